Background: an optimization exercise with open tools, aiming at small area. Do not read the settings as production practice. Where RTL was checked, it was by simulation tests only, not by an equivalence proof against the original. Runs are listed by start time; runs that overlapped did not see each other's results, and the first one shown may already differ from the original design. Some runs may be left out. An edit can pass the tests and still lose a function that they never use. Function not checked in runs 3, 4, 6, 14, 16, 17, 21, 23, 24 and 27 to 30: the RTL went through the layout flow alone. No driver is modelled on the clock port, so clocking that relies on it looks cheaper here than on a real chip.

$ cat design.v
package isaPkg;
  typedef enum logic [3:0] {
    RTYPE  = 4'b0000,   
    ANDI   = 4'b0001,
    ORI    = 4'b0010,
    XORI   = 4'b0011,
    SCOND  = 4'b0100,   
    ADDI   = 4'b0101,
    JRA    = 4'b0110,   
    LOAD   = 4'b0111,
    RTYPE2 = 4'b1000,   
    SUBI   = 4'b1001,
    STR    = 4'b1010,
    CMPI   = 4'b1011,
    BCOND  = 4'b1100,
    J      = 4'b1101,
    MULTI  = 4'b1110,
    JAL    = 4'b1111
  } opCodeE;
  typedef enum logic [3:0] {
    AND  = 4'b0001,
    OR   = 4'b0010,
    XOR  = 4'b0011,
    NOT  = 4'b0100,
    ADD  = 4'b0101,
    ADDU = 4'b0110,   
    SUB  = 4'b1001,
    CMP  = 4'b1011,
    MULT = 4'b1110
  } functCodeE;
  parameter functCodeE LSH  = functCodeE'(4'b0100);   
  parameter functCodeE LSHI = functCodeE'(4'b0000);   
  parameter functCodeE ASH  = functCodeE'(4'b0110);
  parameter functCodeE ASHI = functCodeE'(4'b0011);   
  typedef enum logic [3:0] {
    EQ = 4'd0, NE = 4'd1, CS = 4'd2, CC = 4'd3, HI = 4'd4,
    LS = 4'd5, GT = 4'd6, LE = 4'd7, FS = 4'd8, FC = 4'd9,
    UC = 4'd14   
  } condCodeE;
  typedef struct packed {
    opCodeE     opCode;
    logic [3:0] rDest;   
    functCodeE  funct;
    logic [3:0] rSrc;
  } rFormT;
  typedef struct packed {
    opCodeE     opCode;
    logic [3:0] rDest;
    logic [7:0] imm;     
  } iFormT;
  typedef union packed {
    rFormT rView;
    iFormT iView;
  } instrWord;
endpackage
package ctrlPkg;
  typedef enum logic [2:0] {
    ALU_ADD  = 3'b000,
    ALU_SUB  = 3'b001,
    ALU_OR   = 3'b010,
    ALU_AND  = 3'b011,
    ALU_XOR  = 3'b100,
    ALU_NOT  = 3'b101,
    ALU_MULT = 3'b110,
    ALU_CMP  = 3'b111
  } aluOpE;
  typedef struct packed {
    logic  branch;       
    logic  jump;         
    logic  jumpRa;       
    logic  cfWrite;      
    logic  lznWrite;     
    logic  wbPsr;        
    logic  rtSrcReg;     
    logic  wbSrc;        
    logic  memSrc;       
    logic  shiftSrc;     
    logic  aluSrcB;      
    logic  regWriteEn;
    logic  raWrite;      
    logic  shiftType;    
    logic  memWrite;
    logic  enRam;        
    aluOpE aluOp;
  } ctrlSignals;
  typedef struct packed {
    logic c;   
    logic l;   
    logic f;   
    logic z;
    logic n;   
  } psrFlags;
endpackage
`timescale 1ns/10ps
import isaPkg::*;
import ctrlPkg::*;
module logicController (
  input  logic                clk,
  input  logic                reset,
  input  isaPkg::opCodeE      opCode,
  input  isaPkg::functCodeE   functionCode,
  output ctrlPkg::ctrlSignals ctrl,
  output logic                pcEn
);
  typedef enum logic {EX, MEM} stateE;
  stateE      state;       
  stateE      nextState;
  logic       memOp;       
  ctrlPkg::ctrlSignals dec;         
  assign memOp = (opCode == LOAD) || (opCode == STR);
  always_ff @(posedge clk)
  begin
    if (reset)
      state <= EX;
    else
      state <= nextState;
  end
  always_comb
  begin
    nextState = EX;
    if ((state == EX) && memOp)
      nextState = MEM;   
  end
  assign pcEn = !reset && ((state == MEM) || !memOp);
  always_comb
  begin
    dec = '0;
    case (opCode)
      ADDI:
      begin
        dec            = '0;   
        dec.wbSrc      = 1'b1;   
        dec.memSrc     = 1'b1;   
        dec.regWriteEn = 1'b1;
        dec.aluSrcB    = 1'b0;
        dec.aluOp      = ALU_ADD;
        dec.cfWrite = 1'b1;
      end
      SUBI:
      begin
        dec            = '0;   
        dec.wbSrc      = 1'b1;   
        dec.memSrc     = 1'b1;   
        dec.regWriteEn = 1'b1;
        dec.aluSrcB    = 1'b0;
        dec.aluOp      = ALU_SUB;
        dec.cfWrite = 1'b1;
      end
      MULTI:
      begin
        dec            = '0;   
        dec.wbSrc      = 1'b1;   
        dec.memSrc     = 1'b1;   
        dec.regWriteEn = 1'b1;
        dec.aluSrcB    = 1'b0;
        dec.aluOp      = ALU_MULT;
      end
      CMPI:
      begin
        dec            = '0;   
        dec.wbSrc      = 1'b1;   
        dec.memSrc     = 1'b1;   
        dec.regWriteEn = 1'b1;
        dec.aluSrcB    = 1'b0;
        dec.aluOp      = ALU_CMP;
        dec.regWriteEn = 1'b0;   
        dec.lznWrite   = 1'b1;
      end
      ANDI:
      begin
        dec            = '0;   
        dec.wbSrc      = 1'b1;   
        dec.memSrc     = 1'b1;   
        dec.regWriteEn = 1'b1;
        dec.aluSrcB    = 1'b0;
        dec.aluOp      = ALU_AND;
      end
      ORI:
      begin
        dec            = '0;   
        dec.wbSrc      = 1'b1;   
        dec.memSrc     = 1'b1;   
        dec.regWriteEn = 1'b1;
        dec.aluSrcB    = 1'b0;
        dec.aluOp      = ALU_OR;
      end
      XORI:
      begin
        dec            = '0;   
        dec.wbSrc      = 1'b1;   
        dec.memSrc     = 1'b1;   
        dec.regWriteEn = 1'b1;
        dec.aluSrcB    = 1'b0;
        dec.aluOp      = ALU_XOR;
      end
      BCOND: dec.branch = 1'b1;
      J:     dec.jump = 1'b1;
      JAL:
      begin
        dec.jump       = 1'b1;
        dec.raWrite    = 1'b1;   
        dec.regWriteEn = 1'b1;
      end
      JRA:   dec.jumpRa = 1'b1;
      RTYPE:
      begin
        case (functionCode)
          ADDU:
          begin
            dec            = '0;   
            dec.wbSrc      = 1'b1;   
            dec.memSrc     = 1'b1;   
            dec.regWriteEn = 1'b1;
            dec.aluSrcB    = 1'b1;
            dec.aluOp      = ALU_ADD;
          end
          MULT:
          begin
            dec            = '0;   
            dec.wbSrc      = 1'b1;   
            dec.memSrc     = 1'b1;   
            dec.regWriteEn = 1'b1;
            dec.aluSrcB    = 1'b1;
            dec.aluOp      = ALU_MULT;
          end
          AND:
          begin
            dec            = '0;   
            dec.wbSrc      = 1'b1;   
            dec.memSrc     = 1'b1;   
            dec.regWriteEn = 1'b1;
            dec.aluSrcB    = 1'b1;
            dec.aluOp      = ALU_AND;
          end
          OR:
          begin
            dec            = '0;   
            dec.wbSrc      = 1'b1;   
            dec.memSrc     = 1'b1;   
            dec.regWriteEn = 1'b1;
            dec.aluSrcB    = 1'b1;
            dec.aluOp      = ALU_OR;
          end
          XOR:
          begin
            dec            = '0;   
            dec.wbSrc      = 1'b1;   
            dec.memSrc     = 1'b1;   
            dec.regWriteEn = 1'b1;
            dec.aluSrcB    = 1'b1;
            dec.aluOp      = ALU_XOR;
          end
          NOT:
          begin
            dec            = '0;   
            dec.wbSrc      = 1'b1;   
            dec.memSrc     = 1'b1;   
            dec.regWriteEn = 1'b1;
            dec.aluSrcB    = 1'b1;
            dec.aluOp      = ALU_NOT;
          end
          SUB:
          begin
            dec            = '0;   
            dec.wbSrc      = 1'b1;   
            dec.memSrc     = 1'b1;   
            dec.regWriteEn = 1'b1;
            dec.aluSrcB    = 1'b1;
            dec.aluOp      = ALU_SUB;
            dec.cfWrite = 1'b1;
          end
          CMP:
          begin
            dec            = '0;   
            dec.wbSrc      = 1'b1;   
            dec.memSrc     = 1'b1;   
            dec.regWriteEn = 1'b1;
            dec.aluSrcB    = 1'b1;
            dec.aluOp      = ALU_CMP;
            dec.regWriteEn = 1'b0;
            dec.lznWrite   = 1'b1;
          end
          default:   
          begin
            dec            = '0;   
            dec.wbSrc      = 1'b1;   
            dec.memSrc     = 1'b1;   
            dec.regWriteEn = 1'b1;
            dec.aluSrcB    = 1'b1;
            dec.aluOp      = ALU_ADD;
            dec.cfWrite = 1'b1;
          end
        endcase
      end
      RTYPE2:
      begin
        dec.wbSrc      = 1'b1;   
        dec.regWriteEn = 1'b1;
        casez (functionCode)
          LSH:     dec.shiftSrc = 1'b1;
          ASH:
          begin
            dec.shiftSrc  = 1'b1;
            dec.shiftType = 1'b1;
          end
          4'b000?: dec.shiftSrc = 1'b0;    
          4'b001?: dec.shiftType = 1'b1;   
          default: dec.shiftSrc = 1'b1;
        endcase
      end
      LOAD:
      begin
        dec.enRam      = 1'b1;
        dec.regWriteEn = 1'b1;   
      end
      STR:
      begin
        dec.enRam    = 1'b1;
        dec.memWrite = 1'b1;
        dec.rtSrcReg = 1'b1;     
      end
      SCOND:
      begin
        dec.regWriteEn = 1'b1;
        dec.wbPsr      = 1'b1;
      end
      default:
      begin
        dec.wbSrc  = 1'b1;
        dec.memSrc = 1'b1;
      end
    endcase
  end
  always_comb
  begin
    ctrl            = dec;
    ctrl.memWrite   = dec.memWrite && pcEn && (state == MEM);   
    ctrl.regWriteEn = dec.regWriteEn && pcEn;                   
    ctrl.enRam      = dec.enRam && !reset;
  end
endmodule
`timescale 1ns/10ps
module regFile (
  input  logic                          clk,
  input  logic                          reset,
  input  logic [$clog2(16)-1:0] rdAddrA,
  input  logic [$clog2(16)-1:0] rdAddrB,
  input  logic [$clog2(16)-1:0] wrAddr,
  input  logic                          wrEn,
  input  logic [16-1:0]        wrData,
  output logic [16-1:0]        rdA,
  output logic [16-1:0]        rdB
);
  logic [16-1:0] regs [16];
  assign rdA = regs[rdAddrA];   
  assign rdB = regs[rdAddrB];
  always_ff @(posedge clk)
  begin
    if (reset)
    begin
      for (int i = 0; i < 16; i++)
        regs[i] <= '0;
    end
    else if (wrEn)
      regs[wrAddr] <= wrData;
  end
endmodule
`timescale 1ns/10ps
import ctrlPkg::*;
module aluUnit (
  input  logic [16-1:0] opA,        
  input  logic [16-1:0] opB,        
  input  ctrlPkg::aluOpE         aluOp,
  output logic [16-1:0] result,
  output ctrlPkg::psrFlags       aluFlags
);
  localparam int msb = 16 - 1;
  logic [16:0] sum;    
  logic [16:0] diff;   
  assign sum  = {1'b0, opA} + {1'b0, opB};
  assign diff = {1'b0, opA} - {1'b0, opB};
  always_comb
  begin
    case (aluOp)
      ALU_ADD:  result = sum[msb:0];
      ALU_SUB:  result = diff[msb:0];
      ALU_OR:   result = opA | opB;
      ALU_AND:  result = opA & opB;
      ALU_XOR:  result = opA ^ opB;
      ALU_NOT:  result = ~opB;
      ALU_MULT: result = opA * opB;   
      default:  result = diff[msb:0];   
    endcase
  end
  always_comb
  begin
    if (aluOp == ALU_SUB)
    begin
      aluFlags.c = diff[16];   
      aluFlags.f = (opA[msb] != opB[msb]) && (diff[msb] != opA[msb]);
    end
    else
    begin
      aluFlags.c = sum[16];
      aluFlags.f = (opA[msb] == opB[msb]) && (sum[msb] != opA[msb]);
    end
    aluFlags.z = (opA == opB);                     
    aluFlags.l = (opB > opA);                      
    aluFlags.n = ($signed(opB) > $signed(opA));    
  end
endmodule
`timescale 1ns/10ps
module shiftUnit (
  input  logic [16-1:0] src,      
  input  logic signed [4:0]      amount,   
  input  logic                   arith,    
  output logic [16-1:0] result
);
  logic [4:0] mag;   
  assign mag = -amount;
  always_comb
  begin
    if (!amount[4])
      result = src << amount[3:0];
    else if (arith)
      result = $signed(src) >>> mag;
    else
      result = src >> mag;   
  end
endmodule
`timescale 1ns/10ps
import isaPkg::*;
import ctrlPkg::*;
module psrUnit (
  input  logic             clk,
  input  logic             reset,
  input  ctrlPkg::psrFlags aluFlags,
  input  logic             cfWrite,
  input  logic             lznWrite,
  input  isaPkg::condCodeE cond,       
  output logic             condTrue
);
  ctrlPkg::psrFlags flags;   
  always_ff @(posedge clk)
  begin
    if (reset)
      flags <= '0;
    else
    begin
      if (cfWrite)
      begin
        flags.c <= aluFlags.c;
        flags.f <= aluFlags.f;
      end
      if (lznWrite)
      begin
        flags.l <= aluFlags.l;
        flags.z <= aluFlags.z;
        flags.n <= aluFlags.n;
      end
    end
  end
  always_comb
  begin
    case (cond)
      EQ:      condTrue = flags.z;
      NE:      condTrue = !flags.z;
      CS:      condTrue = flags.c;
      CC:      condTrue = !flags.c;
      HI:      condTrue = flags.l;
      LS:      condTrue = !flags.l;
      GT:      condTrue = flags.n;
      LE:      condTrue = !flags.n;
      FS:      condTrue = flags.f;
      FC:      condTrue = !flags.f;
      UC:      condTrue = 1'b1;
      default: condTrue = 1'b0;   
    endcase
  end
endmodule
`timescale 1ns/10ps
module pcUnit (
  input  logic                 clk,
  input  logic                 reset,
  input  logic                 pcEn,         
  input  logic                 branch,
  input  logic                 jump,
  input  logic                 jumpRa,
  input  logic                 condTrue,
  input  logic [16-1:0] disp,         
  input  logic [16-1:0] jumpTarget,   
  input  logic [16-1:0] linkTarget,   
  output logic [16-1:0] pc
);
  logic [16-1:0] pcNext;
  always_comb
  begin
    if (branch && condTrue)
      pcNext = pc + disp;   
    else if (jump)
      pcNext = jumpTarget;
    else if (jumpRa)
      pcNext = linkTarget;
    else
      pcNext = pc + 1'b1;
  end
  always_ff @(posedge clk)
  begin
    if (reset)
      pc <= '0;
    else if (pcEn)
      pc <= pcNext;   
  end
endmodule
`timescale 1ns/10ps
module resultSelect (
  input  logic [16-1:0]        aluResult,
  input  logic [16-1:0]        shiftResult,
  input  logic [16-1:0]        memRdata,
  input  logic [16-1:0]        pcLink,      
  input  logic                          condTrue,
  input  ctrlPkg::ctrlSignals           ctrl,
  input  logic [$clog2(16)-1:0] rDest,
  output logic [16-1:0]        wbData,
  output logic [$clog2(16)-1:0] wbAddr
);
  localparam int addrBits = $clog2(16);
  localparam logic [addrBits-1:0] linkAddr = addrBits'(15);
  logic [16-1:0] exResult;   
  assign exResult = ctrl.memSrc ? aluResult : shiftResult;
  always_comb
  begin
    if (ctrl.wbPsr)
      wbData = {{(16-1){1'b0}}, condTrue};   
    else if (ctrl.raWrite)
      wbData = pcLink;
    else if (ctrl.wbSrc)
      wbData = exResult;
    else
      wbData = memRdata;   
  end
  assign wbAddr = ctrl.raWrite ? linkAddr : rDest;
endmodule
`timescale 1ns/10ps
import isaPkg::*;
import ctrlPkg::*;
module cpuTop (
  input  logic                   clk,
  input  logic                   reset,
  input  logic [15:0]            instr,     
  input  logic [16-1:0] memRdata,
  output logic [16-1:0]   pc,
  output logic [16-1:0] memAddr,
  output logic [16-1:0] memWdata,
  output logic                   memWrite,
  output logic                   memEn
);
  isaPkg::instrWord iw;   
  assign iw = instr;
  localparam int addrBits = $clog2(16);
  localparam logic [addrBits-1:0] linkAddr = addrBits'(15);
  ctrlPkg::ctrlSignals             ctrl;
  logic                   pcEn;
  ctrlPkg::psrFlags                aluFlags;
  logic                   condTrue;
  logic [addrBits-1:0]    rdAddrA;
  logic [addrBits-1:0]    wbAddr;
  logic [16-1:0] rdA;
  logic [16-1:0] rdB;
  logic [16-1:0] immExt;
  logic [16-1:0] aluOpB;
  logic [16-1:0] aluResult;
  logic [16-1:0] shiftResult;
  logic [16-1:0] pcLink;
  logic [16-1:0] wbData;
  logic [4:0]             shiftAmt;
  logic [16-1:0]   disp;
  assign rdAddrA  = ctrl.jumpRa ? linkAddr : iw.rView.rDest;   
  assign immExt   = {{(16-8){iw.iView.imm[7]}}, iw.iView.imm};
  assign disp     = {{(16-8){iw.iView.imm[7]}}, iw.iView.imm};
  assign aluOpB   = ctrl.aluSrcB ? rdB : immExt;
  assign shiftAmt = ctrl.shiftSrc ? rdB[4:0] : iw.iView.imm[4:0];   
  assign pcLink   = 16'(pc + 1'b1);
  assign memAddr  = rdB;                            
  assign memWdata = ctrl.rtSrcReg ? rdA : rdB;      
  assign memWrite = ctrl.memWrite;
  assign memEn    = ctrl.enRam;
  logicController u_ctrl (
    .clk(clk), .reset(reset),
    .opCode(iw.rView.opCode), .functionCode(iw.rView.funct),
    .ctrl(ctrl), .pcEn(pcEn)
  );
  regFile u_regs (
    .clk(clk), .reset(reset),
    .rdAddrA(rdAddrA), .rdAddrB(iw.rView.rSrc),
    .wrAddr(wbAddr), .wrEn(ctrl.regWriteEn), .wrData(wbData),
    .rdA(rdA), .rdB(rdB)
  );
  aluUnit u_alu (
    .opA(rdA), .opB(aluOpB), .aluOp(ctrl.aluOp),
    .result(aluResult), .aluFlags(aluFlags)
  );
  shiftUnit u_shift (
    .src(rdA), .amount(shiftAmt), .arith(ctrl.shiftType), .result(shiftResult)
  );
  psrUnit u_psr (
    .clk(clk), .reset(reset), .aluFlags(aluFlags),
    .cfWrite(ctrl.cfWrite), .lznWrite(ctrl.lznWrite),
    .cond(isaPkg::condCodeE'(iw.rView.rDest)), .condTrue(condTrue)
  );
  pcUnit u_pc (
    .clk(clk), .reset(reset), .pcEn(pcEn),
    .branch(ctrl.branch), .jump(ctrl.jump), .jumpRa(ctrl.jumpRa), .condTrue(condTrue),
    .disp(disp), .jumpTarget(16'(rdB)), .linkTarget(16'(rdA)),
    .pc(pc)
  );
  resultSelect u_wb (
    .aluResult(aluResult), .shiftResult(shiftResult), .memRdata(memRdata),
    .pcLink(pcLink), .condTrue(condTrue), .ctrl(ctrl), .rDest(iw.rView.rDest),
    .wbData(wbData), .wbAddr(wbAddr)
  );
endmodule
$ cat run.sh
#!/bin/bash
# synth_recipe.tcl (not shown) runs the flow's synth.tcl, then flattens the netlist and writes it again
# the make line also repeats each setting of config.mk as NAME=value (left out here)
make -C /OpenROAD-flow-scripts/flow DESIGN_CONFIG=/design/flow/config.mk WORK_HOME=/design/flow/orfs CLKGATE_MAP_FILE= SYNTH_SCRIPT=/design/flow/synth_recipe.tcl finish
$ cat config.mk
export PLATFORM = sky130hd
export DESIGN_NAME = cpuTop
export DESIGN_NICKNAME = cpuTop
export VERILOG_FILES = /design/flow/design.v
export SDC_FILE = /design/flow/constraint.sdc
export NUM_CORES = 4
export LEC_CHECK = 0
export CAP_MARGIN = 20
export CORE_MARGIN = 2
export CORE_UTILIZATION = 40
export SLEW_MARGIN = 20
$ cat constraint.sdc
create_clock -name core_clock -period 11.0 [get_ports {clk}]
set_input_delay 2.2000 -clock core_clock [delete_from_list [all_inputs] [get_ports {clk}]]
set_output_delay 2.2000 -clock core_clock [all_outputs]
set_load 0.01 [all_outputs]
==> results of run 1 <==
[metrics by stage]
step | cells | hold WS, ps | worst slack [ps] | util | cell area, um^2
finish | 3743 | 506 | 819 | 0.456 | 29300
CTS | 3743 | 499 | 961 | 0.456 | 29300
global route | 3743 | 521 | 545 | 0.456 | 29300
floorplan | 2752 | 433 | 1200 | - | 25900
global placement | 3687 | 476 | 535 | 0.442 | 28400
detailed placement | 3687 | 481 | 396 | 0.442 | 28400
[registers in the layout, summed over array words and instances, names as in the netlist]
| name | count |
|---|---|
| u_ctrl.state | 1 |
| u_pc.pc | 16 |
| u_psr.flags | 5 |
| u_regs.regs | 256 |
[cells by family (layout without fill, tap and decap cells)]
logic type               Yosys count  after routing
AO/OA/AOI/OAI                    659            659
XOR/XNOR                          88             88
adder cells (fa/ha/maj)          218            218
buffers and inverters            390            526
flip-flops                       278            278
multiplexers                     193            193
AND/OR/NAND/NOR                  926            926
[worst max-delay path: cells and delay by family]
family / cells / cell delay (ps)
fa+ha+maj: 8 / 3160
buf+inv: 10 / 1820
compound gates: 8 / 2650
simple gates: 4 / 470
xor+xnor: 1 / 160
[per-layer routing]
| layer | share of wire | vias up |
|---|---|---|
| li1 | - | 10200 |
| met1 | 0.40 | 12000 |
| met2 | 0.44 | 1694 |
| met3 | 0.11 | 294 |
| met4 | 0.050 | 4 |
| met5 | 0.00020 | - |
[synth_stat cells, types with 8 or more instances]
library cell / number
fa_1: 83
a2bb2oi_1: 11
o31ai_1: 9
o221ai_1: 30
ha_1: 135
buf_6: 20
and3_1: 10
xnor2_1: 59
o21ai_0: 155
edfxtp_1: 256
a211o_1: 8
and2_1: 9
nor2b_1: 32
buf_1: 11
mux2_2: 43
nand2b_1: 19
o22ai_1: 14
nor2_1: 431
a21o_1: 21
o211ai_1: 26
a311oi_1: 28
nor3_2: 9
nor3_1: 54
nand2_1: 232
xor2_1: 22
mux2i_1: 65
mux4_1: 19
dfxtp_1: 22
a22oi_1: 14
a21oi_1: 143
a31oi_1: 24
inv_1: 185
a2111oi_0: 8
o21bai_1: 12
mux4_2: 61
buf_4: 14
nor4_1: 8
a22o_1: 10
buf_2: 47
clkbuf_1: 87
nand3_1: 83
a211oi_1: 44
[worst paths after layout]
check | from | to
max | instr[14] | u_regs.regs[3][14]$_SDFFCE_PN0P_
min | u_psr.flags[1]$_SDFFE_PP0P_ | u_psr.flags[1]$_SDFFE_PP0P_
max reg2reg | u_regs.regs[15][5]$_SDFFCE_PN0P_ | u_regs.regs[3][14]$_SDFFCE_PN0P_
min reg2reg | u_psr.flags[1]$_SDFFE_PP0P_ | u_psr.flags[1]$_SDFFE_PP0P_
[cells in the final DEF, fill, tap and decap left out, types with 24 or more instances in the layout]
master,n
nor2_1,429
edfxtp_1,256
nand2_1,232
inv_1,185
buf_4,177
o21ai_0,155
a21oi_1,143
ha_1,135
nand3_1,83
fa_1,83
clkdlybuf4s50_1,78
mux2i_1,65
mux4_2,61
xnor2_1,59
nor3_1,52
a211oi_1,44
mux2_2,43
nor2b_1,32
clkbuf_16,32
o221ai_1,30
a311oi_1,28
o211ai_1,26
a31oi_1,24
[layout make-up]
class	count	area share
repair buffers	273	0.0827
inverters	197	0.0254
multi-input cells	2084	0.546
clock buffers	43	0.0291
flip-flops and latches	278	0.277
well taps	855	0.0365
clock inverters	13	0.00299
==> metrics.md, run 1 <==
| Metric | Value |
|---|---|
| Layout area overhead | `13.2%` |
| Critical-path top delay cell | `a311oi_2` |
| Worst Path Required | `around 11000 ps` |
| Initial Utilization | `0.403` |
| Initial antenna violation count | `2` |
| Layout cell share with drive strength beyond 1 | `0.146` |
| Area share of the largest cell type after synthesis | `0.297` |
| XOR/XNOR Fraction of Synth Area | `0.0330` |
| Max-slew headroom | `0.263` |
| Final HPWL DP | `just over 80000 um` |
| Multi-input gate area | `~0.016 mm^2` |
| Setup repair after global routing missed its margin | `false` |
| Final nets | `3116` |
| First drt pass iteration count | `6` |
| GP Congestion | `1.04` |
| DRC | `0` |
| Rows | `93` |
| Reg area | `around 0.0081 mm^2` |
| I/O pin cnt | `84` |
| Core area | `approximately 0.064 mm^2` |
| Min Tclk post-route | `about 10000 ps` |
| Hold-fix buffers, CTS | `0` |
| Final hold vios | `0` |
| Post-synth EDFFs | `256` |
| Yosys warnings | `7` |
| Synth Area per Inst | `9.40 um^2` |
| HP Class | `flop to flop` |
| Met3 global-route usage | `0.0578` |
| CP endpoint kind | `flop` |
| Asr flop ratio synth | `0` |
| Fin. max-slew vios | `0` |
| Hold depth | `2` |
| Crit start category | `input pin` |
| Mux cell area share after synthesis | `0.119` |
| Post-CTS Setup Inserts | `0` |
| Unique masters post-synth | `about 110` |
| Worst R2R Path Depth | `28` |
| Root Buffer | `clkbuf_16` |
| Met1 GRT Util | `0.452` |
| Worst EP arrival | `10530 ps` |
| Synth Net Count | `between 3k and 4k` |
| Port Buf Inserts | `between 80 and 90` |
| Final critical-path share of the clock period | `0.926` |
| Simple-Gate Fraction of Synth Area | `0.157` |
| Filler cells | `around 6.2k` |
| DIE AREA | `~0.067 mm^2` |
| Setup_tns | `0 ps` |
| CTS Buf Count | `30` |
| Top Usage Layer GRT | `met2` |
| Status | `timing/DRC/antenna clean` |
| TritonCTS clock tree | `done` |
| Max-capacitance violation count | `0` |
| H-tree depth | `1` |
| Fraction of the mapped netlist area in compound gates | `0.175` |
| CP max FO | `28` |
| Reg clk slew, reported paths | `approximately 60 ps` |
| Mapped Area | `between 0.02 and 0.03 mm^2` |
| GRT Util Overall | `0.328` |
| Main combinational cell family by area after synthesis | `compound AO/OA/AOI/OAI gates` |
| DRT iter0 DRCs | `about 3.6k` |
| Worst-Margin Slew | `~1100 ps` |
| Flops & latches, synth | `around 280` |
| FMAX | `about 98 MHz` |
| Worst-skew pair later-pin latency | `roughly 620 ps` |
| CTS Sinks | `278` |
| Flop2flop setup slack | `between 2000 and 3000 ps` |
| Clk buf depth | `3` |
| Synth Instances | `approximately 2.8k` |
| Register area share after synthesis | `0.314` |
| Die span in y | `roughly 260 um` |
| Top cells by area, synth | `edfxtp_1 (30%), ha_1 (6.5%), fa_1 (6.4%)` |
| Routed via count | `between 20k and 25k` |
| Global-route wire length before repair | `about 160000 um` |
| Count of final setup violators | `0` |
| Adder-cell share of the synthesized area | `0.129` |
| Antenna-violating nets left | `0` |
| Post_cts resized | `0` |
| M2 GR Usage | `0.510` |
| Post-synth top area cell | `edfxtp_1` |
| Primary FF master, synth | `edfxtp_1` |
| Clock skew | `between 50 and 60 ps` |
| Ant diodes | `0` |
| Largest net degree at the start of global routing | `63` |
| Drt wl/cell | `29.9 um` |
| Crit path kind | `input pin to flop` |
| Die Wd | `about 260 um` |
| Gr ovfl total | `0` |
| Vias in the first global route | `23.6k` |
| CP max stage delay | `950 ps` |
| WL final | `112000 um` |
| Via density | `between 6 and 7` |
Power of run 1 is not shown: the default activity estimate is doubtful for this run.
==> inputs of run 2 (changes only) <==
==> design.v (replaced) <==
`timescale 1ns/10ps
module cpuTop (
  input  logic        clk,
  input  logic        reset,
  input  logic [15:0] instr,
  input  logic [15:0] memRdata,
  output logic [15:0] pc,
  output logic [15:0] memAddr,
  output logic [15:0] memWdata,
  output logic        memWrite,
  output logic        memEn
);
  logic [2:0] ph;     
  logic       r2;     
  logic       clr;    
  logic       pend;   
  wire [3:0] op = instr[15:12];
  wire [3:0] rd = instr[11:8];
  wire [3:0] fn = instr[7:4];
  wire [3:0] rs = instr[3:0];
  wire [7:0] imm = instr[7:0];
  wire isR    = (op == 4'd0);
  wire isScnd = (op == 4'd4);
  wire isJra  = (op == 4'd6);
  wire isLd   = (op == 4'd7);
  wire isSh   = (op == 4'd8);
  wire isSt   = (op == 4'd10);
  wire isBc   = (op == 4'd12);
  wire isJ    = (op == 4'd13);
  wire isJal  = (op == 4'd15);
  wire [3:0] code  = isR ? fn : op;
  wire aluOp  = isR || op == 4'd1 || op == 4'd2 || op == 4'd3 || op == 4'd5 ||
                op == 4'd9 || op == 4'd11 || op == 4'd14;
  wire isMul  = aluOp && code == 4'd14;
  wire isCmp  = aluOp && code == 4'd11;
  wire isAnd  = code == 4'd1;
  wire isOr   = code == 4'd2;
  wire isXor  = code == 4'd3;
  wire isNot  = isR && fn == 4'd4;
  wire isSub  = code == 4'd9 || code == 4'd11;
  wire logicOp = isAnd || isOr || isXor || isNot;
  wire cfW    = aluOp && !logicOp && !isMul && !isCmp && !(isR && fn == 4'd6);
  wire twoTurn = isLd || isMul || isSh;
  wire active  = !clr;
  wire last    = (ph == 3'd7);
  wire done    = active && last && (r2 || !twoTurn);
  always_ff @(posedge clk)
  begin
    if (reset)
    begin
      ph   <= 3'd0;
      r2   <= 1'b0;
      clr  <= 1'b1;
      pend <= 1'b0;
    end
    else
    begin
      ph   <= ph + 3'd1;
      if (last)
      begin
        r2  <= active && twoTurn && !r2;
        clr <= 1'b0;
      end
      pend <= active && last && isSt;
    end
  end
  logic [7:0] rf0 [16];   
  logic [7:0] rf1 [16];   
  wire [3:0] raA = rd;
  wire [3:0] raB = rs | {4{isJra}};
  wire [1:0] rA  = {rf1[raA][0], rf0[raA][0]};
  wire [1:0] rB  = {rf1[raB][0], rf0[raB][0]};
  logic [1:0] wd;
  logic       wen;
  wire  [3:0] wa = rd | {4{isJal}};
  always_ff @(posedge clk)
  begin
    for (int r = 0; r < 16; r++)
    begin
      if (clr)
      begin
        rf0[r] <= {1'b0, rf0[r][7:1]};
        rf1[r] <= {1'b0, rf1[r][7:1]};
      end
      else if (wen && wa == r[3:0])
      begin
        rf0[r] <= {wd[0], rf0[r][7:1]};
        rf1[r] <= {wd[1], rf1[r][7:1]};
      end
      else
      begin
        rf0[r] <= {rf0[r][0], rf0[r][7:1]};
        rf1[r] <= {rf1[r][0], rf1[r][7:1]};
      end
    end
  end
  logic fc, ff, fz, fl, fn_;
  logic cond;
  always_comb
  begin
    case (rd)
      4'd0:    cond = fz;
      4'd1:    cond = !fz;
      4'd2:    cond = fc;
      4'd3:    cond = !fc;
      4'd4:    cond = fl;
      4'd5:    cond = !fl;
      4'd6:    cond = fn_;
      4'd7:    cond = !fn_;
      4'd8:    cond = ff;
      4'd9:    cond = !ff;
      4'd14:   cond = 1'b1;
      default: cond = 1'b0;
    endcase
  end
  logic [15:0] mar;    
  logic [15:0] acc;    
  logic        cy;     
  logic        sgn;    
  wire [1:0] pcDig  = pc[{ph, 1'b0} +: 2];
  wire [1:0] immDig = ph[2] ? {2{imm[7]}} : imm[{ph[1:0], 1'b0} +: 2];
  wire usePc = isBc || isJal;
  wire [1:0] aD = usePc ? pcDig : rA;
  wire [1:0] xRaw = isR ? rB : immDig;
  wire xEn = isBc ? cond : !isJal;
  wire inv = aluOp && isSub;
  wire [1:0] xD = (xRaw & {2{xEn}}) ^ {2{inv}};
  wire cin0 = inv || isJal || (isBc && !cond);
  wire c0 = (ph == 3'd0) ? cin0 : cy;
  wire s0 = aD[0] ^ xD[0] ^ c0;
  wire c1 = (aD[0] & xD[0]) | (c0 & (aD[0] ^ xD[0]));
  wire s1 = aD[1] ^ xD[1] ^ c1;
  wire c2 = (aD[1] & xD[1]) | (c1 & (aD[1] ^ xD[1]));
  logic [1:0] aluDig;
  always_comb
  begin
    if (isAnd)      aluDig = aD & xRaw;
    else if (isOr)  aluDig = aD | xRaw;
    else if (isXor) aluDig = aD ^ xRaw;
    else if (isNot) aluDig = ~xRaw;
    else            aluDig = {s1, s0};
  end
  always_ff @(posedge clk)
  begin
    cy <= c2;
    if (reset)
    begin
      fc <= 1'b0; ff <= 1'b0; fz <= 1'b0; fl <= 1'b0; fn_ <= 1'b0;
    end
    else if (active && !r2)
    begin
      if (last && cfW)
      begin
        fc <= c2 ^ inv;
        ff <= !(aD[1] ^ xD[1]) && (s1 ^ aD[1]);
      end
      if (isCmp)
      begin
        fz <= (ph == 3'd0 || fz) && !s0 && !s1;
        if (last)
        begin
          fl <= !c2;
          fn_ <= c2 ^ aD[1] ^ xD[1];
        end
      end
    end
  end
  wire [1:0]  marIn   = isBc ? {s1, s0} : (isMul ? xRaw : rB);
  wire [15:0] marNext = {marIn, mar[15:2]};
  always_ff @(posedge clk)
  begin
    if (!r2)
      mar <= marNext;
  end
  wire mulStep = isMul && r2;
  wire [15:0] pp1 = (mulStep && rA[0]) ? mar : 16'd0;
  wire [15:0] pp2 = (mulStep && rA[1]) ? {mar[14:0], 1'b0} : 16'd0;
  wire [15:0] psum = acc + pp1 + pp2;
  wire [1:0]  accTop = isMul ? 2'b00 : rA;
  always_ff @(posedge clk)
  begin
    acc <= {accTop, psum[15:2]};
    if (last && !r2)
      sgn <= rA[1];
  end
  wire [4:0] amt   = (fn[3:2] == 2'b00) ? instr[4:0] : mar[4:0];
  wire       arith = (fn[3:1] == 3'b001) || (fn == 4'b0110);
  wire [3:0] idx0  = 4'd0 - amt[3:0];
  wire [3:0] idx1  = 4'd1 - amt[3:0];
  wire       ge0   = {ph, 1'b0} >= amt[3:0];
  wire       ge1   = {ph, 1'b1} >= amt[3:0];
  wire       fill  = amt[4] && arith && sgn;
  wire [1:0] shDig = {(ge1 ^ amt[4]) ? acc[idx1] : fill,
                      (ge0 ^ amt[4]) ? acc[idx0] : fill};
  wire [1:0] memDig = memRdata[{ph, 1'b0} +: 2];
  always_comb
  begin
    wen = 1'b0;
    wd  = aluDig;
    if (active)
    begin
      if (r2)
      begin
        wen = 1'b1;
        if (isLd)       wd = memDig;
        else if (isMul) wd = psum[1:0];
        else            wd = shDig;
      end
      else if (isScnd)
      begin
        wen = 1'b1;
        wd  = {1'b0, cond && ph == 3'd0};
      end
      else if (isJal)
      begin
        wen = 1'b1;
        wd  = {s1, s0};
      end
      else if (aluOp && !isCmp && !isMul)
        wen = 1'b1;
    end
  end
  wire jmp = isBc || isJ || isJal || isJra;
  always_ff @(posedge clk)
  begin
    if (reset)
      pc <= 16'd0;
    else if (done)
      pc <= jmp ? marNext : pc + 16'd1;
  end
  assign memAddr  = mar;
  assign memWdata = acc;
  assign memWrite = pend && !reset;
  assign memEn    = (pend || (active && r2 && isLd)) && !reset;
endmodule
==> run 2 against run 1 <==
Against the previous run: worst setup slack improved by 2400 ps; flip-flop and latch count increased by 39; synthesized cell count decreased by 61%; via count decreased by 66%; non-clock buffer count decreased by 186; final cell count decreased by 59%; sequential share of layout area increased by 19 points; clock-buffer cell count decreased by 4; register-to-register slack improved by 3100 ps; global-route usage decreased by 14 points; maximum frequency increased by 32%; critical path type unchanged.
==> metrics.md, run 2 <==
| Metric | Value |
|---|---|
| Status | `timing/DRC/antenna clean (unchanged)` |
| Count of final setup violators | `0 (unchanged)` |
| Min Tclk post-route | `7740 ps (was 10180 ps)` |
| Worst EP arrival | `8190 ps (was 10530 ps)` |
| Core area | `0.0289 mm^2 (was 0.0642 mm^2)` |
| Critical-path top delay cell | `clkdlybuf4s50_1 (was a311oi_2)` |
| CTS Sinks | `317 (was 278)` |
| Routed via count | `8162 (was 24.2k)` |
| Final HPWL DP | `20400 um (was 83000 um)` |
| Unique masters post-synth | `81 (was 113)` |
| Gr ovfl total | `0 (unchanged)` |
| Initial Utilization | `0.409 (was 0.403)` |
| Worst-skew pair later-pin latency | `580 ps (was 620 ps)` |
| Most frequent cells in the layout | `dfxtp_1 (300), clkdlybuf4s50_1 (83), nand2_1 (66) (was nor2_1 (429), edfxtp_1 (256), nand2_1 (232))` |
| WP buf/inv | `2 (was 10)` |
| Fin. max-slew vios | `0 (unchanged)` |
| H-tree depth | `1 (unchanged)` |
| Clk buf depth | `3 (unchanged)` |
| Die span in y | `176 um (was 258 um)` |
| CTS Buf Count | `31 (was 30)` |
| Synth top cells by count | `dfxtp_1 (300), nand2_1 (66), nor2_1 (63) (was nor2_1 (431), edfxtp_1 (256), nand2_1 (232))` |
| DRT iter0 DRCs | `710 (was 3606)` |
| Synth Instances | `1077 (was 2752)` |
| Ant diodes | `0 (unchanged)` |
| Setup_tns | `0 ps (unchanged)` |
| Flops & latches, synth | `317 (was 278)` |
| Final critical-path share of the clock period | `0.704 (was 0.926)` |
| Reg clk slew, reported paths | `70 ps (was 60 ps)` |
| Port Buf Inserts | `83 (unchanged)` |
| Cell Chain, Critical Path | `clkdlybuf4s50_1, nor2_1, a22oi_1, o221ai_1, nand2_1, nor2_1, and2_1, fa_1, ha_1, inv_1, fa_1, nor2b_1, o21ai_0, a21boi_0, o41ai_1, o21ai_0, o41ai_1, o21ai_0, xnor2_1` |
| Post-Layout Inst Area | `0.0139 mm^2 (was 0.0293 mm^2)` |
| TritonCTS clock tree | `done (unchanged)` |
| Worst-Margin Slew | `926 ps (was 1100 ps)` |
| Post-synth top area cell | `dfxtp_1 (was edfxtp_1)` |
| WL final | `28700 um (was 112000 um)` |
| Post-CTS Setup Inserts | `0 (unchanged)` |
| Worst hold margin | `304 ps (was 506 ps)` |
| GP Congestion | `0.901 (was 1.04)` |
| Post-placement cell area | `0.0129 mm^2 (was 0.0284 mm^2)` |
| Finished Core Util | `0.481 (was 0.456)` |
| Top cells by area, synth | `dfxtp_1 (51%), edfxtp_1 (4.3%), ha_1 (3.2%) (was edfxtp_1 (30%), ha_1 (6.5%), fa_1 (6.4%))` |
| CP max FO | `18 (was 28)` |
| Synth Net Count | `1159 (was 3004)` |
| FMAX | `129 MHz (was 98.2 MHz)` |
| Hold-fix buffers, CTS | `0 (unchanged)` |
| First drt pass iteration count | `5 (was 6)` |
| Post_cts resized | `0 (unchanged)` |
| Drt wl/cell | `18.5 um (was 29.9 um)` |
| HP Class | `flop to flop (unchanged)` |
| Final hold vios | `0 (unchanged)` |
| Global-route wire length before repair | `45300 um (was 163000 um)` |
| DRC | `0 (unchanged)` |
| Yosys warnings | `3 (was 7)` |
| Initial antenna violation count | `0 (was 2)` |
| Asr flop ratio synth | `0 (unchanged)` |
| Vias in the first global route | `7946 (was 23.6k)` |
| Flop2flop setup slack | `5590 ps (was 2530 ps)` |
| Max-capacitance violation count | `0 (unchanged)` |
| Most common cell on crit path | `o21ai_0` |
| CP endpoint kind | `flop (unchanged)` |
| Layout area overhead | `17.6% (was 13.2%)` |
| CP max stage delay | `780 ps (was 950 ps)` |
| DIE AREA | `0.0310 mm^2 (was 0.0668 mm^2)` |
| Root Buffer | `clkbuf_16 (unchanged)` |
| Via density | `5.26 (was 6.46)` |
| Worst Path Required | `11450 ps (was 11350 ps)` |
| Primary FF master, synth | `dfxtp_1 (was edfxtp_1)` |
| Commonest non-fill, non-tap cell in the layout | `dfxtp_1 (was nor2_1)` |
| Antenna-violating nets left | `0 (unchanged)` |
| I/O pin cnt | `84 (unchanged)` |
| Synth Area per Inst | `11.0 um^2 (was 9.40 um^2)` |
| Layout cell share with drive strength beyond 1 | `0.0932 (was 0.146)` |
| Register area share after synthesis | `0.550 (was 0.314)` |
| Mapped Area | `0.0118 mm^2 (was 0.0259 mm^2)` |
| Largest registers | `rf0 x128, rf1 x128 (was u_regs.regs x256, u_pc.pc x16, u_psr.flags x5)` |
| Clock skew | `24.8 ps (was 60.0 ps)` |
| Largest net degree at the start of global routing | `33 (was 63)` |
| Crit start category | `input pin (unchanged)` |
| Crit path kind | `input pin to flop (unchanged)` |
| Die Wd | `176 um (was 258 um)` |
| Rows | `62 (was 93)` |
| Top-count cell post-synth | `dfxtp_1 (was nor2_1)` |
| Post-synth EDFFs | `17 (was 256)` |
| Final nets | `1227 (was 3116)` |
| Max-slew headroom | `0.382 (was 0.263)` |
| Critical path's top delay family | `compound AO/OA/AOI/OAI gates (was adder cells)` |
| Setup repair after global routing missed its margin | `false (unchanged)` |
| Area share of the largest cell type after synthesis | `0.507 (was 0.297)` |
| GRT Util Overall | `0.187 (was 0.328)` |
-- run 2: through the flow --
| stage | instances | setup slack [ps] |
|---|---|---|
| final | 1553 | 3260 |
| after global routing | 1553 | 2560 |
| after CTS | 1553 | 3350 |
| after detailed placement | 1496 | 2740 |
| after global placement | 1496 | 2950 |
| after floorplan | 1077 | 4530 |
-- run 2: cells by family (layout without fill, tap and decap cells) --
logic type / count (synthesis) / after routing / share of synthesized area
simple gates: 324 / 324 / 0.145
mux: 59 / 59 / 0.0679
fa+ha+maj: 48 / 48 / 0.0621
compound gates: 217 / 217 / 0.122
flops: 317 / 317 / 0.550
xor+xnor: 24 / 24 / 0.0178
buf+inv: 88 / 180 / 0.0345
-- run 2: path summary, 6_finish.rpt --
| path | endpoint | start | cells past startpoint |
|---|---|---|---|
| max reg2reg | acc[13]$_DFF_P_ | rf1[11][0]$_DFF_P_ | 19 |
| max | acc[13]$_DFF_P_ | instr[11] | 19 |
| min reg2reg | rf1[9][0]$_DFF_P_ | rf1[9][1]$_DFF_P_ | 0 |
| min | rf1[9][0]$_DFF_P_ | rf1[9][1]$_DFF_P_ | 0 |
-- run 2: final cells by class --
cell class                 count  area (um^2)
timing repair buffer          87          861
inverter                      36          135
sequential                   317         6520
tap                          384          480
clock buffer                  39          866
clock inverter                18          145
multi-input combinational    672         4910
fill                        2653        15000
-- run 2: layer usage --
layer | vias up | routed length [um] | track usage
met3 | 60 | 1500 | 0.0299
met2 | 228 | 12900 | 0.301
met5 | - | 0 | 0
met4 | 0 | 1050 | 0.0637
met1 | 3900 | 13300 | 0.257
li1 | 3974 | - | -
Power of run 2 is not shown: the default activity estimate is doubtful for this run.
==> inputs of run 3 (changes only) <==
--- a/design.v
+++ b/design.v
@@ -174,24 +174,47 @@
   end
   wire mulStep = isMul && r2;
-  wire [15:0] pp1 = (mulStep && rA[0]) ? mar : 16'd0;
-  wire [15:0] pp2 = (mulStep && rA[1]) ? {mar[14:0], 1'b0} : 16'd0;
-  wire [15:0] psum = acc + pp1 + pp2;
-  wire [1:0]  accTop = isMul ? 2'b00 : rA;
+  wire ldStep  = isLd && r2 && ph == 3'd0;   
+  wire bLow  = pb && ph != 3'd0;
+  wire bOne  = mulStep && (rA[0] ^ bLow);
+  wire bTwo  = mulStep && ((rA[1] & !rA[0] & !bLow) | (!rA[1] & rA[0] & bLow));
+  wire bNeg  = mulStep && rA[1] && !(rA[0] && bLow);
+  wire [15:0] bpp = (({16{bOne}} & mar) | ({16{bTwo}} & {mar[14:0], 1'b0}) | (ldStep ? memRdata : 16'd0)) ^ {16{bNeg}};
+  wire [15:0] psum = acc + bpp + {15'd0, bNeg};
+  wire [4:0] amt   = (fn[3:2] == 2'b00) ? instr[4:0] : mar[4:0];
+  wire       arith = (fn[3:1] == 3'b001) || (fn == 4'b0110);
+  wire [2:0] q     = amt[3:1];
+  logic      pb;    
+  logic      rb;    
+  wire       rOdd  = (fn[3:2] == 2'b00) ? instr[0] : ((ph == 3'd0 && !r2) ? rB[0] : rb);
+  wire [1:0] sIn   = rOdd ? {rA[0], pb} : rA;
+  logic [1:0] tap;
+  always_comb
+  begin
+    case (q)
+      3'd0: tap = sIn;
+      3'd1: tap = acc[15:14];
+      3'd2: tap = acc[13:12];
+      3'd3: tap = acc[11:10];
+      3'd4: tap = acc[9:8];
+      3'd5: tap = acc[7:6];
+      3'd6: tap = acc[5:4];
+      default: tap = acc[3:2];
+    endcase
+  end
+  wire       ge1   = ph >= q;                          
+  wire       ge0   = ph > q || (ph == q && !rOdd);   
+  wire       fill  = amt[4] && arith && sgn;
+  wire [1:0] shDig = {(ge1 ^ amt[4]) ? tap[1] : fill,
+                      (ge0 ^ amt[4]) ? tap[0] : fill};
+  wire [1:0]  accTop = isSh ? sIn : ((isMul || isLd) ? 2'b00 : rA);
   always_ff @(posedge clk)
   begin
     acc <= {accTop, psum[15:2]};
+    pb  <= rA[1];
+    if (ph == 3'd0 && !r2)
+      rb <= rB[0];
     if (last && !r2)
       sgn <= rA[1];
   end
-  wire [4:0] amt   = (fn[3:2] == 2'b00) ? instr[4:0] : mar[4:0];
-  wire       arith = (fn[3:1] == 3'b001) || (fn == 4'b0110);
-  wire [3:0] idx0  = 4'd0 - amt[3:0];
-  wire [3:0] idx1  = 4'd1 - amt[3:0];
-  wire       ge0   = {ph, 1'b0} >= amt[3:0];
-  wire       ge1   = {ph, 1'b1} >= amt[3:0];
-  wire       fill  = amt[4] && arith && sgn;
-  wire [1:0] shDig = {(ge1 ^ amt[4]) ? acc[idx1] : fill,
-                      (ge0 ^ amt[4]) ? acc[idx0] : fill};
-  wire [1:0] memDig = memRdata[{ph, 1'b0} +: 2];
   always_comb
   begin
@@ -203,6 +226,5 @@
       begin
         wen = 1'b1;
-        if (isLd)       wd = memDig;
-        else if (isMul) wd = psum[1:0];
+        if (isLd || isMul) wd = psum[1:0];
         else            wd = shDig;
       end
@@ -222,14 +244,15 @@
   end
   wire jmp = isBc || isJ || isJal || isJra;
+  wire [15:0] pcInc = pc + {15'd0, done && !jmp};
   always_ff @(posedge clk)
   begin
     if (reset)
       pc <= 16'd0;
-    else if (done)
-      pc <= jmp ? marNext : pc + 16'd1;
+    else
+      pc <= (done && jmp) ? marNext : pcInc;
   end
   assign memAddr  = mar;
   assign memWdata = acc;
   assign memWrite = pend && !reset;
-  assign memEn    = (pend || (active && r2 && isLd)) && !reset;
+  assign memEn    = (pend || (active && ldStep)) && !reset;
 endmodule
--- a/config.mk
+++ b/config.mk
@@ -9,3 +9,6 @@
 export CORE_MARGIN = 2
 export CORE_UTILIZATION = 40
+export CTS_BUF_LIST = sky130_fd_sc_hd__clkbuf_8
+export CTS_CLUSTER_DIAMETER = 60
+export CTS_CLUSTER_SIZE = 20
 export SLEW_MARGIN = 20
==> run 3 against run 2 <==
Against the previous run: synthesized cell count decreased by 5.2%; global-route usage fell by 1.0 points; still clean on timing, DRC and antenna; critical path depth unchanged; clock-buffer cell count decreased by 11; via count decreased by 6.1%; area after synthesis fell by 3.9%.
==> metrics.md, run 3 <==
| Metric | Value |
|---|---|
| Status | `timing/DRC/antenna clean (unchanged)` |
| DIE AREA | `0.0298 mm^2 (was 0.0310 mm^2)` |
| Layout cell share with drive strength beyond 1 | `0.0883 (was 0.0932)` |
| Antenna-violating nets left | `0 (unchanged)` |
| Setup repair after global routing missed its margin | `false (unchanged)` |
| Initial antenna violation count | `0 (unchanged)` |
| Worst EP arrival | `7850 ps (was 8190 ps)` |
| CP max FO | `27 (was 18)` |
| Post_cts resized | `0 (unchanged)` |
| CP endpoint kind | `flop (unchanged)` |
| Worst Path Required | `11480 ps (was 11450 ps)` |
| Final HPWL DP | `19700 um (was 20400 um)` |
| Top-count cell post-synth | `dfxtp_1 (unchanged)` |
| CTS Sinks | `319 (was 317)` |
| Root Buffer | `clkbuf_8 (was clkbuf_16)` |
| Port Buf Inserts | `83 (unchanged)` |
| Clk buf depth | `3 (unchanged)` |
| Worst-Margin Slew | `936 ps (was 926 ps)` |
| Synth Area per Inst | `11.1 um^2 (was 11.0 um^2)` |
| Vias in the first global route | `7353 (was 7946)` |
| Max-slew headroom | `0.375 (was 0.382)` |
| Top cells by area, synth | `dfxtp_1 (53%), edfxtp_1 (4.5%), ha_1 (3.1%) (was dfxtp_1 (51%), edfxtp_1 (4.3%), ha_1 (3.2%))` |
| Clock skew | `22.9 ps (was 24.8 ps)` |
| Area share of the largest cell type after synthesis | `0.531 (was 0.507)` |
| Reg clk slew, reported paths | `100 ps (was 70 ps)` |
| Mux cell area share after synthesis | `0.0432 (was 0.0679)` |
| DRT iter0 DRCs | `770 (was 710)` |
| Mapped Area | `0.0114 mm^2 (was 0.0118 mm^2)` |
| HP Class | `flop to flop (unchanged)` |
| Final nets | `1152 (was 1227)` |
| Via density | `5.19 (was 5.26)` |
| Initial Utilization | `0.407 (was 0.409)` |
| XOR/XNOR Fraction of Synth Area | `0.0377 (was 0.0178)` |
| Global-route wire length before repair | `42100 um (was 45300 um)` |
| H-tree depth | `1 (unchanged)` |
| Post-synth EDFFs | `17 (unchanged)` |
| GP Congestion | `0.857 (was 0.901)` |
| Min Tclk post-route | `7370 ps (was 7740 ps)` |
| Post-CTS Setup Inserts | `0 (unchanged)` |
| Simple-Gate Fraction of Synth Area | `0.129 (was 0.145)` |
| Fraction of the mapped netlist area in compound gates | `0.146 (was 0.122)` |
| Setup_tns | `0 ps (unchanged)` |
| Post-synth top area cell | `dfxtp_1 (unchanged)` |
| Final critical-path share of the clock period | `0.670 (was 0.704)` |
| Largest registers | `rf0 x128, rf1 x128 (unchanged)` |
| Crit path kind | `input pin to flop (unchanged)` |
| Synth Net Count | `1087 (was 1159)` |
| CTS Buf Count | `27 (was 31)` |
| Most frequent cells in the layout | `dfxtp_1 (302), clkdlybuf4s50_1 (83), nor2_1 (65) (was dfxtp_1 (300), clkdlybuf4s50_1 (83), nand2_1 (66))` |
| Synth Instances | `1021 (was 1077)` |
| Flops & latches, synth | `319 (was 317)` |
| Flop2flop setup slack | `5940 ps (was 5590 ps)` |
| GRT Util Overall | `0.177 (was 0.187)` |
| First drt pass iteration count | `8 (was 5)` |
| Asr flop ratio synth | `0 (unchanged)` |
| Ant diodes | `0 (unchanged)` |
| Main combinational cell family by area after synthesis | `compound AO/OA/AOI/OAI gates (was simple AND/OR/NAND/NOR gates)` |
| Primary FF master, synth | `dfxtp_1 (unchanged)` |
| Crit start category | `input pin (unchanged)` |
| Register area share after synthesis | `0.576 (was 0.550)` |
| Finished Core Util | `0.468 (was 0.481)` |
| Place WS | `3070 ps (was 2740 ps)` |
| Count of final setup violators | `0 (unchanged)` |
| Yosys warnings | `3 (unchanged)` |
| Die Wd | `173 um (was 176 um)` |
| Max-capacitance violation count | `0 (unchanged)` |
| Worst-skew pair later-pin latency | `580 ps (about the same)` |
| Fin. max-slew vios | `0 (unchanged)` |
| Adder-cell share of the synthesized area | `0.0378 (was 0.0621)` |
| Layout area overhead | `14.9% (was 17.6%)` |
| Largest net degree at the start of global routing | `31 (was 33)` |
| DRC | `0 (unchanged)` |
| FMAX | `136 MHz (was 129 MHz)` |
| TritonCTS clock tree | `done (unchanged)` |
| Final hold vios | `0 (unchanged)` |
| Core area | `0.0279 mm^2 (was 0.0289 mm^2)` |
| Drt wl/cell | `18.2 um (was 18.5 um)` |
| WL final | `26900 um (was 28700 um)` |
| Worst hold margin | `319 ps (was 304 ps)` |
| I/O pin cnt | `84 (unchanged)` |
| Die span in y | `173 um (was 176 um)` |
| Commonest non-fill, non-tap cell in the layout | `dfxtp_1 (unchanged)` |
| Unique masters post-synth | `87 (was 81)` |
| Rows | `61 (was 62)` |
| Gr ovfl total | `0 (unchanged)` |
| Routed via count | `7664 (was 8162)` |
| Final setup margin | `3630 ps (was 3260 ps)` |
| Hold-fix buffers, CTS | `0 (unchanged)` |
| Synth top cells by count | `dfxtp_1 (302), nor2_1 (65), a21oi_1 (48) (was dfxtp_1 (300), nand2_1 (66), nor2_1 (63))` |
-- run 3: cell types whose count changed after synthesis, moves of 11 or more --
cell,delta
xnor2_1,+19
o21ai_1,-17
mux2i_1,-12
nand3_1,-36
a222oi_1,+13
fa_1,-14
a21o_1,+16
nor3_1,+14
nand2_1,-26
and2_1,-28
nor3b_1,+11
-- run 3: cells by family (layout without fill, tap and decap cells) --
logic type	Yosys count	in the layout
flip-flops	319	319
AND/OR/NAND/NOR	270	270
AO/OA/AOI/OAI	230	230
buffers and inverters	82	160
XOR/XNOR	49	49
multiplexers	39	39
adder cells (fa/ha/maj)	32	32
-- run 3: worst max-delay path: stages --
cell and delay [ps]:
clkdlybuf4s50_1 890, or3b_2 660, a21oi_1 140, o21ai_0 140, a31oi_2 520, ha_1 340
and3_1 340, a222oi_1 390, xnor2_1 160, ha_1 310, nor2b_1 150, o21ai_0 190
a21boi_0 150, o21ai_0 210, a21oi_1 110, o21ai_0 210, a21boi_0 190, o21a_1 240
o311ai_0 290
-- run 3: worst paths after layout --
kind | start | to | depth (start not counted)
max | instr[8] | acc[12]$_DFF_P_ | 19
min | rf1[0][1]$_DFF_P_ | rf1[0][0]$_DFF_P_ | 0
max reg2reg | rf0[8][0]$_DFF_P_ | acc[12]$_DFF_P_ | 18
min reg2reg | rf1[0][1]$_DFF_P_ | rf1[0][0]$_DFF_P_ | 0
-- run 3: metrics by stage --
step           instances  area (um^2)
2_1_floorplan       1021        11400
3_3_place_gp        1434        12500
3_5_place_dp        1435        12500
4_1_cts             1477        13100
5_1_grt             1477        13100
6_report            1477        13100
-- run 3: layout make-up --
cell class                      count  area [um^2]
Timing Repair Buffer               88          868
Sequential cell                   319         6560
Clock buffer                       28          385
Inverter                           30          113
Multi-Input combinational cell    620         4480
Fill cell                        2650        14900
Tap cell                          378          473
Clock inverter                     14          195
-- run 3: routing by layer --
| layer | track usage | vias up | share of wire |
|---|---|---|---|
| met2 | 0.272 | 227 | 0.43 |
| met4 | 0.0459 | 0 | 0.022 |
| met5 | 0 | - | 0 |
| met3 | 0.0229 | 40 | 0.052 |
| li1 | - | 3803 | - |
| met1 | 0.263 | 3594 | 0.49 |
Power of run 3 is not shown: the default activity estimate is doubtful for this run.
==> inputs of run 4 (changes only) <==
--- a/config.mk
+++ b/config.mk
@@ -9,6 +9,6 @@
 export CORE_MARGIN = 2
 export CORE_UTILIZATION = 40
-export CTS_BUF_LIST = sky130_fd_sc_hd__clkbuf_8
-export CTS_CLUSTER_DIAMETER = 60
-export CTS_CLUSTER_SIZE = 20
+export CTS_BUF_LIST = sky130_fd_sc_hd__clkbuf_4 sky130_fd_sc_hd__clkbuf_8 sky130_fd_sc_hd__clkbuf_16
+export CTS_CLUSTER_DIAMETER = 50
+export CTS_CLUSTER_SIZE = 12
 export SLEW_MARGIN = 20
==> run 4 against run 3 <==
Against the previous run: worst hold slack got worse by 39 ps; final area rose by 5.0%; register-to-register slack improved by 20 ps; worst setup slack got worse by 38 ps; global-route usage rose by 0.55 points; maximum frequency fell by 0.52%; synthesized cell count did not move; critical endpoint unchanged.
==> metrics.md, run 4 <==
| Metric | Value |
|---|---|
| Core area | `0.0279 mm^2 (unchanged)` |
| Multi-input gate area | `0.00448 mm^2 (unchanged)` |
| Area share of the largest cell type after synthesis | `0.531 (unchanged)` |
| Final HPWL DP | `19700 um (unchanged)` |
| H-tree depth | `2 (was 1)` |
| Max-capacitance violation count | `0 (unchanged)` |
| Count of final setup violators | `0 (unchanged)` |
| Setup repair after global routing missed its margin | `false (unchanged)` |
| Final setup margin | `3590 ps (was 3630 ps)` |
| Clk buf depth | `3 (unchanged)` |
| CP max FO | `27 (unchanged)` |
| Flops & latches, synth | `319 (unchanged)` |
| Critical-path top delay cell | `clkdlybuf4s50_1 (unchanged)` |
| Post-CTS Setup Inserts | `0 (unchanged)` |
| GP Congestion | `0.857 (unchanged)` |
| Min Tclk post-route | `7410 ps (was 7370 ps)` |
| Port Buf Inserts | `83 (unchanged)` |
| Final hold vios | `0 (unchanged)` |
| Routed via count | `7823 (was 7664)` |
| Reg clk slew, reported paths | `50 ps (was 100 ps)` |
| Ant diodes | `0 (unchanged)` |
| Post-synth EDFFs | `17 (unchanged)` |
| Largest net degree at the start of global routing | `31 (unchanged)` |
| HP Class | `flop to flop (unchanged)` |
| Mapped Area | `0.0114 mm^2 (unchanged)` |
| I/O pin cnt | `84 (unchanged)` |
| Worst-Margin Slew | `936 ps (about the same)` |
| Cell Chain, Critical Path | `clkdlybuf4s50_1, or3b_2, a21oi_1, o21ai_0, a31oi_2, ha_1, and3_1, a222oi_1, xnor2_1, ha_1, nor2b_1, o21ai_0, a21boi_0, o21ai_0, a21oi_1, o21ai_0, a21boi_0, o21a_1, o311ai_0 (unchanged)` |
| Synth Instances | `1021 (unchanged)` |
| Crit path kind | `input pin to flop (unchanged)` |
| Commonest non-fill, non-tap cell in the layout | `dfxtp_1 (unchanged)` |
| Register area share after synthesis | `0.576 (unchanged)` |
| Most frequent cells in the layout | `dfxtp_1 (302), clkdlybuf4s50_1 (83), nor2_1 (65) (unchanged)` |
| Initial Utilization | `0.407 (unchanged)` |
| Most common cell on crit path | `o21ai_0 (unchanged)` |
| Worst EP arrival | `7840 ps (was 7850 ps)` |
| Vias in the first global route | `7530 (was 7353)` |
| Die span in y | `173 um (unchanged)` |
| Hold-fix buffers, CTS | `0 (unchanged)` |
| Reg area | `0.00656 mm^2 (unchanged)` |
| Synth top cells by count | `dfxtp_1 (302), nor2_1 (65), a21oi_1 (48) (unchanged)` |
| Synth Area per Inst | `11.1 um^2 (unchanged)` |
| Global-route wire length before repair | `43000 um (was 42100 um)` |
| Primary FF master, synth | `dfxtp_1 (unchanged)` |
| Drt wl/cell | `18.4 um (was 18.2 um)` |
| Worst-skew pair later-pin latency | `550 ps (was 580 ps)` |
| Layout area overhead | `20.6% (was 14.9%)` |
| Crit start category | `input pin (unchanged)` |
| Max-slew headroom | `0.374 (was 0.375)` |
| CTS Buf Count | `40 (was 27)` |
| Setup_tns | `0 ps (unchanged)` |
| FMAX | `135 MHz (was 136 MHz)` |
| Post_cts resized | `0 (unchanged)` |
| GRT Util Overall | `0.183 (was 0.177)` |
| WL final | `27500 um (was 26900 um)` |
| Synth Net Count | `1087 (unchanged)` |
| Fin. max-slew vios | `0 (unchanged)` |
| Clock skew | `45.4 ps (was 22.9 ps)` |
| First drt pass iteration count | `10 (was 8)` |
| Post-synth top area cell | `dfxtp_1 (unchanged)` |
| Finished Core Util | `0.491 (was 0.468)` |
| Top-count cell post-synth | `dfxtp_1 (unchanged)` |
| Place WS | `3070 ps (unchanged)` |
| CP endpoint kind | `flop (unchanged)` |
| DRC | `0 (unchanged)` |
| Filler cells | `2586 (was 2650)` |
| Layout cell share with drive strength beyond 1 | `0.100 (was 0.0883)` |
| DIE AREA | `0.0298 mm^2 (unchanged)` |
| Gr ovfl total | `0 (unchanged)` |
| Status | `timing/DRC/antenna clean (unchanged)` |
| Top cells by area, synth | `dfxtp_1 (53%), edfxtp_1 (4.5%), ha_1 (3.1%) (unchanged)` |
| Asr flop ratio synth | `0 (unchanged)` |
| Die Wd | `173 um (unchanged)` |
| Root Buffer | `clkbuf_16 (was clkbuf_8)` |
| Via density | `5.24 (was 5.19)` |
| CP max stage delay | `880 ps (was 890 ps)` |
| Final nets | `1165 (was 1152)` |
| Final critical-path share of the clock period | `0.673 (was 0.670)` |
| Initial antenna violation count | `0 (unchanged)` |
| CTS Sinks | `319 (unchanged)` |
| TritonCTS clock tree | `done (unchanged)` |
| Worst Path Required | `11430 ps (was 11480 ps)` |
| Yosys warnings | `3 (unchanged)` |
| Largest registers | `rf0 x128, rf1 x128 (unchanged)` |
| Antenna-violating nets left | `0 (unchanged)` |
| DRT iter0 DRCs | `778 (was 770)` |
| Unique masters post-synth | `87 (unchanged)` |
| Rows | `61 (unchanged)` |
[run 4: cell counts after synthesis]
No cell type changed its count.
[run 4: worst max-delay path, delay by kind of cell]
family | cells | cell delay, ps
AOI/OAI and AO/OA | 12 | 2760
xor gates and xnor gates | 1 | 160
adders and majority gates | 2 | 650
buffers and inverters | 1 | 880
and+or+nand+nor | 3 | 1160
[run 4: routing by layer]
layer | part of all wire | GRT usage
met1 | 0.49 | 0.266
met2 | 0.43 | 0.276
met3 | 0.050 | 0.0303
met4 | 0.023 | 0.0593
met5 | 0 | 0
[run 4: worst paths after layout]
kind                            from                 end  slack, ps  cells after the start
hold reg to reg   rf0[15][5]$_DFF_P_  rf0[15][4]$_DFF_P_        280                      0
setup reg to reg   rf0[8][0]$_DFF_P_     acc[12]$_DFF_P_       5960                     18
hold / removal    rf0[15][5]$_DFF_P_  rf0[15][4]$_DFF_P_        280                      0
setup / recovery            instr[8]     acc[12]$_DFF_P_       3590                     19
[run 4: kinds of logic after synthesis]
| logic type | after synthesis | synth area share |
|---|---|---|
| AND/OR/NAND/NOR | 270 | 0.129 |
| buffers and inverters | 82 | 0.0306 |
| XOR/XNOR | 49 | 0.0377 |
| multiplexers | 39 | 0.0432 |
| AO/OA/AOI/OAI | 230 | 0.146 |
| adder cells (fa/ha/maj) | 32 | 0.0378 |
| flip-flops | 319 | 0.576 |
[run 4: per-stage QoR]
stage,area [um^2],cells,hold WS (ps)
6_report,13700,1493,280
3_3_place_gp,12500,1434,310
3_5_place_dp,12500,1435,312
4_1_cts,13700,1493,281
5_1_grt,13700,1493,278
2_1_floorplan,11400,1021,310
[run 4: final cells by class]
| class | count | area share |
|---|---|---|
| timing repair buffer | 88 | 0.0633 |
| multi-input combinational | 620 | 0.327 |
| inverter | 30 | 0.00820 |
| clock buffer | 42 | 0.0740 |
| sequential | 319 | 0.478 |
| tap | 378 | 0.0345 |
| clock inverter | 16 | 0.0159 |
Power of run 4 is not shown: the default activity estimate is doubtful for this run.
==> inputs of run 5 (changes only) <==
--- a/design.v
+++ b/design.v
@@ -1,3 +1,32 @@
 `timescale 1ns/10ps
+module mux4c (
+  input  logic [3:0] d,
+  input  logic [1:0] s,
+  output logic       y
+);
+  assign y = d[s];
+endmodule
+module mux8c (
+  input  logic [7:0] d,
+  input  logic [2:0] s,
+  output logic       y
+);
+  logic [1:0] m;
+  mux4c u_lo (.d(d[3:0]), .s(s[1:0]), .y(m[0]));
+  mux4c u_hi (.d(d[7:4]), .s(s[1:0]), .y(m[1]));
+  assign y = s[2] ? m[1] : m[0];
+endmodule
+module mux16c (
+  input  logic [15:0] d,
+  input  logic [3:0]  s,
+  output logic        y
+);
+  logic [3:0] m;
+  mux4c u_0 (.d(d[3:0]),   .s(s[1:0]), .y(m[0]));
+  mux4c u_1 (.d(d[7:4]),   .s(s[1:0]), .y(m[1]));
+  mux4c u_2 (.d(d[11:8]),  .s(s[1:0]), .y(m[2]));
+  mux4c u_3 (.d(d[15:12]), .s(s[1:0]), .y(m[3]));
+  mux4c u_4 (.d(m),        .s(s[3:2]), .y(y));
+endmodule
 module cpuTop (
   input  logic        clk,
@@ -69,6 +98,16 @@
   wire [3:0] raA = rd;
   wire [3:0] raB = rs | {4{isJra}};
-  wire [1:0] rA  = {rf1[raA][0], rf0[raA][0]};
-  wire [1:0] rB  = {rf1[raB][0], rf0[raB][0]};
+  logic [15:0] head0, head1;   
+  always_comb
+    for (int r = 0; r < 16; r++)
+    begin
+      head0[r] = rf0[r][0];
+      head1[r] = rf1[r][0];
+    end
+  logic [1:0] rA, rB;
+  mux16c u_rA0 (.d(head0), .s(raA), .y(rA[0]));
+  mux16c u_rA1 (.d(head1), .s(raA), .y(rA[1]));
+  mux16c u_rB0 (.d(head0), .s(raB), .y(rB[0]));
+  mux16c u_rB1 (.d(head1), .s(raB), .y(rB[1]));
   logic [1:0] wd;
   logic       wen;
@@ -118,5 +157,7 @@
   logic        cy;     
   logic        sgn;    
-  wire [1:0] pcDig  = pc[{ph, 1'b0} +: 2];
+  logic [1:0] pcDig;
+  mux8c u_pc0 (.d({pc[14], pc[12], pc[10], pc[8], pc[6], pc[4], pc[2], pc[0]}), .s(ph), .y(pcDig[0]));
+  mux8c u_pc1 (.d({pc[15], pc[13], pc[11], pc[9], pc[7], pc[5], pc[3], pc[1]}), .s(ph), .y(pcDig[1]));
   wire [1:0] immDig = ph[2] ? {2{imm[7]}} : imm[{ph[1:0], 1'b0} +: 2];
   wire usePc = isBc || isJal;
@@ -189,17 +230,6 @@
   wire [1:0] sIn   = rOdd ? {rA[0], pb} : rA;
   logic [1:0] tap;
-  always_comb
-  begin
-    case (q)
-      3'd0: tap = sIn;
-      3'd1: tap = acc[15:14];
-      3'd2: tap = acc[13:12];
-      3'd3: tap = acc[11:10];
-      3'd4: tap = acc[9:8];
-      3'd5: tap = acc[7:6];
-      3'd6: tap = acc[5:4];
-      default: tap = acc[3:2];
-    endcase
-  end
+  mux8c u_tap0 (.d({acc[2], acc[4], acc[6], acc[8], acc[10], acc[12], acc[14], sIn[0]}), .s(q), .y(tap[0]));
+  mux8c u_tap1 (.d({acc[3], acc[5], acc[7], acc[9], acc[11], acc[13], acc[15], sIn[1]}), .s(q), .y(tap[1]));
   wire       ge1   = ph >= q;                          
   wire       ge0   = ph > q || (ph == q && !rOdd);   
--- a/config.mk
+++ b/config.mk
@@ -9,6 +9,7 @@
 export CORE_MARGIN = 2
 export CORE_UTILIZATION = 40
-export CTS_BUF_LIST = sky130_fd_sc_hd__clkbuf_4 sky130_fd_sc_hd__clkbuf_8 sky130_fd_sc_hd__clkbuf_16
-export CTS_CLUSTER_DIAMETER = 50
-export CTS_CLUSTER_SIZE = 12
+export CTS_BUF_LIST = sky130_fd_sc_hd__clkbuf_8
+export CTS_CLUSTER_DIAMETER = 60
+export CTS_CLUSTER_SIZE = 20
 export SLEW_MARGIN = 20
+export SYNTH_HIERARCHICAL = 1
==> run 5 against run 4 <==
Against the previous run: die area is 2.0% lower; first-iteration DRC count is 2.8% higher; critical path depth is 2 lower; final cell count is 6.0% lower; via count is 8.5% lower; wire length is 7.5% lower; non-clock buffer count is 1 higher; area after synthesis is 2.0% lower; sequential share of layout area is 3.2 points higher; worst setup slack worse by 270 ps; flip-flop and latch count stayed put; core utilization is 2.6 points lower.
==> metrics.md, run 5 <==
| Metric | Value |
|---|---|
| Status | `timing/DRC/antenna clean (unchanged)` |
| Gr ovfl total | `0 (unchanged)` |
| Die span in y | `171 um (was 173 um)` |
| Hold_sp | `rf1[14][1]$_DFF_P_ (was rf0[15][5]$_DFF_P_)` |
| Setup repair after global routing missed its margin | `false (unchanged)` |
| Layout area overhead | `15.4% (was 20.6%)` |
| Min Tclk post-route | `7680 ps (was 7410 ps)` |
| Max-capacitance violation count | `0 (unchanged)` |
| Largest net degree at the start of global routing | `31 (unchanged)` |
| Register area share after synthesis | `0.588 (was 0.576)` |
| Most frequent cells in the layout | `dfxtp_1 (302), nor2_1 (84), clkdlybuf4s50_1 (83) (was dfxtp_1 (302), clkdlybuf4s50_1 (83), nor2_1 (65))` |
| DIE AREA | `0.0292 mm^2 (was 0.0298 mm^2)` |
| Rows | `61 (unchanged)` |
| CTS Sinks | `319 (unchanged)` |
| Post-synth EDFFs | `17 (unchanged)` |
| Root Buffer | `clkbuf_8 (was clkbuf_16)` |
| Cells after DPL | `1366 (was 1435)` |
| Post_cts resized | `0 (unchanged)` |
| Yosys warnings | `9 (was 3)` |
| DRT iter0 DRCs | `800 (was 778)` |
| Global-route wire length before repair | `38800 um (was 43000 um)` |
| Multi-input gate area | `0.00436 mm^2 (was 0.00448 mm^2)` |
| Ant diodes | `0 (unchanged)` |
| Max-slew headroom | `0.315 (was 0.374)` |
| Setup_tns | `0 ps (unchanged)` |
| CP max stage delay | `1000 ps (was 880 ps)` |
| Critical path's top delay family | `compound AO/OA/AOI/OAI gates (unchanged)` |
| GP Congestion | `0.909 (was 0.857)` |
| Synth Instances | `932 (was 1021)` |
| Filler cells | `2562 (was 2586)` |
| CP max FO | `15 (was 27)` |
| Clock skew | `24.7 ps (was 45.4 ps)` |
| Crit path kind | `input pin to flop (unchanged)` |
| Worst-Margin Slew | `1030 ps (was 936 ps)` |
| Initial antenna violation count | `1 (was 0)` |
| Final HPWL DP | `18600 um (was 19700 um)` |
| Post-CTS Setup Inserts | `0 (unchanged)` |
| Mapped Area | `0.0112 mm^2 (was 0.0114 mm^2)` |
| Final hold vios | `0 (unchanged)` |
| Reg clk slew, reported paths | `110 ps (was 50 ps)` |
| Top-count cell post-synth | `dfxtp_1 (unchanged)` |
| First drt pass iteration count | `8 (was 10)` |
| Flops & latches, synth | `319 (unchanged)` |
| Reg area | `0.00656 mm^2 (unchanged)` |
| Primary FF master, synth | `dfxtp_1 (unchanged)` |
| Area share of the largest cell type after synthesis | `0.542 (was 0.531)` |
| DRC | `0 (unchanged)` |
| WL final | `25400 um (was 27500 um)` |
| Final nets | `1082 (was 1165)` |
| Antenna-violating nets left | `0 (unchanged)` |
| Worst EP arrival | `8170 ps (was 7840 ps)` |
| Post-placement cell area | `0.0124 mm^2 (was 0.0125 mm^2)` |
| Top cells by area, synth | `dfxtp_1 (54%), mux4_2 (6.1%), edfxtp_1 (4.6%) (was dfxtp_1 (53%), edfxtp_1 (4.5%), ha_1 (3.1%))` |
| Layout cell share with drive strength beyond 1 | `0.0985 (was 0.100)` |
| Worst r2r src | `rf0[3][0]$_DFF_P_ (was rf0[8][0]$_DFF_P_)` |
| Post-Layout Inst Area | `0.0129 mm^2 (was 0.0137 mm^2)` |
| Drt wl/cell | `18.1 um (was 18.4 um)` |
| Via density | `5.10 (was 5.24)` |
| WP buf/inv | `2 (was 1)` |
| Unique masters post-synth | `75 (was 87)` |
| Asr flop ratio synth | `0 (unchanged)` |
| Cell Chain, Critical Path | `clkdlybuf4s50_1, mux4_2, mux4_2, a211o_1, a2111oi_4, a222oi_1, xnor2_1, inv_1, fa_1, nor2b_1, o21ai_0, a21boi_0, o21ai_0, a21oi_1, a311oi_1, or4_1, o211ai_1 (was clkdlybuf4s50_1, or3b_2, a21oi_1, o21ai_0, a31oi_2, ha_1, and3_1, a222oi_1, xnor2_1, ha_1, nor2b_1, o21ai_0, a21boi_0, o21ai_0, a21oi_1, o21ai_0, a21boi_0, o21a_1, o311ai_0)` |
| I/O pin cnt | `84 (unchanged)` |
| Synth Net Count | `1000 (was 1087)` |
| TritonCTS clock tree | `done (unchanged)` |
| Hold-fix buffers, CTS | `0 (unchanged)` |
| Die Wd | `171 um (was 173 um)` |
| Commonest non-fill, non-tap cell in the layout | `dfxtp_1 (unchanged)` |
| Clk buf depth | `3 (unchanged)` |
| Synth Area per Inst | `12.0 um^2 (was 11.1 um^2)` |
| Core area | `0.0276 mm^2 (was 0.0279 mm^2)` |
| Largest registers | `rf0 x128, rf1 x128 (unchanged)` |
| FMAX | `130 MHz (was 135 MHz)` |
| CP startpoint | `instr[8] (unchanged)` |
| Crit start category | `input pin (unchanged)` |
| Critical-path top delay cell | `clkdlybuf4s50_1 (unchanged)` |
| Fin. max-slew vios | `0 (unchanged)` |
| Final critical-path share of the clock period | `0.698 (was 0.673)` |
| Non-filler instance count after layout | `1403 (was 1493)` |
| Synth top cells by count | `dfxtp_1 (302), nor2_1 (85), nand2_1 (54) (was dfxtp_1 (302), nor2_1 (65), a21oi_1 (48))` |
| Count of final setup violators | `0 (unchanged)` |
| Worst-skew pair later-pin latency | `580 ps (was 550 ps)` |
| HP Class | `flop to flop (unchanged)` |
| GRT Util Overall | `0.173 (was 0.183)` |
| Vias in the first global route | `6776 (was 7530)` |
| Port Buf Inserts | `83 (unchanged)` |
| CP endpoint kind | `flop (unchanged)` |
| Initial Utilization | `0.404 (was 0.407)` |
| Routed via count | `7161 (was 7823)` |
| CTS Buf Count | `24 (was 40)` |
| Post-synth top area cell | `dfxtp_1 (unchanged)` |
| H-tree depth | `1 (was 2)` |
| Worst Path Required | `11490 ps (was 11430 ps)` |
run 5: cell types whose count changed in the layout (fill, tap and decap cells not counted), sizes merged, moves of 16 or more:
cell / previous run / this run
a21o: 21 / 5
a21oi: 51 / 26
a31oi: 23 / 4
clkbuf: 42 / 24
mux4: 7 / 30
nor2: 68 / 86
run 5: kinds of logic after synthesis:
kind of cell	count (synthesis)	share of synthesized area
AO/OA/AOI/OAI	146	0.100
XOR/XNOR	49	0.0385
buffers and inverters	61	0.0215
adder cells (fa/ha/maj)	34	0.0408
AND/OR/NAND/NOR	251	0.110
flip-flops	319	0.588
multiplexers	72	0.101
run 5: worst register-to-register path: cells and delay by family (launching register included):
kind | cells | cell delay [ps]
AO/OA/AOI/OAI | 9 | 2350
XOR/XNOR | 1 | 280
adder cells (fa/ha/maj) | 1 | 440
buffers and inverters | 1 | 100
flip-flops | 1 | 400
multiplexers | 2 | 1100
AND/OR/NAND/NOR | 2 | 590
run 5: modules after synthesis, one instance, submodules excluded, a selection:
module	copies in the design	cells	cell area [um^2]	flops+latches
cpuTop	1	900	10500	319
mux4c	28	1	22.5	0
mux8c	4	1	15.0	0
run 5: final cells by class:
| cell class | instances | share of cell area |
|---|---|---|
| multi-input combinational | 552 | 0.339 |
| clock inverter | 13 | 0.0129 |
| timing repair buffer | 89 | 0.0681 |
| tap | 378 | 0.0368 |
| inverter | 28 | 0.00817 |
| sequential | 319 | 0.510 |
| clock buffer | 24 | 0.0257 |
run 5: path summary, 6_finish.rpt:
path	endpoint	slack [ps]	cells past startpoint
worst min-delay path	rf1[14][0]$_DFF_P_	330	0
worst max register to register	acc[12]$_DFF_P_	5650	16
worst min register to register	rf1[14][0]$_DFF_P_	330	0
worst max-delay path	acc[12]$_DFF_P_	3320	17
run 5: routing by layer:
| metal | vias to the layer above | wire, um | GRT usage |
|---|---|---|---|
| li1 | 3492 | - | - |
| met1 | 3368 | 12000 | 0.238 |
| met2 | 244 | 10900 | 0.273 |
| met3 | 55 | 1670 | 0.0347 |
| met4 | 2 | 890 | 0.0597 |
| met5 | - | 13 | 0 |
run 5: metrics by stage:
stage	hold WS (ps)	util	setup WS (ps)
after global placement	310	0.448	2880
after detailed placement	312	0.448	2770
after global routing	332	0.466	2870
after CTS	333	0.466	3360
after floorplan	310	-	4130
final	329	0.466	3320
Power of run 5 is not shown: the default activity estimate is doubtful for this run.
==> inputs of run 6 (changes only) <==
--- a/design.v
+++ b/design.v
@@ -1,3 +1,34 @@
 `timescale 1ns/10ps
+module fa1 (
+  input  logic a,
+  input  logic b,
+  input  logic c,
+  output logic s,
+  output logic co
+);
+  assign {co, s} = a + b + c;
+endmodule
+module ha1 (
+  input  logic a,
+  input  logic b,
+  output logic s,
+  output logic co
+);
+  assign {co, s} = a + b;
+endmodule
+module boothCell (
+  input  logic acc,
+  input  logic b,      
+  input  logic bm1,    
+  input  logic one,
+  input  logic two,
+  input  logic neg,
+  input  logic c,
+  output logic s,
+  output logic co
+);
+  wire pp = ((one & b) | (two & bm1)) ^ neg;
+  fa1 u_fa (.a(acc), .b(pp), .c(c), .s(s), .co(co));
+endmodule
 module mux4c (
   input  logic [3:0] d,
@@ -220,6 +251,14 @@
   wire bTwo  = mulStep && ((rA[1] & !rA[0] & !bLow) | (!rA[1] & rA[0] & bLow));
   wire bNeg  = mulStep && rA[1] && !(rA[0] && bLow);
-  wire [15:0] bpp = (({16{bOne}} & mar) | ({16{bTwo}} & {mar[14:0], 1'b0}) | (ldStep ? memRdata : 16'd0)) ^ {16{bNeg}};
-  wire [15:0] psum = acc + bpp + {15'd0, bNeg};
+  wire [15:0] accIn = acc | (ldStep ? memRdata : 16'd0);
+  logic [15:0] psum;
+  logic [16:0] pc_;    
+  assign pc_[0] = bNeg;
+  genvar gk;
+  for (gk = 0; gk < 16; gk++)
+  begin : g_row
+    boothCell u_c (.acc(accIn[gk]), .b(mar[gk]), .bm1(gk == 0 ? 1'b0 : mar[gk == 0 ? 0 : gk - 1]),
+                   .one(bOne), .two(bTwo), .neg(bNeg), .c(pc_[gk]), .s(psum[gk]), .co(pc_[gk + 1]));
+  end
   wire [4:0] amt   = (fn[3:2] == 2'b00) ? instr[4:0] : mar[4:0];
   wire       arith = (fn[3:1] == 3'b001) || (fn == 4'b0110);
@@ -274,5 +313,12 @@
   end
   wire jmp = isBc || isJ || isJal || isJra;
-  wire [15:0] pcInc = pc + {15'd0, done && !jmp};
+  logic [15:0] pcInc;
+  logic [16:0] ic;
+  assign ic[0] = done && !jmp;
+  genvar gi;
+  for (gi = 0; gi < 16; gi++)
+  begin : g_inc
+    ha1 u_h (.a(pc[gi]), .b(ic[gi]), .s(pcInc[gi]), .co(ic[gi + 1]));
+  end
   always_ff @(posedge clk)
   begin
==> run 6 against run 5 <==
Against the previous run: still clean; global-route usage is 0.89 points lower; area after synthesis is 2.6% lower; clock-buffer cell count is 2 higher; die area is 2.6% lower; wire length is 7.8% lower; non-clock buffer count is 21 higher; critical endpoint is now acc[13]$_DFF_P_.
==> metrics.md, run 6 <==
| Metric | Value |
|---|---|
| Metal2 WL | `10300 um (was 10900 um)` |
| Synth Net Count | `893 (was 1000)` |
| Unique masters post-synth | `75 (unchanged)` |
| HP Class | `flop to flop (unchanged)` |
| Flop2flop setup slack | `2250 ps (was 5650 ps)` |
| Via density | `5.12 (was 5.10)` |
| DIE AREA | `0.0285 mm^2 (was 0.0292 mm^2)` |
| Post-CTS Setup Inserts | `0 (unchanged)` |
| DRT iter0 DRCs | `513 (was 800)` |
| Top layer in use | `met4 (was met5)` |
| Post-synth EDFFs | `17 (unchanged)` |
| Yosys warnings | `9 (unchanged)` |
| TritonCTS clock tree | `done (unchanged)` |
| Layout area overhead | `17.2% (was 15.4%)` |
| Setup repair after global routing missed its margin | `false (unchanged)` |
| Top cells by area, synth | `dfxtp_1 (56%), mux4_2 (6.2%), edfxtp_1 (4.7%) (was dfxtp_1 (54%), mux4_2 (6.1%), edfxtp_1 (4.6%))` |
| CP max stage delay | `550 ps (was 1000 ps)` |
| Top-count cell post-synth | `dfxtp_1 (unchanged)` |
| Final nets | `1003 (was 1082)` |
| Routed via count | `6526 (was 7161)` |
| CP max FO | `7 (was 15)` |
| Post-synth top area cell | `dfxtp_1 (unchanged)` |
| GRT Util Overall | `0.164 (was 0.173)` |
| I/O pin cnt | `84 (unchanged)` |
| CP endpoint kind | `flop (unchanged)` |
| Wl on met1 | `11400 um (was 12000 um)` |
| Crit path kind | `input pin to flop (unchanged)` |
| Hold_sp | `rf0[14][5]$_DFF_P_ (was rf1[14][1]$_DFF_P_)` |
| Antenna-violating nets left | `0 (unchanged)` |
| Vias in the first global route | `6222 (was 6776)` |
| FMAX | `93.6 MHz (was 130 MHz)` |
| Mapped Area | `0.0109 mm^2 (was 0.0112 mm^2)` |
| Synth Instances | `812 (was 932)` |
| Max-capacitance violation count | `0 (unchanged)` |
| Ant diodes | `0 (unchanged)` |
| Worst EP arrival | `11130 ps (was 8170 ps)` |
| Final hold vios | `0 (unchanged)` |
| Hold-fix buffers, CTS | `0 (unchanged)` |
| Global-route wire length before repair | `36400 um (was 38800 um)` |
| Flops & latches, synth | `319 (unchanged)` |
| Met3 WL | `1370 um (was 1670 um)` |
| Initial antenna violation count | `0 (was 1)` |
| Final HPWL DP | `17300 um (was 18600 um)` |
| Max-slew headroom | `0.440 (was 0.315)` |
| Port Buf Inserts | `83 (unchanged)` |
| Core area | `0.0268 mm^2 (was 0.0276 mm^2)` |
| Drt wl/cell | `18.4 um (was 18.1 um)` |
| Asr flop ratio synth | `0 (unchanged)` |
| Most frequent cells in the layout | `dfxtp_1 (302), clkdlybuf4s50_1 (83), o21ai_0 (39) (was dfxtp_1 (302), nor2_1 (84), clkdlybuf4s50_1 (83))` |
| Synth Area per Inst | `13.4 um^2 (was 12.0 um^2)` |
| First drt pass iteration count | `5 (was 8)` |
| Layout cell share with drive strength beyond 1 | `0.163 (was 0.0985)` |
| Count of final setup violators | `0 (unchanged)` |
| Final critical-path share of the clock period | `0.971 (was 0.698)` |
| CTS Buf Count | `25 (was 24)` |
| Die Wd | `169 um (was 171 um)` |
| Clk buf depth | `3 (unchanged)` |
| Critical-path top delay cell | `mux4_2 (was clkdlybuf4s50_1)` |
| Primary FF master, synth | `dfxtp_1 (unchanged)` |
| Largest net degree at the start of global routing | `38 (was 31)` |
| Worst Path Required | `11450 ps (was 11490 ps)` |
| Hold depth | `0 (unchanged)` |
| Worst-skew pair later-pin latency | `580 ps (about the same)` |
| Cell Chain, Critical Path | `clkdlybuf4s50_1, buf_4, mux4_2, mux4_2, ha_1, and3_1, a22oi_2, xnor2_1, fa_1, fa_1, fa_1, fa_1, fa_1, fa_1, fa_1, fa_1, fa_1, fa_1, fa_1, fa_1, fa_1, fa_1, fa_1, fa_1 (was clkdlybuf4s50_1, mux4_2, mux4_2, a211o_1, a2111oi_4, a222oi_1, xnor2_1, inv_1, fa_1, nor2b_1, o21ai_0, a21boi_0, o21ai_0, a21oi_1, a311oi_1, or4_1, o211ai_1)` |
| Gr ovfl total | `0 (unchanged)` |
| Commonest non-fill, non-tap cell in the layout | `dfxtp_1 (unchanged)` |
| Status | `timing/DRC/antenna clean (unchanged)` |
| GP Congestion | `0.908 (was 0.909)` |
| Reg clk slew, reported paths | `110 ps (about the same)` |
| Die span in y | `169 um (was 171 um)` |
| Hold Crit Endpoint | `rf0[14][4]$_DFF_P_ (was rf1[14][0]$_DFF_P_)` |
| Setup_tns | `0 ps (unchanged)` |
| Rows | `60 (was 61)` |
| Crit Reg-Reg Endpoint | `acc[13]$_DFF_P_ (was acc[12]$_DFF_P_)` |
| Most common cell on crit path | `fa_1` |
| Worst-Margin Slew | `837 ps (was 1030 ps)` |
| WL final | `23400 um (was 25400 um)` |
| Worst r2r src | `rf0[1][0]$_DFF_P_ (was rf0[3][0]$_DFF_P_)` |
| Clock skew | `43.0 ps (was 24.7 ps)` |
| Fin. max-slew vios | `0 (unchanged)` |
| Initial Utilization | `0.405 (was 0.404)` |
| DRC | `0 (unchanged)` |
| Crit start category | `input pin (unchanged)` |
| Root Buffer | `clkbuf_8 (unchanged)` |
| Synth top cells by count | `dfxtp_1 (302), o21ai_0 (39), nor2_1 (37) (was dfxtp_1 (302), nor2_1 (85), nand2_1 (54))` |
| H-tree depth | `1 (unchanged)` |
| Post_cts resized | `0 (unchanged)` |
| Largest registers | `rf0 x128, rf1 x128 (unchanged)` |
| Worst R2R Path Depth | `22 (was 16)` |
| Min Tclk post-route | `10680 ps (was 7680 ps)` |
| Register area share after synthesis | `0.604 (was 0.588)` |
| Area share of the largest cell type after synthesis | `0.557 (was 0.542)` |
| CTS Sinks | `319 (unchanged)` |
## run 6: changes by cell type in the layout (fill, tap and decap cells not counted), sizes merged, moves of 15 or more
| cell | delta |
|---|---|
| nor2 | -49 |
| a222oi | -15 |
| xnor2 | -15 |
| fa | +15 |
| nand2 | -31 |
| nor3 | -17 |
| a22oi | +16 |
| buf | +21 |
## run 6: area by class of cell
cell class	instances	area (um^2)
well taps	341	427
fillers	2340	14100
repair buffers	110	1030
inverters	19	71.3
flip-flops and latches	319	6560
clock inverters	13	178
multi-input cells	447	4110
clock buffers	26	358
## run 6: worst max path at each step
stage / from / to / slack [ps] / cells after the start
floorplan: instr[8] / acc[13]$_DFF_P_ / 40 / 21
global placement: instr[8] / acc[13]$_DFF_P_ / -160 / 24
detailed placement: instr[8] / acc[13]$_DFF_P_ / -250 / 24
CTS: instr[8] / acc[13]$_DFF_P_ / 360 / 24
global route: instr[8] / acc[13]$_DFF_P_ / 80 / 24
finish: instr[8] / acc[13]$_DFF_P_ / 320 / 24
## run 6: modules after synthesis, one instance, submodules excluded, excerpt
module,times used,cells,area (um^2)
cpuTop,1,716,9310
mux4c,28,1,22.5
boothCell,16,2,21.3
fa1,16,1,20.0
mux8c,4,1,15.0
ha1,16,1,12.5
## run 6: cells by family (layout without fill, tap and decap cells)
family,count (synthesis),after routing,synth area share
other,1,1,0.000345
multiplexers,62,62,0.0940
AO/OA/AOI/OAI,183,183,0.130
AND/OR/NAND/NOR,133,133,0.0687
adder cells (fa/ha/maj),47,47,0.0673
XOR/XNOR,21,21,0.0169
buffers and inverters,46,168,0.0194
flip-flops,319,319,0.604
## run 6: critical path, delay by kind of cell
kind | cells | cell delay, ps
AOI/OAI and AO/OA | 1 | 200
muxes | 2 | 1080
xor gates and xnor gates | 1 | 120
buffers and inverters | 2 | 630
and+or+nand+nor | 1 | 190
adders and majority gates | 17 | 6700
## run 6: metrics by stage
step	hold WS (ps)	instance area [um^2]	utilization	worst slack, ps	std cells
after detailed placement	312	12200	0.455	-245	1236
after floorplan	310	10900	-	39.9	812
after global routing	316	12700	0.475	79.3	1275
after CTS	320	12700	0.475	356	1275
final	320	12700	0.475	321	1275
after global placement	310	12200	0.455	-158	1236
## run 6: routing by layer
layer / GRT usage / vias to the layer above
met4: 0.0409 / 0
met1: 0.241 / 3174
met2: 0.254 / 171
li1: - / 3155
met5: 0 / -
met3: 0.0278 / 26
Power of run 6 is not shown: the default activity estimate is doubtful for this run.
==> inputs of run 7 (changes only) <==
--- a/design.v
+++ b/design.v
@@ -1,34 +1,3 @@
 `timescale 1ns/10ps
-module fa1 (
-  input  logic a,
-  input  logic b,
-  input  logic c,
-  output logic s,
-  output logic co
-);
-  assign {co, s} = a + b + c;
-endmodule
-module ha1 (
-  input  logic a,
-  input  logic b,
-  output logic s,
-  output logic co
-);
-  assign {co, s} = a + b;
-endmodule
-module boothCell (
-  input  logic acc,
-  input  logic b,      
-  input  logic bm1,    
-  input  logic one,
-  input  logic two,
-  input  logic neg,
-  input  logic c,
-  output logic s,
-  output logic co
-);
-  wire pp = ((one & b) | (two & bm1)) ^ neg;
-  fa1 u_fa (.a(acc), .b(pp), .c(c), .s(s), .co(co));
-endmodule
 module mux4c (
   input  logic [3:0] d,
@@ -251,14 +220,6 @@
   wire bTwo  = mulStep && ((rA[1] & !rA[0] & !bLow) | (!rA[1] & rA[0] & bLow));
   wire bNeg  = mulStep && rA[1] && !(rA[0] && bLow);
-  wire [15:0] accIn = acc | (ldStep ? memRdata : 16'd0);
-  logic [15:0] psum;
-  logic [16:0] pc_;    
-  assign pc_[0] = bNeg;
-  genvar gk;
-  for (gk = 0; gk < 16; gk++)
-  begin : g_row
-    boothCell u_c (.acc(accIn[gk]), .b(mar[gk]), .bm1(gk == 0 ? 1'b0 : mar[gk == 0 ? 0 : gk - 1]),
-                   .one(bOne), .two(bTwo), .neg(bNeg), .c(pc_[gk]), .s(psum[gk]), .co(pc_[gk + 1]));
-  end
+  wire [15:0] bpp = (({16{bOne}} & mar) | ({16{bTwo}} & {mar[14:0], 1'b0}) | (ldStep ? memRdata : 16'd0)) ^ {16{bNeg}};
+  wire [15:0] psum = acc + bpp + {15'd0, bNeg};
   wire [4:0] amt   = (fn[3:2] == 2'b00) ? instr[4:0] : mar[4:0];
   wire       arith = (fn[3:1] == 3'b001) || (fn == 4'b0110);
@@ -313,12 +274,5 @@
   end
   wire jmp = isBc || isJ || isJal || isJra;
-  logic [15:0] pcInc;
-  logic [16:0] ic;
-  assign ic[0] = done && !jmp;
-  genvar gi;
-  for (gi = 0; gi < 16; gi++)
-  begin : g_inc
-    ha1 u_h (.a(pc[gi]), .b(ic[gi]), .s(pcInc[gi]), .co(ic[gi + 1]));
-  end
+  wire [15:0] pcInc = pc + {15'd0, done && !jmp};
   always_ff @(posedge clk)
   begin
==> flow/run.sh (new file) <==
#!/bin/bash
# Own flow: the standard layout (standard.sh, unchanged synthesis) with
# two settings passed through ORFS's own variables:
#  - port buffers are the smallest buffer, sky130_fd_sc_hd__buf_1 (every
#    input and output port still gets its own buffer);
#  - clock tree synthesis uses clkbuf_8 clusters and adds no dummy loads.
# make's full output goes to flow.log here; ORFS keeps each step's log under
# orfs/logs/.
set -euo pipefail
export BUFFER_PORTS_ARGS="-buffer_cell sky130_fd_sc_hd__buf_1"
export CTS_ARGS="-sink_clustering_enable -repair_clock_nets -dont_use_dummy_load -buf_list sky130_fd_sc_hd__clkbuf_8 -sink_clustering_size 20 -sink_clustering_max_diameter 60"
bash standard.sh > flow.log 2>&1
==> standard.sh (new file) <==
#!/bin/bash
# synth_recipe.tcl (not shown) runs the flow's synth.tcl, then flattens the netlist and writes it again
# the make line also repeats each setting of config.mk as NAME=value (left out here)
make -C /OpenROAD-flow-scripts/flow DESIGN_CONFIG=/design/flow/config.mk WORK_HOME=/design/flow/orfs CLKGATE_MAP_FILE= SYNTH_SCRIPT=/design/flow/synth_recipe.tcl "${@:-finish}"
--- a/config.mk
+++ b/config.mk
@@ -9,7 +9,4 @@
 export CORE_MARGIN = 2
 export CORE_UTILIZATION = 40
-export CTS_BUF_LIST = sky130_fd_sc_hd__clkbuf_8
-export CTS_CLUSTER_DIAMETER = 60
-export CTS_CLUSTER_SIZE = 20
 export SLEW_MARGIN = 20
 export SYNTH_HIERARCHICAL = 1
removed: run.sh
==> run 7 against run 6 <==
Against the previous run: non-clock buffer count is 20 lower; worst hold slack got worse by 27 ps; core utilization is 3.4 points lower; via count increased by 11%; synthesized cell count grew 15%; clock-buffer cell count is 2 lower; final cell count rose by 9.1%; clock skew rose by 36 ps; die area is 2.7% higher; worst setup slack better by 3100 ps; flip-flop and latch count stayed put; register-to-register slack improved by 3300 ps; critical endpoint is now acc[12]$_DFF_P_.
==> metrics.md, run 7 <==
| Metric | Value |
|---|---|
| Status | `timing/DRC/antenna clean (unchanged)` |
| Most frequent cells in the layout | `dfxtp_1 (302), nor2_1 (85), buf_1 (83) (was dfxtp_1 (302), clkdlybuf4s50_1 (83), o21ai_0 (39))` |
| Min Tclk post-route | `7550 ps (was 10680 ps)` |
| Post_cts resized | `0 (unchanged)` |
| DIE AREA | `0.0292 mm^2 (was 0.0285 mm^2)` |
| Via density | `5.21 (was 5.12)` |
| Antenna-violating nets left | `0 (unchanged)` |
| Post-CTS Setup Inserts | `0 (unchanged)` |
| Mapped Area | `0.0112 mm^2 (was 0.0109 mm^2)` |
| Crit path kind | `input pin to flop (unchanged)` |
| Synth Instances | `932 (was 812)` |
| Area share of the largest cell type after synthesis | `0.542 (was 0.557)` |
| Worst EP arrival | `7970 ps (was 11130 ps)` |
| Ant diodes | `0 (unchanged)` |
| Adder-cell share of the synthesized area | `0.0408 (was 0.0673)` |
| Core area | `0.0276 mm^2 (was 0.0268 mm^2)` |
| Synth Area per Inst | `12.0 um^2 (was 13.4 um^2)` |
| Drt wl/cell | `18.0 um (was 18.4 um)` |
| Gr ovfl total | `0 (unchanged)` |
| Synth top cells by count | `dfxtp_1 (302), nor2_1 (85), nand2_1 (54) (was dfxtp_1 (302), o21ai_0 (39), nor2_1 (37))` |
| HP Class | `flop to flop (unchanged)` |
| Fraction of the mapped netlist area in compound gates | `0.100 (was 0.130)` |
| Global-route wire length before repair | `39200 um (was 36400 um)` |
| Rows | `61 (was 60)` |
| Flops & latches, synth | `319 (unchanged)` |
| Reg clk slew, reported paths | `100 ps (was 110 ps)` |
| First drt pass iteration count | `7 (was 5)` |
| Yosys warnings | `9 (unchanged)` |
| GRT Util Overall | `0.172 (was 0.164)` |
| Clock skew | `79.2 ps (was 43.0 ps)` |
| Final HPWL DP | `18200 um (was 17300 um)` |
| Commonest non-fill, non-tap cell in the layout | `dfxtp_1 (unchanged)` |
| Layout cell share with drive strength beyond 1 | `0.0869 (was 0.163)` |
| CTS Sinks | `319 (unchanged)` |
| Synth Net Count | `1000 (was 893)` |
| Initial Utilization | `0.404 (was 0.405)` |
| Mux cell area share after synthesis | `0.101 (was 0.0940)` |
| FMAX | `132 MHz (was 93.6 MHz)` |
| TritonCTS clock tree | `done (unchanged)` |
| Max-capacitance violation count | `0 (unchanged)` |
| Count of final setup violators | `0 (unchanged)` |
| Cells after DPL | `1367 (was 1236)` |
| Max-slew headroom | `0.312 (was 0.440)` |
| Asr flop ratio synth | `0 (unchanged)` |
| Final hold vios | `0 (unchanged)` |
| Clk buf depth | `3 (unchanged)` |
| Largest net degree at the start of global routing | `31 (was 38)` |
| Initial antenna violation count | `2 (was 0)` |
| DRT iter0 DRCs | `764 (was 513)` |
| Die Wd | `171 um (was 169 um)` |
| WL final | `25000 um (was 23400 um)` |
| Register area share after synthesis | `0.588 (was 0.604)` |
| CP max FO | `15 (was 7)` |
| Port Buf Inserts | `83 (unchanged)` |
| DRC | `0 (unchanged)` |
| CP endpoint kind | `flop (unchanged)` |
| GP Congestion | `0.899 (was 0.908)` |
| XOR/XNOR Fraction of Synth Area | `0.0385 (was 0.0169)` |
| Root Buffer | `clkbuf_8 (unchanged)` |
| Top-count cell post-synth | `dfxtp_1 (unchanged)` |
| Top cells by area, synth | `dfxtp_1 (54%), mux4_2 (6.1%), edfxtp_1 (4.6%) (was dfxtp_1 (56%), mux4_2 (6.2%), edfxtp_1 (4.7%))` |
| Unique masters post-synth | `75 (unchanged)` |
| Hold-fix buffers, CTS | `0 (unchanged)` |
| Final critical-path share of the clock period | `0.687 (was 0.971)` |
| Routed via count | `7244 (was 6526)` |
| Largest registers | `rf0 x128, rf1 x128 (unchanged)` |
| CTS Buf Count | `24 (was 25)` |
| Main combinational cell family by area after synthesis | `simple AND/OR/NAND/NOR gates (was compound AO/OA/AOI/OAI gates)` |
| Worst-skew pair later-pin latency | `570 ps (was 580 ps)` |
| Reg area | `0.00656 mm^2 (unchanged)` |
| Multi-input gate area | `0.00436 mm^2 (was 0.00411 mm^2)` |
| Post-synth EDFFs | `17 (unchanged)` |
| Vias in the first global route | `6951 (was 6222)` |
| Primary FF master, synth | `dfxtp_1 (unchanged)` |
| Worst Path Required | `11420 ps (was 11450 ps)` |
| Non-filler instance count after layout | `1391 (was 1275)` |
| Setup_tns | `0 ps (unchanged)` |
| H-tree depth | `1 (unchanged)` |
| Final nets | `1083 (was 1003)` |
| I/O pin cnt | `84 (unchanged)` |
| Setup repair after global routing missed its margin | `false (unchanged)` |
| Layout area overhead | `9.25% (was 17.2%)` |
| Worst-Margin Slew | `1030 ps (was 837 ps)` |
| Filler cells | `2646 (was 2340)` |
| Crit start category | `input pin (unchanged)` |
| Fin. max-slew vios | `0 (unchanged)` |
| Simple-Gate Fraction of Synth Area | `0.110 (was 0.0687)` |
| Die span in y | `171 um (was 169 um)` |
| Post-synth top area cell | `dfxtp_1 (unchanged)` |
-- run 7: cell types whose count changed after synthesis, sizes merged, moves of 12 or more --
cell,previous run,this run
a22oi,16,0
xor2,1,14
nor3,7,24
o21ai,39,27
fa,19,4
clkbuf,9,29
nand2,23,54
nor2,37,86
a222oi,0,15
xnor2,20,35
nand3,3,15
buf,18,4
a31oi,17,4
a21o,17,5
-- run 7: worst max-delay path, stage by stage --
cell	delay, ps
buf_1	700
mux4_2	620
mux4_2	600
a211o_1	300
a2111oi_4	880
a222oi_1	240
xnor2_1	260
inv_1	90
fa_1	440
nor2b_1	110
o21ai_0	100
a21boi_0	240
o21ai_0	140
a21oi_1	270
a311oi_1	160
or4_1	480
o211ai_1	110
-- run 7: logic make-up after synthesis --
logic type | Yosys count
simple gates | 251
fa+ha+maj | 34
flops | 319
mux | 72
xor+xnor | 49
buf+inv | 61
compound gates | 146
-- run 7: final timing paths --
path                            end               from  slack [ps]  cells after the start
hold reg to reg   rf1[0][3]$_DFF_P_  rf1[0][4]$_DFF_P_         290                      0
setup / recovery    acc[12]$_DFF_P_           instr[8]        3450                     17
setup reg to reg    acc[12]$_DFF_P_  rf0[4][0]$_DFF_P_        5540                     16
hold / removal    rf1[0][3]$_DFF_P_  rf1[0][4]$_DFF_P_         290                      0
-- run 7: stage by stage --
stage          utilization  hold WS [ps]  instance area (um^2)  setup WS (ps)
3_5_place_dp         0.429           312                 11900           3000
6_report             0.441           293                 12200           3450
3_3_place_gp         0.429           310                 11900           3200
4_1_cts              0.441           296                 12200           3540
2_1_floorplan            -           310                 11200           4130
5_1_grt              0.441           289                 12200           3130
-- run 7: Yosys stat by module (local to each module, per instance), a selection --
module / flip-flops and latches / cells
cpuTop: 319 / 900
mux4c: 0 / 1
mux8c: 0 / 1
-- run 7: final cells by class --
class / count / area share
Inverter: 28 / 0.00862
Timing Repair Buffer: 90 / 0.0299
Multi-Input combinational cell: 552 / 0.358
Clock buffer: 24 / 0.0271
Tap cell: 378 / 0.0388
Sequential cell: 319 / 0.538
-- run 7: layer usage --
metal,vias to the layer above,part of all wire,routed length (um),track usage
met5,-,0.0011,27,0
met4,4,0.034,847,0.0571
met3,56,0.071,1770,0.0354
met2,266,0.44,11000,0.271
met1,3442,0.46,11400,0.236
li1,3476,-,-,-
Power of run 7 is not shown: the default activity estimate is doubtful for this run.
==> inputs of run 8 (changes only) <==
--- a/design.v
+++ b/design.v
@@ -1,3 +1,52 @@
 `timescale 1ns/10ps
+module fa1 (
+  input  logic a,
+  input  logic b,
+  input  logic c,
+  output logic s,
+  output logic co
+);
+  assign {co, s} = a + b + c;
+endmodule
+module ha1 (
+  input  logic a,
+  input  logic b,
+  output logic s,
+  output logic co
+);
+  assign {co, s} = a + b;
+endmodule
+module boothCell (
+  input  logic acc,
+  input  logic b,      
+  input  logic bm1,    
+  input  logic one,
+  input  logic two,
+  input  logic neg,
+  input  logic c,
+  output logic s,
+  output logic co
+);
+  wire pp = ((one & b) | (two & bm1)) ^ neg;
+  fa1 u_fa (.a(acc), .b(pp), .c(c), .s(s), .co(co));
+endmodule
+module wrDecode (
+  input  logic [3:0]  wa,
+  input  logic        wen,
+  input  logic        clr,
+  output logic [15:0] sel
+);
+  always_comb
+    for (int r = 0; r < 16; r++)
+      sel[r] = clr || (wen && wa == r[3:0]);
+endmodule
+module mux2c (
+  input  logic a,
+  input  logic b,
+  input  logic s,
+  output logic y
+);
+  assign y = s ? b : a;
+endmodule
 module mux4c (
   input  logic [3:0] d,
@@ -113,23 +162,20 @@
   logic       wen;
   wire  [3:0] wa = rd | {4{isJal}};
+  logic [15:0] wsel;
+  logic [15:0] tail0, tail1;   
+  wire  [1:0]  wdat = wd & {2{!clr}};
+  wrDecode u_wdec (.wa(wa), .wen(wen), .clr(clr), .sel(wsel));
+  genvar gr;
+  for (gr = 0; gr < 16; gr++)
+  begin : g_wr
+    mux2c u_t0 (.a(head0[gr]), .b(wdat[0]), .s(wsel[gr]), .y(tail0[gr]));
+    mux2c u_t1 (.a(head1[gr]), .b(wdat[1]), .s(wsel[gr]), .y(tail1[gr]));
+  end
   always_ff @(posedge clk)
   begin
     for (int r = 0; r < 16; r++)
     begin
-      if (clr)
-      begin
-        rf0[r] <= {1'b0, rf0[r][7:1]};
-        rf1[r] <= {1'b0, rf1[r][7:1]};
-      end
-      else if (wen && wa == r[3:0])
-      begin
-        rf0[r] <= {wd[0], rf0[r][7:1]};
-        rf1[r] <= {wd[1], rf1[r][7:1]};
-      end
-      else
-      begin
-        rf0[r] <= {rf0[r][0], rf0[r][7:1]};
-        rf1[r] <= {rf1[r][0], rf1[r][7:1]};
-      end
+      rf0[r] <= {tail0[r], rf0[r][7:1]};
+      rf1[r] <= {tail1[r], rf1[r][7:1]};
     end
   end
@@ -157,4 +203,5 @@
   logic        cy;     
   logic        sgn;    
+  logic        pb;     
   logic [1:0] pcDig;
   mux8c u_pc0 (.d({pc[14], pc[12], pc[10], pc[8], pc[6], pc[4], pc[2], pc[0]}), .s(ph), .y(pcDig[0]));
@@ -220,10 +267,17 @@
   wire bTwo  = mulStep && ((rA[1] & !rA[0] & !bLow) | (!rA[1] & rA[0] & bLow));
   wire bNeg  = mulStep && rA[1] && !(rA[0] && bLow);
-  wire [15:0] bpp = (({16{bOne}} & mar) | ({16{bTwo}} & {mar[14:0], 1'b0}) | (ldStep ? memRdata : 16'd0)) ^ {16{bNeg}};
-  wire [15:0] psum = acc + bpp + {15'd0, bNeg};
+  wire [15:0] accIn = acc | (ldStep ? memRdata : 16'd0);
+  logic [15:0] psum;
+  logic [16:0] pc_;    
+  assign pc_[0] = bNeg;
+  genvar gk;
+  for (gk = 0; gk < 16; gk++)
+  begin : g_row
+    boothCell u_c (.acc(accIn[gk]), .b(mar[gk]), .bm1(gk == 0 ? 1'b0 : mar[gk == 0 ? 0 : gk - 1]),
+                   .one(bOne), .two(bTwo), .neg(bNeg), .c(pc_[gk]), .s(psum[gk]), .co(pc_[gk + 1]));
+  end
   wire [4:0] amt   = (fn[3:2] == 2'b00) ? instr[4:0] : mar[4:0];
   wire       arith = (fn[3:1] == 3'b001) || (fn == 4'b0110);
   wire [2:0] q     = amt[3:1];
-  logic      pb;    
   logic      rb;    
   wire       rOdd  = (fn[3:2] == 2'b00) ? instr[0] : ((ph == 3'd0 && !r2) ? rB[0] : rb);
@@ -274,5 +328,12 @@
   end
   wire jmp = isBc || isJ || isJal || isJra;
-  wire [15:0] pcInc = pc + {15'd0, done && !jmp};
+  logic [15:0] pcInc;
+  logic [16:0] ic;
+  assign ic[0] = done && !jmp;
+  genvar gi;
+  for (gi = 0; gi < 16; gi++)
+  begin : g_inc
+    ha1 u_h (.a(pc[gi]), .b(ic[gi]), .s(pcInc[gi]), .co(ic[gi + 1]));
+  end
   always_ff @(posedge clk)
   begin
==> flow/run.sh (replaced) <==
#!/bin/bash
# Own flow: the standard layout (standard.sh, with its standard
# synthesis unchanged) with three settings passed through ORFS's own
# variables:
#  - port buffers are the smallest buffer, sky130_fd_sc_hd__buf_1 (every
#    input and output port still gets its own buffer);
#  - clock tree synthesis uses clkbuf_8 clusters and adds no dummy loads;
#  - before global routing, gates off the critical paths are downsized
#    (flow/recover.tcl); global routing's repair steps then run as usual.
# make's full output goes to flow.log here; ORFS keeps each step's log under
# orfs/logs/.
set -euo pipefail
export BUFFER_PORTS_ARGS="-buffer_cell sky130_fd_sc_hd__buf_1"
export CTS_ARGS="-sink_clustering_enable -repair_clock_nets -dont_use_dummy_load -buf_list sky130_fd_sc_hd__clkbuf_8 -sink_clustering_size 20 -sink_clustering_max_diameter 60"
export PRE_GLOBAL_ROUTE_TCL="$PWD/flow/recover.tcl"
bash standard.sh > flow.log 2>&1
==> flow/recover.tcl (new file) <==
# Sourced by ORFS before global routing (PRE_GLOBAL_ROUTE_TCL): downsize
# gates that have timing slack to spare. Global routing's own repair_design
# and repair_timing run after this and fix any slew, capacitance or timing
# this leaves, and its detailed placement legalises the resized cells.
estimate_parasitics -placement
repair_timing -recover_power 100 -verbose
==> run 8 against run 7 <==
Against the previous run: still clean; core utilization up 0.10 points; final cell count down 11%; global-route usage down 1.3 points; non-clock buffer count up 9; maximum frequency down 27%; register-to-register slack worse by 3400 ps; critical path type unchanged.
==> metrics.md, run 8 <==
| Metric | Value |
|---|---|
| Status | `timing/DRC/antenna clean (unchanged)` |
| DRT iter0 DRCs | `403 (was 764)` |
| First drt pass iteration count | `5 (was 7)` |
| CP endpoint kind | `flop (unchanged)` |
| Clk buf depth | `3 (unchanged)` |
| Final hold vios | `0 (unchanged)` |
| Setup repair after global routing missed its margin | `false (unchanged)` |
| Drt wl/cell | `18.4 um (was 18.0 um)` |
| Crit Reg-Reg Endpoint | `acc[13]$_DFF_P_ (was acc[12]$_DFF_P_)` |
| Root Buffer | `clkbuf_8 (unchanged)` |
| Flops & latches, synth | `319 (unchanged)` |
| HP Class | `flop to flop (unchanged)` |
| Die Wd | `169 um (was 171 um)` |
| Gr ovfl total | `0 (unchanged)` |
| Worst-Margin Slew | `898 ps (was 1030 ps)` |
| Antenna-violating nets left | `0 (unchanged)` |
| Setup_tns | `0 ps (unchanged)` |
| Worst Path Required | `11400 ps (was 11420 ps)` |
| Post-synth EDFFs | `17 (unchanged)` |
| CTS Sinks | `319 (unchanged)` |
| Global-route wire length before repair | `35000 um (was 39200 um)` |
| Synth Net Count | `876 (was 1000)` |
| Rows | `60 (was 61)` |
| Worst R2R Path Depth | `25 (was 16)` |
| Flop2flop setup slack | `2140 ps (was 5540 ps)` |
| GP Congestion | `0.889 (was 0.899)` |
| Crit start category | `input pin (unchanged)` |
| CP max FO | `13 (was 15)` |
| Top-count cell post-synth | `dfxtp_1 (unchanged)` |
| Hold_sp | `rf1[15][3]$_DFF_P_ (was rf1[0][4]$_DFF_P_)` |
| Largest registers | `rf0 x128, rf1 x128 (unchanged)` |
| Area share of the largest cell type after synthesis | `0.556 (was 0.542)` |
| Vias in the first global route | `5958 (was 6951)` |
| Hold-fix buffers, CTS | `0 (unchanged)` |
| Count of final setup violators | `0 (unchanged)` |
| Non-filler instance count after layout | `1239 (was 1391)` |
| Post-CTS Setup Inserts | `0 (unchanged)` |
| Synth top cells by count | `dfxtp_1 (302), nand2_1 (53), mux2_4 (36) (was dfxtp_1 (302), nor2_1 (85), nand2_1 (54))` |
| TritonCTS clock tree | `done (unchanged)` |
| I/O pin cnt | `84 (unchanged)` |
| Via density | `5.01 (was 5.21)` |
| GRT Util Overall | `0.159 (was 0.172)` |
| Initial Utilization | `0.406 (was 0.404)` |
| Asr flop ratio synth | `0 (unchanged)` |
| Yosys warnings | `10 (was 9)` |
| Layout cell share with drive strength beyond 1 | `0.132 (was 0.0869)` |
| DIE AREA | `0.0285 mm^2 (was 0.0292 mm^2)` |
| Primary FF master, synth | `dfxtp_1 (unchanged)` |
| Core area | `0.0268 mm^2 (was 0.0276 mm^2)` |
| Final critical-path share of the clock period | `0.945 (was 0.687)` |
| Most frequent cells in the layout | `dfxtp_1 (302), buf_1 (82), nand2_1 (53) (was dfxtp_1 (302), nor2_1 (85), buf_1 (83))` |
| H-tree depth | `1 (unchanged)` |
| Unique masters post-synth | `75 (unchanged)` |
| Register area share after synthesis | `0.603 (was 0.588)` |
| Top cells by area, synth | `dfxtp_1 (56%), mux4_2 (5.8%), mux2_4 (5.0%) (was dfxtp_1 (54%), mux4_2 (6.1%), edfxtp_1 (4.6%))` |
| FMAX | `96.2 MHz (was 132 MHz)` |
| Reg clk slew, reported paths | `100 ps (about the same)` |
| Worst r2r src | `ph[0]$_SDFF_PP0_ (was rf0[4][0]$_DFF_P_)` |
| Final nets | `979 (was 1083)` |
| Max-capacitance violation count | `0 (unchanged)` |
| Post-synth top area cell | `dfxtp_1 (unchanged)` |
| Largest net degree at the start of global routing | `30 (was 31)` |
| Cells after DPL | `1212 (was 1367)` |
| Min Tclk post-route | `10400 ps (was 7550 ps)` |
| Initial antenna violation count | `3 (was 2)` |
| DRC | `0 (unchanged)` |
| Crit path kind | `input pin to flop (unchanged)` |
| Hold Crit Endpoint | `rf1[15][2]$_DFF_P_ (was rf1[0][3]$_DFF_P_)` |
| Clock skew | `65.8 ps (was 79.2 ps)` |
| Commonest non-fill, non-tap cell in the layout | `dfxtp_1 (unchanged)` |
| Routed via count | `6211 (was 7244)` |
| Synth Area per Inst | `13.7 um^2 (was 12.0 um^2)` |
| Synth Instances | `795 (was 932)` |
| Hold depth | `0 (unchanged)` |
| CTS Buf Count | `25 (was 24)` |
| Fin. max-slew vios | `0 (unchanged)` |
| Max-slew headroom | `0.401 (was 0.312)` |
| Worst-skew pair later-pin latency | `560 ps (was 570 ps)` |
| Layout area overhead | `8.89% (was 9.25%)` |
| WL final | `22800 um (was 25000 um)` |
| Final HPWL DP | `16600 um (was 18200 um)` |
| Worst EP arrival | `10800 ps (was 7970 ps)` |
| Port Buf Inserts | `83 (unchanged)` |
| Post_cts resized | `0 (unchanged)` |
| Mapped Area | `0.0109 mm^2 (was 0.0112 mm^2)` |
| Die span in y | `169 um (was 171 um)` |
-- run 8: layout make-up --
cell class / instances / area, um^2
antenna: 2 / 5.00
multi-input combinational: 428 / 3990
timing repair buffer: 99 / 435
clock buffer: 25 / 344
inverter: 25 / 93.8
sequential: 319 / 6560
tap: 341 / 427
fill: 2470 / 15000
-- run 8: critical path: stages --
cell     delay (ps)
buf_1           120
buf_12          170
mux4_2          500
mux4_2          550
ha_1            310
and3_2          200
a22oi_1         210
xnor2_1         120
fa_1            430
fa_1            410
fa_1            410
fa_1            390
fa_1            400
fa_1            410
fa_1            410
fa_1            390
fa_1            400
fa_1            390
fa_1            380
fa_1            390
fa_1            390
fa_1            400
fa_1            390
fa_1            430
-- run 8: routing by layer --
metal  part of all wire  GRT usage  routed length [um]  vias to the layer above
met3              0.059     0.0346                1350                       37
li1                   -          -                   -                     2987
met4              0.023     0.0397                 529                        0
met1               0.49      0.236               11200                     3040
met5                  0          0                   0                        -
met2               0.42      0.237                9660                      147
-- run 8: per-module statistics from Yosys, one instance, submodules excluded, excerpt --
module / flops+latches / cells inside / times used
ha1: 0 / 1 / 16
boothCell: 0 / 2 / 16
cpuTop: 319 / 638 / 1
mux2c: 0 / 1 / 32
mux8c: 0 / 1 / 4
wrDecode: 0 / 29 / 1
mux4c: 0 / 1 / 28
fa1: 0 / 1 / 16
-- run 8: worst max path at each step --
| stage | startpoint | to | slack [ps] | depth (start not counted) |
|---|---|---|---|---|
| after floorplan | instr[8] | acc[13]$_DFF_P_ | 30 | 21 |
| after global placement | instr[8] | acc[13]$_DFF_P_ | 200 | 24 |
| after detailed placement | instr[8] | acc[13]$_DFF_P_ | 130 | 24 |
| after CTS | instr[8] | acc[13]$_DFF_P_ | 670 | 24 |
| after global routing | instr[8] | acc[13]$_DFF_P_ | 370 | 24 |
| final | instr[8] | acc[13]$_DFF_P_ | 600 | 24 |
-- run 8: cell families after synthesis --
family,synth area share
compound gates,0.0903
xor+xnor,0.0209
fa+ha+maj,0.0671
buf+inv,0.0200
flops,0.603
mux,0.128
other cells,0.000345
simple gates,0.0712
-- run 8: metrics by stage --
stage                     hold slack (ps)  cell area (um^2)   util  setup WS [ps]
after floorplan                       310             10900      -           33.6
final                                 302             11800  0.442            603
after global routing                  299             11800  0.442            367
after CTS                             307             12000  0.447            671
after detailed placement              312             11600  0.434            130
after global placement                310             11600  0.434            200
Power of run 8 is not shown: the default activity estimate is doubtful for this run.
==> inputs of run 9 (changes only) <==
--- a/design.v
+++ b/design.v
@@ -92,5 +92,4 @@
   logic       r2;     
   logic       clr;    
-  logic       pend;   
   wire [3:0] op = instr[15:12];
   wire [3:0] rd = instr[11:8];
@@ -119,5 +118,5 @@
   wire logicOp = isAnd || isOr || isXor || isNot;
   wire cfW    = aluOp && !logicOp && !isMul && !isCmp && !(isR && fn == 4'd6);
-  wire twoTurn = isLd || isMul || isSh;
+  wire twoTurn = isLd || isMul || isSh || isSt;
   wire active  = !clr;
   wire last    = (ph == 3'd7);
@@ -130,5 +129,4 @@
       r2   <= 1'b0;
       clr  <= 1'b1;
-      pend <= 1'b0;
     end
     else
@@ -140,5 +138,4 @@
         clr <= 1'b0;
       end
-      pend <= active && last && isSt;
     end
   end
@@ -280,10 +277,11 @@
   wire       arith = (fn[3:1] == 3'b001) || (fn == 4'b0110);
   wire [2:0] q     = amt[3:1];
-  logic      rb;    
-  wire       rOdd  = (fn[3:2] == 2'b00) ? instr[0] : ((ph == 3'd0 && !r2) ? rB[0] : rb);
-  wire [1:0] sIn   = rOdd ? {rA[0], pb} : rA;
-  logic [1:0] tap;
-  mux8c u_tap0 (.d({acc[2], acc[4], acc[6], acc[8], acc[10], acc[12], acc[14], sIn[0]}), .s(q), .y(tap[0]));
-  mux8c u_tap1 (.d({acc[3], acc[5], acc[7], acc[9], acc[11], acc[13], acc[15], sIn[1]}), .s(q), .y(tap[1]));
+  wire       rOdd  = amt[0];
+  wire [3:0] j     = {1'b0, q} + {3'd0, rOdd};
+  logic       tapE, tapO, tapO8;
+  mux8c u_tapE (.d({acc[2], acc[4], acc[6], acc[8], acc[10], acc[12], acc[14], rA[0]}), .s(q), .y(tapE));
+  mux8c u_tapO (.d({acc[3], acc[5], acc[7], acc[9], acc[11], acc[13], acc[15], rA[1]}), .s(j[2:0]), .y(tapO8));
+  assign tapO = j[3] ? acc[1] : tapO8;
+  wire [1:0] tap = rOdd ? {tapE, tapO} : {tapO, tapE};
   wire       ge1   = ph >= q;                          
   wire       ge0   = ph > q || (ph == q && !rOdd);   
@@ -291,11 +289,9 @@
   wire [1:0] shDig = {(ge1 ^ amt[4]) ? tap[1] : fill,
                       (ge0 ^ amt[4]) ? tap[0] : fill};
-  wire [1:0]  accTop = isSh ? sIn : ((isMul || isLd) ? 2'b00 : rA);
+  wire [1:0]  accTop = (isMul || isLd) ? 2'b00 : rA;
   always_ff @(posedge clk)
   begin
     acc <= {accTop, psum[15:2]};
     pb  <= rA[1];
-    if (ph == 3'd0 && !r2)
-      rb <= rB[0];
     if (last && !r2)
       sgn <= rA[1];
@@ -310,4 +306,5 @@
       begin
         wen = 1'b1;
+        wen = !isSt;
         if (isLd || isMul) wd = psum[1:0];
         else            wd = shDig;
@@ -345,5 +342,6 @@
   assign memAddr  = mar;
   assign memWdata = acc;
-  assign memWrite = pend && !reset;
-  assign memEn    = (pend || (active && ldStep)) && !reset;
+  wire memStep = active && r2 && ph == 3'd0 && (isLd || isSt);
+  assign memWrite = memStep && isSt && !reset;
+  assign memEn    = memStep && !reset;
 endmodule
==> flow/run.sh (replaced) <==
#!/bin/bash
# Own flow: the standard layout (standard.sh, with its standard
# synthesis unchanged) with three settings passed through ORFS's own
# variables:
#  - port buffers are the smallest buffer, sky130_fd_sc_hd__buf_1 (every
#    input and output port still gets its own buffer);
#  - clock tree synthesis uses clkbuf_8 clusters and adds no dummy loads;
#  - before global routing, logic cells with timing to spare are swapped
#    for smaller cells of the same function (flow/downsize.tcl); global
#    routing's repair steps then run as usual.
# make's full output goes to flow.log here; ORFS keeps each step's log under
# orfs/logs/.
set -euo pipefail
export BUFFER_PORTS_ARGS="-buffer_cell sky130_fd_sc_hd__buf_1"
export CTS_ARGS="-sink_clustering_enable -repair_clock_nets -dont_use_dummy_load -buf_list sky130_fd_sc_hd__clkbuf_8 -sink_clustering_size 20 -sink_clustering_max_diameter 60"
export PRE_GLOBAL_ROUTE_TCL="$PWD/flow/downsize.tcl"
bash standard.sh > flow.log 2>&1
==> flow/downsize.tcl (new file) <==
# Sourced by ORFS before global routing (PRE_GLOBAL_ROUTE_TCL). Global
# routing's own repair_design and repair_timing run after this and fix any
# slew, capacitance or timing it leaves; its detailed placement legalises
# the resized cells.
estimate_parasitics -placement
# Greedy downsizing: swap each logic cell for the smallest cell of the same
# family (same name up to the drive suffix, so the same function and pins)
# when setup slack stays above a margin and no max slew or capacitance
# limit is broken. Clock tree cells and port buffers are left alone.
set ds_margin 0.3e-9
set db [ord::get_db]
set block [ord::get_db_block]
set dont_use {}
if { [info exists ::env(DONT_USE_CELLS)] } { set dont_use $::env(DONT_USE_CELLS) }
array set fam {}
foreach lib [$db getLibs] {
  foreach m [$lib getMasters] {
    set n [$m getName]
    if { [regexp {^(sky130_fd_sc_hd__[a-z0-9]+(?:_[a-z][a-z0-9]*)*)_([0-9]+)$} $n -> base sz] } {
      if { [lsearch -exact $dont_use $n] < 0 } { lappend fam($base) $m }
    }
  }
}
proc ds_area { m } { return [expr { double([$m getWidth]) * [$m getHeight] }] }
proc ds_ok { margin } {
  if { [sta::worst_slack_cmd max] < $margin } { return 0 }
  if { [sta::max_slew_violation_count] > 0 } { return 0 }
  if { [sta::max_capacitance_violation_count] > 0 } { return 0 }
  return 1
}
set saved 0.0
set swaps 0
foreach inst [$block getInsts] {
  set m [$inst getMaster]
  set n [$m getName]
  set iname [$inst getName]
  if { [$inst isFixed] } { continue }
  if { [regexp {clkbuf|clkinv|clkdly|dlygate|tapvpwr|fill|decap|conb|df|dl|sdf|edf} $n] } { continue }
  if { [regexp {^(input|output)[0-9]+$} $iname] } { continue }
  if { ![regexp {^(sky130_fd_sc_hd__[a-z0-9]+(?:_[a-z][a-z0-9]*)*)_([0-9]+)$} $n -> base sz] } { continue }
  if { ![info exists fam($base)] } { continue }
  set cur [ds_area $m]
  set cands {}
  foreach c $fam($base) {
    if { [ds_area $c] < $cur } { lappend cands [list [ds_area $c] $c] }
  }
  foreach pair [lsort -real -index 0 $cands] {
    set c [lindex $pair 1]
    replace_cell $iname [$c getName]
    if { [ds_ok $ds_margin] } {
      set saved [expr { $saved + $cur - [lindex $pair 0] }]
      incr swaps
      break
    }
    replace_cell $iname $n
  }
}
puts "downsize: $swaps cells swapped, [expr {$saved / 1e6}] um2 saved"
removed: flow/recover.tcl
==> run 9 against run 8 <==
Against the previous run: the run now fails in global routing; area after synthesis barely moved; synthesized cell count rose by 0.75%.
==> metrics.md, run 9 <==
| Metric | Value |
|---|---|
| Asr flop ratio synth | `0 (unchanged)` |
| Post-synth EDFFs | `17 (unchanged)` |
| Synth Area per Inst | `13.6 um^2 (was 13.7 um^2)` |
| CTS Sinks | `317 (was 319)` |
| H-tree depth | `1 (unchanged)` |
| Synth Net Count | `884 (was 876)` |
| Status | `aborted with a tool error (was timing/DRC/antenna clean)` |
| Stop err | `[ERROR EST-0104] inconsistent parasitics state` |
| Post_cts resized | `0 (unchanged)` |
| Yosys warnings | `10 (unchanged)` |
| Initial Utilization | `0.406 (about the same)` |
| Stop stage | `global routing` |
| CTS Buf Count | `25 (unchanged)` |
| Port Buf Inserts | `83 (unchanged)` |
| Top-count cell post-synth | `dfxtp_1 (unchanged)` |
| Rows | `60 (unchanged)` |
| Primary FF master, synth | `dfxtp_1 (unchanged)` |
| Register area share after synthesis | `0.599 (was 0.603)` |
| Die Wd | `169 um (about the same)` |
| Synth Instances | `801 (was 795)` |
| Clk buf depth | `3 (unchanged)` |
| Top cells by area, synth | `dfxtp_1 (55%), mux4_2 (6.2%), mux2_4 (5.0%) (was dfxtp_1 (56%), mux4_2 (5.8%), mux2_4 (5.0%))` |
| Cells after DPL | `1213 (was 1212)` |
| Synth top cells by count | `dfxtp_1 (300), nand2_1 (48), mux2_4 (36) (was dfxtp_1 (302), nand2_1 (53), mux2_4 (36))` |
| GP Congestion | `0.932 (was 0.889)` |
| Final HPWL DP | `16300 um (was 16600 um)` |
| Die span in y | `169 um (about the same)` |
| Post-CTS Setup Inserts | `0 (unchanged)` |
| Unique masters post-synth | `73 (was 75)` |
| Root Buffer | `clkbuf_8 (unchanged)` |
| Largest net degree at the start of global routing | `31` |
| Hold-fix buffers, CTS | `0 (unchanged)` |
| Flops & latches, synth | `317 (was 319)` |
| Mapped Area | `0.0109 mm^2 (about the same)` |
| Post-synth top area cell | `dfxtp_1 (unchanged)` |
| Area share of the largest cell type after synthesis | `0.552 (was 0.556)` |
| I/O pin cnt | `84 (unchanged)` |
## run 9: changes by cell type after synthesis, sizes merged, moves of 5 or more
cell	previous run	this run
a21oi	31	26
buf	13	8
clkbuf	10	15
mux2	42	37
nand2	53	48
o21ai	16	23
## run 9: cell families after synthesis
logic type | share of synthesized area
AOI/OAI and AO/OA | 0.0957
xor gates and xnor gates | 0.0225
adders and majority gates | 0.0695
buffers and inverters | 0.0184
DFF | 0.599
muxes | 0.124
other | 0.000345
and+or+nand+nor | 0.0708
## run 9: how the worst max path moves through the flow
| stage | depth (start not counted) | end | startpoint | slack [ps] |
|---|---|---|---|---|
| after floorplan | 21 | acc[13]$_DFF_P_ | instr[8] | 50 |
| after global placement | 24 | acc[13]$_DFF_P_ | instr[8] | 180 |
| after detailed placement | 24 | acc[13]$_DFF_P_ | instr[8] | 110 |
| after CTS | 24 | acc[13]$_DFF_P_ | instr[8] | 620 |
## run 9: stage by stage
stage               cell area (um^2)  setup slack [ps]  hold WS [ps]
detailed placement             11600               107           312
CTS                            12000               625           254
floorplan                      10900              52.4           310
global placement               11600               176           310
## run 9: Yosys stat by module, one instance, submodules excluded, excerpt
module / cells / flops+latches / cell area [um^2]
cpuTop: 644 / 317 / 8630
wrDecode: 29 / 0 / 215
mux4c: 1 / 0 / 22.5
boothCell: 2 / 0 / 21.3
fa1: 1 / 0 / 20.0
mux2c: 1 / 0 / 15.0
mux8c: 1 / 0 / 15.0
ha1: 1 / 0 / 12.5
==> inputs of run 10 (changes only) <==
--- a/flow/run.sh
+++ b/flow/run.sh
@@ -6,5 +6,5 @@
 #    input and output port still gets its own buffer);
 #  - clock tree synthesis uses clkbuf_8 clusters and adds no dummy loads;
-#  - before global routing, logic cells with timing to spare are swapped
+#  - after clock tree synthesis, logic cells with timing to spare are swapped
 #    for smaller cells of the same function (flow/downsize.tcl); global
 #    routing's repair steps then run as usual.
@@ -14,4 +14,4 @@
 export BUFFER_PORTS_ARGS="-buffer_cell sky130_fd_sc_hd__buf_1"
 export CTS_ARGS="-sink_clustering_enable -repair_clock_nets -dont_use_dummy_load -buf_list sky130_fd_sc_hd__clkbuf_8 -sink_clustering_size 20 -sink_clustering_max_diameter 60"
-export PRE_GLOBAL_ROUTE_TCL="$PWD/flow/downsize.tcl"
+export POST_CTS_TCL="$PWD/flow/downsize.tcl"
 bash standard.sh > flow.log 2>&1
--- a/flow/downsize.tcl
+++ b/flow/downsize.tcl
@@ -1,6 +1,6 @@
-# Sourced by ORFS before global routing (PRE_GLOBAL_ROUTE_TCL). Global
-# routing's own repair_design and repair_timing run after this and fix any
-# slew, capacitance or timing it leaves; its detailed placement legalises
-# the resized cells.
+# Sourced by ORFS at the end of clock tree synthesis (POST_CTS_TCL), before
+# the CTS result is written. Global routing's own repair_design and
+# repair_timing run later, in their own step, and fix any slew, capacitance
+# or timing this leaves.
 estimate_parasitics -placement
 # Greedy downsizing: swap each logic cell for the smallest cell of the same
@@ -57,2 +57,4 @@
 }
 puts "downsize: $swaps cells swapped, [expr {$saved / 1e6}] um2 saved"
+detailed_placement
+check_placement -verbose
==> run 10 against run 9 <==
Against the previous run: the run now finishes clean; area after synthesis unchanged; synthesized cell count unchanged.
==> metrics.md, run 10 <==
| Metric | Value |
|---|---|
| Synth top cells by count | `dfxtp_1 (300), nand2_1 (48), mux2_4 (36) (unchanged)` |
| Worst-Margin Slew | `about 850 ps` |
| Primary FF master, synth | `dfxtp_1 (unchanged)` |
| Setup repair after global routing missed its margin | `false` |
| Top-count cell post-synth | `dfxtp_1 (unchanged)` |
| Gr ovfl total | `0` |
| Post-synth EDFFs | `17 (unchanged)` |
| Ant diodes | `0` |
| Global-route wire length before repair | `33600 um` |
| DRT iter0 DRCs | `slightly above 400` |
| Crit path kind | `input pin to flop` |
| GRT Util Overall | `0.152` |
| First drt pass iteration count | `5` |
| Non-filler instance count after layout | `~1.2k` |
| Core area | `roughly 0.027 mm^2` |
| XOR/XNOR Fraction of Synth Area | `0.0225 (unchanged)` |
| Worst-skew pair later-pin latency | `~580 ps` |
| Mapped Area | `0.0109 mm^2 (unchanged)` |
| Filler cells | `2492` |
| TritonCTS clock tree | `done` |
| Area share of the largest cell type after synthesis | `0.552 (unchanged)` |
| Main combinational cell family by area after synthesis | `multiplexers (unchanged)` |
| Crit start category | `input pin` |
| Max-slew headroom | `0.431` |
| Multi-input gate area | `roughly 0.0039 mm^2` |
| HP Class | `flop to flop` |
| Via density | `4.99` |
| Synth Instances | `801 (unchanged)` |
| Yosys warnings | `10 (unchanged)` |
| Simple-Gate Fraction of Synth Area | `0.0708 (unchanged)` |
| Antenna-violating nets left | `0` |
| Adder-cell share of the synthesized area | `0.0695 (unchanged)` |
| I/O pin cnt | `84 (unchanged)` |
| Initial Utilization | `0.406 (unchanged)` |
| Asr flop ratio synth | `0 (unchanged)` |
| Max-capacitance violation count | `0` |
| Worst EP arrival | `around 11000 ps` |
| Commonest non-fill, non-tap cell in the layout | `dfxtp_1` |
| Unique masters post-synth | `73 (unchanged)` |
| Drt wl/cell | `roughly 18 um` |
| Die Wd | `169 um (unchanged)` |
| FMAX | `around 95 MHz` |
| Layout cell share with drive strength beyond 1 | `0.0870` |
| DIE AREA | `0.0285 mm^2` |
| Fin. max-slew vios | `0` |
| Setup_tns | `0 ps` |
| Final HPWL DP | `16300 um (unchanged)` |
| Clock skew | `about 100 ps` |
| Post-synth top area cell | `dfxtp_1 (unchanged)` |
| Register area share after synthesis | `0.599 (unchanged)` |
| Cells after DPL | `1213 (unchanged)` |
| Reg clk slew, reported paths | `100 ps` |
| Status | `timing/DRC/antenna clean (was aborted with a tool error)` |
| Reg area | `0.00652 mm^2` |
| CTS Sinks | `317 (unchanged)` |
| Flops & latches, synth | `317 (unchanged)` |
| Synth Net Count | `884 (unchanged)` |
| Count of final setup violators | `0` |
| Rows | `60 (unchanged)` |
| Layout area overhead | `6.84%` |
| DRC | `0` |
| Mux cell area share after synthesis | `0.124 (unchanged)` |
| Final critical-path share of the clock period | `0.961` |
| Worst hold margin | `around 260 ps` |
| CP max FO | `12` |
| Fraction of the mapped netlist area in compound gates | `0.0957 (unchanged)` |
| GP Congestion | `0.932 (unchanged)` |
| Final hold vios | `0` |
| Initial antenna violation count | `0` |
| Min Tclk post-route | `approximately 11000 ps` |
| Top cells by area, synth | `dfxtp_1 (55%), mux4_2 (6.2%), mux2_4 (5.0%) (unchanged)` |
| Die span in y | `169 um (unchanged)` |
| Largest registers | `rf0 x128, rf1 x128` |
| Vias in the first global route | `5761` |
| Synth Area per Inst | `13.6 um^2 (unchanged)` |
| Largest net degree at the start of global routing | `31` |
| CP endpoint kind | `flop` |
| Most frequent cells in the layout | `dfxtp_1 (300), buf_1 (90), nand2_1 (48)` |
| WL final | `~22000 um` |
| Routed via count | `slightly above 6k` |
| Port Buf Inserts | `83 (unchanged)` |
| Final nets | `982` |
| Worst Path Required | `approximately 11000 ps` |
-- run 10: area by class of cell --
| type | instances | area share |
|---|---|---|
| clock buffers | 25 | 0.0296 |
| inverters | 24 | 0.00775 |
| multi-input cells | 437 | 0.335 |
| flip-flops and latches | 317 | 0.561 |
| well taps | 341 | 0.0367 |
| repair buffers | 94 | 0.0308 |
-- run 10: critical path, cell delays in order --
cell and delay [ps]:
buf_1 60, buf_2 340, mux4_2 560, mux4_2 610, ha_1 330, and3_1 180
a22oi_1 210, xnor2_1 120, fa_1 420, fa_1 410, fa_1 410, fa_1 390
fa_1 390, fa_1 410, fa_1 400, fa_1 390, fa_1 390, fa_1 380
fa_1 380, fa_1 390, fa_1 380, fa_1 380, fa_1 390, fa_1 430
-- run 10: kinds of logic after synthesis --
family | after synthesis
other | 1
muxes | 79
adders and majority gates | 49
AOI/OAI and AO/OA | 135
xor gates and xnor gates | 28
and+or+nand+nor | 145
buffers and inverters | 47
DFF | 317
-- run 10: metrics by stage --
stage / util / area [um^2] / worst slack, ps
after floorplan: - / 10900 / 52.4
after global placement: 0.434 / 11600 / 176
final: 0.434 / 11600 / 426
after detailed placement: 0.434 / 11600 / 107
after global routing: 0.434 / 11600 / 54.8
-- run 10: path summary, 6_finish.rpt --
| check | cells after the start | endpoint | startpoint | slack [ps] |
|---|---|---|---|---|
| setup / recovery | 24 | acc[13]$_DFF_P_ | instr[8] | 430 |
| hold / removal | 0 | rf0[0][5]$_DFF_P_ | rf0[0][6]$_DFF_P_ | 260 |
| setup reg to reg | 24 | acc[13]$_DFF_P_ | ph[0]$_SDFF_PP0_ | 2080 |
| hold reg to reg | 0 | rf0[0][5]$_DFF_P_ | rf0[0][6]$_DFF_P_ | 260 |
-- run 10: Yosys stat by module, one instance, submodules excluded, a selection --
module	flops+latches	cells	area [um^2]
cpuTop	317	644	8630
fa1	0	1	20.0
wrDecode	0	29	215
ha1	0	1	12.5
mux8c	0	1	15.0
mux2c	0	1	15.0
mux4c	0	1	22.5
boothCell	0	2	21.3
-- run 10: layer usage --
metal,vias to the layer above,track usage,part of all wire
met5,-,0,0
met3,26,0.0253,0.048
li1,3010,-,-
met1,2995,0.227,0.50
met4,0,0.0382,0.016
met2,149,0.230,0.44
Power of run 10 is not shown: the default activity estimate is doubtful for this run.
==> inputs of run 11 (changes only) <==
==> flow/run.sh (replaced) <==
#!/bin/bash
# Own flow: the standard layout (standard.sh, with its standard
# synthesis unchanged) with three settings passed through ORFS's own
# variables:
#  - port buffers are the smallest buffer, sky130_fd_sc_hd__buf_1 (every
#    input and output port still gets its own buffer);
#  - clock tree synthesis uses clkbuf_16 clusters and adds no dummy loads;
#  - after clock tree synthesis, logic cells with timing to spare are swapped
#    for smaller cells of the same function (flow/downsize.tcl); global
#    routing's repair steps then run as usual.
# make's full output goes to flow.log here; ORFS keeps each step's log under
# orfs/logs/.
set -euo pipefail
export BUFFER_PORTS_ARGS="-buffer_cell sky130_fd_sc_hd__buf_1"
export CTS_ARGS="-sink_clustering_enable -repair_clock_nets -dont_use_dummy_load -buf_list sky130_fd_sc_hd__clkbuf_16 -sink_clustering_size 40 -sink_clustering_max_diameter 80"
export POST_CTS_TCL="$PWD/flow/downsize.tcl"
bash standard.sh > flow.log 2>&1
==> run 11 against run 10 <==
Against the previous run: final area increased by 0.29%; die area unchanged; via count is 0.52% lower; first-iteration DRC count up 25%; area after synthesis unchanged; critical endpoint unchanged; largest cell class unchanged.
==> metrics.md, run 11 <==
| Metric | Value |
|---|---|
| Status | `timing/DRC/antenna clean (unchanged)` |
| Post-synth EDFFs | `17 (unchanged)` |
| Synth top cells by count | `dfxtp_1 (300), nand2_1 (48), mux2_4 (36) (unchanged)` |
| DRC | `0 (unchanged)` |
| Setup repair after global routing missed its margin | `false (unchanged)` |
| Flops & latches, synth | `317 (unchanged)` |
| I/O pin cnt | `84 (unchanged)` |
| Clock skew | `91.7 ps (was 104 ps)` |
| DRT iter0 DRCs | `519 (was 415)` |
| Largest registers | `rf0 x128, rf1 x128 (unchanged)` |
| Hold_sp | `rf1[0][1]$_DFF_P_ (was rf0[0][6]$_DFF_P_)` |
| Global-route wire length before repair | `33400 um (was 33600 um)` |
| CP endpoint kind | `flop (unchanged)` |
| Ant diodes | `0 (unchanged)` |
| Port Buf Inserts | `83 (unchanged)` |
| Die Wd | `169 um (unchanged)` |
| Worst EP arrival | `10870 ps (was 10950 ps)` |
| Final hold vios | `0 (unchanged)` |
| First drt pass iteration count | `5 (unchanged)` |
| Count of final setup violators | `0 (unchanged)` |
| Synth Net Count | `884 (unchanged)` |
| Worst Path Required | `11320 ps (was 11380 ps)` |
| Die span in y | `169 um (unchanged)` |
| Layout area overhead | `7.15% (was 6.84%)` |
| Worst-Margin Slew | `858 ps (was 850 ps)` |
| Hold depth | `0 (unchanged)` |
| Area share of the largest cell type after synthesis | `0.552 (unchanged)` |
| Initial Utilization | `0.406 (unchanged)` |
| Asr flop ratio synth | `0 (unchanged)` |
| TritonCTS clock tree | `done (unchanged)` |
| Vias in the first global route | `5704 (was 5761)` |
| WL final | `21700 um (about the same)` |
| Worst r2r src | `ph[0]$_SDFF_PP0_ (unchanged)` |
| Antenna-violating nets left | `0 (unchanged)` |
| Crit start category | `input pin (unchanged)` |
| Post-synth top area cell | `dfxtp_1 (unchanged)` |
| Initial antenna violation count | `0 (unchanged)` |
| Max-capacitance violation count | `0 (unchanged)` |
| Setup_tns | `0 ps (unchanged)` |
| Unique masters post-synth | `73 (unchanged)` |
| Yosys warnings | `10 (unchanged)` |
| Crit Reg-Reg Endpoint | `acc[13]$_DFF_P_ (unchanged)` |
| Worst R2R Path Depth | `24 (unchanged)` |
| GP Congestion | `0.932 (unchanged)` |
| Synth Instances | `801 (unchanged)` |
| Final HPWL DP | `16300 um (unchanged)` |
| Worst-skew pair later-pin latency | `520 ps (was 580 ps)` |
| Via density | `5.01 (was 4.99)` |
| DIE AREA | `0.0285 mm^2 (unchanged)` |
| Synth Area per Inst | `13.6 um^2 (unchanged)` |
| FMAX | `94.8 MHz (was 94.6 MHz)` |
| Drt wl/cell | `17.7 um (was 17.6 um)` |
| Flop2flop setup slack | `2110 ps (was 2080 ps)` |
| Hold Crit Endpoint | `rf1[0][0]$_DFF_P_ (was rf0[0][5]$_DFF_P_)` |
| Top-count cell post-synth | `dfxtp_1 (unchanged)` |
| Final critical-path share of the clock period | `0.959 (was 0.961)` |
| Commonest non-fill, non-tap cell in the layout | `dfxtp_1 (unchanged)` |
| Most frequent cells in the layout | `dfxtp_1 (300), buf_1 (90), nand2_1 (48) (unchanged)` |
| Layout cell share with drive strength beyond 1 | `0.0767 (was 0.0870)` |
| Filler cells | `2497 (was 2492)` |
| Reg clk slew, reported paths | `100 ps (about the same)` |
| Mapped Area | `0.0109 mm^2 (unchanged)` |
| CTS Sinks | `317 (unchanged)` |
| Routed via count | `6148 (was 6180)` |
| Rows | `60 (unchanged)` |
| Final nets | `972 (was 982)` |
| Core area | `0.0268 mm^2 (unchanged)` |
| HP Class | `flop to flop (unchanged)` |
| Gr ovfl total | `0 (unchanged)` |
| Fin. max-slew vios | `0 (unchanged)` |
| GRT Util Overall | `0.151 (was 0.152)` |
| Max-slew headroom | `0.426 (was 0.431)` |
| Top cells by area, synth | `dfxtp_1 (55%), mux4_2 (6.2%), mux2_4 (5.0%) (unchanged)` |
| CP max FO | `12 (unchanged)` |
| Primary FF master, synth | `dfxtp_1 (unchanged)` |
| Min Tclk post-route | `10550 ps (was 10570 ps)` |
| Register area share after synthesis | `0.599 (unchanged)` |
| Largest net degree at the start of global routing | `41 (was 31)` |
| Crit path kind | `input pin to flop (unchanged)` |
## run 11: cell counts after synthesis
Identical to the previous run, type by type.
## run 11: cell type report
class                      instances  area, um^2  area share
tap                              341         427      0.0366
timing repair buffer              94         360      0.0309
multi-input combinational        437        3890       0.334
sequential                       317        6520       0.559
inverter                          24        90.1     0.00773
clock buffer                      15         375      0.0322
## run 11: modules after synthesis (local to each module, per instance), a selection
module     area [um^2]  cells  times used
cpuTop            8630    644           1
wrDecode           215     29           1
mux4c             22.5      1          28
boothCell         21.3      2          16
fa1               20.0      1          16
mux2c             15.0      1          32
mux8c             15.0      1           4
ha1               12.5      1          16
## run 11: worst max path at each step
stage,cells past startpoint,to,from
floorplan,21,acc[13]$_DFF_P_,instr[8]
global placement,24,acc[13]$_DFF_P_,instr[8]
detailed placement,24,acc[13]$_DFF_P_,instr[8]
global route,24,acc[13]$_DFF_P_,instr[8]
finish,24,acc[13]$_DFF_P_,instr[8]
## run 11: cells by family (layout without fill, tap and decap cells)
group,count (synthesis),count (layout),share of synthesized area
XOR/XNOR,28,28,0.0225
AND/OR/NAND/NOR,145,145,0.0708
AO/OA/AOI/OAI,135,135,0.0957
adder cells (fa/ha/maj),49,49,0.0695
other,1,1,0.000345
multiplexers,79,79,0.124
flip-flops,317,317,0.599
buffers and inverters,47,133,0.0184
## run 11: critical path, cell delays in order
cell and delay, ps:
buf_1 70, clkbuf_4 270, mux4_2 540, mux4_2 610, ha_1 330, and3_1 180, a22oi_1 210, xnor2_1 130
fa_1 420, fa_1 400, fa_1 410, fa_1 390, fa_1 390, fa_1 410, fa_1 400, fa_1 390
fa_1 390, fa_1 380, fa_1 380, fa_1 390, fa_1 380, fa_1 380, fa_1 390, fa_1 430
## run 11: layer usage
metal	vias up	GRT usage	wire, um
li1	2995	-	-
met1	2987	0.230	10900
met2	149	0.231	9540
met3	17	0.0231	976
met4	0	0.0259	238
met5	-	0	0
## run 11: per-stage QoR
| stage | hold slack, ps | util | area, um^2 | std cells | setup slack [ps] |
|---|---|---|---|---|---|
| global route | 269 | 0.435 | 11700 | 1228 | 84.6 |
| finish | 284 | 0.435 | 11700 | 1228 | 451 |
| floorplan | 310 | - | 10900 | 801 | 52.4 |
| global placement | 310 | 0.434 | 11600 | 1213 | 176 |
| detailed placement | 312 | 0.434 | 11600 | 1213 | 107 |
Power of run 11 is not shown: the default activity estimate is doubtful for this run.
==> inputs of run 12 (changes only) <==
==> flow/run.sh (replaced) <==
#!/bin/bash
# Own flow: the standard layout (standard.sh, with its standard
# synthesis unchanged) with three settings passed through ORFS's own
# variables:
#  - port buffers are the smallest buffer, sky130_fd_sc_hd__buf_1 (every
#    input and output port still gets its own buffer);
#  - clock tree synthesis uses clkbuf_4 clusters and adds no dummy loads;
#  - after clock tree synthesis, logic cells with timing to spare are swapped
#    for smaller cells of the same function (flow/downsize.tcl); global
#    routing's repair steps then run as usual.
# make's full output goes to flow.log here; ORFS keeps each step's log under
# orfs/logs/.
set -euo pipefail
export BUFFER_PORTS_ARGS="-buffer_cell sky130_fd_sc_hd__buf_1"
export CTS_ARGS="-sink_clustering_enable -repair_clock_nets -dont_use_dummy_load -buf_list sky130_fd_sc_hd__clkbuf_4 -sink_clustering_size 12 -sink_clustering_max_diameter 40"
export POST_CTS_TCL="$PWD/flow/downsize.tcl"
bash standard.sh > flow.log 2>&1
==> run 12 against run 11 <==
Against the previous run: synthesized cell count did not move; clock-buffer cell count rose by 25; global-route usage rose by 0.40 points; final cell count rose by 2.1%; area after synthesis did not move; core utilization fell by 0.28 points; critical path depth did not move; worst setup slack improved by 39 ps; sequential share of layout area rose by 0.36 points; final area fell by 0.64%; register-to-register slack got worse by 60 ps; clock skew rose by 39 ps; critical path type unchanged.
==> metrics.md, run 12 <==
| Metric | Value |
|---|---|
| GRT Util Overall | `0.155 (was 0.151)` |
| Largest net degree at the start of global routing | `31 (was 41)` |
| Unique masters post-synth | `73 (unchanged)` |
| Cell Chain, Critical Path | `buf_1, buf_2, mux4_2, mux4_2, ha_1, and3_1, a22oi_1, xnor2_1, fa_1, fa_1, fa_1, fa_1, fa_1, fa_1, fa_1, fa_1, fa_1, fa_1, fa_1, fa_1, fa_1, fa_1, fa_1, fa_1 (was buf_1, clkbuf_4, mux4_2, mux4_2, ha_1, and3_1, a22oi_1, xnor2_1, fa_1, fa_1, fa_1, fa_1, fa_1, fa_1, fa_1, fa_1, fa_1, fa_1, fa_1, fa_1, fa_1, fa_1, fa_1, fa_1)` |
| Flops & latches, synth | `317 (unchanged)` |
| Final HPWL DP | `16300 um (unchanged)` |
| DRC | `0 (unchanged)` |
| Top cells by area, synth | `dfxtp_1 (55%), mux4_2 (6.2%), mux2_4 (5.0%) (unchanged)` |
| Drt wl/cell | `17.6 um (was 17.7 um)` |
| Post-synth EDFFs | `17 (unchanged)` |
| TritonCTS clock tree | `done (unchanged)` |
| Port Buf Inserts | `83 (unchanged)` |
| Most frequent cells in the layout | `dfxtp_1 (300), buf_1 (90), nand2_1 (48) (unchanged)` |
| Worst r2r src | `ph[0]$_SDFF_PP0_ (unchanged)` |
| Fin. max-slew vios | `0 (unchanged)` |
| Critical path's top delay family | `adder cells (unchanged)` |
| Most common cell on crit path | `fa_1 (unchanged)` |
| Status | `timing/DRC/antenna clean (unchanged)` |
| CP max stage delay | `610 ps (about the same)` |
| Setup_tns | `0 ps (unchanged)` |
| Top-count cell post-synth | `dfxtp_1 (unchanged)` |
| Antenna-violating nets left | `0 (unchanged)` |
| CP endpoint kind | `flop (unchanged)` |
| CP startpoint | `instr[8] (unchanged)` |
| Yosys warnings | `10 (unchanged)` |
| Final hold vios | `0 (unchanged)` |
| Synth Instances | `801 (unchanged)` |
| Final critical-path share of the clock period | `0.956 (was 0.959)` |
| DRT iter0 DRCs | `455 (was 519)` |
| I/O pin cnt | `84 (unchanged)` |
| Worst EP arrival | `10970 ps (was 10870 ps)` |
| Post-synth top area cell | `dfxtp_1 (unchanged)` |
| Hold_sp | `rf1[0][6]$_DFF_P_ (was rf1[0][1]$_DFF_P_)` |
| Crit start category | `input pin (unchanged)` |
| Die Wd | `169 um (unchanged)` |
| Largest registers | `rf0 x128, rf1 x128 (unchanged)` |
| CP max FO | `12 (unchanged)` |
| Layout cell share with drive strength beyond 1 | `0.102 (was 0.0767)` |
| Crit path kind | `input pin to flop (unchanged)` |
| Worst-skew pair later-pin latency | `680 ps (was 520 ps)` |
| Critical-path top delay cell | `mux4_2 (unchanged)` |
| Max-slew headroom | `0.434 (was 0.426)` |
| Asr flop ratio synth | `0 (unchanged)` |
| WP buf/inv | `2 (unchanged)` |
| Synth top cells by count | `dfxtp_1 (300), nand2_1 (48), mux2_4 (36) (unchanged)` |
| Worst-Margin Slew | `846 ps (was 858 ps)` |
| WL final | `22100 um (was 21700 um)` |
| Core area | `0.0268 mm^2 (unchanged)` |
| Rows | `60 (unchanged)` |
| Synth Area per Inst | `13.6 um^2 (unchanged)` |
| Setup repair after global routing missed its margin | `false (unchanged)` |
| FMAX | `95.1 MHz (was 94.8 MHz)` |
| Worst hold margin | `255 ps (was 284 ps)` |
| Primary FF master, synth | `dfxtp_1 (unchanged)` |
| Die span in y | `169 um (unchanged)` |
| Commonest non-fill, non-tap cell in the layout | `dfxtp_1 (unchanged)` |
| Mapped Area | `0.0109 mm^2 (unchanged)` |
| Worst Path Required | `11460 ps (was 11320 ps)` |
| GP Congestion | `0.932 (unchanged)` |
| Count of final setup violators | `0 (unchanged)` |
| Layout area overhead | `6.46% (was 7.15%)` |
| Final nets | `997 (was 972)` |
| Routed via count | `6306 (was 6148)` |
| Register area share after synthesis | `0.599 (unchanged)` |
| DIE AREA | `0.0285 mm^2 (unchanged)` |
| First drt pass iteration count | `5 (unchanged)` |
| Gr ovfl total | `0 (unchanged)` |
| Global-route wire length before repair | `34100 um (was 33400 um)` |
| Synth Net Count | `884 (unchanged)` |
| Vias in the first global route | `5905 (was 5704)` |
| Min Tclk post-route | `10510 ps (was 10550 ps)` |
| Via density | `5.03 (was 5.01)` |
| Reg clk slew, reported paths | `110 ps (was 100 ps)` |
| CTS Sinks | `317 (unchanged)` |
| Area share of the largest cell type after synthesis | `0.552 (unchanged)` |
| Initial antenna violation count | `1 (was 0)` |
| Max-capacitance violation count | `0 (unchanged)` |
| Initial Utilization | `0.406 (unchanged)` |
| HP Class | `flop to flop (unchanged)` |
| Clock skew | `130 ps (was 91.7 ps)` |
-- run 12: changes by cell type in the layout (fill, tap and decap cells not counted) --
cell	delta
clkbuf_16	-15
clkbuf_4	+39
diode_2	+1
buf_2	+1
-- run 12: metrics by stage --
step	cell area, um^2	instances	util	setup WS (ps)
detailed placement	11600	1213	0.434	107
global placement	11600	1213	0.434	176
floorplan	10900	801	-	52.4
finish	11600	1254	0.432	489
global route	11600	1254	0.432	115
-- run 12: cell families (layout without fill, tap and decap cells) --
group	Yosys count	count (layout)	share of synthesized area
simple gates	145	145	0.0708
other cells	1	2	0.000345
fa+ha+maj	49	49	0.0695
mux	79	79	0.124
compound gates	135	135	0.0957
buf+inv	47	158	0.0184
flops	317	317	0.599
xor+xnor	28	28	0.0225
-- run 12: worst register-to-register path, cell delays in order (launching register included) --
cell and delay [ps]:
dfxtp_1 500, inv_1 210, ha_1 160, nor2b_1 590
nor2b_1 170, ha_1 310, and3_1 180, a22oi_1 210
xnor2_1 130, fa_1 420, fa_1 400, fa_1 410
fa_1 390, fa_1 390, fa_1 410, fa_1 390
fa_1 390, fa_1 390, fa_1 380, fa_1 380
fa_1 390, fa_1 380, fa_1 380, fa_1 390
fa_1 440
-- run 12: area by class of cell --
class	instances	area (um^2)
diodes	1	2.50
clock buffers	40	300
inverters	24	90.1
repair buffers	94	358
multi-input cells	437	3890
fillers	2513	15200
flip-flops and latches	317	6520
well taps	341	427
-- run 12: worst paths after layout --
| check | to | slack (ps) | cells after the start |
|---|---|---|---|
| max reg2reg | acc[13]$_DFF_P_ | 2050 | 24 |
| min reg2reg | rf1[0][5]$_DFF_P_ | 250 | 0 |
| min | rf1[0][5]$_DFF_P_ | 250 | 0 |
| max | acc[13]$_DFF_P_ | 490 | 24 |
-- run 12: Yosys stat by module (local to each module, per instance), a selection --
| module | flops+latches | cells |
|---|---|---|
| fa1 | 0 | 1 |
| wrDecode | 0 | 29 |
| ha1 | 0 | 1 |
| mux4c | 0 | 1 |
| boothCell | 0 | 2 |
| mux8c | 0 | 1 |
| cpuTop | 317 | 644 |
| mux2c | 0 | 1 |
-- run 12: metal layers --
metal  share of wire  vias up  global-route usage  wire (um)
li1                -     3056                   -          -
met1            0.49     3055               0.227      10900
met2            0.44      159               0.233       9680
met3           0.050       36              0.0323       1110
met4           0.020        0              0.0461        450
met5               0        -                   0          0
Power of run 12 is not shown: the default activity estimate is doubtful for this run.
==> inputs of run 13 (changes only) <==
==> flow/run.sh (replaced) <==
#!/bin/bash
# Own flow: the standard layout (standard.sh, with its standard
# synthesis unchanged) with three settings passed through ORFS's own
# variables:
#  - port buffers are the smallest buffer, sky130_fd_sc_hd__buf_1 (every
#    input and output port still gets its own buffer);
#  - clock tree synthesis uses clkbuf_8 clusters and adds no dummy loads;
#  - after clock tree synthesis, logic cells with timing to spare are swapped
#    for smaller cells of the same function (flow/downsize.tcl); global
#    routing's repair steps then run as usual.
# make's full output goes to flow.log here; ORFS keeps each step's log under
# orfs/logs/.
set -euo pipefail
export BUFFER_PORTS_ARGS="-buffer_cell sky130_fd_sc_hd__buf_1"
export CTS_ARGS="-sink_clustering_enable -repair_clock_nets -dont_use_dummy_load -buf_list sky130_fd_sc_hd__clkbuf_8 -sink_clustering_size 20 -sink_clustering_max_diameter 60"
export POST_CTS_TCL="$PWD/flow/downsize.tcl"
bash standard.sh > flow.log 2>&1
--- a/flow/downsize.tcl
+++ b/flow/downsize.tcl
@@ -8,5 +8,5 @@
 # when setup slack stays above a margin and no max slew or capacitance
 # limit is broken. Clock tree cells and port buffers are left alone.
-set ds_margin 0.3e-9
+set ds_margin 0.15e-9
 set db [ord::get_db]
 set block [ord::get_db_block]
--- a/config.mk
+++ b/config.mk
@@ -8,5 +8,5 @@
 export CAP_MARGIN = 20
 export CORE_MARGIN = 2
-export CORE_UTILIZATION = 40
+export CORE_UTILIZATION = 65
 export SLEW_MARGIN = 20
 export SYNTH_HIERARCHICAL = 1
==> run 13 against run 12 <==
Against the previous run: non-clock buffer count unchanged; flip-flop and latch count unchanged; wire length increased by 6.6%; synthesized cell count unchanged; first-iteration DRC count increased by 14%; critical path depth unchanged; critical path type unchanged; final cell count decreased by 11%; worst hold slack improved by 26 ps; final area decreased by 1.4%; worst setup slack got worse by 120 ps; register-to-register slack got worse by 150 ps.
==> metrics.md, run 13 <==
| Metric | Value |
|---|---|
| Status | `timing/DRC/antenna clean (unchanged)` |
| Asr flop ratio synth | `0 (unchanged)` |
| DIE AREA | `0.0178 mm^2 (was 0.0285 mm^2)` |
| Initial antenna violation count | `1 (unchanged)` |
| Final HPWL DP | `17800 um (was 16300 um)` |
| Antenna-violating nets left | `0 (unchanged)` |
| Post-placement cell area | `0.0115 mm^2 (was 0.0116 mm^2)` |
| Worst R2R Path Depth | `25 (was 24)` |
| Critical-path top delay cell | `mux4_2 (unchanged)` |
| Setup_tns | `0 ps (unchanged)` |
| FMAX | `94.0 MHz (was 95.1 MHz)` |
| Multi-input gate area | `0.00389 mm^2 (unchanged)` |
| Main combinational cell family by area after synthesis | `multiplexers (unchanged)` |
| DRC | `0 (unchanged)` |
| Post-synth EDFFs | `17 (unchanged)` |
| Final hold vios | `0 (unchanged)` |
| Post-synth top area cell | `dfxtp_1 (unchanged)` |
| Cell Chain, Critical Path | `buf_1, buf_2, mux4_2, mux4_2, ha_1, and3_1, buf_1, a22oi_1, xnor2_1, fa_1, fa_1, fa_1, fa_1, fa_1, fa_1, fa_1, fa_1, fa_1, fa_1, fa_1, fa_1, fa_1, fa_1, fa_1 (was buf_1, buf_2, mux4_2, mux4_2, ha_1, and3_1, a22oi_1, xnor2_1, fa_1, fa_1, fa_1, fa_1, fa_1, fa_1, fa_1, fa_1, fa_1, fa_1, fa_1, fa_1, fa_1, fa_1, fa_1, fa_1)` |
| Layout area overhead | `4.96% (was 6.46%)` |
| Top-count cell post-synth | `dfxtp_1 (unchanged)` |
| Synth Net Count | `884 (unchanged)` |
| DRT iter0 DRCs | `518 (was 455)` |
| Area share of the largest cell type after synthesis | `0.552 (unchanged)` |
| Die span in y | `133 um (was 169 um)` |
| Register area share after synthesis | `0.599 (unchanged)` |
| Max-capacitance violation count | `0 (unchanged)` |
| Yosys warnings | `10 (unchanged)` |
| First drt pass iteration count | `5 (unchanged)` |
| WP buf/inv | `3 (was 2)` |
| Fraction of the mapped netlist area in compound gates | `0.0957 (unchanged)` |
| CTS Sinks | `317 (unchanged)` |
| GP Congestion | `0.964 (was 0.932)` |
| CP max FO | `15 (was 12)` |
| I/O pin cnt | `84 (unchanged)` |
| Worst Path Required | `11450 ps (was 11460 ps)` |
| Primary FF master, synth | `dfxtp_1 (unchanged)` |
| Die Wd | `133 um (was 169 um)` |
| Crit path kind | `input pin to flop (unchanged)` |
| GRT Util Overall | `0.269 (was 0.155)` |
| Layout cell share with drive strength beyond 1 | `0.0817 (was 0.102)` |
| Final setup margin | `366 ps (was 489 ps)` |
| Worst-skew pair later-pin latency | `560 ps (was 680 ps)` |
| Reg clk slew, reported paths | `110 ps (about the same)` |
| Top cells by area, synth | `dfxtp_1 (55%), mux4_2 (6.2%), mux2_4 (5.0%) (unchanged)` |
| Worst hold margin | `281 ps (was 255 ps)` |
| Synth Area per Inst | `13.6 um^2 (unchanged)` |
| Vias in the first global route | `6508 (was 5905)` |
| XOR/XNOR Fraction of Synth Area | `0.0225 (unchanged)` |
| Adder-cell share of the synthesized area | `0.0695 (unchanged)` |
| Final critical-path share of the clock period | `0.967 (was 0.956)` |
| Mapped Area | `0.0109 mm^2 (unchanged)` |
| Gr ovfl total | `0 (unchanged)` |
| Clock skew | `66.0 ps (was 130 ps)` |
| WL final | `23600 um (was 22100 um)` |
| Hold depth | `0 (unchanged)` |
| Filler cells | `1233 (was 2513)` |
| Commonest non-fill, non-tap cell in the layout | `dfxtp_1 (unchanged)` |
| CP endpoint kind | `flop (unchanged)` |
| Setup repair after global routing missed its margin | `false (unchanged)` |
| Core area | `0.0165 mm^2 (was 0.0268 mm^2)` |
| Port Buf Inserts | `83 (unchanged)` |
| Flops & latches, synth | `317 (unchanged)` |
| Largest registers | `rf0 x128, rf1 x128 (unchanged)` |
| Fin. max-slew vios | `0 (unchanged)` |
| Most frequent cells in the layout | `dfxtp_1 (300), buf_1 (91), nand2_1 (48) (was dfxtp_1 (300), buf_1 (90), nand2_1 (48))` |
| TritonCTS clock tree | `done (unchanged)` |
| Rows | `47 (was 60)` |
| Final nets | `978 (was 997)` |
| Routed via count | `6478 (was 6306)` |
| Largest net degree at the start of global routing | `31 (unchanged)` |
| Synth top cells by count | `dfxtp_1 (300), nand2_1 (48), mux2_4 (36) (unchanged)` |
| Reg area | `0.00652 mm^2 (unchanged)` |
| HP Class | `flop to flop (unchanged)` |
| Min Tclk post-route | `10630 ps (was 10510 ps)` |
| Max-slew headroom | `0.343 (was 0.434)` |
| Unique masters post-synth | `73 (unchanged)` |
| Worst EP arrival | `11080 ps (was 10970 ps)` |
| Worst-Margin Slew | `982 ps (was 846 ps)` |
| Drt wl/cell | `21.2 um (was 17.6 um)` |
| Place WS | `80.2 ps (was 107 ps)` |
| Crit start category | `input pin (unchanged)` |
| Synth Instances | `801 (unchanged)` |
| CP max stage delay | `580 ps (was 610 ps)` |
| Post-Layout Inst Area | `0.0114 mm^2 (was 0.0116 mm^2)` |
| Initial Utilization | `0.661 (was 0.406)` |
| Crit. path cell count | `24 (unchanged)` |
| Count of final setup violators | `0 (unchanged)` |
| Most common cell on crit path | `fa_1 (unchanged)` |
| Critical path's top delay family | `adder cells (unchanged)` |
| Simple-Gate Fraction of Synth Area | `0.0708 (unchanged)` |
| Via density | `5.82 (was 5.03)` |
| Global-route wire length before repair | `36400 um (was 34100 um)` |
| Mux cell area share after synthesis | `0.124 (unchanged)` |
-- run 13: cell counts after synthesis --
Identical to the previous run, type by type.
-- run 13: final timing paths --
check	slack [ps]	startpoint	endpoint
worst min-delay path	280	rf0[15][6]$_DFF_P_	rf0[15][5]$_DFF_P_
worst min register to register	280	rf0[15][6]$_DFF_P_	rf0[15][5]$_DFF_P_
worst max-delay path	370	instr[8]	acc[13]$_DFF_P_
worst max register to register	1900	ph[0]$_SDFF_PP0_	acc[13]$_DFF_P_
-- run 13: kinds of logic (layout without fill, tap and decap cells) --
family / Yosys count / in the layout
compound gates: 135 / 135
xor+xnor: 28 / 28
fa+ha+maj: 49 / 49
buf+inv: 47 / 139
flops: 317 / 317
mux: 79 / 79
other cells: 1 / 2
simple gates: 145 / 145
-- run 13: through the flow --
stage / utilization / cells
2_1_floorplan: - / 801
3_3_place_gp: 0.697 / 1092
3_5_place_dp: 0.697 / 1092
5_1_grt: 0.694 / 1114
6_report: 0.694 / 1114
-- run 13: layer usage --
layer  routed length, um  global-route usage
met5                   0                   0
met2               10800               0.433
met4                 579              0.0733
met3                1690              0.0495
met1               10500               0.381
-- run 13: per-module statistics from Yosys, one instance, submodules excluded, a selection --
module	times used	flops+latches	area (um^2)
mux8c	4	0	15.0
boothCell	16	0	21.3
fa1	16	0	20.0
ha1	16	0	12.5
wrDecode	1	0	215
mux2c	32	0	15.0
mux4c	28	0	22.5
cpuTop	1	317	8630
-- run 13: cell type report --
cell class,instances,share of cell area
timing repair buffer,94,0.0312
multi-input combinational,437,0.341
sequential,317,0.571
tap,220,0.0241
clock buffer,21,0.0253
antenna,1,0.000219
inverter,24,0.00789
Power of run 13 is not shown: the default activity estimate is doubtful for this run.
==> inputs of run 14 (changes only) <==
--- a/design.v
+++ b/design.v
@@ -31,4 +31,82 @@
   fa1 u_fa (.a(acc), .b(pp), .c(c), .s(s), .co(co));
 endmodule
+module condUnit (
+  input  logic [3:0] k,
+  input  logic       fz,
+  input  logic       fc,
+  input  logic       fl,
+  input  logic       fn_,
+  input  logic       ff,
+  output logic       cond
+);
+  always_comb
+  begin
+    case (k)
+      4'd0:    cond = fz;
+      4'd1:    cond = !fz;
+      4'd2:    cond = fc;
+      4'd3:    cond = !fc;
+      4'd4:    cond = fl;
+      4'd5:    cond = !fl;
+      4'd6:    cond = fn_;
+      4'd7:    cond = !fn_;
+      4'd8:    cond = ff;
+      4'd9:    cond = !ff;
+      4'd14:   cond = 1'b1;
+      default: cond = 1'b0;
+    endcase
+  end
+endmodule
+module aluSlice (
+  input  logic [1:0] a,
+  input  logic [1:0] x,      
+  input  logic       xEn,
+  input  logic       inv,
+  input  logic       c0,
+  input  logic       isAnd,
+  input  logic       isOr,
+  input  logic       isXor,
+  input  logic       isNot,
+  output logic [1:0] sum,
+  output logic [1:0] res,
+  output logic       x1,     
+  output logic       c2
+);
+  wire [1:0] xD = (x & {2{xEn}}) ^ {2{inv}};
+  wire c1 = (a[0] & xD[0]) | (c0 & (a[0] ^ xD[0]));
+  assign sum[0] = a[0] ^ xD[0] ^ c0;
+  assign sum[1] = a[1] ^ xD[1] ^ c1;
+  assign c2 = (a[1] & xD[1]) | (c1 & (a[1] ^ xD[1]));
+  assign x1 = xD[1];
+  always_comb
+  begin
+    if (isAnd)      res = a & x;
+    else if (isOr)  res = a | x;
+    else if (isXor) res = a ^ x;
+    else if (isNot) res = ~x;
+    else            res = sum;
+  end
+endmodule
+module shiftOut (
+  input  logic [15:0] acc,
+  input  logic [1:0]  aNow,    
+  input  logic [4:0]  amt,
+  input  logic [2:0]  ph,
+  input  logic        fillBit,
+  output logic [1:0]  dig
+);
+  wire [2:0] q    = amt[3:1];
+  wire       rOdd = amt[0];
+  wire [3:0] j    = {1'b0, q} + {3'd0, rOdd};
+  logic tapE, tapO8;
+  mux8c u_tapE (.d({acc[2], acc[4], acc[6], acc[8], acc[10], acc[12], acc[14], aNow[0]}), .s(q), .y(tapE));
+  mux8c u_tapO (.d({acc[3], acc[5], acc[7], acc[9], acc[11], acc[13], acc[15], aNow[1]}), .s(j[2:0]), .y(tapO8));
+  wire tapO = j[3] ? acc[1] : tapO8;
+  wire [1:0] tap = rOdd ? {tapE, tapO} : {tapO, tapE};
+  wire ge1 = ph >= q;                        
+  wire ge0 = ph > q || (ph == q && !rOdd);   
+  assign dig = {(ge1 ^ amt[4]) ? tap[1] : fillBit,
+                (ge0 ^ amt[4]) ? tap[0] : fillBit};
+endmodule
 module wrDecode (
   input  logic [3:0]  wa,
@@ -179,21 +257,5 @@
   logic fc, ff, fz, fl, fn_;
   logic cond;
-  always_comb
-  begin
-    case (rd)
-      4'd0:    cond = fz;
-      4'd1:    cond = !fz;
-      4'd2:    cond = fc;
-      4'd3:    cond = !fc;
-      4'd4:    cond = fl;
-      4'd5:    cond = !fl;
-      4'd6:    cond = fn_;
-      4'd7:    cond = !fn_;
-      4'd8:    cond = ff;
-      4'd9:    cond = !ff;
-      4'd14:   cond = 1'b1;
-      default: cond = 1'b0;
-    endcase
-  end
+  condUnit u_cond (.k(rd), .fz(fz), .fc(fc), .fl(fl), .fn_(fn_), .ff(ff), .cond(cond));
   logic [15:0] mar;    
   logic [15:0] acc;    
@@ -207,23 +269,18 @@
   wire usePc = isBc || isJal;
   wire [1:0] aD = usePc ? pcDig : rA;
-  wire [1:0] xRaw = isR ? rB : immDig;
+  wire useImm = op == 4'd1 || op == 4'd2 || op == 4'd3 || op == 4'd5 ||
+                op == 4'd9 || op == 4'd11 || op == 4'd12 || op == 4'd14;
+  wire [1:0] xRaw = useImm ? immDig : rB;
   wire xEn = isBc ? cond : !isJal;
   wire inv = aluOp && isSub;
-  wire [1:0] xD = (xRaw & {2{xEn}}) ^ {2{inv}};
   wire cin0 = inv || isJal || (isBc && !cond);
   wire c0 = (ph == 3'd0) ? cin0 : cy;
-  wire s0 = aD[0] ^ xD[0] ^ c0;
-  wire c1 = (aD[0] & xD[0]) | (c0 & (aD[0] ^ xD[0]));
-  wire s1 = aD[1] ^ xD[1] ^ c1;
-  wire c2 = (aD[1] & xD[1]) | (c1 & (aD[1] ^ xD[1]));
-  logic [1:0] aluDig;
-  always_comb
-  begin
-    if (isAnd)      aluDig = aD & xRaw;
-    else if (isOr)  aluDig = aD | xRaw;
-    else if (isXor) aluDig = aD ^ xRaw;
-    else if (isNot) aluDig = ~xRaw;
-    else            aluDig = {s1, s0};
-  end
+  logic [1:0] sumD, aluDig;
+  logic       x1, c2;
+  aluSlice u_alu (.a(aD), .x(xRaw), .xEn(xEn), .inv(inv), .c0(c0),
+                  .isAnd(isAnd), .isOr(isOr), .isXor(isXor), .isNot(isNot),
+                  .sum(sumD), .res(aluDig), .x1(x1), .c2(c2));
+  wire s0 = sumD[0];
+  wire s1 = sumD[1];
   always_ff @(posedge clk)
   begin
@@ -238,5 +295,5 @@
       begin
         fc <= c2 ^ inv;
-        ff <= !(aD[1] ^ xD[1]) && (s1 ^ aD[1]);
+        ff <= !(aD[1] ^ x1) && (s1 ^ aD[1]);
       end
       if (isCmp)
@@ -246,10 +303,10 @@
         begin
           fl <= !c2;
-          fn_ <= c2 ^ aD[1] ^ xD[1];
+          fn_ <= c2 ^ aD[1] ^ x1;
         end
       end
     end
   end
-  wire [1:0]  marIn   = isBc ? {s1, s0} : (isMul ? xRaw : rB);
+  wire [1:0]  marIn   = isBc ? {s1, s0} : xRaw;
   wire [15:0] marNext = {marIn, mar[15:2]};
   always_ff @(posedge clk)
@@ -276,17 +333,7 @@
   wire [4:0] amt   = (fn[3:2] == 2'b00) ? instr[4:0] : mar[4:0];
   wire       arith = (fn[3:1] == 3'b001) || (fn == 4'b0110);
-  wire [2:0] q     = amt[3:1];
-  wire       rOdd  = amt[0];
-  wire [3:0] j     = {1'b0, q} + {3'd0, rOdd};
-  logic       tapE, tapO, tapO8;
-  mux8c u_tapE (.d({acc[2], acc[4], acc[6], acc[8], acc[10], acc[12], acc[14], rA[0]}), .s(q), .y(tapE));
-  mux8c u_tapO (.d({acc[3], acc[5], acc[7], acc[9], acc[11], acc[13], acc[15], rA[1]}), .s(j[2:0]), .y(tapO8));
-  assign tapO = j[3] ? acc[1] : tapO8;
-  wire [1:0] tap = rOdd ? {tapE, tapO} : {tapO, tapE};
-  wire       ge1   = ph >= q;                          
-  wire       ge0   = ph > q || (ph == q && !rOdd);   
   wire       fill  = amt[4] && arith && sgn;
-  wire [1:0] shDig = {(ge1 ^ amt[4]) ? tap[1] : fill,
-                      (ge0 ^ amt[4]) ? tap[0] : fill};
+  logic [1:0] shDig;
+  shiftOut u_sh (.acc(acc), .aNow(rA), .amt(amt), .ph(ph), .fillBit(fill), .dig(shDig));
   wire [1:0]  accTop = (isMul || isLd) ? 2'b00 : rA;
   always_ff @(posedge clk)
@@ -315,11 +362,6 @@
         wd  = {1'b0, cond && ph == 3'd0};
       end
-      else if (isJal)
-      begin
-        wen = 1'b1;
-        wd  = {s1, s0};
-      end
-      else if (aluOp && !isCmp && !isMul)
-        wen = 1'b1;
+      else if (isJal || (aluOp && !isCmp && !isMul))
+        wen = 1'b1;   
     end
   end
==> flow/run.sh (replaced) <==
#!/bin/bash
# Own flow: the standard layout (standard.sh, with its standard
# synthesis unchanged) with three settings passed through ORFS's own
# variables:
#  - port buffers are the smallest buffer, sky130_fd_sc_hd__buf_1 (every
#    input and output port still gets its own buffer);
#  - clock tree synthesis uses clkbuf_4 clusters and adds no dummy loads;
#  - after clock tree synthesis, logic cells with timing to spare are swapped
#    for smaller cells of the same function (flow/downsize.tcl); global
#    routing's repair steps then run as usual.
# make's full output goes to flow.log here; ORFS keeps each step's log under
# orfs/logs/.
set -euo pipefail
export BUFFER_PORTS_ARGS="-buffer_cell sky130_fd_sc_hd__buf_1"
export CTS_ARGS="-sink_clustering_enable -repair_clock_nets -dont_use_dummy_load -buf_list sky130_fd_sc_hd__clkbuf_4 -sink_clustering_size 12 -sink_clustering_max_diameter 40"
export POST_CTS_TCL="$PWD/flow/downsize.tcl"
bash standard.sh > flow.log 2>&1
==> run 14 against run 13 <==
Against the previous run: still clean; area after synthesis up 0.48%; via count fell by 0.36%; clock-buffer cell count grew 17; maximum frequency increased by 0.40%; final cell count is 0.81% higher; critical path type unchanged; critical endpoint unchanged.
==> metrics.md, run 14 <==
| Metric | Value |
|---|---|
| CP max stage delay | `570 ps (was 580 ps)` |
| Post-synth EDFFs | `17 (unchanged)` |
| Initial Utilization | `0.662 (was 0.661)` |
| Port Buf Inserts | `83 (unchanged)` |
| Reg clk slew, reported paths | `110 ps (about the same)` |
| DRC | `0 (unchanged)` |
| Synth Area per Inst | `13.9 um^2 (was 13.6 um^2)` |
| Critical path's top delay family | `adder cells (unchanged)` |
| Main combinational cell family by area after synthesis | `multiplexers (unchanged)` |
| Via density | `5.75 (was 5.82)` |
| Mapped Area | `0.0109 mm^2 (about the same)` |
| GP Congestion | `0.930 (was 0.964)` |
| Max-slew headroom | `0.279 (was 0.343)` |
| Top cells by area, synth | `dfxtp_1 (55%), mux4_2 (6.2%), mux2_4 (5.4%) (was dfxtp_1 (55%), mux4_2 (6.2%), mux2_4 (5.0%))` |
| DRT iter0 DRCs | `450 (was 518)` |
| WP buf/inv | `3 (unchanged)` |
| Flops & latches, synth | `317 (unchanged)` |
| Final hold vios | `0 (unchanged)` |
| TritonCTS clock tree | `done (unchanged)` |
| Final nets | `986 (was 978)` |
| WL final | `23900 um (was 23600 um)` |
| Core area | `0.0165 mm^2 (about the same)` |
| CP max FO | `15 (unchanged)` |
| Crit. path cell count | `24 (unchanged)` |
| CP endpoint kind | `flop (unchanged)` |
| Worst R2R Path Depth | `24 (was 25)` |
| Yosys warnings | `12 (was 10)` |
| Layout area overhead | `4.42% (was 4.96%)` |
| Count of final setup violators | `0 (unchanged)` |
| Setup repair after global routing missed its margin | `false (unchanged)` |
| Fin. max-slew vios | `0 (unchanged)` |
| Rows | `47 (unchanged)` |
| Worst EP arrival | `11060 ps (was 11080 ps)` |
| Filler cells | `1269 (was 1233)` |
| Mux cell area share after synthesis | `0.143 (was 0.124)` |
| Synth Net Count | `869 (was 884)` |
| Clock skew | `73.6 ps (was 66.0 ps)` |
| Crit start category | `input pin (unchanged)` |
| FMAX | `94.4 MHz (was 94.0 MHz)` |
| Commonest non-fill, non-tap cell in the layout | `dfxtp_1 (unchanged)` |
| Unique masters post-synth | `66 (was 73)` |
| First drt pass iteration count | `5 (unchanged)` |
| DIE AREA | `0.0179 mm^2 (was 0.0178 mm^2)` |
| Most frequent cells in the layout | `dfxtp_1 (300), buf_1 (94), nor2_1 (42) (was dfxtp_1 (300), buf_1 (91), nand2_1 (48))` |
| Initial antenna violation count | `0 (was 1)` |
| Layout cell share with drive strength beyond 1 | `0.0963 (was 0.0817)` |
| Antenna-violating nets left | `0 (unchanged)` |
| Gr ovfl total | `0 (unchanged)` |
| Drt wl/cell | `21.3 um (was 21.2 um)` |
| Post-synth top area cell | `dfxtp_1 (unchanged)` |
| Die span in y | `134 um (was 133 um)` |
| Synth Instances | `788 (was 801)` |
| Max-capacitance violation count | `0 (unchanged)` |
| HP Class | `flop to flop (unchanged)` |
| Crit path kind | `input pin to flop (unchanged)` |
| GRT Util Overall | `0.273 (was 0.269)` |
| Largest registers | `rf0 x128, rf1 x128 (unchanged)` |
| Worst-Margin Slew | `1050 ps (was 982 ps)` |
| Top-count cell post-synth | `dfxtp_1 (unchanged)` |
| XOR/XNOR Fraction of Synth Area | `0.0240 (was 0.0225)` |
| Hold Crit Endpoint | `rf1[13][3]$_DFF_P_ (was rf0[15][5]$_DFF_P_)` |
| Worst-skew pair later-pin latency | `640 ps (was 560 ps)` |
| Min Tclk post-route | `10590 ps (was 10630 ps)` |
| Status | `timing/DRC/antenna clean (unchanged)` |
| Synth top cells by count | `dfxtp_1 (300), nor2_1 (40), mux2_4 (39) (was dfxtp_1 (300), nand2_1 (48), mux2_4 (36))` |
| Hold_sp | `rf1[13][4]$_DFF_P_ (was rf0[15][6]$_DFF_P_)` |
| Die Wd | `134 um (was 133 um)` |
| Critical-path top delay cell | `mux4_2 (unchanged)` |
| Final critical-path share of the clock period | `0.963 (was 0.967)` |
| Largest net degree at the start of global routing | `31 (unchanged)` |
| Global-route wire length before repair | `37300 um (was 36400 um)` |
| Crit Reg-Reg Endpoint | `acc[13]$_DFF_P_ (unchanged)` |
| Ant diodes | `0 (was 1)` |
| Most common cell on crit path | `fa_1 (unchanged)` |
| Adder-cell share of the synthesized area | `0.0661 (was 0.0695)` |
| Vias in the first global route | `6645 (was 6508)` |
| I/O pin cnt | `84 (unchanged)` |
| Hold depth | `0 (unchanged)` |
| Primary FF master, synth | `dfxtp_1 (unchanged)` |
| Area share of the largest cell type after synthesis | `0.549 (was 0.552)` |
| Worst r2r src | `ph[0]$_SDFF_PP0_ (unchanged)` |
| Worst Path Required | `11470 ps (was 11450 ps)` |
| CTS Sinks | `317 (unchanged)` |
| Asr flop ratio synth | `0 (unchanged)` |
| Fraction of the mapped netlist area in compound gates | `0.0832 (was 0.0957)` |
| Setup_tns | `0 ps (unchanged)` |
| Cell Chain, Critical Path | `buf_1, buf_1, mux4_2, mux4_2, ha_1, and2_1, buf_1, a22oi_1, xnor2_1, fa_1, fa_1, fa_1, fa_1, fa_1, fa_1, fa_1, fa_1, fa_1, fa_1, fa_1, fa_1, fa_1, fa_1, fa_1 (was buf_1, buf_2, mux4_2, mux4_2, ha_1, and3_1, buf_1, a22oi_1, xnor2_1, fa_1, fa_1, fa_1, fa_1, fa_1, fa_1, fa_1, fa_1, fa_1, fa_1, fa_1, fa_1, fa_1, fa_1, fa_1)` |
| Simple-Gate Fraction of Synth Area | `0.0671 (was 0.0708)` |
| Flop2flop setup slack | `2070 ps (was 1900 ps)` |
| Final HPWL DP | `17800 um (about the same)` |
| Routed via count | `6455 (was 6478)` |
| Register area share after synthesis | `0.596 (was 0.599)` |
==> run 14: cell types whose count changed after synthesis, moves of 6 or more <==
cell,before,now
nand2_1,48,25
nor2_1,28,40
inv_1,24,30
a21oi_1,26,9
mux2i_1,12,23
clkbuf_1,15,5
==> run 14: area by class of cell <==
class                      instances  area, um^2  share of cell area
clock buffer                      38         285              0.0250
timing repair buffer              97         368              0.0322
tap                              220         275              0.0241
sequential                       317        6520               0.571
multi-input combinational        421        3860               0.338
inverter                          30         113             0.00986
==> run 14: per-module statistics from Yosys, one instance, submodules excluded, a selection <==
module,flip-flops and latches,copies in the design
cpuTop,317,1
condUnit,0,1
wrDecode,0,1
mux2c,0,32
mux8c,0,4
ha1,0,16
shiftOut,0,1
fa1,0,16
mux4c,0,28
aluSlice,0,1
boothCell,0,16
==> run 14: worst register-to-register path, delay by kind of cell, from the launching register on <==
| family | cells | cell delay, ps |
|---|---|---|
| and+or+nand+nor | 3 | 660 |
| xor gates and xnor gates | 1 | 180 |
| AOI/OAI and AO/OA | 1 | 220 |
| buffers and inverters | 2 | 610 |
| adders and majority gates | 17 | 6320 |
| DFF | 1 | 780 |
==> run 14: cells by family (layout without fill, tap and decap cells) <==
logic type               count (synthesis)  in the layout
other                                    1              1
buffers and inverters                   50            165
XOR/XNOR                                30             30
multiplexers                            98             98
AND/OR/NAND/NOR                        132            132
AO/OA/AOI/OAI                          113            113
adder cells (fa/ha/maj)                 47             47
flip-flops                             317            317
==> run 14: layer usage <==
metal / GRT usage / share of wire
met3: 0.0559 / 0.063
met5: 0 / 0
met4: 0.0644 / 0.012
met1: 0.391 / 0.45
met2: 0.433 / 0.47
==> run 14: through the flow <==
stage | setup WS, ps | std cells | utilization | hold WS [ps] | cell area [um^2]
final | 408 | 1123 | 0.691 | 261 | 11400
after global routing | 110 | 1123 | 0.691 | 248 | 11400
after detailed placement | 123 | 1085 | 0.697 | 312 | 11500
after global placement | 357 | 1085 | 0.697 | 310 | 11500
after floorplan | 107 | 788 | - | 310 | 10900
==> run 14: worst max-delay path by stage <==
stage                        start         endpoint  slack [ps]
after floorplan           instr[8]  acc[13]$_DFF_P_         110
after global placement    instr[8]  acc[13]$_DFF_P_         360
after detailed placement  instr[8]  acc[13]$_DFF_P_         120
after global routing      instr[9]  acc[13]$_DFF_P_         110
final                     instr[9]  acc[13]$_DFF_P_         410
Power of run 14 is not shown: the default activity estimate is doubtful for this run.
==> inputs of run 15 (changes only) <==
==> design.v: back to that of run 9 <==
==> run 15 against run 14 <==
Against the previous run: worst hold slack gained 29 ps; maximum frequency decreased by 0.45%; die area decreased by 0.46%; flip-flop and latch count unchanged; sequential share of layout area increased by 0.063 points; final cell count up 0.62%; synthesized cell count is 1.6% higher; worst setup slack worse by 48 ps; final area is 0.11% lower; core utilization is 0.17 points higher; first-iteration DRC count down 8.7%; largest cell class unchanged.
==> metrics.md, run 15 <==
| Metric | Value |
|---|---|
| Initial Utilization | `0.661 (was 0.662)` |
| Rows | `47 (unchanged)` |
| Top cells by area, synth | `dfxtp_1 (55%), mux4_2 (6.2%), mux2_4 (5.0%) (was dfxtp_1 (55%), mux4_2 (6.2%), mux2_4 (5.4%))` |
| GP Congestion | `0.964 (was 0.930)` |
| Worst Path Required | `11500 ps (was 11470 ps)` |
| Final hold vios | `0 (unchanged)` |
| Crit start category | `input pin (unchanged)` |
| Mapped Area | `0.0109 mm^2 (about the same)` |
| Routed via count | `6576 (was 6455)` |
| Global-route wire length before repair | `36600 um (was 37300 um)` |
| Reg clk slew, reported paths | `110 ps (about the same)` |
| TritonCTS clock tree | `done (unchanged)` |
| Layout cell share with drive strength beyond 1 | `0.0969 (was 0.0963)` |
| Primary FF master, synth | `dfxtp_1 (unchanged)` |
| First drt pass iteration count | `5 (unchanged)` |
| Worst-skew pair later-pin latency | `620 ps (was 640 ps)` |
| Critical-path top delay cell | `mux4_2 (unchanged)` |
| Asr flop ratio synth | `0 (unchanged)` |
| CP max FO | `15 (unchanged)` |
| Antenna-violating nets left | `0 (unchanged)` |
| Filler cells | `1243 (was 1269)` |
| Place WS | `80.2 ps (was 123 ps)` |
| FMAX | `94.0 MHz (was 94.4 MHz)` |
| Post-synth EDFFs | `17 (unchanged)` |
| Area share of the largest cell type after synthesis | `0.552 (was 0.549)` |
| CP max stage delay | `580 ps (was 570 ps)` |
| WL final | `23600 um (was 23900 um)` |
| Die span in y | `133 um (was 134 um)` |
| Core area | `0.0165 mm^2 (about the same)` |
| Synth Area per Inst | `13.6 um^2 (was 13.9 um^2)` |
| Max-slew headroom | `0.334 (was 0.279)` |
| Synth top cells by count | `dfxtp_1 (300), nand2_1 (48), mux2_4 (36) (was dfxtp_1 (300), nor2_1 (40), mux2_4 (39))` |
| Synth Net Count | `884 (was 869)` |
| Vias in the first global route | `6606 (was 6645)` |
| Min Tclk post-route | `10640 ps (was 10590 ps)` |
| Most frequent cells in the layout | `dfxtp_1 (300), buf_1 (91), nand2_1 (48) (was dfxtp_1 (300), buf_1 (94), nor2_1 (42))` |
| CP endpoint kind | `flop (unchanged)` |
| Gr ovfl total | `0 (unchanged)` |
| Die Wd | `133 um (was 134 um)` |
| Yosys warnings | `10 (was 12)` |
| GRT Util Overall | `0.272 (was 0.273)` |
| Status | `timing/DRC/antenna clean (unchanged)` |
| Worst EP arrival | `11140 ps (was 11060 ps)` |
| Final critical-path share of the clock period | `0.967 (was 0.963)` |
| Setup repair after global routing missed its margin | `false (unchanged)` |
| Crit path kind | `input pin to flop (unchanged)` |
| Drt wl/cell | `20.9 um (was 21.3 um)` |
| Layout area overhead | `4.81% (was 4.42%)` |
| Final setup margin | `360 ps (was 408 ps)` |
| Initial antenna violation count | `2 (was 0)` |
| Count of final setup violators | `0 (unchanged)` |
| Worst hold margin | `290 ps (was 261 ps)` |
| Largest registers | `rf0 x128, rf1 x128 (unchanged)` |
| Worst-Margin Slew | `995 ps (was 1050 ps)` |
| Most common cell on crit path | `fa_1 (unchanged)` |
| I/O pin cnt | `84 (unchanged)` |
| HP Class | `flop to flop (unchanged)` |
| Metal2 WL | `10800 um (was 11300 um)` |
| Via density | `5.82 (was 5.75)` |
| Final nets | `993 (was 986)` |
| Final HPWL DP | `17800 um (about the same)` |
| Unique masters post-synth | `73 (was 66)` |
| Top layer in use | `met4 (unchanged)` |
| DIE AREA | `0.0178 mm^2 (was 0.0179 mm^2)` |
| Top-count cell post-synth | `dfxtp_1 (unchanged)` |
| DRC | `0 (unchanged)` |
| Hold depth | `0 (unchanged)` |
| CTS Sinks | `317 (unchanged)` |
| Register area share after synthesis | `0.599 (was 0.596)` |
| Port Buf Inserts | `83 (unchanged)` |
| Max-capacitance violation count | `0 (unchanged)` |
| Fin. max-slew vios | `0 (unchanged)` |
| DRT iter0 DRCs | `411 (was 450)` |
| Commonest non-fill, non-tap cell in the layout | `dfxtp_1 (unchanged)` |
| Largest net degree at the start of global routing | `31 (unchanged)` |
| Met3 WL | `1750 um (was 1500 um)` |
| Wl on met1 | `10500 um (was 10700 um)` |
| Setup_tns | `0 ps (unchanged)` |
| Synth Instances | `801 (was 788)` |
| Post-synth top area cell | `dfxtp_1 (unchanged)` |
| Flops & latches, synth | `317 (unchanged)` |
| Worst R2R Path Depth | `25 (was 24)` |
| Clock skew | `89.1 ps (was 73.6 ps)` |
| Cell Chain, Critical Path | `buf_1, clkbuf_2, mux4_2, mux4_2, ha_1, and3_1, buf_1, a22oi_1, xnor2_1, fa_1, fa_1, fa_1, fa_1, fa_1, fa_1, fa_1, fa_1, fa_1, fa_1, fa_1, fa_1, fa_1, fa_1, fa_1 (was buf_1, buf_1, mux4_2, mux4_2, ha_1, and2_1, buf_1, a22oi_1, xnor2_1, fa_1, fa_1, fa_1, fa_1, fa_1, fa_1, fa_1, fa_1, fa_1, fa_1, fa_1, fa_1, fa_1, fa_1, fa_1)` |
run 15: changes by cell type after synthesis, moves of 5 or more:
cell	delta
nor2_1	-12
mux2i_1	-11
nand2_1	+23
inv_1	-6
nor4_1	-5
a21oi_1	+17
buf_2	-5
clkbuf_1	+10
mux2_2	-5
run 15: kinds of logic after synthesis:
family | count (synthesis) | share of synthesized area
flip-flops | 317 | 0.599
AO/OA/AOI/OAI | 135 | 0.0957
adder cells (fa/ha/maj) | 49 | 0.0695
XOR/XNOR | 28 | 0.0225
other | 1 | 0.000345
multiplexers | 79 | 0.124
buffers and inverters | 47 | 0.0184
AND/OR/NAND/NOR | 145 | 0.0708
run 15: final cells by class:
class | instances | area (um^2) | area share
antenna | 2 | 5.00 | 0.000439
clock buffer | 36 | 270 | 0.0237
inverter | 24 | 90.1 | 0.00790
multi-input combinational | 437 | 3890 | 0.341
sequential | 317 | 6520 | 0.571
tap | 220 | 275 | 0.0241
timing repair buffer | 94 | 357 | 0.0313
run 15: path summary, 6_finish.rpt:
| path | from | to | slack, ps |
|---|---|---|---|
| worst max-delay path | instr[8] | acc[13]$_DFF_P_ | 360 |
| worst min-delay path | rf0[13][7]$_DFF_P_ | rf0[13][6]$_DFF_P_ | 290 |
| worst max register to register | ph[0]$_SDFF_PP0_ | acc[13]$_DFF_P_ | 1910 |
| worst min register to register | rf0[13][7]$_DFF_P_ | rf0[13][6]$_DFF_P_ | 290 |
run 15: worst max-delay path, delay by kind of cell:
family          cells  cell delay (ps)
xor+xnor            1              180
buf+inv             3              920
compound gates      1              210
simple gates        1              170
fa+ha+maj          16             6300
mux                 2             1140
run 15: stage by stage:
stage / instances / util / cell area, um^2
after floorplan: 801 / - / 10900
after global placement: 1092 / 0.697 / 11500
after detailed placement: 1092 / 0.697 / 11500
after global routing: 1130 / 0.693 / 11400
final: 1130 / 0.693 / 11400
run 15: metal layers:
layer,up-vias,track usage
li1,3048,-
met1,3195,0.382
met2,284,0.428
met3,49,0.0537
met4,0,0.0957
met5,-,0
run 15: per-module statistics from Yosys, one instance, submodules excluded, excerpt:
module	cells	times used
mux2c	1	32
mux4c	1	28
fa1	1	16
mux8c	1	4
wrDecode	29	1
boothCell	2	16
cpuTop	644	1
ha1	1	16
Power of run 15 is not shown: the default activity estimate is doubtful for this run.
==> inputs of run 16 (changes only) <==
--- a/design.v
+++ b/design.v
@@ -207,5 +207,7 @@
   wire usePc = isBc || isJal;
   wire [1:0] aD = usePc ? pcDig : rA;
-  wire [1:0] xRaw = isR ? rB : immDig;
+  wire useImm = op == 4'd1 || op == 4'd2 || op == 4'd3 || op == 4'd5 ||
+                op == 4'd9 || op == 4'd11 || op == 4'd12 || op == 4'd14;
+  wire [1:0] xRaw = useImm ? immDig : rB;
   wire xEn = isBc ? cond : !isJal;
   wire inv = aluOp && isSub;
@@ -251,5 +253,5 @@
     end
   end
-  wire [1:0]  marIn   = isBc ? {s1, s0} : (isMul ? xRaw : rB);
+  wire [1:0]  marIn   = isBc ? {s1, s0} : xRaw;
   wire [15:0] marNext = {marIn, mar[15:2]};
   always_ff @(posedge clk)
@@ -315,11 +317,6 @@
         wd  = {1'b0, cond && ph == 3'd0};
       end
-      else if (isJal)
-      begin
-        wen = 1'b1;
-        wd  = {s1, s0};
-      end
-      else if (aluOp && !isCmp && !isMul)
-        wen = 1'b1;
+      else if (isJal || (aluOp && !isCmp && !isMul))
+        wen = 1'b1;   
     end
   end
==> run 16 against run 15 <==
Against the previous run: die area grew 0.19%; maximum frequency is 0.19% lower; register-to-register slack better by 120 ps; sequential share of layout area increased by 0.22 points; clock-buffer cell count stayed put; clock skew up 5.8 ps; worst setup slack got worse by 21 ps; non-clock buffer count grew 1; synthesized cell count decreased by 1.6%; critical path depth decreased by 1; via count decreased by 2.5%; critical path type unchanged.
==> metrics.md, run 16 <==
| Metric | Value |
|---|---|
| Status | `timing/DRC/antenna clean (unchanged)` |
| Unique masters post-synth | `78 (was 73)` |
| WL final | `22500 um (was 23600 um)` |
| DRC | `0 (unchanged)` |
| Max-capacitance violation count | `0 (unchanged)` |
| Worst Path Required | `11490 ps (was 11500 ps)` |
| CP max stage delay | `600 ps (was 580 ps)` |
| Worst EP arrival | `11150 ps (was 11140 ps)` |
| Yosys warnings | `10 (unchanged)` |
| DRT iter0 DRCs | `518 (was 411)` |
| GRT Util Overall | `0.259 (was 0.272)` |
| Reg clk slew, reported paths | `110 ps (about the same)` |
| I/O pin cnt | `84 (unchanged)` |
| Synth Net Count | `871 (was 884)` |
| Largest registers | `rf0 x128, rf1 x128 (unchanged)` |
| Layout area overhead | `4.20% (was 4.81%)` |
| Area share of the largest cell type after synthesis | `0.551 (was 0.552)` |
| Min Tclk post-route | `10660 ps (was 10640 ps)` |
| Met3 global-route usage | `0.0575 (was 0.0537)` |
| FMAX | `93.8 MHz (was 94.0 MHz)` |
| Commonest non-fill, non-tap cell in the layout | `dfxtp_1 (unchanged)` |
| Core area | `0.0165 mm^2 (unchanged)` |
| Setup_tns | `0 ps (unchanged)` |
| Worst-skew pair later-pin latency | `640 ps (was 620 ps)` |
| Asr flop ratio synth | `0 (unchanged)` |
| Via density | `5.70 (was 5.82)` |
| Clock skew | `94.9 ps (was 89.1 ps)` |
| M2 GR Usage | `0.401 (was 0.428)` |
| Top cells by area, synth | `dfxtp_1 (55%), mux4_2 (6.2%), mux2_4 (5.0%) (unchanged)` |
| Vias in the first global route | `6315 (was 6606)` |
| Rows | `47 (unchanged)` |
| Synth Area per Inst | `13.8 um^2 (was 13.6 um^2)` |
| Worst-Margin Slew | `997 ps (was 995 ps)` |
| Routed via count | `6409 (was 6576)` |
| Worst hold margin | `272 ps (was 290 ps)` |
| TritonCTS clock tree | `done (unchanged)` |
| DIE AREA | `0.0178 mm^2 (about the same)` |
| Synth Instances | `788 (was 801)` |
| Initial Utilization | `0.662 (was 0.661)` |
| HP Class | `flop to flop (unchanged)` |
| Top Usage Layer GRT | `met2 (unchanged)` |
| Final hold vios | `0 (unchanged)` |
| Die Wd | `134 um (was 133 um)` |
| Drt wl/cell | `20.0 um (was 20.9 um)` |
| First drt pass iteration count | `5 (unchanged)` |
| Critical-path top delay cell | `mux4_2 (unchanged)` |
| Gr ovfl total | `0 (unchanged)` |
| Crit start category | `input pin (unchanged)` |
| Register area share after synthesis | `0.598 (was 0.599)` |
| CP endpoint kind | `flop (unchanged)` |
| Primary FF master, synth | `dfxtp_1 (unchanged)` |
| Top-count cell post-synth | `dfxtp_1 (unchanged)` |
| Largest net degree at the start of global routing | `28 (was 31)` |
| Die span in y | `134 um (was 133 um)` |
| Global-route wire length before repair | `35200 um (was 36600 um)` |
| CP max FO | `16 (was 15)` |
| Initial antenna violation count | `5 (was 2)` |
| Port Buf Inserts | `83 (unchanged)` |
| Cell Chain, Critical Path | `buf_1, buf_2, buf_1, mux4_2, mux4_2, and3b_1, clkbuf_2, fa_1, fa_1, fa_1, fa_1, fa_1, fa_1, fa_1, fa_1, fa_1, fa_1, fa_1, fa_1, fa_1, fa_1, fa_1, fa_1 (was buf_1, clkbuf_2, mux4_2, mux4_2, ha_1, and3_1, buf_1, a22oi_1, xnor2_1, fa_1, fa_1, fa_1, fa_1, fa_1, fa_1, fa_1, fa_1, fa_1, fa_1, fa_1, fa_1, fa_1, fa_1, fa_1)` |
| CTS Sinks | `317 (unchanged)` |
| Met1 GRT Util | `0.365 (was 0.382)` |
| Post-synth top area cell | `dfxtp_1 (unchanged)` |
| Post-synth EDFFs | `17 (unchanged)` |
| Max-slew headroom | `0.332 (was 0.334)` |
| Layout cell share with drive strength beyond 1 | `0.0989 (was 0.0969)` |
| Final nets | `985 (was 993)` |
| Count of final setup violators | `0 (unchanged)` |
| Mapped Area | `0.0109 mm^2 (about the same)` |
| Antenna-violating nets left | `0 (unchanged)` |
| Flops & latches, synth | `317 (unchanged)` |
| Crit path kind | `input pin to flop (unchanged)` |
| GP Congestion | `0.940 (was 0.964)` |
| Final critical-path share of the clock period | `0.969 (was 0.967)` |
| Synth top cells by count | `dfxtp_1 (300), nand2_1 (52), mux2_4 (36) (was dfxtp_1 (300), nand2_1 (48), mux2_4 (36))` |
| Final HPWL DP | `16800 um (was 17800 um)` |
| Most frequent cells in the layout | `dfxtp_1 (300), buf_1 (91), nand2_1 (52) (was dfxtp_1 (300), buf_1 (91), nand2_1 (48))` |
| Most common cell on crit path | `fa_1 (unchanged)` |
| Fin. max-slew vios | `0 (unchanged)` |
| Setup repair after global routing missed its margin | `false (unchanged)` |
## run 16: cell count changes after synthesis, sizes merged, moves of 4 or more
cell and delta:
xnor2 -5, nor3 +4, a31oi -4, clkbuf -10
nand3b -4, nand2 +4, mux2 +5, xor2 +7
buf +6
## run 16: metal layers
metal	up-vias	routed length, um
li1	2999	-
met1	3133	9880
met2	234	10500
met3	43	1560
met4	0	618
met5	-	0
## run 16: cells by family after synthesis
group,count (synthesis),synth area share
flip-flops,317,0.598
AND/OR/NAND/NOR,146,0.0716
AO/OA/AOI/OAI,120,0.0909
multiplexers,83,0.128
adder cells (fa/ha/maj),49,0.0693
buffers and inverters,42,0.0181
XOR/XNOR,30,0.0241
other,1,0.000344
## run 16: layout make-up
| cell class | instances | area, um^2 |
|---|---|---|
| Sequential cell | 317 | 6520 |
| Fill cell | 1225 | 5110 |
| Multi-Input combinational cell | 429 | 3840 |
| Timing Repair Buffer | 95 | 364 |
| Tap cell | 220 | 275 |
| Clock buffer | 36 | 270 |
| Inverter | 23 | 86.3 |
| Antenna cell | 4 | 10.0 |
## run 16: final timing paths
check / start / to / slack, ps / cells past startpoint
min reg2reg: rf1[0][7]$_DFF_P_ / rf1[0][6]$_DFF_P_ / 270 / 0
min: rf1[0][7]$_DFF_P_ / rf1[0][6]$_DFF_P_ / 270 / 0
max: instr[8] / acc[13]$_DFF_P_ / 340 / 23
max reg2reg: r2$_SDFFE_PP0N_ / acc[13]$_DFF_P_ / 2030 / 21
## run 16: critical path: cells and delay by family
family        cells  cell delay (ps)
fa+ha+maj        16             6440
buf+inv           4             1070
mux               2             1160
simple gates      1              260
## run 16: Yosys stat by module, one instance, submodules excluded, excerpt
module / flip-flops and latches / cells / area, um^2 / copies in the design
cpuTop: 317 / 631 / 8650 / 1
wrDecode: 0 / 29 / 215 / 1
mux4c: 0 / 1 / 22.5 / 28
boothCell: 0 / 2 / 21.3 / 16
fa1: 0 / 1 / 20.0 / 16
mux2c: 0 / 1 / 15.0 / 32
mux8c: 0 / 1 / 15.0 / 4
ha1: 0 / 1 / 12.5 / 16
## run 16: stage by stage
stage	utilization	area, um^2	setup WS [ps]	std cells
final	0.690	11400	339	1124
after floorplan	-	10900	320	788
after detailed placement	0.697	11500	117	1083
after global routing	0.690	11400	29.4	1122
after global placement	0.697	11500	277	1083
Power of run 16 is not shown: the default activity estimate is doubtful for this run.
==> inputs of run 17 (changes only) <==
--- a/design.v
+++ b/design.v
@@ -24,11 +24,91 @@
   input  logic two,
   input  logic neg,
+  input  logic m,      
+  input  logic ld,     
   input  logic c,
   output logic s,
   output logic co
 );
-  wire pp = ((one & b) | (two & bm1)) ^ neg;
+  wire pp = ((one & b) | (two & bm1) | (ld & m)) ^ neg;
   fa1 u_fa (.a(acc), .b(pp), .c(c), .s(s), .co(co));
 endmodule
+module condUnit (
+  input  logic [3:0] k,
+  input  logic       fz,
+  input  logic       fc,
+  input  logic       fl,
+  input  logic       fn_,
+  input  logic       ff,
+  output logic       cond
+);
+  always_comb
+  begin
+    case (k)
+      4'd0:    cond = fz;
+      4'd1:    cond = !fz;
+      4'd2:    cond = fc;
+      4'd3:    cond = !fc;
+      4'd4:    cond = fl;
+      4'd5:    cond = !fl;
+      4'd6:    cond = fn_;
+      4'd7:    cond = !fn_;
+      4'd8:    cond = ff;
+      4'd9:    cond = !ff;
+      4'd14:   cond = 1'b1;
+      default: cond = 1'b0;
+    endcase
+  end
+endmodule
+module aluSlice (
+  input  logic [1:0] a,
+  input  logic [1:0] x,      
+  input  logic       xEn,
+  input  logic       inv,
+  input  logic       c0,
+  input  logic       isAnd,
+  input  logic       isOr,
+  input  logic       isXor,
+  input  logic       isNot,
+  output logic [1:0] sum,
+  output logic [1:0] res,
+  output logic       x1,     
+  output logic       c2
+);
+  wire [1:0] xD = (x & {2{xEn}}) ^ {2{inv}};
+  wire c1 = (a[0] & xD[0]) | (c0 & (a[0] ^ xD[0]));
+  assign sum[0] = a[0] ^ xD[0] ^ c0;
+  assign sum[1] = a[1] ^ xD[1] ^ c1;
+  assign c2 = (a[1] & xD[1]) | (c1 & (a[1] ^ xD[1]));
+  assign x1 = xD[1];
+  always_comb
+  begin
+    if (isAnd)      res = a & x;
+    else if (isOr)  res = a | x;
+    else if (isXor) res = a ^ x;
+    else if (isNot) res = ~x;
+    else            res = sum;
+  end
+endmodule
+module shiftOut (
+  input  logic [15:0] acc,
+  input  logic [1:0]  aNow,    
+  input  logic [4:0]  amt,
+  input  logic [2:0]  ph,
+  input  logic        fillBit,
+  output logic [1:0]  dig
+);
+  wire [2:0] q    = amt[3:1];
+  wire       rOdd = amt[0];
+  wire [3:0] j    = {1'b0, q} + {3'd0, rOdd};
+  logic tapE, tapO8;
+  mux8c u_tapE (.d({acc[2], acc[4], acc[6], acc[8], acc[10], acc[12], acc[14], aNow[0]}), .s(q), .y(tapE));
+  mux8c u_tapO (.d({acc[3], acc[5], acc[7], acc[9], acc[11], acc[13], acc[15], aNow[1]}), .s(j[2:0]), .y(tapO8));
+  wire tapO = j[3] ? acc[1] : tapO8;
+  wire [1:0] tap = rOdd ? {tapE, tapO} : {tapO, tapE};
+  wire ge1 = ph >= q;                        
+  wire ge0 = ph > q || (ph == q && !rOdd);   
+  assign dig = {(ge1 ^ amt[4]) ? tap[1] : fillBit,
+                (ge0 ^ amt[4]) ? tap[0] : fillBit};
+endmodule
 module wrDecode (
   input  logic [3:0]  wa,
@@ -179,21 +259,5 @@
   logic fc, ff, fz, fl, fn_;
   logic cond;
-  always_comb
-  begin
-    case (rd)
-      4'd0:    cond = fz;
-      4'd1:    cond = !fz;
-      4'd2:    cond = fc;
-      4'd3:    cond = !fc;
-      4'd4:    cond = fl;
-      4'd5:    cond = !fl;
-      4'd6:    cond = fn_;
-      4'd7:    cond = !fn_;
-      4'd8:    cond = ff;
-      4'd9:    cond = !ff;
-      4'd14:   cond = 1'b1;
-      default: cond = 1'b0;
-    endcase
-  end
+  condUnit u_cond (.k(rd), .fz(fz), .fc(fc), .fl(fl), .fn_(fn_), .ff(ff), .cond(cond));
   logic [15:0] mar;    
   logic [15:0] acc;    
@@ -208,24 +272,18 @@
   wire [1:0] aD = usePc ? pcDig : rA;
   wire useImm = op == 4'd1 || op == 4'd2 || op == 4'd3 || op == 4'd5 ||
-                op == 4'd9 || op == 4'd11 || op == 4'd12 || op == 4'd14;
+                op == 4'd9 || op == 4'd11 || op == 4'd12 || op == 4'd14 ||
+                (isSh && fn[3:2] == 2'b00);
   wire [1:0] xRaw = useImm ? immDig : rB;
   wire xEn = isBc ? cond : !isJal;
   wire inv = aluOp && isSub;
-  wire [1:0] xD = (xRaw & {2{xEn}}) ^ {2{inv}};
   wire cin0 = inv || isJal || (isBc && !cond);
   wire c0 = (ph == 3'd0) ? cin0 : cy;
-  wire s0 = aD[0] ^ xD[0] ^ c0;
-  wire c1 = (aD[0] & xD[0]) | (c0 & (aD[0] ^ xD[0]));
-  wire s1 = aD[1] ^ xD[1] ^ c1;
-  wire c2 = (aD[1] & xD[1]) | (c1 & (aD[1] ^ xD[1]));
-  logic [1:0] aluDig;
-  always_comb
-  begin
-    if (isAnd)      aluDig = aD & xRaw;
-    else if (isOr)  aluDig = aD | xRaw;
-    else if (isXor) aluDig = aD ^ xRaw;
-    else if (isNot) aluDig = ~xRaw;
-    else            aluDig = {s1, s0};
-  end
+  logic [1:0] sumD, aluDig;
+  logic       x1, c2;
+  aluSlice u_alu (.a(aD), .x(xRaw), .xEn(xEn), .inv(inv), .c0(c0),
+                  .isAnd(isAnd), .isOr(isOr), .isXor(isXor), .isNot(isNot),
+                  .sum(sumD), .res(aluDig), .x1(x1), .c2(c2));
+  wire s0 = sumD[0];
+  wire s1 = sumD[1];
   always_ff @(posedge clk)
   begin
@@ -240,5 +298,5 @@
       begin
         fc <= c2 ^ inv;
-        ff <= !(aD[1] ^ xD[1]) && (s1 ^ aD[1]);
+        ff <= !(aD[1] ^ x1) && (s1 ^ aD[1]);
       end
       if (isCmp)
@@ -248,5 +306,5 @@
         begin
           fl <= !c2;
-          fn_ <= c2 ^ aD[1] ^ xD[1];
+          fn_ <= c2 ^ aD[1] ^ x1;
         end
       end
@@ -266,5 +324,4 @@
   wire bTwo  = mulStep && ((rA[1] & !rA[0] & !bLow) | (!rA[1] & rA[0] & bLow));
   wire bNeg  = mulStep && rA[1] && !(rA[0] && bLow);
-  wire [15:0] accIn = acc | (ldStep ? memRdata : 16'd0);
   logic [15:0] psum;
   logic [16:0] pc_;    
@@ -273,22 +330,12 @@
   for (gk = 0; gk < 16; gk++)
   begin : g_row
-    boothCell u_c (.acc(accIn[gk]), .b(mar[gk]), .bm1(gk == 0 ? 1'b0 : mar[gk == 0 ? 0 : gk - 1]),
+    boothCell u_c (.acc(acc[gk]), .m(memRdata[gk]), .ld(ldStep), .b(mar[gk]), .bm1(gk == 0 ? 1'b0 : mar[gk == 0 ? 0 : gk - 1]),
                    .one(bOne), .two(bTwo), .neg(bNeg), .c(pc_[gk]), .s(psum[gk]), .co(pc_[gk + 1]));
   end
-  wire [4:0] amt   = (fn[3:2] == 2'b00) ? instr[4:0] : mar[4:0];
+  wire [4:0] amt   = mar[4:0];   
   wire       arith = (fn[3:1] == 3'b001) || (fn == 4'b0110);
-  wire [2:0] q     = amt[3:1];
-  wire       rOdd  = amt[0];
-  wire [3:0] j     = {1'b0, q} + {3'd0, rOdd};
-  logic       tapE, tapO, tapO8;
-  mux8c u_tapE (.d({acc[2], acc[4], acc[6], acc[8], acc[10], acc[12], acc[14], rA[0]}), .s(q), .y(tapE));
-  mux8c u_tapO (.d({acc[3], acc[5], acc[7], acc[9], acc[11], acc[13], acc[15], rA[1]}), .s(j[2:0]), .y(tapO8));
-  assign tapO = j[3] ? acc[1] : tapO8;
-  wire [1:0] tap = rOdd ? {tapE, tapO} : {tapO, tapE};
-  wire       ge1   = ph >= q;                          
-  wire       ge0   = ph > q || (ph == q && !rOdd);   
   wire       fill  = amt[4] && arith && sgn;
-  wire [1:0] shDig = {(ge1 ^ amt[4]) ? tap[1] : fill,
-                      (ge0 ^ amt[4]) ? tap[0] : fill};
+  logic [1:0] shDig;
+  shiftOut u_sh (.acc(acc), .aNow(rA), .amt(amt), .ph(ph), .fillBit(fill), .dig(shDig));
   wire [1:0]  accTop = (isMul || isLd) ? 2'b00 : rA;
   always_ff @(posedge clk)
==> run 17 against run 16 <==
Against the previous run: register-to-register slack lost 210 ps; worst setup slack lost 140 ps; critical path depth grew 1; first-iteration DRC count grew 26%; final area shrank 0.84%; highest routed layer unchanged; via count shrank 1.2%; maximum frequency shrank 1.3%; critical endpoint unchanged.
==> metrics.md, run 17 <==
| Metric | Value |
|---|---|
| Status | `timing/DRC/antenna clean (unchanged)` |
| Post-Layout Inst Area | `0.0113 mm^2 (was 0.0114 mm^2)` |
| CP max FO | `15 (was 16)` |
| Commonest non-fill, non-tap cell in the layout | `dfxtp_1 (unchanged)` |
| Reg area | `0.00652 mm^2 (unchanged)` |
| Worst-Margin Slew | `897 ps (was 997 ps)` |
| Drt wl/cell | `21.5 um (was 20.0 um)` |
| Layout area overhead | `5.77% (was 4.20%)` |
| Worst hold margin | `217 ps (was 272 ps)` |
| Worst-skew pair later-pin latency | `650 ps (was 640 ps)` |
| Setup_tns | `0 ps (unchanged)` |
| Clock skew | `120 ps (was 94.9 ps)` |
| I/O pin cnt | `84 (unchanged)` |
| Register area share after synthesis | `0.612 (was 0.598)` |
| Worst Path Required | `11450 ps (was 11490 ps)` |
| Synth Area per Inst | `14.1 um^2 (was 13.8 um^2)` |
| First drt pass iteration count | `6 (was 5)` |
| DRT iter0 DRCs | `651 (was 518)` |
| Flop2flop setup slack | `1820 ps (was 2030 ps)` |
| Top cells by area, synth | `dfxtp_1 (56%), mux4_2 (5.9%), mux2_4 (5.2%) (was dfxtp_1 (55%), mux4_2 (6.2%), mux2_4 (5.0%))` |
| Largest net degree at the start of global routing | `26 (was 28)` |
| Global-route wire length before repair | `36800 um (was 35200 um)` |
| Port Buf Inserts | `83 (unchanged)` |
| Post-synth EDFFs | `17 (unchanged)` |
| Crit path kind | `input pin to flop (unchanged)` |
| Die span in y | `132 um (was 134 um)` |
| Max-capacitance violation count | `0 (unchanged)` |
| Most frequent cells in the layout | `dfxtp_1 (300), buf_1 (93), clkbuf_4 (38) (was dfxtp_1 (300), buf_1 (91), nand2_1 (52))` |
| HP Class | `flop to flop (unchanged)` |
| Top Usage Layer GRT | `met2 (unchanged)` |
| DRC | `0 (unchanged)` |
| DIE AREA | `0.0174 mm^2 (was 0.0178 mm^2)` |
| Multi-input gate area | `0.00371 mm^2 (was 0.00384 mm^2)` |
| Setup repair after global routing missed its margin | `false (unchanged)` |
| Min Tclk post-route | `10800 ps (was 10660 ps)` |
| GP Congestion | `0.903 (was 0.940)` |
| Die Wd | `132 um (was 134 um)` |
| Worst EP arrival | `11250 ps (was 11150 ps)` |
| Synth Net Count | `835 (was 871)` |
| Area share of the largest cell type after synthesis | `0.564 (was 0.551)` |
| Ant diodes | `0 (was 4)` |
| Mapped Area | `0.0107 mm^2 (was 0.0109 mm^2)` |
| M2 GR Usage | `0.448 (was 0.401)` |
| Yosys warnings | `12 (was 10)` |
| Fin. max-slew vios | `0 (unchanged)` |
| CTS Sinks | `317 (unchanged)` |
| Routed via count | `6329 (was 6409)` |
| Worst r2r src | `r2$_SDFFE_PP0N_ (unchanged)` |
| Filler cells | `1131 (was 1225)` |
| FMAX | `92.6 MHz (was 93.8 MHz)` |
| Via density | `5.80 (was 5.70)` |
| Primary FF master, synth | `dfxtp_1 (unchanged)` |
| Layout cell share with drive strength beyond 1 | `0.0983 (was 0.0989)` |
| Met1 GRT Util | `0.360 (was 0.365)` |
| Rows | `46 (was 47)` |
| Synth top cells by count | `dfxtp_1 (300), mux2_4 (37), nor2_1 (35) (was dfxtp_1 (300), nand2_1 (52), mux2_4 (36))` |
| Final hold vios | `0 (unchanged)` |
| Post-synth top area cell | `dfxtp_1 (unchanged)` |
| Hold_sp | `rf0[4][1]$_DFF_P_ (was rf1[0][7]$_DFF_P_)` |
| Largest registers | `rf0 x128, rf1 x128 (unchanged)` |
| Final critical-path share of the clock period | `0.982 (was 0.969)` |
| Count of final setup violators | `0 (unchanged)` |
| Vias in the first global route | `6509 (was 6315)` |
| Synth Instances | `754 (was 788)` |
| Gr ovfl total | `0 (unchanged)` |
| Reg clk slew, reported paths | `110 ps (about the same)` |
| Core area | `0.0159 mm^2 (was 0.0165 mm^2)` |
| Hold Crit Endpoint | `rf0[4][0]$_DFF_P_ (was rf1[0][6]$_DFF_P_)` |
| TritonCTS clock tree | `done (unchanged)` |
| Flops & latches, synth | `317 (unchanged)` |
| CP endpoint kind | `flop (unchanged)` |
| Initial antenna violation count | `0 (was 5)` |
| Max-slew headroom | `0.402 (was 0.332)` |
| Met3 global-route usage | `0.0527 (was 0.0575)` |
| GRT Util Overall | `0.274 (was 0.259)` |
| Final HPWL DP | `17000 um (was 16800 um)` |
| Hold depth | `0 (unchanged)` |
| Final nets | `958 (was 985)` |
| Initial Utilization | `0.668 (was 0.662)` |
| Post-placement cell area | `0.0113 mm^2 (was 0.0115 mm^2)` |
| Antenna-violating nets left | `0 (unchanged)` |
| Top-count cell post-synth | `dfxtp_1 (unchanged)` |
| Crit start category | `input pin (unchanged)` |
| Worst R2R Path Depth | `21 (unchanged)` |
| Unique masters post-synth | `70 (was 78)` |
| Crit Reg-Reg Endpoint | `acc[13]$_DFF_P_ (unchanged)` |
| Asr flop ratio synth | `0 (unchanged)` |
| WL final | `23400 um (was 22500 um)` |
## run 17: cell count changes after synthesis, moves of 4 or more
cell,delta
a21o_1,-13
a21oi_1,-11
a222oi_1,+16
a22oi_2,-17
mux2i_1,+15
nand2_1,-34
nand2b_1,+4
nand3_1,+4
nor2_1,+8
nor2b_1,+5
xor2_1,-4
## run 17: kinds of logic (layout without fill, tap and decap cells)
family / after synthesis / after routing / synth area share
compound gates: 98 / 98 / 0.0732
xor+xnor: 29 / 29 / 0.0238
fa+ha+maj: 47 / 47 / 0.0679
buf+inv: 42 / 163 / 0.0182
flops: 317 / 317 / 0.612
mux: 94 / 94 / 0.140
other cells: 1 / 1 / 0.000352
simple gates: 126 / 126 / 0.0643
## run 17: how the worst max path moves through the flow
stage                        start               to  slack (ps)  cells past startpoint
after floorplan           instr[8]  acc[13]$_DFF_P_          50                     21
after global placement    instr[8]  acc[13]$_DFF_P_          90                     25
after detailed placement  instr[8]  acc[13]$_DFF_P_        -110                     25
after global routing      instr[8]  acc[13]$_DFF_P_          20                     24
final                     instr[8]  acc[13]$_DFF_P_         200                     24
## run 17: worst max-delay path, cell delays in order
cell and delay, ps:
buf_1 90, buf_2 340, mux4_2 560, mux4_2 530, buf_1 170, or3b_2 480
a21oi_1 200, buf_1 570, a222oi_1 180, xnor2_1 190, fa_1 430, fa_1 390
fa_1 390, fa_1 390, fa_1 400, fa_1 420, fa_1 450, fa_1 410
fa_1 410, fa_1 400, fa_1 410, fa_1 390, fa_1 380, fa_1 450
## run 17: final cells by class
cell class                      instances  area share
Tap cell                              216      0.0240
Timing Repair Buffer                   98      0.0338
Inverter                               27     0.00900
Multi-Input combinational cell        395       0.329
Sequential cell                       317       0.578
Clock buffer                           38      0.0253
## run 17: routing by layer
layer	vias to the layer above	part of all wire
li1	2932	-
met3	60	0.059
met4	0	0.039
met5	-	0
met2	255	0.49
met1	3082	0.41
## run 17: per-module statistics from Yosys, one instance, submodules excluded, a selection
| module | flops+latches | area [um^2] | cells inside | times used |
|---|---|---|---|---|
| fa1 | 0 | 20.0 | 1 | 16 |
| shiftOut | 0 | 204 | 25 | 1 |
| mux2c | 0 | 15.0 | 1 | 32 |
| ha1 | 0 | 12.5 | 1 | 16 |
| mux8c | 0 | 15.0 | 1 | 4 |
| wrDecode | 0 | 215 | 29 | 1 |
| boothCell | 0 | 18.8 | 2 | 16 |
| condUnit | 0 | 83.8 | 12 | 1 |
| aluSlice | 0 | 216 | 28 | 1 |
| cpuTop | 317 | 7940 | 532 | 1 |
| mux4c | 0 | 22.5 | 1 | 28 |
## run 17: stage by stage
stage / util / worst slack [ps] / cells
2_1_floorplan: - / 54.6 / 754
3_3_place_gp: 0.707 / 88.9 / 1052
3_5_place_dp: 0.707 / -110 / 1052
5_1_grt: 0.707 / 18.2 / 1091
6_report: 0.707 / 203 / 1091
Power of run 17 is not shown: the default activity estimate is doubtful for this run.
==> inputs of run 18 (changes only) <==
--- a/design.v
+++ b/design.v
@@ -33,82 +33,4 @@
   fa1 u_fa (.a(acc), .b(pp), .c(c), .s(s), .co(co));
 endmodule
-module condUnit (
-  input  logic [3:0] k,
-  input  logic       fz,
-  input  logic       fc,
-  input  logic       fl,
-  input  logic       fn_,
-  input  logic       ff,
-  output logic       cond
-);
-  always_comb
-  begin
-    case (k)
-      4'd0:    cond = fz;
-      4'd1:    cond = !fz;
-      4'd2:    cond = fc;
-      4'd3:    cond = !fc;
-      4'd4:    cond = fl;
-      4'd5:    cond = !fl;
-      4'd6:    cond = fn_;
-      4'd7:    cond = !fn_;
-      4'd8:    cond = ff;
-      4'd9:    cond = !ff;
-      4'd14:   cond = 1'b1;
-      default: cond = 1'b0;
-    endcase
-  end
-endmodule
-module aluSlice (
-  input  logic [1:0] a,
-  input  logic [1:0] x,      
-  input  logic       xEn,
-  input  logic       inv,
-  input  logic       c0,
-  input  logic       isAnd,
-  input  logic       isOr,
-  input  logic       isXor,
-  input  logic       isNot,
-  output logic [1:0] sum,
-  output logic [1:0] res,
-  output logic       x1,     
-  output logic       c2
-);
-  wire [1:0] xD = (x & {2{xEn}}) ^ {2{inv}};
-  wire c1 = (a[0] & xD[0]) | (c0 & (a[0] ^ xD[0]));
-  assign sum[0] = a[0] ^ xD[0] ^ c0;
-  assign sum[1] = a[1] ^ xD[1] ^ c1;
-  assign c2 = (a[1] & xD[1]) | (c1 & (a[1] ^ xD[1]));
-  assign x1 = xD[1];
-  always_comb
-  begin
-    if (isAnd)      res = a & x;
-    else if (isOr)  res = a | x;
-    else if (isXor) res = a ^ x;
-    else if (isNot) res = ~x;
-    else            res = sum;
-  end
-endmodule
-module shiftOut (
-  input  logic [15:0] acc,
-  input  logic [1:0]  aNow,    
-  input  logic [4:0]  amt,
-  input  logic [2:0]  ph,
-  input  logic        fillBit,
-  output logic [1:0]  dig
-);
-  wire [2:0] q    = amt[3:1];
-  wire       rOdd = amt[0];
-  wire [3:0] j    = {1'b0, q} + {3'd0, rOdd};
-  logic tapE, tapO8;
-  mux8c u_tapE (.d({acc[2], acc[4], acc[6], acc[8], acc[10], acc[12], acc[14], aNow[0]}), .s(q), .y(tapE));
-  mux8c u_tapO (.d({acc[3], acc[5], acc[7], acc[9], acc[11], acc[13], acc[15], aNow[1]}), .s(j[2:0]), .y(tapO8));
-  wire tapO = j[3] ? acc[1] : tapO8;
-  wire [1:0] tap = rOdd ? {tapE, tapO} : {tapO, tapE};
-  wire ge1 = ph >= q;                        
-  wire ge0 = ph > q || (ph == q && !rOdd);   
-  assign dig = {(ge1 ^ amt[4]) ? tap[1] : fillBit,
-                (ge0 ^ amt[4]) ? tap[0] : fillBit};
-endmodule
 module wrDecode (
   input  logic [3:0]  wa,
@@ -259,5 +181,21 @@
   logic fc, ff, fz, fl, fn_;
   logic cond;
-  condUnit u_cond (.k(rd), .fz(fz), .fc(fc), .fl(fl), .fn_(fn_), .ff(ff), .cond(cond));
+  always_comb
+  begin
+    case (rd)
+      4'd0:    cond = fz;
+      4'd1:    cond = !fz;
+      4'd2:    cond = fc;
+      4'd3:    cond = !fc;
+      4'd4:    cond = fl;
+      4'd5:    cond = !fl;
+      4'd6:    cond = fn_;
+      4'd7:    cond = !fn_;
+      4'd8:    cond = ff;
+      4'd9:    cond = !ff;
+      4'd14:   cond = 1'b1;
+      default: cond = 1'b0;
+    endcase
+  end
   logic [15:0] mar;    
   logic [15:0] acc;    
@@ -277,13 +215,20 @@
   wire xEn = isBc ? cond : !isJal;
   wire inv = aluOp && isSub;
+  wire [1:0] xD = (xRaw & {2{xEn}}) ^ {2{inv}};
   wire cin0 = inv || isJal || (isBc && !cond);
   wire c0 = (ph == 3'd0) ? cin0 : cy;
-  logic [1:0] sumD, aluDig;
-  logic       x1, c2;
-  aluSlice u_alu (.a(aD), .x(xRaw), .xEn(xEn), .inv(inv), .c0(c0),
-                  .isAnd(isAnd), .isOr(isOr), .isXor(isXor), .isNot(isNot),
-                  .sum(sumD), .res(aluDig), .x1(x1), .c2(c2));
-  wire s0 = sumD[0];
-  wire s1 = sumD[1];
+  wire s0 = aD[0] ^ xD[0] ^ c0;
+  wire c1 = (aD[0] & xD[0]) | (c0 & (aD[0] ^ xD[0]));
+  wire s1 = aD[1] ^ xD[1] ^ c1;
+  wire c2 = (aD[1] & xD[1]) | (c1 & (aD[1] ^ xD[1]));
+  logic [1:0] aluDig;
+  always_comb
+  begin
+    if (isAnd)      aluDig = aD & xRaw;
+    else if (isOr)  aluDig = aD | xRaw;
+    else if (isXor) aluDig = aD ^ xRaw;
+    else if (isNot) aluDig = ~xRaw;
+    else            aluDig = {s1, s0};
+  end
   always_ff @(posedge clk)
   begin
@@ -298,5 +243,5 @@
       begin
         fc <= c2 ^ inv;
-        ff <= !(aD[1] ^ x1) && (s1 ^ aD[1]);
+        ff <= !(aD[1] ^ xD[1]) && (s1 ^ aD[1]);
       end
       if (isCmp)
@@ -306,5 +251,5 @@
         begin
           fl <= !c2;
-          fn_ <= c2 ^ aD[1] ^ x1;
+          fn_ <= c2 ^ aD[1] ^ xD[1];
         end
       end
@@ -335,7 +280,17 @@
   wire [4:0] amt   = mar[4:0];   
   wire       arith = (fn[3:1] == 3'b001) || (fn == 4'b0110);
+  wire [2:0] q     = amt[3:1];
+  wire       rOdd  = amt[0];
+  wire [3:0] j     = {1'b0, q} + {3'd0, rOdd};
+  logic       tapE, tapO, tapO8;
+  mux8c u_tapE (.d({acc[2], acc[4], acc[6], acc[8], acc[10], acc[12], acc[14], rA[0]}), .s(q), .y(tapE));
+  mux8c u_tapO (.d({acc[3], acc[5], acc[7], acc[9], acc[11], acc[13], acc[15], rA[1]}), .s(j[2:0]), .y(tapO8));
+  assign tapO = j[3] ? acc[1] : tapO8;
+  wire [1:0] tap = rOdd ? {tapE, tapO} : {tapO, tapE};
+  wire       ge1   = ph >= q;                          
+  wire       ge0   = ph > q || (ph == q && !rOdd);   
   wire       fill  = amt[4] && arith && sgn;
-  logic [1:0] shDig;
-  shiftOut u_sh (.acc(acc), .aNow(rA), .amt(amt), .ph(ph), .fillBit(fill), .dig(shDig));
+  wire [1:0] shDig = {(ge1 ^ amt[4]) ? tap[1] : fill,
+                      (ge0 ^ amt[4]) ? tap[0] : fill};
   wire [1:0]  accTop = (isMul || isLd) ? 2'b00 : rA;
   always_ff @(posedge clk)
==> run 18 against run 17 <==
Against the previous run: still clean on timing, DRC and antenna; global-route usage fell by 0.089 points; worst hold slack improved by 65 ps; final area fell by 0.68%; clock skew fell by 48 ps; register-to-register slack barely moved; maximum frequency rose by 1.6%; synthesized cell count rose by 1.2%; sequential share of layout area rose by 0.40 points; critical path type unchanged.
==> metrics.md, run 18 <==
| Metric | Value |
|---|---|
| Unique masters post-synth | `68 (was 70)` |
| Mux cell area share after synthesis | `0.129 (was 0.140)` |
| Vias in the first global route | `6513 (was 6509)` |
| HP Class | `flop to flop (unchanged)` |
| Filler cells | `1165 (was 1131)` |
| Yosys warnings | `10 (was 12)` |
| CTS Sinks | `317 (unchanged)` |
| Rows | `46 (unchanged)` |
| Layout cell share with drive strength beyond 1 | `0.0971 (was 0.0983)` |
| Final hold vios | `0 (unchanged)` |
| Die Wd | `131 um (was 132 um)` |
| Die span in y | `131 um (was 132 um)` |
| Final nets | `960 (was 958)` |
| GRT Util Overall | `0.273 (was 0.274)` |
| Fin. max-slew vios | `0 (unchanged)` |
| Setup repair after global routing missed its margin | `false (unchanged)` |
| Main combinational cell family by area after synthesis | `multiplexers (unchanged)` |
| Antenna-violating nets left | `0 (unchanged)` |
| XOR/XNOR Fraction of Synth Area | `0.0191 (was 0.0238)` |
| Critical-path top delay cell | `mux4_2 (was buf_1)` |
| Primary FF master, synth | `dfxtp_1 (unchanged)` |
| Worst EP arrival | `11110 ps (was 11250 ps)` |
| Simple-Gate Fraction of Synth Area | `0.0647 (was 0.0643)` |
| Count of final setup violators | `0 (unchanged)` |
| Core area | `0.0159 mm^2 (about the same)` |
| Register area share after synthesis | `0.617 (was 0.612)` |
| DRC | `0 (unchanged)` |
| Final HPWL DP | `17100 um (was 17000 um)` |
| TritonCTS clock tree | `done (unchanged)` |
| Post-synth EDFFs | `17 (unchanged)` |
| Largest net degree at the start of global routing | `28 (was 26)` |
| Max-slew headroom | `0.279 (was 0.402)` |
| Worst-Margin Slew | `1080 ps (was 897 ps)` |
| Clock skew | `71.9 ps (was 120 ps)` |
| Crit path kind | `input pin to flop (unchanged)` |
| Max-capacitance violation count | `0 (unchanged)` |
| Adder-cell share of the synthesized area | `0.0716 (was 0.0679)` |
| CP max FO | `13 (was 15)` |
| Top-count cell post-synth | `dfxtp_1 (unchanged)` |
| Drt wl/cell | `21.0 um (was 21.5 um)` |
| Initial Utilization | `0.665 (was 0.668)` |
| Worst Path Required | `11480 ps (was 11450 ps)` |
| GP Congestion | `0.989 (was 0.903)` |
| Post-synth top area cell | `dfxtp_1 (unchanged)` |
| Crit start category | `input pin (unchanged)` |
| Global-route wire length before repair | `36200 um (was 36800 um)` |
| Synth Area per Inst | `13.8 um^2 (was 14.1 um^2)` |
| Synth Net Count | `846 (was 835)` |
| Routed via count | `6488 (was 6329)` |
| Fraction of the mapped netlist area in compound gates | `0.0790 (was 0.0732)` |
| Layout area overhead | `5.94% (was 5.77%)` |
| Flops & latches, synth | `317 (unchanged)` |
| Area share of the largest cell type after synthesis | `0.569 (was 0.564)` |
| I/O pin cnt | `84 (unchanged)` |
| Most common cell on crit path | `fa_1 (unchanged)` |
| Gr ovfl total | `0 (unchanged)` |
| DIE AREA | `0.0173 mm^2 (was 0.0174 mm^2)` |
| WL final | `22900 um (was 23400 um)` |
| Initial antenna violation count | `2 (was 0)` |
| Multi-input gate area | `0.00366 mm^2 (was 0.00371 mm^2)` |
| Most frequent cells in the layout | `dfxtp_1 (300), buf_1 (92), nand2_1 (47) (was dfxtp_1 (300), buf_1 (93), clkbuf_4 (38))` |
| Port Buf Inserts | `83 (unchanged)` |
| Synth Instances | `763 (was 754)` |
| Critical path's top delay family | `adder cells (unchanged)` |
| Commonest non-fill, non-tap cell in the layout | `dfxtp_1 (unchanged)` |
| DRT iter0 DRCs | `407 (was 651)` |
| FMAX | `94.1 MHz (was 92.6 MHz)` |
| Largest registers | `rf0 x128, rf1 x128 (unchanged)` |
| Mapped Area | `0.0106 mm^2 (was 0.0107 mm^2)` |
| Synth top cells by count | `dfxtp_1 (300), nand2_1 (47), mux2_4 (36) (was dfxtp_1 (300), mux2_4 (37), nor2_1 (35))` |
| Final critical-path share of the clock period | `0.966 (was 0.982)` |
| Min Tclk post-route | `10630 ps (was 10800 ps)` |
| Setup_tns | `0 ps (unchanged)` |
| Worst-skew pair later-pin latency | `620 ps (was 650 ps)` |
| WP buf/inv | `3 (was 4)` |
| Reg clk slew, reported paths | `110 ps (about the same)` |
| First drt pass iteration count | `6 (unchanged)` |
| Asr flop ratio synth | `0 (unchanged)` |
| Top cells by area, synth | `dfxtp_1 (57%), mux4_2 (6.0%), mux2_4 (5.1%) (was dfxtp_1 (56%), mux4_2 (5.9%), mux2_4 (5.2%))` |
| CP endpoint kind | `flop (unchanged)` |
| CP max stage delay | `570 ps (about the same)` |
| Via density | `5.94 (was 5.80)` |
| Reg area | `0.00652 mm^2 (unchanged)` |
| Status | `timing/DRC/antenna clean (unchanged)` |
-- run 18: cell types whose count changed in the layout (fill, tap and decap cells not counted), moves of 4 or more --
| cell | before | now |
|---|---|---|
| a2111oi_0 | 0 | 4 |
| a21oi_1 | 14 | 25 |
| mux2i_1 | 26 | 13 |
| nand2_1 | 18 | 47 |
| nor2_1 | 35 | 27 |
| nor2b_1 | 12 | 5 |
| xnor2_1 | 24 | 18 |
-- run 18: worst reg2reg max path: cells and delay by family, from the launching register on --
kind | cells | cell delay, ps
adder cells (fa/ha/maj) | 17 | 6620
AND/OR/NAND/NOR | 3 | 770
flip-flops | 1 | 510
XOR/XNOR | 1 | 180
buffers and inverters | 2 | 770
AO/OA/AOI/OAI | 1 | 220
-- run 18: cell type report --
cell class              count  share of cell area
diodes                      1            0.000224
clock buffers              36              0.0242
inverters                  27             0.00906
multi-input cells         399               0.327
flip-flops and latches    317               0.582
well taps                 216              0.0242
repair buffers             96              0.0327
-- run 18: per-layer routing --
layer / up-vias / track usage / wire length [um]
met1: 3116 / 0.343 / 9150
met4: 2 / 0.134 / 1160
met2: 321 / 0.454 / 11100
met5: - / 0 / 15
li1: 2955 / - / -
met3: 94 / 0.0540 / 1540
-- run 18: modules after synthesis (local to each module, per instance), excerpt --
module     times used  flops+latches  area [um^2]  cells
fa1                16              0         20.0      1
boothCell          16              0         18.8      2
mux4c              28              0         22.5      1
cpuTop              1            317         8350    606
ha1                16              0         12.5      1
mux2c              32              0         15.0      1
mux8c               4              0         15.0      1
wrDecode            1              0          215     29
-- run 18: cell families after synthesis --
family	count (synthesis)
other cells	1
mux	81
compound gates	114
flops	317
fa+ha+maj	49
simple gates	131
xor+xnor	23
buf+inv	47
-- run 18: stage by stage --
step | cell area [um^2] | hold WS (ps) | worst slack (ps) | cells | utilization
after detailed placement | 11200 | 312 | 4.27 | 1055 | 0.704
after global routing | 11200 | 280 | 13.3 | 1092 | 0.704
after global placement | 11200 | 310 | 130 | 1055 | 0.704
after floorplan | 10600 | 310 | 46.8 | 763 | -
final | 11200 | 282 | 375 | 1092 | 0.704
-- run 18: worst paths after layout --
| path | start | to | slack (ps) | depth (start not counted) |
|---|---|---|---|---|
| max | instr[8] | acc[13]$_DFF_P_ | 370 | 25 |
| min | rf0[4][5]$_DFF_P_ | rf0[4][4]$_DFF_P_ | 280 | 0 |
| max reg2reg | ph[0]$_SDFF_PP0_ | acc[13]$_DFF_P_ | 1820 | 24 |
| min reg2reg | rf0[4][5]$_DFF_P_ | rf0[4][4]$_DFF_P_ | 280 | 0 |
Power of run 18 is not shown: the default activity estimate is doubtful for this run.
==> inputs of run 19 (changes only) <==
--- a/flow/downsize.tcl
+++ b/flow/downsize.tcl
@@ -8,5 +8,5 @@
 # when setup slack stays above a margin and no max slew or capacitance
 # limit is broken. Clock tree cells and port buffers are left alone.
-set ds_margin 0.15e-9
+set ds_margin 0.05e-9
 set db [ord::get_db]
 set block [ord::get_db_block]
--- a/config.mk
+++ b/config.mk
@@ -9,4 +9,5 @@
 export CORE_MARGIN = 2
 export CORE_UTILIZATION = 65
+export GPL_TIMING_DRIVEN = 0
 export SLEW_MARGIN = 20
 export SYNTH_HIERARCHICAL = 1
==> run 19 against run 18 <==
Against the previous run: still clean; sequential share of layout area down 1.5 points; clock-buffer cell count stayed put; largest cell class unchanged; critical endpoint unchanged; via count down 3.0%.
==> metrics.md, run 19 <==
| Metric | Value |
|---|---|
| Status | `timing/DRC/antenna clean (unchanged)` |
| Setup_tns | `0 ps (unchanged)` |
| Register area share after synthesis | `0.617 (unchanged)` |
| Reg clk slew, reported paths | `110 ps (about the same)` |
| Met1 GRT Util | `0.334 (was 0.343)` |
| Min Tclk post-route | `10700 ps (was 10630 ps)` |
| Crit Reg-Reg Endpoint | `acc[13]$_DFF_P_ (unchanged)` |
| DRC | `0 (unchanged)` |
| Synth Instances | `763 (unchanged)` |
| Vias in the first global route | `6547 (was 6513)` |
| Max-capacitance violation count | `0 (unchanged)` |
| Hold depth | `0 (unchanged)` |
| Cell Chain, Critical Path | `buf_4, mux4_2, mux4_2, ha_1, inv_1, nor2_4, a222oi_1, xnor2_1, fa_1, fa_1, fa_1, fa_1, fa_1, fa_1, fa_1, fa_1, fa_1, fa_1, fa_1, fa_1, fa_1, fa_1, fa_1, fa_1` |
| Final HPWL DP | `16600 um (was 17100 um)` |
| Worst Path Required | `11410 ps (was 11480 ps)` |
| WL final | `22500 um (was 22900 um)` |
| CP endpoint kind | `flop (unchanged)` |
| Rows | `46 (unchanged)` |
| Final nets | `968 (was 960)` |
| Most frequent cells in the layout | `dfxtp_1 (300), buf_1 (79), nand2_1 (47) (was dfxtp_1 (300), buf_1 (92), nand2_1 (47))` |
| Synth top cells by count | `dfxtp_1 (300), nand2_1 (47), mux2_4 (36) (unchanged)` |
| CTS Sinks | `317 (unchanged)` |
| Post-synth EDFFs | `17 (unchanged)` |
| Flop2flop setup slack | `1710 ps (was 1820 ps)` |
| Post-placement cell area | `0.0112 mm^2 (about the same)` |
| Finished Core Util | `0.723 (was 0.704)` |
| I/O pin cnt | `84 (unchanged)` |
| Die Wd | `131 um (unchanged)` |
| Port Buf Inserts | `80 (was 83)` |
| Fin. max-slew vios | `0 (unchanged)` |
| Asr flop ratio synth | `0 (unchanged)` |
| TritonCTS clock tree | `done (unchanged)` |
| Top cells by area, synth | `dfxtp_1 (57%), mux4_2 (6.0%), mux2_4 (5.1%) (unchanged)` |
| Multi-input gate area | `0.00388 mm^2 (was 0.00366 mm^2)` |
| Clock skew | `107 ps (was 71.9 ps)` |
| Count of final setup violators | `0 (unchanged)` |
| Commonest non-fill, non-tap cell in the layout | `dfxtp_1 (unchanged)` |
| Most common cell on crit path | `fa_1 (unchanged)` |
| CP max FO | `16 (was 13)` |
| Worst-skew pair later-pin latency | `640 ps (was 620 ps)` |
| Worst EP arrival | `11110 ps (about the same)` |
| Worst r2r src | `ph[0]$_SDFF_PP0_ (unchanged)` |
| Reg area | `0.00652 mm^2 (unchanged)` |
| Area share of the largest cell type after synthesis | `0.569 (unchanged)` |
| Largest registers | `rf0 x128, rf1 x128 (unchanged)` |
| Via density | `5.72 (was 5.94)` |
| Crit start category | `input pin (unchanged)` |
| Hold_sp | `rf1[4][3]$_DFF_P_ (was rf0[4][5]$_DFF_P_)` |
| Synth Net Count | `846 (unchanged)` |
| Gr ovfl total | `0 (unchanged)` |
| Setup repair after global routing missed its margin | `false (unchanged)` |
| Global-route wire length before repair | `35400 um (was 36200 um)` |
| Final hold vios | `0 (unchanged)` |
| Post-synth top area cell | `dfxtp_1 (unchanged)` |
| Routed via count | `6292 (was 6488)` |
| GRT Util Overall | `0.265 (was 0.273)` |
| Antenna-violating nets left | `0 (unchanged)` |
| Filler cells | `1082 (was 1165)` |
| Yosys warnings | `10 (unchanged)` |
| Hold Crit Endpoint | `rf1[4][2]$_DFF_P_ (was rf0[4][4]$_DFF_P_)` |
| Max-slew headroom | `0.356 (was 0.279)` |
| Mapped Area | `0.0106 mm^2 (unchanged)` |
| Top Usage Layer GRT | `met2 (unchanged)` |
| Critical-path top delay cell | `mux4_2 (unchanged)` |
| Initial antenna violation count | `2 (unchanged)` |
| FMAX | `93.5 MHz (was 94.1 MHz)` |
| Largest net degree at the start of global routing | `19 (was 28)` |
| Layout area overhead | `8.79% (was 5.94%)` |
| Final critical-path share of the clock period | `0.973 (was 0.966)` |
| Primary FF master, synth | `dfxtp_1 (unchanged)` |
| Synth Area per Inst | `13.8 um^2 (unchanged)` |
| Worst-Margin Slew | `961 ps (was 1080 ps)` |
| Flops & latches, synth | `317 (unchanged)` |
| M2 GR Usage | `0.440 (was 0.454)` |
| Layout cell share with drive strength beyond 1 | `0.165 (was 0.0971)` |
| Core area | `0.0159 mm^2 (unchanged)` |
| DRT iter0 DRCs | `477 (was 407)` |
| Initial Utilization | `0.665 (unchanged)` |
| Unique masters post-synth | `68 (unchanged)` |
| Drt wl/cell | `20.5 um (was 21.0 um)` |
| Top-count cell post-synth | `dfxtp_1 (unchanged)` |
| GP Congestion | `0.947 (was 0.989)` |
| HP Class | `flop to flop (unchanged)` |
| Met3 global-route usage | `0.0579 (was 0.0540)` |
| DIE AREA | `0.0173 mm^2 (unchanged)` |
| Worst R2R Path Depth | `23 (was 24)` |
| Post-Layout Inst Area | `0.0115 mm^2 (was 0.0112 mm^2)` |
| Crit path kind | `input pin to flop (unchanged)` |
| CP max stage delay | `580 ps (was 570 ps)` |
| First drt pass iteration count | `6 (unchanged)` |
| Die span in y | `131 um (unchanged)` |
run 19: cell counts after synthesis:
No cell type changed its count.
run 19: cells by family (layout without fill, tap and decap cells):
kind of cell,after synthesis,in the layout,synth area share
AND/OR/NAND/NOR,131,131,0.0647
buffers and inverters,47,167,0.0194
flip-flops,317,317,0.617
other,1,2,0.000355
AO/OA/AOI/OAI,114,114,0.0790
multiplexers,81,81,0.129
XOR/XNOR,23,23,0.0191
adder cells (fa/ha/maj),49,49,0.0716
run 19: how the worst max path moves through the flow:
stage / slack [ps] / endpoint / start
after floorplan: 50 / acc[13]$_DFF_P_ / instr[8]
after global placement: -1290 / acc[13]$_DFF_P_ / instr[8]
after detailed placement: -1320 / acc[13]$_DFF_P_ / instr[8]
after global routing: 4 / acc[13]$_DFF_P_ / instr[8]
final: 300 / acc[13]$_DFF_P_ / instr[8]
run 19: layout make-up:
class,instances,share of cell area
repair buffers,84,0.0298
multi-input cells,399,0.338
plain buffers,20,0.00904
inverters,27,0.00882
clock buffers,36,0.0235
flip-flops and latches,317,0.567
well taps,216,0.0235
diodes,1,0.000218
run 19: metal layers:
metal / part of all wire / vias to the layer above
li1: - / 2963
met1: 0.42 / 3008
met2: 0.48 / 261
met3: 0.059 / 58
met4: 0.037 / 2
met5: 0.00031 / -
run 19: critical path: cells and delay by family:
kind            cells  cell delay (ps)
compound gates      1              190
xor+xnor            1              200
fa+ha+maj          17             6770
buf+inv             2              290
mux                 2             1160
simple gates        1              300
run 19: modules after synthesis (local to each module, per instance), excerpt:
module / cell area [um^2] / copies in the design / flops+latches
cpuTop: 8350 / 1 / 317
wrDecode: 215 / 1 / 0
mux4c: 22.5 / 28 / 0
fa1: 20.0 / 16 / 0
boothCell: 18.8 / 16 / 0
mux2c: 15.0 / 32 / 0
mux8c: 15.0 / 4 / 0
ha1: 12.5 / 16 / 0
run 19: through the flow:
| step | worst slack [ps] | instances | hold slack [ps] |
|---|---|---|---|
| after floorplan | 46.8 | 763 | 310 |
| after global placement | -1290 | 1059 | 310 |
| after detailed placement | -1320 | 1061 | 312 |
| after global routing | 4.18 | 1100 | 275 |
| final | 301 | 1100 | 284 |
Power of run 19 is not shown: the default activity estimate is doubtful for this run.
==> inputs of run 20 (changes only) <==
--- a/design.v
+++ b/design.v
@@ -33,4 +33,25 @@
   fa1 u_fa (.a(acc), .b(pp), .c(c), .s(s), .co(co));
 endmodule
+module wrPredecode (
+  input  logic [3:0] wa,
+  input  logic       wen,
+  input  logic       clr,
+  output logic [3:0] loN,
+  output logic [3:0] hiN
+);
+  always_comb
+    for (int i = 0; i < 4; i++)
+    begin
+      loN[i] = !(clr || (wen && wa[1:0] == i[1:0]));
+      hiN[i] = !(clr || (wa[3:2] == i[1:0]));
+    end
+endmodule
+module nor2c (
+  input  logic a,
+  input  logic b,
+  output logic y
+);
+  assign y = !(a || b);
+endmodule
 module wrDecode (
   input  logic [3:0]  wa,
@@ -39,7 +60,11 @@
   output logic [15:0] sel
 );
-  always_comb
-    for (int r = 0; r < 16; r++)
-      sel[r] = clr || (wen && wa == r[3:0]);
+  logic [3:0] loN, hiN;
+  wrPredecode u_pre (.wa(wa), .wen(wen), .clr(clr), .loN(loN), .hiN(hiN));
+  genvar r;
+  for (r = 0; r < 16; r++)
+  begin : g_sel
+    nor2c u_s (.a(loN[r % 4]), .b(hiN[r / 4]), .y(sel[r]));
+  end
 endmodule
 module mux2c (
@@ -325,11 +350,12 @@
   wire jmp = isBc || isJ || isJal || isJra;
   logic [15:0] pcInc;
-  logic [16:0] ic;
+  logic [15:0] ic;
   assign ic[0] = done && !jmp;
   genvar gi;
-  for (gi = 0; gi < 16; gi++)
+  for (gi = 0; gi < 15; gi++)
   begin : g_inc
     ha1 u_h (.a(pc[gi]), .b(ic[gi]), .s(pcInc[gi]), .co(ic[gi + 1]));
   end
+  assign pcInc[15] = pc[15] ^ ic[15];
   always_ff @(posedge clk)
   begin
--- a/flow/downsize.tcl
+++ b/flow/downsize.tcl
@@ -8,5 +8,5 @@
 # when setup slack stays above a margin and no max slew or capacitance
 # limit is broken. Clock tree cells and port buffers are left alone.
-set ds_margin 0.05e-9
+set ds_margin 0.15e-9
 set db [ord::get_db]
 set block [ord::get_db_block]
--- a/config.mk
+++ b/config.mk
@@ -9,5 +9,4 @@
 export CORE_MARGIN = 2
 export CORE_UTILIZATION = 65
-export GPL_TIMING_DRIVEN = 0
 export SLEW_MARGIN = 20
 export SYNTH_HIERARCHICAL = 1
==> run 20 against run 19 <==
Against the previous run: worst setup slack better by 31 ps; first-iteration DRC count rose by 31%; still clean on timing, DRC and antenna; via count fell by 3.3%; wire length down 5.4%; core utilization fell by 2.1 points; final area shrank 3.3%; synthesized cell count fell by 3.5%; largest cell class unchanged; register-to-register slack improved by 270 ps; non-clock buffer count is 9 lower; die area is 0.92% lower; clock skew fell by 24 ps; highest routed layer is now met4; maximum frequency is 0.29% higher.
==> metrics.md, run 20 <==
| Metric | Value |
|---|---|
| Status | `timing/DRC/antenna clean (unchanged)` |
| Via density | `5.68 (was 5.72)` |
| Global-route wire length before repair | `32400 um (was 35400 um)` |
| Worst-skew pair later-pin latency | `630 ps (was 640 ps)` |
| First drt pass iteration count | `7 (was 6)` |
| Post-synth EDFFs | `17 (unchanged)` |
| Count of final setup violators | `0 (unchanged)` |
| Synth Net Count | `818 (was 846)` |
| Synth Area per Inst | `14.2 um^2 (was 13.8 um^2)` |
| Largest registers | `rf0 x128, rf1 x128 (unchanged)` |
| Setup repair after global routing missed its margin | `false (unchanged)` |
| HP Class | `flop to flop (unchanged)` |
| Met1 GRT Util | `0.378 (was 0.334)` |
| DRT iter0 DRCs | `623 (was 477)` |
| Most common cell on crit path | `fa_1 (unchanged)` |
| DIE AREA | `0.0171 mm^2 (was 0.0173 mm^2)` |
| Initial antenna violation count | `0 (was 2)` |
| Antenna-violating nets left | `0 (unchanged)` |
| Ant diodes | `0 (was 1)` |
| Max-capacitance violation count | `0 (unchanged)` |
| Routed via count | `6086 (was 6292)` |
| Final critical-path share of the clock period | `0.970 (was 0.973)` |
| I/O pin cnt | `84 (unchanged)` |
| Met3 global-route usage | `0.0476 (was 0.0579)` |
| Setup_tns | `0 ps (unchanged)` |
| Post-synth top area cell | `dfxtp_1 (unchanged)` |
| Yosys warnings | `10 (unchanged)` |
| Cell Chain, Critical Path | `buf_1, buf_2, mux4_2, mux4_2, ha_1, and3_1, a222oi_1, xnor2_1, fa_1, fa_1, fa_1, fa_1, fa_1, fa_1, fa_1, fa_1, fa_1, fa_1, fa_1, fa_1, fa_1, fa_1, fa_1, fa_1 (was buf_4, mux4_2, mux4_2, ha_1, inv_1, nor2_4, a222oi_1, xnor2_1, fa_1, fa_1, fa_1, fa_1, fa_1, fa_1, fa_1, fa_1, fa_1, fa_1, fa_1, fa_1, fa_1, fa_1, fa_1, fa_1)` |
| Mapped Area | `0.0105 mm^2 (was 0.0106 mm^2)` |
| Max-slew headroom | `0.290 (was 0.356)` |
| GRT Util Overall | `0.253 (was 0.265)` |
| M2 GR Usage | `0.377 (was 0.440)` |
| Final hold vios | `0 (unchanged)` |
| Final nets | `939 (was 968)` |
| FMAX | `93.7 MHz (was 93.5 MHz)` |
| Top Usage Layer GRT | `met1 (was met2)` |
| Reg clk slew, reported paths | `110 ps (about the same)` |
| Layout area overhead | `6.21% (was 8.79%)` |
| Synth Instances | `736 (was 763)` |
| Primary FF master, synth | `dfxtp_1 (unchanged)` |
| Top cells by area, synth | `dfxtp_1 (57%), mux4_2 (6.2%), mux2_4 (5.5%) (was dfxtp_1 (57%), mux4_2 (6.0%), mux2_4 (5.1%))` |
| Top-count cell post-synth | `dfxtp_1 (unchanged)` |
| Worst EP arrival | `11110 ps (about the same)` |
| Initial Utilization | `0.661 (was 0.665)` |
| Register area share after synthesis | `0.623 (was 0.617)` |
| Core area | `0.0158 mm^2 (was 0.0159 mm^2)` |
| Min Tclk post-route | `10670 ps (was 10700 ps)` |
| Commonest non-fill, non-tap cell in the layout | `dfxtp_1 (unchanged)` |
| Largest net degree at the start of global routing | `24 (was 19)` |
| Finished Core Util | `0.702 (was 0.723)` |
| Worst Path Required | `11440 ps (was 11410 ps)` |
| Rows | `46 (unchanged)` |
| Die span in y | `131 um (about the same)` |
| TritonCTS clock tree | `done (unchanged)` |
| Vias in the first global route | `5952 (was 6547)` |
| Port Buf Inserts | `83 (was 80)` |
| CP max stage delay | `560 ps (was 580 ps)` |
| Die Wd | `131 um (about the same)` |
| Filler cells | `1154 (was 1082)` |
| Critical-path top delay cell | `mux4_2 (unchanged)` |
| Unique masters post-synth | `62 (was 68)` |
| Flops & latches, synth | `317 (unchanged)` |
| Drt wl/cell | `19.9 um (was 20.5 um)` |
| Final HPWL DP | `15500 um (was 16600 um)` |
| Synth top cells by count | `dfxtp_1 (300), nor2_1 (52), mux2_4 (38) (was dfxtp_1 (300), nand2_1 (47), mux2_4 (36))` |
| Crit start category | `input pin (unchanged)` |
| DRC | `0 (unchanged)` |
| Worst-Margin Slew | `1040 ps (was 961 ps)` |
| WL final | `21300 um (was 22500 um)` |
| Most frequent cells in the layout | `dfxtp_1 (300), buf_1 (91), nor2_1 (52) (was dfxtp_1 (300), buf_1 (79), nand2_1 (47))` |
| Clock skew | `83.3 ps (was 107 ps)` |
| CP endpoint kind | `flop (unchanged)` |
| Gr ovfl total | `0 (unchanged)` |
| Fin. max-slew vios | `0 (unchanged)` |
| CTS Sinks | `317 (unchanged)` |
| Area share of the largest cell type after synthesis | `0.574 (was 0.569)` |
| GP Congestion | `0.929 (was 0.947)` |
| Layout cell share with drive strength beyond 1 | `0.0994 (was 0.165)` |
| CP max FO | `12 (was 16)` |
| Asr flop ratio synth | `0 (unchanged)` |
| Crit path kind | `input pin to flop (unchanged)` |
==> run 20: changes by cell type after synthesis, sizes merged, moves of 4 or more <==
cell   change
a21oi      -4
buf        -6
inv        -5
mux2i     +12
nand2     -27
nor2      +26
o21ai     -11
o31ai      -4
==> run 20: Yosys stat by module, one instance, submodules excluded, a selection <==
module	flops+latches	cells inside
boothCell	0	2
cpuTop	317	580
fa1	0	1
ha1	0	1
mux2c	0	1
mux4c	0	1
mux8c	0	1
nor2c	0	1
wrPredecode	0	13
==> run 20: path summary, 6_finish.rpt <==
check	startpoint	to	slack, ps	cells after the start
max	instr[8]	acc[13]$_DFF_P_	330	24
min	rf1[4][6]$_DFF_P_	rf1[4][5]$_DFF_P_	280	0
max reg2reg	ph[0]$_SDFF_PP0_	acc[13]$_DFF_P_	1980	25
min reg2reg	rf1[4][6]$_DFF_P_	rf1[4][5]$_DFF_P_	280	0
==> run 20: cell type report <==
| class | instances | area, um^2 | area share |
|---|---|---|---|
| clock buffers | 37 | 278 | 0.0250 |
| inverters | 22 | 82.6 | 0.00743 |
| multi-input cells | 384 | 3600 | 0.324 |
| flip-flops and latches | 317 | 6520 | 0.586 |
| well taps | 216 | 270 | 0.0243 |
| repair buffers | 95 | 362 | 0.0325 |
==> run 20: metal layers <==
layer / share of wire / up-vias / wire length [um]
met5: 0 / - / 0
met4: 0.024 / 0 / 519
met3: 0.066 / 45 / 1390
met2: 0.45 / 224 / 9490
met1: 0.46 / 2966 / 9870
li1: - / 2851 / -
==> run 20: cell families (layout without fill, tap and decap cells) <==
| group | after synthesis | after routing | share of synthesized area |
|---|---|---|---|
| fa+ha+maj | 48 | 48 | 0.0710 |
| other cells | 1 | 1 | 0.000358 |
| flops | 317 | 317 | 0.623 |
| xor+xnor | 27 | 27 | 0.0226 |
| simple gates | 131 | 131 | 0.0631 |
| mux | 96 | 96 | 0.145 |
| buf+inv | 35 | 154 | 0.0166 |
| compound gates | 81 | 81 | 0.0581 |
==> run 20: critical path, delay by kind of cell <==
family	cells	cell delay, ps
buf+inv	2	410
mux	2	1100
compound gates	1	390
fa+ha+maj	17	6680
simple gates	1	180
xor+xnor	1	140
==> run 20: metrics by stage <==
step                      cell area, um^2  hold slack, ps  std cells  setup WS (ps)
after global routing                11100             288       1071           56.7
final                               11100             284       1071            333
after detailed placement            11100             312       1034          -90.9
after global placement              11100             310       1034           96.7
after floorplan                     10500             310        736           46.8
Power of run 20 is not shown: the default activity estimate is doubtful for this run.
==> inputs of run 21 (changes only) <==
--- a/design.v
+++ b/design.v
@@ -330,21 +330,17 @@
     wen = 1'b0;
     wd  = aluDig;
-    if (active)
+    if (r2)
     begin
-      if (r2)
-      begin
-        wen = 1'b1;
-        wen = !isSt;
-        if (isLd || isMul) wd = psum[1:0];
-        else            wd = shDig;
-      end
-      else if (isScnd)
-      begin
-        wen = 1'b1;
-        wd  = {1'b0, cond && ph == 3'd0};
-      end
-      else if (isJal || (aluOp && !isCmp && !isMul))
-        wen = 1'b1;   
+      wen = !isSt;
+      if (isLd || isMul) wd = psum[1:0];
+      else            wd = shDig;
     end
+    else if (isScnd)
+    begin
+      wen = 1'b1;
+      wd  = {1'b0, cond && ph == 3'd0};
+    end
+    else if (isJal || (aluOp && !isCmp && !isMul))
+      wen = 1'b1;   
   end
   wire jmp = isBc || isJ || isJal || isJra;
--- a/flow/downsize.tcl
+++ b/flow/downsize.tcl
@@ -23,8 +23,14 @@
 }
 proc ds_area { m } { return [expr { double([$m getWidth]) * [$m getHeight] }] }
+# a swap may not take setup slack below the margin (or below where it
+# started, if it started lower) nor add slew or capacitance violations
+set ds_ws0 [sta::worst_slack_cmd max]
+if { $ds_ws0 < $ds_margin } { set ds_margin $ds_ws0 }
+set ds_slew0 [sta::max_slew_violation_count]
+set ds_cap0 [sta::max_capacitance_violation_count]
 proc ds_ok { margin } {
   if { [sta::worst_slack_cmd max] < $margin } { return 0 }
-  if { [sta::max_slew_violation_count] > 0 } { return 0 }
-  if { [sta::max_capacitance_violation_count] > 0 } { return 0 }
+  if { [sta::max_slew_violation_count] > $::ds_slew0 } { return 0 }
+  if { [sta::max_capacitance_violation_count] > $::ds_cap0 } { return 0 }
   return 1
 }
==> run 21 against run 20 <==
Against the previous run: the flow now stops in clock tree synthesis; synthesized cell count increased by 5.0%; area after synthesis increased by 1.9%.
==> metrics.md, run 21 <==
| Metric | Value |
|---|---|
| I/O pin cnt | `84 (unchanged)` |
| Unique masters post-synth | `73 (was 62)` |
| Register area share after synthesis | `0.611 (was 0.623)` |
| Top cells by area, synth | `dfxtp_1 (56%), mux4_2 (6.1%), mux2_4 (5.4%) (was dfxtp_1 (57%), mux4_2 (6.2%), mux2_4 (5.5%))` |
| Top-count cell post-synth | `dfxtp_1 (unchanged)` |
| Initial Utilization | `0.668 (was 0.661)` |
| Final HPWL DP | `17800 um (was 15500 um)` |
| Post-synth top area cell | `dfxtp_1 (unchanged)` |
| Die Wd | `132 um (was 131 um)` |
| CTS Sinks | `317 (unchanged)` |
| Flops & latches, synth | `317 (unchanged)` |
| Synth Area per Inst | `13.8 um^2 (was 14.2 um^2)` |
| Mapped Area | `0.0107 mm^2 (was 0.0105 mm^2)` |
| Rows | `46 (unchanged)` |
| Status | `aborted with a tool error (was timing/DRC/antenna clean)` |
| Yosys warnings | `10 (unchanged)` |
| Primary FF master, synth | `dfxtp_1 (unchanged)` |
| GP Congestion | `0.971 (was 0.929)` |
| Synth top cells by count | `dfxtp_1 (300), nor2_1 (48), nand2_1 (46) (was dfxtp_1 (300), nor2_1 (52), mux2_4 (38))` |
| Synth Instances | `773 (was 736)` |
| Stop err | `Error: cts.tcl, 90 can't read "::ds_slew0": no such variable` |
| Stop stage | `clock tree synthesis` |
| Port Buf Inserts | `83 (unchanged)` |
| Area share of the largest cell type after synthesis | `0.564 (was 0.574)` |
| Die span in y | `132 um (was 131 um)` |
| Post-synth EDFFs | `17 (unchanged)` |
| Synth Net Count | `855 (was 818)` |
| Asr flop ratio synth | `0 (unchanged)` |
-- run 21: how the worst max path moves through the flow --
stage                         from               to  slack (ps)  depth (start not counted)
after floorplan           instr[8]  acc[13]$_DFF_P_          50                         21
after global placement    instr[8]  acc[13]$_DFF_P_          90                         24
after detailed placement  instr[8]  acc[13]$_DFF_P_        -120                         24
-- run 21: metrics by stage --
stage / setup WS (ps) / TNS, ps / std cells / instance area [um^2]
detailed placement: -117 / -117 / 1068 / 11200
floorplan: 46.8 / 0 / 773 / 10700
global placement: 94.3 / 0 / 1068 / 11200
-- run 21: cells by family after synthesis --
family,count (synthesis),synth area share
adder cells (fa/ha/maj),48,0.0697
flip-flops,317,0.611
multiplexers,71,0.119
buffers and inverters,43,0.0242
AND/OR/NAND/NOR,155,0.0748
AO/OA/AOI/OAI,108,0.0762
other,1,0.000352
XOR/XNOR,30,0.0247
-- run 21: per-module statistics from Yosys (local to each module, per instance), excerpt --
module / area, um^2 / copies in the design / flops+latches / cells
wrPredecode: 65.1 / 1 / 0 / 13
mux4c: 22.5 / 28 / 0 / 1
mux8c: 15.0 / 4 / 0 / 1
fa1: 20.0 / 16 / 0 / 1
nor2c: 3.75 / 16 / 0 / 1
cpuTop: 8550 / 1 / 317 / 617
boothCell: 18.8 / 16 / 0 / 2
mux2c: 15.0 / 32 / 0 / 1
ha1: 12.5 / 15 / 0 / 1
==> inputs of run 22 (changes only) <==
--- a/design.v
+++ b/design.v
@@ -330,17 +330,21 @@
     wen = 1'b0;
     wd  = aluDig;
-    if (r2)
+    if (active)
     begin
-      wen = !isSt;
-      if (isLd || isMul) wd = psum[1:0];
-      else            wd = shDig;
+      if (r2)
+      begin
+        wen = 1'b1;
+        wen = !isSt;
+        if (isLd || isMul) wd = psum[1:0];
+        else            wd = shDig;
+      end
+      else if (isScnd)
+      begin
+        wen = 1'b1;
+        wd  = {1'b0, cond && ph == 3'd0};
+      end
+      else if (isJal || (aluOp && !isCmp && !isMul))
+        wen = 1'b1;   
     end
-    else if (isScnd)
-    begin
-      wen = 1'b1;
-      wd  = {1'b0, cond && ph == 3'd0};
-    end
-    else if (isJal || (aluOp && !isCmp && !isMul))
-      wen = 1'b1;   
   end
   wire jmp = isBc || isJ || isJal || isJra;
--- a/flow/downsize.tcl
+++ b/flow/downsize.tcl
@@ -27,6 +27,6 @@
 set ds_ws0 [sta::worst_slack_cmd max]
 if { $ds_ws0 < $ds_margin } { set ds_margin $ds_ws0 }
-set ds_slew0 [sta::max_slew_violation_count]
-set ds_cap0 [sta::max_capacitance_violation_count]
+set ::ds_slew0 [sta::max_slew_violation_count]
+set ::ds_cap0 [sta::max_capacitance_violation_count]
 proc ds_ok { margin } {
   if { [sta::worst_slack_cmd max] < $margin } { return 0 }
--- a/config.mk
+++ b/config.mk
@@ -6,7 +6,7 @@
 export NUM_CORES = 4
 export LEC_CHECK = 0
-export CAP_MARGIN = 20
+export CAP_MARGIN = 0
 export CORE_MARGIN = 2
 export CORE_UTILIZATION = 65
-export SLEW_MARGIN = 20
+export SLEW_MARGIN = 0
 export SYNTH_HIERARCHICAL = 1
==> run 22 against run 21 <==
Against the previous run: now clean on timing, DRC and antenna; area after synthesis is 1.8% lower; synthesized cell count is 4.8% lower.
==> metrics.md, run 22 <==
| Metric | Value |
|---|---|
| Worst EP arrival | `between 10000 and 15000 ps` |
| Final HPWL DP | `15500 um (was 17800 um)` |
| CP max FO | `12` |
| DRT iter0 DRCs | `623` |
| Primary FF master, synth | `dfxtp_1 (unchanged)` |
| HP Class | `flop to flop` |
| Critical-path top delay cell | `mux4_2` |
| Ant diodes | `0` |
| Synth top cells by count | `dfxtp_1 (300), nor2_1 (52), mux2_4 (38) (was dfxtp_1 (300), nor2_1 (48), nand2_1 (46))` |
| Critical path's top delay family | `adder cells` |
| Crit path kind | `input pin to flop` |
| Largest registers | `rf0 x128, rf1 x128` |
| Synth Area per Inst | `14.2 um^2 (was 13.8 um^2)` |
| Final hold vios | `0` |
| Worst Path Required | `around 11000 ps` |
| Routed via count | `between 6k and 7k` |
| Min Tclk post-route | `10670 ps` |
| Top layer in use | `met4` |
| Met3 WL | `1390 um` |
| Layout cell share with drive strength beyond 1 | `0.0982` |
| Initial Utilization | `0.661 (was 0.668)` |
| Synth Net Count | `818 (was 855)` |
| FMAX | `~94 MHz` |
| Reg area | `roughly 0.0065 mm^2` |
| CP endpoint kind | `flop` |
| Largest net degree at the start of global routing | `24` |
| Flop2flop setup slack | `~2000 ps` |
| Vias in the first global route | `5952` |
| Synth Instances | `736 (was 773)` |
| Worst R2R Path Depth | `25` |
| Post-synth top area cell | `dfxtp_1 (unchanged)` |
| CTS Sinks | `317 (unchanged)` |
| Cell Chain, Critical Path | `buf_1, buf_2, mux4_2, mux4_2, ha_1, and3_1, a222oi_1, xnor2_1, fa_1, fa_1, fa_1, fa_1, fa_1, fa_1, fa_1, fa_1, fa_1, fa_1, fa_1, fa_1, fa_1, fa_1, fa_1, fa_1` |
| Wl on met1 | `9880 um` |
| Rows | `46 (unchanged)` |
| GRT Util Overall | `0.253` |
| Gr ovfl total | `0` |
| I/O pin cnt | `84 (unchanged)` |
| Layout area overhead | `6.20%` |
| Crit start category | `input pin` |
| WP buf/inv | `2` |
| Worst-skew pair later-pin latency | `630 ps` |
| CP endpoint | `acc[13]$_DFF_P_` |
| Post-placement cell area | `0.0111 mm^2 (was 0.0112 mm^2)` |
| Clock skew | `around 83 ps` |
| Fin. max-slew vios | `0` |
| Core area | `between 0.015 and 0.02 mm^2` |
| Global-route wire length before repair | `about 32000 um` |
| Setup repair after global routing missed its margin | `false` |
| Via density | `~5.7` |
| Register area share after synthesis | `0.623 (was 0.611)` |
| Post-Layout Inst Area | `0.0111 mm^2` |
| CP max stage delay | `560 ps` |
| Max-capacitance violation count | `0` |
| Commonest non-fill, non-tap cell in the layout | `dfxtp_1` |
| TritonCTS clock tree | `done` |
| Flops & latches, synth | `317 (unchanged)` |
| Final nets | `~940` |
| Post-synth EDFFs | `17 (unchanged)` |
| Yosys warnings | `10 (unchanged)` |
| Metal2 WL | `9490 um` |
| CP startpoint | `instr[8]` |
| Most common cell on crit path | `fa_1` |
| Top-count cell post-synth | `dfxtp_1 (unchanged)` |
| GP Congestion | `0.929 (was 0.971)` |
| Worst r2r src | `ph[0]$_SDFF_PP0_` |
| Crit Reg-Reg Endpoint | `acc[13]$_DFF_P_` |
| Unique masters post-synth | `62 (was 73)` |
| Final critical-path share of the clock period | `0.970` |
| First drt pass iteration count | `5` |
| Max-slew headroom | `0.238` |
| Die Wd | `131 um (was 132 um)` |
| Die span in y | `131 um (was 132 um)` |
| Antenna-violating nets left | `0` |
| Worst-Margin Slew | `between 1000 and 1500 ps` |
| Status | `timing/DRC/antenna clean (was aborted with a tool error)` |
| Count of final setup violators | `0` |
| Asr flop ratio synth | `0 (unchanged)` |
| Most frequent cells in the layout | `dfxtp_1 (300), buf_1 (92), nor2_1 (52)` |
| Area share of the largest cell type after synthesis | `0.574 (was 0.564)` |
| Port Buf Inserts | `83 (unchanged)` |
| Top cells by area, synth | `dfxtp_1 (57%), mux4_2 (6.2%), mux2_4 (5.5%) (was dfxtp_1 (56%), mux4_2 (6.1%), mux2_4 (5.4%))` |
| DRC | `0` |
| DIE AREA | `0.0171 mm^2` |
| Initial antenna violation count | `0` |
| Filler cells | `1155` |
| Drt wl/cell | `around 20 um` |
| Mapped Area | `0.0105 mm^2 (was 0.0107 mm^2)` |
| Crit. path cell count | `24` |
| Multi-input gate area | `0.00360 mm^2` |
| Reg clk slew, reported paths | `about 110 ps` |
| WL final | `roughly 21000 um` |
## run 22: cell families (layout without fill, tap and decap cells)
kind of cell / count (synthesis) / in the layout / synth area share
DFF: 317 / 317 / 0.623
AOI/OAI and AO/OA: 81 / 81 / 0.0581
and+or+nand+nor: 131 / 131 / 0.0631
buffers and inverters: 35 / 154 / 0.0166
other: 1 / 1 / 0.000358
xor gates and xnor gates: 27 / 27 / 0.0226
adders and majority gates: 48 / 48 / 0.0710
muxes: 96 / 96 / 0.145
## run 22: modules after synthesis (local to each module, per instance), a selection
module	cells	times used	area [um^2]
mux8c	1	4	15.0
nor2c	1	16	3.75
mux4c	1	28	22.5
ha1	1	15	12.5
fa1	1	16	20.0
cpuTop	580	1	8360
wrPredecode	13	1	65.1
mux2c	1	32	15.0
boothCell	2	16	18.8
## run 22: layout make-up
type                    count  share of cell area
flip-flops and latches    317               0.587
multi-input cells         384               0.324
repair buffers             95              0.0324
clock buffers              37              0.0250
well taps                 216              0.0243
inverters                  22             0.00743
## run 22: layer usage
| metal | vias up | global-route usage |
|---|---|---|
| met5 | - | 0 |
| met4 | 0 | 0.0832 |
| met3 | 45 | 0.0476 |
| met2 | 224 | 0.377 |
| met1 | 2963 | 0.378 |
| li1 | 2850 | - |
## run 22: per-stage QoR
step                TNS, ps  hold slack, ps   util  std cells  setup slack, ps
finish                    0             284  0.702       1071              332
detailed placement    -90.9             312  0.699       1034            -90.9
global placement          0             310  0.699       1034             96.7
global route              0             288  0.702       1071             56.7
floorplan                 0             310      -        736             46.8
## run 22: worst min-delay path by stage
stage	cells past startpoint	slack (ps)	start	end
after floorplan	0	310	rf0[0][1]$_DFF_P_	rf0[0][0]$_DFF_P_
after global placement	0	310	rf0[7][4]$_DFF_P_	rf0[7][3]$_DFF_P_
after detailed placement	0	310	rf0[14][7]$_DFF_P_	rf0[14][6]$_DFF_P_
after global routing	0	290	rf1[4][6]$_DFF_P_	rf1[4][5]$_DFF_P_
final	0	280	rf1[4][6]$_DFF_P_	rf1[4][5]$_DFF_P_
## run 22: worst reg2reg max path: stages (launching register included)
cell	delay, ps
dfxtp_1	730
inv_1	260
ha_1	280
nand2b_1	110
nand2_1	110
inv_1	70
ha_1	210
and3_1	180
a222oi_1	390
xnor2_1	140
fa_1	430
fa_1	390
fa_1	390
fa_1	390
fa_1	400
fa_1	390
fa_1	390
fa_1	400
fa_1	400
fa_1	400
fa_1	390
fa_1	390
fa_1	390
fa_1	390
fa_1	390
fa_1	430
Power of run 22 is not shown: the default activity estimate is doubtful for this run.
==> inputs of run 23 (changes only) <==
--- a/design.v
+++ b/design.v
@@ -330,21 +330,17 @@
     wen = 1'b0;
     wd  = aluDig;
-    if (active)
+    if (r2)
     begin
-      if (r2)
-      begin
-        wen = 1'b1;
-        wen = !isSt;
-        if (isLd || isMul) wd = psum[1:0];
-        else            wd = shDig;
-      end
-      else if (isScnd)
-      begin
-        wen = 1'b1;
-        wd  = {1'b0, cond && ph == 3'd0};
-      end
-      else if (isJal || (aluOp && !isCmp && !isMul))
-        wen = 1'b1;   
+      wen = !isSt;
+      if (isLd || isMul) wd = psum[1:0];
+      else            wd = shDig;
     end
+    else if (isScnd)
+    begin
+      wen = 1'b1;
+      wd  = {1'b0, cond && ph == 3'd0};
+    end
+    else if (isJal || (aluOp && !isCmp && !isMul))
+      wen = 1'b1;   
   end
   wire jmp = isBc || isJ || isJal || isJra;
--- a/config.mk
+++ b/config.mk
@@ -6,7 +6,7 @@
 export NUM_CORES = 4
 export LEC_CHECK = 0
-export CAP_MARGIN = 0
+export CAP_MARGIN = 20
 export CORE_MARGIN = 2
 export CORE_UTILIZATION = 65
-export SLEW_MARGIN = 0
+export SLEW_MARGIN = 20
 export SYNTH_HIERARCHICAL = 1
==> run 23 against run 22 <==
Against the previous run: clock skew is 8.9 ps higher; worst setup slack improved by 26 ps; still clean; sequential share of layout area is 0.20 points lower; clock-buffer cell count stayed put; highest routed layer unchanged.
==> metrics.md, run 23 <==
| Metric | Value |
|---|---|
| Unique masters post-synth | `73 (was 62)` |
| Area share of the largest cell type after synthesis | `0.564 (was 0.574)` |
| Synth Area per Inst | `13.8 um^2 (was 14.2 um^2)` |
| Clock skew | `92.1 ps (was 83.2 ps)` |
| GRT Util Overall | `0.273 (was 0.253)` |
| Ant diodes | `0 (unchanged)` |
| Commonest non-fill, non-tap cell in the layout | `dfxtp_1 (unchanged)` |
| Asr flop ratio synth | `0 (unchanged)` |
| Most common cell on crit path | `fa_1 (unchanged)` |
| Worst Path Required | `11490 ps (was 11440 ps)` |
| Worst R2R Path Depth | `25 (unchanged)` |
| DIE AREA | `0.0174 mm^2 (was 0.0171 mm^2)` |
| Worst-skew pair later-pin latency | `650 ps (was 630 ps)` |
| Synth Instances | `773 (was 736)` |
| Post-placement cell area | `0.0112 mm^2 (was 0.0111 mm^2)` |
| Crit path kind | `input pin to flop (unchanged)` |
| Gr ovfl total | `0 (unchanged)` |
| Synth top cells by count | `dfxtp_1 (300), nor2_1 (48), nand2_1 (46) (was dfxtp_1 (300), nor2_1 (52), mux2_4 (38))` |
| Final hold vios | `0 (unchanged)` |
| Via density | `5.86 (was 5.68)` |
| Port Buf Inserts | `83 (unchanged)` |
| Global-route wire length before repair | `36600 um (was 32400 um)` |
| Layout area overhead | `4.60% (was 6.20%)` |
| Post-synth EDFFs | `17 (unchanged)` |
| I/O pin cnt | `84 (unchanged)` |
| WL final | `23500 um (was 21300 um)` |
| Core area | `0.0159 mm^2 (was 0.0158 mm^2)` |
| Mapped Area | `0.0107 mm^2 (was 0.0105 mm^2)` |
| Synth Net Count | `855 (was 818)` |
| Cell Chain, Critical Path | `buf_1, clkbuf_4, mux4_2, mux4_2, ha_1, and3_1, a222oi_1, xnor2_1, fa_1, fa_1, fa_1, fa_1, fa_1, fa_1, fa_1, fa_1, fa_1, fa_1, fa_1, fa_1, fa_1, fa_1, fa_1, fa_1 (was buf_1, buf_2, mux4_2, mux4_2, ha_1, and3_1, a222oi_1, xnor2_1, fa_1, fa_1, fa_1, fa_1, fa_1, fa_1, fa_1, fa_1, fa_1, fa_1, fa_1, fa_1, fa_1, fa_1, fa_1, fa_1)` |
| GP Congestion | `0.971 (was 0.929)` |
| Top cells by area, synth | `dfxtp_1 (56%), mux4_2 (6.1%), mux2_4 (5.4%) (was dfxtp_1 (57%), mux4_2 (6.2%), mux2_4 (5.5%))` |
| Initial Utilization | `0.668 (was 0.661)` |
| Hold depth | `0 (unchanged)` |
| First drt pass iteration count | `10 (was 5)` |
| Drt wl/cell | `21.3 um (was 19.9 um)` |
| Min Tclk post-route | `10640 ps (was 10670 ps)` |
| Die Wd | `132 um (was 131 um)` |
| HP Class | `flop to flop (unchanged)` |
| CP max FO | `14 (was 12)` |
| Post-Layout Inst Area | `0.0111 mm^2 (about the same)` |
| Rows | `46 (unchanged)` |
| Die span in y | `132 um (was 131 um)` |
| CP max stage delay | `530 ps (was 560 ps)` |
| Worst-Margin Slew | `1020 ps (was 1140 ps)` |
| Yosys warnings | `10 (unchanged)` |
| Max-slew headroom | `0.314 (was 0.238)` |
| Count of final setup violators | `0 (unchanged)` |
| Largest registers | `rf0 x128, rf1 x128 (unchanged)` |
| FMAX | `94.0 MHz (was 93.7 MHz)` |
| Initial antenna violation count | `0 (unchanged)` |
| Critical-path top delay cell | `mux4_2 (unchanged)` |
| Flops & latches, synth | `317 (unchanged)` |
| DRC | `0 (unchanged)` |
| Routed via count | `6472 (was 6082)` |
| Fin. max-slew vios | `0 (unchanged)` |
| Worst EP arrival | `11130 ps (was 11110 ps)` |
| Largest net degree at the start of global routing | `30 (was 24)` |
| Final critical-path share of the clock period | `0.967 (was 0.970)` |
| Most frequent cells in the layout | `dfxtp_1 (300), buf_1 (94), nor2_1 (49) (was dfxtp_1 (300), buf_1 (92), nor2_1 (52))` |
| Setup_tns | `0 ps (unchanged)` |
| Setup repair after global routing missed its margin | `false (unchanged)` |
| Register area share after synthesis | `0.611 (was 0.623)` |
| Reg clk slew, reported paths | `110 ps (about the same)` |
| Final nets | `973 (was 939)` |
| TritonCTS clock tree | `done (unchanged)` |
| CP endpoint kind | `flop (unchanged)` |
| Status | `timing/DRC/antenna clean (unchanged)` |
| Crit start category | `input pin (unchanged)` |
| Top-count cell post-synth | `dfxtp_1 (unchanged)` |
| Post-synth top area cell | `dfxtp_1 (unchanged)` |
| CTS Sinks | `317 (unchanged)` |
| Final HPWL DP | `17800 um (was 15500 um)` |
| Vias in the first global route | `6492 (was 5952)` |
| Primary FF master, synth | `dfxtp_1 (unchanged)` |
| Max-capacitance violation count | `0 (unchanged)` |
| Layout cell share with drive strength beyond 1 | `0.0855 (was 0.0982)` |
| DRT iter0 DRCs | `679 (was 623)` |
| Antenna-violating nets left | `0 (unchanged)` |
==> run 23: changes by cell type after synthesis, moves of 4 or more <==
cell,previous run,this run
mux2i_1,25,3
nand2_1,20,46
o21ai_0,5,9
a21oi_1,21,31
xor2_1,6,11
or2_2,9,4
nor2_1,52,48
==> run 23: area by class of cell <==
type | instances | area [um^2]
inverter | 24 | 90.1
clock buffer | 37 | 278
fill | 1187 | 4790
multi-input combinational | 413 | 3620
timing repair buffer | 98 | 375
sequential | 317 | 6520
tap | 216 | 270
==> run 23: final timing paths <==
check                     startpoint                  to  slack [ps]
setup / recovery            instr[8]     acc[13]$_DFF_P_         360
setup reg to reg    ph[0]$_SDFF_PP0_     acc[13]$_DFF_P_        1850
hold / removal    rf1[12][4]$_DFF_P_  rf1[12][3]$_DFF_P_         280
hold reg to reg   rf1[12][4]$_DFF_P_  rf1[12][3]$_DFF_P_         280
==> run 23: Yosys stat by module (local to each module, per instance), excerpt <==
module       times used  area, um^2  cells inside  flops+latches
mux2c                32        15.0             1              0
fa1                  16        20.0             1              0
wrPredecode           1        65.1            13              0
mux8c                 4        15.0             1              0
mux4c                28        22.5             1              0
cpuTop                1        8550           617            317
ha1                  15        12.5             1              0
nor2c                16        3.75             1              0
==> run 23: kinds of logic after synthesis <==
| kind of cell | Yosys count | share of synthesized area |
|---|---|---|
| AO/OA/AOI/OAI | 108 | 0.0762 |
| multiplexers | 71 | 0.119 |
| other | 1 | 0.000352 |
| flip-flops | 317 | 0.611 |
| XOR/XNOR | 30 | 0.0247 |
| AND/OR/NAND/NOR | 155 | 0.0748 |
| buffers and inverters | 43 | 0.0242 |
| adder cells (fa/ha/maj) | 48 | 0.0697 |
==> run 23: per-stage QoR <==
stage                     worst slack, ps  instances  utilization  hold slack (ps)
after floorplan                      46.8        773            -              310
after global placement               94.3       1068        0.703              310
after detailed placement             -117       1068        0.703              312
after global routing                 94.4       1105        0.699              269
final                                 358       1105        0.699              285
==> run 23: critical path: cells and delay by family <==
kind	cells	cell delay, ps
AND/OR/NAND/NOR	1	180
multiplexers	2	1040
adder cells (fa/ha/maj)	17	6810
AO/OA/AOI/OAI	1	390
buffers and inverters	2	360
XOR/XNOR	1	150
==> run 23: layer usage <==
layer | wire (um) | track usage | part of all wire
met5 | 0 | 0 | 0
met1 | 10400 | 0.383 | 0.44
met3 | 1660 | 0.0481 | 0.071
met2 | 10900 | 0.437 | 0.46
met4 | 551 | 0.0857 | 0.023
Power of run 23 is not shown: the default activity estimate is doubtful for this run.
==> inputs of run 24 (changes only) <==
--- a/design.v
+++ b/design.v
@@ -68,4 +68,16 @@
   end
 endmodule
+module pcSlice (
+  input  logic p,
+  input  logic ci,
+  input  logic m,
+  input  logic selJ,
+  input  logic rst,
+  output logic nx,
+  output logic co
+);
+  assign co = p & ci;
+  assign nx = !rst && (selJ ? m : (p ^ ci));
+endmodule
 module mux2c (
   input  logic a,
@@ -345,20 +357,16 @@
   end
   wire jmp = isBc || isJ || isJal || isJra;
-  logic [15:0] pcInc;
-  logic [15:0] ic;
+  logic [15:0] pcNext;
+  logic [16:0] ic;
   assign ic[0] = done && !jmp;
+  wire selJ = done && jmp;
   genvar gi;
-  for (gi = 0; gi < 15; gi++)
-  begin : g_inc
-    ha1 u_h (.a(pc[gi]), .b(ic[gi]), .s(pcInc[gi]), .co(ic[gi + 1]));
+  for (gi = 0; gi < 16; gi++)
+  begin : g_pc
+    pcSlice u_p (.p(pc[gi]), .ci(ic[gi]), .m(marNext[gi]), .selJ(selJ), .rst(reset),
+                 .nx(pcNext[gi]), .co(ic[gi + 1]));
   end
-  assign pcInc[15] = pc[15] ^ ic[15];
   always_ff @(posedge clk)
-  begin
-    if (reset)
-      pc <= 16'd0;
-    else
-      pc <= (done && jmp) ? marNext : pcInc;
-  end
+    pc <= pcNext;
   assign memAddr  = mar;
   assign memWdata = acc;
==> run 24 against run 23 <==
Against the previous run: critical endpoint unchanged; worst setup slack better by 16 ps; flip-flop and latch count stayed put; still clean; non-clock buffer count stayed put; highest routed layer unchanged.
==> metrics.md, run 24 <==
| Metric | Value |
|---|---|
| Max-slew headroom | `0.229 (was 0.314)` |
| CP endpoint kind | `flop (unchanged)` |
| Non-filler instance count after layout | `1083 (was 1105)` |
| Initial antenna violation count | `1 (was 0)` |
| Final critical-path share of the clock period | `0.966 (was 0.967)` |
| Top layer in use | `met4 (unchanged)` |
| Crit start category | `input pin (unchanged)` |
| CP max FO | `15 (was 14)` |
| CP max stage delay | `520 ps (was 530 ps)` |
| Post-placement cell area | `0.0112 mm^2 (about the same)` |
| Synth Instances | `743 (was 773)` |
| Clock skew | `87.6 ps (was 92.1 ps)` |
| Final nets | `951 (was 973)` |
| Critical-path top delay cell | `mux4_2 (unchanged)` |
| Largest registers | `rf0 x128, rf1 x128 (unchanged)` |
| Crit path kind | `input pin to flop (unchanged)` |
| Asr flop ratio synth | `0 (unchanged)` |
| GRT Util Overall | `0.264 (was 0.273)` |
| Worst-skew pair later-pin latency | `640 ps (was 650 ps)` |
| Drt wl/cell | `20.3 um (was 21.3 um)` |
| Worst-Margin Slew | `1160 ps (was 1020 ps)` |
| Fraction of the mapped netlist area in compound gates | `0.0687 (was 0.0762)` |
| TritonCTS clock tree | `done (unchanged)` |
| HP Class | `flop to flop (unchanged)` |
| Synth Area per Inst | `14.1 um^2 (was 13.8 um^2)` |
| Unique masters post-synth | `68 (was 73)` |
| Largest net degree at the start of global routing | `29 (was 30)` |
| Most common cell on crit path | `fa_1 (unchanged)` |
| Setup repair after global routing missed its margin | `false (unchanged)` |
| Max-capacitance violation count | `0 (unchanged)` |
| Worst EP arrival | `11050 ps (was 11130 ps)` |
| First drt pass iteration count | `6 (was 10)` |
| Vias in the first global route | `6385 (was 6492)` |
| Met3 WL | `1520 um (was 1660 um)` |
| FMAX | `94.1 MHz (was 94.0 MHz)` |
| Count of final setup violators | `0 (unchanged)` |
| Gr ovfl total | `0 (unchanged)` |
| Mux cell area share after synthesis | `0.138 (was 0.119)` |
| DRC | `0 (unchanged)` |
| Via density | `5.76 (was 5.86)` |
| DIE AREA | `0.0172 mm^2 (was 0.0174 mm^2)` |
| I/O pin cnt | `84 (unchanged)` |
| Wl on met1 | `9120 um (was 10400 um)` |
| CTS Sinks | `317 (unchanged)` |
| Filler cells | `1117 (was 1187)` |
| XOR/XNOR Fraction of Synth Area | `0.0225 (was 0.0247)` |
| Post-Layout Inst Area | `0.0112 mm^2 (was 0.0111 mm^2)` |
| Die Wd | `131 um (was 132 um)` |
| Metal2 WL | `10300 um (was 10900 um)` |
| Main combinational cell family by area after synthesis | `multiplexers (unchanged)` |
| DRT iter0 DRCs | `611 (was 679)` |
| Routed via count | `6235 (was 6472)` |
| WL final | `22000 um (was 23500 um)` |
| Register area share after synthesis | `0.620 (was 0.611)` |
| Most frequent cells in the layout | `dfxtp_1 (300), buf_1 (94), nor2_1 (56) (was dfxtp_1 (300), buf_1 (94), nor2_1 (49))` |
| Layout area overhead | `6.23% (was 4.60%)` |
| Antenna-violating nets left | `0 (unchanged)` |
| Status | `timing/DRC/antenna clean (unchanged)` |
| Mapped Area | `0.0105 mm^2 (was 0.0107 mm^2)` |
| Critical path's top delay family | `adder cells (unchanged)` |
| Fin. max-slew vios | `0 (unchanged)` |
| Cells after DPL | `1045 (was 1068)` |
| Finished Core Util | `0.706 (was 0.699)` |
| GP Congestion | `1.00 (was 0.971)` |
| Top-count cell post-synth | `dfxtp_1 (unchanged)` |
| Die span in y | `131 um (was 132 um)` |
| Top cells by area, synth | `dfxtp_1 (57%), mux4_2 (6.2%), mux2_4 (5.1%) (was dfxtp_1 (56%), mux4_2 (6.1%), mux2_4 (5.4%))` |
| Initial Utilization | `0.664 (was 0.668)` |
| Global-route wire length before repair | `35100 um (was 36600 um)` |
| Commonest non-fill, non-tap cell in the layout | `dfxtp_1 (unchanged)` |
| Flops & latches, synth | `317 (unchanged)` |
| Final HPWL DP | `16600 um (was 17800 um)` |
| Post-synth EDFFs | `17 (unchanged)` |
| Core area | `0.0158 mm^2 (was 0.0159 mm^2)` |
| Primary FF master, synth | `dfxtp_1 (unchanged)` |
| Min Tclk post-route | `10630 ps (was 10640 ps)` |
| Worst Path Required | `11420 ps (was 11490 ps)` |
| Reg clk slew, reported paths | `110 ps (about the same)` |
| Port Buf Inserts | `83 (unchanged)` |
| Area share of the largest cell type after synthesis | `0.571 (was 0.564)` |
| Yosys warnings | `10 (unchanged)` |
| Adder-cell share of the synthesized area | `0.0719 (was 0.0697)` |
| Rows | `46 (unchanged)` |
| Simple-Gate Fraction of Synth Area | `0.0631 (was 0.0748)` |
| WP buf/inv | `3 (was 2)` |
| Synth Net Count | `826 (was 855)` |
| Synth top cells by count | `dfxtp_1 (300), nor2_1 (55), mux2_4 (36) (was dfxtp_1 (300), nor2_1 (48), nand2_1 (46))` |
| Post-synth top area cell | `dfxtp_1 (unchanged)` |
| Final hold vios | `0 (unchanged)` |
| Layout cell share with drive strength beyond 1 | `0.0924 (was 0.0855)` |
## run 24: changes by cell type in the layout (fill, tap and decap cells not counted), moves of 4 or more
cell | before | now
nand3b_1 | 0 | 4
a21o_1 | 2 | 6
nor2_1 | 49 | 56
nand2_1 | 47 | 14
a21oi_1 | 31 | 16
a31oi_1 | 10 | 6
mux2i_1 | 3 | 23
nand2b_1 | 11 | 6
nor3_1 | 5 | 11
xor2_1 | 11 | 6
## run 24: cell type report
cell class | instances | area, um^2 | area share
antenna | 1 | 2.50 | 0.000224
clock buffer | 37 | 278 | 0.0249
multi-input combinational | 389 | 3630 | 0.325
inverter | 25 | 93.8 | 0.00840
tap | 216 | 270 | 0.0242
sequential | 317 | 6520 | 0.584
timing repair buffer | 98 | 375 | 0.0336
## run 24: worst paths after layout
kind                                          from            endpoint  slack, ps  depth (start not counted)
worst min-delay path            rf0[12][2]$_DFF_P_  rf0[12][1]$_DFF_P_        310                          0
worst min register to register  rf0[12][2]$_DFF_P_  rf0[12][1]$_DFF_P_        310                          0
worst max register to register    ph[0]$_SDFF_PP0_     acc[13]$_DFF_P_       1970                         25
worst max-delay path                      instr[8]     acc[13]$_DFF_P_        370                         25
## run 24: Yosys stat by module (local to each module, per instance), a selection
module / flip-flops and latches / times used / area, um^2 / cells
mux4c: 0 / 28 / 22.5 / 1
fa1: 0 / 16 / 20.0 / 1
mux2c: 0 / 32 / 15.0 / 1
nor2c: 0 / 16 / 3.75 / 1
mux8c: 0 / 4 / 15.0 / 1
pcSlice: 0 / 16 / 26.3 / 3
wrPredecode: 0 / 1 / 65.1 / 13
## run 24: logic make-up after synthesis
group           after synthesis
compound gates               93
fa+ha+maj                    49
mux                          90
flops                       317
xor+xnor                     27
other cells                   1
buf+inv                      37
simple gates                129
## run 24: per-stage QoR
stage	TNS (ps)	hold slack (ps)	setup WS [ps]
after floorplan	0	310	52.4
after detailed placement	-17.5	312	-17.5
after global routing	0	315	70.7
after global placement	0	309	141
final	0	308	375
## run 24: worst register-to-register path, stage by stage (launching register included)
cell and delay, ps:
dfxtp_1 640, inv_1 160, ha_1 240, nand2b_1 240, and2_1 220, ha_1 240, inv_1 60, nor2_1 50
a222oi_1 390, xnor2_1 150, fa_1 440, fa_1 420, fa_1 410, fa_1 410, fa_1 400, fa_1 390
fa_1 390, fa_1 390, fa_1 400, fa_1 400, fa_1 420, fa_1 390, fa_1 390, fa_1 390
fa_1 390, fa_1 440
## run 24: layer usage
layer / track usage / vias up
met5: 0 / -
met4: 0.132 / 0
met3: 0.0498 / 71
met2: 0.427 / 276
met1: 0.343 / 3003
li1: - / 2885
Power of run 24 is not shown: the default activity estimate is doubtful for this run.
==> inputs of run 25 (changes only) <==
--- a/design.v
+++ b/design.v
@@ -68,16 +68,4 @@
   end
 endmodule
-module pcSlice (
-  input  logic p,
-  input  logic ci,
-  input  logic m,
-  input  logic selJ,
-  input  logic rst,
-  output logic nx,
-  output logic co
-);
-  assign co = p & ci;
-  assign nx = !rst && (selJ ? m : (p ^ ci));
-endmodule
 module mux2c (
   input  logic a,
@@ -342,31 +330,39 @@
     wen = 1'b0;
     wd  = aluDig;
-    if (r2)
-    begin
-      wen = !isSt;
-      if (isLd || isMul) wd = psum[1:0];
-      else            wd = shDig;
-    end
-    else if (isScnd)
+    if (active)
     begin
-      wen = 1'b1;
-      wd  = {1'b0, cond && ph == 3'd0};
+      if (r2)
+      begin
+        wen = 1'b1;
+        wen = !isSt;
+        if (isLd || isMul) wd = psum[1:0];
+        else            wd = shDig;
+      end
+      else if (isScnd)
+      begin
+        wen = 1'b1;
+        wd  = {1'b0, cond && ph == 3'd0};
+      end
+      else if (isJal || (aluOp && !isCmp && !isMul))
+        wen = 1'b1;   
     end
-    else if (isJal || (aluOp && !isCmp && !isMul))
-      wen = 1'b1;   
   end
   wire jmp = isBc || isJ || isJal || isJra;
-  logic [15:0] pcNext;
-  logic [16:0] ic;
+  logic [15:0] pcInc;
+  logic [15:0] ic;
   assign ic[0] = done && !jmp;
-  wire selJ = done && jmp;
   genvar gi;
-  for (gi = 0; gi < 16; gi++)
-  begin : g_pc
-    pcSlice u_p (.p(pc[gi]), .ci(ic[gi]), .m(marNext[gi]), .selJ(selJ), .rst(reset),
-                 .nx(pcNext[gi]), .co(ic[gi + 1]));
+  for (gi = 0; gi < 15; gi++)
+  begin : g_inc
+    ha1 u_h (.a(pc[gi]), .b(ic[gi]), .s(pcInc[gi]), .co(ic[gi + 1]));
   end
+  assign pcInc[15] = pc[15] ^ ic[15];
   always_ff @(posedge clk)
-    pc <= pcNext;
+  begin
+    if (reset)
+      pc <= 16'd0;
+    else
+      pc <= (done && jmp) ? marNext : pcInc;
+  end
   assign memAddr  = mar;
   assign memWdata = acc;
==> run 25 against run 24 <==
Against the previous run: flip-flop and latch count is the same; non-clock buffer count shrank 3; first-iteration DRC count grew 2.0%; highest routed layer unchanged; largest cell class unchanged; sequential share of layout area grew 0.30 points; worst setup slack lost 42 ps; wire length shrank 3.3%.
==> metrics.md, run 25 <==
| Metric | Value |
|---|---|
| Layout cell share with drive strength beyond 1 | `0.0994 (was 0.0924)` |
| Top cells by area, synth | `dfxtp_1 (57%), mux4_2 (6.2%), mux2_4 (5.5%) (was dfxtp_1 (57%), mux4_2 (6.2%), mux2_4 (5.1%))` |
| Worst r2r src | `ph[0]$_SDFF_PP0_ (unchanged)` |
| Synth Net Count | `818 (was 826)` |
| Hold depth | `0 (unchanged)` |
| Crit start category | `input pin (unchanged)` |
| Largest net degree at the start of global routing | `24 (was 29)` |
| Die span in y | `131 um (about the same)` |
| Antenna-violating nets left | `0 (unchanged)` |
| CP max FO | `12 (was 15)` |
| Layout area overhead | `6.21% (was 6.23%)` |
| Yosys warnings | `10 (unchanged)` |
| Rows | `46 (unchanged)` |
| Synth Area per Inst | `14.2 um^2 (was 14.1 um^2)` |
| Top-count cell post-synth | `dfxtp_1 (unchanged)` |
| Asr flop ratio synth | `0 (unchanged)` |
| Setup repair after global routing missed its margin | `false (unchanged)` |
| Synth Instances | `736 (was 743)` |
| Largest registers | `rf0 x128, rf1 x128 (unchanged)` |
| Final critical-path share of the clock period | `0.970 (was 0.966)` |
| First drt pass iteration count | `7 (was 6)` |
| Routed via count | `6086 (was 6235)` |
| Worst EP arrival | `11110 ps (was 11050 ps)` |
| Flops & latches, synth | `317 (unchanged)` |
| Commonest non-fill, non-tap cell in the layout | `dfxtp_1 (unchanged)` |
| Min Tclk post-route | `10670 ps (was 10630 ps)` |
| DIE AREA | `0.0171 mm^2 (was 0.0172 mm^2)` |
| Via density | `5.68 (was 5.76)` |
| Synth top cells by count | `dfxtp_1 (300), nor2_1 (52), mux2_4 (38) (was dfxtp_1 (300), nor2_1 (55), mux2_4 (36))` |
| Mapped Area | `0.0105 mm^2 (about the same)` |
| Reg clk slew, reported paths | `110 ps (about the same)` |
| FMAX | `93.7 MHz (was 94.1 MHz)` |
| Post-synth top area cell | `dfxtp_1 (unchanged)` |
| CTS Sinks | `317 (unchanged)` |
| Flop2flop setup slack | `1980 ps (was 1970 ps)` |
| Fin. max-slew vios | `0 (unchanged)` |
| Max-slew headroom | `0.290 (was 0.229)` |
| Crit path kind | `input pin to flop (unchanged)` |
| Count of final setup violators | `0 (unchanged)` |
| Status | `timing/DRC/antenna clean (unchanged)` |
| Final hold vios | `0 (unchanged)` |
| GRT Util Overall | `0.253 (was 0.264)` |
| Hold_sp | `rf1[4][6]$_DFF_P_ (was rf0[12][2]$_DFF_P_)` |
| Ant diodes | `0 (was 1)` |
| Hold Crit Endpoint | `rf1[4][5]$_DFF_P_ (was rf0[12][1]$_DFF_P_)` |
| Worst R2R Path Depth | `25 (unchanged)` |
| I/O pin cnt | `84 (unchanged)` |
| DRT iter0 DRCs | `623 (was 611)` |
| Unique masters post-synth | `62 (was 68)` |
| Primary FF master, synth | `dfxtp_1 (unchanged)` |
| Final nets | `939 (was 951)` |
| Final setup margin | `333 ps (was 375 ps)` |
| TritonCTS clock tree | `done (unchanged)` |
| Worst Path Required | `11440 ps (was 11420 ps)` |
| Port Buf Inserts | `83 (unchanged)` |
| Initial Utilization | `0.661 (was 0.664)` |
| Most frequent cells in the layout | `dfxtp_1 (300), buf_1 (91), nor2_1 (52) (was dfxtp_1 (300), buf_1 (94), nor2_1 (56))` |
| Global-route wire length before repair | `32400 um (was 35100 um)` |
| Final HPWL DP | `15500 um (was 16600 um)` |
| Crit Reg-Reg Endpoint | `acc[13]$_DFF_P_ (unchanged)` |
| Area share of the largest cell type after synthesis | `0.574 (was 0.571)` |
| Filler cells | `1154 (was 1117)` |
| Vias in the first global route | `5952 (was 6385)` |
| Gr ovfl total | `0 (unchanged)` |
| DRC | `0 (unchanged)` |
| Place WS | `-90.9 ps (was -17.5 ps)` |
| CP endpoint kind | `flop (unchanged)` |
| Worst-skew pair later-pin latency | `630 ps (was 640 ps)` |
| Drt wl/cell | `19.9 um (was 20.3 um)` |
| Initial antenna violation count | `0 (was 1)` |
| WL final | `21300 um (was 22000 um)` |
| GP Congestion | `0.929 (was 1.00)` |
| Core area | `0.0158 mm^2 (unchanged)` |
| HP Class | `flop to flop (unchanged)` |
| Clock skew | `83.3 ps (was 87.6 ps)` |
| Die Wd | `131 um (about the same)` |
| Max-capacitance violation count | `0 (unchanged)` |
| Post-synth EDFFs | `17 (unchanged)` |
| Worst-Margin Slew | `1040 ps (was 1160 ps)` |
| Register area share after synthesis | `0.623 (was 0.620)` |
-- run 25: cell count changes in the layout (fill, tap and decap cells not counted), moves of 4 or more --
cell / before / now
a32oi_1: 0 / 4
nor3_1: 11 / 7
a21o_1: 6 / 1
o21ai_0: 11 / 5
a21oi_1: 16 / 21
nor2_1: 56 / 52
nand2_1: 14 / 20
-- run 25: modules after synthesis (local to each module, per instance), a selection --
module       flip-flops and latches  area (um^2)  cells inside  times used
nor2c                             0         3.75             1          16
mux2c                             0         15.0             1          32
ha1                               0         12.5             1          15
mux8c                             0         15.0             1           4
cpuTop                          317         8360           580           1
wrPredecode                       0         65.1            13           1
fa1                               0         20.0             1          16
mux4c                             0         22.5             1          28
-- run 25: final cells by class --
cell class	count	area, um^2	area share
well taps	216	270	0.0243
inverters	22	82.6	0.00743
clock buffers	37	278	0.0250
flip-flops and latches	317	6520	0.586
multi-input cells	384	3600	0.324
repair buffers	95	362	0.0325
-- run 25: worst max path at each step --
| stage | cells after the start | from | endpoint | slack [ps] |
|---|---|---|---|---|
| final | 24 | instr[8] | acc[13]$_DFF_P_ | 330 |
| after global routing | 24 | instr[8] | acc[13]$_DFF_P_ | 60 |
| after detailed placement | 24 | instr[8] | acc[13]$_DFF_P_ | -90 |
| after global placement | 24 | instr[8] | acc[13]$_DFF_P_ | 100 |
| after floorplan | 21 | instr[8] | acc[13]$_DFF_P_ | 50 |
-- run 25: layer usage --
layer	wire (um)	global-route usage
met1	9870	0.378
met2	9490	0.377
met3	1390	0.0476
met4	519	0.0832
met5	0	0
-- run 25: worst max-delay path: stages --
cell and delay [ps]:
buf_1 80, buf_2 330, mux4_2 560, mux4_2 540, ha_1 320, and3_1 180
a222oi_1 390, xnor2_1 140, fa_1 430, fa_1 390, fa_1 390, fa_1 390
fa_1 400, fa_1 390, fa_1 390, fa_1 400, fa_1 400, fa_1 400
fa_1 390, fa_1 390, fa_1 390, fa_1 390, fa_1 390, fa_1 430
-- run 25: kinds of logic (layout without fill, tap and decap cells) --
family | Yosys count | in the layout | share of synthesized area
xor gates and xnor gates | 27 | 27 | 0.0226
and+or+nand+nor | 131 | 131 | 0.0631
adders and majority gates | 48 | 48 | 0.0710
DFF | 317 | 317 | 0.623
other | 1 | 1 | 0.000358
muxes | 96 | 96 | 0.145
buffers and inverters | 35 | 154 | 0.0166
AOI/OAI and AO/OA | 81 | 81 | 0.0581
-- run 25: through the flow --
step,std cells,cell area [um^2],hold slack [ps],util,setup TNS (ps)
6_report,1071,11100,284,0.702,0
3_3_place_gp,1034,11100,310,0.699,0
5_1_grt,1071,11100,288,0.702,0
3_5_place_dp,1034,11100,312,0.699,-90.9
2_1_floorplan,736,10500,310,-,0
Power of run 25 is not shown: the default activity estimate is doubtful for this run.
==> inputs of run 26 (changes only) <==
--- a/config.mk
+++ b/config.mk
@@ -9,4 +9,5 @@
 export CORE_MARGIN = 2
 export CORE_UTILIZATION = 65
+export GPL_TIMING_DRIVEN = 0
 export SLEW_MARGIN = 20
 export SYNTH_HIERARCHICAL = 1
==> run 26 against run 25 <==
Against the previous run: highest routed layer unchanged; via count rose by 1.2%; flip-flop and latch count is the same; synthesized cell count stayed put; critical endpoint unchanged.
==> metrics.md, run 26 <==
| Metric | Value |
|---|---|
| Final critical-path share of the clock period | `0.972 (was 0.970)` |
| Worst R2R Path Depth | `22 (was 25)` |
| First drt pass iteration count | `7 (unchanged)` |
| Post-synth EDFFs | `17 (unchanged)` |
| Largest registers | `rf0 x128, rf1 x128 (unchanged)` |
| Mapped Area | `0.0105 mm^2 (unchanged)` |
| Cells after DPL | `1037 (was 1034)` |
| Setup_tns | `0 ps (unchanged)` |
| Crit Reg-Reg Endpoint | `acc[13]$_DFF_P_ (unchanged)` |
| Worst r2r src | `rf0[15][0]$_DFF_P_ (was ph[0]$_SDFF_PP0_)` |
| Crit path kind | `input pin to flop (unchanged)` |
| Routed via count | `6160 (was 6086)` |
| Final hold vios | `0 (unchanged)` |
| Worst EP arrival | `11130 ps (was 11110 ps)` |
| Antenna-violating nets left | `0 (unchanged)` |
| Critical path's top delay family | `adder cells (unchanged)` |
| Post-Layout Inst Area | `0.0113 mm^2 (was 0.0111 mm^2)` |
| Count of final setup violators | `0 (unchanged)` |
| DRC | `0 (unchanged)` |
| WL final | `21900 um (was 21300 um)` |
| Cell Chain, Critical Path | `clkbuf_4, mux4_2, mux4_2, ha_1, and3_2, a222oi_1, xnor2_1, fa_1, fa_1, fa_1, fa_1, fa_1, fa_1, fa_1, fa_1, fa_1, fa_1, fa_1, fa_1, fa_1, fa_1, fa_1, fa_1 (was buf_1, buf_2, mux4_2, mux4_2, ha_1, and3_1, a222oi_1, xnor2_1, fa_1, fa_1, fa_1, fa_1, fa_1, fa_1, fa_1, fa_1, fa_1, fa_1, fa_1, fa_1, fa_1, fa_1, fa_1, fa_1)` |
| Initial antenna violation count | `1 (was 0)` |
| DRT iter0 DRCs | `443 (was 623)` |
| Drt wl/cell | `20.4 um (was 19.9 um)` |
| Flop2flop setup slack | `1870 ps (was 1980 ps)` |
| CP max stage delay | `590 ps (was 560 ps)` |
| CP max FO | `16 (was 12)` |
| Die span in y | `131 um (unchanged)` |
| Gr ovfl total | `0 (unchanged)` |
| I/O pin cnt | `84 (unchanged)` |
| Layout area overhead | `7.64% (was 6.21%)` |
| Reg clk slew, reported paths | `110 ps (about the same)` |
| CP endpoint kind | `flop (unchanged)` |
| Crit. path cell count | `23 (was 24)` |
| Min Tclk post-route | `10690 ps (was 10670 ps)` |
| CP endpoint | `acc[13]$_DFF_P_ (unchanged)` |
| Vias in the first global route | `6112 (was 5952)` |
| Max-slew headroom | `0.436 (was 0.290)` |
| Commonest non-fill, non-tap cell in the layout | `dfxtp_1 (unchanged)` |
| GP Congestion | `0.908 (was 0.929)` |
| Synth top cells by count | `dfxtp_1 (300), nor2_1 (52), mux2_4 (38) (unchanged)` |
| Top cells by area, synth | `dfxtp_1 (57%), mux4_2 (6.2%), mux2_4 (5.5%) (unchanged)` |
| FMAX | `93.5 MHz (was 93.7 MHz)` |
| Most common cell on crit path | `fa_1 (unchanged)` |
| HP Class | `flop to flop (unchanged)` |
| Fin. max-slew vios | `0 (unchanged)` |
| Worst-skew pair later-pin latency | `640 ps (was 630 ps)` |
| Yosys warnings | `10 (unchanged)` |
| Max-capacitance violation count | `0 (unchanged)` |
| Worst Path Required | `11440 ps (about the same)` |
| Clock skew | `124 ps (was 83.3 ps)` |
| Initial Utilization | `0.661 (unchanged)` |
| Status | `timing/DRC/antenna clean (unchanged)` |
| Unique masters post-synth | `62 (unchanged)` |
| Register area share after synthesis | `0.623 (unchanged)` |
| Crit start category | `input pin (unchanged)` |
| GRT Util Overall | `0.258 (was 0.253)` |
| Port Buf Inserts | `80 (was 83)` |
| Asr flop ratio synth | `0 (unchanged)` |
| Area share of the largest cell type after synthesis | `0.574 (unchanged)` |
| Layout cell share with drive strength beyond 1 | `0.137 (was 0.0994)` |
| WP buf/inv | `1 (was 2)` |
| CTS Sinks | `317 (unchanged)` |
| Post-placement cell area | `0.0111 mm^2 (about the same)` |
| Worst-Margin Slew | `839 ps (was 1040 ps)` |
| TritonCTS clock tree | `done (unchanged)` |
| Rows | `46 (unchanged)` |
| Post-synth top area cell | `dfxtp_1 (unchanged)` |
| Synth Area per Inst | `14.2 um^2 (unchanged)` |
| DIE AREA | `0.0171 mm^2 (unchanged)` |
| Final HPWL DP | `16000 um (was 15500 um)` |
| Die Wd | `131 um (unchanged)` |
| Core area | `0.0158 mm^2 (unchanged)` |
| Critical-path top delay cell | `mux4_2 (unchanged)` |
| Global-route wire length before repair | `32900 um (was 32400 um)` |
| Primary FF master, synth | `dfxtp_1 (unchanged)` |
| Hold_sp | `rf1[14][5]$_DFF_P_ (was rf1[4][6]$_DFF_P_)` |
| Most frequent cells in the layout | `dfxtp_1 (300), buf_1 (85), nor2_1 (51) (was dfxtp_1 (300), buf_1 (91), nor2_1 (52))` |
| Non-filler instance count after layout | `1072 (was 1071)` |
| Synth Net Count | `818 (unchanged)` |
| Largest net degree at the start of global routing | `20 (was 24)` |
| Synth Instances | `736 (unchanged)` |
| Final nets | `939 (unchanged)` |
| Via density | `5.75 (was 5.68)` |
| Top-count cell post-synth | `dfxtp_1 (unchanged)` |
| Setup repair after global routing missed its margin | `false (unchanged)` |
| Flops & latches, synth | `317 (unchanged)` |
| CP startpoint | `instr[8] (unchanged)` |
| Finished Core Util | `0.711 (was 0.702)` |
==> run 26: cell types whose count changed in the layout (fill, tap and decap cells not counted), sizes merged <==
cell,previous run,this run
clkbuf,40,42
diode,0,1
buf,92,90
==> run 26: logic make-up after synthesis <==
group                      synth area share
AOI/OAI and AO/OA                    0.0581
xor gates and xnor gates             0.0226
adders and majority gates            0.0710
buffers and inverters                0.0166
DFF                                   0.623
muxes                                 0.145
other                              0.000358
and+or+nand+nor                      0.0631
==> run 26: area by class of cell <==
cell class	count	area, um^2
well taps	216	270
inverters	22	82.6
multi-input cells	384	3730
clock buffers	34	255
repair buffers	85	334
flip-flops and latches	317	6520
plain buffers	13	73.8
diodes	1	2.50
fillers	1121	4570
==> run 26: worst min-delay path by stage <==
stage | to | cells after the start
after floorplan | rf0[0][0]$_DFF_P_ | 0
after global placement | rf1[10][0]$_DFF_P_ | 0
after detailed placement | rf0[13][2]$_DFF_P_ | 0
after global routing | rf0[0][3]$_DFF_P_ | 0
final | rf1[14][4]$_DFF_P_ | 0
==> run 26: layer usage <==
metal  global-route usage  vias to the layer above  share of wire
met5                    0                        -              0
met4               0.0982                        0          0.028
met3               0.0480                       65          0.059
met2                0.390                      222           0.45
met1                0.374                     3018           0.46
li1                     -                     2855              -
==> run 26: worst reg2reg max path, stage by stage (launching register included) <==
cell and delay (ps):
dfxtp_1 350, mux4_2 480, mux4_2 590, ha_1 330, and3_2 320, a222oi_1 410
xnor2_1 140, fa_1 430, fa_1 400, fa_1 390, fa_1 390, fa_1 390
fa_1 390, fa_1 390, fa_1 390, fa_1 390, fa_1 380, fa_1 390
fa_1 390, fa_1 390, fa_1 390, fa_1 390, fa_1 430
==> run 26: through the flow <==
step / worst slack, ps / hold WS [ps]
after global routing: 52.3 / 307
after global placement: -1280 / 310
after floorplan: 46.8 / 310
final: 307 / 306
after detailed placement: -961 / 312
==> run 26: modules after synthesis, one instance, submodules excluded, a selection <==
module | cell area (um^2) | flip-flops and latches | times used | cells
nor2c | 3.75 | 0 | 16 | 1
wrPredecode | 65.1 | 0 | 1 | 13
mux2c | 15.0 | 0 | 32 | 1
mux4c | 22.5 | 0 | 28 | 1
mux8c | 15.0 | 0 | 4 | 1
fa1 | 20.0 | 0 | 16 | 1
Power of run 26 is not shown: the default activity estimate is doubtful for this run.
==> inputs of run 27 (changes only) <==
--- a/design.v
+++ b/design.v
@@ -256,4 +256,6 @@
     else            aluDig = {s1, s0};
   end
+  wire cOut = c2 ^ inv;
+  wire ovf  = !(aD[1] ^ xD[1]) && (s1 ^ aD[1]);
   always_ff @(posedge clk)
   begin
@@ -267,6 +269,6 @@
       if (last && cfW)
       begin
-        fc <= c2 ^ inv;
-        ff <= !(aD[1] ^ xD[1]) && (s1 ^ aD[1]);
+        fc <= cOut;
+        ff <= ovf;
       end
       if (isCmp)
@@ -275,6 +277,6 @@
         if (last)
         begin
-          fl <= !c2;
-          fn_ <= c2 ^ aD[1] ^ xD[1];
+          fl <= cOut;         
+          fn_ <= s1 ^ ovf;    
         end
       end
@@ -367,5 +369,5 @@
   assign memAddr  = mar;
   assign memWdata = acc;
-  wire memStep = active && r2 && ph == 3'd0 && (isLd || isSt);
+  wire memStep = r2 && ph == 3'd0 && (isLd || isSt);   
   assign memWrite = memStep && isSt && !reset;
   assign memEn    = memStep && !reset;
--- a/config.mk
+++ b/config.mk
@@ -9,5 +9,4 @@
 export CORE_MARGIN = 2
 export CORE_UTILIZATION = 65
-export GPL_TIMING_DRIVEN = 0
 export SLEW_MARGIN = 20
 export SYNTH_HIERARCHICAL = 1
==> run 27 against run 26 <==
Against the previous run: core utilization decreased by 0.47 points; clock-buffer cell count grew 2; critical path type unchanged; non-clock buffer count shrank 1; critical endpoint unchanged.
==> metrics.md, run 27 <==
| Metric | Value |
|---|---|
| Routed via count | `6128 (was 6160)` |
| TritonCTS clock tree | `done (unchanged)` |
| Initial antenna violation count | `1 (unchanged)` |
| Global-route wire length before repair | `32700 um (was 32900 um)` |
| Largest registers | `rf0 x128, rf1 x128 (unchanged)` |
| CP endpoint kind | `flop (unchanged)` |
| Critical path's top delay family | `adder cells (unchanged)` |
| Largest net degree at the start of global routing | `30 (was 20)` |
| CP max FO | `12 (was 16)` |
| Die span in y | `131 um (about the same)` |
| Reg area | `0.00652 mm^2 (unchanged)` |
| Final HPWL DP | `15600 um (was 16000 um)` |
| DIE AREA | `0.0171 mm^2 (about the same)` |
| FMAX | `93.5 MHz (about the same)` |
| Finished Core Util | `0.707 (was 0.711)` |
| Area share of the largest cell type after synthesis | `0.575 (was 0.574)` |
| Core area | `0.0158 mm^2 (about the same)` |
| Top cells by area, synth | `dfxtp_1 (57%), mux4_2 (6.0%), mux2_4 (5.2%) (was dfxtp_1 (57%), mux4_2 (6.2%), mux2_4 (5.5%))` |
| GP Congestion | `0.875 (was 0.908)` |
| Non-filler instance count after layout | `1083 (was 1072)` |
| Final hold vios | `0 (unchanged)` |
| Worst-skew pair later-pin latency | `620 ps (was 640 ps)` |
| Worst-Margin Slew | `1100 ps (was 839 ps)` |
| Max-slew headroom | `0.267 (was 0.436)` |
| Most common cell on crit path | `fa_1 (unchanged)` |
| Vias in the first global route | `6104 (was 6112)` |
| Synth Net Count | `830 (was 818)` |
| Unique masters post-synth | `56 (was 62)` |
| Post-Layout Inst Area | `0.0111 mm^2 (was 0.0113 mm^2)` |
| Mapped Area | `0.0104 mm^2 (was 0.0105 mm^2)` |
| HP Class | `flop to flop (unchanged)` |
| Cells after DPL | `1046 (was 1037)` |
| First drt pass iteration count | `6 (was 7)` |
| Worst EP arrival | `11160 ps (was 11130 ps)` |
| Max-capacitance violation count | `0 (unchanged)` |
| Fin. max-slew vios | `0 (unchanged)` |
| WP buf/inv | `3 (was 1)` |
| Worst Path Required | `11460 ps (was 11440 ps)` |
| Post-synth top area cell | `dfxtp_1 (unchanged)` |
| Final critical-path share of the clock period | `0.973 (was 0.972)` |
| Setup repair after global routing missed its margin | `false (unchanged)` |
| Layout cell share with drive strength beyond 1 | `0.0958 (was 0.137)` |
| Clock skew | `105 ps (was 124 ps)` |
| Critical-path top delay cell | `mux4_2 (unchanged)` |
| WL final | `21300 um (was 21900 um)` |
| DRT iter0 DRCs | `497 (was 443)` |
| Primary FF master, synth | `dfxtp_1 (unchanged)` |
| Crit start category | `input pin (unchanged)` |
| Rows | `46 (unchanged)` |
| Yosys warnings | `10 (unchanged)` |
| GRT Util Overall | `0.254 (was 0.258)` |
| Synth Area per Inst | `13.9 um^2 (was 14.2 um^2)` |
| Setup_tns | `0 ps (unchanged)` |
| Antenna-violating nets left | `0 (unchanged)` |
| Count of final setup violators | `0 (unchanged)` |
| Die Wd | `131 um (about the same)` |
| Synth Instances | `749 (was 736)` |
| Status | `timing/DRC/antenna clean (unchanged)` |
| Via density | `5.66 (was 5.75)` |
| CP max stage delay | `600 ps (was 590 ps)` |
| I/O pin cnt | `84 (unchanged)` |
| Gr ovfl total | `0 (unchanged)` |
| Initial Utilization | `0.662 (was 0.661)` |
| Post-synth EDFFs | `17 (unchanged)` |
| Synth top cells by count | `dfxtp_1 (300), nor2_1 (56), mux2_4 (36) (was dfxtp_1 (300), nor2_1 (52), mux2_4 (38))` |
| Multi-input gate area | `0.00363 mm^2 (was 0.00373 mm^2)` |
| Filler cells | `1170 (was 1121)` |
| DRC | `0 (unchanged)` |
| Port Buf Inserts | `83 (was 80)` |
| Flops & latches, synth | `317 (unchanged)` |
| Commonest non-fill, non-tap cell in the layout | `dfxtp_1 (unchanged)` |
| Register area share after synthesis | `0.624 (was 0.623)` |
| CTS Sinks | `317 (unchanged)` |
| Crit path kind | `input pin to flop (unchanged)` |
| Top-count cell post-synth | `dfxtp_1 (unchanged)` |
| Layout area overhead | `6.71% (was 7.64%)` |
| Final nets | `949 (was 939)` |
| Drt wl/cell | `19.7 um (was 20.4 um)` |
| Reg clk slew, reported paths | `110 ps (about the same)` |
| Most frequent cells in the layout | `dfxtp_1 (300), buf_1 (92), nor2_1 (56) (was dfxtp_1 (300), buf_1 (85), nor2_1 (51))` |
| Post-placement cell area | `0.0111 mm^2 (about the same)` |
| Asr flop ratio synth | `0 (unchanged)` |
| Min Tclk post-route | `10700 ps (was 10690 ps)` |
-- run 27: changes by cell type after synthesis, moves of 3 or more --
cell / delta
o21ai_0: +6
clkbuf_1: +4
nor2_1: +4
nor2b_1: +4
a31oi_1: -3
a32oi_1: -3
nand2_1: +3
nand3_1: +3
-- run 27: metrics by stage --
step / hold slack (ps) / worst slack, ps
after global placement: 310 / 128
after floorplan: 310 / 224
after global routing: 290 / 92.9
final: 277 / 302
after detailed placement: 312 / -219
-- run 27: per-layer routing --
layer  track usage  routed length, um  vias to the layer above
li1              -                  -                     2883
met1         0.348               9370                     2992
met2         0.409              10400                      206
met3        0.0472               1070                       47
met4        0.0945                532                        0
met5             0                  0                        -
-- run 27: cell type report --
cell class / count / area share
clock buffers: 36 / 0.0242
repair buffers: 97 / 0.0335
well taps: 216 / 0.0242
diodes: 1 / 0.000225
multi-input cells: 393 / 0.325
flip-flops and latches: 317 / 0.585
inverters: 23 / 0.00775
-- run 27: logic make-up (layout without fill, tap and decap cells) --
group | count (synthesis) | count (layout) | synth area share
flip-flops | 317 | 317 | 0.624
AND/OR/NAND/NOR | 140 | 140 | 0.0659
multiplexers | 95 | 95 | 0.144
AO/OA/AOI/OAI | 82 | 82 | 0.0574
adder cells (fa/ha/maj) | 47 | 47 | 0.0692
buffers and inverters | 39 | 156 | 0.0159
XOR/XNOR | 28 | 28 | 0.0235
other | 1 | 2 | 0.000359
-- run 27: worst register-to-register path: stages (launching register included) --
cell,delay (ps)
dfxtp_1,510
inv_1,230
ha_1,200
nor2b_1,320
nand3_1,190
nor2_1,180
buf_1,590
a222oi_1,260
xnor2_1,210
fa_1,420
fa_1,400
fa_1,400
fa_1,400
fa_1,410
fa_1,390
fa_1,380
fa_1,390
fa_1,400
fa_1,390
fa_1,400
fa_1,400
fa_1,390
fa_1,400
fa_1,390
fa_1,440
-- run 27: modules after synthesis (local to each module, per instance), excerpt --
module / times used / cell area, um^2 / cells inside
boothCell: 16 / 18.8 / 2
nor2c: 16 / 3.75 / 1
fa1: 16 / 20.0 / 1
mux4c: 28 / 22.5 / 1
mux8c: 4 / 15.0 / 1
ha1: 15 / 12.5 / 1
mux2c: 32 / 15.0 / 1
-- run 27: path summary, 6_finish.rpt --
| path | startpoint | endpoint | slack, ps | cells after the start |
|---|---|---|---|---|
| min reg2reg | rf0[12][3]$_DFF_P_ | rf0[12][2]$_DFF_P_ | 280 | 0 |
| max reg2reg | ph[0]$_SDFF_PP0_ | acc[13]$_DFF_P_ | 1790 | 24 |
| max | instr[8] | acc[13]$_DFF_P_ | 300 | 25 |
| min | rf0[12][3]$_DFF_P_ | rf0[12][2]$_DFF_P_ | 280 | 0 |
Power of run 27 is not shown: the default activity estimate is doubtful for this run.
==> inputs of run 28 (changes only) <==
--- a/design.v
+++ b/design.v
@@ -226,5 +226,4 @@
   logic [15:0] acc;    
   logic        cy;     
-  logic        sgn;    
   logic        pb;     
   logic [1:0] pcDig;
@@ -256,6 +255,4 @@
     else            aluDig = {s1, s0};
   end
-  wire cOut = c2 ^ inv;
-  wire ovf  = !(aD[1] ^ xD[1]) && (s1 ^ aD[1]);
   always_ff @(posedge clk)
   begin
@@ -269,6 +266,6 @@
       if (last && cfW)
       begin
-        fc <= cOut;
-        ff <= ovf;
+        fc <= c2 ^ inv;
+        ff <= !(aD[1] ^ xD[1]) && (s1 ^ aD[1]);
       end
       if (isCmp)
@@ -277,6 +274,6 @@
         if (last)
         begin
-          fl <= cOut;         
-          fn_ <= s1 ^ ovf;    
+          fl <= !c2;
+          fn_ <= c2 ^ aD[1] ^ xD[1];
         end
       end
@@ -317,5 +314,5 @@
   wire       ge1   = ph >= q;                          
   wire       ge0   = ph > q || (ph == q && !rOdd);   
-  wire       fill  = amt[4] && arith && sgn;
+  wire       fill  = amt[4] && arith && pb;
   wire [1:0] shDig = {(ge1 ^ amt[4]) ? tap[1] : fill,
                       (ge0 ^ amt[4]) ? tap[0] : fill};
@@ -324,7 +321,6 @@
   begin
     acc <= {accTop, psum[15:2]};
-    pb  <= rA[1];
-    if (last && !r2)
-      sgn <= rA[1];
+    if (!(isSh && r2))
+      pb <= rA[1];
   end
   always_comb
@@ -369,5 +365,5 @@
   assign memAddr  = mar;
   assign memWdata = acc;
-  wire memStep = r2 && ph == 3'd0 && (isLd || isSt);   
+  wire memStep = active && r2 && ph == 3'd0 && (isLd || isSt);
   assign memWrite = memStep && isSt && !reset;
   assign memEn    = memStep && !reset;
==> run 28 against run 27 <==
Against the previous run: area after synthesis up 0.80%; clock skew fell by 4.7 ps; highest routed layer unchanged; largest cell class unchanged; core utilization is 0.55 points lower; flip-flop and latch count down 1; critical endpoint unchanged; maximum frequency barely moved.
==> metrics.md, run 28 <==
| Metric | Value |
|---|---|
| Reg clk slew, reported paths | `120 ps (was 110 ps)` |
| Routed via count | `6307 (was 6128)` |
| Worst-skew pair later-pin latency | `650 ps (was 620 ps)` |
| I/O pin cnt | `84 (unchanged)` |
| Worst-Margin Slew | `981 ps (was 1100 ps)` |
| Worst EP arrival | `11140 ps (was 11160 ps)` |
| Hold Crit Endpoint | `rf1[7][2]$_DFF_P_ (was rf0[12][2]$_DFF_P_)` |
| Vias in the first global route | `6554 (was 6104)` |
| Commonest non-fill, non-tap cell in the layout | `dfxtp_1 (unchanged)` |
| Crit start category | `input pin (unchanged)` |
| Most frequent cells in the layout | `dfxtp_1 (299), buf_1 (94), nor2_1 (59) (was dfxtp_1 (300), buf_1 (92), nor2_1 (56))` |
| DRC | `0 (unchanged)` |
| Synth Instances | `748 (was 749)` |
| Hold depth | `0 (unchanged)` |
| Count of final setup violators | `0 (unchanged)` |
| FMAX | `93.5 MHz (about the same)` |
| Critical-path top delay cell | `mux4_2 (unchanged)` |
| Post-synth EDFFs | `17 (unchanged)` |
| Drt wl/cell | `20.9 um (was 19.7 um)` |
| CP endpoint kind | `flop (unchanged)` |
| Rows | `46 (unchanged)` |
| CP max stage delay | `550 ps (was 600 ps)` |
| Cell Chain, Critical Path | `buf_1, clkbuf_4, mux4_2, mux4_2, ha_1, and3_1, a222oi_1, xnor2_1, fa_1, fa_1, fa_1, fa_1, fa_1, fa_1, fa_1, fa_1, fa_1, fa_1, fa_1, fa_1, fa_1, fa_1, fa_1, fa_1` |
| Final hold vios | `0 (unchanged)` |
| Post-synth top area cell | `dfxtp_1 (unchanged)` |
| Clock skew | `100 ps (was 105 ps)` |
| Largest registers | `rf0 x128, rf1 x128 (unchanged)` |
| Fin. max-slew vios | `0 (unchanged)` |
| Final critical-path share of the clock period | `0.973 (about the same)` |
| Worst R2R Path Depth | `21 (was 24)` |
| Global-route wire length before repair | `35900 um (was 32700 um)` |
| Asr flop ratio synth | `0 (unchanged)` |
| Top-count cell post-synth | `dfxtp_1 (unchanged)` |
| Die span in y | `131 um (about the same)` |
| WL final | `22600 um (was 21300 um)` |
| Max-capacitance violation count | `0 (unchanged)` |
| First drt pass iteration count | `7 (was 6)` |
| Hold_sp | `rf1[7][3]$_DFF_P_ (was rf0[12][3]$_DFF_P_)` |
| Setup repair after global routing missed its margin | `false (unchanged)` |
| HP Class | `flop to flop (unchanged)` |
| Via density | `5.83 (was 5.66)` |
| Setup_tns | `0 ps (unchanged)` |
| Crit path kind | `input pin to flop (unchanged)` |
| DIE AREA | `0.0172 mm^2 (was 0.0171 mm^2)` |
| Core area | `0.0159 mm^2 (was 0.0158 mm^2)` |
| Initial Utilization | `0.663 (was 0.662)` |
| Layout cell share with drive strength beyond 1 | `0.0948 (was 0.0958)` |
| Critical path's top delay family | `adder cells (unchanged)` |
| Synth Net Count | `830 (unchanged)` |
| Filler cells | `1177 (was 1170)` |
| Min Tclk post-route | `10700 ps (about the same)` |
| Yosys warnings | `10 (unchanged)` |
| Top cells by area, synth | `dfxtp_1 (57%), mux4_2 (6.2%), mux2_4 (5.4%) (was dfxtp_1 (57%), mux4_2 (6.0%), mux2_4 (5.2%))` |
| Synth Area per Inst | `14.1 um^2 (was 13.9 um^2)` |
| Die Wd | `131 um (about the same)` |
| Flop2flop setup slack | `1860 ps (was 1790 ps)` |
| Flops & latches, synth | `316 (was 317)` |
| Status | `timing/DRC/antenna clean (unchanged)` |
| Mapped Area | `0.0105 mm^2 (was 0.0104 mm^2)` |
| Port Buf Inserts | `83 (unchanged)` |
| Antenna-violating nets left | `0 (unchanged)` |
| Most common cell on crit path | `fa_1 (unchanged)` |
| Final HPWL DP | `16600 um (was 15600 um)` |
| Gr ovfl total | `0 (unchanged)` |
| TritonCTS clock tree | `done (unchanged)` |
| Worst Path Required | `11440 ps (was 11460 ps)` |
| Initial antenna violation count | `1 (unchanged)` |
| Register area share after synthesis | `0.617 (was 0.624)` |
| CP max FO | `11 (was 12)` |
| Synth top cells by count | `dfxtp_1 (299), nor2_1 (57), mux2_4 (38) (was dfxtp_1 (300), nor2_1 (56), mux2_4 (36))` |
| GP Congestion | `0.895 (was 0.875)` |
| Crit Reg-Reg Endpoint | `acc[13]$_DFF_P_ (unchanged)` |
| Layout area overhead | `5.80% (was 6.71%)` |
| WP buf/inv | `2 (was 3)` |
| Worst r2r src | `r2$_SDFFE_PP0N_ (was ph[0]$_SDFF_PP0_)` |
| Largest net degree at the start of global routing | `27 (was 30)` |
| Unique masters post-synth | `67 (was 56)` |
| Area share of the largest cell type after synthesis | `0.569 (was 0.575)` |
| CTS Sinks | `316 (was 317)` |
| Final nets | `949 (unchanged)` |
| GRT Util Overall | `0.268 (was 0.254)` |
| Max-slew headroom | `0.346 (was 0.267)` |
| DRT iter0 DRCs | `669 (was 497)` |
| Primary FF master, synth | `dfxtp_1 (unchanged)` |
-- run 28: cells by family (layout without fill, tap and decap cells) --
| family | count (synthesis) | after routing | share of synthesized area |
|---|---|---|---|
| DFF | 316 | 316 | 0.617 |
| AOI/OAI and AO/OA | 86 | 86 | 0.0589 |
| adders and majority gates | 48 | 48 | 0.0706 |
| other | 1 | 2 | 0.000356 |
| and+or+nand+nor | 133 | 133 | 0.0675 |
| muxes | 94 | 94 | 0.142 |
| buffers and inverters | 43 | 160 | 0.0207 |
| xor gates and xnor gates | 27 | 27 | 0.0225 |
-- run 28: through the flow --
stage | utilization | cell area [um^2] | setup slack [ps] | hold slack (ps) | std cells
floorplan | - | 10500 | 52.4 | 310 | 748
global placement | 0.700 | 11100 | 46.3 | 310 | 1043
detailed placement | 0.700 | 11100 | -127 | 312 | 1043
global route | 0.701 | 11100 | 17.6 | 264 | 1082
finish | 0.701 | 11100 | 300 | 287 | 1082
-- run 28: worst max-delay path by stage --
stage | start | endpoint | slack [ps] | cells after the start
2_1_floorplan | instr[8] | acc[13]$_DFF_P_ | 50 | 21
3_5_place_dp | instr[8] | acc[13]$_DFF_P_ | -130 | 24
6_report | instr[8] | acc[13]$_DFF_P_ | 300 | 24
3_3_place_gp | instr[8] | acc[13]$_DFF_P_ | 50 | 24
5_1_grt | instr[8] | acc[13]$_DFF_P_ | 20 | 24
-- run 28: layout make-up --
cell class | instances | area [um^2] | area share
Antenna cell | 1 | 2.50 | 0.000225
Clock buffer | 38 | 285 | 0.0256
Inverter | 25 | 93.8 | 0.00842
Multi-Input combinational cell | 389 | 3620 | 0.325
Sequential cell | 316 | 6500 | 0.583
Tap cell | 216 | 270 | 0.0243
Timing Repair Buffer | 97 | 370 | 0.0332
-- run 28: modules after synthesis, one instance, submodules excluded, excerpt --
module       cells  times used  cell area, um^2
boothCell        2          16             18.8
cpuTop         592           1             8420
fa1              1          16             20.0
ha1              1          15             12.5
mux2c            1          32             15.0
mux4c            1          28             22.5
mux8c            1           4             15.0
nor2c            1          16             3.75
wrPredecode     13           1             65.1
-- run 28: routing by layer --
metal	global-route usage	part of all wire	vias up
met5	0	0	-
met4	0.135	0.042	0
met3	0.0502	0.059	67
met2	0.438	0.48	264
met1	0.346	0.42	3098
li1	-	-	2878
Power of run 28 is not shown: the default activity estimate is doubtful for this run.
==> inputs of run 29 (changes only) <==
--- a/design.v
+++ b/design.v
@@ -255,4 +255,6 @@
     else            aluDig = {s1, s0};
   end
+  wire cOut = c2 ^ inv;
+  wire ovf  = !(aD[1] ^ xD[1]) && (s1 ^ aD[1]);
   always_ff @(posedge clk)
   begin
@@ -266,6 +268,6 @@
       if (last && cfW)
       begin
-        fc <= c2 ^ inv;
-        ff <= !(aD[1] ^ xD[1]) && (s1 ^ aD[1]);
+        fc <= cOut;
+        ff <= ovf;
       end
       if (isCmp)
@@ -274,6 +276,6 @@
         if (last)
         begin
-          fl <= !c2;
-          fn_ <= c2 ^ aD[1] ^ xD[1];
+          fl <= cOut;         
+          fn_ <= s1 ^ ovf;    
         end
       end
@@ -365,5 +367,5 @@
   assign memAddr  = mar;
   assign memWdata = acc;
-  wire memStep = active && r2 && ph == 3'd0 && (isLd || isSt);
+  wire memStep = r2 && ph == 3'd0 && (isLd || isSt);   
   assign memWrite = memStep && isSt && !reset;
   assign memEn    = memStep && !reset;
==> run 29 against run 28 <==
Against the previous run: first-iteration DRC count fell by 19%; non-clock buffer count fell by 1; core utilization barely moved; final area barely moved; die area rose by 0.42%; wire length fell by 1.9%; clock skew rose by 45 ps; global-route usage fell by 0.64 points; worst hold slack got worse by 31 ps; synthesized cell count rose by 0.80%; sequential share of layout area barely moved; register-to-register slack got worse by 170 ps; critical endpoint unchanged; largest cell class unchanged; highest routed layer unchanged.
==> metrics.md, run 29 <==
| Metric | Value |
|---|---|
| Status | `timing/DRC/antenna clean (unchanged)` |
| FMAX | `93.9 MHz (was 93.5 MHz)` |
| Mapped Area | `0.0106 mm^2 (was 0.0105 mm^2)` |
| GP Congestion | `0.897 (was 0.895)` |
| CP startpoint | `instr[8] (unchanged)` |
| Top-count cell post-synth | `dfxtp_1 (unchanged)` |
| Post-synth top area cell | `dfxtp_1 (unchanged)` |
| Adder-cell share of the synthesized area | `0.0684 (was 0.0706)` |
| Register area share after synthesis | `0.614 (was 0.617)` |
| Synth Area per Inst | `14.0 um^2 (was 14.1 um^2)` |
| Worst R2R Path Depth | `24 (was 21)` |
| Crit start category | `input pin (unchanged)` |
| Global-route wire length before repair | `35600 um (was 35900 um)` |
| Filler cells | `1113 (was 1177)` |
| CTS Sinks | `316 (unchanged)` |
| Reg clk slew, reported paths | `100 ps (was 120 ps)` |
| Top cells by area, synth | `dfxtp_1 (57%), mux4_2 (6.2%), mux2_4 (5.1%) (was dfxtp_1 (57%), mux4_2 (6.2%), mux2_4 (5.4%))` |
| Initial Utilization | `0.666 (was 0.663)` |
| Cells after DPL | `1048 (was 1043)` |
| Layout area overhead | `5.28% (was 5.80%)` |
| Setup repair after global routing missed its margin | `false (unchanged)` |
| Vias in the first global route | `6468 (was 6554)` |
| Critical-path top delay cell | `mux4_2 (unchanged)` |
| Synth Net Count | `835 (was 830)` |
| Core area | `0.0159 mm^2 (unchanged)` |
| Rows | `46 (unchanged)` |
| Place WS | `-240 ps (was -127 ps)` |
| First drt pass iteration count | `6 (was 7)` |
| Drt wl/cell | `20.5 um (was 20.9 um)` |
| Worst r2r src | `ph[0]$_SDFF_PP0_ (was r2$_SDFFE_PP0N_)` |
| Post-synth EDFFs | `17 (unchanged)` |
| Layout cell share with drive strength beyond 1 | `0.0910 (was 0.0948)` |
| Min Tclk post-route | `10650 ps (was 10700 ps)` |
| Multi-input gate area | `0.00363 mm^2 (was 0.00362 mm^2)` |
| Area share of the largest cell type after synthesis | `0.566 (was 0.569)` |
| WL final | `22200 um (was 22600 um)` |
| Clock skew | `146 ps (was 100 ps)` |
| Die Wd | `132 um (was 131 um)` |
| Worst-skew pair later-pin latency | `650 ps (about the same)` |
| Final setup margin | `346 ps (was 300 ps)` |
| Port Buf Inserts | `83 (unchanged)` |
| Final hold vios | `0 (unchanged)` |
| Largest registers | `rf0 x128, rf1 x128 (unchanged)` |
| Hold Crit Endpoint | `rf0[8][2]$_DFF_P_ (was rf1[7][2]$_DFF_P_)` |
| Reg area | `0.00650 mm^2 (unchanged)` |
| Gr ovfl total | `0 (unchanged)` |
| XOR/XNOR Fraction of Synth Area | `0.0224 (was 0.0225)` |
| Fraction of the mapped netlist area in compound gates | `0.0593 (was 0.0589)` |
| Worst Path Required | `11450 ps (was 11440 ps)` |
| Antenna-violating nets left | `0 (unchanged)` |
| Die span in y | `132 um (was 131 um)` |
| DIE AREA | `0.0173 mm^2 (was 0.0172 mm^2)` |
| Flops & latches, synth | `316 (unchanged)` |
| TritonCTS clock tree | `done (unchanged)` |
| DRC | `0 (unchanged)` |
| Cell Chain, Critical Path | `buf_1, mux4_2, mux4_2, ha_1, inv_1, nor2_1, a222oi_1, xnor2_1, fa_1, fa_1, fa_1, fa_1, fa_1, fa_1, fa_1, fa_1, fa_1, fa_1, fa_1, fa_1, fa_1, fa_1, fa_1, fa_1 (was buf_1, clkbuf_4, mux4_2, mux4_2, ha_1, and3_1, a222oi_1, xnor2_1, fa_1, fa_1, fa_1, fa_1, fa_1, fa_1, fa_1, fa_1, fa_1, fa_1, fa_1, fa_1, fa_1, fa_1, fa_1, fa_1)` |
| Worst-Margin Slew | `956 ps (was 981 ps)` |
| Most common cell on crit path | `fa_1 (unchanged)` |
| Max-capacitance violation count | `0 (unchanged)` |
| CP max FO | `6 (was 11)` |
| Flop2flop setup slack | `1690 ps (was 1860 ps)` |
| Initial antenna violation count | `1 (unchanged)` |
| Largest net degree at the start of global routing | `29 (was 27)` |
| DRT iter0 DRCs | `541 (was 669)` |
| Worst EP arrival | `11100 ps (was 11140 ps)` |
| Final HPWL DP | `16000 um (was 16600 um)` |
| Unique masters post-synth | `68 (was 67)` |
| Worst hold margin | `256 ps (was 287 ps)` |
| Max-slew headroom | `0.363 (was 0.346)` |
| Routed via count | `6281 (was 6307)` |
| Hold_sp | `rf0[8][3]$_DFF_P_ (was rf1[7][3]$_DFF_P_)` |
| GRT Util Overall | `0.262 (was 0.268)` |
| Crit Reg-Reg Endpoint | `acc[13]$_DFF_P_ (unchanged)` |
| Fin. max-slew vios | `0 (unchanged)` |
| Yosys warnings | `10 (unchanged)` |
| Synth top cells by count | `dfxtp_1 (299), nor2_1 (55), mux2_4 (36) (was dfxtp_1 (299), nor2_1 (57), mux2_4 (38))` |
| Crit path kind | `input pin to flop (unchanged)` |
| Simple-Gate Fraction of Synth Area | `0.0734 (was 0.0675)` |
| Final critical-path share of the clock period | `0.969 (was 0.973)` |
| Final nets | `951 (was 949)` |
| Hold depth | `0 (unchanged)` |
| Primary FF master, synth | `dfxtp_1 (unchanged)` |
| HP Class | `flop to flop (unchanged)` |
| Via density | `5.78 (was 5.83)` |
| I/O pin cnt | `84 (unchanged)` |
| Commonest non-fill, non-tap cell in the layout | `dfxtp_1 (unchanged)` |
| Asr flop ratio synth | `0 (unchanged)` |
| Main combinational cell family by area after synthesis | `multiplexers (unchanged)` |
| CP max stage delay | `620 ps (was 550 ps)` |
| Non-filler instance count after layout | `1086 (was 1082)` |
| Count of final setup violators | `0 (unchanged)` |
| CP endpoint kind | `flop (unchanged)` |
| Mux cell area share after synthesis | `0.142 (about the same)` |
| Synth Instances | `754 (was 748)` |
| Most frequent cells in the layout | `dfxtp_1 (299), buf_1 (93), nor2_1 (55) (was dfxtp_1 (299), buf_1 (94), nor2_1 (59))` |
==> run 29: critical path, delay by kind of cell <==
family	cells	cell delay (ps)
buffers and inverters	2	370
xor gates and xnor gates	1	160
and+or+nand+nor	1	50
AOI/OAI and AO/OA	1	390
adders and majority gates	17	6730
muxes	2	1180
==> run 29: how the worst max path moves through the flow <==
stage                       to  cells past startpoint
2_1_floorplan  acc[13]$_DFF_P_                     21
3_3_place_gp   acc[13]$_DFF_P_                     24
3_5_place_dp   acc[13]$_DFF_P_                     24
5_1_grt        acc[13]$_DFF_P_                     25
6_report       acc[13]$_DFF_P_                     24
==> run 29: layout make-up <==
class	instances	area share
flip-flops and latches	316	0.584
multi-input cells	395	0.326
repair buffers	96	0.0327
clock buffers	36	0.0243
well taps	216	0.0243
inverters	25	0.00843
diodes	2	0.000450
==> run 29: per-stage QoR <==
| step | TNS (ps) | area [um^2] | utilization |
|---|---|---|---|
| detailed placement | -240 | 11100 | 0.701 |
| global placement | 0 | 11100 | 0.701 |
| global route | 0 | 11100 | 0.701 |
| floorplan | 0 | 10600 | - |
| finish | 0 | 11100 | 0.701 |
==> run 29: logic make-up after synthesis <==
logic type      after synthesis
simple gates                140
other cells                   1
buf+inv                      43
mux                          95
compound gates               85
fa+ha+maj                    47
flops                       316
xor+xnor                     27
==> run 29: metal layers <==
layer  wire (um)  vias to the layer above  track usage
met5           0                        -            0
met4         611                        0       0.0942
met3        1220                       45       0.0428
met2       10600                      248        0.425
met1        9740                     3084        0.359
li1            -                     2904            -
==> run 29: modules after synthesis, one instance, submodules excluded, a selection <==
module | area [um^2] | cells inside
ha1 | 12.5 | 1
mux8c | 15.0 | 1
nor2c | 3.75 | 1
mux2c | 15.0 | 1
wrPredecode | 65.1 | 13
boothCell | 18.8 | 2
fa1 | 20.0 | 1
mux4c | 22.5 | 1
cpuTop | 8470 | 598
Power of run 29 is not shown: the default activity estimate is doubtful for this run.
==> inputs of run 30 (changes only) <==
--- a/design.v
+++ b/design.v
@@ -68,4 +68,16 @@
   end
 endmodule
+module pcSlice (
+  input  logic p,
+  input  logic ci,
+  input  logic m,
+  input  logic selJ,
+  input  logic rst,
+  output logic nx,
+  output logic co
+);
+  assign co = p & ci;
+  assign nx = !rst && (selJ ? m : (p ^ ci));
+endmodule
 module mux2c (
   input  logic a,
@@ -330,39 +342,31 @@
     wen = 1'b0;
     wd  = aluDig;
-    if (active)
+    if (r2)
     begin
-      if (r2)
-      begin
-        wen = 1'b1;
-        wen = !isSt;
-        if (isLd || isMul) wd = psum[1:0];
-        else            wd = shDig;
-      end
-      else if (isScnd)
-      begin
-        wen = 1'b1;
-        wd  = {1'b0, cond && ph == 3'd0};
-      end
-      else if (isJal || (aluOp && !isCmp && !isMul))
-        wen = 1'b1;   
+      wen = !isSt;
+      if (isLd || isMul) wd = psum[1:0];
+      else            wd = shDig;
     end
+    else if (isScnd)
+    begin
+      wen = 1'b1;
+      wd  = {1'b0, cond && ph == 3'd0};
+    end
+    else if (isJal || (aluOp && !isCmp && !isMul))
+      wen = 1'b1;   
   end
   wire jmp = isBc || isJ || isJal || isJra;
-  logic [15:0] pcInc;
-  logic [15:0] ic;
+  logic [15:0] pcNext;
+  logic [16:0] ic;
   assign ic[0] = done && !jmp;
+  wire selJ = done && jmp;
   genvar gi;
-  for (gi = 0; gi < 15; gi++)
-  begin : g_inc
-    ha1 u_h (.a(pc[gi]), .b(ic[gi]), .s(pcInc[gi]), .co(ic[gi + 1]));
+  for (gi = 0; gi < 16; gi++)
+  begin : g_pc
+    pcSlice u_p (.p(pc[gi]), .ci(ic[gi]), .m(marNext[gi]), .selJ(selJ), .rst(reset),
+                 .nx(pcNext[gi]), .co(ic[gi + 1]));
   end
-  assign pcInc[15] = pc[15] ^ ic[15];
   always_ff @(posedge clk)
-  begin
-    if (reset)
-      pc <= 16'd0;
-    else
-      pc <= (done && jmp) ? marNext : pcInc;
-  end
+    pc <= pcNext;
   assign memAddr  = mar;
   assign memWdata = acc;
==> run 30 against run 29 <==
Against the previous run: final cell count is 0.64% higher; maximum frequency is essentially flat; final area is 0.38% higher; worst hold slack improved by 40 ps; wire length grew 0.40%; core utilization rose by 0.52 points; die area down 0.64%; worst setup slack worse by 5.4 ps; synthesized cell count rose by 0.40%; non-clock buffer count stayed put; critical path type unchanged; critical endpoint unchanged; largest cell class unchanged; highest routed layer unchanged.
==> metrics.md, run 30 <==
| Metric | Value |
|---|---|
| Status | `timing/DRC/antenna clean (unchanged)` |
| Worst R2R Path Depth | `21 (was 24)` |
| Yosys warnings | `10 (unchanged)` |
| Initial Utilization | `0.664 (was 0.666)` |
| First drt pass iteration count | `7 (was 6)` |
| Unique masters post-synth | `62 (was 68)` |
| Primary FF master, synth | `dfxtp_1 (unchanged)` |
| Reg clk slew, reported paths | `110 ps (was 100 ps)` |
| XOR/XNOR Fraction of Synth Area | `0.0250 (was 0.0224)` |
| Max-capacitance violation count | `0 (unchanged)` |
| Hold depth | `0 (unchanged)` |
| Worst r2r src | `r2$_SDFFE_PP0P_ (was ph[0]$_SDFF_PP0_)` |
| GP Congestion | `0.956 (was 0.897)` |
| Count of final setup violators | `0 (unchanged)` |
| Multi-input gate area | `0.00366 mm^2 (was 0.00363 mm^2)` |
| HP Class | `flop to flop (unchanged)` |
| Reg area | `0.00650 mm^2 (unchanged)` |
| Asr flop ratio synth | `0 (unchanged)` |
| Synth Net Count | `839 (was 835)` |
| Synth Area per Inst | `13.9 um^2 (was 14.0 um^2)` |
| Crit Reg-Reg Endpoint | `acc[13]$_DFF_P_ (unchanged)` |
| Mapped Area | `0.0105 mm^2 (was 0.0106 mm^2)` |
| Fraction of the mapped netlist area in compound gates | `0.0622 (was 0.0593)` |
| DRC | `0 (unchanged)` |
| Layout area overhead | `6.39% (was 5.28%)` |
| Rows | `46 (unchanged)` |
| Largest net degree at the start of global routing | `29 (unchanged)` |
| Filler cells | `1116 (was 1113)` |
| Most frequent cells in the layout | `dfxtp_1 (299), buf_1 (91), nor2_1 (57) (was dfxtp_1 (299), buf_1 (93), nor2_1 (55))` |
| Routed via count | `6332 (was 6281)` |
| Hold Crit Endpoint | `rf0[4][5]$_DFF_P_ (was rf0[8][2]$_DFF_P_)` |
| Setup_tns | `0 ps (unchanged)` |
| Crit path kind | `input pin to flop (unchanged)` |
| Port Buf Inserts | `83 (unchanged)` |
| Commonest non-fill, non-tap cell in the layout | `dfxtp_1 (unchanged)` |
| Worst-skew pair later-pin latency | `650 ps (about the same)` |
| Max-slew headroom | `0.313 (was 0.363)` |
| Post-synth top area cell | `dfxtp_1 (unchanged)` |
| Final critical-path share of the clock period | `0.969 (about the same)` |
| Min Tclk post-route | `10660 ps (was 10650 ps)` |
| Largest registers | `rf0 x128, rf1 x128 (unchanged)` |
| Final nets | `960 (was 951)` |
| Simple-Gate Fraction of Synth Area | `0.0691 (was 0.0734)` |
| WL final | `22300 um (was 22200 um)` |
| Via density | `5.79 (was 5.78)` |
| Adder-cell share of the synthesized area | `0.0700 (was 0.0684)` |
| Finished Core Util | `0.706 (was 0.701)` |
| Synth top cells by count | `dfxtp_1 (299), nor2_1 (57), mux2_4 (36) (was dfxtp_1 (299), nor2_1 (55), mux2_4 (36))` |
| DIE AREA | `0.0172 mm^2 (was 0.0173 mm^2)` |
| Vias in the first global route | `6500 (was 6468)` |
| FMAX | `93.8 MHz (was 93.9 MHz)` |
| Gr ovfl total | `0 (unchanged)` |
| Hold_sp | `rf0[4][6]$_DFF_P_ (was rf0[8][3]$_DFF_P_)` |
| Antenna-violating nets left | `0 (unchanged)` |
| Post-synth EDFFs | `17 (unchanged)` |
| Final hold vios | `0 (unchanged)` |
| Area share of the largest cell type after synthesis | `0.570 (was 0.566)` |
| Worst-Margin Slew | `1030 ps (was 956 ps)` |
| Register area share after synthesis | `0.618 (was 0.614)` |
| Die span in y | `131 um (was 132 um)` |
| I/O pin cnt | `84 (unchanged)` |
| Fin. max-slew vios | `0 (unchanged)` |
| Mux cell area share after synthesis | `0.139 (was 0.142)` |
| CTS Sinks | `316 (unchanged)` |
| Global-route wire length before repair | `35800 um (was 35600 um)` |
| Initial antenna violation count | `1 (unchanged)` |
| GRT Util Overall | `0.268 (was 0.262)` |
| Main combinational cell family by area after synthesis | `multiplexers (unchanged)` |
| Layout cell share with drive strength beyond 1 | `0.0879 (was 0.0910)` |
| Synth Instances | `757 (was 754)` |
| Top-count cell post-synth | `dfxtp_1 (unchanged)` |
| Clock skew | `97.4 ps (was 146 ps)` |
| Flops & latches, synth | `316 (unchanged)` |
| Top cells by area, synth | `dfxtp_1 (57%), mux4_2 (6.0%), mux2_4 (5.1%) (was dfxtp_1 (57%), mux4_2 (6.2%), mux2_4 (5.1%))` |
| Drt wl/cell | `20.4 um (was 20.5 um)` |
| Setup repair after global routing missed its margin | `false (unchanged)` |
| DRT iter0 DRCs | `502 (was 541)` |
| Worst Path Required | `11480 ps (was 11450 ps)` |
| Final HPWL DP | `16300 um (was 16000 um)` |
| TritonCTS clock tree | `done (unchanged)` |
| Die Wd | `131 um (was 132 um)` |
| Worst EP arrival | `11140 ps (was 11100 ps)` |
| Core area | `0.0158 mm^2 (was 0.0159 mm^2)` |
| Flop2flop setup slack | `1790 ps (was 1690 ps)` |
| CP endpoint kind | `flop (unchanged)` |
| Crit start category | `input pin (unchanged)` |
| CP max FO | `13 (was 6)` |
run 30: cell count changes in the layout (fill, tap and decap cells not counted), sizes merged, moves of 3 or more:
cell,previous run,this run
a21oi,23,29
nand3,4,8
o32ai,0,4
or2,9,5
a31oi,10,7
nor2b,5,8
nor3,9,6
or3,5,2
run 30: Yosys stat by module, one instance, submodules excluded, a selection:
module       copies in the design  cells inside  cell area, um^2  flip-flops and latches
cpuTop                          1           568             8170                     316
wrPredecode                     1            13             65.1                       0
pcSlice                        16             3             26.3                       0
mux4c                          28             1             22.5                       0
fa1                            16             1             20.0                       0
boothCell                      16             2             18.8                       0
mux2c                          32             1             15.0                       0
mux8c                           4             1             15.0                       0
nor2c                          16             1             3.75                       0
run 30: cell families (layout without fill, tap and decap cells):
logic type,after synthesis,after routing
xor+xnor,30,30
mux,91,91
compound gates,90,90
simple gates,141,141
flops,316,316
buf+inv,40,159
fa+ha+maj,48,48
other cells,1,2
run 30: cell type report:
| type | instances | area share |
|---|---|---|
| clock buffer | 37 | 0.0249 |
| multi-input combinational | 401 | 0.328 |
| antenna | 1 | 0.000224 |
| timing repair buffer | 96 | 0.0328 |
| tap | 216 | 0.0242 |
| inverter | 26 | 0.00873 |
| sequential | 316 | 0.581 |
run 30: worst max path at each step:
stage             start              end  depth (start not counted)
3_5_place_dp   instr[8]  acc[13]$_DFF_P_                         25
3_3_place_gp   instr[8]  acc[13]$_DFF_P_                         25
5_1_grt        instr[8]  acc[13]$_DFF_P_                         23
6_report       instr[8]  acc[13]$_DFF_P_                         25
2_1_floorplan  instr[8]  acc[13]$_DFF_P_                         21
run 30: per-stage QoR:
stage | setup slack [ps] | cells | hold slack [ps] | instance area (um^2)
after floorplan | 46.8 | 757 | 310 | 10500
after global placement | 120 | 1055 | 310 | 11100
after detailed placement | -91.3 | 1055 | 312 | 11200
after global routing | 92.1 | 1093 | 300 | 11200
final | 340 | 1093 | 295 | 11200
run 30: routing by layer:
| layer | wire (um) | part of all wire | track usage |
|---|---|---|---|
| met3 | 1300 | 0.058 | 0.0482 |
| met4 | 829 | 0.037 | 0.116 |
| met1 | 9140 | 0.41 | 0.338 |
| met2 | 11000 | 0.49 | 0.456 |
| met5 | 0 | 0 | 0 |
run 30: worst max-delay path: stages:
cell and delay, ps:
buf_1 70, buf_2 340, mux4_2 550, mux4_2 550, ha_1 320, inv_1 60, nor2_1 50, a222oi_1 370
xnor2_1 150, fa_1 440, fa_1 420, fa_1 410, fa_1 400, fa_1 390, fa_1 390, fa_1 380
fa_1 400, fa_1 390, fa_1 380, fa_1 410, fa_1 410, fa_1 400, fa_1 400, fa_1 390
fa_1 440
Power of run 30 is not shown: the default activity estimate is doubtful for this run.
==> inputs of run 31 (changes only) <==
==> design.v: back to that of run 20 <==
--- a/flow/downsize.tcl
+++ b/flow/downsize.tcl
@@ -8,5 +8,5 @@
 # when setup slack stays above a margin and no max slew or capacitance
 # limit is broken. Clock tree cells and port buffers are left alone.
-set ds_margin 0.15e-9
+set ds_margin 0.05e-9
 set db [ord::get_db]
 set block [ord::get_db_block]
==> run 31 against run 30 <==
Against the previous run: global-route usage down 1.5 points; synthesized cell count down 2.8%; register-to-register slack better by 190 ps; clock skew down 14 ps; non-clock buffer count down 1; clock-buffer cell count unchanged; critical path type unchanged; largest cell class unchanged.
==> metrics.md, run 31 <==
| Metric | Value |
|---|---|
| Commonest non-fill, non-tap cell in the layout | `dfxtp_1 (unchanged)` |
| Reg clk slew, reported paths | `110 ps (about the same)` |
| Max-slew headroom | `0.290 (was 0.313)` |
| Worst-skew pair later-pin latency | `630 ps (was 650 ps)` |
| Hold Crit Endpoint | `rf1[4][5]$_DFF_P_ (was rf0[4][5]$_DFF_P_)` |
| Worst R2R Path Depth | `25 (was 21)` |
| Synth Net Count | `818 (was 839)` |
| Layout area overhead | `6.21% (was 6.39%)` |
| Crit start category | `input pin (unchanged)` |
| Drt wl/cell | `19.9 um (was 20.4 um)` |
| Max-capacitance violation count | `0 (unchanged)` |
| Via density | `5.68 (was 5.79)` |
| Gr ovfl total | `0 (unchanged)` |
| Place WS | `-90.9 ps (was -91.3 ps)` |
| Top-count cell post-synth | `dfxtp_1 (unchanged)` |
| Initial antenna violation count | `0 (was 1)` |
| Post-synth EDFFs | `17 (unchanged)` |
| Core area | `0.0158 mm^2 (unchanged)` |
| Cell Chain, Critical Path | `buf_1, buf_2, mux4_2, mux4_2, ha_1, and3_1, a222oi_1, xnor2_1, fa_1, fa_1, fa_1, fa_1, fa_1, fa_1, fa_1, fa_1, fa_1, fa_1, fa_1, fa_1, fa_1, fa_1, fa_1, fa_1` |
| CP endpoint kind | `flop (unchanged)` |
| Most common cell on crit path | `fa_1 (unchanged)` |
| CP max FO | `12 (was 13)` |
| Crit path kind | `input pin to flop (unchanged)` |
| Hold depth | `0 (unchanged)` |
| Final HPWL DP | `15500 um (was 16300 um)` |
| Port Buf Inserts | `83 (unchanged)` |
| Post-synth top area cell | `dfxtp_1 (unchanged)` |
| Die Wd | `131 um (about the same)` |
| Register area share after synthesis | `0.623 (was 0.618)` |
| Rows | `46 (unchanged)` |
| Largest net degree at the start of global routing | `24 (was 29)` |
| Top cells by area, synth | `dfxtp_1 (57%), mux4_2 (6.2%), mux2_4 (5.5%) (was dfxtp_1 (57%), mux4_2 (6.0%), mux2_4 (5.1%))` |
| Ant diodes | `0 (was 1)` |
| Min Tclk post-route | `10670 ps (was 10660 ps)` |
| I/O pin cnt | `84 (unchanged)` |
| Critical path's top delay family | `adder cells (unchanged)` |
| Multi-input gate area | `0.00360 mm^2 (was 0.00366 mm^2)` |
| Flop2flop setup slack | `1980 ps (was 1790 ps)` |
| Global-route wire length before repair | `32400 um (was 35800 um)` |
| WP buf/inv | `2 (was 3)` |
| Reg area | `0.00652 mm^2 (was 0.00650 mm^2)` |
| Worst EP arrival | `11110 ps (was 11140 ps)` |
| Clock skew | `83.3 ps (was 97.4 ps)` |
| Largest registers | `rf0 x128, rf1 x128 (unchanged)` |
| CTS Sinks | `317 (was 316)` |
| HP Class | `flop to flop (unchanged)` |
| Antenna-violating nets left | `0 (unchanged)` |
| Primary FF master, synth | `dfxtp_1 (unchanged)` |
| Final critical-path share of the clock period | `0.970 (was 0.969)` |
| Mapped Area | `0.0105 mm^2 (about the same)` |
| TritonCTS clock tree | `done (unchanged)` |
| Setup_tns | `0 ps (unchanged)` |
| DRT iter0 DRCs | `623 (was 502)` |
| FMAX | `93.7 MHz (was 93.8 MHz)` |
| Asr flop ratio synth | `0 (unchanged)` |
| Filler cells | `1154 (was 1116)` |
| Critical-path top delay cell | `mux4_2 (unchanged)` |
| Hold_sp | `rf1[4][6]$_DFF_P_ (was rf0[4][6]$_DFF_P_)` |
| Area share of the largest cell type after synthesis | `0.574 (was 0.570)` |
| Worst r2r src | `ph[0]$_SDFF_PP0_ (was r2$_SDFFE_PP0P_)` |
| Count of final setup violators | `0 (unchanged)` |
| Final nets | `939 (was 960)` |
| Initial Utilization | `0.661 (was 0.664)` |
| Unique masters post-synth | `62 (unchanged)` |
| Synth Instances | `736 (was 757)` |
| Final hold vios | `0 (unchanged)` |
| Worst Path Required | `11440 ps (was 11480 ps)` |
| DIE AREA | `0.0171 mm^2 (was 0.0172 mm^2)` |
| Fin. max-slew vios | `0 (unchanged)` |
| Vias in the first global route | `5952 (was 6500)` |
| GRT Util Overall | `0.253 (was 0.268)` |
| Flops & latches, synth | `317 (was 316)` |
| Worst-Margin Slew | `1040 ps (was 1030 ps)` |
| Routed via count | `6086 (was 6332)` |
| Synth Area per Inst | `14.2 um^2 (was 13.9 um^2)` |
| Post-Layout Inst Area | `0.0111 mm^2 (was 0.0112 mm^2)` |
| Die span in y | `131 um (about the same)` |
| GP Congestion | `0.929 (was 0.956)` |
| Crit Reg-Reg Endpoint | `acc[13]$_DFF_P_ (unchanged)` |
| WL final | `21300 um (was 22300 um)` |
| First drt pass iteration count | `7 (unchanged)` |
| Post-placement cell area | `0.0111 mm^2 (was 0.0112 mm^2)` |
| Finished Core Util | `0.702 (was 0.706)` |
| Yosys warnings | `10 (unchanged)` |
| Most frequent cells in the layout | `dfxtp_1 (300), buf_1 (91), nor2_1 (52) (was dfxtp_1 (299), buf_1 (91), nor2_1 (57))` |
| Status | `timing/DRC/antenna clean (unchanged)` |
| Final setup margin | `333 ps (was 340 ps)` |
| DRC | `0 (unchanged)` |
| Crit. path cell count | `24 (was 25)` |
| Synth top cells by count | `dfxtp_1 (300), nor2_1 (52), mux2_4 (38) (was dfxtp_1 (299), nor2_1 (57), mux2_4 (36))` |
| CP max stage delay | `560 ps (was 550 ps)` |
| Setup repair after global routing missed its margin | `false (unchanged)` |
| Layout cell share with drive strength beyond 1 | `0.0994 (was 0.0879)` |
## run 31: cell count changes after synthesis, sizes merged, moves of 3 or more
cell	change
or2	+4
o32ai	-4
nor2b	-4
inv	-4
mux2	+5
a32oi	+4
o21ai	-5
a21oi	-8
xor2	-3
or4b	-3
nor2	-4
## run 31: Yosys stat by module, one instance, submodules excluded, excerpt
module	area (um^2)	flip-flops and latches	cells inside	times used
fa1	20.0	0	1	16
wrPredecode	65.1	0	13	1
nor2c	3.75	0	1	16
mux2c	15.0	0	1	32
ha1	12.5	0	1	15
mux4c	22.5	0	1	28
mux8c	15.0	0	1	4
boothCell	18.8	0	2	16
cpuTop	8360	317	580	1
## run 31: layer usage
layer | GRT usage | routed length [um] | up-vias
li1 | - | - | 2851
met1 | 0.378 | 9870 | 2966
met2 | 0.377 | 9490 | 224
met3 | 0.0476 | 1390 | 45
met4 | 0.0832 | 519 | 0
met5 | 0 | 0 | -
## run 31: per-stage QoR
step,hold WS [ps],cells
floorplan,310,736
global placement,310,1034
detailed placement,312,1034
global route,288,1071
finish,284,1071
## run 31: worst max path at each step
stage	start	end	slack, ps
detailed placement	instr[8]	acc[13]$_DFF_P_	-90
floorplan	instr[8]	acc[13]$_DFF_P_	50
global route	instr[8]	acc[13]$_DFF_P_	60
finish	instr[8]	acc[13]$_DFF_P_	330
global placement	instr[8]	acc[13]$_DFF_P_	100
## run 31: cell families after synthesis
kind of cell | after synthesis | share of synthesized area
flip-flops | 317 | 0.623
buffers and inverters | 35 | 0.0166
adder cells (fa/ha/maj) | 48 | 0.0710
XOR/XNOR | 27 | 0.0226
multiplexers | 96 | 0.145
AND/OR/NAND/NOR | 131 | 0.0631
other | 1 | 0.000358
AO/OA/AOI/OAI | 81 | 0.0581
## run 31: cell type report
type	instances	share of cell area
multi-input combinational	384	0.324
sequential	317	0.586
inverter	22	0.00743
timing repair buffer	95	0.0325
tap	216	0.0243
clock buffer	37	0.0250
Power of run 31 is not shown: the default activity estimate is doubtful for this run.
==> inputs of run 32 (changes only) <==
--- a/design.v
+++ b/design.v
@@ -334,5 +334,4 @@
       if (r2)
       begin
-        wen = 1'b1;
         wen = !isSt;
         if (isLd || isMul) wd = psum[1:0];
--- a/flow/downsize.tcl
+++ b/flow/downsize.tcl
@@ -8,5 +8,5 @@
 # when setup slack stays above a margin and no max slew or capacitance
 # limit is broken. Clock tree cells and port buffers are left alone.
-set ds_margin 0.05e-9
+set ds_margin 0.15e-9
 set db [ord::get_db]
 set block [ord::get_db_block]
==> run 32 against run 31 <==
Against the previous run: still clean; area after synthesis unchanged; critical path depth unchanged; final cell count unchanged; non-clock buffer count unchanged; final area unchanged; maximum frequency unchanged; sequential share of layout area unchanged; global-route usage unchanged; critical path type unchanged; critical endpoint unchanged.
==> metrics.md, run 32 <==
| Metric | Value |
|---|---|
| Status | `timing/DRC/antenna clean (unchanged)` |
| Worst-skew pair later-pin latency | `630 ps (about the same)` |
| FMAX | `93.7 MHz (unchanged)` |
| Finished Core Util | `0.702 (unchanged)` |
| Max-capacitance violation count | `0 (unchanged)` |
| Worst Path Required | `11440 ps (about the same)` |
| Min Tclk post-route | `10670 ps (unchanged)` |
| Initial Utilization | `0.661 (unchanged)` |
| Final nets | `939 (unchanged)` |
| Setup repair after global routing missed its margin | `false (unchanged)` |
| Synth Net Count | `818 (unchanged)` |
| Worst-Margin Slew | `1040 ps (unchanged)` |
| Non-filler instance count after layout | `1071 (unchanged)` |
| Vias in the first global route | `5952 (unchanged)` |
| DRT iter0 DRCs | `623 (unchanged)` |
| Register area share after synthesis | `0.623 (unchanged)` |
| Reg clk slew, reported paths | `110 ps (about the same)` |
| Crit path kind | `input pin to flop (unchanged)` |
| Post-Layout Inst Area | `0.0111 mm^2 (unchanged)` |
| DIE AREA | `0.0171 mm^2 (unchanged)` |
| HP Class | `flop to flop (unchanged)` |
| Post-placement cell area | `0.0111 mm^2 (unchanged)` |
| Crit Reg-Reg Endpoint | `acc[13]$_DFF_P_ (unchanged)` |
| CP endpoint kind | `flop (unchanged)` |
| CTS Sinks | `317 (unchanged)` |
| Final hold vios | `0 (unchanged)` |
| Synth Instances | `736 (unchanged)` |
| GRT Util Overall | `0.253 (unchanged)` |
| Fin. max-slew vios | `0 (unchanged)` |
| Layout area overhead | `6.21% (unchanged)` |
| Primary FF master, synth | `dfxtp_1 (unchanged)` |
| WL final | `21300 um (unchanged)` |
| CP startpoint | `instr[8] (unchanged)` |
| GP Congestion | `0.929 (unchanged)` |
| Die Wd | `131 um (unchanged)` |
| Flop2flop setup slack | `1980 ps (about the same)` |
| Final critical-path share of the clock period | `0.970 (unchanged)` |
| Most frequent cells in the layout | `dfxtp_1 (300), buf_1 (91), nor2_1 (52) (unchanged)` |
| Top-count cell post-synth | `dfxtp_1 (unchanged)` |
| Worst r2r src | `ph[0]$_SDFF_PP0_ (unchanged)` |
| Gr ovfl total | `0 (unchanged)` |
| TritonCTS clock tree | `done (unchanged)` |
| Routed via count | `6086 (unchanged)` |
| Ant diodes | `0 (unchanged)` |
| DRC | `0 (unchanged)` |
| Max-slew headroom | `0.290 (unchanged)` |
| Top cells by area, synth | `dfxtp_1 (57%), mux4_2 (6.2%), mux2_4 (5.5%) (unchanged)` |
| Layout cell share with drive strength beyond 1 | `0.0994 (unchanged)` |
| Crit start category | `input pin (unchanged)` |
| Count of final setup violators | `0 (unchanged)` |
| Clock skew | `83.3 ps (unchanged)` |
| Largest registers | `rf0 x128, rf1 x128 (unchanged)` |
| Antenna-violating nets left | `0 (unchanged)` |
| Initial antenna violation count | `0 (unchanged)` |
| Global-route wire length before repair | `32400 um (unchanged)` |
| Yosys warnings | `10 (unchanged)` |
| Worst hold margin | `284 ps (unchanged)` |
| Synth top cells by count | `dfxtp_1 (300), nor2_1 (52), mux2_4 (38) (unchanged)` |
| CP max FO | `12 (unchanged)` |
| Worst R2R Path Depth | `25 (unchanged)` |
| Area share of the largest cell type after synthesis | `0.574 (unchanged)` |
| Flops & latches, synth | `317 (unchanged)` |
| Unique masters post-synth | `62 (unchanged)` |
| I/O pin cnt | `84 (unchanged)` |
| Drt wl/cell | `19.9 um (unchanged)` |
| Port Buf Inserts | `83 (unchanged)` |
| Largest net degree at the start of global routing | `24 (unchanged)` |
| Final HPWL DP | `15500 um (unchanged)` |
| Worst EP arrival | `11110 ps (about the same)` |
| CP endpoint | `acc[13]$_DFF_P_ (unchanged)` |
| Die span in y | `131 um (unchanged)` |
| Via density | `5.68 (unchanged)` |
| First drt pass iteration count | `7 (unchanged)` |
| Cells after DPL | `1034 (unchanged)` |
| Core area | `0.0158 mm^2 (unchanged)` |
| Synth Area per Inst | `14.2 um^2 (unchanged)` |
| Rows | `46 (unchanged)` |
| Post-synth top area cell | `dfxtp_1 (unchanged)` |
| Asr flop ratio synth | `0 (unchanged)` |
| Post-synth EDFFs | `17 (unchanged)` |
| Commonest non-fill, non-tap cell in the layout | `dfxtp_1 (unchanged)` |
| Mapped Area | `0.0105 mm^2 (unchanged)` |
==> run 32: area by class of cell <==
type | count | area (um^2)
Clock buffer | 37 | 278
Timing Repair Buffer | 95 | 362
Sequential cell | 317 | 6520
Inverter | 22 | 82.6
Tap cell | 216 | 270
Multi-Input combinational cell | 384 | 3600
Fill cell | 1154 | 4720
==> run 32: critical path, cell delays in order <==
cell	delay, ps
buf_1	80
buf_2	330
mux4_2	560
mux4_2	540
ha_1	320
and3_1	180
a222oi_1	390
xnor2_1	140
fa_1	430
fa_1	390
fa_1	390
fa_1	390
fa_1	400
fa_1	390
fa_1	390
fa_1	400
fa_1	400
fa_1	400
fa_1	390
fa_1	390
fa_1	390
fa_1	390
fa_1	390
fa_1	430
==> run 32: through the flow <==
step                setup TNS [ps]  setup WS, ps
floorplan                        0          46.8
global placement                 0          96.7
detailed placement           -90.9         -90.9
global route                     0          56.7
finish                           0           333
==> run 32: kinds of logic after synthesis <==
logic type                 after synthesis  share of synthesized area
other                                    1                   0.000358
and+or+nand+nor                        131                     0.0631
AOI/OAI and AO/OA                       81                     0.0581
DFF                                    317                      0.623
buffers and inverters                   35                     0.0166
xor gates and xnor gates                27                     0.0226
muxes                                   96                      0.145
adders and majority gates               48                     0.0710
==> run 32: worst min path at each step <==
stage | from | to | slack [ps] | cells after the start
detailed placement | rf0[14][7]$_DFF_P_ | rf0[14][6]$_DFF_P_ | 310 | 0
finish | rf1[4][6]$_DFF_P_ | rf1[4][5]$_DFF_P_ | 280 | 0
global placement | rf0[7][4]$_DFF_P_ | rf0[7][3]$_DFF_P_ | 310 | 0
global route | rf1[4][6]$_DFF_P_ | rf1[4][5]$_DFF_P_ | 290 | 0
floorplan | rf0[0][1]$_DFF_P_ | rf0[0][0]$_DFF_P_ | 310 | 0
==> run 32: per-module statistics from Yosys, one instance, submodules excluded, a selection <==
module / cell area, um^2 / flip-flops and latches / times used
cpuTop: 8360 / 317 / 1
wrPredecode: 65.1 / 0 / 1
boothCell: 18.8 / 0 / 16
mux2c: 15.0 / 0 / 32
mux8c: 15.0 / 0 / 4
ha1: 12.5 / 0 / 15
nor2c: 3.75 / 0 / 16
==> run 32: routing by layer <==
metal / global-route usage / wire, um / vias up
li1: - / - / 2851
met5: 0 / 0 / -
met3: 0.0476 / 1390 / 45
met2: 0.377 / 9490 / 224
met1: 0.378 / 9870 / 2966
met4: 0.0832 / 519 / 0
Power of run 32 is not shown: the default activity estimate is doubtful for this run.

==> afterwards: timing with drivers on the ports <==
How much do the figures lean on ideal ports? The routed layouts below were timed once more, with nothing changed but the port constraints.
Step 1 (the two cells are an assumption about what drives the block):
set clk [get_ports {clk}]
set_driving_cell -lib_cell sky130_fd_sc_hd__clkbuf_16 $clk
set_driving_cell -lib_cell sky130_fd_sc_hd__buf_2 [delete_from_list [all_inputs] $clk]
Step 2 times the ports against the registers' clock, not the clock port: input delays grow and output delays shrink by t, the midpoint of the rising clock arrivals with the driver on.
Slacks: no drivers / after step 1 / after step 2; pairs: no drivers / after step 1.
| run | t, ns | setup slack, ns | worst slew at a driven data input, ns | pins driven straight from the clock port |
|---|---|---|---|---|
| run 1 | 0.655 | 0.819 / 0.854 / 0.199 | 0.06 | 1 |
| run 2 | 0.615 | 3.260 / 3.279 / 2.664 | 0.05 | 1 |
| run 3 | 0.615 | 3.631 / 3.642 / 3.027 | 0.09 | 1 |
| run 4 | 0.576 | 3.592 / 3.610 / 3.035 | 0.09 | 1 |
| run 5 | 0.613 | 3.318 / 3.308 / 2.696 | 0.10 | 1 |
| run 6 | 0.599 | 0.321 / 0.338 / -0.260 | 0.05 | 1 |
| run 7 | 0.575 | 3.448 / 3.415 / 2.840 | 0.10 | 1 |
| run 8 | 0.570 | 0.603 / 0.625 / 0.055 | 0.09 | 1 |
| run 10 | 0.566 | 0.426 / 0.446 / -0.119 | 0.05 | 1 |
| run 11 | 0.524 | 0.451 / 0.480 / -0.044 | 0.05 | 1 |
| run 12 | 0.652 | 0.489 / 0.510 / -0.142 | 0.05 | 1 |
| run 13 | 0.574 | 0.366 / 0.384 / -0.190 | 0.08 | 1 |
| run 14 | 0.643 | 0.408 / 0.424 / -0.219 | 0.04 | 1 |
| run 15 | 0.621 | 0.360 / 0.375 / -0.245 | 0.08 | 1 |
| run 16 | 0.633 | 0.339 / 0.355 / -0.278 | 0.09 | 1 |
| run 17 | 0.625 | 0.203 / 0.209 / -0.416 | 0.06 | 1 |
| run 18 | 0.627 | 0.375 / 0.381 / -0.246 | 0.06 | 1 |
| run 19 | 0.617 | 0.301 / 0.298 / -0.320 | 0.06 | 1 |
| run 20 | 0.621 | 0.333 / 0.343 / -0.279 | 0.04 | 1 |
| run 22 | 0.621 | 0.332 / 0.343 / -0.279 | 0.04 | 1 |
| run 23 | 0.638 | 0.358 / 0.367 / -0.271 | 0.08 | 1 |
| run 24 | 0.629 | 0.375 / 0.385 / -0.243 | 0.08 | 1 |
| run 25 | 0.621 | 0.333 / 0.343 / -0.279 | 0.04 | 1 |
| run 26 | 0.610 | 0.307 / 0.321 / -0.289 | 0.04 | 1 |
| run 27 | 0.607 | 0.302 / 0.311 / -0.295 | 0.05 | 1 |
| run 28 | 0.638 | 0.300 / 0.316 / -0.322 | 0.05 | 1 |
| run 29 | 0.613 | 0.346 / 0.355 / -0.258 | 0.05 | 1 |
| run 30 | 0.639 | 0.340 / 0.350 / -0.289 | 0.06 | 1 |
| run 31 | 0.621 | 0.333 / 0.343 / -0.279 | 0.04 | 1 |
| run 32 | 0.621 | 0.333 / 0.343 / -0.279 | 0.04 | 1 |
With both steps, setup timing fails in 23 of these runs, where it was met with ideal ports. For run 12, which loses most, drivers alone change the setup slack by +0.021 ns; drivers and shift together by -0.631 ns.
